This design comes from an exercise in tuning for small area and a short achievable clock period on the open sky130 flow, not from production work. RTL that was checked went through simulation tests only; none was proved equivalent to the original. The runs stand in the order in which they began. Some may have run side by side, so a run need not build on the results above it, and the first need not be the original design. Some runs may be left out. An edit can pass the tests and still lose a function that they never use. No functional check of the RTL was part of runs 1 to 9, 19 to 22, 34, 36, 41, 46, 52, 54 and 62. The flow treats the clock pin as an ideal source, which a real chip does not have. No activity file was given, so power comes from the tool's default toggle rates.

--- design/flow/config.mk ---
export PLATFORM = sky130hd
export DESIGN_NAME = eqController
export DESIGN_NICKNAME = eqController
export VERILOG_FILES = /design/flow/design.v
export SDC_FILE = /design/flow/constraint.sdc
export NUM_CORES = 4
export LEC_CHECK = 0
export CAP_MARGIN = 20
export CORE_MARGIN = 2
export CORE_UTILIZATION = 40
export PLACE_DENSITY = 0.6
export SLEW_MARGIN = 20
--- design/flow/constraint.sdc ---
create_clock -name core_clock -period 7.0 [get_ports {S_AXI_ACLK}]
set_input_delay 1.4000 -clock core_clock [delete_from_list [all_inputs] [get_ports {S_AXI_ACLK}]]
set_output_delay 1.4000 -clock core_clock [all_outputs]
set_load 0.01 [all_outputs]
--- design/flow/design.v ---
module eqController #(
    parameter int ADDR_WIDTH     = 6,
    parameter int GAIN_FRAC_BITS = 14
) (
    input  logic                  S_AXI_ACLK,
    input  logic                  S_AXI_ARESETN,
    input  logic                  wr,
    input  logic [ADDR_WIDTH-1:0] wrAddr,
    input  logic [31:0]           wrData,
    output logic                  adcReq,
    output logic [15:0]           adcCmd,
    input  logic                  adcAck,
    input  logic [15:0]           adcData,
    output logic                  dacReq,
    output logic [31:0]           dacWord,
    input  logic                  dacAck
);
    logic               enable;
    logic signed [15:0] gain0, gain1;
    always_ff @(posedge S_AXI_ACLK) begin
        if (!S_AXI_ARESETN) begin
            enable <= 1'b0;
            gain0  <= 16'h4000;
            gain1  <= 16'h4000;
        end else if (wr) begin
            case (wrAddr)
                ADDR_WIDTH'(4): enable <= wrData[0];
                ADDR_WIDTH'(6): gain0  <= wrData[15:0];
                ADDR_WIDTH'(7): gain1  <= wrData[15:0];
                default: ;
            endcase
        end
    end
    localparam logic [3:0] S_IDLE = 4'd0;
    localparam logic [3:0] S_AREQ = 4'd1;
    localparam logic [3:0] S_AREL = 4'd2;
    localparam logic [3:0] S_C0   = 4'd3;
    localparam logic [3:0] S_C1   = 4'd4;
    localparam logic [3:0] S_C2   = 4'd5;
    localparam logic [3:0] S_C3   = 4'd6;
    localparam logic [3:0] S_DREQ = 4'd7;
    localparam logic [3:0] S_DREL = 4'd8;
    localparam logic [3:0] S_N1   = 4'd9;
    localparam logic [3:0] S_NX   = 4'd10;
    logic [3:0] state;
    logic       chan;
    always_ff @(posedge S_AXI_ACLK) begin
        if (!S_AXI_ARESETN) begin
            state <= S_IDLE;
            chan  <= 1'b0;
        end else begin
            case (state)
                S_IDLE: if (enable) state <= S_AREQ;
                S_AREQ: if (adcAck) state <= S_AREL;
                S_AREL: if (!adcAck) state <= S_C0;
                S_C0:   state <= S_C1;
                S_C1:   state <= S_C2;
                S_C2:   state <= S_C3;
                S_C3:   state <= S_DREQ;
                S_DREQ: if (dacAck) state <= S_DREL;
                S_DREL: if (!dacAck) state <= S_N1;
                S_N1: begin
                    state <= S_NX;
                    chan  <= !chan;
                end
                S_NX:   state <= enable ? S_AREQ : S_IDLE;
                default: state <= S_IDLE;
            endcase
        end
    end
    assign adcReq = (state == S_AREQ);
    assign dacReq = (state == S_DREQ);
    logic signed [15:0] s;
    always_ff @(posedge S_AXI_ACLK) s <= {~adcData[15], adcData[14:0]};
    logic [15:0] g;
    assign g = chan ? gain1 : gain0;
    logic [10:0] gHi;
    always_ff @(posedge S_AXI_ACLK) begin
        if (state == S_C1) gHi <= g[15:5];
    end
    logic [6:0] win;
    always_comb begin
        case (state)
            S_C1:    win = {g[5:0], 1'b0};
            S_C2:    win = gHi[6:0];
            default: win = {gHi[10], gHi[10], gHi[10:6]};
        endcase
    end
    logic [16:0] sx;
    assign sx = {s[15], s};
    logic [21:0] rows [3];
    logic [21:0] negs;
    assign negs = {17'd0, win[6], 1'b0, win[4], 1'b0, win[2]};
    for (genvar k = 0; k < 3; k++) begin : g_row
        logic        n, one, two;
        logic [16:0] p;
        assign n   = win[2*k+2];
        assign one = win[2*k+1] ^ win[2*k];
        assign two = (win[2*k+2] & ~win[2*k+1] & ~win[2*k]) | (~win[2*k+2] & win[2*k+1] & win[2*k]);
        assign p   = (({17{one}} & sx) | ({17{two}} & {sx[15:0], 1'b0})) ^ {17{n}};
        assign rows[k] = 22'({~p[16], p[15:0]}) << (2*k);
    end
    logic [19:0] acc;
    logic [15:0] accIn;
    logic        first;
    assign first = (state == S_C1);
    assign accIn = {~(acc[19] & ~first), acc[18:4] & {15{~first}}};
    localparam logic [21:0] K = -(22'd1 << 15) - (22'd1 << 16) - (22'd1 << 18) - (22'd1 << 20);
    logic [21:0] sum;
    assign sum = 22'(accIn) + rows[0] + rows[1] + rows[2] + negs + K;
    always_ff @(posedge S_AXI_ACLK) begin
        if (state == S_C1 || state == S_C2 || state == S_C3) acc <= sum[21:2];
    end
    logic        ovf;
    logic [15:0] code;
    assign ovf  = (acc[17] != acc[16]) || (acc[17] != acc[15]);
    assign code = ovf ? {16{~acc[17]}} : {~acc[15], acc[14:0]};
    assign adcCmd  = {1'b1, chan, 14'd0};
    assign dacWord = {15'h0018, chan, code};
endmodule
--- design/flow/run.sh ---
#!/bin/bash
# synth_recipe.tcl (not shown) runs the flow's synth.tcl, then flattens the netlist and writes it again
# the make line also repeats each setting of config.mk as NAME=value (left out here)
make -C /OpenROAD-flow-scripts/flow DESIGN_CONFIG=/design/flow/config.mk WORK_HOME=/design/flow/orfs CLKGATE_MAP_FILE= SYNTH_SCRIPT=/design/flow/synth_recipe.tcl finish
==> results of run 1 <==
==> cell type report <==
| cell class | count | area (µm²) |
|---|---|---|
| Clock inverter | 7 | 91.34 |
| Timing Repair Buffer | 77 | 728.2 |
| Clock buffer | 9 | 225.2 |
| Inverter | 66 | 247.7 |
| Fill cell | 1853 | 10130 |
| Sequential cell | 85 | 2012 |
| Multi-Input combinational cell | 668 | 4917 |
| Tap cell | 234 | 292.8 |
==> logic make-up (layout without fill, tap and decap cells) <==
group                    after synthesis  in the layout  share of synthesized area [%]
AO/OA/AOI/OAI                        213            213                          19.76
adder cells (fa/ha/maj)               75             75                          15.41
multiplexers                          69             69                          9.814
XOR/XNOR                              20             20                          2.507
flip-flops                            85             85                          26.52
other                                  2             30                        0.09900
buffers and inverters                159            159                          10.13
AND/OR/NAND/NOR                      261            261                          15.77
==> worst max-delay path: stages (launching register included) <==
cell	delay, ps
dfxtp_1	690
buf_4	280
mux2_2	370
mux2i_4	300
nor2_1	130
nor2_4	340
inv_2	150
nor2_2	160
a221oi_1	110
fa_1	470
fa_1	510
fa_1	550
inv_1	70
fa_1	470
a211oi_1	220
o21ai_0	120
a21oi_1	260
o21ai_0	300
a211oi_1	340
xor2_1	90
==> synth_stat cells, drive strengths merged, types with 3 or more instances <==
cell	count
a211oi	4
a21boi	31
a21o	3
a21oi	60
a221o	24
a221oi	16
a31oi	4
and2	6
buf	49
clkbuf	44
dfxtp	54
edfxtp	31
fa	31
ha	43
inv	66
mux2	33
mux2i	36
nand2	117
nand2b	9
nand3	9
nand4	7
nor2	75
nor2b	18
nor3	8
o211ai	6
o21a	19
o21ai	28
o2bb2ai	6
xnor2	11
xor2	9
==> metal layers <==
metal / global-route usage, % / vias up
met1: 24.51 / 2894
met2: 30.43 / 104
li1: - / 3063
met3: 4.117 / 26
met4: 6.316 / 0
met5: 0 / -
==> registers in the layout, indices dropped and copies added (netlist names) <==
register,count
s,16
gain0,16
enable,1
gHi,11
acc,20
chan,1
state,4
gain1,16
==> path summary, 6_finish.rpt <==
check	cells past startpoint	from	slack, ps	to
worst max-delay path	19	chan	820	acc[19]
worst max register to register	19	chan	820	acc[19]
worst min-delay path	2	gain0[13]	460	gain0[13]
worst min register to register	2	gain0[13]	460	gain0[13]
==> cell usage in the layout, fill, tap and decap left out, types with 4 or more instances in the layout <==
cell	instances
a211oi_1	4
a21boi_0	31
a21oi_1	59
a221o_1	24
a221oi_1	16
buf_4	15
clkbuf_16	9
clkdlybuf4s50_1	61
clkinv_8	4
conb_1	30
dfxtp_1	54
edfxtp_1	31
fa_1	31
ha_1	43
inv_1	65
mux2_2	31
mux2i_1	35
nand2_1	116
nand2b_1	9
nand3_1	8
nand4_1	6
nor2_1	71
nor2b_1	18
nor3_1	8
o211ai_1	5
o21a_1	19
o21ai_0	28
o2bb2ai_1	6
xnor2_1	10
xor2_1	8
==> metrics by stage <==
stage,setup WS [ps],hold slack [ps],utilization (%),cells
after floorplan,1724,435.1,-,912
after global placement,825.1,447.5,44.00,1130
after detailed placement,845.5,449.7,44.00,1130
after CTS,812.5,469.0,45.70,1146
after global routing,326.3,485.3,45.67,1146
final,824.0,464.3,45.67,1146
==> summary.md, run 1 <==
| Metric | Value |
|---|---|
| DRT Pass-1 Iters | `5` |
| RSZ-0062 raised after global routing | `false` |
| Area delta synth->final | `12.24%` |
| Max clock buf depth | `2` |
| Largest net degree at the start of global routing | `39` |
| EDFF count, synth | `31` |
| Core ar. | `approximately 19,000 µm²` |
| Mapped Cells | `884` |
| Initial antenna violation count | `0` |
| Worst Tran Pin Value | `approximately 960 ps` |
| CP endpoint kind | `flip-flop` |
| Worst hold path type | `flip-flop to flip-flop` |
| Io pins | `109` |
| Post-synth top flop | `dfxtp_1` |
| CTS tree | `built` |
| Initial Util | `between 40% and 50%` |
| Top cell type's share of synthesized area | `~14%` |
| Unique masters post-synth | `just under 70` |
| Seq/Total Area, Yosys | `a little over a quarter` |
| Setup violations, final | `0` |
| Startpoint types | `flip-flop` |
| Final Hold Vio Count | `0` |
| Finished Cell Area | `~8500 µm²` |
| First-pass GRT wire length | `just under 30 mm` |
| DR vias/cell | `5.312` |
| Ranking of synthesized cells by area | `dfxtp_1, edfxtp_1, fa_1, ha_1, nand2_1` |
| Fmax | `161.9 MHz` |
| Setup TNS | `0 ps` |
| DRT met1 WL | `8.097 mm` |
| Routed wire length | `approximately 18 mm` |
| Post-layout min period | `approximately 6200 ps` |
| Mapped Area | `7586 µm²` |
| Post-CTS Setup Inserts | `0` |
| Full die area | `20,080 µm²` |
| Post-synth top area cell | `dfxtp_1` |
| Tcrit/Tclk final | `88.23%` |
| Vias in the first global route | `about 5,700` |
| Total grt overflow | `0` |
| Clock skew | `~13 ps` |
| Total CTS buffers | `9` |
| Cell Area, Placed | `just over 8000 µm²` |
| Met3 WL | `approximately 700 µm` |
| Kind of critical path | `flip-flop to flip-flop` |
| Buffers on Ports | `62` |
| Vias | `between 6,000 and 7,000` |
| Final Wtd Congestion | `approximately 0.9` |
| # resized after CTS | `0` |
| Detail Route Antenna Nets | `0` |
| Remaining DRCs | `0` |
| Crit Path Max Fanout | `16` |
| Gr usage total | `between 10% and 20%` |
| Status | `complete, no violations` |
| Iter 0 DRT Violations | `around 260` |
| Clock sink total | `85` |
| Data required, critical path | `about 7100 ps` |
| Share of layout cells above drive strength 1 | `9.211%` |
| Ant diodes | `0` |
| Post-Syn Area per Cell | `8.581 µm²` |
| Top Layer Used | `met4` |
| Slew headroom | `between 30% and 40%` |
| CTS clk-pin slew, worst paths | `about 70 ps` |
| Root buffer cell | `clkbuf_16` |
| Die Ht | `between 100 and 150 µm` |
| Met2 Wirelength | `approximately 8.5 mm` |
| Synth Register Bits | `85` |
| Row count | `50` |
| FFs w/ async S/R, synth | `0%` |
| DP HPWL | `around 14 mm` |
| DR WL/cell | `between 15 and 20 µm` |
| # hold bufs at CTS | `0` |
| H-tree depth | `3` |
| Synthesis Warnings | `2` |
| Skew-Pair Late Insertion Delay | `between 300 and 400 ps` |
| Max Cap Viol | `0` |
| Layout net count | `1,040` |
| Chip width | `141.7 µm` |
| WP data arrival | `~6300 ps` |
| Pins Over Slew Limit | `0` |
Power of run 1 is not shown: default switching activity piles up to over one toggle a cycle in this logic, so the estimate is an artifact.
==> inputs of run 2 (changes only) <==
--- a/design/flow/config.mk
+++ b/design/flow/config.mk
@@ -7,2 +7,3 @@
 export LEC_CHECK = 0
+export ABC_CLOCK_PERIOD_IN_PS = 3000
 export CAP_MARGIN = 20
@@ -11,2 +12,3 @@
 export PLACE_DENSITY = 0.6
+export SETUP_SLACK_MARGIN = 3
 export SLEW_MARGIN = 20
==> summary.md, run 2 <==
| Metric | Value |
|---|---|
| DR WL/cell | `16.00 µm (was 15.50 µm)` |
| Data required, critical path | `7110 ps (about the same)` |
| Seq/Total Area, Yosys | `26.52% (unchanged)` |
| Critical path's most frequent cell | `fa_1 (unchanged)` |
| Remaining DRCs | `0 (unchanged)` |
| GR Layer Usage met1 | `24.84% (was 24.51%)` |
| Final Util | `50.15% (was 45.67%)` |
| Pins Over Slew Limit | `0 (unchanged)` |
| Max Cap Viol | `0 (unchanged)` |
| Initial Util | `40.69% (unchanged)` |
| Post-synth top area cell | `dfxtp_1 (unchanged)` |
| Final Hold Vio Count | `0 (unchanged)` |
| Status | `complete, no violations (unchanged)` |
| Startpoint types | `flip-flop (unchanged)` |
| Commonest cells after routing, fill and taps aside | `nand2_1, nor2_1, inv_1 (unchanged)` |
| Unique masters post-synth | `69 (unchanged)` |
| Worst Tran Pin Value | `770.2 ps (was 961.9 ps)` |
| # hold bufs at CTS | `0 (unchanged)` |
| Met2 Wirelength | `9.526 mm (was 8.502 mm)` |
| Post-Syn Area per Cell | `8.581 µm² (unchanged)` |
| Area delta synth->final | `23.26% (was 12.24%)` |
| CTS tree | `built (unchanged)` |
| Top-count cell post-synth | `nand2_1 (unchanged)` |
| Total grt overflow | `0 (unchanged)` |
| Synth Register Bits | `85 (unchanged)` |
| Slew headroom | `48.65% (was 35.38%)` |
| EDFF count, synth | `31 (unchanged)` |
| DRT Pass-1 Iters | `5 (unchanged)` |
| Hold path endpoint | `gain1[3] (was gain0[13])` |
| H-tree depth | `3 (unchanged)` |
| DR vias/cell | `5.320 (was 5.312)` |
| Mapped Cells | `884 (unchanged)` |
| Non-Filler Instances | `1,185 (was 1,146)` |
| Vias in the first global route | `5,858 (was 5,687)` |
| Fillers | `1,748 (was 1,853)` |
| Iter 0 DRT Violations | `328 (was 264)` |
| Ranking of synthesized cells by area | `dfxtp_1, edfxtp_1, fa_1, ha_1, nand2_1 (unchanged)` |
| Buffers on Ports | `62 (unchanged)` |
| Worst hold path cell count | `2 (unchanged)` |
| Setup violations, final | `0 (unchanged)` |
| Largest net degree at the start of global routing | `39 (unchanged)` |
| Met3 WL | `665 µm (was 704 µm)` |
| R2r worst-path depth | `20 (was 19)` |
| Core ar. | `18,640 µm² (unchanged)` |
| Io pins | `109 (unchanged)` |
| Ant diodes | `0 (unchanged)` |
| Skew-Pair Late Insertion Delay | `360 ps (was 370 ps)` |
| CP endpoint kind | `flip-flop (unchanged)` |
| First-pass GRT wire length | `30.76 mm (was 29.55 mm)` |
==> run 2: cell count changes in the layout (fill, tap and decap cells not counted), sizes merged <==
cell | previous run | this run
clkbuf | 9 | 10
inv | 68 | 69
nor2 | 75 | 76
buf | 16 | 53
clkinv | 5 | 4
==> run 2: cell type report <==
cell class                      instances  area (µm²)  share of cell area [%]
Clock buffer                            9       225.2                   2.409
Clock inverter                          7       91.34                  0.9768
Inverter                               66       247.7                   2.650
Multi-Input combinational cell        669        5403                   57.78
Sequential cell                        85        2031                   21.72
Tap cell                              234       292.8                   3.131
Timing Repair Buffer                  115        1060                   11.33
==> run 2: through the flow <==
step | hold WS (ps) | area, µm²
floorplan | 435.1 | 7904
global placement | 445.0 | 8304
detailed placement | 448.7 | 8299
CTS | 467.8 | 9095
global route | 487.3 | 9350
finish | 464.3 | 9350
==> run 2: cell families after synthesis <==
logic type      share of synthesized area [%]
simple gates                            15.77
compound gates                          19.76
buf+inv                                 10.13
flops                                   26.52
fa+ha+maj                               15.41
mux                                     9.814
xor+xnor                                2.507
other cells                           0.09900
==> run 2: how the worst max path moves through the flow <==
stage          startpoint       to  slack [ps]  cells past startpoint
3_3_place_gp     state[0]  acc[10]        1040                     18
6_report             chan  acc[18]        1970                     20
2_1_floorplan        chan  acc[18]        2190                     21
5_1_grt              chan  acc[18]        1750                     20
3_5_place_dp     state[0]  acc[10]         960                     18
4_1_cts          state[3]  acc[18]        1980                     18
==> run 2: worst max-delay path: cells and delay by family (launching register included) <==
family	cells	cell delay, ps
AOI/OAI and AO/OA	3	800
adders and majority gates	4	1510
buffers and inverters	5	650
DFF	1	380
muxes	3	630
and+or+nand+nor	5	810
==> run 2: what timing repair did <==
item,CTS,global route
resized for setup,44,23
setup buffers,33,13
pin swaps,21,17
setup endpoints to repair,20,18
cloned,0,1
Power of run 2 is left out for the same reason.
==> inputs of run 3 (changes only) <==
--- a/design/flow/config.mk
+++ b/design/flow/config.mk
@@ -7,3 +7,3 @@
 export LEC_CHECK = 0
-export ABC_CLOCK_PERIOD_IN_PS = 3000
+export ABC_AREA = 1
 export CAP_MARGIN = 20
@@ -12,3 +12,2 @@
 export PLACE_DENSITY = 0.6
-export SETUP_SLACK_MARGIN = 3
 export SLEW_MARGIN = 20
==> summary.md, run 3 <==
| Metric | Value |
|---|---|
| DR WL/cell | `13.47 µm (was 16.00 µm)` |
| Ranking of synthesized cells by area | `dfxtp_1, nand2_1, edfxtp_1, nand3_1, fa_1 (was dfxtp_1, edfxtp_1, fa_1, ha_1, nand2_1)` |
| Vias in the first global route | `6,337 (was 5,858)` |
| WP data arrival | `5850 ps (was 5140 ps)` |
| Die Ht | `139.5 µm (was 141.7 µm)` |
| Gr usage total | `19.06% (was 19.30%)` |
| Routed wire length | `17.65 mm (was 18.96 mm)` |
| Crit-path slowest cell | `o211ai_4 (was fa_1)` |
| # hold bufs at CTS | `0 (unchanged)` |
| Post-synth top area cell | `dfxtp_1 (unchanged)` |
| Register area | `2012 µm² (was 2031 µm²)` |
| First-pass GRT wire length | `30.41 mm (was 30.76 mm)` |
| Ant diodes | `0 (unchanged)` |
| DR vias/cell | `5.073 (was 5.320)` |
| Unique masters post-synth | `42 (was 69)` |
| DP HPWL | `13.18 mm (was 13.47 mm)` |
| Skew-Pair Late Insertion Delay | `360 ps (about the same)` |
| Critical path, cell by cell | `inv_2 > nor2_2 > nand2_2 > o211ai_4 > nand2_4 > nand3_1 > nand2_1 > nand2_1 > nand2_1 > fa_1 > inv_1 > fa_1 > fa_1 > inv_1 > fa_1 > nand2_1 > nand3_1 > o21ai_0 > inv_1 > a21o_1 > nand3_1 > nand2_1 > nand2_1 > nand2_1 (was mux2_4 > o211ai_1 > buf_4 > nand3_4 > buf_12 > clkbuf_4 > mux2i_1 > a221o_1 > fa_1 > inv_1 > fa_1 > fa_1 > inv_1 > ha_1 > and3_4 > nand2_1 > or3_1 > o221ai_2 > mux2i_1 > nand2_1)` |
| Clock skew | `11.24 ps (was 10.79 ps)` |
| Top cells by count, synth | `nand2_1, nand3_1, inv_1 (was nand2_1, nor2_1, inv_1)` |
| H-tree depth | `3 (unchanged)` |
| Total CTS buffers | `9 (unchanged)` |
| Pins Over Slew Limit | `0 (unchanged)` |
| Iter 0 DRT Violations | `440 (was 328)` |
| Fmax | `174.7 MHz (was 198.8 MHz)` |
| Kind of critical path | `flip-flop to flip-flop (unchanged)` |
| EDFF count, synth | `31 (unchanged)` |
| Status | `complete, no violations (unchanged)` |
| Commonest cells after routing, fill and taps aside | `nand2_1, nand3_1, inv_1 (was nand2_1, nor2_1, inv_1)` |
| Seq/Total Area, Yosys | `27.38% (was 26.52%)` |
| Crit Path Max Fanout | `19 (was 7)` |
| Startpoint types | `flip-flop (unchanged)` |
| Chip width | `139.5 µm (was 141.7 µm)` |
| DRT Pass-1 Iters | `5 (unchanged)` |
| Layout net count | `1,209 (was 1,079)` |
| Mapped Area | `7347 µm² (was 7586 µm²)` |
| Critical path's most frequent cell | `nand2_1 (was fa_1)` |
| Top-count cell post-synth | `nand2_1 (unchanged)` |
| Total grt overflow | `0 (unchanged)` |
| Buffers on Ports | `62 (unchanged)` |
| Synth Register Bits | `85 (unchanged)` |
| Vias | `6,646 (was 6,304)` |
| Worst hold path type | `flip-flop to flip-flop (unchanged)` |
| RSZ-0062 raised after global routing | `false (was true)` |
| Share of layout cells above drive strength 1 | `5.920% (was 20.08%)` |
| Core ar. | `17,960 µm² (was 18,640 µm²)` |
| Area delta synth->final | `12.11% (was 23.26%)` |
| Multi-input logic area | `4517 µm² (was 5403 µm²)` |
| Remaining DRCs | `0 (unchanged)` |
run 3: cell types whose count changed in the layout (fill, tap and decap cells not counted), sizes merged, moves of 18 or more:
cell	change
nand2	+174
nand3	+143
inv	+52
buf	-45
a21oi	-37
mux2i	-36
o21ai	+36
nor2	+34
mux2	-33
a21boi	-30
a221o	-24
nor2b	-18
o21a	-18
run 3: cells by family after synthesis:
group                    count (synthesis)  share of synthesized area, %
AND/OR/NAND/NOR                        569                         34.23
buffers and inverters                  187                         12.60
AO/OA/AOI/OAI                          105                         8.243
flip-flops                              85                         27.38
adder cells (fa/ha/maj)                 74                         15.77
XOR/XNOR                                14                         1.669
other                                    2                        0.1022
run 3: final cells by class:
type,count,share of cell area (%)
Clock buffer,9,2.734
Timing Repair Buffer,69,8.112
Clock inverter,7,0.9570
Multi-Input combinational cell,792,54.84
Inverter,119,5.453
Sequential cell,85,24.43
Tap cell,229,3.479
run 3: per-stage QoR:
step	util [%]	cell area, µm²	std cells	hold WS, ps	setup WS, ps
3_5_place_dp	44.19	7938	1294	442.7	1355
4_1_cts	45.88	8242	1310	461.2	1342
6_report	45.85	8237	1310	460.0	1275
3_3_place_gp	44.19	7938	1294	441.8	1346
5_1_grt	45.85	8237	1310	474.0	871.8
2_1_floorplan	-	7452	1064	429.2	2396
run 3: per-layer routing:
metal	share of wire [%]	up-vias	global-route usage, %
met1	46	3052	25.53
met4	1.9	0	5.742
met2	46	214	31.68
met5	0	-	0
met3	5.7	24	3.166
li1	-	3356	-
run 3: worst paths after layout:
check	from	cells after the start	endpoint
worst max-delay path	state[0]	24	acc[17]
worst min-delay path	gain0[14]	2	gain0[14]
worst max register to register	state[0]	24	acc[17]
worst min register to register	gain0[14]	2	gain0[14]
Power of run 3 is not shown: the default activity estimate is doubtful for this run.
==> inputs of run 4 (changes only) <==
--- a/design/flow/design.v
+++ b/design/flow/design.v
@@ -74,7 +74,9 @@
     always_ff @(posedge S_AXI_ACLK) s <= {~adcData[15], adcData[14:0]};
-    logic [15:0] g;
-    assign g = chan ? gain1 : gain0;
+    logic        hit;
+    logic [15:0] gNext;
+    assign hit   = wr && (wrAddr == ADDR_WIDTH'({5'd3, chan}));
+    assign gNext = hit ? wrData[15:0] : (chan ? gain1 : gain0);
     logic [10:0] gHi;
     always_ff @(posedge S_AXI_ACLK) begin
-        if (state == S_C1) gHi <= g[15:5];
+        if (state == S_C0) gHi <= gNext[15:5];
     end
@@ -83,6 +85,14 @@
         case (state)
-            S_C1:    win = {g[5:0], 1'b0};
-            S_C2:    win = gHi[6:0];
+            S_C0:    win = {gNext[5:0], 1'b0};
+            S_C1:    win = gHi[6:0];
             default: win = {gHi[10], gHi[10], gHi[10:6]};
         endcase
+    end
+    logic [2:0] dNeg, dOne, dTwo;
+    always_ff @(posedge S_AXI_ACLK) begin
+        for (int k = 0; k < 3; k++) begin
+            dNeg[k] <= win[2*k+2];
+            dOne[k] <= win[2*k+1] ^ win[2*k];
+            dTwo[k] <= (win[2*k+2] & ~win[2*k+1] & ~win[2*k]) | (~win[2*k+2] & win[2*k+1] & win[2*k]);
+        end
     end
@@ -92,10 +102,6 @@
     logic [21:0] negs;
-    assign negs = {17'd0, win[6], 1'b0, win[4], 1'b0, win[2]};
+    assign negs = {17'd0, dNeg[2], 1'b0, dNeg[1], 1'b0, dNeg[0]};
     for (genvar k = 0; k < 3; k++) begin : g_row
-        logic        n, one, two;
         logic [16:0] p;
-        assign n   = win[2*k+2];
-        assign one = win[2*k+1] ^ win[2*k];
-        assign two = (win[2*k+2] & ~win[2*k+1] & ~win[2*k]) | (~win[2*k+2] & win[2*k+1] & win[2*k]);
-        assign p   = (({17{one}} & sx) | ({17{two}} & {sx[15:0], 1'b0})) ^ {17{n}};
+        assign p = (({17{dOne[k]}} & sx) | ({17{dTwo[k]}} & {sx[15:0], 1'b0})) ^ {17{dNeg[k]}};
         assign rows[k] = 22'({~p[16], p[15:0]}) << (2*k);
--- a/design/flow/config.mk
+++ b/design/flow/config.mk
@@ -12,2 +12,3 @@
 export PLACE_DENSITY = 0.6
+export SETUP_SLACK_MARGIN = 4
 export SLEW_MARGIN = 20
==> summary.md, run 4 <==
| Metric | Value |
|---|---|
| DRT Pass-1 Iters | `5 (unchanged)` |
| Synth Register Bits | `94 (was 85)` |
| Largest Register | `acc (unchanged)` |
| Data required, critical path | `7100 ps (was 7120 ps)` |
| Worst Tran Pin Value | `518.2 ps (was 985.6 ps)` |
| Final Util | `55.66% (was 45.85%)` |
| RSZ-0062 raised after global routing | `true (was false)` |
| Io pins | `109 (unchanged)` |
| DR vias/cell | `4.961 (was 5.073)` |
| Max Cap Viol | `0 (unchanged)` |
| Share of layout cells above drive strength 1 | `27.95% (was 5.920%)` |
| Core ar. | `17,300 µm² (was 17,960 µm²)` |
| Row count | `48 (was 49)` |
| Status | `complete, no violations (unchanged)` |
| Layout net count | `1,144 (was 1,209)` |
| Initial Util | `40.89% (was 40.90%)` |
| WP data arrival | `3730 ps (was 5850 ps)` |
| Mapped Area | `7072 µm² (was 7347 µm²)` |
| Total grt overflow | `0 (unchanged)` |
| Total CTS buffers | `9 (unchanged)` |
| Tcrit/Tclk final | `51.90% (was 81.79%)` |
| Root buffer cell | `clkbuf_16 (unchanged)` |
| DR WL/cell | `15.52 µm (was 13.47 µm)` |
| CTS clk-pin slew, worst paths | `70 ps (was 80 ps)` |
| Initial antenna violation count | `0 (unchanged)` |
| Pins Over Slew Limit | `0 (unchanged)` |
| Die Ht | `137.0 µm (was 139.5 µm)` |
| H-tree depth | `3 (unchanged)` |
| Commonest cells after routing, fill and taps aside | `inv_1, nand2_1, nor2_1 (was nand2_1, nand3_1, inv_1)` |
| Top cell type's share of synthesized area | `17.83% (was 14.71%)` |
| Chip width | `137.0 µm (was 139.5 µm)` |
| CP endpoint kind | `flip-flop (unchanged)` |
| Largest net degree at the start of global routing | `35 (was 38)` |
| Worst hold path type | `flip-flop to flip-flop (unchanged)` |
| Full die area | `18,760 µm² (was 19,470 µm²)` |
| Startpoint types | `flip-flop (unchanged)` |
| # hold bufs at CTS | `0 (unchanged)` |
| Clock sink total | `94 (was 85)` |
| Post-layout min period | `3633 ps (was 5725 ps)` |
| CTS tree | `built (unchanged)` |
| Unique masters post-synth | `47 (was 42)` |
| Post-place setup slack | `2738 ps (was 1355 ps)` |
| Crit Path Max Fanout | `5 (was 19)` |
| Routed wire length | `19.26 mm (was 17.65 mm)` |
| Final Hold Vio Count | `0 (unchanged)` |
| Fmax | `275.2 MHz (was 174.7 MHz)` |
| Gr usage total | `20.73% (was 19.06%)` |
| Final Wtd Congestion | `0.8990 (was 0.8848)` |
| Detail Route Antenna Nets | `0 (unchanged)` |
| Slew headroom | `65.24% (was 34.29%)` |
| Cell Area, Placed | `7979 µm² (was 7938 µm²)` |
| WHS | `471.4 ps (was 460.0 ps)` |
| R2R setup slack | `3370 ps (was 1270 ps)` |
| Finished Cell Area | `9627 µm² (was 8237 µm²)` |
| Max clock buf depth | `2 (unchanged)` |
| Post-route setup slack | `3367 ps (was 1275 ps)` |
| Synthesis Warnings | `2 (unchanged)` |
| Top cells by count, synth | `inv_1, nand2_1, nor2_1 (was nand2_1, nand3_1, inv_1)` |
| Clock skew | `14.57 ps (was 11.24 ps)` |
| Max reg flops | `20 (unchanged)` |
| DP HPWL | `13.05 mm (was 13.18 mm)` |
| EDFF count, synth | `31 (unchanged)` |
| Ranking of synthesized cells by area | `dfxtp_1, edfxtp_1, fa_1, xor2_1, ha_1 (was dfxtp_1, nand2_1, edfxtp_1, nand3_1, fa_1)` |
| Post-Syn Area per Cell | `7.875 µm² (was 7.092 µm²)` |
| Post-synth top flop | `dfxtp_1 (unchanged)` |
| Commonest non-fill, non-tap cell in the layout | `inv_1 (was nand2_1)` |
| Iter 0 DRT Violations | `317 (was 440)` |
| Mapped Cells | `898 (was 1,036)` |
| Ant diodes | `0 (unchanged)` |
| Kind of critical path | `flip-flop to flip-flop (unchanged)` |
| Non-Filler Instances | `1,241 (was 1,310)` |
[run 4: per-layer routing]
| metal | vias up | GRT usage [%] | wire length, µm |
|---|---|---|---|
| li1 | 3070 | - | - |
| met1 | 2925 | 27.35 | 8578 |
| met2 | 134 | 34.72 | 9498 |
| met3 | 28 | 4.074 | 819 |
| met4 | 0 | 5.326 | 367 |
| met5 | - | 0 | 0 |
[run 4: final timing paths]
kind,start,endpoint,cells past startpoint
setup / recovery,dTwo[1],acc[15],16
hold / removal,gain0[5],gain0[5],2
setup reg to reg,dTwo[1],acc[15],16
hold reg to reg,gain0[5],gain0[5],2
[run 4: repair_timing]
item | in CTS | in global routing
resized for setup | 140 | 131
setup buffers | 36 | 28
endpoints found under the hold margin | 0 | 0
pin swaps | 22 | 48
cloned | 2 | 2
endpoints found under the setup margin | 86 | 40
[run 4: final cells by class]
cell class	instances	area, µm²
Fill cell	1611	7670
Sequential cell	94	2222
Clock buffer	9	225.2
Inverter	145	591.8
Timing Repair Buffer	133	1255
Clock inverter	7	75.07
Multi-Input combinational cell	626	4956
Timing Repair inverter	2	20.02
Tap cell	225	281.5
[run 4: worst max-delay path: stages (launching register included)]
cell,delay (ps)
dfxtp_2,350
clkinvlp_4,130
clkbuf_16,190
o22ai_4,160
xor2_2,100
fa_2,350
fa_1,520
fa_1,540
inv_2,60
fa_2,350
nand3_2,100
nand2_4,80
nand3_2,70
nand2_2,70
nand3b_1,90
nand2_1,60
xor2_1,160
[run 4: cell families after synthesis]
| group | Yosys count | share of synthesized area, % |
|---|---|---|
| other cells | 2 | 0.1062 |
| simple gates | 288 | 17.59 |
| flops | 94 | 31.00 |
| buf+inv | 206 | 13.07 |
| compound gates | 166 | 13.39 |
| xor+xnor | 66 | 8.174 |
| mux | 2 | 0.2831 |
| fa+ha+maj | 74 | 16.38 |
Power of run 4 is not shown: default switching activity piles up to over one toggle a cycle in this logic, so the estimate is an artifact.
==> inputs of run 5 (changes only) <==
--- a/design/flow/config.mk
+++ b/design/flow/config.mk
@@ -12,3 +12,2 @@
 export PLACE_DENSITY = 0.6
-export SETUP_SLACK_MARGIN = 4
 export SLEW_MARGIN = 20
==> summary.md, run 5 <==
| Metric | Value |
|---|---|
| RSZ-0062 raised after global routing | `false (was true)` |
| Max Cap Viol | `0 (unchanged)` |
| Mapped Cells | `898 (unchanged)` |
| Post-CTS Setup Inserts | `0 (was 36)` |
| Status | `complete, no violations (unchanged)` |
| Crit Path Max Fanout | `15 (was 5)` |
| Startpoint types | `flip-flop (unchanged)` |
| Chip width | `137.0 µm (unchanged)` |
| Multi-input logic area | `4063 µm² (was 4956 µm²)` |
| Gr usage total | `18.54% (was 20.73%)` |
| Vias in the first global route | `5,522 (was 5,889)` |
| Full die area | `18,760 µm² (unchanged)` |
| DRT Pass-1 Iters | `5 (unchanged)` |
| Initial Util | `40.89% (unchanged)` |
| Slowest stage delay, CP | `940 ps (was 540 ps)` |
| Reg-to-Reg End | `acc[17] (was acc[15])` |
| Core ar. | `17,300 µm² (unchanged)` |
| Post-synth top flop | `dfxtp_1 (unchanged)` |
| Total CTS buffers | `9 (unchanged)` |
| Top cell type's share of synthesized area | `17.83% (unchanged)` |
| DP HPWL | `12.66 mm (was 13.05 mm)` |
| DR vias/cell | `4.933 (was 4.961)` |
| Largest net degree at the start of global routing | `35 (unchanged)` |
| Unique masters post-synth | `47 (unchanged)` |
| Detail Route Antenna Nets | `0 (unchanged)` |
| FFs w/ async S/R, synth | `0% (unchanged)` |
| R2r worst-path depth | `14 (was 16)` |
| Post-layout min period | `4584 ps (was 3633 ps)` |
| Row count | `48 (unchanged)` |
| Post-Syn Area per Cell | `7.875 µm² (unchanged)` |
| CTS tree | `built (unchanged)` |
| Pins Over Slew Limit | `0 (unchanged)` |
| Commonest cells after routing, fill and taps aside | `inv_1, nand2_1, nor2_1 (unchanged)` |
| First-pass GRT wire length | `27.29 mm (was 30.12 mm)` |
| Critical path, cell by cell | `inv_1 > xor2_1 > fa_1 > fa_1 > fa_1 > inv_1 > fa_1 > nand3_1 > nand2_1 > nand2_1 > nand2_1 > nand3_1 > nand2_1 > xor2_1 (was clkinvlp_4 > clkbuf_16 > o22ai_4 > xor2_2 > fa_2 > fa_1 > fa_1 > inv_2 > fa_2 > nand3_2 > nand2_4 > nand3_2 > nand2_2 > nand3b_1 > nand2_1 > xor2_1)` |
| Largest Register | `acc (unchanged)` |
| Setup violations, final | `0 (unchanged)` |
| Die Ht | `137.0 µm (unchanged)` |
| Routed wire length | `16.57 mm (was 19.26 mm)` |
| Fmax | `218.1 MHz (was 275.2 MHz)` |
| R2R Path Start | `dNeg[1] (was dTwo[1])` |
| Synth Register Bits | `94 (unchanged)` |
| Fillers | `1,728 (was 1,611)` |
| Final Hold Vio Count | `0 (unchanged)` |
| Worst hold path cell count | `2 (unchanged)` |
| Layout net count | `1,076 (was 1,144)` |
| Clock skew | `10.85 ps (was 14.57 ps)` |
| Buffers on Ports | `62 (unchanged)` |
| Max reg flops | `20 (unchanged)` |
[run 5: cells by family (layout without fill, tap and decap cells)]
| family | count (synthesis) | in the layout | share of synthesized area, % |
|---|---|---|---|
| DFF | 94 | 94 | 31.00 |
| AOI/OAI and AO/OA | 166 | 166 | 13.39 |
| and+or+nand+nor | 288 | 288 | 17.59 |
| xor gates and xnor gates | 66 | 66 | 8.174 |
| adders and majority gates | 74 | 74 | 16.38 |
| muxes | 2 | 2 | 0.2831 |
| buffers and inverters | 206 | 228 | 13.07 |
| other | 2 | 30 | 0.1062 |
[run 5: final cells by class]
cell class | count | area share, %
Clock inverter | 7 | 1.010
Clock buffer | 9 | 2.798
Sequential cell | 94 | 27.23
Tap cell | 225 | 3.498
Timing Repair Buffer | 67 | 8.177
Multi-Input combinational cell | 626 | 50.47
Inverter | 145 | 6.809
[run 5: worst max-delay path, delay by kind of cell (launching register included)]
kind,cells,cell delay [ps]
fa+ha+maj,4,2010
flops,1,940
simple gates,6,560
xor+xnor,2,410
buf+inv,2,400
[run 5: stage by stage]
step	util [%]	setup slack, ps	std cells	hold WS (ps)	area, µm²
after floorplan	-	3141	926	429.2	7177
after global placement	44.76	2456	1157	445.6	7742
after detailed placement	44.76	2406	1157	447.9	7742
after CTS	46.54	2392	1173	459.7	8049
after global routing	46.54	2112	1173	494.2	8049
final	46.54	2416	1173	456.8	8049
[run 5: worst max path at each step]
stage,endpoint,slack (ps),cells past startpoint
2_1_floorplan,acc[17],3140,16
4_1_cts,acc[17],2390,14
5_1_grt,acc[17],2110,14
6_report,acc[17],2420,14
3_5_place_dp,acc[17],2410,14
3_3_place_gp,acc[17],2460,14
[run 5: routing by layer]
metal	GRT usage, %	wire (µm)
met2	32.01	8192
met5	0	0
met4	4.467	201
met3	3.111	787
met1	24.12	7389
Power of run 5 is left out for the same reason.
==> inputs of run 6 (changes only) <==
--- a/design/flow/design.v
+++ b/design/flow/design.v
@@ -100,18 +100,84 @@
     assign sx = {s[15], s};
-    logic [21:0] rows [3];
-    logic [21:0] negs;
-    assign negs = {17'd0, dNeg[2], 1'b0, dNeg[1], 1'b0, dNeg[0]};
-    for (genvar k = 0; k < 3; k++) begin : g_row
-        logic [16:0] p;
-        assign p = (({17{dOne[k]}} & sx) | ({17{dTwo[k]}} & {sx[15:0], 1'b0})) ^ {17{dNeg[k]}};
-        assign rows[k] = 22'({~p[16], p[15:0]}) << (2*k);
-    end
+    logic [16:0] p0, p1, p2;
+    assign p0 = (({17{dOne[0]}} & sx) | ({17{dTwo[0]}} & {sx[15:0], 1'b0})) ^ {17{dNeg[0]}};
+    assign p1 = (({17{dOne[1]}} & sx) | ({17{dTwo[1]}} & {sx[15:0], 1'b0})) ^ {17{dNeg[1]}};
+    assign p2 = (({17{dOne[2]}} & sx) | ({17{dTwo[2]}} & {sx[15:0], 1'b0})) ^ {17{dNeg[2]}};
     logic [19:0] acc;
-    logic [15:0] accIn;
+    logic [15:0] accIn, A;
     logic        first;
     assign first = (state == S_C1);
-    assign accIn = {~(acc[19] & ~first), acc[18:4] & {15{~first}}};
-    localparam logic [21:0] K = -(22'd1 << 15) - (22'd1 << 16) - (22'd1 << 18) - (22'd1 << 20);
+    assign accIn = acc[19:4] & {16{~first}};
+    assign A     = {accIn[15:4] + 12'(dNeg[2]), accIn[3:0]};
+    wire fs0 = dNeg[0] ^ A[0];
+    wire fc0 = dNeg[0] & A[0];
+    wire fs1 = A[1] ^ fc0;
+    wire fc1 = A[1] & fc0;
+    wire fs2 = dNeg[1] ^ A[2] ^ fc1;
+    wire fc2 = (dNeg[1] & A[2]) | (dNeg[1] & fc1) | (A[2] & fc1);
+    wire fs3 = p0[2] ^ p1[0];
+    wire fc3 = p0[2] & p1[0];
+    wire fs4 = A[3] ^ p0[3] ^ p1[1];
+    wire fc4 = (A[3] & p0[3]) | (A[3] & p1[1]) | (p0[3] & p1[1]);
+    wire fs5 = fc3 ^ fc2;
+    wire fc5 = fc3 & fc2;
+    wire fs6 = A[4] ^ p0[4] ^ p1[2];
+    wire fc6 = (A[4] & p0[4]) | (A[4] & p1[2]) | (p0[4] & p1[2]);
+    wire fs7 = p2[0] ^ fc4 ^ fs6;
+    wire fc7 = (p2[0] & fc4) | (p2[0] & fs6) | (fc4 & fs6);
+    wire fs8 = A[5] ^ p0[5] ^ p1[3];
+    wire fc8 = (A[5] & p0[5]) | (A[5] & p1[3]) | (p0[5] & p1[3]);
+    wire fs9 = p2[1] ^ fc6 ^ fs8;
+    wire fc9 = (p2[1] & fc6) | (p2[1] & fs8) | (fc6 & fs8);
+    wire fs10 = A[6] ^ p0[6] ^ p1[4];
+    wire fc10 = (A[6] & p0[6]) | (A[6] & p1[4]) | (p0[6] & p1[4]);
+    wire fs11 = p2[2] ^ fc8 ^ fs10;
+    wire fc11 = (p2[2] & fc8) | (p2[2] & fs10) | (fc8 & fs10);
+    wire fs12 = A[7] ^ p0[7] ^ p1[5];
+    wire fc12 = (A[7] & p0[7]) | (A[7] & p1[5]) | (p0[7] & p1[5]);
+    wire fs13 = p2[3] ^ fc10 ^ fs12;
+    wire fc13 = (p2[3] & fc10) | (p2[3] & fs12) | (fc10 & fs12);
+    wire fs14 = A[8] ^ p0[8] ^ p1[6];
+    wire fc14 = (A[8] & p0[8]) | (A[8] & p1[6]) | (p0[8] & p1[6]);
+    wire fs15 = p2[4] ^ fc12 ^ fs14;
+    wire fc15 = (p2[4] & fc12) | (p2[4] & fs14) | (fc12 & fs14);
+    wire fs16 = A[9] ^ p0[9] ^ p1[7];
+    wire fc16 = (A[9] & p0[9]) | (A[9] & p1[7]) | (p0[9] & p1[7]);
+    wire fs17 = p2[5] ^ fc14 ^ fs16;
+    wire fc17 = (p2[5] & fc14) | (p2[5] & fs16) | (fc14 & fs16);
+    wire fs18 = A[10] ^ p0[10] ^ p1[8];
+    wire fc18 = (A[10] & p0[10]) | (A[10] & p1[8]) | (p0[10] & p1[8]);
+    wire fs19 = p2[6] ^ fc16 ^ fs18;
+    wire fc19 = (p2[6] & fc16) | (p2[6] & fs18) | (fc16 & fs18);
+    wire fs20 = A[11] ^ p0[11] ^ p1[9];
+    wire fc20 = (A[11] & p0[11]) | (A[11] & p1[9]) | (p0[11] & p1[9]);
+    wire fs21 = p2[7] ^ fc18 ^ fs20;
+    wire fc21 = (p2[7] & fc18) | (p2[7] & fs20) | (fc18 & fs20);
+    wire fs22 = A[12] ^ p0[12] ^ p1[10];
+    wire fc22 = (A[12] & p0[12]) | (A[12] & p1[10]) | (p0[12] & p1[10]);
+    wire fs23 = p2[8] ^ fc20 ^ fs22;
+    wire fc23 = (p2[8] & fc20) | (p2[8] & fs22) | (fc20 & fs22);
+    wire fs24 = A[13] ^ p0[13] ^ p1[11];
+    wire fc24 = (A[13] & p0[13]) | (A[13] & p1[11]) | (p0[13] & p1[11]);
+    wire fs25 = p2[9] ^ fc22 ^ fs24;
+    wire fc25 = (p2[9] & fc22) | (p2[9] & fs24) | (fc22 & fs24);
+    wire fs26 = A[14] ^ p0[14] ^ p1[12];
+    wire fc26 = (A[14] & p0[14]) | (A[14] & p1[12]) | (p0[14] & p1[12]);
+    wire fs27 = p2[10] ^ fc24 ^ fs26;
+    wire fc27 = (p2[10] & fc24) | (p2[10] & fs26) | (fc24 & fs26);
+    wire fs28 = A[15] ^ p0[15] ^ p1[13];
+    wire fc28 = (A[15] & p0[15]) | (A[15] & p1[13]) | (p0[15] & p1[13]);
+    wire fs29 = p2[11] ^ fc26 ^ fs28;
+    wire fc29 = (p2[11] & fc26) | (p2[11] & fs28) | (fc26 & fs28);
+    wire fs30 = ~A[15] ^ p1[14] ^ p2[12];
+    wire fc30 = (~A[15] & p1[14]) | (~A[15] & p2[12]) | (p1[14] & p2[12]);
+    wire fs31 = ~p0[16] ^ fc28 ^ fs30;
+    wire fc31 = (~p0[16] & fc28) | (~p0[16] & fs30) | (fc28 & fs30);
+    wire fs32 = p2[13] ^ ~p1[15] ^ fc30;
+    wire fc32 = (p2[13] & ~p1[15]) | (p2[13] & fc30) | (~p1[15] & fc30);
+    wire fs33 = p1[15] ^ p2[14] ^ ~p1[16];
+    wire fc33 = (p1[15] & p2[14]) | (p1[15] & ~p1[16]) | (p2[14] & ~p1[16]);
+    wire [21:0] csaX = {1'b1, p2[15], ~p2[15], fs33, fc31, fc29, fc27, fc25, fc23, fc21, fc19, fc17, fc15, fc13, fc11, fc9, fc7, fc5, fs4, fs3, fs1, fs0};
+    wire [21:0] csaY = {1'b0, ~p2[16], fc33, fc32, fs32, fs31, fs29, fs27, fs25, fs23, fs21, fs19, fs17, fs15, fs13, fs11, fs9, fs7, fs5, fs2, p0[1], p0[0]};
     logic [21:0] sum;
-    assign sum = 22'(accIn) + rows[0] + rows[1] + rows[2] + negs + K;
+    assign sum = csaX + csaY;
     always_ff @(posedge S_AXI_ACLK) begin
==> summary.md, run 6 <==
| Metric | Value |
|---|---|
| Status | `complete, no violations (unchanged)` |
| CTS tree | `built (unchanged)` |
| Chip width | `138.8 µm (was 137.0 µm)` |
| Multi-input logic area | `4225 µm² (was 4063 µm²)` |
| Routed wire length | `17.76 mm (was 16.57 mm)` |
| Layout net count | `1,134 (was 1,076)` |
| Data required, critical path | `7110 ps (was 7100 ps)` |
| Synth Register Bits | `94 (unchanged)` |
| Commonest cells after routing, fill and taps aside | `nand2_1, inv_1, nor2_1 (was inv_1, nand2_1, nor2_1)` |
| Unique masters post-synth | `43 (was 47)` |
| Io pins | `109 (unchanged)` |
| Full die area | `19,260 µm² (was 18,760 µm²)` |
| FFs & Latches | `94 (unchanged)` |
| RSZ-0062 raised after global routing | `false (unchanged)` |
| Fraction of area in registers | `26.61% (was 27.23%)` |
| Worst hold path cell count | `2 (unchanged)` |
| Ant diodes | `0 (unchanged)` |
| Non-clk buf share | `8.018% (was 8.177%)` |
| DRT Pass-1 Iters | `5 (unchanged)` |
| Post-synth top area cell | `dfxtp_1 (unchanged)` |
| Post-Syn Area per Cell | `7.437 µm² (was 7.875 µm²)` |
| DP HPWL | `13.77 mm (was 12.66 mm)` |
| Register area | `2192 µm² (unchanged)` |
| Reg-to-Reg End | `acc[17] (unchanged)` |
| Met3 usage | `3.384% (was 3.111%)` |
| First-pass GRT wire length | `29.15 mm (was 27.29 mm)` |
| Fraction of area in multi-input gates | `51.28% (was 50.47%)` |
| Root buffer cell | `clkbuf_16 (unchanged)` |
| Top cell type's share of synthesized area | `17.36% (was 17.83%)` |
| Clock sink total | `94 (unchanged)` |
| Ranking of synthesized cells by area | `dfxtp_1, edfxtp_1, nand2_1, xor2_1, fa_1 (was dfxtp_1, edfxtp_1, fa_1, xor2_1, ha_1)` |
| Max reg flops | `20 (unchanged)` |
| Dpl cells | `1,238 (was 1,157)` |
| Synthesis Warnings | `1 (was 2)` |
| Non-Filler Instances | `1,254 (was 1,173)` |
| EDFF count, synth | `31 (unchanged)` |
| Iter 0 DRT Violations | `388 (was 374)` |
| Largest Register | `acc (unchanged)` |
| Pins Over Slew Limit | `0 (unchanged)` |
| Share of layout cells above drive strength 1 | `4.098% (was 5.591%)` |
| CTS clk-pin slew, worst paths | `70 ps (was 80 ps)` |
| Worst hold path type | `flip-flop to flip-flop (unchanged)` |
| H-tree depth | `3 (unchanged)` |
| R2R Path Start | `state[0] (was dNeg[1])` |
| # resized after CTS | `0 (unchanged)` |
| Worst Hold Launch | `gain0[4] (was gain0[5])` |
| Fillers | `1,838 (was 1,728)` |
| Tcrit/Tclk final | `71.17% (was 65.49%)` |
| Detail Route Antenna Nets | `0 (unchanged)` |
| FFs w/ async S/R, synth | `0% (unchanged)` |
| Core ar. | `17,900 µm² (was 17,300 µm²)` |
| Area delta synth->final | `13.40% (was 13.82%)` |
| Clock tree cell share of total cell area | `3.781% (was 3.808%)` |
| GR Layer Usage met1 | `23.23% (was 24.12%)` |
| Multi-input comb cells | `698 (was 626)` |
| Final Hold Vio Count | `0 (unchanged)` |
| Hold path endpoint | `gain0[4] (was gain0[5])` |
| Signal buffers | `67 (unchanged)` |
| Worst Setup EP | `acc[17] (unchanged)` |
| Clock skew | `8.332 ps (was 10.85 ps)` |
| R2R setup slack | `2020 ps (was 2420 ps)` |
| Largest net degree at the start of global routing | `37 (was 35)` |
| Skew-Pair Late Insertion Delay | `350 ps (about the same)` |
| Post-layout min period | `4982 ps (was 4584 ps)` |
| Seq/Total Area, Yosys | `30.17% (was 31.00%)` |
| Largest class | `multi-input combinational cells (unchanged)` |
| WP data arrival | `5090 ps (was 4680 ps)` |
| Die Ht | `138.8 µm (was 137.0 µm)` |
| Remaining DRCs | `0 (unchanged)` |
| Gr usage total | `18.76% (was 18.54%)` |
| Vias | `6,221 (was 5,786)` |
==> run 6: cell count changes in the layout (fill, tap and decap cells not counted), sizes merged, moves of 3 or more <==
cell and change:
nand2 +48, ha -16, a21oi +11, nand3 +8, nor2 +8, nor3 +8
inv +7, xnor2 +7, clkinv -5, clkbuf +3, fa -3, o21bai +3
or2 -3, xor2 +3
==> run 6: worst max-delay path: stages (launching register included) <==
cell and delay (ps):
dfxtp_1 450, nor2_2 120, inv_1 80, nor2_2 30
buf_4 190, nor2_1 150, ha_1 200, ha_1 200
nand4_1 230, nor3_2 290, nand3_1 120, xor2_1 200
fa_1 550, inv_1 50, fa_1 480, inv_1 50
ha_1 370, nand2_1 130, nor2_1 160, inv_1 70
nor3_1 230, nand4_1 200, nand4_1 110, nand2_1 50
==> run 6: cells by family (layout without fill, tap and decap cells) <==
group / after synthesis / after routing / share of synthesized area (%)
xor+xnor: 76 / 76 / 9.161
other cells: 2 / 30 / 0.1034
simple gates: 357 / 357 / 20.84
compound gates: 180 / 180 / 14.21
flops: 94 / 94 / 30.17
fa+ha+maj: 55 / 55 / 12.36
buf+inv: 213 / 233 / 13.16
==> run 6: metrics by stage <==
stage / hold slack [ps] / setup WS (ps) / util, %
2_1_floorplan: 423.8 / 2739 / -
3_3_place_gp: 437.1 / 2155 / 44.23
3_5_place_dp: 443.5 / 2056 / 44.31
4_1_cts: 453.8 / 2040 / 46.05
5_1_grt: 474.9 / 1732 / 46.02
6_report: 450.6 / 2018 / 46.02
==> run 6: metal layers <==
metal / up-vias / wire length, µm
met4: 0 / 518
met2: 187 / 8691
met3: 39 / 889
met1: 2821 / 7660
met5: - / 0
li1: 3174 / -
Power of run 6 is left out for the same reason.
==> inputs of run 7 (changes only) <==
--- a/design/flow/config.mk
+++ b/design/flow/config.mk
@@ -12,2 +12,3 @@
 export PLACE_DENSITY = 0.6
+export SETUP_SLACK_MARGIN = 4
 export SLEW_MARGIN = 20
==> summary.md, run 7 <==
| Metric | Value |
|---|---|
| WHS | `451.3 ps (was 450.6 ps)` |
| Core ar. | `17,900 µm² (unchanged)` |
| DR vias/cell | `5.135 (was 4.961)` |
| Final Wtd Congestion | `0.9036 (was 0.9229)` |
| CP endpoint kind | `flip-flop (unchanged)` |
| Status | `complete, no violations (unchanged)` |
| Slew headroom | `57.07% (was 28.20%)` |
| Largest family of logic cells by synthesized area | `simple AND/OR/NAND/NOR gates (unchanged)` |
| Share of layout cells above drive strength 1 | `27.98% (was 4.098%)` |
| Data required, critical path | `7120 ps (was 7110 ps)` |
| Row count | `49 (unchanged)` |
| Buffers on Ports | `62 (unchanged)` |
| Max reg flops | `20 (unchanged)` |
| Top Family by Delay on Critical Path | `adder cells (was simple AND/OR/NAND/NOR gates)` |
| Complex-gate fraction of the synthesized area | `14.21% (unchanged)` |
| H-tree depth | `3 (unchanged)` |
| Skew-Pair Late Insertion Delay | `360 ps (was 350 ps)` |
| Max Cap Viol | `0 (unchanged)` |
| Top cell type's share of synthesized area | `17.36% (unchanged)` |
| Ranking of synthesized cells by area | `dfxtp_1, edfxtp_1, nand2_1, xor2_1, fa_1 (unchanged)` |
| Post-synthesis xor/xnor area fraction | `9.161% (unchanged)` |
| Routed wire length | `21.43 mm (was 17.76 mm)` |
| EDFF count, synth | `31 (unchanged)` |
| Post-synth top flop | `dfxtp_1 (unchanged)` |
| DR WL/cell | `15.94 µm (was 14.16 µm)` |
| Clock skew | `9.456 ps (was 8.332 ps)` |
| Total grt overflow | `0 (unchanged)` |
| Area delta synth->final | `36.25% (was 13.40%)` |
| CTS tree | `built (unchanged)` |
| Vias | `6,901 (was 6,221)` |
| Final Hold Vio Count | `0 (unchanged)` |
| Mux cell area share after synthesis | `0% (unchanged)` |
| Total CTS buffers | `9 (unchanged)` |
| Clock sink total | `94 (unchanged)` |
| Io pins | `109 (unchanged)` |
| Seq/Total Area, Yosys | `30.17% (unchanged)` |
| Remaining DRCs | `0 (unchanged)` |
| Full die area | `19,260 µm² (unchanged)` |
| DP HPWL | `13.84 mm (was 13.77 mm)` |
| Setup TNS | `0 ps (unchanged)` |
| Iter 0 DRT Violations | `487 (was 388)` |
| Root buffer cell | `clkbuf_16 (unchanged)` |
| Post-synthesis adder-cell area fraction | `12.36% (unchanged)` |
| Commonest non-fill, non-tap cell in the layout | `nand2_1 (unchanged)` |
| Slowest stage delay, CP | `500 ps (was 550 ps)` |
| Post-synth top area cell | `dfxtp_1 (unchanged)` |
| Gr usage total | `21.72% (was 18.76%)` |
| Largest net degree at the start of global routing | `37 (unchanged)` |
| Worst Tran Pin Value | `643.2 ps (was 1076 ps)` |
## run 7: timing repair
action,in CTS,in global routing
endpoints found under the setup margin,55,40
cloned,4,0
setup buffers,67,19
pin swaps,86,52
resized for setup,225,81
## run 7: kinds of logic after synthesis
group / Yosys count
other cells: 2
flops: 94
compound gates: 180
buf+inv: 213
fa+ha+maj: 55
xor+xnor: 76
simple gates: 357
## run 7: path summary, 6_finish.rpt
path	from	to	slack [ps]	cells after the start
worst max-delay path	state[0]	acc[17]	2750	23
worst min-delay path	gain0[3]	gain0[3]	450	2
worst max register to register	state[0]	acc[17]	2750	23
worst min register to register	gain0[3]	gain0[3]	450	2
## run 7: final cells by class
class | instances | area (µm²)
Fill cell | 1668 | 8003
Inverter | 150 | 595.6
Multi-Input combinational cell | 699 | 5111
Clock inverter | 7 | 86.33
Clock buffer | 9 | 225.2
Timing Repair Buffer | 153 | 1358
Timing Repair inverter | 3 | 17.52
Sequential cell | 94 | 2220
Tap cell | 229 | 286.5
## run 7: stage by stage
stage	instances	instance area, µm²	setup WS, ps	utilization [%]
after detailed placement	1238	8056	2465	45.00
final	1344	9899	2751	55.30
after global placement	1238	8056	2491	45.00
after floorplan	1005	7506	3162	-
after CTS	1325	9508	2879	53.11
after global routing	1344	9899	2599	55.30
## run 7: routing by layer
metal	global-route usage, %	share of wire (%)	vias up	wire (µm)
li1	-	-	3349	-
met1	25.79	39	3263	8452
met2	38.66	52	235	11080
met3	3.591	5.3	54	1130
met4	9.516	3.6	0	767
met5	0	0	-	0
Power of run 7 is left out for the same reason.
==> inputs of run 8 (changes only) <==
==> design/flow/design.v (replaced) <==
module eqController #(
    parameter int ADDR_WIDTH     = 6,
    parameter int GAIN_FRAC_BITS = 14
) (
    input  logic                  S_AXI_ACLK,
    input  logic                  S_AXI_ARESETN,
    input  logic                  wr,
    input  logic [ADDR_WIDTH-1:0] wrAddr,
    input  logic [31:0]           wrData,
    output logic                  adcReq,
    output logic [15:0]           adcCmd,
    input  logic                  adcAck,
    input  logic [15:0]           adcData,
    output logic                  dacReq,
    output logic [31:0]           dacWord,
    input  logic                  dacAck
);
    logic        enable;
    logic [15:0] gain0, gain1;
    always_ff @(posedge S_AXI_ACLK) begin
        if (!S_AXI_ARESETN) begin
            enable <= 1'b0;
            gain0  <= 16'h4000;
            gain1  <= 16'h4000;
        end else if (wr) begin
            case (wrAddr)
                ADDR_WIDTH'(4): enable <= wrData[0];
                ADDR_WIDTH'(6): gain0  <= wrData[15:0];
                ADDR_WIDTH'(7): gain1  <= wrData[15:0];
                default: ;
            endcase
        end
    end
    localparam logic [3:0] S_IDLE = 4'd0;
    localparam logic [3:0] S_AREQ = 4'd1;
    localparam logic [3:0] S_AREL = 4'd2;
    localparam logic [3:0] S_C0   = 4'd3;
    localparam logic [3:0] S_C1   = 4'd4;
    localparam logic [3:0] S_C2   = 4'd5;
    localparam logic [3:0] S_C3   = 4'd6;
    localparam logic [3:0] S_DREQ = 4'd7;
    localparam logic [3:0] S_DREL = 4'd8;
    localparam logic [3:0] S_N1   = 4'd9;
    localparam logic [3:0] S_NX   = 4'd10;
    logic [3:0] state;
    logic       chan;
    always_ff @(posedge S_AXI_ACLK) begin
        if (!S_AXI_ARESETN) begin
            state <= S_IDLE;
            chan  <= 1'b0;
        end else begin
            case (state)
                S_IDLE: if (enable) state <= S_AREQ;
                S_AREQ: if (adcAck) state <= S_AREL;
                S_AREL: if (!adcAck) state <= S_C0;
                S_C0:   state <= S_C1;
                S_C1:   state <= S_C2;
                S_C2:   state <= S_C3;
                S_C3:   state <= S_DREQ;
                S_DREQ: if (dacAck) state <= S_DREL;
                S_DREL: if (!dacAck) state <= S_N1;
                S_N1: begin
                    state <= S_NX;
                    chan  <= !chan;
                end
                S_NX:   state <= enable ? S_AREQ : S_IDLE;
                default: state <= S_IDLE;
            endcase
        end
    end
    assign adcReq = (state == S_AREQ);
    assign dacReq = (state == S_DREQ);
    logic [15:0] s;
    logic [17:0] sx, s3;
    always_ff @(posedge S_AXI_ACLK) s <= {~adcData[15], adcData[14:0]};
    assign sx = {{2{s[15]}}, s};
    always_ff @(posedge S_AXI_ACLK) s3 <= sx + {sx[16:0], 1'b0};
    logic        hit;
    logic [15:0] gNext;
    assign hit   = wr && (wrAddr == ADDR_WIDTH'({5'd3, chan}));
    assign gNext = hit ? wrData[15:0] : (chan ? gain1 : gain0);
    logic [10:0] gHi;
    always_ff @(posedge S_AXI_ACLK) begin
        if (state == S_C0) gHi <= gNext[15:5];
    end
    logic [6:0] win;
    always_comb begin
        case (state)
            S_C0:    win = {gNext[5:0], 1'b0};
            S_C1:    win = gHi[6:0];
            default: win = {gHi[10], gHi[10], gHi[10:6]};
        endcase
    end
    logic [1:0] dNeg, dX1, dX2, dX3, dX4;
    always_ff @(posedge S_AXI_ACLK) begin
        for (int k = 0; k < 2; k++) begin
            logic [3:0] w;
            logic [2:0] t;
            w = win[3*k +: 4];
            t = {1'b0, w[2], 1'b0} + {2'b0, w[1]} + {2'b0, w[0]};    
            dNeg[k] <= w[3] & ~(w[2] & w[1] & w[0]);
            dX1[k]  <= w[3] ? (t == 3'd3) : (t == 3'd1);
            dX2[k]  <= (t == 3'd2);
            dX3[k]  <= w[3] ? (t == 3'd1) : (t == 3'd3);
            dX4[k]  <= w[3] ? (t == 3'd0) : (t == 3'd4);
        end
    end
    logic [17:0] p0, p1;
    assign p0 = (({18{dX1[0]}} & sx) | ({18{dX2[0]}} & {sx[16:0], 1'b0}) |
                 ({18{dX3[0]}} & s3) | ({18{dX4[0]}} & {sx[15:0], 2'b0})) ^ {18{dNeg[0]}};
    assign p1 = (({18{dX1[1]}} & sx) | ({18{dX2[1]}} & {sx[16:0], 1'b0}) |
                 ({18{dX3[1]}} & s3) | ({18{dX4[1]}} & {sx[15:0], 2'b0})) ^ {18{dNeg[1]}};
    logic [19:0] acc;
    logic        first;
    logic [15:0] A;
    logic        Ahi;
    assign first = (state == S_C1);
    always_comb begin
        A      = acc[19:4] & {16{~first}};
        A[3]   = first ? dNeg[1] : acc[7];
        A[9]   = first ? (gHi[6] & ~(gHi[5] & gHi[4] & gHi[3])) : acc[13];
        A[15]  = first ? (gHi[10] & ~gHi[9]) : acc[19];
        Ahi    = first | ~acc[19];
    end
    wire fs0 = dNeg[0] ^ A[0];
    wire fc0 = dNeg[0] & A[0];
    wire fs1 = A[1] ^ fc0;
    wire fc1 = A[1] & fc0;
    wire fs2 = A[2] ^ fc1;
    wire fc2 = A[2] & fc1;
    wire fs3 = A[3] ^ p0[3] ^ p1[0];
    wire fc3 = (A[3] & p0[3]) | (A[3] & p1[0]) | (p0[3] & p1[0]);
    wire fs4 = A[4] ^ p0[4] ^ p1[1];
    wire fc4 = (A[4] & p0[4]) | (A[4] & p1[1]) | (p0[4] & p1[1]);
    wire fs5 = A[5] ^ p0[5] ^ p1[2];
    wire fc5 = (A[5] & p0[5]) | (A[5] & p1[2]) | (p0[5] & p1[2]);
    wire fs6 = A[6] ^ p0[6] ^ p1[3];
    wire fc6 = (A[6] & p0[6]) | (A[6] & p1[3]) | (p0[6] & p1[3]);
    wire fs7 = A[7] ^ p0[7] ^ p1[4];
    wire fc7 = (A[7] & p0[7]) | (A[7] & p1[4]) | (p0[7] & p1[4]);
    wire fs8 = A[8] ^ p0[8] ^ p1[5];
    wire fc8 = (A[8] & p0[8]) | (A[8] & p1[5]) | (p0[8] & p1[5]);
    wire fs9 = A[9] ^ p0[9] ^ p1[6];
    wire fc9 = (A[9] & p0[9]) | (A[9] & p1[6]) | (p0[9] & p1[6]);
    wire fs10 = A[10] ^ p0[10] ^ p1[7];
    wire fc10 = (A[10] & p0[10]) | (A[10] & p1[7]) | (p0[10] & p1[7]);
    wire fs11 = A[11] ^ p0[11] ^ p1[8];
    wire fc11 = (A[11] & p0[11]) | (A[11] & p1[8]) | (p0[11] & p1[8]);
    wire fs12 = A[12] ^ p0[12] ^ p1[9];
    wire fc12 = (A[12] & p0[12]) | (A[12] & p1[9]) | (p0[12] & p1[9]);
    wire fs13 = A[13] ^ p0[13] ^ p1[10];
    wire fc13 = (A[13] & p0[13]) | (A[13] & p1[10]) | (p0[13] & p1[10]);
    wire fs14 = A[14] ^ p0[14] ^ p1[11];
    wire fc14 = (A[14] & p0[14]) | (A[14] & p1[11]) | (p0[14] & p1[11]);
    wire fs15 = A[15] ^ p0[15] ^ p1[12];
    wire fc15 = (A[15] & p0[15]) | (A[15] & p1[12]) | (p0[15] & p1[12]);
    wire fs16 = ~Ahi ^ p0[16] ^ p1[13];
    wire fc16 = (~Ahi & p0[16]) | (~Ahi & p1[13]) | (p0[16] & p1[13]);
    wire fs17 = Ahi ^ p1[14] ^ ~p0[17];
    wire fc17 = (Ahi & p1[14]) | (Ahi & ~p0[17]) | (p1[14] & ~p0[17]);
    wire [21:0] csaX = {1'b1, p1[15], p1[16], ~p1[15], fc16, fc15, fc14, fc13, fc12, fc11, fc10, fc9, fc8, fc7, fc6, fc5, fc4, fc3, fc2, p0[2], fs1, fs0};
    wire [21:0] csaY = {1'b0, ~p1[17], ~p1[15], fc17, fs17, fs16, fs15, fs14, fs13, fs12, fs11, fs10, fs9, fs8, fs7, fs6, fs5, fs4, fs3, fs2, p0[1], p0[0]};
    logic [21:0] sum;
    assign sum = csaX + csaY;
    always_ff @(posedge S_AXI_ACLK) begin
        if (state == S_C1 || state == S_C2 || state == S_C3) acc <= sum[21:2];
    end
    logic        ovf;
    logic [15:0] code;
    assign ovf  = (acc[17] != acc[16]) || (acc[17] != acc[15]);
    assign code = ovf ? {16{~acc[17]}} : {~acc[15], acc[14:0]};
    assign adcCmd  = {1'b1, chan, 14'd0};
    assign dacWord = {15'h0018, chan, code};
endmodule
==> summary.md, run 8 <==
| Metric | Value |
|---|---|
| Status | `complete, no violations (unchanged)` |
| Total CTS buffers | `17 (was 9)` |
| RSZ-0062 raised after global routing | `true (unchanged)` |
| Non-Filler Instances | `1,367 (was 1,344)` |
| Post-place setup slack | `2825 ps (was 2465 ps)` |
| Critical path startpoint | `dX1[0] (was state[0])` |
| Die Ht | `142.9 µm (was 138.8 µm)` |
| Startpoint types | `flip-flop (unchanged)` |
| DP HPWL | `14.11 mm (was 13.84 mm)` |
| Synthesis Warnings | `1 (unchanged)` |
| FFs w/ async S/R, synth | `0% (unchanged)` |
| Unique masters post-synth | `53 (was 43)` |
| Post-route setup slack | `3784 ps (was 2751 ps)` |
| Final Util | `55.17% (was 55.30%)` |
| Full die area | `20,420 µm² (was 19,260 µm²)` |
| Final Wtd Congestion | `0.8875 (was 0.9036)` |
| Regs by FF count | `acc: 20 flops, s3: 18 flops` |
| WP data arrival | `3380 ps (was 4370 ps)` |
| Setup TNS | `0 ps (unchanged)` |
| Seq/Total Area, Yosys | `33.33% (was 30.17%)` |
| Top cells by count, synth | `nand2_1, inv_1, nor2_1 (unchanged)` |
| Synth Register Bits | `113 (was 94)` |
| H-tree depth | `4 (was 3)` |
| Ranking of synthesized cells by area | `dfxtp_1, edfxtp_1, ha_1, nand2_1, xor2_1 (was dfxtp_1, edfxtp_1, nand2_1, xor2_1, fa_1)` |
| Detail Route Antenna Nets | `0 (unchanged)` |
| Post-synth top flop | `dfxtp_1 (unchanged)` |
| Share of layout cells above drive strength 1 | `28.00% (was 27.98%)` |
| Crit-path slowest cell | `fa_1 (unchanged)` |
| Mapped Cells | `990 (was 977)` |
| CTS clk-pin slew, worst paths | `70 ps (was 80 ps)` |
| Largest Register | `acc (unchanged)` |
| CP endpoint kind | `flip-flop (unchanged)` |
| Crit Path Max Fanout | `6 (was 4)` |
| Fmax | `310.9 MHz (was 235.4 MHz)` |
| Top cell type's share of synthesized area | `21.27% (was 17.36%)` |
| Max clock buf depth | `2 (unchanged)` |
| Chip width | `142.9 µm (was 138.8 µm)` |
| Initial Util | `40.98% (was 40.59%)` |
| First-pass GRT wire length | `33.66 mm (was 33.43 mm)` |
| WHS | `467.2 ps (was 451.3 ps)` |
| Post-Syn Area per Cell | `7.795 µm² (was 7.437 µm²)` |
| CTS tree | `built (unchanged)` |
| Skew-Pair Late Insertion Delay | `430 ps (was 360 ps)` |
| Buffers on Ports | `62 (unchanged)` |
| Vias | `7,112 (was 6,901)` |
| Vias in the first global route | `6,666 (was 6,680)` |
| Data required, critical path | `7160 ps (was 7120 ps)` |
| Layout net count | `1,211 (was 1,224)` |
| DR WL/cell | `15.47 µm (was 15.94 µm)` |
run 8: repair_timing:
item / CTS / global route
endpoints found under the setup margin: 82 / 72
resized for setup: 182 / 114
pin swaps: 33 / 59
gates cloned: 6 / 0
setup buffers: 31 / 20
run 8: final timing paths:
check	cells past startpoint	slack, ps	endpoint
setup / recovery	12	3780	acc[15]
hold / removal	2	470	gain1[14]
setup reg to reg	12	3780	acc[15]
hold reg to reg	2	470	gain1[14]
run 8: critical path, delay by kind of cell, from the launching register on:
kind,cells,cell delay (ps)
AOI/OAI and AO/OA,6,1140
xor gates and xnor gates,2,370
adders and majority gates,2,800
buffers and inverters,2,260
DFF,1,400
run 8: power groups by stage:
stage / clock network (W) / registers (W) / logic, W
global route: 0.000930 / 0.000933 / 0.00302
detailed placement: 0 / 0.000907 / 0.00184
CTS: 0.000903 / 0.000917 / 0.00229
global placement: 0 / 0.000907 / 0.00183
finish: 0.000888 / 0.000927 / 0.00279
floorplan: 0 / 0.000861 / 0.00145
run 8: cell type report:
type	count	area [µm²]
Tap cell	260	325.3
Clock inverter	13	150.1
Sequential cell	113	2610
Clock buffer	19	454.2
Timing Repair Buffer	114	943.4
Inverter	130	523.0
Fill cell	1693	8442
Timing Repair inverter	4	30.03
Multi-Input combinational cell	714	5353
run 8: metal layers:
layer,up-vias,wire [µm],global-route usage (%)
li1,3492,-,-
met1,3344,10050,29.33
met2,234,9689,32.33
met3,42,989,3.521
met4,0,419,7.295
met5,-,0,0
run 8: logic make-up after synthesis:
kind of cell / Yosys count / synth area share, %
flops: 113 / 33.33
other cells: 2 / 0.09731
fa+ha+maj: 58 / 10.96
simple gates: 328 / 18.03
xor+xnor: 64 / 7.263
mux: 1 / 0.1297
buf+inv: 193 / 11.38
compound gates: 231 / 18.81
==> inputs of run 9 (changes only) <==
--- a/design/flow/config.mk
+++ b/design/flow/config.mk
@@ -12,3 +12,2 @@
 export PLACE_DENSITY = 0.6
-export SETUP_SLACK_MARGIN = 4
 export SLEW_MARGIN = 20
==> summary.md, run 9 <==
| Metric | Value |
|---|---|
| Status | `complete, no violations (unchanged)` |
| Share of layout cells above drive strength 1 | `5.614% (was 28.00%)` |
| Clock sink total | `113 (unchanged)` |
| Post-synth top flop | `dfxtp_1 (unchanged)` |
| Met3 WL | `831 µm (was 989 µm)` |
| DP HPWL | `13.89 mm (was 14.11 mm)` |
| WP data arrival | `4290 ps (was 3380 ps)` |
| First-pass GRT wire length | `30.88 mm (was 33.66 mm)` |
| Post-Syn Area per Cell | `7.795 µm² (unchanged)` |
| Ranking of synthesized cells by area | `dfxtp_1, edfxtp_1, ha_1, nand2_1, xor2_1 (unchanged)` |
| Unique masters post-synth | `53 (unchanged)` |
| Core ar. | `18,830 µm² (unchanged)` |
| Slew headroom | `33.97% (was 33.63%)` |
| Post-synth top area cell | `dfxtp_1 (unchanged)` |
| DRT Pass-1 Iters | `6 (was 5)` |
| Mapped Cells | `990 (unchanged)` |
| Regs by FF count | `acc: 20 flops, s3: 18 flops (unchanged)` |
| Post-route setup slack | `2856 ps (was 3784 ps)` |
| Critical path, cell by cell | `nor2_1 > nand2_1 > inv_1 > nor2_1 > inv_1 > nand2_1 > inv_1 > fa_1 > inv_1 > ha_1 > nand2_1 > nor4_1 > nand2_1 > o211ai_1 > xor2_1 (was clkinvlp_4 > o22ai_1 > a221oi_2 > xor2_1 > fa_1 > inv_1 > ha_4 > a21oi_1 > o21ai_1 > o21ai_0 > o211ai_1 > xor2_1)` |
| Max clock buf depth | `2 (unchanged)` |
| Crit path buf inv count | `4 (was 2)` |
| Mapped Area | `7717 µm² (unchanged)` |
| Cell Area, Placed | `8398 µm² (was 8471 µm²)` |
| Non-Filler Instances | `1,311 (was 1,367)` |
| Total grt overflow | `0 (unchanged)` |
| RSZ-0062 raised after global routing | `false (was true)` |
| Finished Cell Area | `8999 µm² (was 10,390 µm²)` |
| Initial antenna violation count | `0 (unchanged)` |
| Setup violations, final | `0 (unchanged)` |
| Slowest stage delay, CP | `520 ps (about the same)` |
| Post-layout min period | `4144 ps (was 3216 ps)` |
| Setup TNS | `0 ps (unchanged)` |
| Top-count cell post-synth | `nand2_1 (unchanged)` |
| Crit-path slowest cell | `fa_1 (unchanged)` |
| Final Wtd Congestion | `0.9197 (was 0.8875)` |
| Iter 0 DRT Violations | `715 (was 551)` |
| DRT met1 WL | `9.432 mm (was 10.05 mm)` |
| Startpoint types | `flip-flop (unchanged)` |
| Row count | `50 (unchanged)` |
| Chip width | `142.9 µm (unchanged)` |
| CTS tree | `built (unchanged)` |
| EDFF count, synth | `31 (unchanged)` |
| Synthesis Warnings | `1 (unchanged)` |
| Data required, critical path | `7150 ps (was 7160 ps)` |
| Post-CTS Setup Inserts | `0 (was 31)` |
| Pins Over Slew Limit | `0 (unchanged)` |
| Remaining DRCs | `0 (unchanged)` |
| DR WL/cell | `14.12 µm (was 15.47 µm)` |
| Top Family by Delay on Critical Path | `simple AND/OR/NAND/NOR gates (was compound AO/OA/AOI/OAI gates)` |
==> run 9: worst paths after layout <==
kind                            endpoint  startpoint  slack [ps]  cells past startpoint
worst max register to register   acc[15]    state[0]        2860                     15
worst min register to register     s3[0]        s[0]         450                      0
worst max-delay path             acc[15]    state[0]        2860                     15
worst min-delay path               s3[0]        s[0]         450                      0
==> run 9: logic make-up (layout without fill, tap and decap cells) <==
group	after synthesis	after routing	share of synthesized area (%)
mux	1	1	0.1297
xor+xnor	64	64	7.263
buf+inv	193	226	11.38
fa+ha+maj	58	58	10.96
other cells	2	30	0.09731
simple gates	328	328	18.03
compound gates	231	231	18.81
flops	113	113	33.33
==> run 9: routing by layer <==
layer,GRT usage [%],up-vias
met3,2.817,20
met1,28.05,3031
li1,-,3383
met2,28.46,218
met5,0,-
met4,5.836,0
==> run 9: worst reg2reg max path: cells and delay by family, from the launching register on <==
| family | cells | cell delay, ps |
|---|---|---|
| and+or+nand+nor | 7 | 1550 |
| DFF | 1 | 440 |
| AOI/OAI and AO/OA | 1 | 260 |
| adders and majority gates | 2 | 910 |
| buffers and inverters | 4 | 590 |
| xor gates and xnor gates | 1 | 120 |
==> run 9: cell type report <==
| cell class | instances | area [µm²] | area share (%) |
|---|---|---|---|
| clock buffer | 19 | 464.2 | 5.159 |
| clock inverter | 13 | 136.4 | 1.516 |
| inverter | 130 | 490.5 | 5.450 |
| multi-input combinational | 712 | 4374 | 48.61 |
| sequential | 113 | 2572 | 28.59 |
| tap | 260 | 325.3 | 3.615 |
| timing repair buffer | 64 | 635.6 | 7.063 |
==> run 9: power groups by stage <==
stage          clock network, W  logic (W)  registers [W]
2_1_floorplan                 0    0.00141       0.000860
3_3_place_gp                  0    0.00180       0.000898
3_5_place_dp                  0    0.00180       0.000899
4_1_cts                0.000897    0.00181       0.000885
5_1_grt                0.000927    0.00207       0.000893
6_report               0.000886    0.00183       0.000886
==> inputs of run 10 (changes only) <==
--- a/design/flow/design.v
+++ b/design/flow/design.v
@@ -73,6 +73,5 @@
     logic [15:0] s;
-    logic [17:0] sx, s3;
+    logic [16:0] sx;
     always_ff @(posedge S_AXI_ACLK) s <= {~adcData[15], adcData[14:0]};
-    assign sx = {{2{s[15]}}, s};
-    always_ff @(posedge S_AXI_ACLK) s3 <= sx + {sx[16:0], 1'b0};
+    assign sx = {s[15], s};
     logic        hit;
@@ -93,21 +92,16 @@
     end
-    logic [1:0] dNeg, dX1, dX2, dX3, dX4;
+    logic [2:0] dNeg, dOne, dTwo;
     always_ff @(posedge S_AXI_ACLK) begin
-        for (int k = 0; k < 2; k++) begin
-            logic [3:0] w;
-            logic [2:0] t;
-            w = win[3*k +: 4];
-            t = {1'b0, w[2], 1'b0} + {2'b0, w[1]} + {2'b0, w[0]};    
-            dNeg[k] <= w[3] & ~(w[2] & w[1] & w[0]);
-            dX1[k]  <= w[3] ? (t == 3'd3) : (t == 3'd1);
-            dX2[k]  <= (t == 3'd2);
-            dX3[k]  <= w[3] ? (t == 3'd1) : (t == 3'd3);
-            dX4[k]  <= w[3] ? (t == 3'd0) : (t == 3'd4);
+        for (int k = 0; k < 3; k++) begin
+            logic [2:0] w;
+            w = win[2*k +: 3];
+            dNeg[k] <= w[2] & ~(w[1] & w[0]);
+            dOne[k] <= w[1] ^ w[0];
+            dTwo[k] <= (w[2] & ~w[1] & ~w[0]) | (~w[2] & w[1] & w[0]);
         end
     end
-    logic [17:0] p0, p1;
-    assign p0 = (({18{dX1[0]}} & sx) | ({18{dX2[0]}} & {sx[16:0], 1'b0}) |
-                 ({18{dX3[0]}} & s3) | ({18{dX4[0]}} & {sx[15:0], 2'b0})) ^ {18{dNeg[0]}};
-    assign p1 = (({18{dX1[1]}} & sx) | ({18{dX2[1]}} & {sx[16:0], 1'b0}) |
-                 ({18{dX3[1]}} & s3) | ({18{dX4[1]}} & {sx[15:0], 2'b0})) ^ {18{dNeg[1]}};
+    logic [16:0] p0, p1, p2;
+    assign p0 = (({17{dOne[0]}} & sx) | ({17{dTwo[0]}} & {sx[15:0], 1'b0})) ^ {17{dNeg[0]}};
+    assign p1 = (({17{dOne[1]}} & sx) | ({17{dTwo[1]}} & {sx[15:0], 1'b0})) ^ {17{dNeg[1]}};
+    assign p2 = (({17{dOne[2]}} & sx) | ({17{dTwo[2]}} & {sx[15:0], 1'b0})) ^ {17{dNeg[2]}};
     logic [19:0] acc;
@@ -119,6 +113,5 @@
         A      = acc[19:4] & {16{~first}};
-        A[3]   = first ? dNeg[1] : acc[7];
-        A[9]   = first ? (gHi[6] & ~(gHi[5] & gHi[4] & gHi[3])) : acc[13];
-        A[15]  = first ? (gHi[10] & ~gHi[9]) : acc[19];
-        Ahi    = first | ~acc[19];
+        A[4]   = first ? dNeg[2] : acc[8];
+        A[10]  = first ? (gHi[6] & ~(gHi[5] & gHi[4])) : acc[14];
+        Ahi    = ~A[15];
     end
@@ -128,36 +121,68 @@
     wire fc1 = A[1] & fc0;
-    wire fs2 = A[2] ^ fc1;
-    wire fc2 = A[2] & fc1;
-    wire fs3 = A[3] ^ p0[3] ^ p1[0];
-    wire fc3 = (A[3] & p0[3]) | (A[3] & p1[0]) | (p0[3] & p1[0]);
-    wire fs4 = A[4] ^ p0[4] ^ p1[1];
-    wire fc4 = (A[4] & p0[4]) | (A[4] & p1[1]) | (p0[4] & p1[1]);
-    wire fs5 = A[5] ^ p0[5] ^ p1[2];
-    wire fc5 = (A[5] & p0[5]) | (A[5] & p1[2]) | (p0[5] & p1[2]);
-    wire fs6 = A[6] ^ p0[6] ^ p1[3];
-    wire fc6 = (A[6] & p0[6]) | (A[6] & p1[3]) | (p0[6] & p1[3]);
-    wire fs7 = A[7] ^ p0[7] ^ p1[4];
-    wire fc7 = (A[7] & p0[7]) | (A[7] & p1[4]) | (p0[7] & p1[4]);
-    wire fs8 = A[8] ^ p0[8] ^ p1[5];
-    wire fc8 = (A[8] & p0[8]) | (A[8] & p1[5]) | (p0[8] & p1[5]);
-    wire fs9 = A[9] ^ p0[9] ^ p1[6];
-    wire fc9 = (A[9] & p0[9]) | (A[9] & p1[6]) | (p0[9] & p1[6]);
-    wire fs10 = A[10] ^ p0[10] ^ p1[7];
-    wire fc10 = (A[10] & p0[10]) | (A[10] & p1[7]) | (p0[10] & p1[7]);
-    wire fs11 = A[11] ^ p0[11] ^ p1[8];
-    wire fc11 = (A[11] & p0[11]) | (A[11] & p1[8]) | (p0[11] & p1[8]);
-    wire fs12 = A[12] ^ p0[12] ^ p1[9];
-    wire fc12 = (A[12] & p0[12]) | (A[12] & p1[9]) | (p0[12] & p1[9]);
-    wire fs13 = A[13] ^ p0[13] ^ p1[10];
-    wire fc13 = (A[13] & p0[13]) | (A[13] & p1[10]) | (p0[13] & p1[10]);
-    wire fs14 = A[14] ^ p0[14] ^ p1[11];
-    wire fc14 = (A[14] & p0[14]) | (A[14] & p1[11]) | (p0[14] & p1[11]);
-    wire fs15 = A[15] ^ p0[15] ^ p1[12];
-    wire fc15 = (A[15] & p0[15]) | (A[15] & p1[12]) | (p0[15] & p1[12]);
-    wire fs16 = ~Ahi ^ p0[16] ^ p1[13];
-    wire fc16 = (~Ahi & p0[16]) | (~Ahi & p1[13]) | (p0[16] & p1[13]);
-    wire fs17 = Ahi ^ p1[14] ^ ~p0[17];
-    wire fc17 = (Ahi & p1[14]) | (Ahi & ~p0[17]) | (p1[14] & ~p0[17]);
-    wire [21:0] csaX = {1'b1, p1[15], p1[16], ~p1[15], fc16, fc15, fc14, fc13, fc12, fc11, fc10, fc9, fc8, fc7, fc6, fc5, fc4, fc3, fc2, p0[2], fs1, fs0};
-    wire [21:0] csaY = {1'b0, ~p1[17], ~p1[15], fc17, fs17, fs16, fs15, fs14, fs13, fs12, fs11, fs10, fs9, fs8, fs7, fs6, fs5, fs4, fs3, fs2, p0[1], p0[0]};
+    wire fs2 = dNeg[1] ^ A[2] ^ fc1;
+    wire fc2 = (dNeg[1] & A[2]) | (dNeg[1] & fc1) | (A[2] & fc1);
+    wire fs3 = p0[2] ^ p1[0];
+    wire fc3 = p0[2] & p1[0];
+    wire fs4 = A[3] ^ p0[3] ^ p1[1];
+    wire fc4 = (A[3] & p0[3]) | (A[3] & p1[1]) | (p0[3] & p1[1]);
+    wire fs5 = fc3 ^ fc2;
+    wire fc5 = fc3 & fc2;
+    wire fs6 = A[4] ^ p0[4] ^ p1[2];
+    wire fc6 = (A[4] & p0[4]) | (A[4] & p1[2]) | (p0[4] & p1[2]);
+    wire fs7 = p2[0] ^ fc4 ^ fs6;
+    wire fc7 = (p2[0] & fc4) | (p2[0] & fs6) | (fc4 & fs6);
+    wire fs8 = A[5] ^ p0[5] ^ p1[3];
+    wire fc8 = (A[5] & p0[5]) | (A[5] & p1[3]) | (p0[5] & p1[3]);
+    wire fs9 = p2[1] ^ fc6 ^ fs8;
+    wire fc9 = (p2[1] & fc6) | (p2[1] & fs8) | (fc6 & fs8);
+    wire fs10 = A[6] ^ p0[6] ^ p1[4];
+    wire fc10 = (A[6] & p0[6]) | (A[6] & p1[4]) | (p0[6] & p1[4]);
+    wire fs11 = p2[2] ^ fc8 ^ fs10;
+    wire fc11 = (p2[2] & fc8) | (p2[2] & fs10) | (fc8 & fs10);
+    wire fs12 = A[7] ^ p0[7] ^ p1[5];
+    wire fc12 = (A[7] & p0[7]) | (A[7] & p1[5]) | (p0[7] & p1[5]);
+    wire fs13 = p2[3] ^ fc10 ^ fs12;
+    wire fc13 = (p2[3] & fc10) | (p2[3] & fs12) | (fc10 & fs12);
+    wire fs14 = A[8] ^ p0[8] ^ p1[6];
+    wire fc14 = (A[8] & p0[8]) | (A[8] & p1[6]) | (p0[8] & p1[6]);
+    wire fs15 = p2[4] ^ fc12 ^ fs14;
+    wire fc15 = (p2[4] & fc12) | (p2[4] & fs14) | (fc12 & fs14);
+    wire fs16 = A[9] ^ p0[9] ^ p1[7];
+    wire fc16 = (A[9] & p0[9]) | (A[9] & p1[7]) | (p0[9] & p1[7]);
+    wire fs17 = p2[5] ^ fc14 ^ fs16;
+    wire fc17 = (p2[5] & fc14) | (p2[5] & fs16) | (fc14 & fs16);
+    wire fs18 = A[10] ^ p0[10] ^ p1[8];
+    wire fc18 = (A[10] & p0[10]) | (A[10] & p1[8]) | (p0[10] & p1[8]);
+    wire fs19 = p2[6] ^ fc16 ^ fs18;
+    wire fc19 = (p2[6] & fc16) | (p2[6] & fs18) | (fc16 & fs18);
+    wire fs20 = A[11] ^ p0[11] ^ p1[9];
+    wire fc20 = (A[11] & p0[11]) | (A[11] & p1[9]) | (p0[11] & p1[9]);
+    wire fs21 = p2[7] ^ fc18 ^ fs20;
+    wire fc21 = (p2[7] & fc18) | (p2[7] & fs20) | (fc18 & fs20);
+    wire fs22 = A[12] ^ p0[12] ^ p1[10];
+    wire fc22 = (A[12] & p0[12]) | (A[12] & p1[10]) | (p0[12] & p1[10]);
+    wire fs23 = p2[8] ^ fc20 ^ fs22;
+    wire fc23 = (p2[8] & fc20) | (p2[8] & fs22) | (fc20 & fs22);
+    wire fs24 = A[13] ^ p0[13] ^ p1[11];
+    wire fc24 = (A[13] & p0[13]) | (A[13] & p1[11]) | (p0[13] & p1[11]);
+    wire fs25 = p2[9] ^ fc22 ^ fs24;
+    wire fc25 = (p2[9] & fc22) | (p2[9] & fs24) | (fc22 & fs24);
+    wire fs26 = A[14] ^ p0[14] ^ p1[12];
+    wire fc26 = (A[14] & p0[14]) | (A[14] & p1[12]) | (p0[14] & p1[12]);
+    wire fs27 = p2[10] ^ fc24 ^ fs26;
+    wire fc27 = (p2[10] & fc24) | (p2[10] & fs26) | (fc24 & fs26);
+    wire fs28 = A[15] ^ p0[15] ^ p1[13];
+    wire fc28 = (A[15] & p0[15]) | (A[15] & p1[13]) | (p0[15] & p1[13]);
+    wire fs29 = p2[11] ^ fc26 ^ fs28;
+    wire fc29 = (p2[11] & fc26) | (p2[11] & fs28) | (fc26 & fs28);
+    wire fs30 = Ahi ^ p1[14] ^ p2[12];
+    wire fc30 = (Ahi & p1[14]) | (Ahi & p2[12]) | (p1[14] & p2[12]);
+    wire fs31 = ~p0[16] ^ fc28 ^ fs30;
+    wire fc31 = (~p0[16] & fc28) | (~p0[16] & fs30) | (fc28 & fs30);
+    wire fs32 = p2[13] ^ ~p1[15] ^ fc30;
+    wire fc32 = (p2[13] & ~p1[15]) | (p2[13] & fc30) | (~p1[15] & fc30);
+    wire fs33 = p1[15] ^ p2[14] ^ ~p1[16];
+    wire fc33 = (p1[15] & p2[14]) | (p1[15] & ~p1[16]) | (p2[14] & ~p1[16]);
+    wire [21:0] csaX = {1'b1, p2[15], ~p2[15], fs33, fc31, fc29, fc27, fc25, fc23, fc21, fc19, fc17, fc15, fc13, fc11, fc9, fc7, fc5, fs4, fs3, fs1, fs0};
+    wire [21:0] csaY = {1'b0, ~p2[16], fc33, fc32, fs32, fs31, fs29, fs27, fs25, fs23, fs21, fs19, fs17, fs15, fs13, fs11, fs9, fs7, fs5, fs2, p0[1], p0[0]};
     logic [21:0] sum;
==> summary.md, run 10 <==
| Metric | Value |
|---|---|
| Total grt overflow | `0 (unchanged)` |
| Reg-to-Reg End | `acc[18] (was acc[15])` |
| DRT met1 WL | `7.213 mm (was 9.432 mm)` |
| Share of layout cells above drive strength 1 | `4.004% (was 5.614%)` |
| Status | `complete, no violations (unchanged)` |
| Final Wtd Congestion | `0.9333 (was 0.9197)` |
| Top cell type's share of synthesized area | `18.12% (was 21.27%)` |
| Clock skew | `12.31 ps (was 12.85 ps)` |
| Top Layer Used | `met4 (unchanged)` |
| Fmax | `231.0 MHz (was 241.3 MHz)` |
| Post-Syn Area per Cell | `7.559 µm² (was 7.795 µm²)` |
| Max reg flops | `20 (unchanged)` |
| CTS tree | `built (unchanged)` |
| Crit Path Max Fanout | `17 (was 15)` |
| Startpoint types | `flip-flop (unchanged)` |
| Clock sink total | `94 (was 113)` |
| Full die area | `18,480 µm² (was 20,420 µm²)` |
| Unique masters post-synth | `38 (was 53)` |
| Root buffer cell | `clkbuf_16 (unchanged)` |
| Synth Register Bits | `94 (was 113)` |
| Largest Register | `acc (unchanged)` |
| Crit path buf inv count | `4 (unchanged)` |
| DR vias/cell | `4.868 (was 5.074)` |
| Initial Util | `40.53% (was 40.98%)` |
| Cell Area, Placed | `7650 µm² (was 8398 µm²)` |
| Commonest cells after routing, fill and taps aside | `nand2_1, inv_1, nor2_1 (unchanged)` |
| Final Hold Vio Count | `0 (unchanged)` |
| Io pins | `109 (unchanged)` |
| Top cells by count, synth | `nand2_1, inv_1, nor2_1 (unchanged)` |
| Mapped Area | `6962 µm² (was 7717 µm²)` |
| Vias in the first global route | `5,699 (was 6,103)` |
| Largest net degree at the start of global routing | `37 (was 35)` |
| Row count | `48 (was 50)` |
| Skew-Pair Late Insertion Delay | `360 ps (was 420 ps)` |
| First-pass GRT wire length | `27.59 mm (was 30.88 mm)` |
| Seq/Total Area, Yosys | `31.49% (was 33.33%)` |
| Data required, critical path | `7110 ps (was 7150 ps)` |
| Top Usage Layer GRT | `met2 (unchanged)` |
| Met3 WL | `535 µm (was 831 µm)` |
| Routed wire length | `16.87 mm (was 18.52 mm)` |
| Pins Over Slew Limit | `0 (unchanged)` |
| R2r worst-path depth | `17 (was 15)` |
| Final Util | `46.21% (was 47.79%)` |
| # resized after CTS | `0 (unchanged)` |
| Ranking of synthesized cells by area | `dfxtp_1, edfxtp_1, fa_1, nand2_1, inv_1 (was dfxtp_1, edfxtp_1, ha_1, nand2_1, xor2_1)` |
| Iter 0 DRT Violations | `224 (was 715)` |
| Buffers on Ports | `62 (unchanged)` |
| Die Ht | `135.9 µm (was 142.9 µm)` |
| Setup TNS | `0 ps (unchanged)` |
run 10: changes by cell type after synthesis, sizes merged, moves of 6 or more:
cell,delta
nand2,+9
a21oi,-12
o221ai,-6
o21ai,-10
fa,+14
nor2,-14
ha,-15
dfxtp,-19
xor2,+8
a221oi,-29
xnor2,-7
o22ai,+17
inv,+26
run 10: how the worst max path moves through the flow:
stage	start	endpoint	depth (start not counted)	slack, ps
2_1_floorplan	state[2]	acc[13]	21	3440
3_3_place_gp	state[1]	acc[18]	16	2680
3_5_place_dp	state[1]	acc[18]	16	2700
4_1_cts	state[2]	acc[18]	17	2680
5_1_grt	state[1]	acc[18]	17	2290
6_report	state[1]	acc[18]	17	2670
run 10: logic make-up after synthesis:
kind of cell | Yosys count | share of synthesized area (%)
AND/OR/NAND/NOR | 312 | 18.31
buffers and inverters | 212 | 13.68
AO/OA/AOI/OAI | 177 | 14.47
flip-flops | 94 | 31.49
XOR/XNOR | 65 | 8.178
adder cells (fa/ha/maj) | 57 | 13.48
other | 2 | 0.1079
multiplexers | 2 | 0.2876
run 10: tightest hold or removal path, cell delays in order (launching register included):
cell and delay, ps:
dfxtp_1 300, inv_1 50, a21oi_1 50
run 10: per-stage QoR:
stage               hold slack (ps)  cells
floorplan                     423.8    949
global placement              437.5   1183
detailed placement            444.6   1183
CTS                           456.9   1199
global route                  481.5   1199
finish                        453.6   1199
run 10: area by class of cell:
type                       count  area [µm²]  area share, %
sequential                    94        2192          27.62
clock inverter                 4       35.03         0.4414
inverter                     155       595.6          7.503
timing repair buffer          66       645.6          8.134
tap                          225       281.5          3.547
clock buffer                  12       257.7          3.247
multi-input combinational    643        3930          49.51
Power of run 10 is not shown: default switching activity piles up to over one toggle a cycle in this logic, so the estimate is an artifact.
==> inputs of run 11 (changes only) <==
--- a/design/flow/config.mk
+++ b/design/flow/config.mk
@@ -12,2 +12,3 @@
 export PLACE_DENSITY = 0.6
+export SETUP_SLACK_MARGIN = 4
 export SLEW_MARGIN = 20
==> summary.md, run 11 <==
| Metric | Value |
|---|---|
| Total grt overflow | `0 (unchanged)` |
| Vias in the first global route | `5,969 (was 5,699)` |
| Crit path buf inv count | `3 (was 4)` |
| M2 GR Usage | `35.80% (was 35.27%)` |
| Synth Register Bits | `94 (unchanged)` |
| Top Usage Layer GRT | `met2 (unchanged)` |
| Commonest cells after routing, fill and taps aside | `inv_1, nand2_1, nor2_1 (was nand2_1, inv_1, nor2_1)` |
| Slew headroom | `61.13% (was 35.36%)` |
| Routed wire length | `18.99 mm (was 16.87 mm)` |
| GR Layer Usage met1 | `25.69% (was 21.68%)` |
| Clock skew | `10.45 ps (was 12.31 ps)` |
| Skew-Pair Late Insertion Delay | `360 ps (about the same)` |
| Post-Syn Area per Cell | `7.559 µm² (unchanged)` |
| DR vias/cell | `4.981 (was 4.868)` |
| Largest net degree at the start of global routing | `37 (unchanged)` |
| Vias | `6,291 (was 5,837)` |
| Synthesis Warnings | `1 (unchanged)` |
| Unique masters post-synth | `38 (unchanged)` |
| Total CTS buffers | `9 (unchanged)` |
| Top Family by Delay on Critical Path | `adder cells (was simple AND/OR/NAND/NOR gates)` |
| Critical path's most frequent cell | `nand2_1 (unchanged)` |
| Largest Register | `acc (unchanged)` |
| Top-count cell post-synth | `nand2_1 (unchanged)` |
| Setup violations, final | `0 (unchanged)` |
| Post-synth top flop | `dfxtp_1 (unchanged)` |
| Top Layer Used | `met4 (unchanged)` |
| Crit Path Max Fanout | `15 (was 17)` |
| DRT Pass-1 Iters | `5 (unchanged)` |
| Max clock buf depth | `2 (unchanged)` |
| Final Hold Vio Count | `0 (unchanged)` |
| Mapped Cells | `921 (unchanged)` |
| Share of layout cells above drive strength 1 | `26.69% (was 4.004%)` |
| Tcrit/Tclk final | `48.53% (was 61.85%)` |
| First-pass GRT wire length | `29.74 mm (was 27.59 mm)` |
| WP data arrival | `3520 ps (was 4440 ps)` |
| Core ar. | `17,180 µm² (unchanged)` |
| DRT met1 WL | `8.049 mm (was 7.213 mm)` |
| Met3 usage | `3.281% (was 3.542%)` |
| Status | `complete, no violations (unchanged)` |
| Top cells by count, synth | `nand2_1, inv_1, nor2_1 (unchanged)` |
| Critical path, cell by cell | `inv_8 > o22ai_2 > xor2_1 > fa_1 > inv_1 > fa_1 > inv_2 > ha_4 > a21o_1 > o21bai_4 > a21oi_2 > nor2_1 > nor2_1 > nand2_1 > nand2_1 > nand2_1 (was nor2_1 > nand2_1 > inv_2 > nand2_1 > o21ai_0 > fa_1 > inv_1 > fa_1 > inv_1 > ha_1 > nand2_1 > nor2_1 > inv_1 > nor3_1 > nand4_1 > nand3_1 > nand2_1)` |
| Root buffer cell | `clkbuf_16 (unchanged)` |
| Initial antenna violation count | `0 (unchanged)` |
| CP endpoint kind | `flip-flop (unchanged)` |
| R2R Path Start | `dOne[1] (was state[1])` |
| Top cell type's share of synthesized area | `18.12% (unchanged)` |
| Remaining DRCs | `0 (unchanged)` |
| Worst Hold Launch | `gain0[2] (was gain0[1])` |
| CTS tree | `built (unchanged)` |
## run 11: cell count changes in the layout (fill, tap and decap cells not counted), sizes merged
| cell | previous run | this run |
|---|---|---|
| nand2 | 152 | 153 |
| clkinvlp | 0 | 4 |
| clkdlybuf4s50 | 61 | 44 |
| dlygate4sd2 | 0 | 2 |
| inv | 157 | 152 |
| clkbuf | 12 | 10 |
| clkinv | 1 | 5 |
| buf | 5 | 82 |
## run 11: through the flow
stage	area [µm²]	std cells	utilization, %	hold slack (ps)	worst slack (ps)
6_report	9371	1263	54.56	460.7	3603
5_1_grt	9371	1263	54.56	489.8	3459
4_1_cts	8939	1237	52.04	457.5	3654
3_5_place_dp	7955	1181	46.31	444.8	3244
3_3_place_gp	7955	1181	46.31	441.0	3220
2_1_floorplan	7435	949	-	423.8	3830
## run 11: final cells by class
cell class                 count  area (µm²)
multi-input combinational    644        4745
sequential                    94        2225
tap                          225       281.5
timing repair buffer         129        1171
fill                        1638        7805
inverter                     155       638.1
clock buffer                   9       225.2
clock inverter                 7       86.33
## run 11: how the worst min path moves through the flow
stage / endpoint / slack, ps / cells past startpoint
floorplan: gain0[0] / 420 / 2
global route: gain0[2] / 490 / 2
finish: gain0[2] / 460 / 2
global placement: gain1[14] / 440 / 2
CTS: gain0[2] / 460 / 2
detailed placement: gain0[2] / 440 / 2
## run 11: repair_timing
item / CTS / global route
gates cloned: 1 / 1
resized for setup: 142 / 105
pin swaps: 50 / 42
setup buffers: 39 / 25
endpoints found under the setup margin: 54 / 58
## run 11: cell families after synthesis
| group | count (synthesis) | share of synthesized area (%) |
|---|---|---|
| AOI/OAI and AO/OA | 177 | 14.47 |
| and+or+nand+nor | 312 | 18.31 |
| xor gates and xnor gates | 65 | 8.178 |
| buffers and inverters | 212 | 13.68 |
| DFF | 94 | 31.49 |
| muxes | 2 | 0.2876 |
| adders and majority gates | 57 | 13.48 |
| other | 2 | 0.1079 |
Power of run 11 is left out for the same reason.
==> inputs of run 12 (changes only) <==
--- a/design/flow/config.mk
+++ b/design/flow/config.mk
@@ -8,2 +8,3 @@
 export ABC_AREA = 1
+export ABC_CLOCK_PERIOD_IN_PS = 2500
 export CAP_MARGIN = 20
==> summary.md, run 12 <==
| Metric | Value |
|---|---|
| Setup TNS | `0 ps (unchanged)` |
| Mux cell area share after synthesis | `0.2876% (unchanged)` |
| Setup violations, final | `0 (unchanged)` |
| Register area | `2225 µm² (unchanged)` |
| Skew-Pair Late Insertion Delay | `360 ps (about the same)` |
| Max clock buf depth | `2 (unchanged)` |
| Clock skew | `10.45 ps (unchanged)` |
| Worst hold path type | `flip-flop to flip-flop (unchanged)` |
| Full die area | `18,480 µm² (unchanged)` |
| Pins Over Slew Limit | `0 (unchanged)` |
| Vias in the first global route | `5,969 (unchanged)` |
| Core ar. | `17,180 µm² (unchanged)` |
| DR vias/cell | `4.981 (unchanged)` |
| Fmax | `294.3 MHz (unchanged)` |
| Startpoint types | `flip-flop (unchanged)` |
| Status | `complete, no violations (unchanged)` |
| Worst Tran Pin Value | `583.1 ps (unchanged)` |
| Buffers on Ports | `62 (unchanged)` |
| Post-synth top area cell | `dfxtp_1 (unchanged)` |
| Unique masters post-synth | `38 (unchanged)` |
| Seq/Total Area, Yosys | `31.49% (unchanged)` |
| FFs w/ async S/R, synth | `0% (unchanged)` |
| Post-synth top flop | `dfxtp_1 (unchanged)` |
| Io pins | `109 (unchanged)` |
| Row count | `48 (unchanged)` |
| Clock sink total | `94 (unchanged)` |
| RSZ-0062 raised after global routing | `true (unchanged)` |
| WP data arrival | `3520 ps (about the same)` |
| Synth Register Bits | `94 (unchanged)` |
| DP HPWL | `13.39 mm (unchanged)` |
| DR WL/cell | `15.03 µm (unchanged)` |
| First-pass GRT wire length | `29.74 mm (unchanged)` |
| Chip width | `135.9 µm (unchanged)` |
| Slew headroom | `61.13% (unchanged)` |
| Max Cap Viol | `0 (unchanged)` |
| Kind of critical path | `flip-flop to flip-flop (unchanged)` |
| Final Hold Vio Count | `0 (unchanged)` |
| Largest net degree at the start of global routing | `37 (unchanged)` |
| Mapped Area | `6962 µm² (unchanged)` |
| Gr usage total | `20.75% (unchanged)` |
| Fillers | `1,638 (unchanged)` |
| Top cells by count, synth | `nand2_1, inv_1, nor2_1 (unchanged)` |
| Largest Register | `acc (unchanged)` |
| Largest family of logic cells by synthesized area | `simple AND/OR/NAND/NOR gates (unchanged)` |
| Initial antenna violation count | `0 (unchanged)` |
| H-tree depth | `3 (unchanged)` |
| Max reg flops | `20 (unchanged)` |
| Layout net count | `1,149 (unchanged)` |
| Iter 0 DRT Violations | `367 (unchanged)` |
| Remaining DRCs | `0 (unchanged)` |
| EDFF count, synth | `31 (unchanged)` |
| Post-synthesis adder-cell area fraction | `13.48% (unchanged)` |
| Final Wtd Congestion | `0.8658 (unchanged)` |
| Total grt overflow | `0 (unchanged)` |
| Top-count cell post-synth | `nand2_1 (unchanged)` |
| Total CTS buffers | `9 (unchanged)` |
| CTS tree | `built (unchanged)` |
| Ranking of synthesized cells by area | `dfxtp_1, edfxtp_1, fa_1, nand2_1, inv_1 (unchanged)` |
| Post-synthesis simple-gate area fraction | `18.31% (unchanged)` |
| Post-layout min period | `3397 ps (unchanged)` |
| Multi-input logic area | `4745 µm² (unchanged)` |
| Detail Route Antenna Nets | `0 (unchanged)` |
| Ant diodes | `0 (unchanged)` |
| Post-Syn Area per Cell | `7.559 µm² (unchanged)` |
| Complex-gate fraction of the synthesized area | `14.47% (unchanged)` |
| Tcrit/Tclk final | `48.53% (unchanged)` |
| Crit Path Max Fanout | `15 (unchanged)` |
| Commonest non-fill, non-tap cell in the layout | `inv_1 (unchanged)` |
| Mapped Cells | `921 (unchanged)` |
| Top cell type's share of synthesized area | `18.12% (unchanged)` |
| Area delta synth->final | `34.62% (unchanged)` |
run 12: cell counts in the layout (fill, tap and decap cells not counted):
No cell type changed its count.
run 12: final timing paths:
path                            startpoint  endpoint  slack (ps)  cells after the start
worst max-delay path               dOne[1]   acc[18]        3600                     16
worst min-delay path              gain0[2]  gain0[2]         460                      2
worst max register to register     dOne[1]   acc[18]        3600                     16
worst min register to register    gain0[2]  gain0[2]         460                      2
run 12: metal layers:
layer / GRT usage (%) / share of wire (%) / vias to the layer above
met4: 8.854 / 3.5 / 0
li1: - / - / 3121
met3: 3.281 / 4.6 / 42
met5: 0 / 0 / -
met1: 25.69 / 42 / 2955
met2: 35.80 / 50 / 173
run 12: critical path, stage by stage, from the launching register on:
cell	delay, ps
dfxtp_4	370
inv_8	160
o22ai_2	120
xor2_1	170
fa_1	550
inv_1	60
fa_1	520
inv_2	50
ha_4	240
a21o_1	220
o21bai_4	190
a21oi_2	160
nor2_1	60
nor2_1	130
nand2_1	60
nand2_1	60
nand2_1	50
run 12: per-stage QoR:
| stage | worst slack, ps | utilization (%) | area, µm² | std cells | hold WS, ps |
|---|---|---|---|---|---|
| finish | 3603 | 54.56 | 9371 | 1263 | 460.7 |
| detailed placement | 3244 | 46.31 | 7955 | 1181 | 444.8 |
| CTS | 3654 | 52.04 | 8939 | 1237 | 457.5 |
| floorplan | 3830 | - | 7435 | 949 | 423.8 |
| global placement | 3220 | 46.31 | 7955 | 1181 | 441.0 |
| global route | 3459 | 54.56 | 9371 | 1263 | 489.8 |
run 12: repair_timing:
action	CTS	global route
gates cloned	1	1
pin swaps	50	42
endpoints found under the setup margin	54	58
gates resized for setup	142	105
setup buffers	39	25
run 12: area by class of cell:
type / count / share of cell area [%]
flip-flops and latches: 94 / 23.74
clock inverters: 7 / 0.9212
well taps: 225 / 3.004
inverters: 155 / 6.809
multi-input cells: 644 / 50.63
clock buffers: 9 / 2.403
repair buffers: 129 / 12.50
Power of run 12 is left out for the same reason.
==> inputs of run 13 (changes only) <==
--- a/design/flow/config.mk
+++ b/design/flow/config.mk
@@ -8,3 +8,2 @@
 export ABC_AREA = 1
-export ABC_CLOCK_PERIOD_IN_PS = 2500
 export CAP_MARGIN = 20
@@ -13,3 +12,3 @@
 export PLACE_DENSITY = 0.6
-export SETUP_SLACK_MARGIN = 4
+export SETUP_SLACK_MARGIN = 5
 export SLEW_MARGIN = 20
==> summary.md, run 13 <==
| Metric | Value |
|---|---|
| Status | `complete, no violations (unchanged)` |
| Skew-Pair Late Insertion Delay | `360 ps (about the same)` |
| Dpl cells | `1,181 (unchanged)` |
| Met2 Wirelength | `11.63 mm (was 9.406 mm)` |
| Non-Filler Instances | `1,315 (was 1,263)` |
| Post-Syn Area per Cell | `7.559 µm² (unchanged)` |
| Final Wtd Congestion | `0.8486 (was 0.8658)` |
| Data required, critical path | `7120 ps (about the same)` |
| Share of layout cells above drive strength 1 | `43.39% (was 26.69%)` |
| # hold bufs at CTS | `0 (unchanged)` |
| Worst Tran Pin Value | `605.9 ps (was 583.1 ps)` |
| Pins Over Slew Limit | `0 (unchanged)` |
| Max clock buf depth | `2 (unchanged)` |
| Max Cap Viol | `0 (unchanged)` |
| Synth Register Bits | `94 (unchanged)` |
| Buffers on Ports | `62 (unchanged)` |
| Total grt overflow | `0 (unchanged)` |
| DR WL/cell | `17.25 µm (was 15.03 µm)` |
| Final Hold Vio Count | `0 (unchanged)` |
| Core ar. | `17,180 µm² (unchanged)` |
| R2r worst-path depth | `18 (was 16)` |
| DRT Pass-1 Iters | `5 (unchanged)` |
| DRT met1 WL | `9.341 mm (was 8.049 mm)` |
| Fillers | `1,378 (was 1,638)` |
| Critical path startpoint | `s[5] (was dOne[1])` |
| Ant diodes | `0 (unchanged)` |
| Initial Util | `40.53% (unchanged)` |
| WHS | `463.0 ps (was 460.7 ps)` |
| Finished Cell Area | `10,840 µm² (was 9371 µm²)` |
| H-tree depth | `3 (unchanged)` |
| Iter 0 DRT Violations | `457 (was 367)` |
| Chip width | `135.9 µm (unchanged)` |
| CTS clk-pin slew, worst paths | `80 ps (about the same)` |
| Cell Area, Placed | `8124 µm² (was 7955 µm²)` |
| EDFF count, synth | `31 (unchanged)` |
| Met3 WL | `1.069 mm (was 864 µm)` |
| DP HPWL | `13.42 mm (was 13.39 mm)` |
| Ranking of synthesized cells by area | `dfxtp_1, edfxtp_1, fa_1, nand2_1, inv_1 (unchanged)` |
| Fmax | `290.0 MHz (was 294.3 MHz)` |
| Die Ht | `135.9 µm (unchanged)` |
| Initial antenna violation count | `0 (unchanged)` |
| WP data arrival | `3570 ps (was 3520 ps)` |
| Post-place setup slack | `3254 ps (was 3244 ps)` |
| Crit Path Max Fanout | `6 (was 15)` |
| Commonest cells after routing, fill and taps aside | `inv_1, nand2_1, xor2_1 (was inv_1, nand2_1, nor2_1)` |
| Setup violations, final | `0 (unchanged)` |
| Top cell type's share of synthesized area | `18.12% (unchanged)` |
| R2R setup slack | `3550 ps (was 3600 ps)` |
| Synthesis Warnings | `1 (unchanged)` |
| CP endpoint kind | `flip-flop (unchanged)` |
| CTS tree | `built (unchanged)` |
| Post-synth top area cell | `dfxtp_1 (unchanged)` |
| Worst hold path type | `flip-flop to flip-flop (unchanged)` |
| Post-layout min period | `3449 ps (was 3397 ps)` |
| Reg-to-Reg End | `acc[13] (was acc[18])` |
| Max reg flops | `20 (unchanged)` |
| Clock sink total | `94 (unchanged)` |
| Routed wire length | `22.69 mm (was 18.99 mm)` |
| Post-synth top flop | `dfxtp_1 (unchanged)` |
| Detail Route Antenna Nets | `0 (unchanged)` |
| Commonest non-fill, non-tap cell in the layout | `inv_1 (unchanged)` |
| Top cells by count, synth | `nand2_1, inv_1, nor2_1 (unchanged)` |
| DR vias/cell | `5.189 (was 4.981)` |
| R2R Path Start | `s[5] (was dOne[1])` |
| Kind of critical path | `flip-flop to flip-flop (unchanged)` |
| Clock skew | `12.70 ps (was 10.45 ps)` |
| RSZ-0062 raised after global routing | `true (unchanged)` |
| Gr usage total | `23.96% (was 20.75%)` |
| Root buffer cell | `clkbuf_16 (unchanged)` |
| Post-route setup slack | `3551 ps (was 3603 ps)` |
| Top-count cell post-synth | `nand2_1 (unchanged)` |
run 13: critical path: stages (launching register included):
cell and delay (ps):
dfxtp_1 300, inv_1 230, o22ai_1 140, xor2_1 190, fa_1 560, inv_1 50
fa_1 490, inv_2 50, ha_4 260, nand2_1 80, nand2_2 90, nand2_1 70
nand2_1 50, o21bai_4 170, a21o_1 180, nand2_1 90, nand2_1 70, nand2_1 80
nand2_1 60
run 13: worst min path at each step:
stage	start	slack, ps	to	cells past startpoint
after floorplan	gain1[14]	430	gain1[14]	2
after global placement	gain1[14]	440	gain1[14]	2
after detailed placement	gain1[14]	440	gain1[14]	2
after CTS	gain1[14]	460	gain1[14]	2
after global routing	gain0[0]	500	gain0[0]	2
final	gain1[14]	460	gain1[14]	2
run 13: layout make-up:
| type | instances | area (µm²) | share of cell area (%) |
|---|---|---|---|
| repair inverters | 3 | 38.79 | 0.3578 |
| multi-input cells | 649 | 5567 | 51.36 |
| inverters | 155 | 688.2 | 6.349 |
| flip-flops and latches | 94 | 2227 | 20.55 |
| clock inverters | 7 | 86.33 | 0.7965 |
| well taps | 225 | 281.5 | 2.597 |
| repair buffers | 173 | 1725 | 15.92 |
| clock buffers | 9 | 225.2 | 2.078 |
run 13: cells by family after synthesis:
logic type | share of synthesized area (%)
fa+ha+maj | 13.48
buf+inv | 13.68
simple gates | 18.31
compound gates | 14.47
flops | 31.49
mux | 0.2876
xor+xnor | 8.178
other cells | 0.1079
run 13: routing by layer:
metal  vias up  track usage, %
met3        53           4.176
met2       225           43.01
met5         -               0
met4         0           7.002
met1      3300           29.35
li1       3245               -
run 13: timing repair:
action,4_1_cts,5_1_grt
setup endpoints to repair,97,97
setup buffers,94,12
pin swaps,119,67
cloned,12,0
gates resized for setup,365,161
Power of run 13 is left out for the same reason.
==> inputs of run 14 (changes only) <==
--- a/design/flow/config.mk
+++ b/design/flow/config.mk
@@ -10,5 +10,6 @@
 export CORE_MARGIN = 2
-export CORE_UTILIZATION = 40
-export PLACE_DENSITY = 0.6
-export SETUP_SLACK_MARGIN = 5
+export CORE_UTILIZATION = 55
+export CTS_BUF_LIST = sky130_fd_sc_hd__clkbuf_4 sky130_fd_sc_hd__clkbuf_8
+export PLACE_DENSITY = 0.75
+export SETUP_SLACK_MARGIN = 4
 export SLEW_MARGIN = 20
==> summary.md, run 14 <==
| Metric | Value |
|---|---|
| Status | `complete, no violations (unchanged)` |
| Root buffer cell | `clkbuf_8 (was clkbuf_16)` |
| Reg-to-Reg End | `acc[13] (unchanged)` |
| Kind of critical path | `flip-flop to flip-flop (unchanged)` |
| Post-layout min period | `3420 ps (was 3449 ps)` |
| CP endpoint kind | `flip-flop (unchanged)` |
| Skew-Pair Late Insertion Delay | `390 ps (was 360 ps)` |
| Tcrit/Tclk final | `48.86% (was 49.27%)` |
| DR vias/cell | `5.318 (was 5.189)` |
| Vias in the first global route | `6,056 (was 6,573)` |
| Post-synth top area cell | `dfxtp_1 (unchanged)` |
| Ant diodes | `0 (unchanged)` |
| Dpl cells | `1,128 (was 1,181)` |
| Initial antenna violation count | `0 (unchanged)` |
| Io pins | `109 (unchanged)` |
| Slew headroom | `61.34% (was 59.18%)` |
| Worst Tran Pin Value | `579.3 ps (was 605.9 ps)` |
| Worst Hold Launch | `gain0[2] (was gain1[14])` |
| Finished Cell Area | `9061 µm² (was 10,840 µm²)` |
| Worst hold path type | `flip-flop to flip-flop (unchanged)` |
| Vias | `6,366 (was 6,823)` |
| Final Hold Vio Count | `0 (unchanged)` |
| Total grt overflow | `0 (unchanged)` |
| Mapped Area | `6962 µm² (unchanged)` |
| Setup TNS | `0 ps (unchanged)` |
| Data required, critical path | `7150 ps (was 7120 ps)` |
| Critical path, cell by cell | `clkinvlp_4 > buf_12 > o22ai_2 > xor2_1 > fa_1 > inv_1 > fa_1 > inv_1 > ha_4 > nand2_4 > nor2_2 > inv_1 > o21bai_1 > a21o_1 > nand2_1 > nand3_1 > nand2_1 (was inv_1 > o22ai_1 > xor2_1 > fa_1 > inv_1 > fa_1 > inv_2 > ha_4 > nand2_1 > nand2_2 > nand2_1 > nand2_1 > o21bai_4 > a21o_1 > nand2_1 > nand2_1 > nand2_1 > nand2_1)` |
| Top-count cell post-synth | `nand2_1 (unchanged)` |
| DR WL/cell | `15.41 µm (was 17.25 µm)` |
| Full die area | `13,570 µm² (was 18,480 µm²)` |
| Crit Path Max Fanout | `14 (was 6)` |
| Ranking of synthesized cells by area | `dfxtp_1, edfxtp_1, fa_1, nand2_1, inv_1 (unchanged)` |
| Layout net count | `1,136 (was 1,201)` |
| Commonest non-fill, non-tap cell in the layout | `inv_1 (unchanged)` |
| Cell Area, Placed | `7889 µm² (was 8124 µm²)` |
| RSZ-0062 raised after global routing | `true (unchanged)` |
| Clock sink total | `94 (unchanged)` |
| Startpoint types | `flip-flop (unchanged)` |
| First-pass GRT wire length | `28.61 mm (was 34.22 mm)` |
| Top cell type's share of synthesized area | `18.12% (unchanged)` |
| Gr usage total | `27.25% (was 23.96%)` |
| Post-synth top flop | `dfxtp_1 (unchanged)` |
| Detail Route Antenna Nets | `0 (unchanged)` |
| CTS clk-pin slew, worst paths | `90 ps (was 80 ps)` |
| Fmax | `292.4 MHz (was 290.0 MHz)` |
| Pins Over Slew Limit | `0 (unchanged)` |
| Iter 0 DRT Violations | `328 (was 457)` |
| R2R setup slack | `3580 ps (was 3550 ps)` |
| Area delta synth->final | `30.16% (was 55.70%)` |
## run 14: repair_timing
action / in CTS / in global routing
hold buffers: 0 / 0
gates resized for setup: 133 / 88
pin swaps: 24 / 28
setup buffers: 27 / 23
cloned: 2 / 1
hold endpoints to repair: 0 / 0
endpoints found under the setup margin: 43 / 58
## run 14: through the flow
stage,utilization (%),hold WS [ps],setup slack [ps]
5_1_grt,72.69,473.3,3403
3_5_place_dp,63.28,443.9,3220
6_report,72.69,457.9,3580
2_1_floorplan,-,423.8,3830
4_1_cts,68.80,457.4,3661
3_3_place_gp,63.28,439.6,3258
## run 14: how the worst max path moves through the flow
stage | end | slack (ps) | cells after the start
CTS | acc[13] | 3660 | 19
floorplan | acc[18] | 3830 | 19
global route | acc[13] | 3400 | 17
detailed placement | acc[15] | 3220 | 13
finish | acc[13] | 3580 | 17
global placement | acc[15] | 3260 | 13
## run 14: area by class of cell
type	count	area [µm²]
Clock buffer	11	145.1
Clock inverter	5	57.56
Fill cell	978	3405
Inverter	155	638.1
Multi-Input combinational cell	644	4742
Sequential cell	94	2220
Tap cell	172	215.2
Timing Repair Buffer	116	1044
## run 14: per-layer routing
layer / global-route usage, % / share of wire, % / wire [µm] / up-vias
met5: 0 / 0 / 0 / -
met4: 15.00 / 4.2 / 782 / 0
met3: 4.307 / 5.1 / 946 / 51
met2: 49.30 / 52 / 9562 / 225
met1: 30.57 / 39 / 7152 / 2996
li1: - / - / - / 3094
## run 14: kinds of logic (layout without fill, tap and decap cells)
| logic type | count (synthesis) | after routing | share of synthesized area [%] |
|---|---|---|---|
| buf+inv | 212 | 287 | 13.68 |
| xor+xnor | 65 | 65 | 8.178 |
| mux | 2 | 2 | 0.2876 |
| fa+ha+maj | 57 | 57 | 13.48 |
| flops | 94 | 94 | 31.49 |
| compound gates | 177 | 177 | 14.47 |
| simple gates | 312 | 313 | 18.31 |
| other cells | 2 | 30 | 0.1079 |
Power of run 14 is left out for the same reason.
==> inputs of run 15 (changes only) <==
==> design/flow/flow/run.sh (new file) <==
#!/bin/bash
# Standard layout, with port buffers of a plain buffer cell.
cp standard.sh standard_copy.log
export BUFFER_PORTS_ARGS="-buffer_cell sky130_fd_sc_hd__buf_2"
bash standard.sh > standard.log 2>&1
==> design/flow/standard.sh (new file) <==
#!/bin/bash
# synth_recipe.tcl (not shown) runs the flow's synth.tcl, then flattens the netlist and writes it again
# the make line also repeats each setting of config.mk as NAME=value (left out here)
make -C /OpenROAD-flow-scripts/flow DESIGN_CONFIG=/design/flow/config.mk WORK_HOME=/design/flow/orfs CLKGATE_MAP_FILE= SYNTH_SCRIPT=/design/flow/synth_recipe.tcl "${@:-finish}"
removed: design/flow/run.sh
==> summary.md, run 15 <==
| Metric | Value |
|---|---|
| Mapped Area | `6962 µm² (unchanged)` |
| Crit path buf inv count | `5 (unchanged)` |
| Total grt overflow | `0 (unchanged)` |
| Worst Tran Pin Value | `533.1 ps (was 579.3 ps)` |
| Vias | `6,341 (was 6,366)` |
| Setup TNS | `0 ps (unchanged)` |
| Max reg flops | `20 (unchanged)` |
| # resized after CTS | `56 (was 133)` |
| Total CTS buffers | `9 (unchanged)` |
| Ranking of synthesized cells by area | `dfxtp_1, edfxtp_1, fa_1, nand2_1, inv_1 (unchanged)` |
| Skew-Pair Late Insertion Delay | `400 ps (was 390 ps)` |
| Buffers on Ports | `62 (unchanged)` |
| Largest net degree at the start of global routing | `37 (unchanged)` |
| First-pass GRT wire length | `27.10 mm (was 28.61 mm)` |
| Routed wire length | `18.48 mm (was 18.44 mm)` |
| H-tree depth | `3 (unchanged)` |
| Die Ht | `116.5 µm (unchanged)` |
| Post-CTS Setup Inserts | `13 (was 27)` |
| Worst hold path cell count | `2 (unchanged)` |
| DP HPWL | `12.15 mm (was 12.30 mm)` |
| Slowest stage delay, CP | `520 ps (was 530 ps)` |
| # hold bufs at CTS | `0 (unchanged)` |
| Share of layout cells above drive strength 1 | `28.83% (was 24.49%)` |
| CTS tree | `built (unchanged)` |
| Crit-path slowest cell | `fa_1 (unchanged)` |
| Register area | `2220 µm² (unchanged)` |
| R2R Path Start | `dTwo[0] (unchanged)` |
| Top-count cell post-synth | `nand2_1 (unchanged)` |
| Multi-input logic area | `4807 µm² (was 4742 µm²)` |
| Fraction of area in registers | `25.39% (was 24.50%)` |
| Detail Route Antenna Nets | `0 (unchanged)` |
| Worst hold path type | `flip-flop to flip-flop (unchanged)` |
| R2r worst-path depth | `17 (unchanged)` |
| Area delta synth->final | `25.56% (was 30.16%)` |
| Max Cap Viol | `0 (unchanged)` |
| Post-synth top flop | `dfxtp_1 (unchanged)` |
| Top cell type's share of synthesized area | `18.12% (unchanged)` |
| Vias in the first global route | `5,804 (was 6,056)` |
| Remaining DRCs | `0 (unchanged)` |
| Multi-input comb cells | `643 (was 644)` |
| Well Taps | `172 (unchanged)` |
| Layout net count | `1,117 (was 1,136)` |
| Worst Hold Launch | `gain0[0] (was gain0[2])` |
| Status | `complete, no violations (unchanged)` |
| Ant diodes | `0 (unchanged)` |
| Commonest cells after routing, fill and taps aside | `nand2_1, inv_1, nor2_1 (was inv_1, nand2_1, nor2_1)` |
| Post-layout min period | `3561 ps (was 3420 ps)` |
| Startpoint types | `flip-flop (unchanged)` |
| Final Hold Vio Count | `0 (unchanged)` |
-- run 15: changes by cell type in the layout (fill, tap and decap cells not counted), moves of 6 or more --
cell and change:
buf_2 +46, buf_4 -13, buf_6 -7, clkdlybuf4s50_1 -44, inv_1 -8, inv_2 +8
o21ai_1 +6, o22ai_1 -6
-- run 15: per-stage QoR --
| stage | setup WS [ps] | instances | area [µm²] |
|---|---|---|---|
| floorplan | 3830 | 949 | 7435 |
| finish | 3439 | 1178 | 8741 |
| global placement | 3263 | 1129 | 7586 |
| CTS | 3644 | 1159 | 8153 |
| global route | 3367 | 1178 | 8741 |
| detailed placement | 3225 | 1129 | 7586 |
-- run 15: routing by layer --
layer,vias up,share of wire [%],GRT usage (%),wire (µm)
met5,-,0,0,0
met4,0,4.5,13.17,831
met3,67,5.5,4.307,1015
met2,252,52,48.22,9661
met1,2964,38,28.96,6967
li1,3058,-,-,-
-- run 15: cell families (layout without fill, tap and decap cells) --
family / after synthesis / in the layout / share of synthesized area [%]
AND/OR/NAND/NOR: 312 / 312 / 18.31
buffers and inverters: 212 / 269 / 13.68
AO/OA/AOI/OAI: 177 / 177 / 14.47
flip-flops: 94 / 94 / 31.49
XOR/XNOR: 65 / 65 / 8.178
adder cells (fa/ha/maj): 57 / 57 / 13.48
other: 2 / 30 / 0.1079
multiplexers: 2 / 2 / 0.2876
-- run 15: how the worst max path moves through the flow --
| stage | depth (start not counted) | to | start |
|---|---|---|---|
| final | 17 | acc[12] | dTwo[0] |
| after global routing | 15 | acc[17] | dTwo[1] |
| after CTS | 17 | acc[18] | dTwo[0] |
| after detailed placement | 13 | acc[15] | dNeg[1] |
| after global placement | 13 | acc[15] | dNeg[1] |
| after floorplan | 19 | acc[18] | state[2] |
Power of run 15 is left out for the same reason.
==> inputs of run 16 (changes only) <==
==> design/flow/run.sh (new file) <==
#!/bin/bash
# synth_recipe.tcl (not shown) runs the flow's synth.tcl, then flattens the netlist and writes it again
# the make line also repeats each setting of config.mk as NAME=value (left out here)
make -C /OpenROAD-flow-scripts/flow DESIGN_CONFIG=/design/flow/config.mk WORK_HOME=/design/flow/orfs CLKGATE_MAP_FILE= SYNTH_SCRIPT=/design/flow/synth_recipe.tcl finish
--- a/design/flow/config.mk
+++ b/design/flow/config.mk
@@ -13,3 +13,3 @@
 export PLACE_DENSITY = 0.75
-export SETUP_SLACK_MARGIN = 4
+export SETUP_SLACK_MARGIN = 3
 export SLEW_MARGIN = 20
removed: design/flow/flow/run.sh
removed: design/flow/standard.sh
==> summary.md, run 16 <==
| Metric | Value |
|---|---|
| Pins Over Slew Limit | `0 (unchanged)` |
| Final Hold Vio Count | `0 (unchanged)` |
| Initial Util | `55.85% (unchanged)` |
| DP HPWL | `12.07 mm (was 12.15 mm)` |
| Largest Register | `acc (unchanged)` |
| CP endpoint kind | `flip-flop (unchanged)` |
| Fillers | `1,139 (was 977)` |
| # hold bufs at CTS | `0 (unchanged)` |
| Unique masters post-synth | `38 (unchanged)` |
| Gr usage total | `24.86% (was 26.14%)` |
| Data required, critical path | `7140 ps (was 7160 ps)` |
| First-pass GRT wire length | `26.14 mm (was 27.10 mm)` |
| Slowest stage delay, CP | `540 ps (was 520 ps)` |
| # resized after CTS | `6 (was 56)` |
| Area delta synth->final | `14.23% (was 25.56%)` |
| Iter 0 DRT Violations | `375 (was 363)` |
| Top cell type's share of synthesized area | `18.12% (unchanged)` |
| Setup TNS | `0 ps (unchanged)` |
| Root buffer cell | `clkbuf_8 (unchanged)` |
| Skew-Pair Late Insertion Delay | `380 ps (was 400 ps)` |
| Worst Tran Pin Value | `1083 ps (was 533.1 ps)` |
| Setup violations, final | `0 (unchanged)` |
| Post-Syn Area per Cell | `7.559 µm² (unchanged)` |
| DR WL/cell | `13.96 µm (was 15.68 µm)` |
| FFs w/ async S/R, synth | `0% (unchanged)` |
| Buffers on Ports | `62 (unchanged)` |
| Clock skew | `12.36 ps (was 12.56 ps)` |
| Kind of critical path | `flip-flop to flip-flop (unchanged)` |
| Fmax | `263.1 MHz (was 280.8 MHz)` |
| Worst hold path type | `flip-flop to flip-flop (unchanged)` |
| CTS tree | `built (unchanged)` |
| Status | `complete, no violations (unchanged)` |
| Post-route setup slack | `3200 ps (was 3439 ps)` |
| Mapped Area | `6962 µm² (unchanged)` |
| Core ar. | `12,470 µm² (unchanged)` |
| Io pins | `109 (unchanged)` |
| Startpoint types | `flip-flop (unchanged)` |
| Seq/Total Area, Yosys | `31.49% (unchanged)` |
| Crit Path Max Fanout | `6 (unchanged)` |
| Ranking of synthesized cells by area | `dfxtp_1, edfxtp_1, fa_1, nand2_1, inv_1 (unchanged)` |
| Share of layout cells above drive strength 1 | `7.201% (was 28.83%)` |
| Crit path buf inv count | `5 (unchanged)` |
| Row count | `41 (unchanged)` |
| Synthesis Warnings | `1 (unchanged)` |
| Clock sink total | `94 (unchanged)` |
| Top cells by count, synth | `nand2_1, inv_1, nor2_1 (unchanged)` |
| Synth Register Bits | `94 (unchanged)` |
| Total CTS buffers | `9 (unchanged)` |
| Post-synth top flop | `dfxtp_1 (unchanged)` |
[run 16: cell counts after synthesis]
No cell type changed its count.
[run 16: layer usage]
metal  part of all wire (%)  track usage (%)
met5                      0                0
met1                     42            28.96
met3                    3.8            3.581
met2                     50            43.76
met4                    4.3            14.21
[run 16: path summary, 6_finish.rpt]
kind                                from       end  slack (ps)  cells after the start
worst min-delay path            gain0[2]  gain0[2]         460                      2
worst max-delay path             dOne[1]   acc[13]        3200                     17
worst min register to register  gain0[2]  gain0[2]         460                      2
worst max register to register   dOne[1]   acc[13]        3200                     17
[run 16: cell families (layout without fill, tap and decap cells)]
family	after synthesis	after routing	synth area share (%)
and+or+nand+nor	312	312	18.31
buffers and inverters	212	249	13.68
AOI/OAI and AO/OA	177	177	14.47
DFF	94	94	31.49
xor gates and xnor gates	65	65	8.178
adders and majority gates	57	57	13.48
other	2	30	0.1079
muxes	2	2	0.2876
[run 16: area by class of cell]
type                    instances  area, µm²  area share, %
clock buffers                  10      137.6          1.731
clock inverters                 6      53.80         0.6765
inverters                     155      623.1          7.835
multi-input cells             643       3968          49.89
flip-flops and latches         94       2202          27.69
well taps                     172      215.2          2.706
repair buffers                 78      753.2          9.471
[run 16: worst register-to-register path, cell delays in order (launching register included)]
cell,delay [ps]
dfxtp_2,390
clkinvlp_4,140
buf_4,180
o22ai_1,190
xor2_1,110
fa_1,540
inv_1,50
fa_1,530
inv_1,40
ha_1,400
nand2_1,170
nor2_1,140
inv_1,80
o21bai_1,240
a21o_1,170
nand2_1,80
nand3_1,70
nand2_1,50
[run 16: through the flow]
step                hold slack, ps  area [µm²]  utilization [%]  std cells
detailed placement           444.7        7564            60.67       1128
floorplan                    423.8        7067                -        949
finish                       459.5        7953            63.80       1158
CTS                          459.2        7770            62.33       1144
global placement             436.5        7564            60.67       1128
global route                 500.0        7953            63.80       1158
Power of run 16 is left out for the same reason.
==> inputs of run 17 (changes only) <==
--- a/design/flow/config.mk
+++ b/design/flow/config.mk
@@ -13,3 +13,3 @@
 export PLACE_DENSITY = 0.75
-export SETUP_SLACK_MARGIN = 3
+export SETUP_SLACK_MARGIN = 2.5
 export SLEW_MARGIN = 20
==> summary.md, run 17 <==
| Metric | Value |
|---|---|
| Status | `complete, no violations (unchanged)` |
| DR vias/cell | `5.204 (was 5.233)` |
| Area delta synth->final | `11.54% (was 14.23%)` |
| Post-synth top flop | `dfxtp_1 (unchanged)` |
| Critical path startpoint | `state[1] (was dOne[1])` |
| R2R setup slack | `2890 ps (was 3200 ps)` |
| EDFF count, synth | `31 (unchanged)` |
| Tcrit/Tclk final | `58.68% (was 54.29%)` |
| Pins Over Slew Limit | `0 (unchanged)` |
| RSZ-0062 raised after global routing | `false (unchanged)` |
| Setup violations, final | `0 (unchanged)` |
| Hold path endpoint | `gain0[2] (unchanged)` |
| Max reg flops | `20 (unchanged)` |
| DR WL/cell | `13.83 µm (was 13.96 µm)` |
| Crit Path Max Fanout | `17 (was 6)` |
| Core ar. | `12,470 µm² (unchanged)` |
| Commonest non-fill, non-tap cell in the layout | `nand2_1 (unchanged)` |
| Skew-Pair Late Insertion Delay | `380 ps (about the same)` |
| Unique masters post-synth | `38 (unchanged)` |
| Root buffer cell | `clkbuf_8 (unchanged)` |
| Fmax | `243.5 MHz (was 263.1 MHz)` |
| Top Family by Delay on Critical Path | `adder cells (unchanged)` |
| Post-Syn Area per Cell | `7.559 µm² (unchanged)` |
| H-tree depth | `3 (unchanged)` |
| Largest Register | `acc (unchanged)` |
| Initial Util | `55.85% (unchanged)` |
| DRT Pass-1 Iters | `5 (unchanged)` |
| Die Ht | `116.5 µm (unchanged)` |
| Vias | `5,953 (was 6,060)` |
| Mapped Area | `6962 µm² (unchanged)` |
| Max clock buf depth | `2 (unchanged)` |
| WP data arrival | `4250 ps (was 3940 ps)` |
| Detail Route Antenna Nets | `0 (unchanged)` |
| Worst Tran Pin Value | `1065 ps (was 1083 ps)` |
| # resized after CTS | `0 (was 6)` |
| Final Wtd Congestion | `0.9221 (unchanged)` |
| Clock sink total | `94 (unchanged)` |
| Routed wire length | `15.83 mm (was 16.16 mm)` |
| Seq/Total Area, Yosys | `31.49% (unchanged)` |
| Worst hold path type | `flip-flop to flip-flop (unchanged)` |
| Io pins | `109 (unchanged)` |
| Max Cap Viol | `0 (unchanged)` |
| Setup TNS | `0 ps (unchanged)` |
| Clock skew | `14.15 ps (was 12.36 ps)` |
| Gr usage total | `24.82% (was 24.86%)` |
| CTS tree | `built (unchanged)` |
| CTS clk-pin slew, worst paths | `100 ps (about the same)` |
| R2r worst-path depth | `17 (unchanged)` |
| CP endpoint kind | `flip-flop (unchanged)` |
[run 17: changes by cell type in the layout (fill, tap and decap cells not counted), sizes merged]
| cell | previous run | this run |
|---|---|---|
| buf | 16 | 2 |
| clkinv | 3 | 2 |
| clkinvlp | 5 | 1 |
| inv | 152 | 157 |
[run 17: kinds of logic (layout without fill, tap and decap cells)]
| family | count (synthesis) | count (layout) | synth area share (%) |
|---|---|---|---|
| mux | 2 | 2 | 0.2876 |
| compound gates | 177 | 177 | 14.47 |
| simple gates | 312 | 312 | 18.31 |
| other cells | 2 | 30 | 0.1079 |
| fa+ha+maj | 57 | 57 | 13.48 |
| flops | 94 | 94 | 31.49 |
| buf+inv | 212 | 235 | 13.68 |
| xor+xnor | 65 | 65 | 8.178 |
[run 17: metrics by stage]
stage               util [%]  cell area [µm²]  std cells  hold WS (ps)  setup slack, ps
floorplan                  -             7067        949         423.8             3437
global placement       60.67             7564       1128         436.5             2740
detailed placement     60.67             7564       1128         444.7             2728
CTS                    62.21             7755       1144         459.2             2616
global route           62.29             7765       1144         500.0             2613
finish                 62.29             7765       1144         459.4             2893
[run 17: cell type report]
type	count	area [µm²]
Timing Repair Buffer	64	635.6
Inverter	155	598.1
Sequential cell	94	2192
Clock buffer	10	137.6
Clock inverter	6	53.80
Fill cell	1163	4701
Tap cell	172	215.2
Multi-Input combinational cell	643	3933
[run 17: routing by layer]
metal  part of all wire [%]  track usage (%)  vias up
met2                     49            43.68      198
li1                       -                -     2989
met4                    4.9            14.05        0
met3                    4.5            3.529       56
met5                      0                0        -
met1                     41            28.99     2710
[run 17: worst max-delay path by stage]
stage,slack (ps),end
3_5_place_dp,2730,acc[18]
2_1_floorplan,3440,acc[13]
6_report,2890,acc[13]
4_1_cts,2620,acc[13]
5_1_grt,2610,acc[13]
3_3_place_gp,2740,acc[18]
Power of run 17 is left out for the same reason.
==> inputs of run 18 (changes only) <==
--- a/design/flow/config.mk
+++ b/design/flow/config.mk
@@ -13,3 +13,3 @@
 export PLACE_DENSITY = 0.75
-export SETUP_SLACK_MARGIN = 2.5
+export SETUP_SLACK_MARGIN = 2
 export SLEW_MARGIN = 20
==> summary.md, run 18 <==
| Metric | Value |
|---|---|
| Status | `complete, no violations (unchanged)` |
| Data required, critical path | `7140 ps (about the same)` |
| Post-synth top flop | `dfxtp_1 (unchanged)` |
| DR WL/cell | `13.80 µm (was 13.83 µm)` |
| First-pass GRT wire length | `26.06 mm (unchanged)` |
| CP endpoint kind | `flip-flop (unchanged)` |
| Final Hold Vio Count | `0 (unchanged)` |
| Area delta synth->final | `11.47% (was 11.54%)` |
| Layout net count | `1,083 (unchanged)` |
| Top-count cell post-synth | `nand2_1 (unchanged)` |
| Skew-Pair Late Insertion Delay | `380 ps (about the same)` |
| Buffers on Ports | `62 (unchanged)` |
| Row count | `41 (unchanged)` |
| Total CTS buffers | `9 (unchanged)` |
| Detail Route Antenna Nets | `0 (unchanged)` |
| Worst Tran Pin Value | `1038 ps (was 1065 ps)` |
| Core ar. | `12,470 µm² (unchanged)` |
| Fmax | `228.2 MHz (was 243.5 MHz)` |
| FFs w/ async S/R, synth | `0% (unchanged)` |
| DRT Pass-1 Iters | `6 (was 5)` |
| Setup violations, final | `0 (unchanged)` |
| Io pins | `109 (unchanged)` |
| Iter 0 DRT Violations | `338 (was 363)` |
| Crit Path Max Fanout | `17 (unchanged)` |
| Synthesis Warnings | `1 (unchanged)` |
| RSZ-0062 raised after global routing | `false (unchanged)` |
| CTS clk-pin slew, worst paths | `100 ps (about the same)` |
| Commonest cells after routing, fill and taps aside | `nand2_1, inv_1, nor2_1 (unchanged)` |
| Largest net degree at the start of global routing | `37 (unchanged)` |
| Max reg flops | `20 (unchanged)` |
| Startpoint types | `flip-flop (unchanged)` |
| Root buffer cell | `clkbuf_8 (unchanged)` |
| Remaining DRCs | `0 (unchanged)` |
| Vias | `5,960 (was 5,953)` |
| Slew headroom | `30.61% (was 28.76%)` |
| Final Util | `62.25% (was 62.29%)` |
| Die Ht | `116.5 µm (unchanged)` |
| DRT met1 WL | `6.555 mm (was 6.533 mm)` |
| DP HPWL | `12.07 mm (unchanged)` |
| Unique masters post-synth | `38 (unchanged)` |
| Post-layout min period | `4383 ps (was 4107 ps)` |
| Final Wtd Congestion | `0.9221 (unchanged)` |
| Kind of critical path | `flip-flop to flip-flop (unchanged)` |
| Gr usage total | `24.82% (unchanged)` |
| Post-synth top area cell | `dfxtp_1 (unchanged)` |
| WP data arrival | `4520 ps (was 4250 ps)` |
| Met3 WL | `668 µm (was 713 µm)` |
| Total grt overflow | `0 (unchanged)` |
| Mapped Cells | `921 (unchanged)` |
| Chip width | `116.5 µm (unchanged)` |
| # hold bufs at CTS | `0 (unchanged)` |
| CTS tree | `built (unchanged)` |
| EDFF count, synth | `31 (unchanged)` |
| Largest Register | `acc (unchanged)` |
| Met2 Wirelength | `7.824 mm (was 7.802 mm)` |
| Clock sink total | `94 (unchanged)` |
| Ranking of synthesized cells by area | `dfxtp_1, edfxtp_1, fa_1, nand2_1, inv_1 (unchanged)` |
| Top cells by count, synth | `nand2_1, inv_1, nor2_1 (unchanged)` |
| Routed wire length | `15.78 mm (was 15.83 mm)` |
| Top cell type's share of synthesized area | `18.12% (unchanged)` |
| Max clock buf depth | `2 (unchanged)` |
| Vias in the first global route | `5,582 (unchanged)` |
| Worst hold path type | `flip-flop to flip-flop (unchanged)` |
| Share of layout cells above drive strength 1 | `3.909% (was 4.012%)` |
| H-tree depth | `3 (unchanged)` |
| Initial antenna violation count | `0 (unchanged)` |
| Tcrit/Tclk final | `62.61% (was 58.68%)` |
| DR vias/cell | `5.210 (was 5.204)` |
| Commonest non-fill, non-tap cell in the layout | `nand2_1 (unchanged)` |
| # resized after CTS | `0 (unchanged)` |
| Clock skew | `13.73 ps (was 14.15 ps)` |
## run 18: changes by cell type in the layout (fill, tap and decap cells not counted)
cell     change
inv_2        +1
inv_4        -1
nand2_2      -1
nand2_1      +1
## run 18: stage by stage
stage	instance area (µm²)	hold slack (ps)	worst slack, ps	instances
finish	7760	459.4	2617	1144
global route	7760	500.0	2269	1144
CTS	7755	459.2	2616	1144
detailed placement	7564	444.7	2728	1128
global placement	7564	436.5	2740	1128
floorplan	7067	423.8	3437	949
## run 18: cell type report
class / count / area [µm²]
sequential: 94 / 2192
fill: 1164 / 4706
multi-input combinational: 643 / 3930
clock inverter: 6 / 53.80
inverter: 155 / 595.6
clock buffer: 10 / 137.6
tap: 172 / 215.2
timing repair buffer: 64 / 635.6
## run 18: final timing paths
check / from / to / slack (ps) / cells past startpoint
worst min register to register: gain0[2] / gain0[2] / 460 / 2
worst min-delay path: gain0[2] / gain0[2] / 460 / 2
worst max register to register: state[1] / acc[13] / 2620 / 17
worst max-delay path: state[1] / acc[13] / 2620 / 17
## run 18: metal layers
metal / vias up / global-route usage [%]
li1: 2993 / -
met1: 2720 / 28.99
met2: 194 / 43.68
met3: 53 / 3.529
met4: 0 / 14.05
met5: - / 0
## run 18: critical path: stages (launching register included)
cell and delay [ps]:
dfxtp_1 370, nor2_1 180, nand2_1 370, inv_2 440, o21ai_0 240, fa_1 530
inv_1 60, fa_1 530, inv_1 40, ha_1 370, nand2_1 140, nor2_1 130
inv_1 60, nor3_1 270, a21o_1 220, nand2_1 80, nand3_1 70, nand2_1 50
## run 18: cell families (layout without fill, tap and decap cells)
group,count (synthesis),after routing,share of synthesized area [%]
AOI/OAI and AO/OA,177,177,14.47
xor gates and xnor gates,65,65,8.178
adders and majority gates,57,57,13.48
buffers and inverters,212,235,13.68
DFF,94,94,31.49
muxes,2,2,0.2876
other,2,30,0.1079
and+or+nand+nor,312,312,18.31
Power of run 18 is left out for the same reason.
==> inputs of run 19 (changes only) <==
--- a/design/flow/design.v
+++ b/design/flow/design.v
@@ -80,14 +80,10 @@
     assign gNext = hit ? wrData[15:0] : (chan ? gain1 : gain0);
-    logic [10:0] gHi;
+    logic [6:0] gW;
+    logic [3:0] gT;
     always_ff @(posedge S_AXI_ACLK) begin
-        if (state == S_C0) gHi <= gNext[15:5];
+        gT <= gNext[15:12];
+        gW <= (state == S_C0) ? gNext[11:5] : {gT[3], gT[3], gT, gW[6]};
     end
     logic [6:0] win;
-    always_comb begin
-        case (state)
-            S_C0:    win = {gNext[5:0], 1'b0};
-            S_C1:    win = gHi[6:0];
-            default: win = {gHi[10], gHi[10], gHi[10:6]};
-        endcase
-    end
+    assign win = (state == S_C0) ? {gNext[5:0], 1'b0} : gW;
     logic [2:0] dNeg, dOne, dTwo;
@@ -110,3 +106,3 @@
     logic        Ahi;
-    assign first = (state == S_C1);
+    always_ff @(posedge S_AXI_ACLK) first <= (state == S_C0);    
     always_comb begin
@@ -114,3 +110,3 @@
         A[4]   = first ? dNeg[2] : acc[8];
-        A[10]  = first ? (gHi[6] & ~(gHi[5] & gHi[4])) : acc[14];
+        A[10]  = first ? (gW[6] & ~(gW[5] & gW[4])) : acc[14];
         Ahi    = ~A[15];
--- a/design/flow/config.mk
+++ b/design/flow/config.mk
@@ -13,3 +13,3 @@
 export PLACE_DENSITY = 0.75
-export SETUP_SLACK_MARGIN = 2
+export SETUP_SLACK_MARGIN = 3
 export SLEW_MARGIN = 20
==> summary.md, run 19 <==
| Metric | Value |
|---|---|
| Status | `complete, no violations (unchanged)` |
| DP HPWL | `12.22 mm (was 12.07 mm)` |
| Clock skew | `10.46 ps (was 13.73 ps)` |
| Critical path's most frequent cell | `nand2_1 (unchanged)` |
| Synth Register Bits | `95 (was 94)` |
| Dpl cells | `1,101 (was 1,128)` |
| Io pins | `109 (unchanged)` |
| Biggest consumer | `combinational logic` |
| Reg-to-Reg End | `acc[18] (was acc[13])` |
| Fmax | `257.6 MHz (was 228.2 MHz)` |
| Startpoint types | `flip-flop (unchanged)` |
| Data required, critical path | `7170 ps (was 7140 ps)` |
| Core ar. | `12,110 µm² (was 12,470 µm²)` |
| Row count | `40 (was 41)` |
| Vias | `6,031 (was 5,960)` |
| Initial antenna violation count | `0 (unchanged)` |
| CTS tree | `built (unchanged)` |
| Critical path, cell by cell | `clkinvlp_4 > buf_4 > o22ai_1 > xor2_1 > fa_1 > inv_1 > fa_1 > inv_1 > ha_1 > a21oi_1 > o21ai_0 > a21o_1 > a21oi_1 > nand2_1 > nand2_1 > nand2_1 (was nor2_1 > nand2_1 > inv_2 > o21ai_0 > fa_1 > inv_1 > fa_1 > inv_1 > ha_1 > nand2_1 > nor2_1 > inv_1 > nor3_1 > a21o_1 > nand2_1 > nand3_1 > nand2_1)` |
| EDFF count, synth | `20 (was 31)` |
| Iter 0 DRT Violations | `356 (was 338)` |
| DR WL/cell | `14.55 µm (was 13.80 µm)` |
| Post-place setup slack | `2753 ps (was 2728 ps)` |
| Seq/Total Area, Yosys | `30.57% (was 31.49%)` |
| Slowest stage delay, CP | `540 ps (was 530 ps)` |
| Layout net count | `1,076 (was 1,083)` |
| FFs w/ async S/R, synth | `0% (unchanged)` |
| Routed wire length | `16.48 mm (was 15.78 mm)` |
| Share of layout cells above drive strength 1 | `7.772% (was 3.909%)` |
| Initial Util | `56.77% (was 55.85%)` |
| Ant diodes | `0 (unchanged)` |
| Seq power | `between 0.0007 and 0.0008 W` |
| Finished Cell Area | `7820 µm² (was 7760 µm²)` |
| WP data arrival | `4050 ps (was 4520 ps)` |
| Unique masters post-synth | `45 (was 38)` |
| DRT Pass-1 Iters | `8 (was 6)` |
| H-tree depth | `3 (unchanged)` |
| DR vias/cell | `5.323 (was 5.210)` |
| Total grt overflow | `0 (unchanged)` |
| Max Cap Viol | `0 (unchanged)` |
| CTS clk-pin slew, worst paths | `100 ps (about the same)` |
| Gr usage total | `25.54% (was 24.82%)` |
| Detail Route Antenna Nets | `0 (unchanged)` |
| Post-synth top area cell | `dfxtp_1 (unchanged)` |
| Top-count cell post-synth | `nand2_1 (unchanged)` |
| Commonest cells after routing, fill and taps aside | `nand2_1, inv_1, nor2_1 (unchanged)` |
| Slew headroom | `33.46% (was 30.61%)` |
| CP endpoint kind | `flip-flop (unchanged)` |
| First-pass GRT wire length | `26.67 mm (was 26.06 mm)` |
| Die Ht | `115.8 µm (was 116.5 µm)` |
==> run 19: worst max path at each step <==
| stage | startpoint | end | slack (ps) |
|---|---|---|---|
| 2_1_floorplan | dNeg[2] | acc[15] | 3450 |
| 3_3_place_gp | dNeg[1] | acc[15] | 2730 |
| 3_5_place_dp | dNeg[1] | acc[15] | 2750 |
| 4_1_cts | dNeg[1] | acc[15] | 3110 |
| 5_1_grt | dOne[1] | acc[10] | 2960 |
| 6_report | dOne[1] | acc[18] | 3120 |
==> run 19: layer usage <==
| layer | wire [µm] | global-route usage (%) |
|---|---|---|
| met4 | 464 | 10.16 |
| met2 | 8560 | 46.51 |
| met5 | 0 | 0 |
| met3 | 797 | 5.073 |
| met1 | 6661 | 29.42 |
==> run 19: cell type report <==
class	count	area (µm²)	share of cell area, %
timing repair buffer	79	773.2	9.888
inverter	136	540.5	6.912
tap	168	210.2	2.688
sequential	95	2111	26.99
clock inverter	6	52.55	0.6720
clock buffer	10	137.6	1.760
multi-input combinational	637	3985	50.96
timing repair inverter	2	10.01	0.1280
==> run 19: worst max-delay path, delay by kind of cell (launching register included) <==
| kind | cells | cell delay [ps] |
|---|---|---|
| AOI/OAI and AO/OA | 5 | 1100 |
| xor gates and xnor gates | 1 | 110 |
| adders and majority gates | 3 | 1390 |
| buffers and inverters | 4 | 470 |
| DFF | 1 | 420 |
| and+or+nand+nor | 3 | 160 |
==> run 19: repair_timing <==
item	4_1_cts	5_1_grt
setup endpoints to repair	6	8
gates resized for setup	3	12
setup buffers	0	14
hold buffers	0	0
gates cloned	0	2
hold endpoints to repair	0	0
==> run 19: kinds of logic after synthesis <==
family / count (synthesis) / share of synthesized area [%]
AO/OA/AOI/OAI: 184 / 15.69
XOR/XNOR: 66 / 8.408
AND/OR/NAND/NOR: 300 / 18.40
adder cells (fa/ha/maj): 57 / 13.65
buffers and inverters: 200 / 13.18
flip-flops: 95 / 30.57
other: 2 / 0.1092
==> inputs of run 20 (changes only) <==
--- a/design/flow/config.mk
+++ b/design/flow/config.mk
@@ -13,3 +13,3 @@
 export PLACE_DENSITY = 0.75
-export SETUP_SLACK_MARGIN = 3
+export SETUP_SLACK_MARGIN = 3.5
 export SLEW_MARGIN = 20
==> summary.md, run 20 <==
| Metric | Value |
|---|---|
| Status | `complete, no violations (unchanged)` |
| First-pass GRT wire length | `28.05 mm (was 26.67 mm)` |
| Max Cap Viol | `0 (unchanged)` |
| Iter 0 DRT Violations | `363 (was 356)` |
| Largest Register | `acc (unchanged)` |
| Worst hold path type | `flip-flop to flip-flop (unchanged)` |
| Remaining DRCs | `0 (unchanged)` |
| DR WL/cell | `15.59 µm (was 14.55 µm)` |
| Max reg flops | `20 (unchanged)` |
| Unique masters post-synth | `45 (unchanged)` |
| RSZ-0062 raised after global routing | `true (was false)` |
| Tcrit/Tclk final | `50.85% (was 55.45%)` |
| Core ar. | `12,110 µm² (unchanged)` |
| Synth Register Bits | `95 (unchanged)` |
| Kind of critical path | `flip-flop to flip-flop (unchanged)` |
| Seq/Total Area, Yosys | `30.57% (unchanged)` |
| Crit path buf inv count | `6 (was 4)` |
| Slew headroom | `30.40% (was 33.46%)` |
| Ant diodes | `0 (unchanged)` |
| Post-layout min period | `3559 ps (was 3882 ps)` |
| Top Family by Delay on Critical Path | `adder cells (unchanged)` |
| Non-Filler Instances | `1,139 (was 1,133)` |
| Initial Util | `56.77% (unchanged)` |
| Largest family of logic cells by synthesized area | `simple AND/OR/NAND/NOR gates (unchanged)` |
| Final Hold Vio Count | `0 (unchanged)` |
| Mapped Cells | `904 (unchanged)` |
| Gr usage total | `26.81% (was 25.54%)` |
| Dpl cells | `1,101 (unchanged)` |
| Post-synthesis simple-gate area fraction | `18.40% (unchanged)` |
| CTS clk-pin slew, worst paths | `100 ps (about the same)` |
| Worst Tran Pin Value | `1041 ps (was 995.0 ps)` |
| Clock sink total | `95 (unchanged)` |
| Clock skew | `14.45 ps (was 10.46 ps)` |
| Slowest stage delay, CP | `500 ps (was 540 ps)` |
| Post-synthesis xor/xnor area fraction | `8.408% (unchanged)` |
| Data required, critical path | `7160 ps (was 7170 ps)` |
| Routed wire length | `17.75 mm (was 16.48 mm)` |
| Setup TNS | `0 ps (unchanged)` |
| Io pins | `109 (unchanged)` |
| Commonest cells after routing, fill and taps aside | `nand2_1, inv_1, nor2_1 (unchanged)` |
| Commonest non-fill, non-tap cell in the layout | `nand2_1 (unchanged)` |
| Final Wtd Congestion | `0.9725 (was 0.9418)` |
| Post-synth top area cell | `dfxtp_1 (unchanged)` |
| R2r worst-path depth | `18 (was 16)` |
| Synthesis Warnings | `1 (unchanged)` |
| Post-synthesis adder-cell area fraction | `13.65% (unchanged)` |
| Die Ht | `115.8 µm (unchanged)` |
| Fmax | `281.0 MHz (was 257.6 MHz)` |
| Top-count cell post-synth | `nand2_1 (unchanged)` |
| Area delta synth->final | `22.71% (was 13.74%)` |
| Total grt overflow | `0 (unchanged)` |
| Ranking of synthesized cells by area | `dfxtp_1, edfxtp_1, fa_1, xor2_1, nand2_1 (unchanged)` |
| Critical path's most frequent cell | `inv_1 (was nand2_1)` |
| Max clock buf depth | `2 (unchanged)` |
| Pins Over Slew Limit | `0 (unchanged)` |
| CP endpoint kind | `flip-flop (unchanged)` |
| CTS tree | `built (unchanged)` |
| Vias in the first global route | `5,917 (was 5,697)` |
| Layout net count | `1,082 (was 1,076)` |
| Setup violations, final | `0 (unchanged)` |
| WP data arrival | `3720 ps (was 4050 ps)` |
| Mux cell area share after synthesis | `0% (unchanged)` |
| DP HPWL | `12.28 mm (was 12.22 mm)` |
| Chip width | `115.8 µm (unchanged)` |
| Root buffer cell | `clkbuf_8 (unchanged)` |
| Crit. path cell count | `18 (was 16)` |
| EDFF count, synth | `20 (unchanged)` |
| Worst hold path cell count | `2 (unchanged)` |
| Skew-Pair Late Insertion Delay | `390 ps (was 400 ps)` |
| Detail Route Antenna Nets | `0 (unchanged)` |
| Total CTS buffers | `9 (unchanged)` |
==> run 20: cells by family after synthesis <==
logic type / count (synthesis)
AND/OR/NAND/NOR: 300
buffers and inverters: 200
AO/OA/AOI/OAI: 184
flip-flops: 95
XOR/XNOR: 66
adder cells (fa/ha/maj): 57
other: 2
==> run 20: stage by stage <==
step           utilization, %  instance area [µm²]  hold slack (ps)  setup slack [ps]
2_1_floorplan               -                 6982            403.4              3512
3_3_place_gp            61.47                 7445            434.9              2673
3_5_place_dp            61.47                 7445            432.0              2714
4_1_cts                 66.23                 8021            453.9              3378
5_1_grt                 69.66                 8437            492.2              3269
6_report                69.66                 8437            459.3              3441
==> run 20: tightest hold or removal path, delay by kind of cell (launching register included) <==
| kind | cells | cell delay (ps) |
|---|---|---|
| flops | 1 | 310 |
| simple gates | 2 | 120 |
==> run 20: path summary, 6_finish.rpt <==
check / start / endpoint / slack [ps]
worst min-delay path: gT[1] / gW[2] / 460
worst max register to register: dTwo[1] / acc[15] / 3440
worst max-delay path: dTwo[1] / acc[15] / 3440
worst min register to register: gT[1] / gW[2] / 460
==> run 20: what timing repair did <==
action	CTS	global route
gates resized for setup	64	67
hold buffers	0	0
pin swaps	16	33
cloned	2	0
endpoints found under the setup margin	30	22
setup buffers	9	11
==> run 20: final cells by class <==
type / instances / area (µm²)
Multi-Input combinational cell: 637 / 4507
Timing Repair Buffer: 85 / 815.8
Clock inverter: 7 / 93.84
Tap cell: 168 / 210.2
Inverter: 136 / 544.3
Fill cell: 995 / 3675
Sequential cell: 95 / 2127
Clock buffer: 9 / 123.9
Timing Repair inverter: 2 / 15.01
==> run 20: routing by layer <==
| metal | vias to the layer above | wire (µm) | track usage, % |
|---|---|---|---|
| li1 | 2998 | - | - |
| met4 | 0 | 861 | 14.29 |
| met5 | - | 0 | 0 |
| met3 | 57 | 790 | 3.818 |
| met2 | 189 | 9059 | 48.11 |
| met1 | 2860 | 7042 | 30.90 |
Power of run 20 is not shown: the default activity estimate is doubtful for this run.
==> inputs of run 21 (changes only) <==
==> design/flow/flow/run.sh (new file) <==
#!/bin/bash
# The standard layout (standard.sh), with every port buffered by a buf_2 cell
# instead of the delay buffer buffer_ports picks by default.
export BUFFER_PORTS_ARGS="-buffer_cell sky130_fd_sc_hd__buf_2"
bash standard.sh > standard.log 2>&1
==> design/flow/standard.sh (new file) <==
#!/bin/bash
# synth_recipe.tcl (not shown) runs the flow's synth.tcl, then flattens the netlist and writes it again
# the make line also repeats each setting of config.mk as NAME=value (left out here)
make -C /OpenROAD-flow-scripts/flow DESIGN_CONFIG=/design/flow/config.mk WORK_HOME=/design/flow/orfs CLKGATE_MAP_FILE= SYNTH_SCRIPT=/design/flow/synth_recipe.tcl "${@:-finish}"
removed: design/flow/run.sh
==> summary.md, run 21 <==
| Metric | Value |
|---|---|
| Post-synthesis adder-cell area fraction | `13.65% (unchanged)` |
| Iter 0 DRT Violations | `392 (was 363)` |
| WP data arrival | `3770 ps (was 3720 ps)` |
| Root buffer cell | `clkbuf_8 (unchanged)` |
| Synth Register Bits | `95 (unchanged)` |
| Data required, critical path | `7160 ps (about the same)` |
| Post-synthesis xor/xnor area fraction | `8.408% (unchanged)` |
| Slowest stage delay, CP | `540 ps (was 500 ps)` |
| Detail Route Antenna Nets | `0 (unchanged)` |
| Crit path buf inv count | `3 (was 6)` |
| Commonest cells after routing, fill and taps aside | `inv_1, nand2_1, nor2_1 (was nand2_1, inv_1, nor2_1)` |
| Post-synth top area cell | `dfxtp_1 (unchanged)` |
| Initial antenna violation count | `0 (unchanged)` |
| CTS tree | `built (unchanged)` |
| Worst hold path type | `flip-flop to flip-flop (unchanged)` |
| CTS clk-pin slew, worst paths | `100 ps (about the same)` |
| Largest family of logic cells by synthesized area | `simple AND/OR/NAND/NOR gates (unchanged)` |
| EDFF count, synth | `20 (unchanged)` |
| CP endpoint kind | `flip-flop (unchanged)` |
| Critical path, cell by cell | `clkinvlp_4 > o22ai_1 > xor2_1 > fa_1 > fa_1 > inv_1 > ha_2 > nand2_1 > inv_1 > nand2_1 > nand2_1 > a21oi_1 > nand3_2 > nor2_1 > nor2_1 (was clkinvlp_4 > buf_4 > o22ai_1 > xor2_1 > fa_1 > inv_1 > fa_1 > inv_2 > ha_4 > nand2_1 > nor2_2 > inv_1 > nor2_1 > nand3b_1 > nand3_1 > nand2_1 > inv_1 > nor2_1)` |
| Mapped Area | `6875 µm² (unchanged)` |
| Total grt overflow | `0 (unchanged)` |
| Post-Syn Area per Cell | `7.605 µm² (unchanged)` |
| Startpoint types | `flip-flop (unchanged)` |
| # hold bufs at CTS | `0 (unchanged)` |
| Row count | `40 (unchanged)` |
| Layout net count | `1,083 (was 1,082)` |
| Multi-input logic area | `4546 µm² (was 4507 µm²)` |
| Buffers on Ports | `62 (unchanged)` |
| Ranking of synthesized cells by area | `dfxtp_1, edfxtp_1, fa_1, xor2_1, nand2_1 (unchanged)` |
| Vias in the first global route | `5,851 (was 5,917)` |
| Non-Filler Instances | `1,140 (was 1,139)` |
| Clock sink total | `95 (unchanged)` |
| Top-count cell post-synth | `nand2_1 (unchanged)` |
| DP HPWL | `12.16 mm (was 12.28 mm)` |
| H-tree depth | `3 (unchanged)` |
| Clock skew | `10.94 ps (was 14.45 ps)` |
| Mux cell area share after synthesis | `0% (unchanged)` |
| Complex-gate fraction of the synthesized area | `15.69% (unchanged)` |
| Unique masters post-synth | `45 (unchanged)` |
| Top cells by count, synth | `nand2_1, inv_1, nor2_1 (unchanged)` |
| Post-synthesis simple-gate area fraction | `18.40% (unchanged)` |
| Crit-path slowest cell | `fa_1 (unchanged)` |
| Seq/Total Area, Yosys | `30.57% (unchanged)` |
| Largest net degree at the start of global routing | `34 (unchanged)` |
| Max clock buf depth | `2 (unchanged)` |
| Status | `complete, no violations (unchanged)` |
| Skew-Pair Late Insertion Delay | `400 ps (was 390 ps)` |
| Max Cap Viol | `0 (unchanged)` |
-- run 21: worst max-delay path by stage --
stage | cells past startpoint | startpoint | to | slack, ps
after global routing | 16 | dTwo[0] | acc[16] | 3250
after global placement | 13 | dNeg[1] | acc[15] | 2780
final | 15 | dOne[2] | acc[15] | 3380
after CTS | 15 | dOne[1] | acc[15] | 3470
after detailed placement | 13 | dNeg[1] | acc[15] | 2730
after floorplan | 15 | dNeg[2] | acc[15] | 3510
-- run 21: repair_timing --
item | CTS | global route
gates cloned | 3 | 0
setup buffers | 12 | 9
pin swaps | 18 | 36
resized for setup | 73 | 71
setup endpoints to repair | 16 | 20
-- run 21: stage by stage --
step / util [%] / hold WS (ps) / setup slack [ps] / instance area (µm²)
floorplan: - / 403.4 / 3512 / 6982
global placement: 58.84 / 417.6 / 2784 / 7127
detailed placement: 58.84 / 428.3 / 2727 / 7127
CTS: 63.63 / 442.9 / 3471 / 7706
global route: 67.69 / 463.5 / 3250 / 8198
finish: 67.69 / 436.5 / 3384 / 8198
-- run 21: layout make-up --
class	count	share of cell area, %
inverter	136	6.670
clock buffer	12	2.015
multi-input combinational	637	55.45
tap	168	2.564
clock inverter	4	0.3968
timing repair buffer	85	6.670
timing repair inverter	3	0.2747
sequential	95	25.96
-- run 21: routing by layer --
layer / part of all wire, % / track usage [%]
met5: 0 / 0
met4: 3.8 / 13.17
met3: 5.5 / 5.335
met2: 52 / 48.97
met1: 39 / 29.44
-- run 21: cells by family after synthesis --
family / Yosys count
adders and majority gates: 57
other: 2
buffers and inverters: 200
and+or+nand+nor: 300
DFF: 95
xor gates and xnor gates: 66
AOI/OAI and AO/OA: 184
Power of run 21 is not shown: the default activity estimate is doubtful for this run.
==> inputs of run 22 (changes only) <==
==> design/flow/flow/run.sh (replaced) <==
#!/bin/bash
# The standard layout (standard.sh), with every input port buffered by a buf_1 cell
# and every output port by a buf_2 cell, instead of the delay buffer buffer_ports
# picks by default. The buffers are placed by flow/ports.tcl, sourced just before
# global placement, where the standard flow would call buffer_ports.
export DONT_BUFFER_PORTS=1
export PRE_GLOBAL_PLACE_TCL="$PWD/flow/ports.tcl"
bash standard.sh > standard.log 2>&1
==> design/flow/flow/ports.tcl (new file) <==
# Port buffers, as the standard flow's buffer_ports, with chosen cells.
puts "Perform port buffering (flow/ports.tcl)..."
buffer_ports -inputs -buffer_cell sky130_fd_sc_hd__buf_1
buffer_ports -outputs -buffer_cell sky130_fd_sc_hd__buf_2
==> summary.md, run 22 <==
| Metric | Value |
|---|---|
| Status | `complete, no violations (unchanged)` |
| Area delta synth->final | `16.43% (was 19.24%)` |
| H-tree depth | `3 (unchanged)` |
| CTS clk-pin slew, worst paths | `100 ps (about the same)` |
| Worst hold path type | `flip-flop to flip-flop (unchanged)` |
| Mapped Cells | `904 (unchanged)` |
| Setup violations, final | `0 (unchanged)` |
| Skew-Pair Late Insertion Delay | `400 ps (about the same)` |
| Register area | `2128 µm² (unchanged)` |
| Chip width | `115.8 µm (unchanged)` |
| Tcrit/Tclk final | `50.91% (was 51.66%)` |
| Vias | `5,977 (was 6,181)` |
| Iter 0 DRT Violations | `365 (was 392)` |
| Clock skew | `20.50 ps (was 10.94 ps)` |
| Largest net degree at the start of global routing | `34 (unchanged)` |
| Buffers on Ports | `62 (unchanged)` |
| Fillers | `1,024 (was 1,027)` |
| DR vias/cell | `5.519 (was 5.422)` |
| CTS tree | `built (unchanged)` |
| Ant diodes | `0 (unchanged)` |
| Fmax | `280.6 MHz (was 276.5 MHz)` |
| Ranking of synthesized cells by area | `dfxtp_1, edfxtp_1, fa_1, xor2_1, nand2_1 (unchanged)` |
| FFs w/ async S/R, synth | `0% (unchanged)` |
| Top cells by count, synth | `nand2_1, inv_1, nor2_1 (unchanged)` |
| Row count | `40 (unchanged)` |
| Gr usage total | `25.21% (was 26.73%)` |
| Startpoint types | `flip-flop (unchanged)` |
| Final Hold Vio Count | `0 (unchanged)` |
| EDFF count, synth | `20 (unchanged)` |
| Post-synth top flop | `dfxtp_1 (unchanged)` |
| Post-synth top area cell | `dfxtp_1 (unchanged)` |
| Pins Over Slew Limit | `0 (unchanged)` |
| R2R Path Start | `dTwo[1] (was dOne[2])` |
| Max Cap Viol | `0 (unchanged)` |
| Crit path buf inv count | `4 (was 3)` |
| Core ar. | `12,110 µm² (unchanged)` |
| CP endpoint kind | `flip-flop (unchanged)` |
| Commonest non-fill, non-tap cell in the layout | `inv_1 (unchanged)` |
| Synthesis Warnings | `1 (unchanged)` |
| RSZ-0062 raised after global routing | `true (unchanged)` |
| Post-Syn Area per Cell | `7.605 µm² (unchanged)` |
| Worst Hold Launch | `gT[1] (was gT[0])` |
| Multi-input logic area | `4637 µm² (was 4546 µm²)` |
| Max clock buf depth | `2 (unchanged)` |
| Final Wtd Congestion | `0.9411 (was 0.9478)` |
| Largest Register | `acc (unchanged)` |
| Max reg flops | `20 (unchanged)` |
| Total grt overflow | `0 (unchanged)` |
| DP HPWL | `11.82 mm (was 12.16 mm)` |
| Top-count cell post-synth | `nand2_1 (unchanged)` |
| Routed wire length | `18.06 mm (was 18.02 mm)` |
| Detail Route Antenna Nets | `0 (unchanged)` |
| Worst Tran Pin Value | `854.9 ps (was 789.9 ps)` |
| Layout net count | `1,026 (was 1,083)` |
| First-pass GRT wire length | `26.41 mm (was 27.70 mm)` |
| Data required, critical path | `7160 ps (about the same)` |
| Top cell type's share of synthesized area | `21.84% (unchanged)` |
| Io pins | `109 (unchanged)` |
| Critical path startpoint | `dTwo[1] (was dOne[2])` |
| Share of layout cells above drive strength 1 | `20.77% (was 23.87%)` |
| Slowest stage delay, CP | `540 ps (about the same)` |
| Commonest cells after routing, fill and taps aside | `inv_1, nand2_1, nor2_1 (unchanged)` |
| Unique masters post-synth | `45 (unchanged)` |
| Kind of critical path | `flip-flop to flip-flop (unchanged)` |
| Slew headroom | `42.95% (was 47.28%)` |
| Vias in the first global route | `5,635 (was 5,851)` |
| WP data arrival | `3730 ps (was 3770 ps)` |
| Seq/Total Area, Yosys | `30.57% (unchanged)` |
| Full die area | `13,410 µm² (unchanged)` |
| DR WL/cell | `16.67 µm (was 15.81 µm)` |
| Synth Register Bits | `95 (unchanged)` |
-- run 22: per-layer routing --
layer	GRT usage, %	share of wire (%)
met5	0	0.072
met4	9.286	4.3
met3	6.747	5.6
met2	45.85	51
met1	28.26	39
-- run 22: what timing repair did --
action / CTS / global route
endpoints found under the setup margin: 15 / 29
pin swaps: 3 / 61
hold buffers: 0 / 0
gates cloned: 2 / 0
gates resized for setup: 48 / 115
setup buffers: 8 / 20
-- run 22: worst paths after layout --
check	endpoint	slack [ps]	depth (start not counted)
worst max register to register	acc[15]	3440	15
worst min-delay path	gW[2]	460	2
worst min register to register	gW[2]	460	2
worst max-delay path	acc[15]	3440	15
-- run 22: worst reg2reg max path, delay by kind of cell, from the launching register on --
family | cells | cell delay [ps]
compound gates | 2 | 370
fa+ha+maj | 3 | 1310
buf+inv | 4 | 390
xor+xnor | 1 | 240
flops | 1 | 390
simple gates | 5 | 630
-- run 22: layout make-up --
class                           instances  area share (%)
Clock buffer                           11           1.813
Timing Repair Buffer                   29           3.267
Inverter                              136           6.799
Multi-Input combinational cell        637           57.92
Sequential cell                        95           26.59
Clock inverter                          5          0.7971
Tap cell                              168           2.626
Timing Repair inverter                  2          0.1876
-- run 22: logic make-up (layout without fill, tap and decap cells) --
kind of cell / count (synthesis) / after routing / synth area share (%)
flops: 95 / 95 / 30.57
compound gates: 184 / 184 / 15.69
xor+xnor: 66 / 66 / 8.408
fa+ha+maj: 57 / 57 / 13.65
simple gates: 300 / 300 / 18.40
other cells: 2 / 30 / 0.1092
buf+inv: 200 / 183 / 13.18
-- run 22: through the flow --
step	hold slack (ps)	instance area [µm²]	worst slack, ps	instances	util (%)
after global placement	441.4	6809	2712	1037	56.22
after CTS	465.9	7291	3486	1063	60.20
final	460.4	8005	3436	1083	66.10
after global routing	487.5	8005	3308	1083	66.10
after detailed placement	442.0	6809	2723	1037	56.22
after floorplan	403.4	6982	3512	932	-
Power of run 22 is not shown: the default activity estimate is doubtful for this run.
==> inputs of run 23 (changes only) <==
--- a/design/flow/design.v
+++ b/design/flow/design.v
@@ -19,15 +19,14 @@
     logic [15:0] gain0, gain1;
+    logic        rst;
+    logic        weEn, weG0, weG1;
+    logic [15:0] gainIn;
+    assign rst    = !S_AXI_ARESETN;
+    assign weEn   = rst | (wr && wrAddr == ADDR_WIDTH'(4));
+    assign weG0   = rst | (wr && wrAddr == ADDR_WIDTH'(6));
+    assign weG1   = rst | (wr && wrAddr == ADDR_WIDTH'(7));
+    assign gainIn = (wrData[15:0] & {16{~rst}}) | (16'h4000 & {16{rst}});
     always_ff @(posedge S_AXI_ACLK) begin
-        if (!S_AXI_ARESETN) begin
-            enable <= 1'b0;
-            gain0  <= 16'h4000;
-            gain1  <= 16'h4000;
-        end else if (wr) begin
-            case (wrAddr)
-                ADDR_WIDTH'(4): enable <= wrData[0];
-                ADDR_WIDTH'(6): gain0  <= wrData[15:0];
-                ADDR_WIDTH'(7): gain1  <= wrData[15:0];
-                default: ;
-            endcase
-        end
+        if (weEn) enable <= wrData[0] & ~rst;
+        if (weG0) gain0  <= gainIn;
+        if (weG1) gain1  <= gainIn;
     end
==> summary.md, run 23 <==
| Metric | Value |
|---|---|
| Top cell type's share of synthesized area | `23.30% (was 21.84%)` |
| Detail Route Antenna Nets | `0 (unchanged)` |
| DR vias/cell | `5.525 (was 5.519)` |
| Slowest stage delay, CP | `530 ps (was 540 ps)` |
| Status | `complete, no violations (unchanged)` |
| Initial antenna violation count | `0 (was 1)` |
| Fillers | `931 (was 1,024)` |
| Max Cap Viol | `0 (unchanged)` |
| Layout net count | `968 (was 1,026)` |
| Vias | `5,663 (was 5,977)` |
| Mux cell area share after synthesis | `0% (unchanged)` |
| Seq/Total Area, Yosys | `35.60% (was 30.57%)` |
| Chip width | `115.5 µm (was 115.8 µm)` |
| Area delta synth->final | `18.10% (was 16.43%)` |
| Initial Util | `56.64% (was 56.77%)` |
| Pins Over Slew Limit | `0 (unchanged)` |
| Reg-to-Reg End | `acc[19] (was acc[15])` |
| Full die area | `13,330 µm² (was 13,410 µm²)` |
| H-tree depth | `3 (unchanged)` |
| Ant diodes | `0 (unchanged)` |
| Total grt overflow | `0 (unchanged)` |
| Dpl cells | `973 (was 1,037)` |
| WP data arrival | `3780 ps (was 3730 ps)` |
| RSZ-0062 raised after global routing | `true (unchanged)` |
| Io pins | `109 (unchanged)` |
| Non-Filler Instances | `1,025 (was 1,083)` |
| Slew headroom | `40.79% (was 42.95%)` |
| Crit Path Max Fanout | `6 (was 7)` |
| Remaining DRCs | `0 (unchanged)` |
| Final Util | `66.89% (was 66.10%)` |
| Post-synthesis adder-cell area fraction | `13.74% (was 13.65%)` |
| Clock sink total | `95 (unchanged)` |
| FFs w/ async S/R, synth | `0% (unchanged)` |
| Kind of critical path | `flip-flop to flip-flop (unchanged)` |
| Share of layout cells above drive strength 1 | `22.52% (was 20.77%)` |
| Cell Area, Placed | `6830 µm² (was 6809 µm²)` |
| Crit-path slowest cell | `fa_1 (unchanged)` |
| Setup violations, final | `0 (unchanged)` |
| Critical path startpoint | `dTwo[0] (was dTwo[1])` |
| Synthesis Warnings | `1 (unchanged)` |
| Multi-input logic area | `4289 µm² (was 4637 µm²)` |
| R2R setup slack | `3350 ps (was 3440 ps)` |
| CTS clk-pin slew, worst paths | `110 ps (was 100 ps)` |
| Skew-Pair Late Insertion Delay | `390 ps (was 400 ps)` |
| Post-layout min period | `3646 ps (was 3564 ps)` |
| Iter 0 DRT Violations | `343 (was 365)` |
| Startpoint types | `flip-flop (unchanged)` |
| Post-synth top flop | `edfxtp_1 (was dfxtp_1)` |
| Post-synth top area cell | `edfxtp_1 (was dfxtp_1)` |
run 23: cell types whose count changed after synthesis, sizes merged, moves of 5 or more:
cell | before | now
o21ai | 75 | 47
edfxtp | 20 | 53
nor2 | 109 | 73
buf | 48 | 42
nand2 | 136 | 146
dfxtp | 75 | 42
nor4 | 13 | 1
inv | 133 | 138
run 23: timing repair:
action	in CTS	in global routing
gates resized for setup	68	90
pin swaps	18	58
endpoints found under the setup margin	15	29
cloned	2	0
setup buffers	15	19
run 23: tightest hold or removal path: stages (launching register included):
cell and delay, ps:
dfxtp_1 320, nand2_1 40, nand2_1 50
run 23: stage by stage:
stage | setup slack, ps | hold slack [ps]
after detailed placement | 2712 | 410.5
after global placement | 2716 | 413.5
after CTS | 3457 | 436.1
after floorplan | 3504 | 403.4
after global routing | 3254 | 462.6
final | 3354 | 435.4
run 23: metal layers:
layer	GRT usage, %	routed length (µm)
met1	28.06	6359
met2	42.81	8953
met3	6.224	1179
met4	10.44	671
met5	0	0
run 23: final cells by class:
class / count / area share [%]
flip-flops and latches: 95 / 30.43
repair buffers: 36 / 4.141
well taps: 168 / 2.605
clock inverters: 7 / 0.9615
multi-input cells: 567 / 53.16
repair inverters: 2 / 0.1861
inverters: 141 / 6.979
clock buffers: 9 / 1.535
run 23: how the worst min path moves through the flow:
stage                from  cells after the start     to  slack (ps)
floorplan           gT[0]                      2  gW[1]         400
global placement    gT[1]                      2  gW[2]         410
detailed placement  gT[1]                      2  gW[2]         410
CTS                 gT[1]                      2  gW[2]         440
global route        gT[1]                      2  gW[2]         460
finish              gT[1]                      2  gW[2]         440
Power of run 23 is left out: the tool's default activity adds up to more than one toggle a clock period on the data nets, which glitch-free logic cannot reach.
==> inputs of run 24 (changes only) <==
--- a/design/flow/config.mk
+++ b/design/flow/config.mk
@@ -13,3 +13,3 @@
 export PLACE_DENSITY = 0.75
-export SETUP_SLACK_MARGIN = 3.5
+export SETUP_SLACK_MARGIN = 3
 export SLEW_MARGIN = 20
==> summary.md, run 24 <==
| Metric | Value |
|---|---|
| Synth Register Bits | `95 (unchanged)` |
| Hold path endpoint | `gW[1] (was gW[2])` |
| Layout net count | `951 (was 968)` |
| Critical path startpoint | `dTwo[1] (was dTwo[0])` |
| WP data arrival | `3920 ps (was 3780 ps)` |
| Max Cap Viol | `0 (unchanged)` |
| Die Ht | `115.5 µm (unchanged)` |
| Final Wtd Congestion | `0.9388 (was 0.9548)` |
| CTS tree | `built (unchanged)` |
| # resized after CTS | `3 (was 68)` |
| Skew-Pair Late Insertion Delay | `400 ps (was 390 ps)` |
| Ranking of synthesized cells by area | `edfxtp_1, dfxtp_1, fa_1, xor2_1, nand2_1 (unchanged)` |
| Initial antenna violation count | `0 (unchanged)` |
| Clock skew | `14.95 ps (was 19.80 ps)` |
| Finished Cell Area | `7191 µm² (was 8068 µm²)` |
| Max reg flops | `20 (unchanged)` |
| Total CTS buffers | `9 (unchanged)` |
| # hold bufs at CTS | `0 (unchanged)` |
| Slew headroom | `40.61% (was 40.79%)` |
| Vias in the first global route | `4,910 (was 5,186)` |
| Startpoint types | `flip-flop (unchanged)` |
| Iter 0 DRT Violations | `407 (was 343)` |
| Io pins | `109 (unchanged)` |
| DR vias/cell | `5.275 (was 5.525)` |
| Tcrit/Tclk final | `53.94% (was 52.08%)` |
| Fmax | `264.8 MHz (was 274.3 MHz)` |
| Mapped Area | `6832 µm² (unchanged)` |
| Commonest non-fill, non-tap cell in the layout | `nand2_1 (unchanged)` |
| Fillers | `1,101 (was 931)` |
| Routed wire length | `14.72 mm (was 17.16 mm)` |
| R2R Path Start | `dTwo[1] (was dTwo[0])` |
| Final Util | `59.62% (was 66.89%)` |
| Kind of critical path | `flip-flop to flip-flop (unchanged)` |
| RSZ-0062 raised after global routing | `false (was true)` |
| Initial Util | `56.64% (unchanged)` |
| Worst hold path type | `flip-flop to flip-flop (unchanged)` |
| Synthesis Warnings | `1 (unchanged)` |
| CTS clk-pin slew, worst paths | `100 ps (was 110 ps)` |
| Reg-to-Reg End | `acc[16] (was acc[19])` |
| Chip width | `115.5 µm (unchanged)` |
| Core ar. | `12,060 µm² (unchanged)` |
| Worst Setup EP | `acc[16] (was acc[19])` |
| Largest net degree at the start of global routing | `29 (unchanged)` |
| DP HPWL | `10.87 mm (was 11.10 mm)` |
| Pins Over Slew Limit | `0 (unchanged)` |
| Largest Register | `acc (unchanged)` |
| EDFF count, synth | `53 (unchanged)` |
| Worst Tran Pin Value | `890.9 ps (was 886.9 ps)` |
| Status | `complete, no violations (unchanged)` |
| Total grt overflow | `0 (unchanged)` |
| Gr usage total | `22.32% (was 24.32%)` |
| Setup TNS | `0 ps (unchanged)` |
| Cell Area, Placed | `6834 µm² (was 6830 µm²)` |
| Share of layout cells above drive strength 1 | `8.929% (was 22.52%)` |
| Post-CTS Setup Inserts | `0 (was 15)` |
| Top-count cell post-synth | `nand2_1 (unchanged)` |
| Post-Syn Area per Cell | `8.241 µm² (unchanged)` |
| Seq/Total Area, Yosys | `35.60% (unchanged)` |
| Worst Hold Launch | `gT[0] (was gT[1])` |
| Data required, critical path | `7140 ps (was 7130 ps)` |
| Mapped Cells | `829 (unchanged)` |
| Post-synth top flop | `edfxtp_1 (unchanged)` |
| Remaining DRCs | `0 (unchanged)` |
| Unique masters post-synth | `43 (unchanged)` |
| Setup violations, final | `0 (unchanged)` |
| Area delta synth->final | `5.256% (was 18.10%)` |
| Full die area | `13,330 µm² (unchanged)` |
| DR WL/cell | `14.59 µm (was 16.74 µm)` |
| FFs w/ async S/R, synth | `0% (unchanged)` |
| Post-layout min period | `3776 ps (was 3646 ps)` |
| R2r worst-path depth | `15 (was 14)` |
==> run 24: layout make-up <==
class | instances | area (µm²) | share of cell area, %
Clock buffer | 9 | 123.9 | 1.723
Timing Repair inverter | 2 | 12.51 | 0.1740
Multi-Input combinational cell | 567 | 3643 | 50.67
Clock inverter | 7 | 61.31 | 0.8526
Sequential cell | 95 | 2442 | 33.97
Inverter | 141 | 554.3 | 7.708
Timing Repair Buffer | 19 | 140.1 | 1.949
Antenna cell | 1 | 2.502 | 0.03480
Tap cell | 168 | 210.2 | 2.923
==> run 24: cell families (layout without fill, tap and decap cells) <==
| family | count (synthesis) | after routing | share of synthesized area (%) |
|---|---|---|---|
| AOI/OAI and AO/OA | 156 | 156 | 13.85 |
| xor gates and xnor gates | 66 | 66 | 8.461 |
| adders and majority gates | 57 | 57 | 13.74 |
| buffers and inverters | 195 | 178 | 12.75 |
| DFF | 95 | 95 | 35.60 |
| other | 2 | 31 | 0.1099 |
| and+or+nand+nor | 258 | 258 | 15.49 |
==> run 24: worst max-delay path: stages, from the launching register on <==
cell and delay (ps):
dfxtp_1 320, inv_1 360, o22ai_1 190, xor2_1 180
fa_1 500, inv_1 60, fa_1 490, inv_1 50
ha_1 370, a21oi_1 250, o21ai_0 160, a21oi_1 140
nand2_1 140, nand2_1 100, nand2_1 60, xor2_1 140
==> run 24: through the flow <==
step,setup slack (ps),hold WS [ps],std cells
after floorplan,3446,403.4,857
after global placement,2703,411.1,973
after detailed placement,2683,413.5,974
after CTS,3044,435.6,990
after global routing,3002,472.1,1008
final,3224,434.4,1009
==> run 24: layer usage <==
layer / wire [µm] / GRT usage [%] / vias to the layer above
li1: - / - / 2643
met1: 5923 / 25.67 / 2475
met2: 7597 / 39.88 / 173
met3: 888 / 5.230 / 31
met4: 310 / 9.317 / 0
met5: 0 / 0 / -
Power of run 24 is left out for the same reason.
==> inputs of run 25 (changes only) <==
--- a/design/flow/config.mk
+++ b/design/flow/config.mk
@@ -13,3 +13,3 @@
 export PLACE_DENSITY = 0.75
-export SETUP_SLACK_MARGIN = 3
+export SETUP_SLACK_MARGIN = 3.25
 export SLEW_MARGIN = 20
==> summary.md, run 25 <==
| Metric | Value |
|---|---|
| Total CTS buffers | `9 (unchanged)` |
| Crit. path cell count | `16 (was 15)` |
| Vias in the first global route | `4,989 (was 4,910)` |
| Ant diodes | `0 (was 1)` |
| Unique masters post-synth | `43 (unchanged)` |
| DR WL/cell | `14.87 µm (was 14.59 µm)` |
| Cell Area, Placed | `6834 µm² (unchanged)` |
| First-pass GRT wire length | `23.34 mm (was 22.91 mm)` |
| Max clock buf depth | `2 (unchanged)` |
| Setup violations, final | `0 (unchanged)` |
| Reg-to-Reg End | `acc[16] (unchanged)` |
| Critical path, cell by cell | `clkinvlp_4 > buf_4 > o22ai_1 > xor2_1 > fa_1 > inv_1 > fa_1 > inv_1 > ha_2 > a21oi_2 > o21ai_0 > a21oi_1 > nand2_2 > nand2_1 > nand2_1 > xor2_1 (was inv_1 > o22ai_1 > xor2_1 > fa_1 > inv_1 > fa_1 > inv_1 > ha_1 > a21oi_1 > o21ai_0 > a21oi_1 > nand2_1 > nand2_1 > nand2_1 > xor2_1)` |
| Finished Cell Area | `7448 µm² (was 7191 µm²)` |
| Register area | `2452 µm² (was 2442 µm²)` |
| CTS tree | `built (unchanged)` |
| Crit path buf inv count | `4 (was 3)` |
| RSZ-0062 raised after global routing | `true (was false)` |
| Chip width | `115.5 µm (unchanged)` |
| Multi-input logic area | `3862 µm² (was 3643 µm²)` |
| Share of layout cells above drive strength 1 | `14.05% (was 8.929%)` |
| H-tree depth | `3 (unchanged)` |
| Crit-path slowest cell | `fa_1 (unchanged)` |
| Final Util | `61.75% (was 59.62%)` |
| Final Hold Vio Count | `0 (unchanged)` |
| Top cell type's share of synthesized area | `23.30% (unchanged)` |
| Initial antenna violation count | `0 (unchanged)` |
| Commonest non-fill, non-tap cell in the layout | `nand2_1 (unchanged)` |
| Post-synth top area cell | `edfxtp_1 (unchanged)` |
| Post-layout min period | `3654 ps (was 3776 ps)` |
| Skew-Pair Late Insertion Delay | `400 ps (about the same)` |
| Post-synth top flop | `edfxtp_1 (unchanged)` |
| Top cells by count, synth | `nand2_1, inv_1, nor2_1 (unchanged)` |
| WP data arrival | `3800 ps (was 3920 ps)` |
| Top Usage Layer GRT | `met2 (unchanged)` |
| Pins Over Slew Limit | `0 (unchanged)` |
| R2R Path Start | `dTwo[0] (was dTwo[1])` |
| Met3 usage | `5.492% (was 5.230%)` |
| Post-route setup slack | `3346 ps (was 3224 ps)` |
| Setup TNS | `0 ps (unchanged)` |
| Gr usage total | `22.80% (was 22.32%)` |
| Synth Register Bits | `95 (unchanged)` |
| Mapped Cells | `829 (unchanged)` |
| Largest net degree at the start of global routing | `29 (unchanged)` |
| EDFF count, synth | `53 (unchanged)` |
| Die Ht | `115.5 µm (unchanged)` |
| Status | `complete, no violations (unchanged)` |
| Vias | `5,338 (was 5,322)` |
| Data required, critical path | `7150 ps (was 7140 ps)` |
| Synthesis Warnings | `1 (unchanged)` |
| Area delta synth->final | `9.029% (was 5.256%)` |
| Io pins | `109 (unchanged)` |
| Iter 0 DRT Violations | `381 (was 407)` |
| R2R setup slack | `3350 ps (was 3220 ps)` |
| Kind of critical path | `flip-flop to flip-flop (unchanged)` |
| Worst Tran Pin Value | `916.6 ps (was 890.9 ps)` |
| Root buffer cell | `clkbuf_8 (unchanged)` |
| FFs w/ async S/R, synth | `0% (unchanged)` |
| Top Family by Delay on Critical Path | `adder cells (unchanged)` |
| Initial Util | `56.64% (unchanged)` |
| WHS | `434.3 ps (was 434.4 ps)` |
| Buffers on Ports | `62 (unchanged)` |
| Worst Setup EP | `acc[16] (unchanged)` |
| DRT Pass-1 Iters | `4 (was 6)` |
| Worst hold path type | `flip-flop to flip-flop (unchanged)` |
| R2r worst-path depth | `16 (was 15)` |
| Layout net count | `951 (unchanged)` |
| Top-count cell post-synth | `nand2_1 (unchanged)` |
| Mapped Area | `6832 µm² (unchanged)` |
| Routed wire length | `14.99 mm (was 14.72 mm)` |
| Remaining DRCs | `0 (unchanged)` |
| CP endpoint kind | `flip-flop (unchanged)` |
-- run 25: cell counts after synthesis --
No cell type changed its count.
-- run 25: kinds of logic after synthesis --
| family | Yosys count | synth area share (%) |
|---|---|---|
| flops | 95 | 35.60 |
| other cells | 2 | 0.1099 |
| buf+inv | 195 | 12.75 |
| xor+xnor | 66 | 8.461 |
| simple gates | 258 | 15.49 |
| compound gates | 156 | 13.85 |
| fa+ha+maj | 57 | 13.74 |
-- run 25: timing repair --
item                                    in CTS  in global routing
setup buffers                                9                  8
hold buffers                                 0                  0
pin swaps                                    0                 13
cloned                                       0                  1
endpoints found under the setup margin      10                 14
endpoints found under the hold margin        0                  0
resized for setup                           11                 60
-- run 25: per-layer routing --
layer / vias up / part of all wire (%) / wire length, µm
met2: 175 / 51 / 7679
met1: 2482 / 40 / 5980
li1: 2645 / - / -
met3: 36 / 5.9 / 887
met5: - / 0 / 0
met4: 0 / 2.9 / 437
-- run 25: worst min-delay path by stage --
stage / cells past startpoint / start / slack, ps / endpoint
6_report: 2 / gT[0] / 430 / gW[1]
5_1_grt: 2 / gT[1] / 470 / gW[2]
4_1_cts: 2 / gT[0] / 440 / gW[1]
3_5_place_dp: 2 / gT[0] / 410 / gW[1]
3_3_place_gp: 2 / gT[2] / 410 / gW[3]
2_1_floorplan: 2 / gT[0] / 400 / gW[1]
-- run 25: final cells by class --
cell class / instances / area share, %
timing repair inverter: 1 / 0.1008
inverter: 141 / 7.559
clock buffer: 9 / 1.663
tap: 168 / 2.822
timing repair buffer: 20 / 2.251
multi-input combinational: 567 / 51.86
sequential: 95 / 32.92
clock inverter: 7 / 0.8231
Power of run 25 is left out for the same reason.
==> inputs of run 26 (changes only) <==
--- a/design/flow/config.mk
+++ b/design/flow/config.mk
@@ -10,6 +10,6 @@
 export CORE_MARGIN = 2
-export CORE_UTILIZATION = 55
+export CORE_UTILIZATION = 65
 export CTS_BUF_LIST = sky130_fd_sc_hd__clkbuf_4 sky130_fd_sc_hd__clkbuf_8
-export PLACE_DENSITY = 0.75
-export SETUP_SLACK_MARGIN = 3.25
+export PLACE_DENSITY = 0.85
+export SETUP_SLACK_MARGIN = 3
 export SLEW_MARGIN = 20
==> summary.md, run 26 <==
| Metric | Value |
|---|---|
| Routed wire length | `15.58 mm (was 14.99 mm)` |
| Root buffer cell | `clkbuf_8 (unchanged)` |
| R2r worst-path depth | `16 (unchanged)` |
| Critical path, cell by cell | `clkinvlp_4 > buf_4 > o22ai_1 > xor2_1 > fa_1 > inv_1 > fa_1 > inv_1 > ha_1 > a21oi_2 > o21ai_0 > a21oi_1 > nand2_1 > nand2_1 > nand2_1 > xor2_1 (was clkinvlp_4 > buf_4 > o22ai_1 > xor2_1 > fa_1 > inv_1 > fa_1 > inv_1 > ha_2 > a21oi_2 > o21ai_0 > a21oi_1 > nand2_2 > nand2_1 > nand2_1 > xor2_1)` |
| CTS tree | `built (unchanged)` |
| Mux cell area share after synthesis | `0% (unchanged)` |
| CP endpoint kind | `flip-flop (unchanged)` |
| Worst hold path cell count | `2 (unchanged)` |
| Ant diodes | `0 (unchanged)` |
| FFs w/ async S/R, synth | `0% (unchanged)` |
| EDFF count, synth | `53 (unchanged)` |
| Gr usage total | `28.16% (was 22.80%)` |
| Setup TNS | `0 ps (unchanged)` |
| Fmax | `259.8 MHz (was 273.7 MHz)` |
| Max reg flops | `20 (unchanged)` |
| Crit path buf inv count | `4 (unchanged)` |
| Io pins | `109 (unchanged)` |
| Share of layout cells above drive strength 1 | `9.275% (was 14.05%)` |
| Complex-gate fraction of the synthesized area | `13.85% (unchanged)` |
| DR WL/cell | `15.95 µm (was 14.87 µm)` |
| Status | `complete, no violations (unchanged)` |
| Clock sink total | `95 (unchanged)` |
| Critical path startpoint | `dOne[0] (was dTwo[0])` |
| Kind of critical path | `flip-flop to flip-flop (unchanged)` |
| Chip width | `106.5 µm (was 115.5 µm)` |
| Largest Register | `acc (unchanged)` |
| Slew headroom | `38.90% (was 38.89%)` |
| Worst hold path type | `flip-flop to flip-flop (unchanged)` |
| Remaining DRCs | `0 (unchanged)` |
| Detail Route Antenna Nets | `0 (unchanged)` |
| Initial antenna violation count | `0 (unchanged)` |
| Tcrit/Tclk final | `54.99% (was 52.20%)` |
| Final Util | `69.84% (was 61.75%)` |
| Largest net degree at the start of global routing | `29 (unchanged)` |
| Post-Syn Area per Cell | `8.241 µm² (unchanged)` |
| DP HPWL | `11.37 mm (was 10.87 mm)` |
| Reg-to-Reg End | `acc[16] (unchanged)` |
| Die Ht | `106.5 µm (was 115.5 µm)` |
| Synth Register Bits | `95 (unchanged)` |
| Post-synthesis xor/xnor area fraction | `8.462% (unchanged)` |
| Top-count cell post-synth | `nand2_1 (unchanged)` |
| Post-synth top flop | `edfxtp_1 (unchanged)` |
| Post-synthesis adder-cell area fraction | `13.74% (unchanged)` |
| Critical path's most frequent cell | `nand2_1` |
| WP data arrival | `3980 ps (was 3800 ps)` |
| WHS | `448.2 ps (was 434.3 ps)` |
| Total grt overflow | `0 (unchanged)` |
| Buffers on Ports | `62 (unchanged)` |
| Unique masters post-synth | `43 (unchanged)` |
run 26: repair_timing:
action | in CTS | in global routing
resized for setup | 2 | 18
setup buffers | 0 | 15
cloned | 0 | 4
endpoints found under the setup margin | 7 | 11
run 26: cell type report:
type                            instances  area (µm²)
Clock inverter                          6       66.31
Tap cell                              136       170.2
Timing Repair Buffer                   18       135.1
Clock buffer                           10       131.4
Fill cell                             826        3099
Inverter                              141       559.3
Timing Repair inverter                  4       25.02
Multi-Input combinational cell        567        3647
Sequential cell                        95        2444
run 26: per-stage QoR:
stage	instance area, µm²	setup WS, ps	cells
5_1_grt	7178	2925	977
6_report	7178	3150	977
3_3_place_gp	6797	2791	942
4_1_cts	6997	3073	958
2_1_floorplan	6937	3446	857
3_5_place_dp	6797	2711	942
run 26: logic make-up after synthesis:
group | after synthesis
other | 2
DFF | 95
xor gates and xnor gates | 66
and+or+nand+nor | 258
buffers and inverters | 195
adders and majority gates | 57
AOI/OAI and AO/OA | 156
run 26: how the worst min path moves through the flow:
stage / from / endpoint / slack [ps]
finish: gT[2] / gW[3] / 450
CTS: gT[1] / gW[2] / 450
detailed placement: gT[1] / gW[2] / 420
floorplan: gT[0] / gW[1] / 400
global route: gT[2] / gW[3] / 470
global placement: gT[2] / gW[3] / 420
run 26: worst reg2reg max path, cell delays in order, from the launching register on:
cell and delay [ps]:
dfxtp_2 430, clkinvlp_4 110, buf_4 190, o22ai_1 220, xor2_1 150, fa_1 560
inv_1 70, fa_1 530, inv_1 50, ha_1 350, a21oi_2 230, o21ai_0 150
a21oi_1 140, nand2_1 140, nand2_1 100, nand2_1 60, xor2_1 150
run 26: per-layer routing:
layer  global-route usage [%]  vias to the layer above  routed length, µm
li1                         -                     2637                  -
met1                    29.63                     2564               5762
met2                    53.21                      245               8198
met3                    7.112                       51               1076
met4                    11.32                        0                546
met5                        0                        -                  0
Power of run 26 is left out for the same reason.
==> inputs of run 27 (changes only) <==
--- a/design/flow/design.v
+++ b/design/flow/design.v
@@ -76,13 +76,17 @@
     logic        hit;
-    logic [15:0] gNext;
-    assign hit   = wr && (wrAddr == ADDR_WIDTH'({5'd3, chan}));
-    assign gNext = hit ? wrData[15:0] : (chan ? gain1 : gain0);
-    logic [6:0] gW;
-    logic [3:0] gT;
-    always_ff @(posedge S_AXI_ACLK) begin
-        gT <= gNext[15:12];
-        gW <= (state == S_C0) ? gNext[11:5] : {gT[3], gT[3], gT, gW[6]};
+    logic [15:0] gSel;
+    logic [5:0]  gNextLo;
+    assign hit     = wr && (wrAddr == ADDR_WIDTH'({5'd3, chan}));
+    assign gSel    = chan ? gain1 : gain0;
+    assign gNextLo = hit ? wrData[5:0] : gSel[5:0];
+    logic [4:0] gT;
+    always_ff @(posedge S_AXI_ACLK) gT <= gSel[15:11];
+    logic [6:0] win;
+    always_comb begin
+        case (state)
+            S_C0:    win = {gNextLo, 1'b0};
+            S_C1:    win = gSel[11:5];
+            default: win = {gT[4], gT[4], gT};
+        endcase
     end
-    logic [6:0] win;
-    assign win = (state == S_C0) ? {gNext[5:0], 1'b0} : gW;
     logic [2:0] dNeg, dOne, dTwo;
@@ -109,3 +113,3 @@
         A[4]   = first ? dNeg[2] : acc[8];
-        A[10]  = first ? (gW[6] & ~(gW[5] & gW[4])) : acc[14];
+        A[10]  = first ? (gSel[11] & ~(gSel[10] & gSel[9])) : acc[14];
         Ahi    = ~A[15];
--- a/design/flow/config.mk
+++ b/design/flow/config.mk
@@ -10,5 +10,5 @@
 export CORE_MARGIN = 2
-export CORE_UTILIZATION = 65
+export CORE_UTILIZATION = 55
 export CTS_BUF_LIST = sky130_fd_sc_hd__clkbuf_4 sky130_fd_sc_hd__clkbuf_8
-export PLACE_DENSITY = 0.85
+export PLACE_DENSITY = 0.75
 export SETUP_SLACK_MARGIN = 3
==> summary.md, run 27 <==
| Metric | Value |
|---|---|
| Status | `complete, no violations (unchanged)` |
| Iter 0 DRT Violations | `282 (was 320)` |
| H-tree depth | `3 (unchanged)` |
| Clock skew | `9.061 ps (was 12.71 ps)` |
| Die Ht | `114.4 µm (was 106.5 µm)` |
| Row count | `40 (was 37)` |
| Fillers | `1,076 (was 826)` |
| Unique masters post-synth | `39 (was 43)` |
| Final Hold Vio Count | `0 (unchanged)` |
| Startpoint types | `flip-flop (unchanged)` |
| Worst Tran Pin Value | `939.6 ps (was 915.3 ps)` |
| CP endpoint kind | `flip-flop (unchanged)` |
| DP HPWL | `11.10 mm (was 11.37 mm)` |
| DR vias/cell | `5.304 (was 5.626)` |
| FFs w/ async S/R, synth | `0% (unchanged)` |
| Top cell type's share of synthesized area | `23.76% (was 23.30%)` |
| DRT Pass-1 Iters | `5 (was 6)` |
| DR WL/cell | `14.40 µm (was 15.95 µm)` |
| Crit Path Max Fanout | `15 (was 14)` |
| First-pass GRT wire length | `23.40 mm (was 25.01 mm)` |
| Ranking of synthesized cells by area | `edfxtp_1, dfxtp_1, fa_1, nand2_1, inv_1 (was edfxtp_1, dfxtp_1, fa_1, xor2_1, nand2_1)` |
| Area delta synth->final | `5.323% (was 5.073%)` |
| RSZ-0062 raised after global routing | `true (unchanged)` |
| Post-Syn Area per Cell | `8.090 µm² (was 8.241 µm²)` |
| WHS | `442.8 ps (was 448.2 ps)` |
| Mapped Area | `6699 µm² (was 6832 µm²)` |
| Root buffer cell | `clkbuf_8 (unchanged)` |
| Top-count cell post-synth | `nand2_1 (unchanged)` |
| Top cells by count, synth | `nand2_1, inv_1, xor2_1 (was nand2_1, inv_1, nor2_1)` |
| Max clock buf depth | `2 (unchanged)` |
| Detail Route Antenna Nets | `0 (unchanged)` |
| Fmax | `262.7 MHz (was 259.8 MHz)` |
| Mapped Cells | `828 (was 829)` |
| Post-layout min period | `3807 ps (was 3850 ps)` |
| Share of layout cells above drive strength 1 | `6.571% (was 9.275%)` |
| Initial antenna violation count | `0 (unchanged)` |
| Worst Setup EP | `acc[18] (was acc[16])` |
| Ant diodes | `0 (unchanged)` |
| Critical path startpoint | `first (was dOne[0])` |
| EDFF count, synth | `53 (unchanged)` |
| Seq/Total Area, Yosys | `34.52% (was 35.60%)` |
| Routed wire length | `14.17 mm (was 15.58 mm)` |
| Pins Over Slew Limit | `0 (unchanged)` |
| Final Wtd Congestion | `0.9784 (was 0.9763)` |
| Total grt overflow | `0 (unchanged)` |
| Commonest cells after routing, fill and taps aside | `nand2_1, inv_1, xor2_1 (was nand2_1, inv_1, nor2_1)` |
| Setup TNS | `0 ps (unchanged)` |
| R2R setup slack | `3190 ps (was 3150 ps)` |
| Worst Hold Launch | `gain0[13] (was gT[2])` |
-- run 27: changes by cell type after synthesis, sizes merged, moves of 9 or more --
cell / before / now
nand3b: 1 / 10
inv: 138 / 156
nand3: 24 / 34
nor2: 73 / 54
nand2: 146 / 162
o21ai: 47 / 37
-- run 27: cell type report --
class                   instances  area, µm²  share of cell area [%]
clock inverters                 7      81.33                   1.153
multi-input cells             560       3592                   50.91
well taps                     147      183.9                   2.607
inverters                     157      604.3                   8.565
repair buffers                 15      153.9                   2.181
flip-flops and latches         89       2316                   32.82
clock buffers                   9      123.9                   1.756
-- run 27: stage by stage --
stage,cells,area [µm²],utilization [%],setup WS (ps)
global placement,957,6703,56.04,3106
global route,984,7056,58.99,2946
detailed placement,957,6708,56.08,3084
finish,984,7056,58.99,3193
floorplan,856,6804,-,3504
CTS,973,6913,57.79,3072
-- run 27: cells by family (layout without fill, tap and decap cells) --
kind of cell               Yosys count  after routing  synth area share [%]
DFF                                 89             89                 34.52
and+or+nand+nor                    277            277                 17.91
other                                2             30                0.1121
AOI/OAI and AO/OA                  130            130                 11.23
buffers and inverters              207            188                 13.54
muxes                                3              3                0.4483
adders and majority gates           57             57                 14.01
xor gates and xnor gates            63             63                 8.237
-- run 27: what timing repair did --
action,4_1_cts,5_1_grt
hold buffers,0,0
endpoints found under the setup margin,0,11
resized for setup,0,9
setup buffers,0,11
-- run 27: layer usage --
metal | GRT usage [%] | vias to the layer above | share of wire [%]
met5 | 0 | - | 0
met4 | 10.24 | 0 | 2.9
met3 | 4.817 | 28 | 4.7
met2 | 42.26 | 135 | 52
met1 | 25.28 | 2439 | 41
li1 | - | 2617 | -
-- run 27: worst max-delay path, cell delays in order, from the launching register on --
cell and delay [ps]:
dfxtp_1 730, nor2_1 120, a31oi_1 350, fa_1 510
fa_1 550, inv_1 40, ha_1 360, nand2_1 120
nor2_1 160, inv_1 80, nor3_1 240, nand3_1 150
nand3_1 110, nand2_1 60
Power of run 27 is left out for the same reason.
==> inputs of run 28 (changes only) <==
--- a/design/flow/config.mk
+++ b/design/flow/config.mk
@@ -15 +15,2 @@
 export SLEW_MARGIN = 20
+export TNS_END_PERCENT = 5
==> summary.md, run 28 <==
| Metric | Value |
|---|---|
| R2r worst-path depth | `14 (was 13)` |
| Root buffer cell | `clkbuf_8 (unchanged)` |
| CTS clk-pin slew, worst paths | `100 ps (about the same)` |
| Iter 0 DRT Violations | `300 (was 282)` |
| Fmax | `259.9 MHz (was 262.7 MHz)` |
| Worst Hold Launch | `gain0[13] (unchanged)` |
| Ant diodes | `0 (unchanged)` |
| R2R Path Start | `dOne[1] (was first)` |
| Share of layout cells above drive strength 1 | `5.308% (was 6.571%)` |
| # resized after CTS | `0 (unchanged)` |
| H-tree depth | `3 (unchanged)` |
| Tcrit/Tclk final | `54.96% (was 54.39%)` |
| Worst hold path cell count | `2 (unchanged)` |
| Hold path endpoint | `gT[2] (unchanged)` |
| Largest net degree at the start of global routing | `22 (unchanged)` |
| Top cells by count, synth | `nand2_1, inv_1, xor2_1 (unchanged)` |
| Worst hold path type | `flip-flop to flip-flop (unchanged)` |
| Die Ht | `114.4 µm (unchanged)` |
| CTS tree | `built (unchanged)` |
| Final Hold Vio Count | `0 (unchanged)` |
| Post-synth top flop | `edfxtp_1 (unchanged)` |
| Clock skew | `7.399 ps (was 9.061 ps)` |
| Fillers | `1,096 (was 1,076)` |
| Total grt overflow | `0 (unchanged)` |
| EDFF count, synth | `53 (unchanged)` |
| Crit Path Max Fanout | `7 (was 15)` |
| Cell Area, Placed | `6708 µm² (unchanged)` |
| Mapped Cells | `828 (unchanged)` |
| Skew-Pair Late Insertion Delay | `390 ps (about the same)` |
| Top cell type's share of synthesized area | `23.76% (unchanged)` |
| Area delta synth->final | `3.922% (was 5.323%)` |
| Ranking of synthesized cells by area | `edfxtp_1, dfxtp_1, fa_1, nand2_1, inv_1 (unchanged)` |
| Synth Register Bits | `89 (unchanged)` |
| Worst Setup EP | `acc[19] (was acc[18])` |
| Full die area | `13,080 µm² (unchanged)` |
| Top-count cell post-synth | `nand2_1 (unchanged)` |
| Reg-to-Reg End | `acc[19] (was acc[18])` |
| Chip width | `114.4 µm (unchanged)` |
| DP HPWL | `11.10 mm (unchanged)` |
| Commonest non-fill, non-tap cell in the layout | `nand2_1 (unchanged)` |
| R2R setup slack | `3150 ps (was 3190 ps)` |
| DRT Pass-1 Iters | `4 (was 5)` |
| WP data arrival | `3990 ps (was 3960 ps)` |
| Post-layout min period | `3847 ps (was 3807 ps)` |
| RSZ-0062 raised after global routing | `true (unchanged)` |
| Slew headroom | `37.51% (was 37.36%)` |
| Post-route setup slack | `3153 ps (was 3193 ps)` |
| Post-place setup slack | `3084 ps (unchanged)` |
| Clock sink total | `89 (unchanged)` |
| Post-Syn Area per Cell | `8.090 µm² (unchanged)` |
| Gr usage total | `22.92% (unchanged)` |
| Max clock buf depth | `2 (unchanged)` |
| Total CTS buffers | `9 (unchanged)` |
| Kind of critical path | `flip-flop to flip-flop (unchanged)` |
| Status | `complete, no violations (unchanged)` |
| Routed wire length | `14.10 mm (was 14.17 mm)` |
| Pins Over Slew Limit | `0 (unchanged)` |
| Unique masters post-synth | `39 (unchanged)` |
| Final Wtd Congestion | `0.9784 (unchanged)` |
| FFs w/ async S/R, synth | `0% (unchanged)` |
| Max Cap Viol | `0 (unchanged)` |
| Vias | `5,189 (was 5,219)` |
| Seq/Total Area, Yosys | `34.52% (unchanged)` |
| CP endpoint kind | `flip-flop (unchanged)` |
| Layout net count | `940 (was 948)` |
| # hold bufs at CTS | `0 (unchanged)` |
| Initial Util | `56.00% (unchanged)` |
| Worst Tran Pin Value | `937.4 ps (was 939.6 ps)` |
| First-pass GRT wire length | `23.40 mm (unchanged)` |
| Commonest cells after routing, fill and taps aside | `nand2_1, inv_1, xor2_1 (unchanged)` |
| Row count | `40 (unchanged)` |
run 28: cell counts after synthesis:
Identical to the previous run, type by type.
run 28: critical path, stage by stage, from the launching register on:
cell        delay [ps]
dfxtp_1            440
clkinvlp_4         230
buf_12             180
o22ai_1            150
xor2_1             200
fa_1               470
fa_1               470
ha_1               380
nand2_1             70
inv_1              100
nand3_1             90
o21ai_0            390
nand3_1            170
nand2_1            150
a21oi_1             90
run 28: through the flow:
step                      util, %  hold slack (ps)
after global routing        58.20            464.5
after floorplan                 -            411.9
after detailed placement    56.08            420.2
after CTS                   57.79            444.5
final                       58.20            443.8
after global placement      56.04            418.2
run 28: cell families (layout without fill, tap and decap cells):
kind of cell | count (synthesis) | after routing | share of synthesized area, %
mux | 3 | 3 | 0.4483
other cells | 2 | 30 | 0.1121
buf+inv | 207 | 180 | 13.54
compound gates | 130 | 130 | 11.23
fa+ha+maj | 57 | 57 | 14.01
flops | 89 | 89 | 34.52
simple gates | 277 | 277 | 17.91
xor+xnor | 63 | 63 | 8.237
run 28: cell type report:
| class | instances | area [µm²] | area share, % |
|---|---|---|---|
| Clock buffer | 9 | 123.9 | 1.779 |
| Clock inverter | 7 | 81.33 | 1.168 |
| Inverter | 157 | 596.8 | 8.573 |
| Multi-Input combinational cell | 560 | 3592 | 51.60 |
| Sequential cell | 89 | 2315 | 33.25 |
| Tap cell | 147 | 183.9 | 2.642 |
| Timing Repair Buffer | 7 | 68.82 | 0.9885 |
run 28: per-layer routing:
| layer | wire, µm | part of all wire [%] | GRT usage (%) | vias up |
|---|---|---|---|---|
| li1 | - | - | - | 2597 |
| met1 | 5745 | 41 | 25.28 | 2422 |
| met2 | 7255 | 51 | 42.26 | 139 |
| met3 | 661 | 4.7 | 4.817 | 31 |
| met4 | 440 | 3.1 | 10.24 | 0 |
| met5 | 0 | 0 | 0 | - |
Power of run 28 is left out for the same reason.
==> inputs of run 29 (changes only) <==
--- a/design/flow/config.mk
+++ b/design/flow/config.mk
@@ -8,3 +8,3 @@
 export ABC_AREA = 1
-export CAP_MARGIN = 20
+export CAP_MARGIN = 0
 export CORE_MARGIN = 2
@@ -14,3 +14,2 @@
 export SETUP_SLACK_MARGIN = 3
-export SLEW_MARGIN = 20
-export TNS_END_PERCENT = 5
+export SLEW_MARGIN = 0
==> summary.md, run 29 <==
| Metric | Value |
|---|---|
| Register area | `2315 µm² (unchanged)` |
| CTS clk-pin slew, worst paths | `100 ps (about the same)` |
| Commonest cells after routing, fill and taps aside | `nand2_1, inv_1, xor2_1 (unchanged)` |
| DP HPWL | `11.10 mm (about the same)` |
| Mapped Area | `6699 µm² (unchanged)` |
| Remaining DRCs | `0 (unchanged)` |
| Final Util | `58.95% (was 58.20%)` |
| Non-Filler Instances | `983 (was 976)` |
| Final Wtd Congestion | `0.9784 (unchanged)` |
| Initial antenna violation count | `0 (unchanged)` |
| Vias in the first global route | `5,167 (was 5,135)` |
| Worst Tran Pin Value | `1169 ps (was 937.4 ps)` |
| Buffers on Ports | `62 (unchanged)` |
| Critical path startpoint | `dOne[0] (was dOne[1])` |
| Post-place setup slack | `3095 ps (was 3084 ps)` |
| Setup violations, final | `0 (unchanged)` |
| Unique masters post-synth | `39 (unchanged)` |
| Fillers | `1,092 (was 1,096)` |
| CP endpoint kind | `flip-flop (unchanged)` |
| Max clock buf depth | `2 (unchanged)` |
| Max Cap Viol | `0 (unchanged)` |
| Post-synth top flop | `edfxtp_1 (unchanged)` |
| Post-Syn Area per Cell | `8.090 µm² (unchanged)` |
| Slew headroom | `22.00% (was 37.51%)` |
| DR vias/cell | `5.273 (was 5.317)` |
| Vias | `5,183 (was 5,189)` |
| CTS tree | `built (unchanged)` |
| Clock skew | `9.015 ps (was 7.399 ps)` |
| Top cell type's share of synthesized area | `23.76% (unchanged)` |
| Worst hold path type | `flip-flop to flip-flop (unchanged)` |
| Ant diodes | `0 (unchanged)` |
| Crit Path Max Fanout | `11 (was 7)` |
| WP data arrival | `3960 ps (was 3990 ps)` |
| RSZ-0062 raised after global routing | `true (unchanged)` |
| Finished Cell Area | `7052 µm² (was 6962 µm²)` |
| # resized after CTS | `0 (unchanged)` |
| Post-route setup slack | `3197 ps (was 3153 ps)` |
| Commonest non-fill, non-tap cell in the layout | `nand2_1 (unchanged)` |
| Setup TNS | `0 ps (unchanged)` |
| DRT Pass-1 Iters | `4 (unchanged)` |
| Total CTS buffers | `9 (unchanged)` |
| Largest Register | `acc (unchanged)` |
| Status | `complete, no violations (unchanged)` |
| Max reg flops | `20 (unchanged)` |
| Layout net count | `947 (was 940)` |
| Iter 0 DRT Violations | `210 (was 300)` |
| First-pass GRT wire length | `23.58 mm (was 23.40 mm)` |
| EDFF count, synth | `53 (unchanged)` |
| Largest net degree at the start of global routing | `22 (unchanged)` |
| Full die area | `13,080 µm² (unchanged)` |
| Area delta synth->final | `5.267% (was 3.922%)` |
| Tcrit/Tclk final | `54.32% (was 54.96%)` |
| Post-synth top area cell | `edfxtp_1 (unchanged)` |
| Post-layout min period | `3803 ps (was 3847 ps)` |
| Synthesis Warnings | `1 (unchanged)` |
| R2R Path Start | `dOne[0] (was dOne[1])` |
| Skew-Pair Late Insertion Delay | `400 ps (was 390 ps)` |
| Top cells by count, synth | `nand2_1, inv_1, xor2_1 (unchanged)` |
| Seq/Total Area, Yosys | `34.52% (unchanged)` |
| Kind of critical path | `flip-flop to flip-flop (unchanged)` |
| Data required, critical path | `7160 ps (was 7150 ps)` |
| Row count | `40 (unchanged)` |
| Mapped Cells | `828 (unchanged)` |
| Total grt overflow | `0 (unchanged)` |
| Gr usage total | `23.32% (was 22.92%)` |
| Io pins | `109 (unchanged)` |
| Post-CTS Setup Inserts | `0 (unchanged)` |
| Die Ht | `114.4 µm (unchanged)` |
| DR WL/cell | `14.39 µm (was 14.45 µm)` |
| # hold bufs at CTS | `0 (unchanged)` |
| Ranking of synthesized cells by area | `edfxtp_1, dfxtp_1, fa_1, nand2_1, inv_1 (unchanged)` |
## run 29: cell types whose count changed in the layout (fill, tap and decap cells not counted)
cell	before	now
a21oi_1	32	30
a21oi_2	0	2
buf_12	1	2
buf_4	5	11
bufinv_16	0	1
clkinv_4	1	0
clkinv_8	2	1
clkinvlp_4	2	5
inv_1	150	148
inv_6	2	1
inv_8	2	3
nor2_2	2	3
nor2_4	2	1
## run 29: worst paths after layout
| path | end | slack [ps] | depth (start not counted) |
|---|---|---|---|
| setup / recovery | acc[18] | 3200 | 16 |
| hold / removal | gT[4] | 440 | 2 |
| setup reg to reg | acc[18] | 3200 | 16 |
| hold reg to reg | gT[4] | 440 | 2 |
## run 29: logic make-up (layout without fill, tap and decap cells)
logic type / after synthesis / after routing / share of synthesized area (%)
AOI/OAI and AO/OA: 130 / 130 / 11.23
other: 2 / 30 / 0.1121
xor gates and xnor gates: 63 / 63 / 8.237
DFF: 89 / 89 / 34.52
and+or+nand+nor: 277 / 277 / 17.91
buffers and inverters: 207 / 187 / 13.54
adders and majority gates: 57 / 57 / 14.01
muxes: 3 / 3 / 0.4483
## run 29: cell type report
class | count | share of cell area (%)
multi-input cells | 560 | 50.98
flip-flops and latches | 89 | 32.82
inverters | 157 | 8.570
well taps | 147 | 2.608
repair buffers | 14 | 1.899
clock buffers | 9 | 1.757
clock inverters | 7 | 1.366
## run 29: critical path: stages, from the launching register on
cell,delay [ps]
dfxtp_1,460
clkinvlp_4,210
buf_12,180
o22ai_1,160
xor2_1,110
fa_1,510
inv_1,50
fa_1,540
inv_1,40
ha_1,380
nand2_1,130
nor2_1,160
inv_1,70
nor3_1,220
nand3_1,150
nand3_1,110
nand2_1,60
## run 29: routing by layer
layer | track usage [%] | vias to the layer above | wire, µm
met4 | 11.14 | 0 | 499
met5 | 0 | - | 0
li1 | - | 2611 | -
met3 | 6.035 | 34 | 708
met1 | 25.44 | 2395 | 5674
met2 | 42.14 | 143 | 7261
Power of run 29 is left out for the same reason.
==> inputs of run 30 (changes only) <==
--- a/design/flow/config.mk
+++ b/design/flow/config.mk
@@ -7,3 +7,3 @@
 export LEC_CHECK = 0
-export ABC_AREA = 1
+export ABC_AREA = 0
 export CAP_MARGIN = 0
@@ -15 +15,2 @@
 export SLEW_MARGIN = 0
+export TNS_END_PERCENT = 5
==> summary.md, run 30 <==
| Metric | Value |
|---|---|
| Post-Syn Area per Cell | `9.511 µm² (was 8.090 µm²)` |
| R2R Path Start | `chan (was dOne[0])` |
| R2r worst-path depth | `13 (was 16)` |
| Largest Register | `acc (unchanged)` |
| Commonest non-fill, non-tap cell in the layout | `nor2_1 (was nand2_1)` |
| Gr usage total | `22.32% (was 23.32%)` |
| Setup violations, final | `0 (unchanged)` |
| Status | `complete, no violations (unchanged)` |
| Top cells by count, synth | `nor2_1, edfxtp_1, inv_1 (was nand2_1, inv_1, xor2_1)` |
| Kind of critical path | `flip-flop to flip-flop (unchanged)` |
| Startpoint types | `flip-flop (unchanged)` |
| Buffers on Ports | `62 (unchanged)` |
| Initial Util | `55.65% (was 56.00%)` |
| Critical path, cell by cell | `buf_12 > mux2_2 > a21oi_2 > mux2i_1 > fa_1 > fa_1 > inv_1 > ha_1 > a211o_1 > a21oi_1 > o21ai_0 > a31o_2 > o41a_1 (was clkinvlp_4 > buf_12 > o22ai_1 > xor2_1 > fa_1 > inv_1 > fa_1 > inv_1 > ha_1 > nand2_1 > nor2_1 > inv_1 > nor3_1 > nand3_1 > nand3_1 > nand2_1)` |
| Detail Route Antenna Nets | `0 (unchanged)` |
| Top-count cell post-synth | `nor2_1 (was nand2_1)` |
| Row count | `40 (unchanged)` |
| Top cell type's share of synthesized area | `24.01% (was 23.76%)` |
| Worst hold path type | `flip-flop to flip-flop (unchanged)` |
| Post-place setup slack | `2585 ps (was 3095 ps)` |
| Seq/Total Area, Yosys | `34.88% (was 34.52%)` |
| Commonest cells after routing, fill and taps aside | `nor2_1, edfxtp_1, inv_1 (was nand2_1, inv_1, xor2_1)` |
| EDFF count, synth | `53 (unchanged)` |
| Final Wtd Congestion | `0.9034 (was 0.9784)` |
| Total grt overflow | `0 (unchanged)` |
| CTS tree | `built (unchanged)` |
| Share of layout cells above drive strength 1 | `10.70% (was 6.579%)` |
| DR WL/cell | `17.09 µm (was 14.39 µm)` |
| Hold path endpoint | `gT[1] (was gT[4])` |
| Io pins | `109 (unchanged)` |
| Worst Tran Pin Value | `1125 ps (was 1169 ps)` |
| Top Family by Delay on Critical Path | `compound AO/OA/AOI/OAI gates (was adder cells)` |
| Data required, critical path | `7110 ps (was 7160 ps)` |
| Post-synth top area cell | `edfxtp_1 (unchanged)` |
| Ranking of synthesized cells by area | `edfxtp_1, dfxtp_1, fa_1, a22oi_1, ha_1 (was edfxtp_1, dfxtp_1, fa_1, nand2_1, inv_1)` |
| Final Hold Vio Count | `0 (unchanged)` |
| CP endpoint kind | `flip-flop (unchanged)` |
| Synth Register Bits | `89 (unchanged)` |
| Iter 0 DRT Violations | `418 (was 210)` |
| Worst hold path cell count | `1 (was 2)` |
| Critical path's most frequent cell | `fa_1 (was inv_1)` |
| R2R setup slack | `3160 ps (was 3200 ps)` |
| Skew-Pair Late Insertion Delay | `370 ps (was 400 ps)` |
| Fillers | `1,015 (was 1,092)` |
| Largest net degree at the start of global routing | `32 (was 22)` |
| Crit Path Max Fanout | `9 (was 11)` |
| Post-synth top flop | `edfxtp_1 (unchanged)` |
| Post-layout min period | `3838 ps (was 3803 ps)` |
| Max reg flops | `20 (unchanged)` |
## run 30: routing by layer
layer  global-route usage [%]  share of wire, %  vias to the layer above
li1                         -                 -                     2311
met1                    32.29                47                     2355
met2                    34.13                45                      200
met3                    5.260               6.9                       16
met4                    5.691               1.1                        0
met5                        0                 0                        -
## run 30: repair_timing
item | 4_1_cts | 5_1_grt
setup buffers | 2 | 6
setup endpoints to repair | 9 | 10
pin swaps | 1 | 10
cloned | 1 | 1
resized for setup | 14 | 21
## run 30: cells by family after synthesis
logic type                 after synthesis  share of synthesized area (%)
adders and majority gates               57                          14.16
xor gates and xnor gates                68                          8.985
other                                    2                         0.1133
buffers and inverters                  123                          9.211
DFF                                     89                          34.88
AOI/OAI and AO/OA                      157                          16.03
and+or+nand+nor                        186                          14.17
muxes                                   15                          2.454
## run 30: final cells by class
class                   count  area [µm²]  share of cell area, %
diodes                      1       2.502                0.03598
clock buffers               9       123.9                  1.781
clock inverters             7       75.07                  1.080
inverters                  51       191.4                  2.753
multi-input cells         513        3882                  55.83
flip-flops and latches     89        2342                  33.68
well taps                 147       183.9                  2.645
repair buffers             13       152.6                  2.195
## run 30: worst max-delay path by stage
stage	end	slack [ps]	cells past startpoint
after floorplan	acc[19]	3040	15
after global placement	acc[19]	2670	14
after detailed placement	acc[18]	2590	14
after CTS	acc[12]	2970	9
after global routing	acc[17]	2990	14
final	acc[17]	3160	13
## run 30: per-stage QoR
stage | utilization [%] | cells | area, µm²
2_1_floorplan | - | 725 | 6736
3_3_place_gp | 54.78 | 803 | 6525
3_5_place_dp | 54.78 | 803 | 6525
4_1_cts | 57.24 | 822 | 6818
5_1_grt | 58.38 | 830 | 6954
6_report | 58.38 | 830 | 6954
Power of run 30 is left out for the same reason.
==> inputs of run 31 (changes only) <==
--- a/design/flow/config.mk
+++ b/design/flow/config.mk
@@ -7,3 +7,3 @@
 export LEC_CHECK = 0
-export ABC_AREA = 0
+export ABC_AREA = 1
 export CAP_MARGIN = 0
==> summary.md, run 31 <==
| Metric | Value |
|---|---|
| Gr usage total | `23.32% (was 22.32%)` |
| WP data arrival | `3970 ps (was 3950 ps)` |
| FFs w/ async S/R, synth | `0% (unchanged)` |
| Largest net degree at the start of global routing | `22 (was 32)` |
| CP endpoint kind | `flip-flop (unchanged)` |
| Seq/Total Area, Yosys | `34.52% (was 34.88%)` |
| Worst Tran Pin Value | `1167 ps (was 1125 ps)` |
| Post-synth top area cell | `edfxtp_1 (unchanged)` |
| Row count | `40 (unchanged)` |
| CTS clk-pin slew, worst paths | `100 ps (about the same)` |
| Clock skew | `8.970 ps (was 14.35 ps)` |
| Fillers | `1,093 (was 1,015)` |
| Crit Path Max Fanout | `15 (was 9)` |
| DR WL/cell | `14.41 µm (was 17.09 µm)` |
| Chip width | `114.4 µm (was 113.8 µm)` |
| Clock sink total | `89 (unchanged)` |
| Vias in the first global route | `5,167 (was 4,633)` |
| Iter 0 DRT Violations | `283 (was 418)` |
| Top-count cell post-synth | `nand2_1 (was nor2_1)` |
| DR vias/cell | `5.265 (was 5.882)` |
| Commonest cells after routing, fill and taps aside | `nand2_1, inv_1, xor2_1 (was nor2_1, edfxtp_1, inv_1)` |
| Tcrit/Tclk final | `54.60% (was 54.83%)` |
| Commonest non-fill, non-tap cell in the layout | `nand2_1 (was nor2_1)` |
| Dpl cells | `957 (was 803)` |
| Vias | `5,149 (was 4,882)` |
| RSZ-0062 raised after global routing | `true (unchanged)` |
| Post-layout min period | `3822 ps (was 3838 ps)` |
| Finished Cell Area | `6987 µm² (was 6954 µm²)` |
| Worst hold path type | `flip-flop to flip-flop (unchanged)` |
| Multi-input logic area | `3587 µm² (was 3882 µm²)` |
| Io pins | `109 (unchanged)` |
| Met3 usage | `6.035% (was 5.260%)` |
| Detail Route Antenna Nets | `0 (unchanged)` |
| Full die area | `13,080 µm² (was 12,950 µm²)` |
| Layout net count | `942 (was 793)` |
| Total CTS buffers | `9 (unchanged)` |
| Share of layout cells above drive strength 1 | `5.535% (was 10.70%)` |
| GR Layer Usage met1 | `25.44% (was 32.29%)` |
| Ranking of synthesized cells by area | `edfxtp_1, dfxtp_1, fa_1, nand2_1, inv_1 (was edfxtp_1, dfxtp_1, fa_1, a22oi_1, ha_1)` |
| Core ar. | `11,960 µm² (was 11,910 µm²)` |
| Final Util | `58.41% (was 58.38%)` |
| First-pass GRT wire length | `23.58 mm (was 23.01 mm)` |
| Post-route setup slack | `3178 ps (was 3162 ps)` |
| Post-synth top flop | `edfxtp_1 (unchanged)` |
| Fmax | `261.6 MHz (was 260.5 MHz)` |
| CTS tree | `built (unchanged)` |
| Final Wtd Congestion | `0.9784 (was 0.9034)` |
| EDFF count, synth | `53 (unchanged)` |
| Startpoint types | `flip-flop (unchanged)` |
| Data required, critical path | `7150 ps (was 7110 ps)` |
| Post-Syn Area per Cell | `8.090 µm² (was 9.511 µm²)` |
| Status | `complete, no violations (unchanged)` |
| Max reg flops | `20 (unchanged)` |
| Register area | `2315 µm² (was 2342 µm²)` |
| Initial antenna violation count | `0 (was 1)` |
| Mapped Cells | `828 (was 697)` |
| Buffers on Ports | `62 (unchanged)` |
| Top Usage Layer GRT | `met2 (unchanged)` |
| Cell Area, Placed | `6703 µm² (was 6525 µm²)` |
| Initial Util | `56.00% (was 55.65%)` |
| Largest Register | `acc (unchanged)` |
| DP HPWL | `11.10 mm (was 10.56 mm)` |
| Setup violations, final | `0 (unchanged)` |
| Max clock buf depth | `2 (unchanged)` |
| Total grt overflow | `0 (unchanged)` |
| Die Ht | `114.4 µm (was 113.8 µm)` |
| Final Hold Vio Count | `0 (unchanged)` |
| Ant diodes | `0 (was 1)` |
| M2 GR Usage | `42.14% (was 34.13%)` |
| Mapped Area | `6699 µm² (was 6629 µm²)` |
| WHS | `443.0 ps (was 479.8 ps)` |
run 31: cell count changes after synthesis, sizes merged, moves of 8 or more:
cell,previous run,this run
a22oi,47,1
and2,17,1
clkbuf,31,10
inv,51,156
mux2,10,0
nand2,43,162
nand2b,18,0
nand3,6,34
nand3b,2,10
nor2b,15,0
o21ai,25,37
o22ai,2,45
xnor2,36,3
xor2,32,60
run 31: path summary, 6_finish.rpt:
path | start | to | slack [ps] | cells past startpoint
worst max-delay path | dOne[0] | acc[19] | 3180 | 13
worst min-delay path | gain0[15] | gT[4] | 440 | 2
worst max register to register | dOne[0] | acc[19] | 3180 | 13
worst min register to register | gain0[15] | gT[4] | 440 | 2
run 31: cell families after synthesis:
family / after synthesis / synth area share (%)
AO/OA/AOI/OAI: 130 / 11.23
XOR/XNOR: 63 / 8.237
adder cells (fa/ha/maj): 57 / 14.01
buffers and inverters: 207 / 13.54
flip-flops: 89 / 34.52
multiplexers: 3 / 0.4483
other: 2 / 0.1121
AND/OR/NAND/NOR: 277 / 17.91
run 31: repair_timing:
item,CTS,global route
endpoints found under the setup margin,0,11
gates resized for setup,0,5
setup buffers,0,5
hold buffers,0,0
run 31: worst max-delay path, cell delays in order, from the launching register on:
cell and delay (ps):
dfxtp_1 360, inv_1 390, o22ai_1 180, xor2_1 200, fa_1 560, fa_1 430, ha_1 380, nand2_1 70
inv_1 110, nand3_1 100, o21ai_0 370, nand3_1 180, nand2_1 150, a21oi_1 90
run 31: area by class of cell:
class                      count  area share (%)
multi-input combinational    560           51.34
sequential                    89           33.13
inverter                     157           8.542
tap                          147           2.633
clock buffer                   9           1.773
clock inverter                 7           1.379
timing repair buffer           9           1.200
run 31: routing by layer:
metal	share of wire, %	vias to the layer above
met1	40	2366
met5	0	-
met4	3.3	0
li1	-	2598
met2	51	151
met3	5.1	34
Power of run 31 is left out for the same reason.
==> inputs of run 32 (changes only) <==
--- a/design/flow/config.mk
+++ b/design/flow/config.mk
@@ -7,3 +7,3 @@
 export LEC_CHECK = 0
-export ABC_AREA = 1
+export ABC_AREA = 0
 export CAP_MARGIN = 0
@@ -13,3 +13,3 @@
 export PLACE_DENSITY = 0.75
-export SETUP_SLACK_MARGIN = 3
+export SETUP_SLACK_MARGIN = 3.5
 export SLEW_MARGIN = 0
==> summary.md, run 32 <==
| Metric | Value |
|---|---|
| Worst Tran Pin Value | `1125 ps (was 1167 ps)` |
| Startpoint types | `flip-flop (unchanged)` |
| Met3 WL | `1.218 mm (was 715 µm)` |
| Layout net count | `811 (was 942)` |
| R2r worst-path depth | `12 (was 13)` |
| Commonest cells after routing, fill and taps aside | `nor2_1, edfxtp_1, inv_1 (was nand2_1, inv_1, xor2_1)` |
| Crit Path Max Fanout | `8 (was 15)` |
| Tcrit/Tclk final | `51.20% (was 54.60%)` |
| Top Layer Used | `met4 (unchanged)` |
| DR vias/cell | `5.860 (was 5.265)` |
| Io pins | `109 (unchanged)` |
| Pins Over Slew Limit | `0 (unchanged)` |
| Post-synth top flop | `edfxtp_1 (unchanged)` |
| Max clock buf depth | `2 (unchanged)` |
| Total grt overflow | `0 (unchanged)` |
| Share of layout cells above drive strength 1 | `18.29% (was 5.535%)` |
| Remaining DRCs | `0 (unchanged)` |
| Fillers | `969 (was 1,093)` |
| FFs w/ async S/R, synth | `0% (unchanged)` |
| Status | `complete, no violations (unchanged)` |
| DP HPWL | `10.24 mm (was 11.10 mm)` |
| Mapped Area | `6629 µm² (was 6699 µm²)` |
| Chip width | `113.8 µm (was 114.4 µm)` |
| Data required, critical path | `7120 ps (was 7150 ps)` |
| Detail Route Antenna Nets | `0 (unchanged)` |
| Max Cap Viol | `0 (unchanged)` |
| Top cells by count, synth | `nor2_1, edfxtp_1, inv_1 (was nand2_1, inv_1, xor2_1)` |
| Total CTS buffers | `9 (unchanged)` |
| Synthesis Warnings | `1 (unchanged)` |
| First-pass GRT wire length | `23.12 mm (was 23.58 mm)` |
| Routed wire length | `14.83 mm (was 14.09 mm)` |
| Post-layout min period | `3584 ps (was 3822 ps)` |
| Full die area | `12,950 µm² (was 13,080 µm²)` |
| Ranking of synthesized cells by area | `edfxtp_1, dfxtp_1, fa_1, a22oi_1, ha_1 (was edfxtp_1, dfxtp_1, fa_1, nand2_1, inv_1)` |
| Slew headroom | `25.02% (was 22.14%)` |
| Vias in the first global route | `4,688 (was 5,167)` |
| Buffers on Ports | `62 (unchanged)` |
| CTS tree | `built (unchanged)` |
| DR WL/cell | `17.50 µm (was 14.41 µm)` |
| Synth Register Bits | `89 (unchanged)` |
| Unique masters post-synth | `59 (was 39)` |
| Root buffer cell | `clkbuf_8 (unchanged)` |
| EDFF count, synth | `53 (unchanged)` |
| Initial Util | `55.65% (was 56.00%)` |
| Post-synth top area cell | `edfxtp_1 (unchanged)` |
| Mapped Cells | `697 (was 828)` |
| Ant diodes | `0 (unchanged)` |
| Post-Syn Area per Cell | `9.511 µm² (was 8.090 µm²)` |
| Commonest non-fill, non-tap cell in the layout | `nor2_1 (was nand2_1)` |
| Vias | `4,963 (was 5,149)` |
| Area delta synth->final | `10.23% (was 4.296%)` |
| Core ar. | `11,910 µm² (was 11,960 µm²)` |
| Top cell type's share of synthesized area | `24.01% (was 23.76%)` |
| Worst hold path type | `flip-flop to flip-flop (unchanged)` |
| Gr usage total | `22.62% (was 23.32%)` |
| WP data arrival | `3710 ps (was 3970 ps)` |
| Final Hold Vio Count | `0 (unchanged)` |
| Die Ht | `113.8 µm (was 114.4 µm)` |
| DRT Pass-1 Iters | `5 (unchanged)` |
| Skew-Pair Late Insertion Delay | `360 ps (was 400 ps)` |
| Clock sink total | `89 (unchanged)` |
| RSZ-0062 raised after global routing | `true (unchanged)` |
| Setup TNS | `0 ps (unchanged)` |
| Kind of critical path | `flip-flop to flip-flop (unchanged)` |
| R2R Path Start | `dOne[1] (was dOne[0])` |
| Seq/Total Area, Yosys | `34.88% (was 34.52%)` |
| Dpl cells | `802 (was 957)` |
| Iter 0 DRT Violations | `378 (was 283)` |
| R2R setup slack | `3420 ps (was 3180 ps)` |
| Initial antenna violation count | `0 (unchanged)` |
| Reg-to-Reg End | `acc[12] (was acc[19])` |
[run 32: area by class of cell]
class                      count  area (µm²)  area share [%]
clock inverter                 7       75.07           1.027
multi-input combinational    513        4144           56.71
timing repair buffer          31       239.0           3.271
tap                          147       183.9           2.517
sequential                    89        2350           32.16
inverter                      51       191.4           2.620
clock buffer                   9       123.9           1.695
[run 32: through the flow]
stage,hold WS [ps],setup slack [ps],area [µm²],utilization (%)
global route,500.5,3219,7307,61.34
floorplan,447.7,3268,6778,-
CTS,485.1,3424,6999,58.76
detailed placement,464.5,2579,6533,54.84
finish,481.9,3416,7307,61.34
global placement,455.1,2577,6533,54.84
[run 32: critical path: stages (launching register included)]
cell and delay (ps):
dfxtp_4 400, buf_6 150, buf_4 150, a22oi_1 190, xnor2_1 160, fa_1 460
fa_1 460, ha_2 240, a211o_1 310, o31ai_4 270, nand2_2 140, a311oi_2 320
xnor2_1 90
[run 32: kinds of logic after synthesis]
family | share of synthesized area (%)
buffers and inverters | 9.211
DFF | 34.88
AOI/OAI and AO/OA | 16.03
xor gates and xnor gates | 8.985
other | 0.1133
and+or+nand+nor | 14.17
adders and majority gates | 14.16
muxes | 2.454
[run 32: worst max path at each step]
stage | start | end | depth (start not counted)
final | dOne[1] | acc[12] | 12
after global routing | dTwo[0] | acc[18] | 12
after CTS | chan | acc[18] | 13
after detailed placement | chan | acc[19] | 13
after global placement | chan | acc[19] | 13
after floorplan | chan | acc[18] | 17
[run 32: per-layer routing]
| layer | vias up | GRT usage, % |
|---|---|---|
| met4 | 0 | 6.341 |
| met5 | - | 0 |
| met2 | 231 | 35.09 |
| li1 | 2347 | - |
| met1 | 2367 | 32.21 |
| met3 | 18 | 5.048 |
[run 32: timing repair]
action | in CTS | in global routing
endpoints found under the setup margin | 17 | 15
setup buffers | 15 | 14
pin swaps | 13 | 16
resized for setup | 48 | 39
Power of run 32 is left out for the same reason.
==> inputs of run 33 (changes only) <==
--- a/design/flow/config.mk
+++ b/design/flow/config.mk
@@ -13,3 +13,3 @@
 export PLACE_DENSITY = 0.75
-export SETUP_SLACK_MARGIN = 3.5
+export SETUP_SLACK_MARGIN = 2.5
 export SLEW_MARGIN = 0
==> summary.md, run 33 <==
| Metric | Value |
|---|---|
| DP HPWL | `10.53 mm (was 10.24 mm)` |
| # hold bufs at CTS | `0 (unchanged)` |
| Startpoint types | `flip-flop (unchanged)` |
| Commonest cells after routing, fill and taps aside | `nor2_1, edfxtp_1, inv_1 (unchanged)` |
| Row count | `40 (unchanged)` |
| Seq/Total Area, Yosys | `34.88% (unchanged)` |
| Data required, critical path | `7130 ps (was 7120 ps)` |
| Mux cell area share after synthesis | `2.454% (unchanged)` |
| EDFF count, synth | `53 (unchanged)` |
| WP data arrival | `4390 ps (was 3710 ps)` |
| Post-synth top area cell | `edfxtp_1 (unchanged)` |
| CTS tree | `built (unchanged)` |
| Remaining DRCs | `0 (unchanged)` |
| Mapped Cells | `697 (unchanged)` |
| Synth Register Bits | `89 (unchanged)` |
| Top cells by count, synth | `nor2_1, edfxtp_1, inv_1 (unchanged)` |
| Root buffer cell | `clkbuf_8 (unchanged)` |
| Initial antenna violation count | `0 (unchanged)` |
| DR vias/cell | `5.828 (was 5.860)` |
| Die Ht | `113.8 µm (unchanged)` |
| DR WL/cell | `17.23 µm (was 17.50 µm)` |
| CP endpoint kind | `flip-flop (unchanged)` |
| Worst hold path type | `flip-flop to flip-flop (unchanged)` |
| Total grt overflow | `0 (unchanged)` |
| Clock skew | `10.84 ps (was 8.632 ps)` |
| Complex-gate fraction of the synthesized area | `16.02% (unchanged)` |
| Crit Path Max Fanout | `28 (was 8)` |
| Share of layout cells above drive strength 1 | `7.143% (was 18.29%)` |
| Chip width | `113.8 µm (unchanged)` |
| Largest net degree at the start of global routing | `33 (was 26)` |
| Cell Area, Placed | `6525 µm² (was 6533 µm²)` |
| Tcrit/Tclk final | `60.77% (was 51.20%)` |
| CTS clk-pin slew, worst paths | `100 ps (about the same)` |
| Pins Over Slew Limit | `0 (unchanged)` |
| Post-synthesis adder-cell area fraction | `14.16% (unchanged)` |
| Post-Syn Area per Cell | `9.511 µm² (unchanged)` |
| Top cell type's share of synthesized area | `24.01% (unchanged)` |
| Unique masters post-synth | `59 (unchanged)` |
| Layout net count | `783 (was 811)` |
| Status | `complete, no violations (unchanged)` |
| Ant diodes | `0 (unchanged)` |
| Commonest non-fill, non-tap cell in the layout | `nor2_1 (unchanged)` |
| FFs w/ async S/R, synth | `0% (unchanged)` |
| Largest family of logic cells by synthesized area | `compound AO/OA/AOI/OAI gates (unchanged)` |
| Setup TNS | `0 ps (unchanged)` |
| Fmax | `235.1 MHz (was 279.0 MHz)` |
| Vias in the first global route | `4,681 (was 4,688)` |
| Detail Route Antenna Nets | `0 (unchanged)` |
| Final Util | `57.05% (was 61.34%)` |
| H-tree depth | `3 (unchanged)` |
| Final Wtd Congestion | `0.9098 (was 0.9041)` |
| RSZ-0062 raised after global routing | `false (was true)` |
| Post-synthesis simple-gate area fraction | `14.18% (unchanged)` |
| Slew headroom | `25.79% (was 25.02%)` |
| Skew-Pair Late Insertion Delay | `380 ps (was 360 ps)` |
| Full die area | `12,950 µm² (unchanged)` |
| Buffers on Ports | `62 (unchanged)` |
| Routed wire length | `14.11 mm (was 14.83 mm)` |
| Max reg flops | `20 (unchanged)` |
| Fillers | `1,033 (was 969)` |
| Largest Register | `acc (unchanged)` |
| Post-synthesis xor/xnor area fraction | `8.985% (unchanged)` |
| Worst Tran Pin Value | `1113 ps (was 1125 ps)` |
| Final Hold Vio Count | `0 (unchanged)` |
| WHS | `484.6 ps (was 481.9 ps)` |
| DRT Pass-1 Iters | `9 (was 5)` |
| Iter 0 DRT Violations | `316 (was 378)` |
| Max clock buf depth | `2 (unchanged)` |
| Clock sink total | `89 (unchanged)` |
| Synthesis Warnings | `1 (unchanged)` |
| Finished Cell Area | `6795 µm² (was 7307 µm²)` |
[run 33: logic make-up (layout without fill, tap and decap cells)]
group,count (synthesis),after routing
AO/OA/AOI/OAI,157,157
flip-flops,89,89
multiplexers,15,15
other,2,30
buffers and inverters,123,70
AND/OR/NAND/NOR,186,186
XOR/XNOR,68,68
adder cells (fa/ha/maj),57,57
[run 33: final timing paths]
path                                start      end  slack [ps]  depth (start not counted)
worst min register to register  gain1[14]    gT[3]         480                          1
worst max-delay path                 chan  acc[19]        2750                         14
worst min-delay path            gain1[14]    gT[3]         480                          1
worst max register to register       chan  acc[19]        2750                         14
[run 33: layer usage]
metal	vias to the layer above	track usage [%]	part of all wire [%]
met5	-	0	0
met1	2293	31.82	47
met3	14	4.091	6.2
met2	177	35.41	46
li1	2289	-	-
met4	0	7.480	1.5
[run 33: what timing repair did]
item / 4_1_cts / 5_1_grt
endpoints found under the setup margin: 1 / 4
setup buffers: 0 / 0
gates resized for setup: 1 / 7
[run 33: cell type report]
cell class / count / area [µm²] / share of cell area (%)
inverter: 51 / 191.4 / 2.817
tap: 147 / 183.9 / 2.707
clock inverter: 7 / 125.1 / 1.841
timing repair buffer: 3 / 30.03 / 0.4419
clock buffer: 9 / 123.9 / 1.823
multi-input combinational: 513 / 3824 / 56.27
sequential: 89 / 2317 / 34.10
[run 33: through the flow]
stage / instances / setup slack (ps)
after floorplan: 725 / 2804
after global placement: 803 / 2681
after CTS: 819 / 2620
after detailed placement: 803 / 2646
after global routing: 819 / 2503
final: 819 / 2746
[run 33: critical path, stage by stage, from the launching register on]
cell	delay (ps)
dfxtp_1	350
buf_8	230
mux2_2	400
a21oi_1	230
mux2i_1	140
fa_1	490
fa_1	550
inv_1	40
ha_2	410
nand4_1	180
nor4_2	260
o21ai_0	130
nand3_1	190
a221oi_1	140
o21ba_2	220
Power of run 33 is left out for the same reason.
==> inputs of run 34 (changes only) <==
--- a/design/flow/design.v
+++ b/design/flow/design.v
@@ -107,2 +107,6 @@
     logic        first;
+    logic        neg5;          
+    logic [2:0]  g119;
+    assign g119 = hit ? wrData[11:9] : gSel[11:9];
+    always_ff @(posedge S_AXI_ACLK) neg5 <= g119[2] & ~(g119[1] & g119[0]);
     logic [15:0] A;
@@ -113,3 +117,3 @@
         A[4]   = first ? dNeg[2] : acc[8];
-        A[10]  = first ? (gSel[11] & ~(gSel[10] & gSel[9])) : acc[14];
+        A[10]  = first ? neg5 : acc[14];
         Ahi    = ~A[15];
--- a/design/flow/config.mk
+++ b/design/flow/config.mk
@@ -13,3 +13,3 @@
 export PLACE_DENSITY = 0.75
-export SETUP_SLACK_MARGIN = 2.5
+export SETUP_SLACK_MARGIN = 3.5
 export SLEW_MARGIN = 0
==> summary.md, run 34 <==
| Metric | Value |
|---|---|
| Vias in the first global route | `4,581 (was 4,681)` |
| Kind of critical path | `flip-flop to flip-flop (unchanged)` |
| Skew-Pair Late Insertion Delay | `380 ps (about the same)` |
| Setup violations, final | `0 (unchanged)` |
| # hold bufs at CTS | `0 (unchanged)` |
| Area delta synth->final | `11.83% (was 2.510%)` |
| Total grt overflow | `0 (unchanged)` |
| Gr usage total | `22.63% (was 22.54%)` |
| Die Ht | `114.4 µm (was 113.8 µm)` |
| M2 GR Usage | `35.62% (was 35.41%)` |
| Post-layout min period | `3648 ps (was 4254 ps)` |
| Reg-to-Reg End | `acc[17] (was acc[19])` |
| Post-Syn Area per Cell | `9.622 µm² (was 9.511 µm²)` |
| Hold path endpoint | `gT[1] (was gT[3])` |
| Top Usage Layer GRT | `met2 (unchanged)` |
| Core ar. | `11,960 µm² (was 11,910 µm²)` |
| Vias | `4,984 (was 4,773)` |
| Largest Register | `acc (unchanged)` |
| Post-CTS Setup Inserts | `23 (was 0)` |
| Ranking of synthesized cells by area | `edfxtp_1, dfxtp_1, fa_1, xnor2_1, a22oi_1 (was edfxtp_1, dfxtp_1, fa_1, a22oi_1, ha_1)` |
| DP HPWL | `10.28 mm (was 10.53 mm)` |
| DR WL/cell | `17.55 µm (was 17.23 µm)` |
| First-pass GRT wire length | `23.36 mm (was 23.09 mm)` |
| RSZ-0062 raised after global routing | `true (was false)` |
| Post-place setup slack | `2821 ps (was 2646 ps)` |
| Total CTS buffers | `9 (unchanged)` |
| Top cells by count, synth | `nor2_1, edfxtp_1, inv_1 (unchanged)` |
| Top-count cell post-synth | `nor2_1 (unchanged)` |
| Final Util | `62.70% (was 57.05%)` |
| Routed wire length | `14.97 mm (was 14.11 mm)` |
| Clock sink total | `90 (was 89)` |
| EDFF count, synth | `53 (unchanged)` |
| Setup TNS | `0 ps (unchanged)` |
| Post-synth top flop | `edfxtp_1 (unchanged)` |
| Data required, critical path | `7110 ps (was 7130 ps)` |
| Initial antenna violation count | `0 (unchanged)` |
| Max clock buf depth | `2 (unchanged)` |
| # resized after CTS | `55 (was 1)` |
| Worst hold path cell count | `1 (unchanged)` |
| Status | `complete, no violations (unchanged)` |
| Chip width | `114.4 µm (was 113.8 µm)` |
| Io pins | `109 (unchanged)` |
| Worst Hold Launch | `gain1[12] (was gain1[14])` |
| Iter 0 DRT Violations | `386 (was 316)` |
| R2R Path Start | `dOne[0] (was chan)` |
| Initial Util | `56.07% (was 55.65%)` |
| Clock skew | `17.53 ps (was 10.84 ps)` |
| Unique masters post-synth | `69 (was 59)` |
| Synthesis Warnings | `1 (unchanged)` |
| Largest net degree at the start of global routing | `26 (was 33)` |
| H-tree depth | `3 (unchanged)` |
| Remaining DRCs | `0 (unchanged)` |
| Post-route setup slack | `3352 ps (was 2746 ps)` |
| Layout net count | `817 (was 783)` |
| Slew headroom | `32.07% (was 25.79%)` |
| Max Cap Viol | `0 (unchanged)` |
| Post-synth top area cell | `edfxtp_1 (unchanged)` |
| DRT Pass-1 Iters | `5 (was 9)` |
| Commonest non-fill, non-tap cell in the layout | `nor2_1 (unchanged)` |
| Mapped Area | `6706 µm² (was 6629 µm²)` |
| CTS clk-pin slew, worst paths | `100 ps (about the same)` |
| Full die area | `13,090 µm² (was 12,950 µm²)` |
| Worst hold path type | `flip-flop to flip-flop (unchanged)` |
| Tcrit/Tclk final | `52.12% (was 60.77%)` |
| Startpoint types | `flip-flop (unchanged)` |
| Synth Register Bits | `90 (was 89)` |
| GR Layer Usage met1 | `32.26% (was 31.82%)` |
| Fmax | `274.1 MHz (was 235.1 MHz)` |
| Top cell type's share of synthesized area | `23.73% (was 24.01%)` |
| Root buffer cell | `clkbuf_8 (unchanged)` |
| Buffers on Ports | `62 (unchanged)` |
==> run 34: worst max-delay path, cell delays in order (launching register included) <==
cell	delay, ps
dfxtp_4	390
bufbuf_16	270
a22oi_2	190
xor2_2	170
fa_1	460
fa_1	520
inv_1	60
ha_4	240
a211o_1	280
a21oi_2	130
o21ai_1	100
a31oi_2	280
o41ai_4	120
xor2_1	160
==> run 34: layout make-up <==
| class | instances | area, µm² | area share (%) |
|---|---|---|---|
| multi-input combinational | 511 | 4217 | 56.22 |
| sequential | 90 | 2369 | 31.58 |
| timing repair buffer | 36 | 331.6 | 4.421 |
| inverter | 53 | 198.9 | 2.653 |
| tap | 147 | 183.9 | 2.452 |
| clock buffer | 9 | 123.9 | 1.652 |
| clock inverter | 7 | 76.32 | 1.018 |
==> run 34: how the worst max path moves through the flow <==
stage               cells past startpoint    start  slack (ps)  endpoint
floorplan                              15  dOne[0]        3480   acc[17]
global placement                       12  dNeg[1]        2880   acc[16]
detailed placement                     12  dNeg[0]        2820   acc[16]
CTS                                    14  dOne[0]        3430   acc[17]
global route                           13  dOne[0]        3220   acc[17]
finish                                 13  dOne[0]        3350   acc[17]
==> run 34: routing by layer <==
metal / wire length (µm) / vias up
li1: - / 2345
met1: 6705 / 2374
met2: 7000 / 234
met3: 972 / 31
met4: 294 / 0
met5: 0 / -
==> run 34: through the flow <==
step / instances / instance area [µm²]
floorplan: 725 / 6953
global placement: 804 / 6700
detailed placement: 804 / 6700
CTS: 844 / 7313
global route: 853 / 7500
finish: 853 / 7500
==> run 34: cells by family (layout without fill, tap and decap cells) <==
family / after synthesis / in the layout / synth area share [%]
xor+xnor: 68 / 68 / 8.881
compound gates: 148 / 148 / 15.43
flops: 90 / 90 / 34.78
fa+ha+maj: 57 / 57 / 13.99
mux: 24 / 24 / 3.862
simple gates: 184 / 184 / 14.03
buf+inv: 124 / 105 / 8.918
other cells: 2 / 30 / 0.1120
Power of run 34 is left out for the same reason.
==> inputs of run 35 (changes only) <==
--- a/design/flow/design.v
+++ b/design/flow/design.v
@@ -107,6 +107,2 @@
     logic        first;
-    logic        neg5;          
-    logic [2:0]  g119;
-    assign g119 = hit ? wrData[11:9] : gSel[11:9];
-    always_ff @(posedge S_AXI_ACLK) neg5 <= g119[2] & ~(g119[1] & g119[0]);
     logic [15:0] A;
@@ -117,3 +113,3 @@
         A[4]   = first ? dNeg[2] : acc[8];
-        A[10]  = first ? neg5 : acc[14];
+        A[10]  = first ? (gSel[11] & ~(gSel[10] & gSel[9])) : acc[14];
         Ahi    = ~A[15];
--- a/design/flow/config.mk
+++ b/design/flow/config.mk
@@ -13,3 +13,3 @@
 export PLACE_DENSITY = 0.75
-export SETUP_SLACK_MARGIN = 3.5
+export SETUP_SLACK_MARGIN = 4
 export SLEW_MARGIN = 0
==> summary.md, run 35 <==
| Metric | Value |
|---|---|
| Status | `complete, no violations (unchanged)` |
| Final Wtd Congestion | `0.9041 (was 0.9028)` |
| Post-CTS Setup Inserts | `16 (was 23)` |
| Largest Register | `acc (unchanged)` |
| Commonest non-fill, non-tap cell in the layout | `nor2_1 (unchanged)` |
| # hold bufs at CTS | `0 (unchanged)` |
| Share of layout cells above drive strength 1 | `15.73% (was 21.25%)` |
| Finished Cell Area | `7177 µm² (was 7500 µm²)` |
| Mapped Cells | `697 (unchanged)` |
| Max reg flops | `20 (unchanged)` |
| Non-Filler Instances | `840 (was 853)` |
| Setup violations, final | `0 (unchanged)` |
| H-tree depth | `3 (unchanged)` |
| Clock skew | `8.873 ps (was 17.53 ps)` |
| Post-synth top area cell | `edfxtp_1 (unchanged)` |
| Fillers | `976 (was 926)` |
| Tcrit/Tclk final | `51.60% (was 52.12%)` |
| Buffers on Ports | `62 (unchanged)` |
| Commonest cells after routing, fill and taps aside | `nor2_1, edfxtp_1, inv_1 (unchanged)` |
| Worst Hold Launch | `gain1[12] (unchanged)` |
| Area delta synth->final | `8.267% (was 11.83%)` |
| Seq/Total Area, Yosys | `34.88% (was 34.78%)` |
| Core ar. | `11,910 µm² (was 11,960 µm²)` |
| Slew headroom | `24.71% (was 32.07%)` |
| Post-synthesis xor/xnor area fraction | `8.985% (was 8.881%)` |
| Skew-Pair Late Insertion Delay | `360 ps (was 380 ps)` |
| Mux cell area share after synthesis | `2.454% (was 3.862%)` |
| Remaining DRCs | `0 (unchanged)` |
| Ant diodes | `0 (unchanged)` |
| Synth Register Bits | `89 (was 90)` |
| WP data arrival | `3740 ps (was 3760 ps)` |
| First-pass GRT wire length | `23.13 mm (was 23.36 mm)` |
| Max Cap Viol | `0 (unchanged)` |
| Total grt overflow | `0 (unchanged)` |
| Post-layout min period | `3612 ps (was 3648 ps)` |
| RSZ-0062 raised after global routing | `true (unchanged)` |
| R2r worst-path depth | `13 (unchanged)` |
| Dpl cells | `802 (was 804)` |
| Max clock buf depth | `2 (unchanged)` |
| Initial Util | `55.65% (was 56.07%)` |
| Gr usage total | `22.63% (about the same)` |
| Vias in the first global route | `4,694 (was 4,581)` |
| Die Ht | `113.8 µm (was 114.4 µm)` |
| CTS tree | `built (unchanged)` |
| Row count | `40 (unchanged)` |
| Total CTS buffers | `9 (unchanged)` |
| Vias | `4,918 (was 4,984)` |
| Root buffer cell | `clkbuf_8 (unchanged)` |
| Kind of critical path | `flip-flop to flip-flop (unchanged)` |
| Mapped Area | `6629 µm² (was 6706 µm²)` |
| Cell Area, Placed | `6533 µm² (was 6700 µm²)` |
| Crit Path Max Fanout | `6 (was 5)` |
| Full die area | `12,950 µm² (was 13,090 µm²)` |
| Startpoint types | `flip-flop (unchanged)` |
| CP endpoint kind | `flip-flop (unchanged)` |
| Detail Route Antenna Nets | `0 (unchanged)` |
| Setup TNS | `0 ps (unchanged)` |
| Post-synthesis simple-gate area fraction | `14.18% (was 14.03%)` |
| Unique masters post-synth | `59 (was 69)` |
| Worst hold path cell count | `1 (unchanged)` |
| Top cell type's share of synthesized area | `24.01% (was 23.73%)` |
| Pins Over Slew Limit | `0 (unchanged)` |
| Io pins | `109 (unchanged)` |
| Post-Syn Area per Cell | `9.511 µm² (was 9.622 µm²)` |
| Worst hold path type | `flip-flop to flip-flop (unchanged)` |
| Hold path endpoint | `gT[1] (unchanged)` |
| Synthesis Warnings | `1 (unchanged)` |
| Worst Tran Pin Value | `1129 ps (was 1019 ps)` |
| Iter 0 DRT Violations | `353 (was 386)` |
| Top cells by count, synth | `nor2_1, edfxtp_1, inv_1 (unchanged)` |
| Complex-gate fraction of the synthesized area | `16.02% (was 15.43%)` |
[run 35: cell count changes in the layout (fill, tap and decap cells not counted), sizes merged, moves of 4 or more]
| cell | previous run | this run |
|---|---|---|
| o21ai | 20 | 25 |
| nand2b | 10 | 18 |
| nand3 | 10 | 6 |
| a21oi | 43 | 39 |
| inv | 58 | 53 |
| mux2i | 12 | 5 |
| o32ai | 1 | 6 |
| o211ai | 1 | 5 |
| buf | 35 | 24 |
| a221oi | 6 | 2 |
[run 35: routing by layer]
| layer | global-route usage [%] | part of all wire, % |
|---|---|---|
| met2 | 35.13 | 46 |
| met5 | 0 | 0 |
| met4 | 6.341 | 1.4 |
| met3 | 5.048 | 7.5 |
| met1 | 32.21 | 45 |
[run 35: critical path: stages, from the launching register on]
cell      delay, ps
dfxtp_4         460
mux2_4          340
a21oi_4         170
mux2i_1         110
fa_2            430
fa_1            530
inv_2            50
ha_4            290
nand4_1         160
nor4_2          300
o21ai_1         120
nand3_2         140
a221oi_4         80
o21ba_2         200
[run 35: worst max-delay path by stage]
stage,end,slack (ps)
3_3_place_gp,acc[19],2580
3_5_place_dp,acc[19],2580
5_1_grt,acc[19],3210
6_report,acc[19],3390
4_1_cts,acc[18],3420
2_1_floorplan,acc[18],3270
[run 35: metrics by stage]
step                      hold WS [ps]  utilization (%)  worst slack, ps
after floorplan                  447.7                -             3268
after global placement           455.1            54.84             2577
after detailed placement         464.5            54.84             2579
after CTS                        485.1            58.93             3424
after global routing             500.5            60.25             3209
final                            481.9            60.25             3388
[run 35: area by class of cell]
class / instances / area (µm²) / area share [%]
clock buffer: 9 / 123.9 / 1.726
tap: 147 / 183.9 / 2.563
clock inverter: 7 / 75.07 / 1.046
inverter: 51 / 191.4 / 2.667
sequential: 89 / 2350 / 32.74
multi-input combinational: 513 / 4061 / 56.59
timing repair buffer: 24 / 191.4 / 2.667
Power of run 35 is left out for the same reason.
==> inputs of run 36 (changes only) <==
--- a/design/flow/design.v
+++ b/design/flow/design.v
@@ -186,4 +186,77 @@
     wire [21:0] csaY = {1'b0, ~p2[16], fc33, fc32, fs32, fs31, fs29, fs27, fs25, fs23, fs21, fs19, fs17, fs15, fs13, fs11, fs9, fs7, fs5, fs2, p0[1], p0[0]};
-    logic [21:0] sum;
-    assign sum = csaX + csaY;
+    wire [21:0] cg0 = csaX & csaY;
+    wire [21:0] cp0 = csaX ^ csaY;
+    wire cg1_1 = cg0[1] | (cp0[1] & cg0[0]);
+    wire cp1_1 = cp0[1] & cp0[0];
+    wire cg2_3 = cg0[3] | (cp0[3] & cg0[2]);
+    wire cp2_3 = cp0[3] & cp0[2];
+    wire cg3_5 = cg0[5] | (cp0[5] & cg0[4]);
+    wire cp3_5 = cp0[5] & cp0[4];
+    wire cg4_7 = cg0[7] | (cp0[7] & cg0[6]);
+    wire cp4_7 = cp0[7] & cp0[6];
+    wire cg5_9 = cg0[9] | (cp0[9] & cg0[8]);
+    wire cp5_9 = cp0[9] & cp0[8];
+    wire cg6_11 = cg0[11] | (cp0[11] & cg0[10]);
+    wire cp6_11 = cp0[11] & cp0[10];
+    wire cg7_13 = cg0[13] | (cp0[13] & cg0[12]);
+    wire cp7_13 = cp0[13] & cp0[12];
+    wire cg8_15 = cg0[15] | (cp0[15] & cg0[14]);
+    wire cp8_15 = cp0[15] & cp0[14];
+    wire cg9_17 = cg0[17] | (cp0[17] & cg0[16]);
+    wire cp9_17 = cp0[17] & cp0[16];
+    wire cg10_19 = cg0[19] | (cp0[19] & cg0[18]);
+    wire cp10_19 = cp0[19] & cp0[18];
+    wire cg11_21 = cg0[21] | (cp0[21] & cg0[20]);
+    wire cp11_21 = cp0[21] & cp0[20];
+    wire cg12_3 = cg2_3 | (cp2_3 & cg1_1);
+    wire cp12_3 = cp2_3 & cp1_1;
+    wire cg13_7 = cg4_7 | (cp4_7 & cg3_5);
+    wire cp13_7 = cp4_7 & cp3_5;
+    wire cg14_11 = cg6_11 | (cp6_11 & cg5_9);
+    wire cp14_11 = cp6_11 & cp5_9;
+    wire cg15_15 = cg8_15 | (cp8_15 & cg7_13);
+    wire cp15_15 = cp8_15 & cp7_13;
+    wire cg16_19 = cg10_19 | (cp10_19 & cg9_17);
+    wire cp16_19 = cp10_19 & cp9_17;
+    wire cg17_7 = cg13_7 | (cp13_7 & cg12_3);
+    wire cp17_7 = cp13_7 & cp12_3;
+    wire cg18_15 = cg15_15 | (cp15_15 & cg14_11);
+    wire cp18_15 = cp15_15 & cp14_11;
+    wire cg19_15 = cg18_15 | (cp18_15 & cg17_7);
+    wire cp19_15 = cp18_15 & cp17_7;
+    wire cg20_11 = cg14_11 | (cp14_11 & cg17_7);
+    wire cp20_11 = cp14_11 & cp17_7;
+    wire cg21_19 = cg16_19 | (cp16_19 & cg19_15);
+    wire cp21_19 = cp16_19 & cp19_15;
+    wire cg22_5 = cg3_5 | (cp3_5 & cg12_3);
+    wire cp22_5 = cp3_5 & cp12_3;
+    wire cg23_9 = cg5_9 | (cp5_9 & cg17_7);
+    wire cp23_9 = cp5_9 & cp17_7;
+    wire cg24_13 = cg7_13 | (cp7_13 & cg20_11);
+    wire cp24_13 = cp7_13 & cp20_11;
+    wire cg25_17 = cg9_17 | (cp9_17 & cg19_15);
+    wire cp25_17 = cp9_17 & cp19_15;
+    wire cg26_21 = cg11_21 | (cp11_21 & cg21_19);
+    wire cp26_21 = cp11_21 & cp21_19;
+    wire cg27_2 = cg0[2] | (cp0[2] & cg1_1);
+    wire cp27_2 = cp0[2] & cp1_1;
+    wire cg28_4 = cg0[4] | (cp0[4] & cg12_3);
+    wire cp28_4 = cp0[4] & cp12_3;
+    wire cg29_6 = cg0[6] | (cp0[6] & cg22_5);
+    wire cp29_6 = cp0[6] & cp22_5;
+    wire cg30_8 = cg0[8] | (cp0[8] & cg17_7);
+    wire cp30_8 = cp0[8] & cp17_7;
+    wire cg31_10 = cg0[10] | (cp0[10] & cg23_9);
+    wire cp31_10 = cp0[10] & cp23_9;
+    wire cg32_12 = cg0[12] | (cp0[12] & cg20_11);
+    wire cp32_12 = cp0[12] & cp20_11;
+    wire cg33_14 = cg0[14] | (cp0[14] & cg24_13);
+    wire cp33_14 = cp0[14] & cp24_13;
+    wire cg34_16 = cg0[16] | (cp0[16] & cg19_15);
+    wire cp34_16 = cp0[16] & cp19_15;
+    wire cg35_18 = cg0[18] | (cp0[18] & cg25_17);
+    wire cp35_18 = cp0[18] & cp25_17;
+    wire cg36_20 = cg0[20] | (cp0[20] & cg21_19);
+    wire cp36_20 = cp0[20] & cp21_19;
+    wire [21:0] sum = cp0 ^ {cg36_20, cg21_19, cg35_18, cg25_17, cg34_16, cg19_15, cg33_14, cg24_13, cg32_12, cg20_11, cg31_10, cg23_9, cg30_8, cg17_7, cg29_6, cg22_5, cg28_4, cg12_3, cg27_2, cg1_1, cg0[0], 1'b0};
     always_ff @(posedge S_AXI_ACLK) begin
==> summary.md, run 36 <==
| Metric | Value |
|---|---|
| Largest net degree at the start of global routing | `26 (unchanged)` |
| Area delta synth->final | `10.10% (was 8.267%)` |
| Mapped Cells | `649 (was 697)` |
| Largest Register | `acc (unchanged)` |
| Cell Area, Placed | `6639 µm² (was 6533 µm²)` |
| Non-Filler Instances | `796 (was 840)` |
| Mapped Area | `6518 µm² (was 6629 µm²)` |
| Post-layout min period | `4117 ps (was 3612 ps)` |
| Register area | `2355 µm² (was 2350 µm²)` |
| CTS tree | `built (unchanged)` |
| Slowest stage delay, CP | `550 ps (was 530 ps)` |
| CP endpoint kind | `flip-flop (unchanged)` |
| Final Wtd Congestion | `0.8889 (was 0.9041)` |
| Top cells by count, synth | `nor2_1, edfxtp_1, inv_1 (unchanged)` |
| Initial Util | `56.84% (was 55.65%)` |
| Full die area | `12,740 µm² (was 12,950 µm²)` |
| Io pins | `109 (unchanged)` |
| Root buffer cell | `clkbuf_8 (unchanged)` |
| Post-synth top area cell | `edfxtp_1 (unchanged)` |
| Initial antenna violation count | `0 (unchanged)` |
| Clock skew | `12.52 ps (was 8.873 ps)` |
| Post-synth top flop | `edfxtp_1 (unchanged)` |
| Top-count cell post-synth | `nor2_1 (unchanged)` |
| Startpoint types | `flip-flop (unchanged)` |
| Buffers on Ports | `62 (unchanged)` |
| # hold bufs at CTS | `0 (unchanged)` |
| Iter 0 DRT Violations | `276 (was 353)` |
| WP data arrival | `4260 ps (was 3740 ps)` |
| Detail Route Antenna Nets | `0 (unchanged)` |
| Top cell type's share of synthesized area | `24.42% (was 24.01%)` |
| Seq/Total Area, Yosys | `35.48% (was 34.88%)` |
| RSZ-0062 raised after global routing | `true (unchanged)` |
| Slew headroom | `43.27% (was 24.71%)` |
| Commonest non-fill, non-tap cell in the layout | `nor2_1 (unchanged)` |
| Max reg flops | `20 (unchanged)` |
| Synthesis Warnings | `1 (unchanged)` |
| Pins Over Slew Limit | `0 (unchanged)` |
| Status | `complete, no violations (unchanged)` |
| Crit path buf inv count | `2 (was 1)` |
| Ranking of synthesized cells by area | `edfxtp_1, fa_1, dfxtp_1, a22oi_1, ha_1 (was edfxtp_1, dfxtp_1, fa_1, a22oi_1, ha_1)` |
| CTS clk-pin slew, worst paths | `100 ps (about the same)` |
| H-tree depth | `3 (unchanged)` |
| FFs w/ async S/R, synth | `0% (unchanged)` |
| Crit-path slowest cell | `fa_1 (unchanged)` |
| Max clock buf depth | `2 (unchanged)` |
| Total grt overflow | `0 (unchanged)` |
| Share of layout cells above drive strength 1 | `17.15% (was 15.73%)` |
| Max Cap Viol | `0 (unchanged)` |
| Dpl cells | `757 (was 802)` |
| Ant diodes | `0 (unchanged)` |
| Critical path's most frequent cell | `fa_1` |
| Commonest cells after routing, fill and taps aside | `nor2_1, edfxtp_1, inv_1 (unchanged)` |
| Worst hold path cell count | `1 (unchanged)` |
| Setup TNS | `0 ps (unchanged)` |
| Remaining DRCs | `0 (unchanged)` |
| DR WL/cell | `17.78 µm (was 17.18 µm)` |
| Skew-Pair Late Insertion Delay | `380 ps (was 360 ps)` |
| Synth Register Bits | `89 (unchanged)` |
| Total CTS buffers | `9 (unchanged)` |
| Vias | `4,652 (was 4,918)` |
| DRT Pass-1 Iters | `5 (was 6)` |
| Layout net count | `773 (was 804)` |
| Core ar. | `11,470 µm² (was 11,910 µm²)` |
| Clock sink total | `89 (unchanged)` |
| EDFF count, synth | `53 (unchanged)` |
| Crit. path cell count | `13 (unchanged)` |
| Finished Cell Area | `7176 µm² (was 7177 µm²)` |
| Vias in the first global route | `4,779 (was 4,694)` |
| Data required, critical path | `7140 ps (was 7130 ps)` |
| Final Hold Vio Count | `0 (unchanged)` |
| Chip width | `112.9 µm (was 113.8 µm)` |
run 36: cell types whose count changed after synthesis, moves of 4 or more:
cell	change
o21ai_0	-5
a21oi_1	-11
mux2i_1	+4
clkbuf_1	-7
o31ai_1	-4
mux2_2	-4
nand2_1	-14
xnor2_1	-8
nor2_1	-5
nand3_1	-4
fa_1	+10
o32ai_1	-5
run 36: what timing repair did:
item / 4_1_cts / 5_1_grt
resized for setup: 30 / 7
setup endpoints to repair: 34 / 40
setup buffers: 21 / 2
pin swaps: 16 / 5
run 36: kinds of logic after synthesis:
family / count (synthesis) / synth area share, %
mux: 15 / 2.419
fa+ha+maj: 66 / 17.28
other cells: 2 / 0.1152
buf+inv: 119 / 8.908
xor+xnor: 60 / 8.063
simple gates: 165 / 13.40
flops: 89 / 35.48
compound gates: 133 / 14.34
run 36: layout make-up:
type | count | area share (%)
Timing Repair Buffer | 25 | 3.173
Tap cell | 143 | 2.493
Clock buffer | 9 | 1.726
Multi-Input combinational cell | 469 | 55.71
Clock inverter | 7 | 1.221
Inverter | 54 | 2.860
Sequential cell | 89 | 32.82
run 36: worst paths after layout:
kind	start	to	slack, ps
min	gain1[13]	gT[2]	490
max reg2reg	s[2]	acc[8]	2880
max	s[2]	acc[8]	2880
min reg2reg	gain1[13]	gT[2]	490
run 36: through the flow:
stage / hold slack, ps / worst slack [ps] / util [%]
after floorplan: 447.7 / 3230 / -
after global placement: 456.4 / 2527 / 57.89
after detailed placement: 461.8 / 2437 / 57.89
after CTS: 484.3 / 2990 / 62.08
after global routing: 508.1 / 2751 / 62.58
final: 487.7 / 2883 / 62.58
run 36: per-layer routing:
metal	GRT usage (%)	vias up	share of wire [%]
li1	-	2185	-
met1	26.95	2240	40
met2	40.52	194	51
met3	4.981	33	7.3
met4	10.00	0	2.4
met5	0	-	0
Power of run 36 is left out for the same reason.
==> inputs of run 37 (changes only) <==
==> design/flow/design.v: back to that of run 27 <==
--- a/design/flow/config.mk
+++ b/design/flow/config.mk
@@ -13,3 +13,3 @@
 export PLACE_DENSITY = 0.75
-export SETUP_SLACK_MARGIN = 4
+export SETUP_SLACK_MARGIN = 3.75
 export SLEW_MARGIN = 0
==> summary.md, run 37 <==
| Metric | Value |
|---|---|
| Status | `complete, no violations (unchanged)` |
| Ranking of synthesized cells by area | `edfxtp_1, dfxtp_1, fa_1, a22oi_1, ha_1 (was edfxtp_1, fa_1, dfxtp_1, a22oi_1, ha_1)` |
| Chip width | `113.8 µm (was 112.9 µm)` |
| Worst Hold Launch | `gain1[12] (was gain1[13])` |
| Post-layout min period | `3601 ps (was 4117 ps)` |
| FFs w/ async S/R, synth | `0% (unchanged)` |
| First-pass GRT wire length | `23.12 mm (unchanged)` |
| Finished Cell Area | `7325 µm² (was 7176 µm²)` |
| H-tree depth | `3 (unchanged)` |
| Setup violations, final | `0 (unchanged)` |
| Synthesis Warnings | `1 (unchanged)` |
| Routed wire length | `14.88 mm (was 14.15 mm)` |
| Remaining DRCs | `0 (unchanged)` |
| Commonest cells after routing, fill and taps aside | `nor2_1, edfxtp_1, inv_1 (unchanged)` |
| Core ar. | `11,910 µm² (was 11,470 µm²)` |
| Max Cap Viol | `0 (unchanged)` |
| Complex-gate fraction of the synthesized area | `16.02% (was 14.34%)` |
| Mux cell area share after synthesis | `2.454% (was 2.419%)` |
| Io pins | `109 (unchanged)` |
| DR WL/cell | `17.55 µm (was 17.78 µm)` |
| Final Hold Vio Count | `0 (unchanged)` |
| RSZ-0062 raised after global routing | `true (unchanged)` |
| DR vias/cell | `5.888 (was 5.844)` |
| Pins Over Slew Limit | `0 (unchanged)` |
| CTS tree | `built (unchanged)` |
| Commonest non-fill, non-tap cell in the layout | `nor2_1 (unchanged)` |
| Total grt overflow | `0 (unchanged)` |
| Max clock buf depth | `2 (unchanged)` |
| Mapped Cells | `697 (was 649)` |
| Post-synthesis xor/xnor area fraction | `8.985% (was 8.063%)` |
| Hold path endpoint | `gT[1] (was gT[2])` |
| Die Ht | `113.8 µm (was 112.9 µm)` |
| Vias in the first global route | `4,688 (was 4,779)` |
| Layout net count | `812 (was 773)` |
| Total CTS buffers | `9 (unchanged)` |
| Largest net degree at the start of global routing | `26 (unchanged)` |
| Seq/Total Area, Yosys | `34.88% (was 35.48%)` |
| # hold bufs at CTS | `0 (unchanged)` |
| Synth Register Bits | `89 (unchanged)` |
| R2R setup slack | `3400 ps (was 2880 ps)` |
| Iter 0 DRT Violations | `387 (was 276)` |
| Initial Util | `55.65% (was 56.84%)` |
| Ant diodes | `0 (unchanged)` |
| Critical path, cell by cell | `buf_6 > buf_4 > a22oi_1 > xnor2_1 > fa_1 > fa_1 > ha_2 > a211o_1 > o31ai_4 > nand2_2 > a311oi_2 > xnor2_1 (was a22oi_1 > xor2_1 > fa_1 > inv_1 > fa_1 > ha_1 > nand2_1 > a2111oi_4 > o21ai_1 > nor2b_1 > o21a_1 > fa_1 > inv_1)` |
| Crit Path Max Fanout | `8 (was 6)` |
| Top cell type's share of synthesized area | `24.01% (was 24.42%)` |
| Kind of critical path | `flip-flop to flip-flop (unchanged)` |
| Row count | `40 (was 39)` |
| Slowest stage delay, CP | `470 ps (was 550 ps)` |
| Clock skew | `8.244 ps (was 12.52 ps)` |
| Worst hold path cell count | `1 (unchanged)` |
| Reg-to-Reg End | `acc[12] (was acc[8])` |
| Slew headroom | `24.18% (was 43.27%)` |
| Detail Route Antenna Nets | `0 (unchanged)` |
| Top-count cell post-synth | `nor2_1 (unchanged)` |
| Cell Area, Placed | `6533 µm² (was 6639 µm²)` |
| R2r worst-path depth | `12 (was 13)` |
| Final Wtd Congestion | `0.9041 (was 0.8889)` |
| Setup TNS | `0 ps (unchanged)` |
| CTS clk-pin slew, worst paths | `100 ps (about the same)` |
| Post-synth top flop | `edfxtp_1 (unchanged)` |
| Skew-Pair Late Insertion Delay | `360 ps (was 380 ps)` |
| Gr usage total | `22.62% (was 22.96%)` |
| Clock sink total | `89 (unchanged)` |
| Mapped Area | `6629 µm² (was 6518 µm²)` |
| Tcrit/Tclk final | `51.44% (was 58.81%)` |
| Data required, critical path | `7120 ps (was 7140 ps)` |
| Max reg flops | `20 (unchanged)` |
| Buffers on Ports | `62 (unchanged)` |
| DP HPWL | `10.24 mm (was 9.723 mm)` |
| EDFF count, synth | `53 (unchanged)` |
run 37: logic make-up after synthesis:
group	Yosys count
simple gates	186
compound gates	157
buf+inv	123
flops	89
xor+xnor	68
fa+ha+maj	57
mux	15
other cells	2
run 37: how the worst max path moves through the flow:
stage	end	slack (ps)	depth (start not counted)
after floorplan	acc[18]	3270	17
after global placement	acc[19]	2580	13
after detailed placement	acc[19]	2580	13
after CTS	acc[18]	3420	13
after global routing	acc[18]	3230	12
final	acc[12]	3400	12
run 37: timing repair:
item,in CTS,in global routing
pin swaps,13,17
setup buffers,15,15
setup endpoints to repair,34,51
resized for setup,48,41
run 37: area by class of cell:
cell class	count	area (µm²)	area share (%)
multi-input cells	513	4154	56.71
flip-flops and latches	89	2350	32.08
clock buffers	9	123.9	1.691
inverters	51	191.4	2.614
well taps	147	183.9	2.511
repair buffers	32	246.5	3.365
clock inverters	7	75.07	1.025
run 37: per-layer routing:
metal,part of all wire (%),track usage (%)
met2,46,35.09
met1,43,32.21
met3,8.9,5.048
met4,1.5,6.341
met5,0,0
run 37: critical path: cells and delay by family (launching register included):
kind / cells / cell delay, ps
AOI/OAI and AO/OA: 4 / 1090
DFF: 1 / 400
buffers and inverters: 2 / 300
and+or+nand+nor: 1 / 140
adders and majority gates: 3 / 1170
xor gates and xnor gates: 2 / 250
run 37: per-stage QoR:
stage	hold slack, ps	cells	setup slack, ps	util (%)
after CTS	485.1	833	3424	58.76
after global routing	500.5	848	3230	61.49
after floorplan	447.7	725	3268	-
final	481.9	848	3399	61.49
after detailed placement	464.5	802	2579	54.84
after global placement	455.1	802	2577	54.84
Power of run 37 is left out for the same reason.
==> inputs of run 38 (changes only) <==
--- a/design/flow/config.mk
+++ b/design/flow/config.mk
@@ -13,3 +13,3 @@
 export PLACE_DENSITY = 0.75
-export SETUP_SLACK_MARGIN = 3.75
+export SETUP_SLACK_MARGIN = 4.25
 export SLEW_MARGIN = 0
==> summary.md, run 38 <==
| Metric | Value |
|---|---|
| Max clock buf depth | `2 (unchanged)` |
| Crit Path Max Fanout | `6 (was 8)` |
| Initial Util | `55.65% (unchanged)` |
| Initial antenna violation count | `0 (unchanged)` |
| Root buffer cell | `clkbuf_8 (unchanged)` |
| Area delta synth->final | `8.267% (was 10.49%)` |
| Skew-Pair Late Insertion Delay | `360 ps (about the same)` |
| Max reg flops | `20 (unchanged)` |
| R2R Path Start | `chan (was dOne[1])` |
| Core ar. | `11,910 µm² (unchanged)` |
| DP HPWL | `10.24 mm (unchanged)` |
| # hold bufs at CTS | `0 (unchanged)` |
| Dpl cells | `802 (unchanged)` |
| Clock skew | `8.873 ps (was 8.244 ps)` |
| EDFF count, synth | `53 (unchanged)` |
| DR vias/cell | `5.855 (was 5.888)` |
| Final Hold Vio Count | `0 (unchanged)` |
| Total grt overflow | `0 (unchanged)` |
| Post-synth top area cell | `edfxtp_1 (unchanged)` |
| Commonest cells after routing, fill and taps aside | `nor2_1, edfxtp_1, inv_1 (unchanged)` |
| Worst Hold Launch | `gain1[12] (unchanged)` |
| Detail Route Antenna Nets | `0 (unchanged)` |
| Finished Cell Area | `7177 µm² (was 7325 µm²)` |
| Slew headroom | `24.71% (was 24.18%)` |
| Non-Filler Instances | `840 (was 848)` |
| Row count | `40 (unchanged)` |
| Io pins | `109 (unchanged)` |
| FFs w/ async S/R, synth | `0% (unchanged)` |
| Max Cap Viol | `0 (unchanged)` |
| Fmax | `276.8 MHz (was 277.7 MHz)` |
| Vias in the first global route | `4,694 (was 4,688)` |
| Share of layout cells above drive strength 1 | `15.73% (was 18.69%)` |
| Seq/Total Area, Yosys | `34.88% (unchanged)` |
| Data required, critical path | `7130 ps (was 7120 ps)` |
| Buffers on Ports | `62 (unchanged)` |
| Routed wire length | `14.43 mm (was 14.88 mm)` |
| Gr usage total | `22.63% (was 22.62%)` |
| Ranking of synthesized cells by area | `edfxtp_1, dfxtp_1, fa_1, a22oi_1, ha_1 (unchanged)` |
| Worst hold path cell count | `1 (unchanged)` |
| Commonest non-fill, non-tap cell in the layout | `nor2_1 (unchanged)` |
| Unique masters post-synth | `59 (unchanged)` |
| CTS tree | `built (unchanged)` |
| Chip width | `113.8 µm (unchanged)` |
| Fillers | `976 (was 967)` |
| Post-route setup slack | `3388 ps (was 3399 ps)` |
| CTS clk-pin slew, worst paths | `100 ps (about the same)` |
| Tcrit/Tclk final | `51.60% (was 51.44%)` |
| Pins Over Slew Limit | `0 (unchanged)` |
| H-tree depth | `3 (unchanged)` |
| Post-place setup slack | `2579 ps (unchanged)` |
| R2r worst-path depth | `13 (was 12)` |
| CP endpoint kind | `flip-flop (unchanged)` |
| Final Wtd Congestion | `0.9041 (unchanged)` |
| Top cells by count, synth | `nor2_1, edfxtp_1, inv_1 (unchanged)` |
| Remaining DRCs | `0 (unchanged)` |
| Die Ht | `113.8 µm (unchanged)` |
| WP data arrival | `3740 ps (was 3720 ps)` |
| Top-count cell post-synth | `nor2_1 (unchanged)` |
| Cell Area, Placed | `6533 µm² (unchanged)` |
| Total CTS buffers | `9 (unchanged)` |
| First-pass GRT wire length | `23.13 mm (was 23.12 mm)` |
| Full die area | `12,950 µm² (unchanged)` |
| Met3 usage | `5.048% (unchanged)` |
| Status | `complete, no violations (unchanged)` |
| Setup TNS | `0 ps (unchanged)` |
| Largest Register | `acc (unchanged)` |
| Worst Tran Pin Value | `1129 ps (was 1137 ps)` |
| DR WL/cell | `17.18 µm (was 17.55 µm)` |
| Startpoint types | `flip-flop (unchanged)` |
| Clock sink total | `89 (unchanged)` |
| Post-layout min period | `3612 ps (was 3601 ps)` |
-- run 38: cell count changes in the layout (fill, tap and decap cells not counted), moves of 2 or more --
cell / delta
o31ai_4: -2
buf_4: -7
a211oi_1: +2
a21oi_2: -2
a211oi_2: -2
ha_2: -4
a21oi_1: +2
a22oi_2: -4
buf_6: -2
o31ai_2: +2
a22oi_1: +4
ha_1: +4
-- run 38: final cells by class --
type	count	area, µm²	share of cell area, %
clock inverter	7	75.07	1.046
clock buffer	9	123.9	1.726
tap	147	183.9	2.563
inverter	51	191.4	2.667
timing repair buffer	24	191.4	2.667
sequential	89	2350	32.74
multi-input combinational	513	4061	56.59
-- run 38: kinds of logic after synthesis --
| group | Yosys count | share of synthesized area (%) |
|---|---|---|
| mux | 15 | 2.454 |
| xor+xnor | 68 | 8.985 |
| simple gates | 186 | 14.17 |
| other cells | 2 | 0.1133 |
| compound gates | 157 | 16.03 |
| buf+inv | 123 | 9.211 |
| flops | 89 | 34.88 |
| fa+ha+maj | 57 | 14.16 |
-- run 38: worst max-delay path: stages (launching register included) --
cell and delay (ps):
dfxtp_4 460, mux2_4 340, a21oi_4 170, mux2i_1 110, fa_2 430, fa_1 530, inv_2 50, ha_4 290
nand4_1 160, nor4_2 300, o21ai_1 120, nand3_2 140, a221oi_4 80, o21ba_2 200
-- run 38: what timing repair did --
item | CTS | global route
setup endpoints to repair | 78 | 76
setup buffers | 16 | 6
gates cloned | 0 | 0
pin swaps | 15 | 10
gates resized for setup | 49 | 18
-- run 38: metal layers --
metal	part of all wire, %	routed length, µm
met5	0	0
met3	7.5	1085
met2	46	6646
met1	45	6505
met4	1.4	195
-- run 38: path summary, 6_finish.rpt --
| path | to | slack, ps |
|---|---|---|
| setup / recovery | acc[19] | 3390 |
| hold / removal | gT[1] | 480 |
| setup reg to reg | acc[19] | 3390 |
| hold reg to reg | gT[1] | 480 |
Power of run 38 is left out for the same reason.
==> inputs of run 39 (changes only) <==
--- a/design/flow/config.mk
+++ b/design/flow/config.mk
@@ -12,4 +12,6 @@
 export CTS_BUF_LIST = sky130_fd_sc_hd__clkbuf_4 sky130_fd_sc_hd__clkbuf_8
+export CTS_CLUSTER_DIAMETER = 100
+export CTS_CLUSTER_SIZE = 30
 export PLACE_DENSITY = 0.75
-export SETUP_SLACK_MARGIN = 4.25
+export SETUP_SLACK_MARGIN = 4
 export SLEW_MARGIN = 0
==> summary.md, run 39 <==
| Metric | Value |
|---|---|
| Routed wire length | `14.43 mm (unchanged)` |
| Root buffer cell | `clkbuf_8 (unchanged)` |
| # hold bufs at CTS | `0 (unchanged)` |
| Chip width | `113.8 µm (unchanged)` |
| Seq/Total Area, Yosys | `34.88% (unchanged)` |
| Post-synth top flop | `edfxtp_1 (unchanged)` |
| Worst hold path type | `flip-flop to flip-flop (unchanged)` |
| Post-CTS Setup Inserts | `16 (unchanged)` |
| Post-Syn Area per Cell | `9.511 µm² (unchanged)` |
| Layout net count | `804 (unchanged)` |
| Synthesis Warnings | `1 (unchanged)` |
| Top cells by count, synth | `nor2_1, edfxtp_1, inv_1 (unchanged)` |
| Full die area | `12,950 µm² (unchanged)` |
| Worst hold path cell count | `1 (unchanged)` |
| CP endpoint kind | `flip-flop (unchanged)` |
| Remaining DRCs | `0 (unchanged)` |
| Commonest non-fill, non-tap cell in the layout | `nor2_1 (unchanged)` |
| DRT Pass-1 Iters | `6 (unchanged)` |
| Ranking of synthesized cells by area | `edfxtp_1, dfxtp_1, fa_1, a22oi_1, ha_1 (unchanged)` |
| CTS tree | `built (unchanged)` |
| Crit Path Max Fanout | `6 (unchanged)` |
| Top-count cell post-synth | `nor2_1 (unchanged)` |
| First-pass GRT wire length | `23.13 mm (unchanged)` |
| Skew-Pair Late Insertion Delay | `360 ps (about the same)` |
| Buffers on Ports | `62 (unchanged)` |
| Total grt overflow | `0 (unchanged)` |
| GR Layer Usage met1 | `32.21% (unchanged)` |
| Startpoint types | `flip-flop (unchanged)` |
| Pins Over Slew Limit | `0 (unchanged)` |
| Unique masters post-synth | `59 (unchanged)` |
| Mapped Cells | `697 (unchanged)` |
| Detail Route Antenna Nets | `0 (unchanged)` |
| Total CTS buffers | `9 (unchanged)` |
| Largest family of logic cells by synthesized area | `compound AO/OA/AOI/OAI gates (unchanged)` |
| Commonest cells after routing, fill and taps aside | `nor2_1, edfxtp_1, inv_1 (unchanged)` |
| Mapped Area | `6629 µm² (unchanged)` |
| Share of layout cells above drive strength 1 | `15.73% (unchanged)` |
| Vias | `4,918 (unchanged)` |
| Post-synth top area cell | `edfxtp_1 (unchanged)` |
| Clock sink total | `89 (unchanged)` |
| H-tree depth | `3 (unchanged)` |
| Data required, critical path | `7130 ps (about the same)` |
| Core ar. | `11,910 µm² (unchanged)` |
| Critical path, cell by cell | `mux2_4 > a21oi_4 > mux2i_1 > fa_2 > fa_1 > inv_2 > ha_4 > nand4_1 > nor4_2 > o21ai_1 > nand3_2 > a221oi_4 > o21ba_2 (unchanged)` |
| Max clock buf depth | `2 (unchanged)` |
| Fillers | `976 (unchanged)` |
| Iter 0 DRT Violations | `353 (unchanged)` |
| Top Usage Layer GRT | `met2 (unchanged)` |
| Post-synthesis simple-gate area fraction | `14.18% (unchanged)` |
| Fmax | `276.8 MHz (unchanged)` |
| R2r worst-path depth | `13 (unchanged)` |
| Met3 usage | `5.048% (unchanged)` |
| Slew headroom | `24.71% (unchanged)` |
| WP data arrival | `3740 ps (about the same)` |
| Ant diodes | `0 (unchanged)` |
| Status | `complete, no violations (unchanged)` |
| DR vias/cell | `5.855 (unchanged)` |
| Setup violations, final | `0 (unchanged)` |
| M2 GR Usage | `35.13% (unchanged)` |
| Largest Register | `acc (unchanged)` |
| Top cell type's share of synthesized area | `24.01% (unchanged)` |
| Die Ht | `113.8 µm (unchanged)` |
| Synth Register Bits | `89 (unchanged)` |
| Area delta synth->final | `8.267% (unchanged)` |
| Row count | `40 (unchanged)` |
| Post-synthesis adder-cell area fraction | `14.16% (unchanged)` |
| Gr usage total | `22.63% (unchanged)` |
| Slowest stage delay, CP | `530 ps (about the same)` |
| Setup TNS | `0 ps (unchanged)` |
| Clock skew | `8.873 ps (unchanged)` |
| Final Wtd Congestion | `0.9041 (unchanged)` |
[run 39: cell families (layout without fill, tap and decap cells)]
group,after synthesis,count (layout)
AOI/OAI and AO/OA,157,157
xor gates and xnor gates,68,68
adders and majority gates,57,57
buffers and inverters,123,91
DFF,89,89
muxes,15,15
other,2,30
and+or+nand+nor,186,186
[run 39: final cells by class]
cell class	instances	area (µm²)	share of cell area, %
Clock buffer	9	123.9	1.726
Clock inverter	7	75.07	1.046
Inverter	51	191.4	2.667
Multi-Input combinational cell	513	4061	56.59
Sequential cell	89	2350	32.74
Tap cell	147	183.9	2.563
Timing Repair Buffer	24	191.4	2.667
[run 39: metal layers]
| layer | share of wire, % | up-vias |
|---|---|---|
| met5 | 0 | - |
| met4 | 1.4 | 0 |
| met3 | 7.5 | 18 |
| met2 | 46 | 198 |
| met1 | 45 | 2371 |
| li1 | - | 2331 |
[run 39: critical path, delay by kind of cell, from the launching register on]
kind / cells / cell delay (ps)
buffers and inverters: 1 / 50
multiplexers: 2 / 450
AO/OA/AOI/OAI: 4 / 570
flip-flops: 1 / 460
adder cells (fa/ha/maj): 3 / 1250
AND/OR/NAND/NOR: 3 / 600
[run 39: worst paths after layout]
path,start,to,slack [ps]
max,chan,acc[19],3390
min,gain1[12],gT[1],480
max reg2reg,chan,acc[19],3390
min reg2reg,gain1[12],gT[1],480
[run 39: stage by stage]
step	utilization [%]	instance area, µm²	worst slack [ps]	hold WS, ps	instances
2_1_floorplan	-	6778	3268	447.7	725
3_3_place_gp	54.84	6533	2577	455.1	802
3_5_place_dp	54.84	6533	2579	464.5	802
4_1_cts	58.93	7019	3424	485.1	834
5_1_grt	60.25	7177	3209	500.5	840
6_report	60.25	7177	3388	481.9	840
Power of run 39 is left out for the same reason.
==> inputs of run 40 (changes only) <==
--- a/design/flow/config.mk
+++ b/design/flow/config.mk
@@ -13,3 +13,3 @@
 export CTS_CLUSTER_DIAMETER = 100
-export CTS_CLUSTER_SIZE = 30
+export CTS_CLUSTER_SIZE = 50
 export PLACE_DENSITY = 0.75
==> summary.md, run 40 <==
| Metric | Value |
|---|---|
| Vias | `4,918 (unchanged)` |
| Core ar. | `11,910 µm² (unchanged)` |
| Layout net count | `804 (unchanged)` |
| Register area | `2350 µm² (unchanged)` |
| First-pass GRT wire length | `23.13 mm (unchanged)` |
| Share of layout cells above drive strength 1 | `15.73% (unchanged)` |
| Synthesis Warnings | `1 (unchanged)` |
| Pins Over Slew Limit | `0 (unchanged)` |
| Worst hold path type | `flip-flop to flip-flop (unchanged)` |
| Commonest non-fill, non-tap cell in the layout | `nor2_1 (unchanged)` |
| R2R setup slack | `3390 ps (about the same)` |
| Max clock buf depth | `2 (unchanged)` |
| Unique masters post-synth | `59 (unchanged)` |
| Seq/Total Area, Yosys | `34.88% (unchanged)` |
| Clock sink total | `89 (unchanged)` |
| Clock skew | `8.873 ps (unchanged)` |
| Row count | `40 (unchanged)` |
| Chip width | `113.8 µm (unchanged)` |
| Slowest stage delay, CP | `530 ps (about the same)` |
| Largest Register | `acc (unchanged)` |
| Kind of critical path | `flip-flop to flip-flop (unchanged)` |
| Mapped Cells | `697 (unchanged)` |
| Top cells by count, synth | `nor2_1, edfxtp_1, inv_1 (unchanged)` |
| Total grt overflow | `0 (unchanged)` |
| DRT Pass-1 Iters | `6 (unchanged)` |
| Status | `complete, no violations (unchanged)` |
| Top cell type's share of synthesized area | `24.01% (unchanged)` |
| Critical path startpoint | `chan (unchanged)` |
| Crit Path Max Fanout | `6 (unchanged)` |
| Critical path, cell by cell | `mux2_4 > a21oi_4 > mux2i_1 > fa_2 > fa_1 > inv_2 > ha_4 > nand4_1 > nor4_2 > o21ai_1 > nand3_2 > a221oi_4 > o21ba_2 (unchanged)` |
| Top-count cell post-synth | `nor2_1 (unchanged)` |
| Area delta synth->final | `8.267% (unchanged)` |
| RSZ-0062 raised after global routing | `true (unchanged)` |
| # hold bufs at CTS | `0 (unchanged)` |
| CP endpoint kind | `flip-flop (unchanged)` |
| Ranking of synthesized cells by area | `edfxtp_1, dfxtp_1, fa_1, a22oi_1, ha_1 (unchanged)` |
| Data required, critical path | `7130 ps (about the same)` |
| Synth Register Bits | `89 (unchanged)` |
| Crit-path slowest cell | `fa_1 (unchanged)` |
| Root buffer cell | `clkbuf_8 (unchanged)` |
| Tcrit/Tclk final | `51.60% (unchanged)` |
| DR vias/cell | `5.855 (unchanged)` |
| Buffers on Ports | `62 (unchanged)` |
| Gr usage total | `22.63% (unchanged)` |
| CTS clk-pin slew, worst paths | `100 ps (about the same)` |
| Crit path buf inv count | `1 (unchanged)` |
| DR WL/cell | `17.18 µm (unchanged)` |
| Die Ht | `113.8 µm (unchanged)` |
| FFs w/ async S/R, synth | `0% (unchanged)` |
| Commonest cells after routing, fill and taps aside | `nor2_1, edfxtp_1, inv_1 (unchanged)` |
| Reg-to-Reg End | `acc[19] (unchanged)` |
| Iter 0 DRT Violations | `353 (unchanged)` |
| Crit. path cell count | `13 (unchanged)` |
| R2r worst-path depth | `13 (unchanged)` |
| Initial Util | `55.65% (unchanged)` |
| Post-route setup slack | `3388 ps (unchanged)` |
| Startpoint types | `flip-flop (unchanged)` |
| Dpl cells | `802 (unchanged)` |
| Fmax | `276.8 MHz (unchanged)` |
| DP HPWL | `10.24 mm (unchanged)` |
| H-tree depth | `3 (unchanged)` |
| Largest net degree at the start of global routing | `26 (unchanged)` |
| Worst Setup EP | `acc[19] (unchanged)` |
| Full die area | `12,950 µm² (unchanged)` |
| Multi-input logic area | `4061 µm² (unchanged)` |
| Initial antenna violation count | `0 (unchanged)` |
| Worst Tran Pin Value | `1129 ps (unchanged)` |
| Fillers | `976 (unchanged)` |
| Ant diodes | `0 (unchanged)` |
| R2R Path Start | `chan (unchanged)` |
| Post-Syn Area per Cell | `9.511 µm² (unchanged)` |
-- run 40: cell counts in the layout (fill, tap and decap cells not counted) --
No cell type changed its count.
-- run 40: how the worst min path moves through the flow --
stage | from | endpoint | slack (ps) | depth (start not counted)
final | gain1[12] | gT[1] | 480 | 1
after global routing | gain1[12] | gT[1] | 500 | 1
after CTS | gain1[12] | gT[1] | 490 | 1
after detailed placement | gain1[13] | gT[2] | 460 | 1
after global placement | gain1[13] | gT[2] | 460 | 1
after floorplan | gain1[12] | gT[1] | 450 | 1
-- run 40: metal layers --
layer	GRT usage, %	share of wire (%)	vias up
li1	-	-	2331
met1	32.21	45	2371
met2	35.13	46	198
met3	5.048	7.5	18
met4	6.341	1.4	0
met5	0	0	-
-- run 40: kinds of logic after synthesis --
| kind of cell | synth area share [%] |
|---|---|
| other | 0.1133 |
| AO/OA/AOI/OAI | 16.03 |
| flip-flops | 34.88 |
| adder cells (fa/ha/maj) | 14.16 |
| AND/OR/NAND/NOR | 14.17 |
| multiplexers | 2.454 |
| XOR/XNOR | 8.985 |
| buffers and inverters | 9.211 |
-- run 40: per-stage QoR --
| stage | util, % | instance area (µm²) |
|---|---|---|
| finish | 60.25 | 7177 |
| global route | 60.25 | 7177 |
| CTS | 58.93 | 7019 |
| detailed placement | 54.84 | 6533 |
| global placement | 54.84 | 6533 |
| floorplan | - | 6778 |
-- run 40: area by class of cell --
class	count	area share, %
multi-input combinational	513	56.59
clock buffer	9	1.726
clock inverter	7	1.046
inverter	51	2.667
sequential	89	32.74
timing repair buffer	24	2.667
tap	147	2.563
-- run 40: repair_timing --
action,in CTS,in global routing
hold endpoints to repair,0,0
resized for setup,49,18
setup buffers,16,6
pin swaps,15,10
setup endpoints to repair,73,62
Power of run 40 is left out for the same reason.
==> inputs of run 41 (changes only) <==
==> design/flow/design.v (replaced) <==
module eqController #(
    parameter int ADDR_WIDTH     = 6,
    parameter int GAIN_FRAC_BITS = 14
) (
    input  logic                  S_AXI_ACLK,
    input  logic                  S_AXI_ARESETN,
    input  logic                  wr,
    input  logic [ADDR_WIDTH-1:0] wrAddr,
    input  logic [31:0]           wrData,
    output logic                  adcReq,
    output logic [15:0]           adcCmd,
    input  logic                  adcAck,
    input  logic [15:0]           adcData,
    output logic                  dacReq,
    output logic [31:0]           dacWord,
    input  logic                  dacAck
);
    logic        enable;
    logic [15:0] gain0, gain1;
    logic        rst;
    logic        weEn, weG0, weG1;
    logic [15:0] gainIn;
    assign rst    = !S_AXI_ARESETN;
    assign weEn   = rst | (wr && wrAddr == ADDR_WIDTH'(4));
    assign weG0   = rst | (wr && wrAddr == ADDR_WIDTH'(6));
    assign weG1   = rst | (wr && wrAddr == ADDR_WIDTH'(7));
    assign gainIn = (wrData[15:0] & {16{~rst}}) | (16'h4000 & {16{rst}});
    always_ff @(posedge S_AXI_ACLK) begin
        if (weEn) enable <= wrData[0] & ~rst;
        if (weG0) gain0  <= gainIn;
        if (weG1) gain1  <= gainIn;
    end
    localparam logic [3:0] S_IDLE = 4'd0;
    localparam logic [3:0] S_AREQ = 4'd1;
    localparam logic [3:0] S_AREL = 4'd2;
    localparam logic [3:0] S_C0   = 4'd3;
    localparam logic [3:0] S_C1   = 4'd4;
    localparam logic [3:0] S_C2   = 4'd5;
    localparam logic [3:0] S_C3   = 4'd6;
    localparam logic [3:0] S_DREQ = 4'd7;
    localparam logic [3:0] S_DREL = 4'd8;
    localparam logic [3:0] S_N1   = 4'd9;
    localparam logic [3:0] S_NX   = 4'd10;
    logic [3:0] state;
    logic       chan;
    always_ff @(posedge S_AXI_ACLK) begin
        if (!S_AXI_ARESETN) begin
            state <= S_IDLE;
            chan  <= 1'b0;
        end else begin
            case (state)
                S_IDLE: if (enable) state <= S_AREQ;
                S_AREQ: if (adcAck) state <= S_AREL;
                S_AREL: if (!adcAck) state <= S_C0;
                S_C0:   state <= S_C1;
                S_C1:   state <= S_C2;
                S_C2:   state <= S_C3;
                S_C3:   state <= S_DREQ;
                S_DREQ: if (dacAck) state <= S_DREL;
                S_DREL: if (!dacAck) state <= S_N1;
                S_N1: begin
                    state <= S_NX;
                    chan  <= !chan;
                end
                S_NX:   state <= enable ? S_AREQ : S_IDLE;
                default: state <= S_IDLE;
            endcase
        end
    end
    assign adcReq = (state == S_AREQ);
    assign dacReq = (state == S_DREQ);
    logic [15:0] s;
    logic [17:0] sx, s3;
    always_ff @(posedge S_AXI_ACLK) s <= {~adcData[15], adcData[14:0]};
    assign sx = {{2{s[15]}}, s};
    always_ff @(posedge S_AXI_ACLK) s3 <= sx + {sx[16:0], 1'b0};
    logic        hit;
    logic [15:0] gSel;
    logic [5:0]  gNextLo;
    assign hit     = wr && (wrAddr == ADDR_WIDTH'({5'd3, chan}));
    assign gSel    = chan ? gain1 : gain0;
    assign gNextLo = hit ? wrData[5:0] : gSel[5:0];
    logic [4:0] gT;
    always_ff @(posedge S_AXI_ACLK) gT <= gSel[15:11];
    logic [6:0] win;
    always_comb begin
        case (state)
            S_C0:    win = {gNextLo, 1'b0};
            S_C1:    win = gSel[11:5];
            default: win = {gT[4], gT[4], gT};
        endcase
    end
    logic [1:0] dNeg, dX1, dX2, dX3, dX4;
    always_ff @(posedge S_AXI_ACLK) begin
        for (int k = 0; k < 2; k++) begin
            logic [3:0] w;
            logic [2:0] t;
            w = win[3*k +: 4];
            t = {1'b0, w[2], 1'b0} + {2'b0, w[1]} + {2'b0, w[0]};    
            dNeg[k] <= w[3] & ~(w[2] & w[1] & w[0]);
            dX1[k]  <= w[3] ? (t == 3'd3) : (t == 3'd1);
            dX2[k]  <= (t == 3'd2);
            dX3[k]  <= w[3] ? (t == 3'd1) : (t == 3'd3);
            dX4[k]  <= w[3] ? (t == 3'd0) : (t == 3'd4);
        end
    end
    logic [17:0] p0, p1;
    assign p0 = (({18{dX1[0]}} & sx) | ({18{dX2[0]}} & {sx[16:0], 1'b0}) |
                 ({18{dX3[0]}} & s3) | ({18{dX4[0]}} & {sx[15:0], 2'b0})) ^ {18{dNeg[0]}};
    assign p1 = (({18{dX1[1]}} & sx) | ({18{dX2[1]}} & {sx[16:0], 1'b0}) |
                 ({18{dX3[1]}} & s3) | ({18{dX4[1]}} & {sx[15:0], 2'b0})) ^ {18{dNeg[1]}};
    logic [19:0] acc;
    logic        first;
    logic [15:0] A;
    logic        Ahi;
    always_ff @(posedge S_AXI_ACLK) first <= (state == S_C0);    
    always_comb begin
        A      = acc[19:4] & {16{~first}};
        A[3]   = first ? dNeg[1] : acc[7];
        A[9]   = first ? (gSel[11] & ~(gSel[10] & gSel[9] & gSel[8])) : acc[13];
        A[15]  = first ? (gSel[15] & ~gSel[14]) : acc[19];
        Ahi    = first | ~acc[19];
    end
    wire fs0 = dNeg[0] ^ A[0];
    wire fc0 = dNeg[0] & A[0];
    wire fs1 = A[1] ^ fc0;
    wire fc1 = A[1] & fc0;
    wire fs2 = A[2] ^ fc1;
    wire fc2 = A[2] & fc1;
    wire fs3 = A[3] ^ p0[3] ^ p1[0];
    wire fc3 = (A[3] & p0[3]) | (A[3] & p1[0]) | (p0[3] & p1[0]);
    wire fs4 = A[4] ^ p0[4] ^ p1[1];
    wire fc4 = (A[4] & p0[4]) | (A[4] & p1[1]) | (p0[4] & p1[1]);
    wire fs5 = A[5] ^ p0[5] ^ p1[2];
    wire fc5 = (A[5] & p0[5]) | (A[5] & p1[2]) | (p0[5] & p1[2]);
    wire fs6 = A[6] ^ p0[6] ^ p1[3];
    wire fc6 = (A[6] & p0[6]) | (A[6] & p1[3]) | (p0[6] & p1[3]);
    wire fs7 = A[7] ^ p0[7] ^ p1[4];
    wire fc7 = (A[7] & p0[7]) | (A[7] & p1[4]) | (p0[7] & p1[4]);
    wire fs8 = A[8] ^ p0[8] ^ p1[5];
    wire fc8 = (A[8] & p0[8]) | (A[8] & p1[5]) | (p0[8] & p1[5]);
    wire fs9 = A[9] ^ p0[9] ^ p1[6];
    wire fc9 = (A[9] & p0[9]) | (A[9] & p1[6]) | (p0[9] & p1[6]);
    wire fs10 = A[10] ^ p0[10] ^ p1[7];
    wire fc10 = (A[10] & p0[10]) | (A[10] & p1[7]) | (p0[10] & p1[7]);
    wire fs11 = A[11] ^ p0[11] ^ p1[8];
    wire fc11 = (A[11] & p0[11]) | (A[11] & p1[8]) | (p0[11] & p1[8]);
    wire fs12 = A[12] ^ p0[12] ^ p1[9];
    wire fc12 = (A[12] & p0[12]) | (A[12] & p1[9]) | (p0[12] & p1[9]);
    wire fs13 = A[13] ^ p0[13] ^ p1[10];
    wire fc13 = (A[13] & p0[13]) | (A[13] & p1[10]) | (p0[13] & p1[10]);
    wire fs14 = A[14] ^ p0[14] ^ p1[11];
    wire fc14 = (A[14] & p0[14]) | (A[14] & p1[11]) | (p0[14] & p1[11]);
    wire fs15 = A[15] ^ p0[15] ^ p1[12];
    wire fc15 = (A[15] & p0[15]) | (A[15] & p1[12]) | (p0[15] & p1[12]);
    wire fs16 = ~Ahi ^ p0[16] ^ p1[13];
    wire fc16 = (~Ahi & p0[16]) | (~Ahi & p1[13]) | (p0[16] & p1[13]);
    wire fs17 = Ahi ^ p1[14] ^ ~p0[17];
    wire fc17 = (Ahi & p1[14]) | (Ahi & ~p0[17]) | (p1[14] & ~p0[17]);
    wire [21:0] csaX = {1'b1, p1[15], p1[16], ~p1[15], fc16, fc15, fc14, fc13, fc12, fc11, fc10, fc9, fc8, fc7, fc6, fc5, fc4, fc3, fc2, p0[2], fs1, fs0};
    wire [21:0] csaY = {1'b0, ~p1[17], ~p1[15], fc17, fs17, fs16, fs15, fs14, fs13, fs12, fs11, fs10, fs9, fs8, fs7, fs6, fs5, fs4, fs3, fs2, p0[1], p0[0]};
    logic [21:0] sum;
    assign sum = csaX + csaY;
    always_ff @(posedge S_AXI_ACLK) begin
        if (state == S_C1 || state == S_C2 || state == S_C3) acc <= sum[21:2];
    end
    logic        ovf;
    logic [15:0] code;
    assign ovf  = (acc[17] != acc[16]) || (acc[17] != acc[15]);
    assign code = ovf ? {16{~acc[17]}} : {~acc[15], acc[14:0]};
    assign adcCmd  = {1'b1, chan, 14'd0};
    assign dacWord = {15'h0018, chan, code};
endmodule
--- a/design/flow/config.mk
+++ b/design/flow/config.mk
@@ -12,4 +12,2 @@
 export CTS_BUF_LIST = sky130_fd_sc_hd__clkbuf_4 sky130_fd_sc_hd__clkbuf_8
-export CTS_CLUSTER_DIAMETER = 100
-export CTS_CLUSTER_SIZE = 50
 export PLACE_DENSITY = 0.75
==> summary.md, run 41 <==
| Metric | Value |
|---|---|
| Detail Route Antenna Nets | `0 (unchanged)` |
| Root buffer cell | `clkbuf_8 (unchanged)` |
| Max reg flops | `20 (unchanged)` |
| Mapped Area | `7281 µm² (was 6629 µm²)` |
| Status | `complete, no violations (unchanged)` |
| Gr usage total | `22.06% (was 22.63%)` |
| Commonest cells after routing, fill and taps aside | `nor2_1, edfxtp_1, inv_1 (unchanged)` |
| Max Cap Viol | `0 (unchanged)` |
| FFs w/ async S/R, synth | `0% (unchanged)` |
| DR WL/cell | `16.55 µm (was 17.18 µm)` |
| Full die area | `14,170 µm² (was 12,950 µm²)` |
| Layout net count | `855 (was 804)` |
| Post-synth top flop | `dfxtp_1 (was edfxtp_1)` |
| Largest Register | `acc (unchanged)` |
| Tcrit/Tclk final | `50.93% (was 51.60%)` |
| Buffers on Ports | `62 (unchanged)` |
| Synth Register Bits | `108 (was 89)` |
| Top cells by count, synth | `nor2_1, dfxtp_1, edfxtp_1 (was nor2_1, edfxtp_1, inv_1)` |
| CTS tree | `built (unchanged)` |
| Signal buffers | `15 (was 24)` |
| Post-synth top area cell | `edfxtp_1 (unchanged)` |
| Largest class | `multi-input combinational cells (unchanged)` |
| Setup violations, final | `0 (unchanged)` |
| DR vias/cell | `5.812 (was 5.855)` |
| Clock skew | `16.18 ps (was 8.873 ps)` |
| Non-clk invs | `47 (was 51)` |
| Pins Over Slew Limit | `0 (unchanged)` |
| WP data arrival | `3700 ps (was 3740 ps)` |
| Clock sink total | `108 (was 89)` |
| DRT met1 WL | `7.071 mm (was 6.505 mm)` |
| Unique masters post-synth | `73 (was 59)` |
| Met3 usage | `3.496% (was 5.048%)` |
| Largest net degree at the start of global routing | `33 (was 26)` |
| Total grt overflow | `0 (unchanged)` |
| Total CTS buffers | `9 (unchanged)` |
| DP HPWL | `11.06 mm (was 10.24 mm)` |
| Startpoint types | `flip-flop (unchanged)` |
| Initial antenna violation count | `0 (unchanged)` |
| Skew-Pair Late Insertion Delay | `380 ps (was 360 ps)` |
| Post-place setup slack | `3019 ps (was 2579 ps)` |
| Data required, critical path | `7140 ps (was 7130 ps)` |
| Top-count cell post-synth | `nor2_1 (unchanged)` |
| Fraction of area in multi-input gates | `55.56% (was 56.59%)` |
| Kind of critical path | `flip-flop to flip-flop (unchanged)` |
| Slew headroom | `29.46% (was 24.71%)` |
| R2R setup slack | `3430 ps (was 3390 ps)` |
| Met2 Wirelength | `7.090 mm (was 6.646 mm)` |
| Setup TNS | `0 ps (unchanged)` |
| Top Usage Layer GRT | `met2 (unchanged)` |
| M2 GR Usage | `35.42% (was 35.13%)` |
| Io pins | `109 (unchanged)` |
| CP endpoint kind | `flip-flop (unchanged)` |
| Core ar. | `13,090 µm² (was 11,910 µm²)` |
| Dpl cells | `889 (was 802)` |
| CTS clk-pin slew, worst paths | `100 ps (about the same)` |
| Seq/Total Area, Yosys | `36.98% (was 34.88%)` |
| Top Layer Used | `met4 (unchanged)` |
| Met3 WL | `749 µm (was 1.085 mm)` |
| Fmax | `280.5 MHz (was 276.8 MHz)` |
| FFs & Latches | `108 (was 89)` |
| Iter 0 DRT Violations | `486 (was 353)` |
| Post-Syn Area per Cell | `9.656 µm² (was 9.511 µm²)` |
| Mapped Cells | `754 (was 697)` |
| Fillers | `1,063 (was 976)` |
| Vias in the first global route | `5,106 (was 4,694)` |
| Post-route setup slack | `3435 ps (was 3388 ps)` |
| Register area | `2724 µm² (was 2350 µm²)` |
| Routed wire length | `15.21 mm (was 14.43 mm)` |
| Row count | `42 (was 40)` |
| Regs by FF count | `acc: 20 flops, s3: 18 flops` |
| H-tree depth | `3 (unchanged)` |
## run 41: cell types whose count changed in the layout (fill, tap and decap cells not counted), moves of 8 or more
cell	before	now
a22oi_1	42	6
a22o_1	0	28
nor2_1	61	78
a221oi_1	0	14
dfxtp_1	26	40
ha_1	19	33
fa_1	29	16
a221oi_2	1	13
xnor2_1	36	25
dfxtp_2	0	10
xor2_1	30	40
nor2b_1	15	6
buf_4	20	12
## run 41: cell families after synthesis
kind of cell               share of synthesized area (%)
AOI/OAI and AO/OA                                  19.59
adders and majority gates                          11.62
other                                             0.1031
buffers and inverters                              8.060
DFF                                                36.98
xor gates and xnor gates                           7.819
and+or+nand+nor                                    13.90
muxes                                              1.925
## run 41: per-stage QoR
step | hold slack (ps) | util, % | area (µm²)
6_report | 485.1 | 60.20 | 7878
5_1_grt | 495.3 | 60.20 | 7878
3_5_place_dp | 461.2 | 56.66 | 7413
3_3_place_gp | 453.0 | 56.66 | 7413
4_1_cts | 477.3 | 59.69 | 7810
2_1_floorplan | 407.8 | - | 7681
## run 41: worst paths after layout
path             end  cells after the start  startpoint
min reg2reg    gT[2]                      1   gain0[13]
min            gT[2]                      1   gain0[13]
max          acc[16]                     14        chan
max reg2reg  acc[16]                     14        chan
## run 41: timing repair
item	in CTS	in global routing
cloned	2	0
hold buffers	0	0
setup endpoints to repair	37	42
setup buffers	6	6
gates resized for setup	27	8
endpoints found under the hold margin	0	0
pin swaps	8	9
## run 41: worst max-delay path, cell delays in order (launching register included)
cell,delay [ps]
dfxtp_4,370
buf_12,150
mux2i_4,260
nor2_2,60
nor2_2,150
mux2i_2,120
fa_1,540
inv_2,50
ha_4,210
o2111a_1,270
a221oi_4,320
o31ai_4,140
a221o_2,430
a21oi_2,170
xnor2_1,80
Power of run 41 is not shown: the default activity estimate is doubtful for this run.
==> inputs of run 42 (changes only) <==
==> design/flow/design.v: back to that of run 27 <==
--- a/design/flow/config.mk
+++ b/design/flow/config.mk
@@ -10,5 +10,5 @@
 export CORE_MARGIN = 2
-export CORE_UTILIZATION = 55
+export CORE_UTILIZATION = 45
 export CTS_BUF_LIST = sky130_fd_sc_hd__clkbuf_4 sky130_fd_sc_hd__clkbuf_8
-export PLACE_DENSITY = 0.75
+export PLACE_DENSITY = 0.65
 export SETUP_SLACK_MARGIN = 4
==> summary.md, run 42 <==
| Metric | Value |
|---|---|
| DP HPWL | `10.52 mm (was 11.06 mm)` |
| Worst hold path type | `flip-flop to flip-flop (unchanged)` |
| RSZ-0062 raised after global routing | `true (unchanged)` |
| Initial antenna violation count | `0 (unchanged)` |
| Critical path startpoint | `dOne[0] (was chan)` |
| Seq/Total Area, Yosys | `34.88% (was 36.98%)` |
| Total grt overflow | `0 (unchanged)` |
| Layout net count | `821 (was 855)` |
| Max Cap Viol | `0 (unchanged)` |
| Synth Register Bits | `89 (was 108)` |
| WP data arrival | `3870 ps (was 3700 ps)` |
| Tcrit/Tclk final | `51.65% (was 50.93%)` |
| Clock sink total | `89 (was 108)` |
| Met3 WL | `1.096 mm (was 749 µm)` |
| Top cells by count, synth | `nor2_1, edfxtp_1, inv_1 (was nor2_1, dfxtp_1, edfxtp_1)` |
| Reg-to-Reg End | `acc[17] (was acc[16])` |
| Synthesis Warnings | `1 (unchanged)` |
| Unique masters post-synth | `59 (was 73)` |
| First-pass GRT wire length | `24.47 mm (was 25.41 mm)` |
| Worst Tran Pin Value | `1167 ps (was 1058 ps)` |
| Hold path endpoint | `gT[1] (was gT[2])` |
| Top Family by Delay on Critical Path | `compound AO/OA/AOI/OAI gates (unchanged)` |
| CTS clk-pin slew, worst paths | `90 ps (was 100 ps)` |
| Largest net degree at the start of global routing | `26 (was 33)` |
| Post-layout min period | `3616 ps (was 3565 ps)` |
| Io pins | `109 (unchanged)` |
| Worst hold path cell count | `1 (unchanged)` |
| Chip width | `125.4 µm (was 119.1 µm)` |
| Setup violations, final | `0 (unchanged)` |
| Slew headroom | `22.18% (was 29.46%)` |
| Crit path buf inv count | `2 (unchanged)` |
| Commonest cells after routing, fill and taps aside | `nor2_1, edfxtp_1, inv_1 (unchanged)` |
| Ranking of synthesized cells by area | `edfxtp_1, dfxtp_1, fa_1, a22oi_1, ha_1 (was edfxtp_1, dfxtp_1, ha_1, xor2_1, fa_1)` |
| Fillers | `1,282 (was 1,063)` |
| Skew-Pair Late Insertion Delay | `380 ps (about the same)` |
| Max clock buf depth | `2 (unchanged)` |
| Share of layout cells above drive strength 1 | `20.28% (was 14.00%)` |
| CTS tree | `built (unchanged)` |
| Met3 usage | `4.193% (was 3.496%)` |
| DR vias/cell | `5.575 (was 5.812)` |
| Top Layer Used | `met4 (unchanged)` |
| Post-synth top flop | `edfxtp_1 (was dfxtp_1)` |
| CP endpoint kind | `flip-flop (unchanged)` |
| Top Usage Layer GRT | `met2 (unchanged)` |
| Final Wtd Congestion | `0.8513 (was 0.8695)` |
| Data required, critical path | `7250 ps (was 7140 ps)` |
| H-tree depth | `3 (unchanged)` |
| Dpl cells | `839 (was 889)` |
| Crit. path cell count | `13 (was 14)` |
| Post-Syn Area per Cell | `9.511 µm² (was 9.656 µm²)` |
| Routed wire length | `15.28 mm (was 15.21 mm)` |
| Buffers on Ports | `62 (unchanged)` |
| Status | `complete, no violations (unchanged)` |
| M2 GR Usage | `30.27% (was 35.42%)` |
| Crit-path slowest cell | `fa_1 (unchanged)` |
| Mapped Area | `6629 µm² (was 7281 µm²)` |
| Mapped Cells | `697 (was 754)` |
| Startpoint types | `flip-flop (unchanged)` |
| EDFF count, synth | `53 (unchanged)` |
| R2R setup slack | `3380 ps (was 3430 ps)` |
| Remaining DRCs | `0 (unchanged)` |
| Pins Over Slew Limit | `0 (unchanged)` |
| Full die area | `15,720 µm² (was 14,170 µm²)` |
| Ant diodes | `0 (unchanged)` |
| Row count | `44 (was 42)` |
| Met2 Wirelength | `7.008 mm (was 7.090 mm)` |
| Vias in the first global route | `4,758 (was 5,106)` |
| Critical path's most frequent cell | `fa_1 (was nor2_2)` |
| GR Layer Usage met1 | `26.79% (was 30.32%)` |
| Detail Route Antenna Nets | `0 (unchanged)` |
| Post-synth top area cell | `edfxtp_1 (unchanged)` |
run 42: cell types whose count changed after synthesis, sizes merged, moves of 11 or more:
cell,before,now
ha,42,27
xnor2,25,36
a22oi,7,47
a22o,28,0
dfxtp,55,36
fa,16,30
nor2,80,61
a221oi,28,2
run 42: worst reg2reg max path: stages (launching register included):
cell and delay, ps:
dfxtp_4 400, buf_6 150, a22oi_2 170, xor2_1 220
fa_1 470, fa_1 540, inv_1 60, ha_4 250
a211o_1 270, a21oi_2 110, o21ai_0 100, a31o_2 240
o31ai_1 300, o41a_1 200
run 42: cells by family after synthesis:
| group | after synthesis | share of synthesized area [%] |
|---|---|---|
| other | 2 | 0.1133 |
| xor gates and xnor gates | 68 | 8.985 |
| buffers and inverters | 123 | 9.211 |
| muxes | 15 | 2.454 |
| adders and majority gates | 57 | 14.16 |
| AOI/OAI and AO/OA | 157 | 16.03 |
| DFF | 89 | 34.88 |
| and+or+nand+nor | 186 | 14.17 |
run 42: layout make-up:
class / instances / area [µm²] / share of cell area (%)
Tap cell: 184 / 230.2 / 3.093
Clock inverter: 7 / 78.83 / 1.059
Clock buffer: 9 / 123.9 / 1.664
Multi-Input combinational cell: 513 / 4154 / 55.81
Sequential cell: 89 / 2355 / 31.64
Timing Repair Buffer: 41 / 310.3 / 4.169
Inverter: 51 / 191.4 / 2.572
run 42: through the flow:
stage | cell area [µm²] | util [%]
global placement | 6579 | 45.44
CTS | 7266 | 50.18
floorplan | 6778 | -
detailed placement | 6579 | 45.44
global route | 7443 | 51.41
finish | 7443 | 51.41
run 42: timing repair:
| action | in CTS | in global routing |
|---|---|---|
| setup buffers | 24 | 15 |
| endpoints found under the setup margin | 69 | 68 |
| hold endpoints to repair | 0 | 0 |
| resized for setup | 75 | 15 |
| pin swaps | 22 | 11 |
| hold buffers | 0 | 0 |
Power of run 42 is left out: the tool's default activity adds up to more than one toggle a clock period on the data nets, which glitch-free logic cannot reach.
==> inputs of run 43 (changes only) <==
--- a/design/flow/config.mk
+++ b/design/flow/config.mk
@@ -10,5 +10,5 @@
 export CORE_MARGIN = 2
-export CORE_UTILIZATION = 45
+export CORE_UTILIZATION = 60
 export CTS_BUF_LIST = sky130_fd_sc_hd__clkbuf_4 sky130_fd_sc_hd__clkbuf_8
-export PLACE_DENSITY = 0.65
+export PLACE_DENSITY = 0.8
 export SETUP_SLACK_MARGIN = 4
==> summary.md, run 43 <==
| Metric | Value |
|---|---|
| Status | `complete, no violations (unchanged)` |
| Row count | `38 (was 44)` |
| Core ar. | `10,790 µm² (was 14,480 µm²)` |
| Post-CTS Setup Inserts | `10 (was 24)` |
| Mapped Cells | `697 (unchanged)` |
| Post-synth top flop | `edfxtp_1 (unchanged)` |
| Worst hold path type | `flip-flop to flip-flop (unchanged)` |
| Gr usage total | `25.35% (was 19.23%)` |
| Seq/Total Area, Yosys | `34.88% (unchanged)` |
| DRT Pass-1 Iters | `5 (unchanged)` |
| Remaining DRCs | `0 (unchanged)` |
| H-tree depth | `3 (unchanged)` |
| Top cells by count, synth | `nor2_1, edfxtp_1, inv_1 (unchanged)` |
| Fmax | `271.2 MHz (was 276.6 MHz)` |
| # hold bufs at CTS | `0 (unchanged)` |
| Share of layout cells above drive strength 1 | `14.58% (was 20.28%)` |
| Clock skew | `10.32 ps (was 13.13 ps)` |
| Buffers on Ports | `62 (unchanged)` |
| DR vias/cell | `6.019 (was 5.575)` |
| Setup violations, final | `0 (unchanged)` |
| Commonest non-fill, non-tap cell in the layout | `nor2_1 (unchanged)` |
| DP HPWL | `10.19 mm (was 10.52 mm)` |
| Slew headroom | `22.52% (was 22.18%)` |
| R2R setup slack | `3310 ps (was 3380 ps)` |
| Final Wtd Congestion | `1.007 (was 0.8513)` |
| WP data arrival | `3810 ps (was 3870 ps)` |
| Fillers | `807 (was 1,282)` |
| Critical path startpoint | `dOne[0] (unchanged)` |
| Setup TNS | `0 ps (unchanged)` |
| Total CTS buffers | `9 (unchanged)` |
| CTS tree | `built (unchanged)` |
| Area delta synth->final | `6.361% (was 12.29%)` |
| Initial antenna violation count | `0 (unchanged)` |
| CP endpoint kind | `flip-flop (unchanged)` |
| Kind of critical path | `flip-flop to flip-flop (unchanged)` |
| Ant diodes | `0 (unchanged)` |
| Chip width | `109.1 µm (was 125.4 µm)` |
| Vias in the first global route | `4,668 (was 4,758)` |
| Top cell type's share of synthesized area | `24.01% (unchanged)` |
| Initial Util | `61.42% (was 45.78%)` |
| Post-synth top area cell | `edfxtp_1 (unchanged)` |
| Skew-Pair Late Insertion Delay | `360 ps (was 380 ps)` |
| Post-layout min period | `3688 ps (was 3616 ps)` |
| Pins Over Slew Limit | `0 (unchanged)` |
| Max Cap Viol | `0 (unchanged)` |
| WHS | `481.7 ps (was 479.8 ps)` |
| Post-Syn Area per Cell | `9.511 µm² (unchanged)` |
| Max reg flops | `20 (unchanged)` |
| # resized after CTS | `48 (was 75)` |
| Dpl cells | `795 (was 839)` |
| EDFF count, synth | `53 (unchanged)` |
| Root buffer cell | `clkbuf_8 (unchanged)` |
| RSZ-0062 raised after global routing | `true (unchanged)` |
| Largest net degree at the start of global routing | `26 (unchanged)` |
| Synth Register Bits | `89 (unchanged)` |
| Layout net count | `797 (was 821)` |
| Non-Filler Instances | `826 (was 894)` |
| Startpoint types | `flip-flop (unchanged)` |
| Worst Setup EP | `acc[19] (was acc[17])` |
| Routed wire length | `14.44 mm (was 15.28 mm)` |
| Tcrit/Tclk final | `52.68% (was 51.65%)` |
| Mapped Area | `6629 µm² (unchanged)` |
| DR WL/cell | `17.48 µm (was 17.10 µm)` |
| Ranking of synthesized cells by area | `edfxtp_1, dfxtp_1, fa_1, a22oi_1, ha_1 (unchanged)` |
| Top-count cell post-synth | `nor2_1 (unchanged)` |
| Full die area | `11,910 µm² (was 15,720 µm²)` |
| Max clock buf depth | `2 (unchanged)` |
| Io pins | `109 (unchanged)` |
| Detail Route Antenna Nets | `0 (unchanged)` |
| R2R Path Start | `dOne[0] (unchanged)` |
| Iter 0 DRT Violations | `444 (was 338)` |
[run 43: cell counts after synthesis]
Identical to the previous run, type by type.
[run 43: worst max-delay path, stage by stage, from the launching register on]
cell	delay, ps
dfxtp_4	420
a22oi_2	220
xor2_1	240
fa_1	480
fa_1	550
inv_1	40
ha_1	350
nand4_1	260
nor4_1	310
o21ai_1	130
nand3_2	150
a221oi_4	80
o21ba_2	200
[run 43: metal layers]
metal / share of wire, % / GRT usage, % / up-vias
met5: 0 / 0 / -
met4: 2.0 / 7.051 / 0
met3: 9.0 / 4.423 / 33
met2: 45 / 39.88 / 276
met1: 44 / 36.16 / 2352
li1: - / - / 2311
[run 43: cell type report]
class | count | area [µm²] | share of cell area, %
repair buffers | 17 | 126.4 | 1.792
multi-input cells | 513 | 4031 | 57.18
flip-flops and latches | 89 | 2351 | 33.35
well taps | 140 | 175.2 | 2.484
inverters | 51 | 191.4 | 2.715
clock inverters | 4 | 28.78 | 0.4082
clock buffers | 12 | 146.4 | 2.076
[run 43: how the worst min path moves through the flow]
stage | start | to | slack (ps) | cells after the start
after floorplan | gain1[12] | gT[1] | 450 | 1
after CTS | gain0[13] | gT[2] | 480 | 1
final | gain0[15] | gT[4] | 480 | 1
after global placement | gain1[13] | gT[2] | 460 | 1
after detailed placement | gain0[13] | gT[2] | 460 | 1
after global routing | gain0[13] | gT[2] | 490 | 1
[run 43: logic make-up (layout without fill, tap and decap cells)]
kind of cell	Yosys count	after routing	synth area share, %
mux	15	15	2.454
fa+ha+maj	57	57	14.16
other cells	2	30	0.1133
flops	89	89	34.88
buf+inv	123	84	9.211
simple gates	186	186	14.17
xor+xnor	68	68	8.985
compound gates	157	157	16.03
[run 43: through the flow]
stage               worst slack [ps]  instance area (µm²)  util, %
finish                          3312                 7051    65.33
global placement                2652                 6524    60.45
CTS                             3425                 6938    64.28
global route                    3206                 7051    65.33
detailed placement              2583                 6524    60.45
floorplan                       3268                 6778        -
Power of run 43 is left out for the same reason.
==> inputs of run 44 (changes only) <==
--- a/design/flow/design.v
+++ b/design/flow/design.v
@@ -116,72 +116,89 @@
     end
-    wire fs0 = dNeg[0] ^ A[0];
-    wire fc0 = dNeg[0] & A[0];
-    wire fs1 = A[1] ^ fc0;
-    wire fc1 = A[1] & fc0;
-    wire fs2 = dNeg[1] ^ A[2] ^ fc1;
-    wire fc2 = (dNeg[1] & A[2]) | (dNeg[1] & fc1) | (A[2] & fc1);
-    wire fs3 = p0[2] ^ p1[0];
-    wire fc3 = p0[2] & p1[0];
-    wire fs4 = A[3] ^ p0[3] ^ p1[1];
-    wire fc4 = (A[3] & p0[3]) | (A[3] & p1[1]) | (p0[3] & p1[1]);
-    wire fs5 = fc3 ^ fc2;
-    wire fc5 = fc3 & fc2;
-    wire fs6 = A[4] ^ p0[4] ^ p1[2];
-    wire fc6 = (A[4] & p0[4]) | (A[4] & p1[2]) | (p0[4] & p1[2]);
-    wire fs7 = p2[0] ^ fc4 ^ fs6;
-    wire fc7 = (p2[0] & fc4) | (p2[0] & fs6) | (fc4 & fs6);
-    wire fs8 = A[5] ^ p0[5] ^ p1[3];
-    wire fc8 = (A[5] & p0[5]) | (A[5] & p1[3]) | (p0[5] & p1[3]);
-    wire fs9 = p2[1] ^ fc6 ^ fs8;
-    wire fc9 = (p2[1] & fc6) | (p2[1] & fs8) | (fc6 & fs8);
-    wire fs10 = A[6] ^ p0[6] ^ p1[4];
-    wire fc10 = (A[6] & p0[6]) | (A[6] & p1[4]) | (p0[6] & p1[4]);
-    wire fs11 = p2[2] ^ fc8 ^ fs10;
-    wire fc11 = (p2[2] & fc8) | (p2[2] & fs10) | (fc8 & fs10);
-    wire fs12 = A[7] ^ p0[7] ^ p1[5];
-    wire fc12 = (A[7] & p0[7]) | (A[7] & p1[5]) | (p0[7] & p1[5]);
-    wire fs13 = p2[3] ^ fc10 ^ fs12;
-    wire fc13 = (p2[3] & fc10) | (p2[3] & fs12) | (fc10 & fs12);
-    wire fs14 = A[8] ^ p0[8] ^ p1[6];
-    wire fc14 = (A[8] & p0[8]) | (A[8] & p1[6]) | (p0[8] & p1[6]);
-    wire fs15 = p2[4] ^ fc12 ^ fs14;
-    wire fc15 = (p2[4] & fc12) | (p2[4] & fs14) | (fc12 & fs14);
-    wire fs16 = A[9] ^ p0[9] ^ p1[7];
-    wire fc16 = (A[9] & p0[9]) | (A[9] & p1[7]) | (p0[9] & p1[7]);
-    wire fs17 = p2[5] ^ fc14 ^ fs16;
-    wire fc17 = (p2[5] & fc14) | (p2[5] & fs16) | (fc14 & fs16);
-    wire fs18 = A[10] ^ p0[10] ^ p1[8];
-    wire fc18 = (A[10] & p0[10]) | (A[10] & p1[8]) | (p0[10] & p1[8]);
-    wire fs19 = p2[6] ^ fc16 ^ fs18;
-    wire fc19 = (p2[6] & fc16) | (p2[6] & fs18) | (fc16 & fs18);
-    wire fs20 = A[11] ^ p0[11] ^ p1[9];
-    wire fc20 = (A[11] & p0[11]) | (A[11] & p1[9]) | (p0[11] & p1[9]);
-    wire fs21 = p2[7] ^ fc18 ^ fs20;
-    wire fc21 = (p2[7] & fc18) | (p2[7] & fs20) | (fc18 & fs20);
-    wire fs22 = A[12] ^ p0[12] ^ p1[10];
-    wire fc22 = (A[12] & p0[12]) | (A[12] & p1[10]) | (p0[12] & p1[10]);
-    wire fs23 = p2[8] ^ fc20 ^ fs22;
-    wire fc23 = (p2[8] & fc20) | (p2[8] & fs22) | (fc20 & fs22);
-    wire fs24 = A[13] ^ p0[13] ^ p1[11];
-    wire fc24 = (A[13] & p0[13]) | (A[13] & p1[11]) | (p0[13] & p1[11]);
-    wire fs25 = p2[9] ^ fc22 ^ fs24;
-    wire fc25 = (p2[9] & fc22) | (p2[9] & fs24) | (fc22 & fs24);
-    wire fs26 = A[14] ^ p0[14] ^ p1[12];
-    wire fc26 = (A[14] & p0[14]) | (A[14] & p1[12]) | (p0[14] & p1[12]);
-    wire fs27 = p2[10] ^ fc24 ^ fs26;
-    wire fc27 = (p2[10] & fc24) | (p2[10] & fs26) | (fc24 & fs26);
-    wire fs28 = A[15] ^ p0[15] ^ p1[13];
-    wire fc28 = (A[15] & p0[15]) | (A[15] & p1[13]) | (p0[15] & p1[13]);
-    wire fs29 = p2[11] ^ fc26 ^ fs28;
-    wire fc29 = (p2[11] & fc26) | (p2[11] & fs28) | (fc26 & fs28);
-    wire fs30 = Ahi ^ p1[14] ^ p2[12];
-    wire fc30 = (Ahi & p1[14]) | (Ahi & p2[12]) | (p1[14] & p2[12]);
-    wire fs31 = ~p0[16] ^ fc28 ^ fs30;
-    wire fc31 = (~p0[16] & fc28) | (~p0[16] & fs30) | (fc28 & fs30);
-    wire fs32 = p2[13] ^ ~p1[15] ^ fc30;
-    wire fc32 = (p2[13] & ~p1[15]) | (p2[13] & fc30) | (~p1[15] & fc30);
-    wire fs33 = p1[15] ^ p2[14] ^ ~p1[16];
-    wire fc33 = (p1[15] & p2[14]) | (p1[15] & ~p1[16]) | (p2[14] & ~p1[16]);
-    wire [21:0] csaX = {1'b1, p2[15], ~p2[15], fs33, fc31, fc29, fc27, fc25, fc23, fc21, fc19, fc17, fc15, fc13, fc11, fc9, fc7, fc5, fs4, fs3, fs1, fs0};
-    wire [21:0] csaY = {1'b0, ~p2[16], fc33, fc32, fs32, fs31, fs29, fs27, fs25, fs23, fs21, fs19, fs17, fs15, fs13, fs11, fs9, fs7, fs5, fs2, p0[1], p0[0]};
+    wire t0 = A[0] ^ p0[0];
+    wire t1 = t0 ^ dNeg[0];
+    wire t2 = t0 ? dNeg[0] : A[0];
+    wire t3 = A[1] ^ p0[1];
+    wire t4 = A[1] & p0[1];
+    wire t5 = A[2] ^ p0[2];
+    wire t6 = t5 ? p1[0] : A[2];
+    wire t7 = t5 ^ p1[0] ^ dNeg[1];
+    wire t8 = ~t7 & dNeg[1];
+    wire t9 = A[3] ^ p0[3];
+    wire t10 = t9 ? p1[1] : A[3];
+    wire t11 = t9 ^ p1[1];
+    wire t12 = t11 ^ t6;
+    wire t13 = t11 & t6;
+    wire t14 = A[4] ^ p0[4];
+    wire t15 = t14 ? p1[2] : A[4];
+    wire t16 = t14 ^ p1[2] ^ p2[0];
+    wire t17 = t16 ^ t10;
+    wire t18 = t16 ? t10 : p2[0];
+    wire t19 = A[5] ^ p0[5];
+    wire t20 = t19 ? p1[3] : A[5];
+    wire t21 = t19 ^ p1[3] ^ p2[1];
+    wire t22 = t21 ^ t15;
+    wire t23 = t21 ? t15 : p2[1];
+    wire t24 = A[6] ^ p0[6];
+    wire t25 = t24 ? p1[4] : A[6];
+    wire t26 = t24 ^ p1[4] ^ p2[2];
+    wire t27 = t26 ^ t20;
+    wire t28 = t26 ? t20 : p2[2];
+    wire t29 = A[7] ^ p0[7];
+    wire t30 = t29 ? p1[5] : A[7];
+    wire t31 = t29 ^ p1[5] ^ p2[3];
+    wire t32 = t31 ^ t25;
+    wire t33 = t31 ? t25 : p2[3];
+    wire t34 = A[8] ^ p0[8];
+    wire t35 = t34 ? p1[6] : A[8];
+    wire t36 = t34 ^ p1[6] ^ p2[4];
+    wire t37 = t36 ^ t30;
+    wire t38 = t36 ? t30 : p2[4];
+    wire t39 = A[9] ^ p0[9];
+    wire t40 = t39 ? p1[7] : A[9];
+    wire t41 = t39 ^ p1[7] ^ p2[5];
+    wire t42 = t41 ^ t35;
+    wire t43 = t41 ? t35 : p2[5];
+    wire t44 = A[10] ^ p0[10];
+    wire t45 = t44 ? p1[8] : A[10];
+    wire t46 = t44 ^ p1[8] ^ p2[6];
+    wire t47 = t46 ^ t40;
+    wire t48 = t46 ? t40 : p2[6];
+    wire t49 = A[11] ^ p0[11];
+    wire t50 = t49 ? p1[9] : A[11];
+    wire t51 = t49 ^ p1[9] ^ p2[7];
+    wire t52 = t51 ^ t45;
+    wire t53 = t51 ? t45 : p2[7];
+    wire t54 = A[12] ^ p0[12];
+    wire t55 = t54 ? p1[10] : A[12];
+    wire t56 = t54 ^ p1[10] ^ p2[8];
+    wire t57 = t56 ^ t50;
+    wire t58 = t56 ? t50 : p2[8];
+    wire t59 = A[13] ^ p0[13];
+    wire t60 = t59 ? p1[11] : A[13];
+    wire t61 = t59 ^ p1[11] ^ p2[9];
+    wire t62 = t61 ^ t55;
+    wire t63 = t61 ? t55 : p2[9];
+    wire t64 = A[14] ^ p0[14];
+    wire t65 = t64 ? p1[12] : A[14];
+    wire t66 = t64 ^ p1[12] ^ p2[10];
+    wire t67 = t66 ^ t60;
+    wire t68 = t66 ? t60 : p2[10];
+    wire t69 = A[15] ^ p0[15];
+    wire t70 = t69 ? p1[13] : A[15];
+    wire t71 = t69 ^ p1[13] ^ p2[11];
+    wire t72 = t71 ^ t65;
+    wire t73 = t71 ? t65 : p2[11];
+    wire t74 = Ahi ^ ~p0[16];
+    wire t75 = t74 ? p1[14] : Ahi;
+    wire t76 = t74 ^ p1[14] ^ p2[12];
+    wire t77 = t76 ^ t70;
+    wire t78 = t76 ? t70 : p2[12];
+    wire t79 = p2[13] ^ ~p1[15];
+    wire t80 = t79 ^ t75;
+    wire t81 = t79 ? t75 : p2[13];
+    wire t82 = ~p1[16] ^ p2[14];
+    wire t83 = t82 ^ p1[15];
+    wire t84 = t82 ? p1[15] : ~p1[16];
+    wire [21:0] csaX = {1'b1, ~p2[16], ~p2[15], t83, t80, t77, t72, t67, t62, t57, t52, t47, t42, t37, t32, t27, t22, t17, t12, t7, t3, t1};
+    wire [21:0] csaY = {1'b0, p2[15], t84, t81, t78, t73, t68, t63, t58, t53, t48, t43, t38, t33, t28, t23, t18, t13, t8, t4, t2, 1'b0};
     logic [21:0] sum;
--- a/design/flow/config.mk
+++ b/design/flow/config.mk
@@ -10,5 +10,5 @@
 export CORE_MARGIN = 2
-export CORE_UTILIZATION = 60
+export CORE_UTILIZATION = 55
 export CTS_BUF_LIST = sky130_fd_sc_hd__clkbuf_4 sky130_fd_sc_hd__clkbuf_8
-export PLACE_DENSITY = 0.8
+export PLACE_DENSITY = 0.75
 export SETUP_SLACK_MARGIN = 4
==> summary.md, run 44 <==
| Metric | Value |
|---|---|
| Fillers | `927 (was 807)` |
| Setup violations, final | `0 (unchanged)` |
| DR vias/cell | `6.031 (was 6.019)` |
| CP endpoint kind | `flip-flop (unchanged)` |
| Reg-to-Reg End | `acc[12] (was acc[19])` |
| Commonest non-fill, non-tap cell in the layout | `xnor2_1 (was nor2_1)` |
| Top cell type's share of synthesized area | `23.46% (was 24.01%)` |
| Status | `complete, no violations (unchanged)` |
| Detail Route Antenna Nets | `0 (unchanged)` |
| R2R setup slack | `3580 ps (was 3310 ps)` |
| Total grt overflow | `0 (unchanged)` |
| Post-synth top flop | `edfxtp_1 (unchanged)` |
| FFs w/ async S/R, synth | `0% (unchanged)` |
| Commonest cells after routing, fill and taps aside | `xnor2_1, nor2_1, edfxtp_1 (was nor2_1, edfxtp_1, inv_1)` |
| WP data arrival | `3650 ps (was 3810 ps)` |
| RSZ-0062 raised after global routing | `true (unchanged)` |
| Worst hold path cell count | `1 (unchanged)` |
| Ranking of synthesized cells by area | `edfxtp_1, xnor2_1, dfxtp_1, a22oi_1, ha_1 (was edfxtp_1, dfxtp_1, fa_1, a22oi_1, ha_1)` |
| Final Hold Vio Count | `0 (unchanged)` |
| Critical path, cell by cell | `a22oi_1 > xnor2_1 > maj3_1 > ha_1 > ha_4 > nand4_1 > a211oi_2 > nor3b_2 > or3_4 > a211o_1 > nand3_1 (was a22oi_2 > xor2_1 > fa_1 > fa_1 > inv_1 > ha_1 > nand4_1 > nor4_1 > o21ai_1 > nand3_2 > a221oi_4 > o21ba_2)` |
| EDFF count, synth | `53 (unchanged)` |
| Largest net degree at the start of global routing | `25 (was 26)` |
| DP HPWL | `10.60 mm (was 10.19 mm)` |
| Crit-path slowest cell | `dfxtp_4 (was fa_1)` |
| Chip width | `115.1 µm (was 109.1 µm)` |
| Worst Tran Pin Value | `997.4 ps (was 1162 ps)` |
| Share of layout cells above drive strength 1 | `25.37% (was 14.58%)` |
| Hold path endpoint | `gT[2] (was gT[4])` |
| Layout net count | `829 (was 797)` |
| Iter 0 DRT Violations | `368 (was 444)` |
| Total CTS buffers | `9 (unchanged)` |
| Clock sink total | `89 (unchanged)` |
| # hold bufs at CTS | `0 (unchanged)` |
| Mapped Cells | `721 (was 697)` |
| Crit Path Max Fanout | `7 (was 14)` |
| Post-layout min period | `3417 ps (was 3688 ps)` |
| Max reg flops | `20 (unchanged)` |
| Post-route setup slack | `3583 ps (was 3312 ps)` |
| Synthesis Warnings | `1 (unchanged)` |
| Unique masters post-synth | `67 (was 59)` |
| Worst hold path type | `flip-flop to flip-flop (unchanged)` |
| Full die area | `13,240 µm² (was 11,910 µm²)` |
| Initial antenna violation count | `0 (unchanged)` |
| Top-count cell post-synth | `xnor2_1 (was nor2_1)` |
| Area delta synth->final | `14.73% (was 6.361%)` |
| H-tree depth | `3 (unchanged)` |
| Vias in the first global route | `5,197 (was 4,668)` |
| DR WL/cell | `18.73 µm (was 17.48 µm)` |
| Clock skew | `11.03 ps (was 10.32 ps)` |
[run 44: cell type report]
class,instances,area (µm²),share of cell area (%)
Clock buffer,9,123.9,1.591
Clock inverter,7,100.1,1.286
Inverter,21,78.83,1.013
Multi-Input combinational cell,572,4526,58.13
Sequential cell,89,2357,30.28
Tap cell,147,183.9,2.363
Timing Repair Buffer,51,415.4,5.336
[run 44: worst max-delay path by stage]
stage,startpoint,end,slack [ps],cells after the start
6_report,dOne[0],acc[12],3580,11
5_1_grt,dOne[0],acc[16],3490,15
4_1_cts,dOne[0],acc[18],3760,13
3_5_place_dp,dNeg[1],acc[18],2830,11
3_3_place_gp,dNeg[1],acc[18],2920,11
2_1_floorplan,wrAddr[4],gain1[0],3640,3
[run 44: cell families (layout without fill, tap and decap cells)]
logic type	after synthesis	after routing	share of synthesized area, %
simple gates	181	181	13.09
compound gates	157	157	16.23
xor+xnor	134	134	17.41
flops	89	89	34.08
buf+inv	88	88	7.413
fa+ha+maj	55	55	9.312
mux	15	15	2.360
other cells	2	30	0.1107
[run 44: per-stage QoR]
step	cell area (µm²)	hold slack [ps]	util [%]	std cells
floorplan	7027	447.8	-	749
global placement	6792	453.4	56.54	831
detailed placement	6792	459.0	56.54	831
CTS	7599	487.2	63.26	891
global route	7785	509.4	64.81	896
finish	7785	484.5	64.81	896
[run 44: per-layer routing]
layer  vias to the layer above  wire length, µm  GRT usage, %
met5                         -                0             0
met4                         0              326         8.835
met3                        30             1146         3.479
met2                       216             8121         41.06
met1                      2624             7190         34.84
li1                       2534                -             -
[run 44: critical path, delay by kind of cell (launching register included)]
family | cells | cell delay, ps
flops | 1 | 420
xor+xnor | 1 | 180
simple gates | 4 | 740
fa+ha+maj | 3 | 1050
compound gates | 3 | 880
[run 44: what timing repair did]
action | in CTS | in global routing
endpoints found under the setup margin | 34 | 26
pin swaps | 44 | 22
cloned | 0 | 0
setup buffers | 44 | 5
resized for setup | 65 | 30
Power of run 44 is left out for the same reason.
==> inputs of run 45 (changes only) <==
--- a/design/flow/config.mk
+++ b/design/flow/config.mk
@@ -13,3 +13,3 @@
 export PLACE_DENSITY = 0.75
-export SETUP_SLACK_MARGIN = 4
+export SETUP_SLACK_MARGIN = 4.5
 export SLEW_MARGIN = 0
==> summary.md, run 45 <==
| Metric | Value |
|---|---|
| Max clock buf depth | `2 (unchanged)` |
| Post-synth top area cell | `edfxtp_1 (unchanged)` |
| Top cells by count, synth | `xnor2_1, nor2_1, edfxtp_1 (unchanged)` |
| Core ar. | `12,010 µm² (unchanged)` |
| Setup violations, final | `0 (unchanged)` |
| Initial Util | `56.49% (unchanged)` |
| RSZ-0062 raised after global routing | `true (unchanged)` |
| Top Layer Used | `met5 (was met4)` |
| DR WL/cell | `17.01 µm (was 18.73 µm)` |
| CP endpoint kind | `flip-flop (unchanged)` |
| Die Ht | `115.1 µm (unchanged)` |
| Root buffer cell | `clkbuf_8 (unchanged)` |
| Commonest non-fill, non-tap cell in the layout | `xnor2_1 (unchanged)` |
| Setup TNS | `0 ps (unchanged)` |
| Fillers | `907 (was 927)` |
| Initial antenna violation count | `5 (was 0)` |
| Top-count cell post-synth | `xnor2_1 (unchanged)` |
| Synthesis Warnings | `1 (unchanged)` |
| CTS clk-pin slew, worst paths | `110 ps (was 100 ps)` |
| CTS tree | `built (unchanged)` |
| Finished Cell Area | `7879 µm² (was 7785 µm²)` |
| Routed wire length | `15.48 mm (was 16.79 mm)` |
| Chip width | `115.1 µm (unchanged)` |
| Worst hold path cell count | `1 (unchanged)` |
| Share of layout cells above drive strength 1 | `26.75% (was 25.37%)` |
| Io pins | `109 (unchanged)` |
| Data required, critical path | `7130 ps (was 7230 ps)` |
| Layout net count | `839 (was 829)` |
| Largest Register | `acc (unchanged)` |
| Mapped Cells | `721 (unchanged)` |
| DRT Pass-1 Iters | `5 (unchanged)` |
| Post-layout min period | `3315 ps (was 3417 ps)` |
| Vias in the first global route | `5,037 (was 5,197)` |
| Clock sink total | `89 (unchanged)` |
| H-tree depth | `3 (unchanged)` |
| Max reg flops | `20 (unchanged)` |
| Met2 Wirelength | `7.651 mm (was 8.121 mm)` |
| Unique masters post-synth | `67 (unchanged)` |
| Post-Syn Area per Cell | `9.411 µm² (unchanged)` |
| Worst Tran Pin Value | `1170 ps (was 997.4 ps)` |
| Tcrit/Tclk final | `47.36% (was 48.81%)` |
| Fmax | `301.7 MHz (was 292.7 MHz)` |
| DP HPWL | `10.29 mm (was 10.60 mm)` |
| WP data arrival | `3440 ps (was 3650 ps)` |
| Kind of critical path | `flip-flop to flip-flop (unchanged)` |
| Cell Area, Placed | `6962 µm² (was 6792 µm²)` |
| Top cell type's share of synthesized area | `23.46% (unchanged)` |
| Final Hold Vio Count | `0 (unchanged)` |
| Vias | `5,274 (was 5,404)` |
| DR vias/cell | `5.796 (was 6.031)` |
| Total CTS buffers | `9 (unchanged)` |
| Dpl cells | `831 (unchanged)` |
| Skew-Pair Late Insertion Delay | `380 ps (about the same)` |
| Synth Register Bits | `89 (unchanged)` |
| # hold bufs at CTS | `0 (unchanged)` |
| Crit Path Max Fanout | `7 (unchanged)` |
| Detail Route Antenna Nets | `0 (unchanged)` |
| Post-synth top flop | `edfxtp_1 (unchanged)` |
| First-pass GRT wire length | `24.14 mm (was 26.30 mm)` |
| Status | `complete, no violations (unchanged)` |
| Commonest cells after routing, fill and taps aside | `xnor2_1, nor2_1, edfxtp_1, buf_4, nand2_1 (was xnor2_1, nor2_1, edfxtp_1)` |
| Full die area | `13,240 µm² (unchanged)` |
| Largest net degree at the start of global routing | `25 (unchanged)` |
| Clock skew | `18.78 ps (was 11.03 ps)` |
| Seq/Total Area, Yosys | `34.08% (unchanged)` |
| DRT met1 WL | `6.348 mm (was 7.190 mm)` |
| Worst hold path type | `flip-flop to flip-flop (unchanged)` |
| Max Cap Viol | `0 (unchanged)` |
| FFs w/ async S/R, synth | `0% (unchanged)` |
| Buffers on Ports | `62 (unchanged)` |
| Row count | `40 (unchanged)` |
-- run 45: cell counts after synthesis --
Identical to the previous run, type by type.
-- run 45: metrics by stage --
step | hold WS [ps] | setup WS (ps)
floorplan | 447.8 | 3901
global placement | 449.5 | 3015
detailed placement | 459.3 | 2969
CTS | 481.8 | 3800
global route | 488.3 | 3589
finish | 476.4 | 3685
-- run 45: cell type report --
class,count,area (µm²),share of cell area (%)
clock buffer,10,131.4,1.667
antenna,4,10.01,0.1270
inverter,21,78.83,1.000
sequential,89,2357,29.92
multi-input combinational,572,4573,58.04
timing repair buffer,61,494.2,6.273
clock inverter,6,50.05,0.6352
tap,147,183.9,2.334
-- run 45: worst paths after layout --
path | start | endpoint | slack (ps)
setup reg to reg | dOne[1] | acc[17] | 3680
hold / removal | gain1[15] | gT[4] | 480
setup / recovery | dOne[1] | acc[17] | 3680
hold reg to reg | gain1[15] | gT[4] | 480
-- run 45: kinds of logic after synthesis --
logic type | share of synthesized area, %
mux | 2.360
buf+inv | 7.413
other cells | 0.1107
simple gates | 13.09
fa+ha+maj | 9.312
compound gates | 16.23
xor+xnor | 17.41
flops | 34.08
-- run 45: timing repair --
item                                    CTS  global route
resized for setup                        52            20
hold endpoints to repair                  0             0
pin swaps                                42            46
endpoints found under the setup margin   46            43
setup buffers                            46            13
-- run 45: worst max-delay path, cell delays in order, from the launching register on --
cell       delay [ps]
dfxtp_4           410
buf_4             160
a22oi_2           210
buf_4             140
xnor2_1            80
xnor2_1           280
ha_4              260
ha_4              300
nor2b_2           170
o2111ai_2         150
a211oi_2          350
o211ai_1          210
a31oi_1           250
xor2_1             90
-- run 45: routing by layer --
| metal | vias up | track usage, % |
|---|---|---|
| met1 | 2458 | 26.83 |
| met5 | - | 0 |
| li1 | 2564 | - |
| met2 | 202 | 40.39 |
| met3 | 48 | 5.271 |
| met4 | 2 | 10.44 |
Power of run 45 is left out for the same reason.
==> inputs of run 46 (changes only) <==
--- a/design/flow/design.v
+++ b/design/flow/design.v
@@ -107,2 +107,6 @@
     logic        first;
+    logic        neg5;          
+    logic [2:0]  g119;
+    assign g119 = hit ? wrData[11:9] : gSel[11:9];
+    always_ff @(posedge S_AXI_ACLK) neg5 <= g119[2] & ~(g119[1] & g119[0]);
     logic [15:0] A;
@@ -113,3 +117,3 @@
         A[4]   = first ? dNeg[2] : acc[8];
-        A[10]  = first ? (gSel[11] & ~(gSel[10] & gSel[9])) : acc[14];
+        A[10]  = first ? neg5 : acc[14];
         Ahi    = ~A[15];
==> summary.md, run 46 <==
| Metric | Value |
|---|---|
| Tcrit/Tclk final | `47.76% (was 47.36%)` |
| Skew-Pair Late Insertion Delay | `370 ps (was 380 ps)` |
| Post-synth top area cell | `edfxtp_1 (unchanged)` |
| M2 GR Usage | `38.83% (was 40.39%)` |
| DRT Pass-1 Iters | `6 (was 5)` |
| Unique masters post-synth | `62 (was 67)` |
| DP HPWL | `10.74 mm (was 10.29 mm)` |
| Hold path endpoint | `gT[1] (was gT[4])` |
| Slowest stage delay, CP | `420 ps (was 410 ps)` |
| Final Wtd Congestion | `0.8705 (was 0.8486)` |
| CTS clk-pin slew, worst paths | `100 ps (was 110 ps)` |
| Final Hold Vio Count | `0 (unchanged)` |
| DR WL/cell | `16.98 µm (was 17.01 µm)` |
| Critical path's most frequent cell | `xnor2_1` |
| Clock sink total | `90 (was 89)` |
| Full die area | `13,350 µm² (was 13,240 µm²)` |
| R2R setup slack | `3660 ps (was 3680 ps)` |
| Top Family by Delay on Critical Path | `compound AO/OA/AOI/OAI gates (unchanged)` |
| Remaining DRCs | `0 (unchanged)` |
| Top Usage Layer GRT | `met2 (unchanged)` |
| Total CTS buffers | `9 (unchanged)` |
| H-tree depth | `3 (unchanged)` |
| Row count | `40 (unchanged)` |
| Post-synth top flop | `edfxtp_1 (unchanged)` |
| Routed wire length | `15.81 mm (was 15.48 mm)` |
| Largest Register | `acc (unchanged)` |
| Status | `complete, no violations (unchanged)` |
| RSZ-0062 raised after global routing | `true (unchanged)` |
| Io pins | `109 (unchanged)` |
| Post-Syn Area per Cell | `9.481 µm² (was 9.411 µm²)` |
| WP data arrival | `3570 ps (was 3440 ps)` |
| Vias | `5,293 (was 5,274)` |
| Chip width | `115.6 µm (was 115.1 µm)` |
| Slew headroom | `33.40% (was 22.02%)` |
| Reg-to-Reg End | `acc[12] (was acc[17])` |
| Pins Over Slew Limit | `0 (unchanged)` |
| FFs w/ async S/R, synth | `0% (unchanged)` |
| Kind of critical path | `flip-flop to flip-flop (unchanged)` |
| Mapped Cells | `722 (was 721)` |
| Setup TNS | `0 ps (unchanged)` |
| Buffers on Ports | `62 (unchanged)` |
| Max clock buf depth | `2 (unchanged)` |
| Seq/Total Area, Yosys | `34.07% (was 34.08%)` |
| Post-layout min period | `3343 ps (was 3315 ps)` |
| Crit-path slowest cell | `or3_1 (was dfxtp_4)` |
| Die Ht | `115.6 µm (was 115.1 µm)` |
| Crit Path Max Fanout | `12 (was 7)` |
| Initial Util | `56.75% (was 56.49%)` |
| Top cell type's share of synthesized area | `23.25% (was 23.46%)` |
| Worst Hold Launch | `gain0[12] (was gain1[15])` |
| Largest net degree at the start of global routing | `25 (unchanged)` |
| Met3 usage | `3.400% (was 5.271%)` |
| Commonest non-fill, non-tap cell in the layout | `xnor2_1 (unchanged)` |
| Commonest cells after routing, fill and taps aside | `xnor2_1, nor2_1, buf_4 (was xnor2_1, nor2_1, edfxtp_1, buf_4, nand2_1)` |
| # hold bufs at CTS | `0 (unchanged)` |
| Core ar. | `12,060 µm² (was 12,010 µm²)` |
| Iter 0 DRT Violations | `272 (was 365)` |
| Top cells by count, synth | `xnor2_1, nor2_1, edfxtp_1 (unchanged)` |
| Vias in the first global route | `5,039 (was 5,037)` |
| Clock skew | `7.618 ps (was 18.78 ps)` |
| Worst Tran Pin Value | `999.0 ps (was 1170 ps)` |
| Gr usage total | `23.83% (was 23.03%)` |
| Ant diodes | `0 (was 4)` |
| R2r worst-path depth | `13 (unchanged)` |
| Root buffer cell | `clkbuf_8 (unchanged)` |
| Final Util | `66.37% (was 65.59%)` |
| DR vias/cell | `5.685 (was 5.796)` |
| Fmax | `299.1 MHz (was 301.7 MHz)` |
| R2R Path Start | `dTwo[0] (was dOne[1])` |
| Synth Register Bits | `90 (was 89)` |
| Worst hold path type | `flip-flop to flip-flop (unchanged)` |
run 46: timing repair:
action / CTS / global route
setup endpoints to repair: 47 / 60
cloned: 0 / 0
hold endpoints to repair: 0 / 0
pin swaps: 36 / 28
gates resized for setup: 42 / 23
setup buffers: 46 / 16
run 46: area by class of cell:
cell class                      count  area [µm²]
Clock buffer                        9       123.9
Clock inverter                      7       73.82
Fill cell                         896        4056
Inverter                           17       63.81
Multi-Input combinational cell    575        4612
Sequential cell                    90        2365
Tap cell                          168       210.2
Timing Repair Buffer               65       556.8
run 46: cell families after synthesis:
logic type / count (synthesis) / synth area share [%]
adder cells (fa/ha/maj): 55 / 9.194
other: 2 / 0.1097
multiplexers: 23 / 3.601
flip-flops: 90 / 34.07
buffers and inverters: 85 / 7.147
AND/OR/NAND/NOR: 183 / 13.58
XOR/XNOR: 135 / 17.38
AO/OA/AOI/OAI: 149 / 14.92
run 46: worst max path at each step:
stage	startpoint	slack, ps	depth (start not counted)	to
floorplan	dOne[0]	3890	13	acc[18]
global route	dOne[1]	3490	14	acc[12]
global placement	dNeg[0]	3120	12	acc[18]
detailed placement	dNeg[0]	3070	12	acc[19]
finish	dTwo[0]	3660	13	acc[12]
CTS	dNeg[1]	3760	14	acc[17]
run 46: per-layer routing:
layer  part of all wire [%]  wire (µm)
met5                      0          0
met4                    1.5        234
met3                    5.0        783
met2                     47       7468
met1                     46       7321
run 46: stage by stage:
step	area (µm²)	setup WS [ps]	cells	hold WS, ps
after global routing	8005	3491	931	507.5
final	8005	3657	931	485.1
after floorplan	7256	3888	750	447.8
after CTS	7769	3763	915	488.0
after global placement	7028	3122	853	453.4
after detailed placement	7028	3065	853	456.7
Power of run 46 is left out for the same reason.
==> inputs of run 47 (changes only) <==
--- a/design/flow/design.v
+++ b/design/flow/design.v
@@ -107,6 +107,2 @@
     logic        first;
-    logic        neg5;          
-    logic [2:0]  g119;
-    assign g119 = hit ? wrData[11:9] : gSel[11:9];
-    always_ff @(posedge S_AXI_ACLK) neg5 <= g119[2] & ~(g119[1] & g119[0]);
     logic [15:0] A;
@@ -117,3 +113,3 @@
         A[4]   = first ? dNeg[2] : acc[8];
-        A[10]  = first ? neg5 : acc[14];
+        A[10]  = first ? (gSel[11] & ~(gSel[10] & gSel[9])) : acc[14];
         Ahi    = ~A[15];
--- a/design/flow/config.mk
+++ b/design/flow/config.mk
@@ -13,3 +13,3 @@
 export PLACE_DENSITY = 0.75
-export SETUP_SLACK_MARGIN = 4.5
+export SETUP_SLACK_MARGIN = 3.5
 export SLEW_MARGIN = 0
==> summary.md, run 47 <==
| Metric | Value |
|---|---|
| Status | `complete, no violations (unchanged)` |
| Worst Tran Pin Value | `1027 ps (was 999.0 ps)` |
| Remaining DRCs | `0 (unchanged)` |
| Synthesis Warnings | `1 (unchanged)` |
| DP HPWL | `10.56 mm (was 10.74 mm)` |
| Ranking of synthesized cells by area | `edfxtp_1, xnor2_1, dfxtp_1, a22oi_1, ha_1 (unchanged)` |
| Buffers on Ports | `62 (unchanged)` |
| Crit path buf inv count | `1 (unchanged)` |
| Total CTS buffers | `9 (unchanged)` |
| DR vias/cell | `5.890 (was 5.685)` |
| DRT Pass-1 Iters | `4 (was 6)` |
| Post-layout min period | `3479 ps (was 3343 ps)` |
| Final Wtd Congestion | `0.8867 (was 0.8705)` |
| Fillers | `994 (was 896)` |
| Data required, critical path | `7120 ps (was 7230 ps)` |
| Crit-path slowest cell | `dfxtp_4 (was or3_1)` |
| Worst hold path type | `flip-flop to flip-flop (unchanged)` |
| Max reg flops | `20 (unchanged)` |
| Max Cap Viol | `0 (unchanged)` |
| Final Hold Vio Count | `0 (unchanged)` |
| Slowest stage delay, CP | `400 ps (was 420 ps)` |
| Io pins | `109 (unchanged)` |
| Seq/Total Area, Yosys | `34.08% (was 34.07%)` |
| Commonest cells after routing, fill and taps aside | `xnor2_1, nor2_1, edfxtp_1 (was xnor2_1, nor2_1, buf_4)` |
| Critical path's most frequent cell | `xnor2_1 (unchanged)` |
| Clock sink total | `89 (was 90)` |
| Setup violations, final | `0 (unchanged)` |
| Full die area | `13,240 µm² (was 13,350 µm²)` |
| Mapped Area | `6785 µm² (was 6845 µm²)` |
| Post-synth top area cell | `edfxtp_1 (unchanged)` |
| Pins Over Slew Limit | `0 (unchanged)` |
| Post-Syn Area per Cell | `9.411 µm² (was 9.481 µm²)` |
| M2 GR Usage | `34.20% (was 38.83%)` |
| Largest net degree at the start of global routing | `25 (unchanged)` |
| EDFF count, synth | `53 (unchanged)` |
| Top Layer Used | `met4 (unchanged)` |
| Ant diodes | `0 (unchanged)` |
| Post-synthesis simple-gate area fraction | `13.09% (was 13.58%)` |
| Core ar. | `12,010 µm² (was 12,060 µm²)` |
| Row count | `40 (unchanged)` |
| Mapped Cells | `721 (was 722)` |
| Skew-Pair Late Insertion Delay | `370 ps (about the same)` |
| Complex-gate fraction of the synthesized area | `16.23% (was 14.92%)` |
| Max clock buf depth | `2 (unchanged)` |
| Met2 Wirelength | `6.882 mm (was 7.468 mm)` |
| RSZ-0062 raised after global routing | `true (unchanged)` |
| Startpoint types | `flip-flop (unchanged)` |
| Layout net count | `807 (was 843)` |
| # hold bufs at CTS | `0 (unchanged)` |
-- run 47: cell count changes in the layout (fill, tap and decap cells not counted), sizes merged, moves of 3 or more --
| cell | change |
|---|---|
| nor2b | -4 |
| o221ai | +4 |
| buf | -37 |
| mux2i | -6 |
| nor2 | +5 |
| o22ai | +3 |
| a211oi | -3 |
-- run 47: final cells by class --
class	count	area (µm²)	share of cell area (%)
clock buffer	10	131.4	1.787
clock inverter	6	67.56	0.9191
inverter	21	78.83	1.072
tap	147	183.9	2.502
timing repair buffer	29	259.0	3.523
multi-input combinational	572	4282	58.25
sequential	89	2349	31.95
-- run 47: metrics by stage --
step | hold WS, ps | area, µm² | utilization [%] | setup WS (ps) | cells
after CTS | 480.5 | 7048 | 58.68 | 3472 | 857
after global placement | 450.9 | 6676 | 55.58 | 2956 | 832
after floorplan | 447.8 | 6890 | - | 3624 | 749
final | 479.2 | 7351 | 61.20 | 3521 | 874
after global routing | 502.5 | 7351 | 61.20 | 3431 | 874
after detailed placement | 457.9 | 6676 | 55.58 | 2946 | 832
-- run 47: cell families (layout without fill, tap and decap cells) --
family	after synthesis	after routing
other	2	30
AO/OA/AOI/OAI	157	157
XOR/XNOR	134	134
multiplexers	15	15
flip-flops	89	89
buffers and inverters	88	66
adder cells (fa/ha/maj)	55	55
AND/OR/NAND/NOR	181	181
-- run 47: worst paths after layout --
| kind | start | end | slack, ps | cells after the start |
|---|---|---|---|---|
| hold / removal | gain1[14] | gT[3] | 480 | 1 |
| hold reg to reg | gain1[14] | gT[3] | 480 | 1 |
| setup reg to reg | dOne[1] | acc[18] | 3520 | 12 |
| setup / recovery | dOne[1] | acc[18] | 3520 | 12 |
-- run 47: timing repair --
item / 4_1_cts / 5_1_grt
gates resized for setup: 26 / 44
endpoints found under the setup margin: 14 / 10
setup buffers: 8 / 17
endpoints found under the hold margin: 0 / 0
cloned: 1 / 0
pin swaps: 5 / 17
Power of run 47 is left out for the same reason.
==> inputs of run 48 (changes only) <==
--- a/design/flow/config.mk
+++ b/design/flow/config.mk
@@ -12,2 +12,3 @@
 export CTS_BUF_LIST = sky130_fd_sc_hd__clkbuf_4 sky130_fd_sc_hd__clkbuf_8
+export GPL_ROUTABILITY_DRIVEN = 0
 export PLACE_DENSITY = 0.75
==> summary.md, run 48 <==
| Metric | Value |
|---|---|
| Status | `complete, no violations (unchanged)` |
| Post-layout min period | `3510 ps (was 3479 ps)` |
| Root buffer cell | `clkbuf_8 (unchanged)` |
| Top cells by count, synth | `xnor2_1, nor2_1, edfxtp_1 (unchanged)` |
| Share of layout cells above drive strength 1 | `19.40% (was 16.78%)` |
| Top Family by Delay on Critical Path | `compound AO/OA/AOI/OAI gates (unchanged)` |
| Ranking of synthesized cells by area | `edfxtp_1, xnor2_1, dfxtp_1, a22oi_1, ha_1 (unchanged)` |
| Row count | `40 (unchanged)` |
| Met3 WL | `1.027 mm (was 895 µm)` |
| Data required, critical path | `7130 ps (was 7120 ps)` |
| Kind of critical path | `flip-flop to flip-flop (unchanged)` |
| Clock sink total | `89 (unchanged)` |
| Worst Tran Pin Value | `1015 ps (was 1027 ps)` |
| Die Ht | `115.1 µm (unchanged)` |
| Crit Path Max Fanout | `9 (was 8)` |
| Full die area | `13,240 µm² (unchanged)` |
| Layout net count | `812 (was 807)` |
| Vias in the first global route | `4,598 (was 4,700)` |
| Post-Syn Area per Cell | `9.411 µm² (unchanged)` |
| Post-synth top flop | `edfxtp_1 (unchanged)` |
| Skew-Pair Late Insertion Delay | `380 ps (was 370 ps)` |
| Mapped Cells | `721 (unchanged)` |
| Total grt overflow | `0 (unchanged)` |
| Met2 Wirelength | `6.843 mm (was 6.882 mm)` |
| Routed wire length | `14.90 mm (was 15.00 mm)` |
| Iter 0 DRT Violations | `423 (was 286)` |
| Seq/Total Area, Yosys | `34.08% (unchanged)` |
| Finished Cell Area | `7417 µm² (was 7351 µm²)` |
| Tcrit/Tclk final | `50.15% (was 49.70%)` |
| H-tree depth | `3 (unchanged)` |
| Total CTS buffers | `9 (unchanged)` |
| Unique masters post-synth | `67 (unchanged)` |
| Commonest cells after routing, fill and taps aside | `xnor2_1, nor2_1, edfxtp_1 (unchanged)` |
| Max clock buf depth | `2 (unchanged)` |
| Remaining DRCs | `0 (unchanged)` |
| Crit path buf inv count | `1 (unchanged)` |
| Fmax | `284.9 MHz (was 287.5 MHz)` |
| Startpoint types | `flip-flop (unchanged)` |
| Max Cap Viol | `0 (unchanged)` |
| Post-synth top area cell | `edfxtp_1 (unchanged)` |
| Non-Filler Instances | `879 (was 874)` |
| Ant diodes | `0 (unchanged)` |
| Critical path's most frequent cell | `xnor2_1 (unchanged)` |
| DR vias/cell | `5.883 (was 5.890)` |
| CTS clk-pin slew, worst paths | `100 ps (about the same)` |
| Io pins | `109 (unchanged)` |
| Buffers on Ports | `62 (unchanged)` |
| Gr usage total | `21.37% (was 22.23%)` |
| Commonest non-fill, non-tap cell in the layout | `xnor2_1 (unchanged)` |
| Max reg flops | `20 (unchanged)` |
| Cell Area, Placed | `6669 µm² (was 6676 µm²)` |
| DRT Pass-1 Iters | `8 (was 4)` |
| DP HPWL | `10.08 mm (was 10.56 mm)` |
| Setup violations, final | `0 (unchanged)` |
| Top-count cell post-synth | `xnor2_1 (unchanged)` |
| Largest net degree at the start of global routing | `25 (unchanged)` |
| RSZ-0062 raised after global routing | `true (unchanged)` |
| First-pass GRT wire length | `22.74 mm (was 23.35 mm)` |
| Dpl cells | `831 (was 832)` |
| CTS tree | `built (unchanged)` |
| Synth Register Bits | `89 (unchanged)` |
| Top cell type's share of synthesized area | `23.46% (unchanged)` |
| CP endpoint kind | `flip-flop (unchanged)` |
| Setup TNS | `0 ps (unchanged)` |
| Critical path, cell by cell | `buf_4 > a22oi_1 > xnor2_1 > maj3_2 > maj3_1 > ha_1 > nand4_1 > o22ai_1 > o21ai_2 > a31oi_2 > a221oi_2 > xnor2_1 (was buf_6 > a22oi_2 > xnor2_1 > maj3_2 > maj3_1 > ha_2 > a21o_1 > o21bai_1 > o211ai_1 > a31oi_2 > a221oi_2 > xnor2_1)` |
| Core ar. | `12,010 µm² (unchanged)` |
| Mapped Area | `6785 µm² (unchanged)` |
| DR WL/cell | `16.96 µm (was 17.16 µm)` |
| Vias | `5,171 (was 5,148)` |
| Post-place setup slack | `2648 ps (was 2946 ps)` |
| Slew headroom | `32.32% (was 31.52%)` |
run 48: metal layers:
layer  vias to the layer above  track usage (%)
li1                       2502                -
met4                         0            4.578
met5                         -                0
met3                        36            4.955
met2                       228            33.33
met1                      2405            30.52
run 48: worst paths after layout:
check	slack (ps)	cells after the start	endpoint	startpoint
worst min-delay path	480	1	gT[1]	gain1[12]
worst max-delay path	3490	12	acc[18]	dOne[0]
worst min register to register	480	1	gT[1]	gain1[12]
worst max register to register	3490	12	acc[18]	dOne[0]
run 48: layout make-up:
cell class	instances	area, µm²
Clock buffer	9	123.9
Clock inverter	7	83.83
Fill cell	934	4594
Inverter	21	78.83
Multi-Input combinational cell	572	4323
Sequential cell	89	2360
Tap cell	147	183.9
Timing Repair Buffer	34	264.0
run 48: kinds of logic after synthesis:
logic type,share of synthesized area (%)
AOI/OAI and AO/OA,16.23
and+or+nand+nor,13.09
DFF,34.08
buffers and inverters,7.413
adders and majority gates,9.312
other,0.1107
xor gates and xnor gates,17.41
muxes,2.360
run 48: what timing repair did:
item,CTS,global route
gates cloned,0,0
setup buffers,7,25
hold endpoints to repair,0,0
pin swaps,3,25
endpoints found under the setup margin,15,8
gates resized for setup,22,64
hold buffers,0,0
run 48: stage by stage:
step | util, % | hold WS, ps
finish | 61.75 | 480.8
CTS | 58.25 | 483.0
global placement | 55.52 | 451.4
floorplan | - | 447.8
detailed placement | 55.52 | 455.8
global route | 61.75 | 504.2
Power of run 48 is left out for the same reason.
==> inputs of run 49 (changes only) <==
--- a/design/flow/config.mk
+++ b/design/flow/config.mk
@@ -12,3 +12,2 @@
 export CTS_BUF_LIST = sky130_fd_sc_hd__clkbuf_4 sky130_fd_sc_hd__clkbuf_8
-export GPL_ROUTABILITY_DRIVEN = 0
 export PLACE_DENSITY = 0.75
@@ -16,2 +15,2 @@
 export SLEW_MARGIN = 0
-export TNS_END_PERCENT = 5
+export TNS_END_PERCENT = 100
==> summary.md, run 49 <==
| Metric | Value |
|---|---|
| Status | `complete, no violations (unchanged)` |
| Unique masters post-synth | `67 (unchanged)` |
| Final Hold Vio Count | `0 (unchanged)` |
| R2R Path Start | `dTwo[1] (was dOne[0])` |
| Worst Hold Launch | `gain1[14] (was gain1[12])` |
| Pins Over Slew Limit | `0 (unchanged)` |
| # hold bufs at CTS | `0 (unchanged)` |
| Layout net count | `814 (was 812)` |
| Post-synth top flop | `edfxtp_1 (unchanged)` |
| Post-synth top area cell | `edfxtp_1 (unchanged)` |
| Share of layout cells above drive strength 1 | `18.12% (was 19.40%)` |
| Worst hold path cell count | `1 (unchanged)` |
| Core ar. | `12,010 µm² (unchanged)` |
| R2r worst-path depth | `12 (unchanged)` |
| Setup TNS | `0 ps (unchanged)` |
| DP HPWL | `10.56 mm (was 10.08 mm)` |
| Cell Area, Placed | `6676 µm² (was 6669 µm²)` |
| Mapped Area | `6785 µm² (unchanged)` |
| FFs w/ async S/R, synth | `0% (unchanged)` |
| H-tree depth | `3 (unchanged)` |
| CTS clk-pin slew, worst paths | `90 ps (was 100 ps)` |
| Row count | `40 (unchanged)` |
| Post-layout min period | `3467 ps (was 3510 ps)` |
| Top-count cell post-synth | `xnor2_1 (unchanged)` |
| Kind of critical path | `flip-flop to flip-flop (unchanged)` |
| Skew-Pair Late Insertion Delay | `370 ps (was 380 ps)` |
| Tcrit/Tclk final | `49.53% (was 50.15%)` |
| Setup violations, final | `0 (unchanged)` |
| Reg-to-Reg End | `acc[18] (unchanged)` |
| DRT Pass-1 Iters | `5 (was 8)` |
| DR vias/cell | `5.862 (was 5.883)` |
| Buffers on Ports | `62 (unchanged)` |
| Max clock buf depth | `2 (unchanged)` |
| First-pass GRT wire length | `23.36 mm (was 22.74 mm)` |
| Slew headroom | `31.36% (was 32.32%)` |
| Commonest non-fill, non-tap cell in the layout | `xnor2_1 (unchanged)` |
| Largest Register | `acc (unchanged)` |
| Clock sink total | `89 (unchanged)` |
| Full die area | `13,240 µm² (unchanged)` |
| Total CTS buffers | `9 (unchanged)` |
| Dpl cells | `832 (was 831)` |
| RSZ-0062 raised after global routing | `true (unchanged)` |
| Initial antenna violation count | `0 (unchanged)` |
| Worst hold path type | `flip-flop to flip-flop (unchanged)` |
| Max Cap Viol | `0 (unchanged)` |
| Seq/Total Area, Yosys | `34.08% (unchanged)` |
| Worst Tran Pin Value | `1030 ps (was 1015 ps)` |
| Ranking of synthesized cells by area | `edfxtp_1, xnor2_1, dfxtp_1, a22oi_1, ha_1 (unchanged)` |
| Post-route setup slack | `3533 ps (was 3490 ps)` |
| Top cell type's share of synthesized area | `23.46% (unchanged)` |
| Root buffer cell | `clkbuf_8 (unchanged)` |
| Finished Cell Area | `7428 µm² (was 7417 µm²)` |
| Routed wire length | `15.33 mm (was 14.90 mm)` |
| Io pins | `109 (unchanged)` |
| Synthesis Warnings | `1 (unchanged)` |
| WHS | `477.9 ps (was 480.8 ps)` |
| Clock skew | `11.91 ps (was 9.796 ps)` |
| R2R setup slack | `3530 ps (was 3490 ps)` |
| Largest net degree at the start of global routing | `25 (unchanged)` |
| Post-Syn Area per Cell | `9.411 µm² (unchanged)` |
| Die Ht | `115.1 µm (unchanged)` |
| Non-Filler Instances | `881 (was 879)` |
| Chip width | `115.1 µm (unchanged)` |
| DR WL/cell | `17.40 µm (was 16.96 µm)` |
| Data required, critical path | `7120 ps (was 7130 ps)` |
| Synth Register Bits | `89 (unchanged)` |
| Vias in the first global route | `4,698 (was 4,598)` |
| Commonest cells after routing, fill and taps aside | `xnor2_1, nor2_1, edfxtp_1 (unchanged)` |
| CP endpoint kind | `flip-flop (unchanged)` |
| EDFF count, synth | `53 (unchanged)` |
| Hold path endpoint | `gT[3] (was gT[1])` |
## run 49: final cells by class
| type | count | area, µm² | area share [%] |
|---|---|---|---|
| Clock buffer | 10 | 131.4 | 1.769 |
| Clock inverter | 6 | 67.56 | 0.9096 |
| Inverter | 21 | 78.83 | 1.061 |
| Multi-Input combinational cell | 572 | 4307 | 57.98 |
| Sequential cell | 89 | 2349 | 31.62 |
| Tap cell | 147 | 183.9 | 2.476 |
| Timing Repair Buffer | 36 | 311.5 | 4.194 |
## run 49: cell families after synthesis
family / count (synthesis) / share of synthesized area [%]
other: 2 / 0.1107
AO/OA/AOI/OAI: 157 / 16.23
flip-flops: 89 / 34.08
multiplexers: 15 / 2.360
adder cells (fa/ha/maj): 55 / 9.312
XOR/XNOR: 134 / 17.41
AND/OR/NAND/NOR: 181 / 13.09
buffers and inverters: 88 / 7.413
## run 49: what timing repair did
action                                  in CTS  in global routing
endpoints found under the setup margin      14                 10
pin swaps                                    5                 24
cloned                                       1                  0
setup buffers                                9                 23
resized for setup                           26                 49
## run 49: how the worst max path moves through the flow
stage                     slack, ps  depth (start not counted)     from       to
after floorplan                3620                         13     chan  acc[17]
after global placement         2960                         11  dNeg[1]  acc[18]
after global routing           3360                         12  dTwo[1]  acc[18]
after CTS                      3470                         12  dTwo[0]  acc[18]
after detailed placement       2950                         11  dNeg[1]  acc[18]
final                          3530                         12  dTwo[1]  acc[18]
## run 49: worst max-delay path, stage by stage, from the launching register on
cell	delay [ps]
dfxtp_4	410
a22oi_1	280
xnor2_1	170
maj3_1	410
xnor2_1	210
xnor2_1	150
ha_2	340
a21o_1	210
o22a_1	280
a21oi_2	230
a31oi_2	150
a221oi_2	290
xnor2_1	90
## run 49: routing by layer
layer  part of all wire, %  wire length [µm]  track usage, %
met1                    47              7149           32.54
met4                  0.98               151           6.667
met5                     0                 0               0
met3                   5.8               886           3.216
met2                    47              7144           34.27
Power of run 49 is left out for the same reason.
==> inputs of run 50 (changes only) <==
--- a/design/flow/config.mk
+++ b/design/flow/config.mk
@@ -13,4 +13,4 @@
 export PLACE_DENSITY = 0.75
-export SETUP_SLACK_MARGIN = 3.5
+export SETUP_SLACK_MARGIN = 3
 export SLEW_MARGIN = 0
-export TNS_END_PERCENT = 100
+export TNS_END_PERCENT = 5
==> summary.md, run 50 <==
| Metric | Value |
|---|---|
| Row count | `40 (unchanged)` |
| First-pass GRT wire length | `22.63 mm (was 23.36 mm)` |
| Initial Util | `56.49% (unchanged)` |
| Mapped Cells | `721 (unchanged)` |
| Root buffer cell | `clkbuf_8 (unchanged)` |
| Critical path, cell by cell | `mux2_2 > xnor2_1 > maj3_1 > ha_1 > a21o_1 > o21bai_1 > o211ai_1 > a31oi_1 > a221oi_1 > xnor2_1 (was a22oi_1 > xnor2_1 > maj3_1 > xnor2_1 > xnor2_1 > ha_2 > a21o_1 > o22a_1 > a21oi_2 > a31oi_2 > a221oi_2 > xnor2_1)` |
| Commonest non-fill, non-tap cell in the layout | `xnor2_1 (unchanged)` |
| Non-Filler Instances | `850 (was 881)` |
| Tcrit/Tclk final | `54.21% (was 49.53%)` |
| Core ar. | `12,010 µm² (unchanged)` |
| Critical path's most frequent cell | `xnor2_1 (unchanged)` |
| Layout net count | `783 (was 814)` |
| Dpl cells | `832 (unchanged)` |
| Crit path buf inv count | `0 (unchanged)` |
| Post-synth top flop | `edfxtp_1 (unchanged)` |
| Final Hold Vio Count | `0 (unchanged)` |
| Register area | `2320 µm² (was 2349 µm²)` |
| Data required, critical path | `7110 ps (was 7120 ps)` |
| Gr usage total | `21.57% (was 22.24%)` |
| Slowest stage delay, CP | `1010 ps (was 410 ps)` |
| DR WL/cell | `16.39 µm (was 17.40 µm)` |
| DRT Pass-1 Iters | `5 (unchanged)` |
| Full die area | `13,240 µm² (unchanged)` |
| Total CTS buffers | `9 (unchanged)` |
| Die Ht | `115.1 µm (unchanged)` |
| Post-place setup slack | `2946 ps (unchanged)` |
| Largest net degree at the start of global routing | `32 (was 25)` |
| Status | `complete, no violations (unchanged)` |
| Max clock buf depth | `2 (unchanged)` |
| Io pins | `109 (unchanged)` |
| Remaining DRCs | `0 (unchanged)` |
| R2R Path Start | `dNeg[2] (was dTwo[1])` |
| EDFF count, synth | `53 (unchanged)` |
| # hold bufs at CTS | `0 (unchanged)` |
| WP data arrival | `3910 ps (was 3590 ps)` |
| FFs w/ async S/R, synth | `0% (unchanged)` |
| Final Wtd Congestion | `0.8867 (unchanged)` |
| Chip width | `115.1 µm (unchanged)` |
| Clock skew | `11.92 ps (was 11.91 ps)` |
| RSZ-0062 raised after global routing | `true (unchanged)` |
| DR vias/cell | `5.808 (was 5.862)` |
| Post-layout min period | `3794 ps (was 3467 ps)` |
| Max reg flops | `20 (unchanged)` |
| Detail Route Antenna Nets | `0 (unchanged)` |
| Area delta synth->final | `2.065% (was 9.478%)` |
| Ant diodes | `0 (unchanged)` |
| Post-route setup slack | `3206 ps (was 3533 ps)` |
| Seq/Total Area, Yosys | `34.08% (unchanged)` |
| Post-Syn Area per Cell | `9.411 µm² (unchanged)` |
## run 50: cell types whose count changed in the layout (fill, tap and decap cells not counted), moves of 7 or more
cell	change
buf_4	-30
a22oi_1	+8
a22oi_2	-8
dfxtp_4	-8
dfxtp_1	+7
ha_1	+7
## run 50: per-layer routing
| layer | wire, µm | part of all wire (%) | vias up | global-route usage (%) |
|---|---|---|---|---|
| li1 | - | - | 2439 | - |
| met1 | 6831 | 49 | 2326 | 31.65 |
| met2 | 6185 | 44 | 160 | 33.02 |
| met3 | 768 | 5.5 | 12 | 3.163 |
| met4 | 147 | 1.1 | 0 | 6.667 |
| met5 | 0 | 0 | - | 0 |
## run 50: through the flow
stage               utilization (%)  cell area, µm²
floorplan                         -            6890
global placement              55.58            6676
detailed placement            55.58            6676
CTS                           57.25            6877
global route                  57.66            6925
finish                        57.66            6925
## run 50: what timing repair did
action / CTS / global route
gates resized for setup: 1 / 12
endpoints found under the setup margin: 3 / 11
pin swaps: 0 / 1
gates cloned: 0 / 0
setup buffers: 0 / 2
## run 50: worst paths after layout
check / endpoint / slack (ps) / cells after the start
worst max-delay path: acc[18] / 3210 / 10
worst min-delay path: gT[3] / 480 / 1
worst max register to register: acc[18] / 3210 / 10
worst min register to register: gT[3] / 480 / 1
## run 50: cells by family (layout without fill, tap and decap cells)
family          count (synthesis)  count (layout)  share of synthesized area (%)
compound gates                157             157                          16.23
xor+xnor                      134             134                          17.41
fa+ha+maj                      55              55                          9.312
buf+inv                        88              42                          7.413
flops                          89              89                          34.08
mux                            15              15                          2.360
other cells                     2              30                         0.1107
simple gates                  181             181                          13.09
## run 50: area by class of cell
type | count | area share [%]
well taps | 147 | 2.656
repair buffers | 5 | 0.7769
multi-input cells | 572 | 59.06
inverters | 21 | 1.138
clock buffers | 10 | 1.897
flip-flops and latches | 89 | 33.50
clock inverters | 6 | 0.9756
Power of run 50 is left out for the same reason.
==> inputs of run 51 (changes only) <==
--- a/design/flow/config.mk
+++ b/design/flow/config.mk
@@ -13,3 +13,3 @@
 export PLACE_DENSITY = 0.75
-export SETUP_SLACK_MARGIN = 3
+export SETUP_SLACK_MARGIN = 3.25
 export SLEW_MARGIN = 0
==> summary.md, run 51 <==
| Metric | Value |
|---|---|
| Worst Setup EP | `acc[18] (unchanged)` |
| Unique masters post-synth | `67 (unchanged)` |
| Row count | `40 (unchanged)` |
| Buffers on Ports | `62 (unchanged)` |
| WP data arrival | `3670 ps (was 3910 ps)` |
| Ant diodes | `0 (unchanged)` |
| Mapped Area | `6785 µm² (unchanged)` |
| Skew-Pair Late Insertion Delay | `360 ps (about the same)` |
| Seq/Total Area, Yosys | `34.08% (unchanged)` |
| Root buffer cell | `clkbuf_8 (unchanged)` |
| CP endpoint kind | `flip-flop (unchanged)` |
| Crit Path Max Fanout | `17 (was 18)` |
| H-tree depth | `3 (unchanged)` |
| Top Usage Layer GRT | `met2 (unchanged)` |
| Top cells by count, synth | `xnor2_1, nor2_1, edfxtp_1 (unchanged)` |
| Post-synth top area cell | `edfxtp_1 (unchanged)` |
| Clock skew | `11.09 ps (was 11.92 ps)` |
| Worst hold path type | `flip-flop to flip-flop (unchanged)` |
| EDFF count, synth | `53 (unchanged)` |
| Max reg flops | `20 (unchanged)` |
| Final Wtd Congestion | `0.8867 (unchanged)` |
| Tcrit/Tclk final | `50.88% (was 54.21%)` |
| Routed wire length | `14.06 mm (was 13.93 mm)` |
| Pins Over Slew Limit | `0 (unchanged)` |
| Worst Tran Pin Value | `1019 ps (was 1026 ps)` |
| R2R setup slack | `3440 ps (was 3210 ps)` |
| Gr usage total | `21.74% (was 21.57%)` |
| Remaining DRCs | `0 (unchanged)` |
| Full die area | `13,240 µm² (unchanged)` |
| Chip width | `115.1 µm (unchanged)` |
| FFs w/ async S/R, synth | `0% (unchanged)` |
| Die Ht | `115.1 µm (unchanged)` |
| Vias in the first global route | `4,641 (was 4,596)` |
| Status | `complete, no violations (unchanged)` |
| First-pass GRT wire length | `22.83 mm (was 22.63 mm)` |
| Layout net count | `788 (was 783)` |
| Synth Register Bits | `89 (unchanged)` |
| Data required, critical path | `7110 ps (about the same)` |
| Slew headroom | `32.06% (was 31.54%)` |
| Vias | `4,983 (was 4,937)` |
| Critical path startpoint | `dTwo[1] (was dNeg[2])` |
| Max clock buf depth | `2 (unchanged)` |
| RSZ-0062 raised after global routing | `true (unchanged)` |
| Largest net degree at the start of global routing | `32 (unchanged)` |
| DRT Pass-1 Iters | `5 (unchanged)` |
| Worst hold path cell count | `1 (unchanged)` |
| Final Util | `58.50% (was 57.66%)` |
| DP HPWL | `10.56 mm (unchanged)` |
| DR WL/cell | `16.44 µm (was 16.39 µm)` |
| Initial Util | `56.49% (unchanged)` |
| Met3 usage | `3.163% (unchanged)` |
| Detail Route Antenna Nets | `0 (unchanged)` |
| Worst Hold Launch | `gain1[14] (unchanged)` |
| Mapped Cells | `721 (unchanged)` |
| Io pins | `109 (unchanged)` |
| Iter 0 DRT Violations | `326 (was 309)` |
| Kind of critical path | `flip-flop to flip-flop (unchanged)` |
| Top-count cell post-synth | `xnor2_1 (unchanged)` |
| Commonest non-fill, non-tap cell in the layout | `xnor2_1 (unchanged)` |
| Ranking of synthesized cells by area | `edfxtp_1, xnor2_1, dfxtp_1, a22oi_1, ha_1 (unchanged)` |
| Startpoint types | `flip-flop (unchanged)` |
| Area delta synth->final | `3.559% (was 2.065%)` |
| Share of layout cells above drive strength 1 | `9.605% (was 8.250%)` |
| Core ar. | `12,010 µm² (unchanged)` |
| Post-synth top flop | `edfxtp_1 (unchanged)` |
| Fillers | `1,051 (was 1,062)` |
| Total CTS buffers | `9 (unchanged)` |
| Hold path endpoint | `gT[3] (unchanged)` |
| R2r worst-path depth | `11 (was 10)` |
| Max Cap Viol | `0 (unchanged)` |
| Clock sink total | `89 (unchanged)` |
==> run 51: cell types whose count changed in the layout (fill, tap and decap cells not counted), sizes merged <==
cell	before	now
buf	5	9
clkbuf	10	11
==> run 51: layer usage <==
| layer | wire length [µm] | vias up |
|---|---|---|
| li1 | - | 2452 |
| met1 | 6897 | 2360 |
| met2 | 6262 | 160 |
| met3 | 773 | 11 |
| met4 | 125 | 0 |
| met5 | 0 | - |
==> run 51: critical path, cell delays in order, from the launching register on <==
cell and delay (ps):
dfxtp_2 530, a22oi_1 180, xnor2_1 160, maj3_2 340, maj3_1 360, ha_1 380
a21o_1 200, o21bai_1 190, o211ai_1 340, a31oi_1 180, a221oi_1 340, xnor2_1 100
==> run 51: cell families after synthesis <==
family / count (synthesis) / share of synthesized area [%]
AND/OR/NAND/NOR: 181 / 13.09
multiplexers: 15 / 2.360
buffers and inverters: 88 / 7.413
XOR/XNOR: 134 / 17.41
other: 2 / 0.1107
flip-flops: 89 / 34.08
adder cells (fa/ha/maj): 55 / 9.312
AO/OA/AOI/OAI: 157 / 16.23
==> run 51: cell type report <==
type                            instances  area [µm²]  share of cell area (%)
Sequential cell                        89        2337                   33.26
Clock buffer                           10       131.4                   1.870
Timing Repair Buffer                   10       108.9                   1.549
Inverter                               21       78.83                   1.122
Clock inverter                          6       67.56                  0.9615
Multi-Input combinational cell        572        4119                   58.62
Tap cell                              147       183.9                   2.618
==> run 51: per-stage QoR <==
stage	worst slack [ps]	instances	hold WS, ps	cell area (µm²)
2_1_floorplan	3624	749	447.8	6890
3_3_place_gp	2956	832	450.9	6676
3_5_place_dp	2946	832	457.9	6676
4_1_cts	3242	849	480.5	6908
5_1_grt	3207	855	502.0	7027
6_report	3439	855	478.5	7027
==> run 51: timing repair <==
action	in CTS	in global routing
pin swaps	1	2
gates resized for setup	10	16
endpoints found under the setup margin	11	9
cloned	0	1
setup buffers	1	5
Power of run 51 is left out for the same reason.
==> inputs of run 52 (changes only) <==
--- a/design/flow/design.v
+++ b/design/flow/design.v
@@ -107,2 +107,6 @@
     logic        first;
+    logic        neg5;          
+    logic [2:0]  g119;
+    assign g119 = hit ? wrData[11:9] : gSel[11:9];
+    always_ff @(posedge S_AXI_ACLK) neg5 <= g119[2] & ~(g119[1] & g119[0]);
     logic [15:0] A;
@@ -113,3 +117,3 @@
         A[4]   = first ? dNeg[2] : acc[8];
-        A[10]  = first ? (gSel[11] & ~(gSel[10] & gSel[9])) : acc[14];
+        A[10]  = first ? neg5 : acc[14];
         Ahi    = ~A[15];
==> summary.md, run 52 <==
| Metric | Value |
|---|---|
| Post-layout min period | `3597 ps (was 3561 ps)` |
| Chip width | `115.6 µm (was 115.1 µm)` |
| Non-Filler Instances | `875 (was 855)` |
| CTS clk-pin slew, worst paths | `100 ps (about the same)` |
| Buffers on Ports | `62 (unchanged)` |
| Slew headroom | `33.97% (was 32.06%)` |
| Mapped Cells | `722 (was 721)` |
| Vias | `4,978 (was 4,983)` |
| FFs w/ async S/R, synth | `0% (unchanged)` |
| Layout net count | `787 (was 788)` |
| Detail Route Antenna Nets | `0 (unchanged)` |
| Largest Register | `acc (unchanged)` |
| Top Family by Delay on Critical Path | `compound AO/OA/AOI/OAI gates (unchanged)` |
| Worst Setup EP | `acc[19] (was acc[18])` |
| Finished Cell Area | `7081 µm² (was 7027 µm²)` |
| Synthesis Warnings | `1 (unchanged)` |
| Io pins | `109 (unchanged)` |
| Dpl cells | `853 (was 832)` |
| Fmax | `278.0 MHz (was 280.8 MHz)` |
| Ranking of synthesized cells by area | `edfxtp_1, xnor2_1, dfxtp_1, a22oi_1, ha_1 (unchanged)` |
| Final Wtd Congestion | `0.8880 (was 0.8867)` |
| Seq/Total Area, Yosys | `34.07% (was 34.08%)` |
| Commonest non-fill, non-tap cell in the layout | `xnor2_1 (unchanged)` |
| Vias in the first global route | `4,812 (was 4,641)` |
| Status | `complete, no violations (unchanged)` |
| # hold bufs at CTS | `0 (unchanged)` |
| Full die area | `13,350 µm² (was 13,240 µm²)` |
| Mapped Area | `6845 µm² (was 6785 µm²)` |
| WP data arrival | `3790 ps (was 3670 ps)` |
| Core ar. | `12,060 µm² (was 12,010 µm²)` |
| Initial antenna violation count | `0 (unchanged)` |
| Cell Area, Placed | `6761 µm² (was 6676 µm²)` |
| Iter 0 DRT Violations | `330 (was 326)` |
| Post-place setup slack | `2783 ps (was 2946 ps)` |
| Total grt overflow | `0 (unchanged)` |
| Initial Util | `56.75% (was 56.49%)` |
| Final Hold Vio Count | `0 (unchanged)` |
| Top cell type's share of synthesized area | `23.25% (was 23.46%)` |
| H-tree depth | `3 (unchanged)` |
| Top cells by count, synth | `xnor2_1, nor2_1, edfxtp_1 (unchanged)` |
| Final Util | `58.70% (was 58.50%)` |
| Crit. path cell count | `11 (unchanged)` |
| Clock skew | `12.64 ps (was 11.09 ps)` |
| Die Ht | `115.6 µm (was 115.1 µm)` |
| Root buffer cell | `clkbuf_8 (unchanged)` |
| Top-count cell post-synth | `xnor2_1 (unchanged)` |
| First-pass GRT wire length | `22.94 mm (was 22.83 mm)` |
| EDFF count, synth | `53 (unchanged)` |
| Worst Tran Pin Value | `990.4 ps (was 1019 ps)` |
| Skew-Pair Late Insertion Delay | `380 ps (was 360 ps)` |
| Commonest cells after routing, fill and taps aside | `xnor2_1, nor2_1, edfxtp_1 (unchanged)` |
| Synth Register Bits | `90 (was 89)` |
| CTS tree | `built (unchanged)` |
| Unique masters post-synth | `62 (was 67)` |
| DR WL/cell | `16.02 µm (was 16.44 µm)` |
| WHS | `479.4 ps (was 478.5 ps)` |
| Post-route setup slack | `3403 ps (was 3439 ps)` |
| Post-synth top area cell | `edfxtp_1 (unchanged)` |
| DR vias/cell | `5.689 (was 5.828)` |
| Max Cap Viol | `0 (unchanged)` |
| Crit Path Max Fanout | `18 (was 17)` |
| Slowest stage delay, CP | `500 ps (was 530 ps)` |
| Kind of critical path | `flip-flop to flip-flop (unchanged)` |
| Max clock buf depth | `2 (unchanged)` |
| Routed wire length | `14.02 mm (was 14.06 mm)` |
| CP endpoint kind | `flip-flop (unchanged)` |
| RSZ-0062 raised after global routing | `true (unchanged)` |
| Crit path buf inv count | `0 (unchanged)` |
| Reg-to-Reg End | `acc[19] (was acc[18])` |
| Remaining DRCs | `0 (unchanged)` |
| Area delta synth->final | `3.436% (was 3.559%)` |
[run 52: cell count changes in the layout (fill, tap and decap cells not counted), moves of 3 or more]
cell and delta:
mux2i_1 +6, nor2b_1 +4, o221ai_1 -5, a22oi_2 +3, dfxtp_2 -3, nor2_1 -5
a22oi_1 -4, o21ai_2 -3, o21ai_0 +5, o22ai_1 -3
[run 52: worst min path at each step]
stage | start | end | slack [ps] | cells past startpoint
after floorplan | gain1[12] | gT[1] | 450 | 1
after global placement | gain1[12] | gT[1] | 450 | 1
after detailed placement | gain0[13] | gT[2] | 460 | 1
after CTS | gain0[13] | gT[2] | 480 | 1
after global routing | gain1[12] | gT[1] | 490 | 1
final | gain0[13] | gT[2] | 480 | 1
[run 52: cell type report]
type                       instances  area, µm²
clock inverter                     7      95.09
timing repair buffer               9      67.56
tap                              168      210.2
inverter                          17      63.81
fill                            1041       4981
sequential                        90       2361
clock buffer                       9      123.9
multi-input combinational        575       4159
[run 52: routing by layer]
layer  wire length [µm]  global-route usage [%]
met1               6658                   29.73
met5                  0                       0
met4                121                   5.863
met3                787                   4.027
met2               6452                   35.24
[run 52: cells by family after synthesis]
family                   count (synthesis)  synth area share, %
adder cells (fa/ha/maj)                 55                9.194
multiplexers                            23                3.601
other                                    2               0.1097
AO/OA/AOI/OAI                          149                14.92
flip-flops                              90                34.07
XOR/XNOR                               135                17.38
buffers and inverters                   85                7.147
AND/OR/NAND/NOR                        183                13.58
[run 52: what timing repair did]
item	4_1_cts	5_1_grt
setup buffers	2	4
gates resized for setup	10	11
endpoints found under the setup margin	13	6
Power of run 52 is not shown: the default activity estimate is doubtful for this run.
==> inputs of run 53 (changes only) <==
--- a/design/flow/design.v
+++ b/design/flow/design.v
@@ -107,6 +107,2 @@
     logic        first;
-    logic        neg5;          
-    logic [2:0]  g119;
-    assign g119 = hit ? wrData[11:9] : gSel[11:9];
-    always_ff @(posedge S_AXI_ACLK) neg5 <= g119[2] & ~(g119[1] & g119[0]);
     logic [15:0] A;
@@ -117,3 +113,3 @@
         A[4]   = first ? dNeg[2] : acc[8];
-        A[10]  = first ? neg5 : acc[14];
+        A[10]  = first ? (gSel[11] & ~(gSel[10] & gSel[9])) : acc[14];
         Ahi    = ~A[15];
@@ -127,3 +123,3 @@
     wire t6 = t5 ? p1[0] : A[2];
-    wire t7 = t5 ^ p1[0] ^ dNeg[1];
+    wire t7 = t5 ^ (p1[0] ^ dNeg[1]);
     wire t8 = ~t7 & dNeg[1];
@@ -136,3 +132,3 @@
     wire t15 = t14 ? p1[2] : A[4];
-    wire t16 = t14 ^ p1[2] ^ p2[0];
+    wire t16 = t14 ^ (p1[2] ^ p2[0]);
     wire t17 = t16 ^ t10;
@@ -141,3 +137,3 @@
     wire t20 = t19 ? p1[3] : A[5];
-    wire t21 = t19 ^ p1[3] ^ p2[1];
+    wire t21 = t19 ^ (p1[3] ^ p2[1]);
     wire t22 = t21 ^ t15;
@@ -146,3 +142,3 @@
     wire t25 = t24 ? p1[4] : A[6];
-    wire t26 = t24 ^ p1[4] ^ p2[2];
+    wire t26 = t24 ^ (p1[4] ^ p2[2]);
     wire t27 = t26 ^ t20;
@@ -151,3 +147,3 @@
     wire t30 = t29 ? p1[5] : A[7];
-    wire t31 = t29 ^ p1[5] ^ p2[3];
+    wire t31 = t29 ^ (p1[5] ^ p2[3]);
     wire t32 = t31 ^ t25;
@@ -156,3 +152,3 @@
     wire t35 = t34 ? p1[6] : A[8];
-    wire t36 = t34 ^ p1[6] ^ p2[4];
+    wire t36 = t34 ^ (p1[6] ^ p2[4]);
     wire t37 = t36 ^ t30;
@@ -161,3 +157,3 @@
     wire t40 = t39 ? p1[7] : A[9];
-    wire t41 = t39 ^ p1[7] ^ p2[5];
+    wire t41 = t39 ^ (p1[7] ^ p2[5]);
     wire t42 = t41 ^ t35;
@@ -166,3 +162,3 @@
     wire t45 = t44 ? p1[8] : A[10];
-    wire t46 = t44 ^ p1[8] ^ p2[6];
+    wire t46 = t44 ^ (p1[8] ^ p2[6]);
     wire t47 = t46 ^ t40;
@@ -171,3 +167,3 @@
     wire t50 = t49 ? p1[9] : A[11];
-    wire t51 = t49 ^ p1[9] ^ p2[7];
+    wire t51 = t49 ^ (p1[9] ^ p2[7]);
     wire t52 = t51 ^ t45;
@@ -176,3 +172,3 @@
     wire t55 = t54 ? p1[10] : A[12];
-    wire t56 = t54 ^ p1[10] ^ p2[8];
+    wire t56 = t54 ^ (p1[10] ^ p2[8]);
     wire t57 = t56 ^ t50;
@@ -181,3 +177,3 @@
     wire t60 = t59 ? p1[11] : A[13];
-    wire t61 = t59 ^ p1[11] ^ p2[9];
+    wire t61 = t59 ^ (p1[11] ^ p2[9]);
     wire t62 = t61 ^ t55;
@@ -186,3 +182,3 @@
     wire t65 = t64 ? p1[12] : A[14];
-    wire t66 = t64 ^ p1[12] ^ p2[10];
+    wire t66 = t64 ^ (p1[12] ^ p2[10]);
     wire t67 = t66 ^ t60;
@@ -191,3 +187,3 @@
     wire t70 = t69 ? p1[13] : A[15];
-    wire t71 = t69 ^ p1[13] ^ p2[11];
+    wire t71 = t69 ^ (p1[13] ^ p2[11]);
     wire t72 = t71 ^ t65;
@@ -196,3 +192,3 @@
     wire t75 = t74 ? p1[14] : Ahi;
-    wire t76 = t74 ^ p1[14] ^ p2[12];
+    wire t76 = t74 ^ (p1[14] ^ p2[12]);
     wire t77 = t76 ^ t70;
==> summary.md, run 53 <==
| Metric | Value |
|---|---|
| Full die area | `13,160 µm² (was 13,350 µm²)` |
| Crit Path Max Fanout | `10 (was 18)` |
| DP HPWL | `10.50 mm (was 10.53 mm)` |
| Complex-gate fraction of the synthesized area | `15.97% (was 14.92%)` |
| Top cells by count, synth | `xnor2_1, nor2_1, edfxtp_1 (unchanged)` |
| Top Family by Delay on Critical Path | `adder cells (was compound AO/OA/AOI/OAI gates)` |
| Total CTS buffers | `9 (unchanged)` |
| Commonest non-fill, non-tap cell in the layout | `xnor2_1 (unchanged)` |
| Seq/Total Area, Yosys | `34.29% (was 34.07%)` |
| Fmax | `280.2 MHz (was 278.0 MHz)` |
| RSZ-0062 raised after global routing | `true (unchanged)` |
| Startpoint types | `flip-flop (unchanged)` |
| CTS tree | `built (unchanged)` |
| Row count | `40 (unchanged)` |
| Hold path endpoint | `gT[3] (was gT[2])` |
| Largest family of logic cells by synthesized area | `XOR/XNOR gates (unchanged)` |
| Max clock buf depth | `2 (unchanged)` |
| R2R Path Start | `chan (was dOne[1])` |
| Final Util | `58.26% (was 58.70%)` |
| Kind of critical path | `flip-flop to flip-flop (unchanged)` |
| Unique masters post-synth | `65 (was 62)` |
| Finished Cell Area | `6998 µm² (was 7081 µm²)` |
| Slowest stage delay, CP | `380 ps (was 500 ps)` |
| R2r worst-path depth | `13 (was 11)` |
| Mapped Cells | `721 (was 722)` |
| Mapped Area | `6744 µm² (was 6845 µm²)` |
| Top-count cell post-synth | `xnor2_1 (unchanged)` |
| Io pins | `109 (unchanged)` |
| DR vias/cell | `5.884 (was 5.689)` |
| Layout net count | `785 (was 787)` |
| Remaining DRCs | `0 (unchanged)` |
| Initial Util | `56.15% (was 56.75%)` |
| Worst hold path type | `flip-flop to flip-flop (unchanged)` |
| Chip width | `114.7 µm (was 115.6 µm)` |
| Buffers on Ports | `62 (unchanged)` |
| Vias in the first global route | `4,596 (was 4,812)` |
| Post-synth top area cell | `edfxtp_1 (unchanged)` |
| DRT Pass-1 Iters | `6 (was 5)` |
| CP endpoint kind | `flip-flop (unchanged)` |
| Worst Tran Pin Value | `1016 ps (was 990.4 ps)` |
| Die Ht | `114.7 µm (was 115.6 µm)` |
| Reg-to-Reg End | `acc[17] (was acc[19])` |
| Crit-path slowest cell | `dfxtp_4 (unchanged)` |
| Core ar. | `12,010 µm² (was 12,060 µm²)` |
| Crit path buf inv count | `1 (was 0)` |
| Max Cap Viol | `0 (unchanged)` |
| Status | `complete, no violations (unchanged)` |
| Mux cell area share after synthesis | `2.059% (was 3.601%)` |
| Tcrit/Tclk final | `50.99% (was 51.38%)` |
-- run 53: cell count changes after synthesis, moves of 3 or more --
cell     delta
mux2i_1     -7
nand3_1     +3
o22ai_1     +6
xnor2_1     -3
-- run 53: worst max path at each step --
stage                to  slack (ps)      start  depth (start not counted)
2_1_floorplan  gain1[0]        3540  wrAddr[5]                          2
3_3_place_gp    acc[18]        2910    dNeg[1]                         11
3_5_place_dp    acc[18]        2890    dNeg[1]                         11
4_1_cts         acc[18]        3220    dTwo[0]                         12
5_1_grt         acc[18]        3200    dOne[0]                         11
6_report        acc[17]        3430       chan                         13
-- run 53: area by class of cell --
type / instances / area, µm²
fill: 1013 / 5014
multi-input combinational: 577 / 4128
sequential: 89 / 2346
tap: 147 / 183.9
clock buffer: 10 / 131.4
timing repair buffer: 9 / 111.4
inverter: 15 / 56.30
clock inverter: 6 / 41.29
-- run 53: stage by stage --
stage / hold WS, ps / worst slack, ps
finish: 478.3 / 3431
global route: 490.3 / 3197
CTS: 480.3 / 3224
detailed placement: 457.8 / 2894
global placement: 454.6 / 2915
floorplan: 447.8 / 3541
-- run 53: what timing repair did --
item | in CTS | in global routing
resized for setup | 13 | 22
setup endpoints to repair | 11 | 10
cloned | 1 | 0
endpoints found under the hold margin | 0 | 0
setup buffers | 0 | 6
hold buffers | 0 | 0
pin swaps | 1 | 5
-- run 53: metal layers --
metal  up-vias  global-route usage, %  part of all wire (%)
li1       2456                      -                     -
met1      2399                  32.25                    48
met2       149                  32.50                    45
met3        15                  3.374                   5.9
met4         0                  5.863                   1.2
met5         -                      0                     0
-- run 53: worst reg2reg max path, delay by kind of cell, from the launching register on --
family	cells	cell delay, ps
xor gates and xnor gates	1	100
DFF	1	380
AOI/OAI and AO/OA	5	990
muxes	1	370
adders and majority gates	3	1030
and+or+nand+nor	2	290
buffers and inverters	1	140
Power of run 53 is not shown: the default activity estimate is doubtful for this run.
==> inputs of run 54 (changes only) <==
--- a/design/flow/design.v
+++ b/design/flow/design.v
@@ -109,2 +109,3 @@
     logic        Ahi;
+    logic        cIn;
     always_ff @(posedge S_AXI_ACLK) first <= (state == S_C0);    
@@ -116,2 +117,3 @@
     end
+    assign cIn = cHi & ~first;
     wire t0 = A[0] ^ p0[0];
@@ -123,3 +125,3 @@
     wire t6 = t5 ? p1[0] : A[2];
-    wire t7 = t5 ^ (p1[0] ^ dNeg[1]);
+    wire t7 = t5 ^ p1[0] ^ dNeg[1];
     wire t8 = ~t7 & dNeg[1];
@@ -127,8 +129,8 @@
     wire t10 = t9 ? p1[1] : A[3];
-    wire t11 = t9 ^ p1[1];
+    wire t11 = t9 ^ p1[1] ^ cIn;
     wire t12 = t11 ^ t6;
-    wire t13 = t11 & t6;
+    wire t13 = t11 ? t6 : cIn;
     wire t14 = A[4] ^ p0[4];
     wire t15 = t14 ? p1[2] : A[4];
-    wire t16 = t14 ^ (p1[2] ^ p2[0]);
+    wire t16 = t14 ^ p1[2] ^ p2[0];
     wire t17 = t16 ^ t10;
@@ -137,3 +139,3 @@
     wire t20 = t19 ? p1[3] : A[5];
-    wire t21 = t19 ^ (p1[3] ^ p2[1]);
+    wire t21 = t19 ^ p1[3] ^ p2[1];
     wire t22 = t21 ^ t15;
@@ -142,3 +144,3 @@
     wire t25 = t24 ? p1[4] : A[6];
-    wire t26 = t24 ^ (p1[4] ^ p2[2]);
+    wire t26 = t24 ^ p1[4] ^ p2[2];
     wire t27 = t26 ^ t20;
@@ -147,3 +149,3 @@
     wire t30 = t29 ? p1[5] : A[7];
-    wire t31 = t29 ^ (p1[5] ^ p2[3]);
+    wire t31 = t29 ^ p1[5] ^ p2[3];
     wire t32 = t31 ^ t25;
@@ -152,3 +154,3 @@
     wire t35 = t34 ? p1[6] : A[8];
-    wire t36 = t34 ^ (p1[6] ^ p2[4]);
+    wire t36 = t34 ^ p1[6] ^ p2[4];
     wire t37 = t36 ^ t30;
@@ -157,3 +159,3 @@
     wire t40 = t39 ? p1[7] : A[9];
-    wire t41 = t39 ^ (p1[7] ^ p2[5]);
+    wire t41 = t39 ^ p1[7] ^ p2[5];
     wire t42 = t41 ^ t35;
@@ -162,3 +164,3 @@
     wire t45 = t44 ? p1[8] : A[10];
-    wire t46 = t44 ^ (p1[8] ^ p2[6]);
+    wire t46 = t44 ^ p1[8] ^ p2[6];
     wire t47 = t46 ^ t40;
@@ -167,3 +169,3 @@
     wire t50 = t49 ? p1[9] : A[11];
-    wire t51 = t49 ^ (p1[9] ^ p2[7]);
+    wire t51 = t49 ^ p1[9] ^ p2[7];
     wire t52 = t51 ^ t45;
@@ -172,3 +174,3 @@
     wire t55 = t54 ? p1[10] : A[12];
-    wire t56 = t54 ^ (p1[10] ^ p2[8]);
+    wire t56 = t54 ^ p1[10] ^ p2[8];
     wire t57 = t56 ^ t50;
@@ -177,3 +179,3 @@
     wire t60 = t59 ? p1[11] : A[13];
-    wire t61 = t59 ^ (p1[11] ^ p2[9]);
+    wire t61 = t59 ^ p1[11] ^ p2[9];
     wire t62 = t61 ^ t55;
@@ -182,3 +184,3 @@
     wire t65 = t64 ? p1[12] : A[14];
-    wire t66 = t64 ^ (p1[12] ^ p2[10]);
+    wire t66 = t64 ^ p1[12] ^ p2[10];
     wire t67 = t66 ^ t60;
@@ -187,3 +189,3 @@
     wire t70 = t69 ? p1[13] : A[15];
-    wire t71 = t69 ^ (p1[13] ^ p2[11]);
+    wire t71 = t69 ^ p1[13] ^ p2[11];
     wire t72 = t71 ^ t65;
@@ -192,3 +194,3 @@
     wire t75 = t74 ? p1[14] : Ahi;
-    wire t76 = t74 ^ (p1[14] ^ p2[12]);
+    wire t76 = t74 ^ p1[14] ^ p2[12];
     wire t77 = t76 ^ t70;
@@ -203,11 +205,19 @@
     wire [21:0] csaY = {1'b0, p2[15], t84, t81, t78, t73, t68, t63, t58, t53, t48, t43, t38, t33, t28, t23, t18, t13, t8, t4, t2, 1'b0};
-    logic [21:0] sum;
-    assign sum = csaX + csaY;
-    always_ff @(posedge S_AXI_ACLK) begin
-        if (state == S_C1 || state == S_C2 || state == S_C3) acc <= sum[21:2];
-    end
+    logic [9:0]  sumLo;
+    logic [12:0] sumHi;
+    logic        cHi;
+    assign sumLo = {1'b0, csaX[8:0]} + {1'b0, csaY[8:0]};
+    assign sumHi = csaX[21:9] + csaY[21:9];
+    always_ff @(posedge S_AXI_ACLK) begin
+        if (state == S_C1 || state == S_C2 || state == S_C3) begin
+            acc <= {sumHi, sumLo[8:2]};
+            cHi <= sumLo[9];
+        end
+    end
+    logic [17:0] r;
     logic        ovf;
     logic [15:0] code;
-    assign ovf  = (acc[17] != acc[16]) || (acc[17] != acc[15]);
-    assign code = ovf ? {16{~acc[17]}} : {~acc[15], acc[14:0]};
+    assign r    = {acc[17:7] + 11'(cHi), acc[6:0]};
+    assign ovf  = (r[17] != r[16]) || (r[17] != r[15]);
+    assign code = ovf ? {16{~r[17]}} : {~r[15], r[14:0]};
     assign adcCmd  = {1'b1, chan, 14'd0};
==> summary.md, run 54 <==
| Metric | Value |
|---|---|
| Status | `complete, no violations (unchanged)` |
| Kind of critical path | `flip-flop to primary output (was flip-flop to flip-flop)` |
| Non-Filler Instances | `811 (was 853)` |
| Row count | `40 (unchanged)` |
| DR WL/cell | `16.88 µm (was 16.30 µm)` |
| Final Hold Vio Count | `0 (unchanged)` |
| R2R setup slack | `3440 ps (was 3430 ps)` |
| Data required, critical path | `5600 ps (was 7110 ps)` |
| Mapped Area | `6729 µm² (was 6744 µm²)` |
| Max clock buf depth | `2 (unchanged)` |
| Mapped Cells | `672 (was 721)` |
| Fillers | `1,004 (was 1,013)` |
| Reg-to-Reg End | `acc[17] (unchanged)` |
| Post-synthesis simple-gate area fraction | `10.95% (was 13.88%)` |
| Pins Over Slew Limit | `0 (unchanged)` |
| Post-synthesis adder-cell area fraction | `9.818% (was 9.109%)` |
| Slew headroom | `22.86% (was 32.28%)` |
| Core ar. | `11,960 µm² (was 12,010 µm²)` |
| Buffers on Ports | `62 (unchanged)` |
| Gr usage total | `20.91% (was 21.52%)` |
| Top cell type's share of synthesized area | `24.10% (was 23.60%)` |
| Top-count cell post-synth | `xnor2_1 (unchanged)` |
| Commonest non-fill, non-tap cell in the layout | `xnor2_1 (unchanged)` |
| Unique masters post-synth | `73 (was 65)` |
| Hold path endpoint | `gT[4] (was gT[3])` |
| Largest Register | `acc (unchanged)` |
| Finished Cell Area | `7084 µm² (was 6998 µm²)` |
| RSZ-0062 raised after global routing | `true (unchanged)` |
| Largest net degree at the start of global routing | `27 (was 32)` |
| Post-synth top flop | `edfxtp_1 (unchanged)` |
| Detail Route Antenna Nets | `0 (unchanged)` |
| Die Ht | `114.6 µm (was 114.7 µm)` |
| Ranking of synthesized cells by area | `edfxtp_1, xnor2_1, dfxtp_1, ha_1, a22oi_1 (was edfxtp_1, xnor2_1, dfxtp_1, a22oi_1, ha_1)` |
| Root buffer cell | `clkbuf_8 (unchanged)` |
| Complex-gate fraction of the synthesized area | `16.05% (was 15.97%)` |
| Vias in the first global route | `4,737 (was 4,596)` |
| Setup TNS | `0 ps (unchanged)` |
| Post-synth top area cell | `edfxtp_1 (unchanged)` |
| Largest family of logic cells by synthesized area | `XOR/XNOR gates (unchanged)` |
| Skew-Pair Late Insertion Delay | `390 ps (was 370 ps)` |
| Mux cell area share after synthesis | `2.194% (was 2.059%)` |
| CTS tree | `built (unchanged)` |
| Area delta synth->final | `5.281% (was 3.766%)` |
| Worst Tran Pin Value | `1153 ps (was 1016 ps)` |
| DRT Pass-1 Iters | `5 (was 6)` |
| Max Cap Viol | `0 (unchanged)` |
| Crit Path Max Fanout | `8 (was 10)` |
| Share of layout cells above drive strength 1 | `12.20% (was 8.924%)` |
| Post-place setup slack | `2895 ps (was 2894 ps)` |
## run 54: logic make-up after synthesis
logic type	after synthesis
adders and majority gates	57
DFF	90
muxes	14
AOI/OAI and AO/OA	151
buffers and inverters	84
other	2
and+or+nand+nor	130
xor gates and xnor gates	144
## run 54: layer usage
metal	wire length (µm)	GRT usage, %	up-vias
met2	6675	35.82	163
met1	5857	24.43	2265
met3	784	5.823	35
li1	-	-	2310
met4	372	9.187	0
met5	0	0	-
## run 54: stage by stage
step,util [%],hold WS [ps]
floorplan,-,447.8
CTS,57.99,484.7
global placement,55.66,451.4
detailed placement,55.66,461.1
finish,59.23,473.4
global route,59.23,493.1
## run 54: worst max-delay path by stage
stage                     slack [ps]    start     endpoint
after floorplan                 3480   acc[7]  dacWord[10]
after global placement          2950  dNeg[0]      acc[18]
after detailed placement        2890  dNeg[0]      acc[18]
after CTS                       3190   acc[7]   dacWord[2]
after global routing            3160      cHi   dacWord[2]
final                           3250      cHi   dacWord[2]
## run 54: layout make-up
type | count | area, µm² | share of cell area, %
multi-input combinational | 526 | 4133 | 58.34
sequential | 90 | 2366 | 33.40
tap | 147 | 183.9 | 2.596
clock buffer | 10 | 137.6 | 1.943
timing repair buffer | 15 | 120.1 | 1.696
clock inverter | 6 | 80.08 | 1.130
inverter | 17 | 63.81 | 0.9007
## run 54: worst max-delay path: cells and delay by family, from the launching register on
kind            cells  cell delay [ps]
compound gates      3              700
flops               1              370
fa+ha+maj           2              410
simple gates        2              290
buf+inv             1              190
## run 54: timing repair
action | 4_1_cts | 5_1_grt
gates cloned | 0 | 1
setup buffers | 3 | 7
gates resized for setup | 15 | 23
setup endpoints to repair | 21 | 21
hold buffers | 0 | 0
pin swaps | 1 | 10
Power of run 54 is left out: the tool's default activity adds up to more than one toggle a clock period on the data nets, which glitch-free logic cannot reach.
==> inputs of run 55 (changes only) <==
--- a/design/flow/design.v
+++ b/design/flow/design.v
@@ -109,3 +109,2 @@
     logic        Ahi;
-    logic        cIn;
     always_ff @(posedge S_AXI_ACLK) first <= (state == S_C0);    
@@ -117,3 +116,2 @@
     end
-    assign cIn = cHi & ~first;
     wire t0 = A[0] ^ p0[0];
@@ -129,5 +127,5 @@
     wire t10 = t9 ? p1[1] : A[3];
-    wire t11 = t9 ^ p1[1] ^ cIn;
+    wire t11 = t9 ^ p1[1];
     wire t12 = t11 ^ t6;
-    wire t13 = t11 ? t6 : cIn;
+    wire t13 = t11 & t6;
     wire t14 = A[4] ^ p0[4];
@@ -205,19 +203,11 @@
     wire [21:0] csaY = {1'b0, p2[15], t84, t81, t78, t73, t68, t63, t58, t53, t48, t43, t38, t33, t28, t23, t18, t13, t8, t4, t2, 1'b0};
-    logic [9:0]  sumLo;
-    logic [12:0] sumHi;
-    logic        cHi;
-    assign sumLo = {1'b0, csaX[8:0]} + {1'b0, csaY[8:0]};
-    assign sumHi = csaX[21:9] + csaY[21:9];
-    always_ff @(posedge S_AXI_ACLK) begin
-        if (state == S_C1 || state == S_C2 || state == S_C3) begin
-            acc <= {sumHi, sumLo[8:2]};
-            cHi <= sumLo[9];
-        end
-    end
-    logic [17:0] r;
+    logic [21:0] sum;
+    assign sum = csaX + csaY;
+    always_ff @(posedge S_AXI_ACLK) begin
+        if (state == S_C1 || state == S_C2 || state == S_C3) acc <= sum[21:2];
+    end
     logic        ovf;
     logic [15:0] code;
-    assign r    = {acc[17:7] + 11'(cHi), acc[6:0]};
-    assign ovf  = (r[17] != r[16]) || (r[17] != r[15]);
-    assign code = ovf ? {16{~r[17]}} : {~r[15], r[14:0]};
+    assign ovf  = (acc[17] != acc[16]) || (acc[17] != acc[15]);
+    assign code = ovf ? {16{~acc[17]}} : {~acc[15], acc[14:0]};
     assign adcCmd  = {1'b1, chan, 14'd0};
==> design/flow/flow/run.sh (replaced) <==
#!/bin/bash
# The standard layout (standard.sh), with every port buffered by a buf_2 cell
# instead of the delay buffer that buffer_ports picks by default. The standard
# flow's own buffer_ports call places them (after global placement's
# remove_buffers), with this cell.
export BUFFER_PORTS_ARGS="-buffer_cell sky130_fd_sc_hd__buf_2"
bash standard.sh > standard.log 2>&1
removed: design/flow/flow/ports.tcl
==> summary.md, run 55 <==
| Metric | Value |
|---|---|
| Cell Area, Placed | `6979 µm² (was 6658 µm²)` |
| Chip width | `115.1 µm (was 114.6 µm)` |
| Detail Route Antenna Nets | `0 (unchanged)` |
| Slew headroom | `35.41% (was 22.86%)` |
| Pins Over Slew Limit | `0 (unchanged)` |
| Initial antenna violation count | `0 (unchanged)` |
| DR WL/cell | `15.68 µm (was 16.88 µm)` |
| Area delta synth->final | `7.579% (was 5.281%)` |
| Iter 0 DRT Violations | `334 (was 313)` |
| Max clock buf depth | `2 (unchanged)` |
| Clock sink total | `89 (was 90)` |
| Largest net degree at the start of global routing | `32 (was 27)` |
| Io pins | `109 (unchanged)` |
| Core ar. | `12,010 µm² (was 11,960 µm²)` |
| Post-Syn Area per Cell | `9.411 µm² (was 10.01 µm²)` |
| Finished Cell Area | `7300 µm² (was 7084 µm²)` |
| Non-Filler Instances | `916 (was 811)` |
| EDFF count, synth | `53 (was 54)` |
| Clock skew | `15.06 ps (was 17.70 ps)` |
| Tcrit/Tclk final | `51.01% (was 53.54%)` |
| Worst Tran Pin Value | `968.9 ps (was 1153 ps)` |
| Critical path, cell by cell | `a22oi_1 > xnor2_1 > maj3_2 > maj3_1 > ha_1 > a21oi_1 > o22ai_1 > o21ai_0 > a31oi_1 > a221oi_1 > xnor2_1 (was ha_2 > ha_4 > nand3_4 > nor2_4 > a311oi_2 > o31ai_4 > buf_6 > a21o_1)` |
| Final Hold Vio Count | `0 (unchanged)` |
| DR vias/cell | `5.635 (was 5.885)` |
| Row count | `40 (unchanged)` |
| Reg-to-Reg End | `acc[18] (was acc[17])` |
| Mapped Cells | `721 (was 672)` |
| Skew-Pair Late Insertion Delay | `380 ps (was 390 ps)` |
| Kind of critical path | `flip-flop to flip-flop (was flip-flop to primary output)` |
| Top cells by count, synth | `xnor2_1, nor2_1, edfxtp_1 (was xnor2_1, edfxtp_1, a22oi_1)` |
| Setup TNS | `0 ps (unchanged)` |
| Status | `complete, no violations (unchanged)` |
| Mapped Area | `6785 µm² (was 6729 µm²)` |
| Ant diodes | `0 (unchanged)` |
| Share of layout cells above drive strength 1 | `16.78% (was 12.20%)` |
| Top cell type's share of synthesized area | `23.46% (was 24.10%)` |
| Post-synth top area cell | `edfxtp_1 (unchanged)` |
| Worst hold path type | `flip-flop to flip-flop (unchanged)` |
| DP HPWL | `10.88 mm (was 9.975 mm)` |
| Root buffer cell | `clkbuf_8 (unchanged)` |
| Synthesis Warnings | `1 (unchanged)` |
| Crit. path cell count | `11 (was 8)` |
| Unique masters post-synth | `67 (was 73)` |
| FFs w/ async S/R, synth | `0% (unchanged)` |
| Critical path startpoint | `dTwo[1] (was cHi)` |
| Commonest cells after routing, fill and taps aside | `xnor2_1, nor2_1, buf_2 (was xnor2_1, edfxtp_1, a22oi_1)` |
| Largest Register | `acc (unchanged)` |
| Slowest stage delay, CP | `550 ps (was 380 ps)` |
| Max reg flops | `20 (unchanged)` |
## run 55: cell count changes after synthesis, moves of 5 or more
cell | before | now
nand2_1 | 22 | 34
xor2_1 | 19 | 12
a21o_1 | 14 | 8
nand2b_1 | 12 | 3
o32ai_1 | 7 | 0
nor2_1 | 23 | 74
a21oi_1 | 27 | 35
o21ai_1 | 10 | 2
o221ai_1 | 1 | 6
## run 55: what timing repair did
| action | in CTS | in global routing |
|---|---|---|
| setup buffers | 2 | 5 |
| setup endpoints to repair | 13 | 9 |
| gates resized for setup | 9 | 13 |
## run 55: layer usage
metal | GRT usage [%] | vias up | wire, µm
li1 | - | 2575 | -
met1 | 33.20 | 2404 | 6829
met2 | 35.14 | 169 | 6544
met3 | 3.690 | 14 | 839
met4 | 5.462 | 0 | 153
met5 | 0 | - | 0
## run 55: area by class of cell
type	count	area, µm²	area share [%]
Timing Repair Buffer	71	384.1	5.262
Sequential cell	89	2338	32.04
Clock inverter	7	81.33	1.114
Tap cell	147	183.9	2.520
Clock buffer	9	123.9	1.697
Inverter	21	78.83	1.080
Multi-Input combinational cell	572	4109	56.29
## run 55: cell families (layout without fill, tap and decap cells)
kind of cell | count (synthesis) | in the layout | share of synthesized area [%]
AOI/OAI and AO/OA | 157 | 157 | 16.23
DFF | 89 | 89 | 34.08
buffers and inverters | 88 | 108 | 7.413
muxes | 15 | 15 | 2.360
adders and majority gates | 55 | 55 | 9.312
other | 2 | 30 | 0.1107
xor gates and xnor gates | 134 | 134 | 17.41
and+or+nand+nor | 181 | 181 | 13.09
## run 55: worst min path at each step
stage / start / to / slack (ps) / cells after the start
floorplan: gain1[12] / gT[1] / 450 / 1
global placement: gain1[12] / gT[1] / 450 / 1
detailed placement: gain0[15] / gT[4] / 460 / 1
CTS: gain1[14] / gT[3] / 480 / 1
global route: gain0[14] / gT[3] / 500 / 1
finish: gain0[15] / gT[4] / 480 / 1
Power of run 55 is left out for the same reason.
==> inputs of run 56 (changes only) <==
==> design/flow/flow/run.sh (replaced) <==
#!/bin/bash
# The standard layout (standard.sh), with every port buffered by a buf_1 cell
# instead of the delay buffer that buffer_ports picks by default. The standard
# flow's own buffer_ports call places them (after global placement's
# remove_buffers), with this cell.
export BUFFER_PORTS_ARGS="-buffer_cell sky130_fd_sc_hd__buf_1"
bash standard.sh > standard.log 2>&1
==> summary.md, run 56 <==
| Metric | Value |
|---|---|
| Post-synth top flop | `edfxtp_1 (unchanged)` |
| WP data arrival | `3680 ps (was 3690 ps)` |
| CTS clk-pin slew, worst paths | `90 ps (about the same)` |
| Core ar. | `12,010 µm² (unchanged)` |
| Top-count cell post-synth | `xnor2_1 (unchanged)` |
| Worst hold path cell count | `1 (unchanged)` |
| Total grt overflow | `0 (unchanged)` |
| Routed wire length | `13.87 mm (was 14.37 mm)` |
| Startpoint types | `flip-flop (unchanged)` |
| Cell Area, Placed | `6902 µm² (was 6979 µm²)` |
| Clock skew | `11.74 ps (was 15.06 ps)` |
| FFs w/ async S/R, synth | `0% (unchanged)` |
| Unique masters post-synth | `67 (unchanged)` |
| DP HPWL | `10.51 mm (was 10.88 mm)` |
| Row count | `40 (unchanged)` |
| Crit path buf inv count | `0 (unchanged)` |
| Total CTS buffers | `9 (unchanged)` |
| R2r worst-path depth | `10 (was 11)` |
| Finished Cell Area | `7181 µm² (was 7300 µm²)` |
| Hold path endpoint | `gT[3] (was gT[4])` |
| Buffers on Ports | `62 (unchanged)` |
| Top Family by Delay on Critical Path | `adder cells (was compound AO/OA/AOI/OAI gates)` |
| Post-synth top area cell | `edfxtp_1 (unchanged)` |
| Status | `complete, no violations (unchanged)` |
| Final Util | `59.78% (was 60.77%)` |
| Full die area | `13,240 µm² (unchanged)` |
| Final Wtd Congestion | `0.9099 (was 0.8988)` |
| Post-Syn Area per Cell | `9.411 µm² (unchanged)` |
| Iter 0 DRT Violations | `292 (was 334)` |
| DR WL/cell | `15.19 µm (was 15.68 µm)` |
| Top cell type's share of synthesized area | `23.46% (unchanged)` |
| Reg-to-Reg End | `acc[18] (unchanged)` |
| Slew headroom | `35.04% (was 35.41%)` |
| Non-Filler Instances | `913 (was 916)` |
| Io pins | `109 (unchanged)` |
| DRT Pass-1 Iters | `5 (unchanged)` |
| Critical path's most frequent cell | `maj3_1 (was xnor2_1)` |
| Vias in the first global route | `4,780 (was 4,907)` |
| Layout net count | `846 (was 849)` |
| Ranking of synthesized cells by area | `edfxtp_1, xnor2_1, dfxtp_1, a22oi_1, ha_1 (unchanged)` |
| R2R Path Start | `acc[16] (was dTwo[1])` |
| Mapped Cells | `721 (unchanged)` |
| Clock sink total | `89 (unchanged)` |
| Top cells by count, synth | `xnor2_1, nor2_1, edfxtp_1 (unchanged)` |
| Die Ht | `115.1 µm (unchanged)` |
| Post-route setup slack | `3429 ps (about the same)` |
| Ant diodes | `0 (unchanged)` |
| Worst hold path type | `flip-flop to flip-flop (unchanged)` |
| H-tree depth | `3 (unchanged)` |
| Max clock buf depth | `2 (unchanged)` |
| Pins Over Slew Limit | `0 (unchanged)` |
| Tcrit/Tclk final | `51.01% (about the same)` |
| Chip width | `115.1 µm (unchanged)` |
| WHS | `480.9 ps (was 480.1 ps)` |
| Max reg flops | `20 (unchanged)` |
| Data required, critical path | `7110 ps (was 7120 ps)` |
| Initial Util | `56.49% (unchanged)` |
| Synth Register Bits | `89 (unchanged)` |
| Seq/Total Area, Yosys | `34.08% (unchanged)` |
| Kind of critical path | `flip-flop to flip-flop (unchanged)` |
| Initial antenna violation count | `0 (unchanged)` |
| First-pass GRT wire length | `22.69 mm (was 23.76 mm)` |
| Root buffer cell | `clkbuf_8 (unchanged)` |
| Largest Register | `acc (unchanged)` |
| Commonest cells after routing, fill and taps aside | `xnor2_1, nor2_1, buf_1 (was xnor2_1, nor2_1, buf_2)` |
| Post-layout min period | `3571 ps (about the same)` |
| Remaining DRCs | `0 (unchanged)` |
| Commonest non-fill, non-tap cell in the layout | `xnor2_1 (unchanged)` |
| Skew-Pair Late Insertion Delay | `370 ps (was 380 ps)` |
| R2R setup slack | `3430 ps (about the same)` |
| Dpl cells | `893 (unchanged)` |
run 56: changes by cell type in the layout (fill, tap and decap cells not counted), moves of 2 or more:
cell     before  now
buf_2        62    0
o21ai_1       4    6
buf_4         8    6
buf_1         0   62
run 56: repair_timing:
item / 4_1_cts / 5_1_grt
hold endpoints to repair: 0 / 0
setup buffers: 2 / 2
cloned: 0 / 0
endpoints found under the setup margin: 13 / 9
pin swaps: 0 / 1
gates resized for setup: 6 / 12
run 56: how the worst max path moves through the flow:
stage               startpoint       to  cells after the start
finish                 acc[16]  acc[18]                     10
floorplan                 chan  acc[17]                     13
global route           dTwo[1]  acc[19]                     12
detailed placement        chan  acc[19]                     12
global placement          chan  acc[17]                     12
CTS                      first  acc[13]                     12
run 56: cells by family after synthesis:
family                     count (synthesis)  synth area share [%]
muxes                                     15                 2.360
AOI/OAI and AO/OA                        157                 16.23
and+or+nand+nor                          181                 13.09
DFF                                       89                 34.08
adders and majority gates                 55                 9.312
xor gates and xnor gates                 134                 17.41
buffers and inverters                     88                 7.413
other                                      2                0.1107
run 56: area by class of cell:
class,count,area (µm²),share of cell area (%)
clock buffer,9,123.9,1.725
clock inverter,7,87.58,1.220
inverter,21,78.83,1.098
multi-input combinational,572,4093,57.00
sequential,89,2336,32.53
tap,147,183.9,2.561
timing repair buffer,68,277.8,3.868
run 56: per-layer routing:
| layer | share of wire (%) | track usage (%) | vias to the layer above |
|---|---|---|---|
| met1 | 48 | 31.35 | 2400 |
| met5 | 0 | 0 | - |
| met2 | 45 | 33.14 | 175 |
| li1 | - | - | 2568 |
| met4 | 1.7 | 7.229 | 0 |
| met3 | 5.3 | 2.425 | 23 |
run 56: worst reg2reg max path, stage by stage, from the launching register on:
cell and delay [ps]:
edfxtp_1 610, nor2b_1 280, maj3_1 420, maj3_1 380
ha_1 360, a21o_1 230, o22a_1 230, a21oi_1 230
a31oi_1 140, a221oi_1 330, xnor2_1 110
Power of run 56 is left out for the same reason.
==> inputs of run 57 (changes only) <==
==> design/flow/design.v: back to that of run 27 <==
--- a/design/flow/config.mk
+++ b/design/flow/config.mk
@@ -13,3 +13,3 @@
 export PLACE_DENSITY = 0.75
-export SETUP_SLACK_MARGIN = 3.25
+export SETUP_SLACK_MARGIN = 4
 export SLEW_MARGIN = 0
==> summary.md, run 57 <==
| Metric | Value |
|---|---|
| DRT Pass-1 Iters | `7 (was 5)` |
| Total CTS buffers | `9 (unchanged)` |
| First-pass GRT wire length | `24.20 mm (was 22.69 mm)` |
| Largest net degree at the start of global routing | `26 (was 32)` |
| Gr usage total | `23.54% (was 21.43%)` |
| Status | `complete, no violations (unchanged)` |
| EDFF count, synth | `53 (unchanged)` |
| Die Ht | `113.8 µm (was 115.1 µm)` |
| Top Family by Delay on Critical Path | `compound AO/OA/AOI/OAI gates (was adder cells)` |
| Vias in the first global route | `4,895 (was 4,780)` |
| Chip width | `113.8 µm (was 115.1 µm)` |
| Worst Hold Launch | `gain0[13] (was gain0[14])` |
| CTS clk-pin slew, worst paths | `100 ps (was 90 ps)` |
| Top cell type's share of synthesized area | `24.01% (was 23.46%)` |
| DR WL/cell | `17.20 µm (was 15.19 µm)` |
| Post-synth top area cell | `edfxtp_1 (unchanged)` |
| Critical path, cell by cell | `a22oi_2 > xor2_1 > fa_1 > fa_1 > inv_2 > ha_4 > a211o_1 > a21oi_2 > o21ai_1 > a31o_2 > o41a_1 (was nor2b_1 > maj3_1 > maj3_1 > ha_1 > a21o_1 > o22a_1 > a21oi_1 > a31oi_1 > a221oi_1 > xnor2_1)` |
| CTS tree | `built (unchanged)` |
| R2R Path Start | `dOne[0] (was acc[16])` |
| Worst Tran Pin Value | `1133 ps (was 974.4 ps)` |
| Clock skew | `10.07 ps (was 11.74 ps)` |
| Post-Syn Area per Cell | `9.511 µm² (was 9.411 µm²)` |
| Tcrit/Tclk final | `51.87% (was 51.01%)` |
| Io pins | `109 (unchanged)` |
| Full die area | `12,950 µm² (was 13,240 µm²)` |
| Max clock buf depth | `2 (unchanged)` |
| H-tree depth | `3 (unchanged)` |
| DP HPWL | `10.35 mm (was 10.51 mm)` |
| Commonest cells after routing, fill and taps aside | `buf_1, nor2_1, edfxtp_1 (was xnor2_1, nor2_1, buf_1)` |
| Setup violations, final | `0 (unchanged)` |
| Total grt overflow | `0 (unchanged)` |
| Top-count cell post-synth | `nor2_1 (was xnor2_1)` |
| Buffers on Ports | `62 (unchanged)` |
| Post-CTS Setup Inserts | `20 (was 2)` |
| # resized after CTS | `72 (was 6)` |
| Critical path startpoint | `dOne[0] (was acc[16])` |
| Iter 0 DRT Violations | `341 (was 292)` |
| DRT met1 WL | `7.020 mm (was 6.701 mm)` |
| Critical path's most frequent cell | `fa_1 (was maj3_1)` |
| Ranking of synthesized cells by area | `edfxtp_1, dfxtp_1, fa_1, a22oi_1, ha_1 (was edfxtp_1, xnor2_1, dfxtp_1, a22oi_1, ha_1)` |
| Skew-Pair Late Insertion Delay | `380 ps (was 370 ps)` |
| Worst hold path type | `flip-flop to flip-flop (unchanged)` |
| Row count | `40 (unchanged)` |
| Met3 WL | `956 µm (was 741 µm)` |
| Layout net count | `888 (was 846)` |
| WP data arrival | `3760 ps (was 3680 ps)` |
| # hold bufs at CTS | `0 (unchanged)` |
| Routed wire length | `15.89 mm (was 13.87 mm)` |
| Mapped Cells | `697 (was 721)` |
-- run 57: cell count changes in the layout (fill, tap and decap cells not counted), moves of 17 or more --
cell,previous run,this run
xnor2_1,121,34
buf_4,6,41
fa_1,1,28
inv_1,19,45
maj3_1,22,0
a22oi_1,47,30
a22oi_2,0,17
xor2_1,12,29
-- run 57: per-stage QoR --
stage / util [%] / hold slack (ps) / setup slack, ps / instances / cell area [µm²]
2_1_floorplan: - / 447.7 / 3268 / 725 / 6778
3_3_place_gp: 56.80 / 455.5 / 2649 / 864 / 6765
6_report: 65.86 / 480.8 / 3369 / 924 / 7845
5_1_grt: 65.86 / 502.5 / 3229 / 924 / 7845
3_5_place_dp: 56.80 / 456.6 / 2625 / 864 / 6765
4_1_cts: 62.24 / 484.3 / 3446 / 900 / 7413
-- run 57: area by class of cell --
type                            count  area, µm²  share of cell area (%)
Clock buffer                        9      123.9                   1.579
Clock inverter                      7      76.32                  0.9729
Inverter                           51      191.4                   2.440
Multi-Input combinational cell    513       4309                   54.93
Sequential cell                    89       2356                   30.03
Tap cell                          147      183.9                   2.344
Timing Repair Buffer              108      604.3                   7.703
-- run 57: kinds of logic (layout without fill, tap and decap cells) --
group	count (synthesis)	count (layout)	share of synthesized area, %
fa+ha+maj	57	57	14.16
mux	15	15	2.454
other cells	2	30	0.1133
compound gates	157	157	16.03
flops	89	89	34.88
xor+xnor	68	68	8.985
buf+inv	123	175	9.211
simple gates	186	186	14.17
-- run 57: path summary, 6_finish.rpt --
kind,endpoint,slack (ps),cells past startpoint
max,acc[17],3370,11
min,gT[2],480,1
max reg2reg,acc[17],3370,11
min reg2reg,gT[2],480,1
-- run 57: layer usage --
layer	vias to the layer above	GRT usage, %
li1	2500	-
met1	2511	34.19
met2	227	36.33
met3	26	3.029
met4	0	8.780
met5	-	0
Power of run 57 is left out for the same reason.
==> inputs of run 58 (changes only) <==
==> design/flow/design.v: back to that of run 44 <==
--- a/design/flow/config.mk
+++ b/design/flow/config.mk
@@ -13,3 +13,3 @@
 export PLACE_DENSITY = 0.75
-export SETUP_SLACK_MARGIN = 4
+export SETUP_SLACK_MARGIN = 3
 export SLEW_MARGIN = 0
==> summary.md, run 58 <==
| Metric | Value |
|---|---|
| Status | `complete, no violations (unchanged)` |
| Fmax | `264.5 MHz (was 275.4 MHz)` |
| CTS clk-pin slew, worst paths | `100 ps (about the same)` |
| Data required, critical path | `7120 ps (was 7130 ps)` |
| Pins Over Slew Limit | `0 (unchanged)` |
| Mux cell area share after synthesis | `2.360% (was 2.454%)` |
| Chip width | `115.1 µm (was 113.8 µm)` |
| Crit Path Max Fanout | `16 (was 9)` |
| Post-synth top area cell | `edfxtp_1 (unchanged)` |
| EDFF count, synth | `53 (unchanged)` |
| CP endpoint kind | `flip-flop (unchanged)` |
| Io pins | `109 (unchanged)` |
| Core ar. | `12,010 µm² (was 11,910 µm²)` |
| Top cells by count, synth | `xnor2_1, nor2_1, edfxtp_1 (was nor2_1, edfxtp_1, inv_1)` |
| Synth Register Bits | `89 (unchanged)` |
| Worst hold path cell count | `1 (unchanged)` |
| First-pass GRT wire length | `22.65 mm (was 24.20 mm)` |
| Ranking of synthesized cells by area | `edfxtp_1, xnor2_1, dfxtp_1, a22oi_1, ha_1 (was edfxtp_1, dfxtp_1, fa_1, a22oi_1, ha_1)` |
| Post-synthesis xor/xnor area fraction | `17.41% (was 8.985%)` |
| Final Hold Vio Count | `0 (unchanged)` |
| Mapped Area | `6785 µm² (was 6629 µm²)` |
| Seq/Total Area, Yosys | `34.08% (was 34.88%)` |
| DP HPWL | `10.51 mm (was 10.35 mm)` |
| Vias in the first global route | `4,769 (was 4,895)` |
| Max Cap Viol | `0 (unchanged)` |
| Startpoint types | `flip-flop (unchanged)` |
| Largest family of logic cells by synthesized area | `XOR/XNOR gates (was compound AO/OA/AOI/OAI gates)` |
| DR vias/cell | `5.616 (was 5.697)` |
| Post-synthesis simple-gate area fraction | `13.09% (was 14.18%)` |
| Unique masters post-synth | `67 (was 59)` |
| Total grt overflow | `0 (unchanged)` |
| Hold path endpoint | `gT[3] (was gT[2])` |
| R2R Path Start | `dTwo[0] (was dOne[0])` |
| Initial Util | `56.49% (was 55.65%)` |
| Post-synth top flop | `edfxtp_1 (unchanged)` |
| Clock sink total | `89 (unchanged)` |
| Gr usage total | `21.38% (was 23.54%)` |
| DR WL/cell | `14.99 µm (was 17.20 µm)` |
| Die Ht | `115.1 µm (was 113.8 µm)` |
| Full die area | `13,240 µm² (was 12,950 µm²)` |
| Detail Route Antenna Nets | `0 (unchanged)` |
| R2R setup slack | `3220 ps (was 3370 ps)` |
| Skew-Pair Late Insertion Delay | `370 ps (was 380 ps)` |
| Dpl cells | `893 (was 864)` |
| R2r worst-path depth | `11 (unchanged)` |
| Largest net degree at the start of global routing | `32 (was 26)` |
| Vias | `5,127 (was 5,264)` |
| Ant diodes | `0 (unchanged)` |
| Setup violations, final | `0 (unchanged)` |
run 58: cell types whose count changed after synthesis, sizes merged, moves of 9 or more:
cell    before  now
xnor2       36  122
inv         51   20
fa          30    1
maj3         0   29
xor2        32   12
clkbuf      31   14
nand2b      18    3
nor2        61   74
buf         41   53
nand2       43   34
run 58: critical path: stages, from the launching register on:
cell	delay, ps
dfxtp_1	710
a22oi_1	260
xnor2_1	180
maj3_2	330
maj3_1	360
ha_1	380
a21oi_1	260
o22ai_1	130
o21ai_0	310
a31oi_1	170
a221oi_1	330
xnor2_1	110
run 58: layout make-up:
class                   instances  area, µm²  area share [%]
clock inverters                 7      87.58           1.224
well taps                     147      183.9           2.571
repair buffers                 68      277.8           3.882
flip-flops and latches         89       2323           32.48
inverters                      21      78.83           1.102
clock buffers                   9      123.9           1.731
multi-input cells             572       4079           57.01
run 58: metal layers:
metal  share of wire, %  GRT usage, %  vias up
li1                   -             -     2564
met4                1.8         7.149        0
met1                 50         31.35     2376
met2                 44         33.02      164
met3                4.7         2.425       23
met5                  0             0        -
run 58: timing repair:
| action | 4_1_cts | 5_1_grt |
|---|---|---|
| endpoints found under the hold margin | 0 | 0 |
| gates resized for setup | 1 | 7 |
| setup endpoints to repair | 6 | 12 |
| pin swaps | 0 | 0 |
| hold buffers | 0 | 0 |
| setup buffers | 0 | 4 |
run 58: kinds of logic (layout without fill, tap and decap cells):
logic type	count (synthesis)	in the layout
AO/OA/AOI/OAI	157	157
XOR/XNOR	134	134
adder cells (fa/ha/maj)	55	55
buffers and inverters	88	105
flip-flops	89	89
multiplexers	15	15
other	2	30
AND/OR/NAND/NOR	181	181
run 58: stage by stage:
step	hold slack (ps)	instance area [µm²]	setup WS (ps)	util (%)
floorplan	447.8	6890	3624	-
global placement	451.9	6902	2813	57.46
detailed placement	461.1	6902	2746	57.46
CTS	484.2	7114	2858	59.23
global route	508.4	7154	2955	59.56
finish	481.2	7154	3219	59.56
Power of run 58 is left out for the same reason.
==> inputs of run 59 (changes only) <==
--- a/design/flow/config.mk
+++ b/design/flow/config.mk
@@ -13,3 +13,3 @@
 export PLACE_DENSITY = 0.75
-export SETUP_SLACK_MARGIN = 3
+export SETUP_SLACK_MARGIN = 3.5
 export SLEW_MARGIN = 0
==> summary.md, run 59 <==
| Metric | Value |
|---|---|
| Status | `complete, no violations (unchanged)` |
| Gr usage total | `21.74% (was 21.38%)` |
| Root buffer cell | `clkbuf_8 (unchanged)` |
| Routed wire length | `14.15 mm (was 13.69 mm)` |
| DRT Pass-1 Iters | `5 (unchanged)` |
| Synthesis Warnings | `1 (unchanged)` |
| Post-synthesis adder-cell area fraction | `9.312% (unchanged)` |
| Startpoint types | `flip-flop (unchanged)` |
| Area delta synth->final | `8.464% (was 5.440%)` |
| RSZ-0062 raised after global routing | `true (unchanged)` |
| Full die area | `13,240 µm² (unchanged)` |
| Worst hold path type | `flip-flop to flip-flop (unchanged)` |
| Synth Register Bits | `89 (unchanged)` |
| Max reg flops | `20 (unchanged)` |
| Tcrit/Tclk final | `49.53% (was 54.01%)` |
| Mapped Area | `6785 µm² (unchanged)` |
| Post-route setup slack | `3533 ps (was 3219 ps)` |
| Setup TNS | `0 ps (unchanged)` |
| Top Family by Delay on Critical Path | `compound AO/OA/AOI/OAI gates (unchanged)` |
| Largest net degree at the start of global routing | `25 (was 32)` |
| DR vias/cell | `5.641 (was 5.616)` |
| Largest Register | `acc (unchanged)` |
| Critical path, cell by cell | `a22oi_1 > xnor2_1 > maj3_2 > maj3_1 > ha_1 > a21o_1 > o21bai_1 > o211ai_1 > a31oi_1 > a221oi_1 > xnor2_1 (was a22oi_1 > xnor2_1 > maj3_2 > maj3_1 > ha_1 > a21oi_1 > o22ai_1 > o21ai_0 > a31oi_1 > a221oi_1 > xnor2_1)` |
| Row count | `40 (unchanged)` |
| Crit path buf inv count | `0 (unchanged)` |
| Initial antenna violation count | `0 (unchanged)` |
| Met2 Wirelength | `6.394 mm (was 6.017 mm)` |
| Post-layout min period | `3467 ps (was 3781 ps)` |
| R2R Path Start | `dOne[0] (was dTwo[0])` |
| Total grt overflow | `0 (unchanged)` |
| Die Ht | `115.1 µm (unchanged)` |
| Slowest stage delay, CP | `420 ps (was 710 ps)` |
| WP data arrival | `3580 ps (was 3900 ps)` |
| H-tree depth | `3 (unchanged)` |
| DRT met1 WL | `6.791 mm (was 6.782 mm)` |
| Skew-Pair Late Insertion Delay | `370 ps (about the same)` |
| Chip width | `115.1 µm (unchanged)` |
| R2r worst-path depth | `11 (unchanged)` |
| EDFF count, synth | `53 (unchanged)` |
| Largest family of logic cells by synthesized area | `XOR/XNOR gates (unchanged)` |
| Final Wtd Congestion | `0.9099 (unchanged)` |
| Max Cap Viol | `0 (unchanged)` |
| Pins Over Slew Limit | `0 (unchanged)` |
| Post-synth top flop | `edfxtp_1 (unchanged)` |
| Io pins | `109 (unchanged)` |
| Post-synth top area cell | `edfxtp_1 (unchanged)` |
| Ant diodes | `0 (unchanged)` |
| Ranking of synthesized cells by area | `edfxtp_1, xnor2_1, dfxtp_1, a22oi_1, ha_1 (unchanged)` |
| R2R setup slack | `3530 ps (was 3220 ps)` |
==> run 59: cell counts after synthesis <==
No cell type changed its count.
==> run 59: logic make-up (layout without fill, tap and decap cells) <==
kind of cell               Yosys count  count (layout)
AOI/OAI and AO/OA                  157             157
muxes                               15              15
xor gates and xnor gates           134             134
DFF                                 89              89
buffers and inverters               88             117
and+or+nand+nor                    181             181
other                                2              30
adders and majority gates           55              55
==> run 59: metrics by stage <==
stage | util, % | instance area (µm²) | instances | hold WS (ps)
floorplan | - | 6890 | 749 | 447.8
global placement | 57.46 | 6902 | 893 | 451.9
detailed placement | 57.46 | 6902 | 893 | 461.1
CTS | 59.78 | 7181 | 913 | 484.1
global route | 61.27 | 7360 | 925 | 508.4
finish | 61.27 | 7360 | 925 | 481.7
==> run 59: repair_timing <==
action / 4_1_cts / 5_1_grt
setup endpoints to repair: 15 / 10
gates cloned: 0 / 0
pin swaps: 1 / 4
setup buffers: 4 / 12
gates resized for setup: 18 / 25
==> run 59: per-layer routing <==
layer	track usage, %	vias up
met2	34.20	161
met5	0	-
met1	31.31	2435
li1	-	2600
met3	2.425	22
met4	7.390	0
==> run 59: how the worst min path moves through the flow <==
stage	slack, ps	from	cells after the start	end
2_1_floorplan	450	gain1[12]	1	gT[1]
3_3_place_gp	450	gain1[12]	1	gT[1]
3_5_place_dp	460	gain0[13]	1	gT[2]
4_1_cts	480	gain0[13]	1	gT[2]
5_1_grt	510	gain1[15]	1	gT[4]
6_report	480	gain0[14]	1	gT[3]
==> run 59: final cells by class <==
cell class | count | area [µm²]
clock buffers | 9 | 123.9
clock inverters | 7 | 87.58
fillers | 1048 | 4652
inverters | 21 | 78.83
multi-input cells | 572 | 4167
flip-flops and latches | 89 | 2351
well taps | 147 | 183.9
repair buffers | 80 | 367.9
Power of run 59 is left out for the same reason.
==> inputs of run 60 (changes only) <==
--- a/design/flow/design.v
+++ b/design/flow/design.v
@@ -123,3 +123,3 @@
     wire t6 = t5 ? p1[0] : A[2];
-    wire t7 = t5 ^ p1[0] ^ dNeg[1];
+    wire t7 = t5 ^ (p1[0] ^ dNeg[1]);
     wire t8 = ~t7 & dNeg[1];
@@ -132,3 +132,3 @@
     wire t15 = t14 ? p1[2] : A[4];
-    wire t16 = t14 ^ p1[2] ^ p2[0];
+    wire t16 = t14 ^ (p1[2] ^ p2[0]);
     wire t17 = t16 ^ t10;
@@ -137,3 +137,3 @@
     wire t20 = t19 ? p1[3] : A[5];
-    wire t21 = t19 ^ p1[3] ^ p2[1];
+    wire t21 = t19 ^ (p1[3] ^ p2[1]);
     wire t22 = t21 ^ t15;
@@ -142,3 +142,3 @@
     wire t25 = t24 ? p1[4] : A[6];
-    wire t26 = t24 ^ p1[4] ^ p2[2];
+    wire t26 = t24 ^ (p1[4] ^ p2[2]);
     wire t27 = t26 ^ t20;
@@ -147,3 +147,3 @@
     wire t30 = t29 ? p1[5] : A[7];
-    wire t31 = t29 ^ p1[5] ^ p2[3];
+    wire t31 = t29 ^ (p1[5] ^ p2[3]);
     wire t32 = t31 ^ t25;
@@ -152,3 +152,3 @@
     wire t35 = t34 ? p1[6] : A[8];
-    wire t36 = t34 ^ p1[6] ^ p2[4];
+    wire t36 = t34 ^ (p1[6] ^ p2[4]);
     wire t37 = t36 ^ t30;
@@ -157,3 +157,3 @@
     wire t40 = t39 ? p1[7] : A[9];
-    wire t41 = t39 ^ p1[7] ^ p2[5];
+    wire t41 = t39 ^ (p1[7] ^ p2[5]);
     wire t42 = t41 ^ t35;
@@ -162,3 +162,3 @@
     wire t45 = t44 ? p1[8] : A[10];
-    wire t46 = t44 ^ p1[8] ^ p2[6];
+    wire t46 = t44 ^ (p1[8] ^ p2[6]);
     wire t47 = t46 ^ t40;
@@ -167,3 +167,3 @@
     wire t50 = t49 ? p1[9] : A[11];
-    wire t51 = t49 ^ p1[9] ^ p2[7];
+    wire t51 = t49 ^ (p1[9] ^ p2[7]);
     wire t52 = t51 ^ t45;
@@ -172,3 +172,3 @@
     wire t55 = t54 ? p1[10] : A[12];
-    wire t56 = t54 ^ p1[10] ^ p2[8];
+    wire t56 = t54 ^ (p1[10] ^ p2[8]);
     wire t57 = t56 ^ t50;
@@ -177,3 +177,3 @@
     wire t60 = t59 ? p1[11] : A[13];
-    wire t61 = t59 ^ p1[11] ^ p2[9];
+    wire t61 = t59 ^ (p1[11] ^ p2[9]);
     wire t62 = t61 ^ t55;
@@ -182,3 +182,3 @@
     wire t65 = t64 ? p1[12] : A[14];
-    wire t66 = t64 ^ p1[12] ^ p2[10];
+    wire t66 = t64 ^ (p1[12] ^ p2[10]);
     wire t67 = t66 ^ t60;
@@ -187,3 +187,3 @@
     wire t70 = t69 ? p1[13] : A[15];
-    wire t71 = t69 ^ p1[13] ^ p2[11];
+    wire t71 = t69 ^ (p1[13] ^ p2[11]);
     wire t72 = t71 ^ t65;
@@ -192,3 +192,3 @@
     wire t75 = t74 ? p1[14] : Ahi;
-    wire t76 = t74 ^ p1[14] ^ p2[12];
+    wire t76 = t74 ^ (p1[14] ^ p2[12]);
     wire t77 = t76 ^ t70;
==> summary.md, run 60 <==
| Metric | Value |
|---|---|
| Total grt overflow | `0 (unchanged)` |
| DR vias/cell | `5.762 (was 5.641)` |
| RSZ-0062 raised after global routing | `true (unchanged)` |
| Mapped Cells | `721 (unchanged)` |
| Synthesis Warnings | `1 (unchanged)` |
| Top Usage Layer GRT | `met2 (unchanged)` |
| GR Layer Usage met1 | `32.04% (was 31.31%)` |
| Row count | `40 (unchanged)` |
| CTS clk-pin slew, worst paths | `100 ps (was 90 ps)` |
| Top cell type's share of synthesized area | `23.60% (was 23.46%)` |
| Initial antenna violation count | `0 (unchanged)` |
| Reg-to-Reg End | `acc[16] (was acc[18])` |
| Top-count cell post-synth | `xnor2_1 (unchanged)` |
| Ant diodes | `0 (unchanged)` |
| Crit-path slowest cell | `dfxtp_4 (unchanged)` |
| EDFF count, synth | `53 (unchanged)` |
| Setup violations, final | `0 (unchanged)` |
| Critical path's most frequent cell | `maj3_1 (was xnor2_1)` |
| Largest net degree at the start of global routing | `25 (unchanged)` |
| Full die area | `13,160 µm² (was 13,240 µm²)` |
| DRT met1 WL | `7.023 mm (was 6.791 mm)` |
| Remaining DRCs | `0 (unchanged)` |
| Crit Path Max Fanout | `10 (was 17)` |
| Post-synth top flop | `edfxtp_1 (unchanged)` |
| R2R setup slack | `3520 ps (was 3530 ps)` |
| Buffers on Ports | `62 (unchanged)` |
| Total CTS buffers | `9 (unchanged)` |
| Layout net count | `873 (was 858)` |
| DP HPWL | `10.54 mm (was 10.51 mm)` |
| Top cells by count, synth | `xnor2_1, nor2_1, edfxtp_1 (unchanged)` |
| Status | `complete, no violations (unchanged)` |
| Top Family by Delay on Critical Path | `adder cells (was compound AO/OA/AOI/OAI gates)` |
| Worst hold path cell count | `1 (unchanged)` |
| Met3 usage | `2.847% (was 2.425%)` |
| Worst Hold Launch | `gain1[14] (was gain0[14])` |
| Detail Route Antenna Nets | `0 (unchanged)` |
| Vias in the first global route | `4,913 (was 4,849)` |
| Met2 Wirelength | `7.106 mm (was 6.394 mm)` |
| Initial Util | `56.15% (was 56.49%)` |
| Area delta synth->final | `11.47% (was 8.464%)` |
| Data required, critical path | `7120 ps (about the same)` |
| FFs w/ async S/R, synth | `0% (unchanged)` |
| Slowest stage delay, CP | `440 ps (was 420 ps)` |
| WP data arrival | `3600 ps (was 3580 ps)` |
| Largest Register | `acc (unchanged)` |
| Top Layer Used | `met4 (unchanged)` |
| CTS tree | `built (unchanged)` |
| Final Hold Vio Count | `0 (unchanged)` |
| Commonest non-fill, non-tap cell in the layout | `xnor2_1 (unchanged)` |
==> run 60: stage by stage <==
stage	std cells	setup slack, ps	hold WS, ps	util, %	cell area (µm²)
6_report	941	3518	484.3	62.58	7517
3_5_place_dp	891	2686	459.2	57.14	6863
3_3_place_gp	891	2707	459.0	57.14	6863
4_1_cts	912	3491	485.9	59.47	7143
2_1_floorplan	749	3541	447.8	-	6849
5_1_grt	941	3403	493.2	62.58	7517
==> run 60: area by class of cell <==
type	instances	area, µm²	area share, %
Inverter	15	56.30	0.7490
Multi-Input combinational cell	577	4248	56.51
Tap cell	147	183.9	2.447
Sequential cell	89	2356	31.34
Clock inverter	7	53.80	0.7157
Clock buffer	9	123.9	1.648
Timing Repair Buffer	97	495.5	6.591
==> run 60: worst max-delay path by stage <==
stage                    from       end  slack (ps)  cells after the start
finish                dOne[0]   acc[16]        3520                     12
global route          dOne[0]   acc[19]        3400                     13
CTS                   acc[16]   acc[16]        3490                     10
detailed placement       chan   acc[19]        2690                     12
global placement         chan   acc[19]        2710                     12
floorplan           wrAddr[5]  gain1[0]        3540                      2
==> run 60: logic make-up (layout without fill, tap and decap cells) <==
| family | count (synthesis) | count (layout) | synth area share (%) |
|---|---|---|---|
| compound gates | 157 | 157 | 15.97 |
| flops | 89 | 89 | 34.29 |
| buf+inv | 83 | 128 | 6.976 |
| other cells | 2 | 30 | 0.1114 |
| fa+ha+maj | 54 | 54 | 9.109 |
| mux | 13 | 13 | 2.059 |
| xor+xnor | 133 | 133 | 17.61 |
| simple gates | 190 | 190 | 13.88 |
==> run 60: timing repair <==
item | in CTS | in global routing
hold buffers | 0 | 0
setup endpoints to repair | 15 | 8
gates resized for setup | 24 | 38
gates cloned | 0 | 0
pin swaps | 1 | 12
setup buffers | 5 | 29
Power of run 60 is not shown: the default activity estimate is doubtful for this run.
==> inputs of run 61 (changes only) <==
--- a/design/flow/config.mk
+++ b/design/flow/config.mk
@@ -13,3 +13,3 @@
 export PLACE_DENSITY = 0.75
-export SETUP_SLACK_MARGIN = 3.5
+export SETUP_SLACK_MARGIN = 3.25
 export SLEW_MARGIN = 0
==> summary.md, run 61 <==
| Metric | Value |
|---|---|
| Worst Tran Pin Value | `983.6 ps (was 978.6 ps)` |
| Vias in the first global route | `4,824 (was 4,913)` |
| RSZ-0062 raised after global routing | `true (unchanged)` |
| Vias | `5,205 (was 5,422)` |
| Fillers | `1,042 (was 992)` |
| WP data arrival | `3680 ps (was 3600 ps)` |
| DR WL/cell | `15.38 µm (was 16.26 µm)` |
| Row count | `40 (unchanged)` |
| Chip width | `114.7 µm (unchanged)` |
| Total CTS buffers | `9 (unchanged)` |
| Commonest cells after routing, fill and taps aside | `xnor2_1, nor2_1, buf_1 (unchanged)` |
| FFs w/ async S/R, synth | `0% (unchanged)` |
| Data required, critical path | `7120 ps (about the same)` |
| Layout net count | `843 (was 873)` |
| Ranking of synthesized cells by area | `edfxtp_1, xnor2_1, dfxtp_1, a22oi_1, ha_1 (unchanged)` |
| Gr usage total | `21.88% (was 22.48%)` |
| Max Cap Viol | `0 (unchanged)` |
| Synth Register Bits | `89 (unchanged)` |
| Fmax | `280.6 MHz (was 287.2 MHz)` |
| Final Wtd Congestion | `0.8979 (unchanged)` |
| Crit Path Max Fanout | `17 (was 10)` |
| Synthesis Warnings | `1 (unchanged)` |
| Post-synth top area cell | `edfxtp_1 (unchanged)` |
| Max clock buf depth | `2 (unchanged)` |
| Worst hold path type | `flip-flop to flip-flop (unchanged)` |
| Clock sink total | `89 (unchanged)` |
| Setup violations, final | `0 (unchanged)` |
| Io pins | `109 (unchanged)` |
| CP endpoint kind | `flip-flop (unchanged)` |
| Remaining DRCs | `0 (unchanged)` |
| First-pass GRT wire length | `23.04 mm (was 23.65 mm)` |
| Pins Over Slew Limit | `0 (unchanged)` |
| Full die area | `13,160 µm² (unchanged)` |
| R2R Path Start | `acc[15] (was dOne[0])` |
| Root buffer cell | `clkbuf_8 (unchanged)` |
| Routed wire length | `14.02 mm (was 15.30 mm)` |
| Register area | `2341 µm² (was 2356 µm²)` |
| Total grt overflow | `0 (unchanged)` |
| Final Hold Vio Count | `0 (unchanged)` |
| Initial antenna violation count | `0 (unchanged)` |
| Status | `complete, no violations (unchanged)` |
| Top cell type's share of synthesized area | `23.60% (unchanged)` |
| DRT Pass-1 Iters | `5 (unchanged)` |
| Worst Hold Launch | `gain1[14] (unchanged)` |
| CTS tree | `built (unchanged)` |
| Kind of critical path | `flip-flop to flip-flop (unchanged)` |
| Unique masters post-synth | `65 (unchanged)` |
| Post-Syn Area per Cell | `9.354 µm² (unchanged)` |
| Area delta synth->final | `5.751% (was 11.47%)` |
| Multi-input logic area | `4096 µm² (was 4248 µm²)` |
| EDFF count, synth | `53 (unchanged)` |
| Top-count cell post-synth | `xnor2_1 (unchanged)` |
| DR vias/cell | `5.714 (was 5.762)` |
| Tcrit/Tclk final | `50.91% (was 49.74%)` |
| R2R setup slack | `3440 ps (was 3520 ps)` |
| Skew-Pair Late Insertion Delay | `380 ps (about the same)` |
| Largest net degree at the start of global routing | `32 (was 25)` |
| Mapped Cells | `721 (unchanged)` |
| Buffers on Ports | `62 (unchanged)` |
| Setup TNS | `0 ps (unchanged)` |
| Startpoint types | `flip-flop (unchanged)` |
| Commonest non-fill, non-tap cell in the layout | `xnor2_1 (unchanged)` |
| Ant diodes | `0 (unchanged)` |
| Seq/Total Area, Yosys | `34.29% (unchanged)` |
| Core ar. | `12,010 µm² (unchanged)` |
| Mapped Area | `6744 µm² (unchanged)` |
| Post-synth top flop | `edfxtp_1 (unchanged)` |
| Iter 0 DRT Violations | `379 (was 368)` |
| Slew headroom | `34.43% (was 34.76%)` |
| Clock skew | `13.75 ps (was 14.63 ps)` |
| Post-layout min period | `3564 ps (was 3482 ps)` |
[run 61: cell counts after synthesis]
No cell type changed its count.
[run 61: stage by stage]
stage	utilization, %	setup WS, ps	cell area (µm²)	cells	hold slack [ps]
final	59.38	3436	7132	911	483.9
after global routing	59.38	3220	7132	911	493.1
after CTS	58.84	3247	7068	909	485.9
after detailed placement	57.14	2686	6863	891	459.2
after global placement	57.14	2707	6863	891	459.0
after floorplan	-	3541	6849	749	447.8
[run 61: kinds of logic after synthesis]
| logic type | share of synthesized area, % |
|---|---|
| multiplexers | 2.059 |
| AO/OA/AOI/OAI | 15.97 |
| buffers and inverters | 6.976 |
| other | 0.1114 |
| AND/OR/NAND/NOR | 13.88 |
| XOR/XNOR | 17.61 |
| flip-flops | 34.29 |
| adder cells (fa/ha/maj) | 9.109 |
[run 61: cell type report]
type / count / area share (%)
well taps: 147 / 2.579
clock buffers: 9 / 1.737
clock inverters: 7 / 0.7544
repair buffers: 67 / 3.877
multi-input cells: 577 / 57.44
inverters: 15 / 0.7895
flip-flops and latches: 89 / 32.82
[run 61: what timing repair did]
item / 4_1_cts / 5_1_grt
gates resized for setup: 9 / 13
setup endpoints to repair: 11 / 8
setup buffers: 2 / 2
hold buffers: 0 / 0
[run 61: worst paths after layout]
check / endpoint / cells after the start
hold reg to reg: gT[3] / 1
setup / recovery: acc[16] / 10
hold / removal: gT[3] / 1
setup reg to reg: acc[16] / 10
[run 61: critical path, stage by stage (launching register included)]
cell	delay [ps]
edfxtp_1	630
nor2b_1	300
maj3_1	410
maj3_1	380
ha_1	360
o21a_1	220
o22a_1	220
a2111oi_0	420
nand3_1	120
o311ai_0	140
xnor2_1	110
[run 61: routing by layer]
layer	GRT usage, %	vias to the layer above	part of all wire (%)
met5	0	-	0
met4	6.747	0	1.2
met3	3.110	16	6.3
met2	34.00	195	45
met1	31.84	2436	48
li1	-	2558	-
Power of run 61 is not shown: the default activity estimate is doubtful for this run.
==> inputs of run 62 (changes only) <==
--- a/design/flow/design.v
+++ b/design/flow/design.v
@@ -106,2 +106,3 @@
     logic [19:0] acc;
+    logic [2:0]  accT;            
     logic        first;
@@ -206,3 +207,6 @@
     always_ff @(posedge S_AXI_ACLK) begin
-        if (state == S_C1 || state == S_C2 || state == S_C3) acc <= sum[21:2];
+        if (state == S_C1 || state == S_C2 || state == S_C3) begin
+            acc  <= sum[21:2];
+            accT <= ~sum[19:17];     
+        end
     end
@@ -210,4 +214,4 @@
     logic [15:0] code;
-    assign ovf  = (acc[17] != acc[16]) || (acc[17] != acc[15]);
-    assign code = ovf ? {16{~acc[17]}} : {~acc[15], acc[14:0]};
+    assign ovf  = (accT[2] != accT[1]) || (accT[2] != accT[0]);
+    assign code = ovf ? {16{accT[2]}} : {accT[0], acc[14:0]};
     assign adcCmd  = {1'b1, chan, 14'd0};
==> summary.md, run 62 <==
| Metric | Value |
|---|---|
| Crit-path slowest cell | `dfxtp_4 (was edfxtp_1)` |
| Tcrit/Tclk final | `51.65% (was 50.91%)` |
| Reg-to-Reg End | `acc[16] (unchanged)` |
| Setup violations, final | `0 (unchanged)` |
| DRT Pass-1 Iters | `6 (was 5)` |
| Iter 0 DRT Violations | `418 (was 379)` |
| Share of layout cells above drive strength 1 | `10.29% (was 6.937%)` |
| Chip width | `114.6 µm (was 114.7 µm)` |
| Max reg flops | `20 (unchanged)` |
| Detail Route Antenna Nets | `0 (unchanged)` |
| Crit Path Max Fanout | `17 (unchanged)` |
| Io pins | `109 (unchanged)` |
| EDFF count, synth | `56 (was 53)` |
| # resized after CTS | `12 (was 9)` |
| Clock skew | `18.10 ps (was 13.75 ps)` |
| Data required, critical path | `7140 ps (was 7120 ps)` |
| Total grt overflow | `0 (unchanged)` |
| Critical path, cell by cell | `a22oi_1 > xnor2_1 > xnor2_1 > xnor2_1 > maj3_1 > ha_1 > a211o_1 > o22ai_1 > nor3_1 > o31a_4 > o22ai_4 > mux2i_2 > o221ai_1 (was nor2b_1 > maj3_1 > maj3_1 > ha_1 > o21a_1 > o22a_1 > a2111oi_0 > nand3_1 > o311ai_0 > xnor2_1)` |
| Routed wire length | `13.47 mm (was 14.02 mm)` |
| Synthesis Warnings | `1 (unchanged)` |
| Post-place setup slack | `2666 ps (was 2686 ps)` |
| Status | `complete, no violations (unchanged)` |
| RSZ-0062 raised after global routing | `true (unchanged)` |
| H-tree depth | `3 (unchanged)` |
| Post-synth top area cell | `edfxtp_1 (unchanged)` |
| Core ar. | `11,960 µm² (was 12,010 µm²)` |
| Setup TNS | `0 ps (unchanged)` |
| Root buffer cell | `clkbuf_8 (unchanged)` |
| Cell Area, Placed | `6823 µm² (was 6863 µm²)` |
| CTS tree | `built (unchanged)` |
| Fmax | `276.6 MHz (was 280.6 MHz)` |
| Gr usage total | `22.15% (was 21.88%)` |
| Top-count cell post-synth | `xnor2_1 (unchanged)` |
| Remaining DRCs | `0 (unchanged)` |
| Row count | `40 (unchanged)` |
| Full die area | `13,140 µm² (was 13,160 µm²)` |
| Post-Syn Area per Cell | `9.987 µm² (was 9.354 µm²)` |
| Initial Util | `56.28% (was 56.15%)` |
| Seq/Total Area, Yosys | `35.69% (was 34.29%)` |
| Vias in the first global route | `4,896 (was 4,824)` |
| Critical path's most frequent cell | `xnor2_1 (was maj3_1)` |
| R2R setup slack | `3380 ps (was 3440 ps)` |
| Buffers on Ports | `62 (unchanged)` |
| Ranking of synthesized cells by area | `edfxtp_1, xnor2_1, dfxtp_1, a22oi_1, ha_1 (unchanged)` |
| Commonest non-fill, non-tap cell in the layout | `xnor2_1 (unchanged)` |
| Total CTS buffers | `9 (unchanged)` |
| Max Cap Viol | `0 (unchanged)` |
| R2R Path Start | `dTwo[1] (was acc[15])` |
| Slowest stage delay, CP | `490 ps (was 630 ps)` |
[run 62: changes by cell type after synthesis, sizes merged, moves of 6 or more]
cell,delta
o21ai,+14
nor2b,-8
o21a,+14
nor2,-44
a21oi,-6
nand2b,+7
nand2,-14
mux2i,+6
[run 62: worst max-delay path: cells and delay by family (launching register included)]
kind                       cells  cell delay, ps
adders and majority gates      2             800
and+or+nand+nor                1              80
AOI/OAI and AO/OA              6            1120
xor gates and xnor gates       3             590
DFF                            1             490
muxes                          1             260
[run 62: metrics by stage]
step           cells  utilization (%)  hold slack (ps)
3_5_place_dp     845            57.04            457.2
3_3_place_gp     845            57.04            456.7
6_report         866            59.49            484.7
5_1_grt          866            59.49            498.7
4_1_cts          862            58.92            487.3
2_1_floorplan    702                -            447.8
[run 62: metal layers]
layer | share of wire (%) | GRT usage, %
met5 | 0 | 0
met3 | 5.1 | 5.135
met1 | 43 | 26.74
met4 | 2.1 | 8.293
met2 | 50 | 38.38
[run 62: layout make-up]
type                       instances  area [µm²]
sequential                        92        2436
fill                            1011        4846
tap                              147       183.9
multi-input combinational        527        3955
clock inverter                     6       61.31
clock buffer                      10       137.6
timing repair buffer              69       285.3
inverter                          15       56.30
[run 62: how the worst max path moves through the flow]
stage	cells past startpoint	slack [ps]	from	end
2_1_floorplan	13	3500	chan	acc[16]
3_3_place_gp	12	2760	chan	acc[16]
3_5_place_dp	12	2670	chan	acc[16]
4_1_cts	12	3280	chan	acc[16]
5_1_grt	13	3200	chan	acc[16]
6_report	13	3380	dTwo[1]	acc[16]
[run 62: cell families after synthesis]
group,after synthesis,synth area share (%)
adders and majority gates,54,9.331
other,2,0.1116
buffers and inverters,83,7.491
xor gates and xnor gates,125,16.26
AOI/OAI and AO/OA,165,17.16
muxes,19,3.011
and+or+nand+nor,134,10.95
DFF,92,35.69
Power of run 62 is not shown: the default activity estimate is doubtful for this run.
==> inputs of run 63 (changes only) <==
--- a/design/flow/design.v
+++ b/design/flow/design.v
@@ -106,3 +106,2 @@
     logic [19:0] acc;
-    logic [2:0]  accT;            
     logic        first;
@@ -207,6 +206,3 @@
     always_ff @(posedge S_AXI_ACLK) begin
-        if (state == S_C1 || state == S_C2 || state == S_C3) begin
-            acc  <= sum[21:2];
-            accT <= ~sum[19:17];     
-        end
+        if (state == S_C1 || state == S_C2 || state == S_C3) acc <= sum[21:2];
     end
@@ -214,4 +210,4 @@
     logic [15:0] code;
-    assign ovf  = (accT[2] != accT[1]) || (accT[2] != accT[0]);
-    assign code = ovf ? {16{accT[2]}} : {accT[0], acc[14:0]};
+    assign ovf  = (acc[17] != acc[16]) || (acc[17] != acc[15]);
+    assign code = ovf ? {16{~acc[17]}} : {~acc[15], acc[14:0]};
     assign adcCmd  = {1'b1, chan, 14'd0};
==> design/flow/flow/run.sh (replaced) <==
#!/bin/bash
# The standard layout (standard.sh), with every port buffered by a buf_1 cell
# instead of the delay buffer that buffer_ports picks by default, and with the
# accumulator's clock taken through one more buffer (flow/skew.tcl, run after
# clock tree synthesis) to move time from its outputs to its inputs.
export BUFFER_PORTS_ARGS="-buffer_cell sky130_fd_sc_hd__buf_1"
export POST_CTS_TCL="$PWD/flow/skew.tcl"
export SKEW_BUF_CELL=sky130_fd_sc_hd__clkbuf_1
bash standard.sh > standard.log 2>&1
==> design/flow/flow/skew.tcl (new file) <==
# Useful skew for the accumulator: the accumulator's flip-flops take their clock
# through one more buffer each, so the paths that end at them (the multiplier
# step) get that much longer. The paths that start at them (the next step's
# input, and the DAC word outputs) get that much shorter; the outputs have the
# slack to spare. Sourced after clock tree synthesis (POST_CTS_TCL).
set block [ord::get_db_block]
set master [[ord::get_db] findMaster $::env(SKEW_BUF_CELL)]
set n 0
foreach inst [$block getInsts] {
  if {![string match {acc\[*} [$inst getName]]} { continue }
  set ck [$inst findITerm CLK]
  if {$ck eq "NULL" || $ck eq ""} { continue }
  set net [$ck getNet]
  set buf [odb::dbInst_create $block $master "skew_buf_$n"]
  set bnet [odb::dbNet_create $block "skew_clk_$n"]
  $bnet setSigType CLOCK
  $ck disconnect
  $ck connect $bnet
  [$buf findITerm A] connect $net
  [$buf findITerm X] connect $bnet
  set loc [$inst getLocation]
  $buf setLocation [lindex $loc 0] [lindex $loc 1]
  $buf setPlacementStatus PLACED
  incr n
}
puts "skew.tcl: $n accumulator clock buffers ($::env(SKEW_BUF_CELL))"
detailed_placement
check_placement -verbose
estimate_parasitics -placement
report_worst_slack -max
==> summary.md, run 63 <==
| Metric | Value |
|---|---|
| Status | `complete, no violations (unchanged)` |
| Kind of critical path | `flip-flop to flip-flop (unchanged)` |
| Post-synth top flop | `edfxtp_1 (unchanged)` |
| Detail Route Antenna Nets | `0 (unchanged)` |
| Synthesis Warnings | `1 (unchanged)` |
| Chip width | `114.7 µm (was 114.6 µm)` |
| Worst hold path cell count | `1 (unchanged)` |
| Worst hold path type | `flip-flop to flip-flop (unchanged)` |
| Total grt overflow | `0 (unchanged)` |
| Core ar. | `12,010 µm² (was 11,960 µm²)` |
| Reg-to-Reg End | `acc[16] (unchanged)` |
| Die Ht | `114.7 µm (was 114.6 µm)` |
| Commonest cells after routing, fill and taps aside | `xnor2_1, nor2_1, buf_1 (was xnor2_1, buf_1, edfxtp_1)` |
| Top Usage Layer GRT | `met2 (unchanged)` |
| Clock skew | `13.75 ps (was 18.10 ps)` |
| Ant diodes | `0 (unchanged)` |
| Worst Tran Pin Value | `983.6 ps (was 1180 ps)` |
| DR WL/cell | `15.38 µm (was 15.56 µm)` |
| Tcrit/Tclk final | `50.91% (was 51.65%)` |
| Ranking of synthesized cells by area | `edfxtp_1, xnor2_1, dfxtp_1, a22oi_1, ha_1 (unchanged)` |
| Non-Filler Instances | `911 (was 866)` |
| Synth Register Bits | `89 (was 92)` |
| First-pass GRT wire length | `23.04 mm (was 22.84 mm)` |
| Multi-input logic area | `4096 µm² (was 3955 µm²)` |
| Slew headroom | `34.43% (was 21.24%)` |
| Max reg flops | `20 (unchanged)` |
| Hold path endpoint | `gT[3] (unchanged)` |
| Setup violations, final | `0 (unchanged)` |
| Register area | `2341 µm² (was 2436 µm²)` |
| Setup TNS | `0 ps (unchanged)` |
| Full die area | `13,160 µm² (was 13,140 µm²)` |
| Largest net degree at the start of global routing | `32 (was 24)` |
| DP HPWL | `10.54 mm (was 10.16 mm)` |
| Top-count cell post-synth | `xnor2_1 (unchanged)` |
| Io pins | `109 (unchanged)` |
| Data required, critical path | `7120 ps (was 7140 ps)` |
| Vias | `5,205 (was 4,980)` |
| Layout net count | `843 (was 798)` |
| Final Wtd Congestion | `0.8979 (was 0.8688)` |
| Crit Path Max Fanout | `17 (unchanged)` |
| Post-Syn Area per Cell | `9.354 µm² (was 9.987 µm²)` |
| Gr usage total | `21.88% (was 22.15%)` |
| Share of layout cells above drive strength 1 | `6.937% (was 10.29%)` |
| Remaining DRCs | `0 (unchanged)` |
| Final Hold Vio Count | `0 (unchanged)` |
| Max Cap Viol | `0 (unchanged)` |
| WP data arrival | `3680 ps (was 3750 ps)` |
| Pins Over Slew Limit | `0 (unchanged)` |
| Post-synth top area cell | `edfxtp_1 (unchanged)` |
| DRT Pass-1 Iters | `5 (was 6)` |
| Skew-Pair Late Insertion Delay | `380 ps (was 390 ps)` |
| GR Layer Usage met1 | `31.84% (was 26.74%)` |
| CTS tree | `built (unchanged)` |
| Clock sink total | `89 (was 92)` |
| Post-place setup slack | `2686 ps (was 2666 ps)` |
| R2R setup slack | `3440 ps (was 3380 ps)` |
| Fmax | `280.6 MHz (was 276.6 MHz)` |
| Area delta synth->final | `5.751% (was 5.706%)` |
| Fillers | `1,042 (was 1,011)` |
| DR vias/cell | `5.714 (was 5.751)` |
| R2r worst-path depth | `10 (was 13)` |
| Largest Register | `acc (unchanged)` |
| Met3 usage | `3.110% (was 5.135%)` |
| Routed wire length | `14.02 mm (was 13.47 mm)` |
| Dpl cells | `891 (was 845)` |
| Final Util | `59.38% (was 59.49%)` |
| RSZ-0062 raised after global routing | `true (unchanged)` |
| Top cells by count, synth | `xnor2_1, nor2_1, edfxtp_1 (was xnor2_1, edfxtp_1, a22oi_1)` |
| FFs w/ async S/R, synth | `0% (unchanged)` |
| Initial Util | `56.15% (was 56.28%)` |
| Seq/Total Area, Yosys | `34.29% (was 35.69%)` |
## run 63: cells by family after synthesis
family,count (synthesis),synth area share (%)
adders and majority gates,54,9.109
and+or+nand+nor,190,13.88
other,2,0.1114
DFF,89,34.29
muxes,13,2.059
xor gates and xnor gates,133,17.61
AOI/OAI and AO/OA,157,15.97
buffers and inverters,83,6.976
## run 63: worst max-delay path: stages (launching register included)
cell and delay, ps:
edfxtp_1 630, nor2b_1 300, maj3_1 410, maj3_1 380, ha_1 360, o21a_1 220, o22a_1 220, a2111oi_0 420
nand3_1 120, o311ai_0 140, xnor2_1 110
## run 63: final cells by class, clock buffers not listed
class	count	area share, %
inverter	15	0.7895
tap	147	2.579
timing repair buffer	67	3.877
sequential	89	32.82
clock inverter	7	0.7544
multi-input combinational	577	57.44
## run 63: routing by layer
metal	wire, µm	part of all wire (%)
met1	6686	48
met2	6272	45
met3	885	6.3
met4	170	1.2
met5	0	0
## run 63: worst max path at each step
stage | startpoint | end | slack, ps | cells after the start
final | acc[15] | acc[16] | 3440 | 10
after global routing | dOne[2] | acc[18] | 3220 | 10
after detailed placement | chan | acc[19] | 2690 | 12
after global placement | chan | acc[19] | 2710 | 12
after floorplan | wrAddr[5] | gain1[0] | 3540 | 2
## run 63: stage by stage
stage | hold WS (ps) | cell area [µm²]
global route | 493.1 | 7132
global placement | 459.0 | 6863
detailed placement | 459.2 | 6863
finish | 483.9 | 7132
floorplan | 447.8 | 6849
Power of run 63 is not shown: the default activity estimate is doubtful for this run.
==> inputs of run 64 (changes only) <==
--- a/design/flow/flow/skew.tcl
+++ b/design/flow/flow/skew.tcl
@@ -9,3 +9,3 @@
 foreach inst [$block getInsts] {
-  if {![string match {acc\[*} [$inst getName]]} { continue }
+  if {![regexp {^\\?acc\\?\[} [$inst getName]]} { continue }
   set ck [$inst findITerm CLK]
==> summary.md, run 64 <==
| Metric | Value |
|---|---|
| Core ar. | `12,010 µm² (unchanged)` |
| DR vias/cell | `5.682 (was 5.714)` |
| Startpoint types | `flip-flop (unchanged)` |
| Mapped Area | `6744 µm² (unchanged)` |
| R2R setup slack | `3470 ps (was 3440 ps)` |
| Status | `complete, no violations (unchanged)` |
| Area delta synth->final | `6.735% (was 5.751%)` |
| Post-synth top area cell | `edfxtp_1 (unchanged)` |
| Data required, critical path | `7200 ps (was 7120 ps)` |
| Mapped Cells | `721 (unchanged)` |
| Row count | `40 (unchanged)` |
| R2R Path Start | `acc[16] (was acc[15])` |
| Io pins | `109 (unchanged)` |
| Pins Over Slew Limit | `0 (unchanged)` |
| CTS clk-pin slew, worst paths | `90 ps (was 100 ps)` |
| Remaining DRCs | `0 (unchanged)` |
| Setup TNS | `0 ps (unchanged)` |
| Die Ht | `114.7 µm (unchanged)` |
| RSZ-0062 raised after global routing | `true (unchanged)` |
| Top-count cell post-synth | `xnor2_1 (unchanged)` |
| CP endpoint kind | `flip-flop (unchanged)` |
| Unique masters post-synth | `65 (unchanged)` |
| M2 GR Usage | `34.12% (was 34.00%)` |
| Fillers | `1,044 (was 1,042)` |
| Reg-to-Reg End | `acc[16] (unchanged)` |
| Iter 0 DRT Violations | `454 (was 379)` |
| Layout net count | `866 (was 843)` |
| Commonest cells after routing, fill and taps aside | `xnor2_1, nor2_1, buf_1 (unchanged)` |
| Clock sink total | `89 (unchanged)` |
| Routed wire length | `14.09 mm (was 14.02 mm)` |
| Final Hold Vio Count | `0 (unchanged)` |
| Setup violations, final | `0 (unchanged)` |
| Clock skew | `102.7 ps (was 13.75 ps)` |
| Top cell type's share of synthesized area | `23.60% (unchanged)` |
| Crit Path Max Fanout | `16 (was 17)` |
| Worst Tran Pin Value | `993.9 ps (was 983.6 ps)` |
| DRT Pass-1 Iters | `5 (unchanged)` |
| Post-route setup slack | `3470 ps (was 3436 ps)` |
| Met3 usage | `3.426% (was 3.110%)` |
| Kind of critical path | `flip-flop to flip-flop (unchanged)` |
| Synth Register Bits | `89 (unchanged)` |
| Hold path endpoint | `gT[3] (unchanged)` |
| Slew headroom | `33.74% (was 34.43%)` |
| FFs w/ async S/R, synth | `0% (unchanged)` |
| GR Layer Usage met1 | `31.73% (was 31.84%)` |
| Worst hold path cell count | `1 (unchanged)` |
| Synthesis Warnings | `1 (unchanged)` |
| Ranking of synthesized cells by area | `edfxtp_1, xnor2_1, dfxtp_1, a22oi_1, ha_1 (unchanged)` |
| Post-place setup slack | `2686 ps (unchanged)` |
| Fmax | `283.3 MHz (was 280.6 MHz)` |
| Largest Register | `acc (unchanged)` |
| Max reg flops | `20 (unchanged)` |
| WP data arrival | `3730 ps (was 3680 ps)` |
| Post-layout min period | `3530 ps (was 3564 ps)` |
| Vias in the first global route | `4,925 (was 4,824)` |
| Top cells by count, synth | `xnor2_1, nor2_1, edfxtp_1 (unchanged)` |
| Final Util | `59.93% (was 59.38%)` |
| Initial antenna violation count | `0 (unchanged)` |
| EDFF count, synth | `53 (unchanged)` |
| Initial Util | `56.15% (unchanged)` |
| Cell Area, Placed | `6863 µm² (unchanged)` |
| Final Wtd Congestion | `0.8979 (unchanged)` |
| Detail Route Antenna Nets | `0 (unchanged)` |
| Max Cap Viol | `0 (unchanged)` |
| Worst hold path type | `flip-flop to flip-flop (unchanged)` |
| R2r worst-path depth | `10 (unchanged)` |
| Tcrit/Tclk final | `50.43% (was 50.91%)` |
| Post-synth top flop | `edfxtp_1 (unchanged)` |
| Largest net degree at the start of global routing | `32 (unchanged)` |
| Skew-Pair Late Insertion Delay | `470 ps (was 380 ps)` |
| Share of layout cells above drive strength 1 | `6.734% (was 6.937%)` |
## run 64: final cells by class, clock buffers not listed
| cell class | instances | area (µm²) | share of cell area (%) |
|---|---|---|---|
| inverters | 15 | 56.30 | 0.7822 |
| plain buffers | 20 | 75.07 | 1.043 |
| clock inverters | 7 | 53.80 | 0.7474 |
| repair buffers | 70 | 299.0 | 4.154 |
| well taps | 147 | 183.9 | 2.555 |
| flip-flops and latches | 89 | 2336 | 32.45 |
| multi-input cells | 577 | 4070 | 56.54 |
## run 64: cell families (layout without fill, tap and decap cells)
logic type	Yosys count	after routing	synth area share (%)
simple gates	190	190	13.88
compound gates	157	157	15.97
xor+xnor	133	133	17.61
flops	89	89	34.29
buf+inv	83	121	6.976
fa+ha+maj	54	54	9.109
mux	13	13	2.059
other cells	2	30	0.1114
## run 64: how the worst max path moves through the flow
stage,start,endpoint,cells past startpoint,slack (ps)
floorplan,wrAddr[5],gain1[0],2,3540
global placement,chan,acc[19],12,2710
detailed placement,chan,acc[19],12,2690
global route,dTwo[0],acc[18],12,3230
finish,acc[16],acc[16],10,3470
## run 64: critical path, cell delays in order, from the launching register on
cell,delay (ps)
edfxtp_1,580
nor2b_1,280
maj3_1,410
maj3_1,370
ha_1,370
a21o_1,230
o22a_1,230
a2111oi_0,410
nand3_1,120
o311ai_0,140
xnor2_1,110
## run 64: metrics by stage
step | hold WS (ps) | instances
2_1_floorplan | 447.8 | 749
3_3_place_gp | 459.0 | 891
3_5_place_dp | 459.2 | 891
5_1_grt | 493.1 | 934
6_report | 483.5 | 934
## run 64: routing by layer
layer,up-vias,share of wire [%]
met1,2493,47
met5,-,0
met4,0,1.3
li1,2610,-
met2,184,45
met3,20,6.3
Power of run 64 is not shown: the default activity estimate is doubtful for this run.

-- static timing again, ports no longer ideal --
How much do the figures lean on ideal ports? The routed layouts below were timed once more, with nothing changed but the port constraints.
Step 1 sets driving cells, clkbuf_16 on the clock port and buf_2 on the other inputs (assumed; they add their load-dependent delay and slew).
Step 2 also shifts input and output timing later by t, the mid clock arrival at the registers, as if the neighbouring blocks saw the same clock.
Slacks: ideal / step 1 / step 2; pairs: ideal / step 1.
| run | shift t [ns] | setup WS [ns] | worst data-port slew with drivers (ns) | pins driven straight from the clock port |
|---|---|---|---|---|
| run 1 | 0.401 | 0.824 / 0.824 / 0.824 | 0.04 | 1 |
| run 2 | 0.402 | 1.970 / 1.970 / 1.970 | 0.04 | 1 |
| run 3 | 0.394 | 1.275 / 1.275 / 1.275 | 0.04 | 1 |
| run 4 | 0.397 | 3.367 / 3.367 / 3.367 | 0.05 | 1 |
| run 5 | 0.388 | 2.416 / 2.416 / 2.416 | 0.04 | 1 |
| run 6 | 0.385 | 2.018 / 2.018 / 2.018 | 0.04 | 1 |
| run 7 | 0.401 | 2.751 / 2.751 / 2.751 | 0.04 | 1 |
| run 8 | 0.463 | 3.784 / 3.784 / 3.538 | 0.04 | 1 |
| run 9 | 0.456 | 2.856 / 2.856 / 2.650 | 0.04 | 1 |
| run 10 | 0.391 | 2.671 / 2.671 / 2.671 | 0.04 | 1 |
| run 11 | 0.401 | 3.603 / 3.603 / 3.603 | 0.05 | 1 |
| run 12 | 0.401 | 3.603 / 3.603 / 3.603 | 0.05 | 1 |
| run 13 | 0.396 | 3.551 / 3.551 / 3.551 | 0.07 | 1 |
| run 14 | 0.414 | 3.580 / 3.580 / 3.580 | 0.04 | 1 |
| run 15 | 0.430 | 3.439 / 3.439 / 3.439 | 0.04 | 1 |
| run 16 | 0.409 | 3.200 / 3.200 / 3.200 | 0.03 | 1 |
| run 17 | 0.407 | 2.893 / 2.893 / 2.893 | 0.03 | 1 |
| run 18 | 0.407 | 2.617 / 2.617 / 2.617 | 0.03 | 1 |
| run 19 | 0.430 | 3.118 / 3.118 / 3.118 | 0.04 | 1 |
| run 20 | 0.416 | 3.441 / 3.441 / 3.441 | 0.04 | 1 |
| run 21 | 0.426 | 3.384 / 3.384 / 3.384 | 0.03 | 1 |
| run 22 | 0.418 | 3.436 / 3.436 / 3.436 | 0.46 | 1 |
| run 23 | 0.418 | 3.354 / 3.354 / 3.354 | 0.38 | 1 |
| run 24 | 0.425 | 3.224 / 3.224 / 3.224 | 0.37 | 1 |
| run 25 | 0.427 | 3.346 / 3.346 / 3.346 | 0.37 | 1 |
| run 26 | 0.416 | 3.150 / 3.150 / 3.150 | 0.39 | 1 |
| run 27 | 0.418 | 3.193 / 3.193 / 3.193 | 0.34 | 1 |
| run 28 | 0.420 | 3.153 / 3.153 / 3.153 | 0.33 | 1 |
| run 29 | 0.425 | 3.197 / 3.197 / 3.197 | 0.33 | 1 |
| run 30 | 0.393 | 3.162 / 3.162 / 3.162 | 0.37 | 1 |
| run 31 | 0.423 | 3.178 / 3.178 / 3.178 | 0.33 | 1 |
| run 32 | 0.392 | 3.416 / 3.416 / 3.325 | 0.37 | 1 |
| run 33 | 0.410 | 2.746 / 2.746 / 2.746 | 0.38 | 1 |
| run 34 | 0.401 | 3.352 / 3.352 / 3.352 | 0.38 | 1 |
| run 35 | 0.393 | 3.388 / 3.388 / 3.299 | 0.38 | 1 |
| run 36 | 0.404 | 2.883 / 2.883 / 2.883 | 0.38 | 1 |
| run 37 | 0.392 | 3.399 / 3.399 / 3.305 | 0.38 | 1 |
| run 38 | 0.393 | 3.388 / 3.388 / 3.299 | 0.38 | 1 |
| run 39 | 0.393 | 3.388 / 3.388 / 3.299 | 0.38 | 1 |
| run 40 | 0.393 | 3.388 / 3.388 / 3.299 | 0.38 | 1 |
| run 41 | 0.405 | 3.435 / 3.435 / 3.435 | 0.37 | 1 |
| run 42 | 0.410 | 3.384 / 3.384 / 3.381 | 0.36 | 1 |
| run 43 | 0.391 | 3.312 / 3.312 / 3.312 | 0.38 | 1 |
| run 44 | 0.405 | 3.583 / 3.583 / 3.583 | 0.35 | 1 |
| run 45 | 0.396 | 3.685 / 3.685 / 3.685 | 0.36 | 1 |
| run 46 | 0.401 | 3.657 / 3.657 / 3.630 | 0.38 | 1 |
| run 47 | 0.397 | 3.521 / 3.521 / 3.521 | 0.34 | 1 |
| run 48 | 0.405 | 3.490 / 3.490 / 3.490 | 0.36 | 1 |
| run 49 | 0.401 | 3.533 / 3.533 / 3.533 | 0.34 | 1 |
| run 50 | 0.394 | 3.206 / 3.206 / 3.206 | 0.35 | 1 |
| run 51 | 0.389 | 3.439 / 3.439 / 3.439 | 0.35 | 1 |
| run 52 | 0.406 | 3.403 / 3.403 / 3.403 | 0.36 | 1 |
| run 53 | 0.396 | 3.431 / 3.431 / 3.431 | 0.35 | 1 |
| run 54 | 0.417 | 3.252 / 3.218 / 3.444 | 0.40 | 1 |
| run 55 | 0.410 | 3.429 / 3.429 / 3.429 | 0.04 | 1 |
| run 56 | 0.398 | 3.429 / 3.429 / 3.429 | 0.04 | 1 |
| run 57 | 0.408 | 3.369 / 3.369 / 3.271 | 0.03 | 1 |
| run 58 | 0.398 | 3.219 / 3.219 / 3.219 | 0.04 | 1 |
| run 59 | 0.397 | 3.533 / 3.533 / 3.533 | 0.04 | 1 |
| run 60 | 0.408 | 3.518 / 3.518 / 3.518 | 0.03 | 1 |
| run 61 | 0.406 | 3.436 / 3.436 / 3.436 | 0.03 | 1 |
| run 62 | 0.421 | 3.385 / 3.385 / 3.385 | 0.04 | 1 |
| run 63 | 0.406 | 3.436 / 3.436 / 3.436 | 0.03 | 1 |
| run 64 | 0.457 | 3.470 / 3.470 / 3.470 | 0.03 | 1 |
After both steps every run listed still meets setup and hold. For run 8, which loses most, drivers alone change the setup slack by 0.000 ns; drivers and shift together by -0.246 ns.
